Context: an optimization exercise on an open-source flow, tuned for small area, a short achievable clock period and few clock cycles per item. The choices shown serve that exercise and are no tape-out recipe. RTL that was checked went through simulation tests only; none was proved equivalent to the original. The runs stand in the order in which they began. Some may have run side by side, so a run need not build on the results above it, and the first need not be the original design. Some runs may be left out. An edit can pass the tests and still lose a function that they never use. No functional check of the RTL was part of runs 10, 12, 15, 18, 21, 22 and 29 to 32.

<file path="flow/design.v">
package cdd_pkg;
  localparam int unsigned YEAR_W    = 14;
  localparam int unsigned MONTH_W   = 4;
  localparam int unsigned DAY_W     = 5;
  localparam int unsigned DAY_NUM_W = 22;
  localparam int unsigned DIFF_W    = 22;
  localparam int unsigned CUM_W     = 9;
  localparam int unsigned Q100_W    = 7;
  localparam int unsigned RECIP_W   = 13;
  localparam int unsigned PROD_W    = YEAR_W + RECIP_W;
  localparam logic [YEAR_W-1:0]  YEAR_FLOOR = 14'd1900;
  localparam logic [YEAR_W-1:0]  YEAR_CEIL  = 14'd9999;
  localparam logic [MONTH_W-1:0] MONTH_JAN  = 4'd1;
  localparam logic [MONTH_W-1:0] MONTH_FEB  = 4'd2;
  localparam logic [MONTH_W-1:0] MONTH_DEC  = 4'd12;
  localparam logic [DAY_W-1:0]   DAY_FIRST  = 5'd1;
  localparam logic [DAY_W-1:0]   FEB_LEAP_LEN = 5'd29;
  localparam logic [RECIP_W-1:0] RECIP_100  = 13'd5243;
  localparam int unsigned        RECIP_SHIFT = 19;
  localparam logic [YEAR_W-1:0]  HUNDRED    = 14'd100;
  localparam logic [DAY_NUM_W-1:0] DAYS_PER_YEAR = 22'd365;
  localparam logic [DIFF_W-1:0]  DIFF_MAX = 22'd2958463;
  localparam logic [13*DAY_W-1:0] MONTH_DAYS = {
    5'd31, 5'd30, 5'd31, 5'd30, 5'd31, 5'd31,
    5'd30, 5'd31, 5'd30, 5'd31, 5'd28, 5'd31, 5'd0
  };
  localparam logic [13*CUM_W-1:0] CUM_DAYS = {
    9'd334, 9'd304, 9'd273, 9'd243, 9'd212, 9'd181,
    9'd151, 9'd120, 9'd90, 9'd59, 9'd31, 9'd0, 9'd0
  };
  typedef struct packed {
    logic s1;
    logic s2;
    logic s3;
    logic s4;
  } adv_t;
endpackage
module cdd_pipe_ctrl (
  input  logic          clk_i,
  input  logic          rst_ni,
  input  logic          in_valid_i,
  output logic          in_ready_o,
  output logic          out_valid_o,
  input  logic          out_ready_i,
  output cdd_pkg::adv_t adv_o
);
  logic [3:0] valid_q, valid_d;
  cdd_pkg::adv_t adv;
  always_comb begin
    adv.s4 = !valid_q[3] || out_ready_i;
    adv.s3 = !valid_q[2] || adv.s4;
    adv.s2 = !valid_q[1] || adv.s3;
    adv.s1 = !valid_q[0] || adv.s2;
  end
  always_comb begin
    valid_d[0] = adv.s1 ? in_valid_i : valid_q[0];
    valid_d[1] = adv.s2 ? valid_q[0] : valid_q[1];
    valid_d[2] = adv.s3 ? valid_q[1] : valid_q[2];
    valid_d[3] = adv.s4 ? valid_q[2] : valid_q[3];
  end
  always_ff @(posedge clk_i or negedge rst_ni) begin
    if (!rst_ni) begin
      valid_q <= '0;
    end else begin
      valid_q <= valid_d;
    end
  end
  assign adv_o       = adv;
  assign in_ready_o  = adv.s1;
  assign out_valid_o = valid_q[3];
endmodule
module cdd_date_conv (
  input  logic                             clk_i,
  input  cdd_pkg::adv_t                    adv_i,
  input  logic [cdd_pkg::YEAR_W-1:0]       year_i,
  input  logic [cdd_pkg::MONTH_W-1:0]      month_i,
  input  logic [cdd_pkg::DAY_W-1:0]        day_i,
  output logic [cdd_pkg::DAY_NUM_W-1:0]    day_num_o
);
  logic [cdd_pkg::YEAR_W-1:0]  year_d, s1_year_q;
  logic [cdd_pkg::MONTH_W-1:0] month_d, s1_month_q;
  logic [cdd_pkg::DAY_W-1:0]   s1_day_q;
  logic [cdd_pkg::PROD_W-1:0]  prod_y;
  logic [cdd_pkg::Q100_W-1:0]  q100_d, s1_q100_q;
  always_comb begin
    if (year_i < cdd_pkg::YEAR_FLOOR) begin
      year_d = cdd_pkg::YEAR_FLOOR;
    end else if (year_i > cdd_pkg::YEAR_CEIL) begin
      year_d = cdd_pkg::YEAR_CEIL;
    end else begin
      year_d = year_i;
    end
    if (month_i < cdd_pkg::MONTH_JAN || month_i > cdd_pkg::MONTH_DEC) begin
      month_d = cdd_pkg::MONTH_JAN;
    end else begin
      month_d = month_i;
    end
    prod_y = {{cdd_pkg::RECIP_W{1'b0}}, year_d} *
             {{cdd_pkg::YEAR_W{1'b0}}, cdd_pkg::RECIP_100};
    q100_d = prod_y[cdd_pkg::RECIP_SHIFT +: cdd_pkg::Q100_W];
  end
  always_ff @(posedge clk_i) begin
    if (adv_i.s1) begin
      s1_year_q  <= year_d;
      s1_month_q <= month_d;
      s1_day_q   <= day_i;
      s1_q100_q  <= q100_d;
    end
  end
  logic                           div100, div400, leap;
  logic [cdd_pkg::YEAR_W-1:0]     back100, prev_year;
  logic [cdd_pkg::DAY_W-1:0]      lim, day_d;
  logic [cdd_pkg::CUM_W-1:0]      cum_d;
  logic [cdd_pkg::DAY_NUM_W-1:0]  yr_days_d;
  logic [cdd_pkg::Q100_W-1:0]     p100_d;
  logic [cdd_pkg::Q100_W-3:0]     p400_d;
  logic [cdd_pkg::DAY_NUM_W-1:0]  s2_yr_days_q;
  logic [cdd_pkg::YEAR_W-3:0]     s2_p4_q;
  logic [cdd_pkg::Q100_W-1:0]     s2_p100_q;
  logic [cdd_pkg::Q100_W-3:0]     s2_p400_q;
  logic [cdd_pkg::CUM_W-1:0]      s2_cum_q;
  logic [cdd_pkg::DAY_W-1:0]      s2_day_q;
  always_comb begin
    back100 = {{(cdd_pkg::YEAR_W - cdd_pkg::Q100_W){1'b0}}, s1_q100_q} * cdd_pkg::HUNDRED;
    div100  = (back100 == s1_year_q);
    div400  = div100 && (s1_q100_q[1:0] == 2'b00);
    leap    = (s1_year_q[1:0] == 2'b00) && (!div100 || div400);
    if (s1_month_q == cdd_pkg::MONTH_FEB && leap) begin
      lim = cdd_pkg::FEB_LEAP_LEN;
    end else begin
      lim = cdd_pkg::MONTH_DAYS[s1_month_q*cdd_pkg::DAY_W +: cdd_pkg::DAY_W];
    end
    if (s1_day_q == '0 || s1_day_q > lim) begin
      day_d = cdd_pkg::DAY_FIRST;
    end else begin
      day_d = s1_day_q;
    end
    cum_d = cdd_pkg::CUM_DAYS[s1_month_q*cdd_pkg::CUM_W +: cdd_pkg::CUM_W] +
            {{(cdd_pkg::CUM_W - 1){1'b0}}, (leap && s1_month_q > cdd_pkg::MONTH_FEB)};
    prev_year = s1_year_q - {{(cdd_pkg::YEAR_W - 1){1'b0}}, 1'b1};
    yr_days_d = {{(cdd_pkg::DAY_NUM_W - cdd_pkg::YEAR_W){1'b0}}, prev_year} *
                cdd_pkg::DAYS_PER_YEAR;
    p100_d = s1_q100_q - {{(cdd_pkg::Q100_W - 1){1'b0}}, div100};
    p400_d = s1_q100_q[cdd_pkg::Q100_W-1:2] - {{(cdd_pkg::Q100_W - 3){1'b0}}, div400};
  end
  always_ff @(posedge clk_i) begin
    if (adv_i.s2) begin
      s2_yr_days_q <= yr_days_d;
      s2_p4_q      <= prev_year[cdd_pkg::YEAR_W-1:2];
      s2_p100_q    <= p100_d;
      s2_p400_q    <= p400_d;
      s2_cum_q     <= cum_d;
      s2_day_q     <= day_d;
    end
  end
  logic [cdd_pkg::DAY_NUM_W-1:0] num_d, s3_num_q;
  always_comb begin
    num_d = s2_yr_days_q
          + {{(cdd_pkg::DAY_NUM_W - cdd_pkg::YEAR_W + 2){1'b0}}, s2_p4_q}
          - {{(cdd_pkg::DAY_NUM_W - cdd_pkg::Q100_W){1'b0}}, s2_p100_q}
          + {{(cdd_pkg::DAY_NUM_W - cdd_pkg::Q100_W + 2){1'b0}}, s2_p400_q}
          + {{(cdd_pkg::DAY_NUM_W - cdd_pkg::CUM_W){1'b0}}, s2_cum_q}
          + {{(cdd_pkg::DAY_NUM_W - cdd_pkg::DAY_W){1'b0}}, s2_day_q};
  end
  always_ff @(posedge clk_i) begin
    if (adv_i.s3) begin
      s3_num_q <= num_d;
    end
  end
  assign day_num_o = s3_num_q;
endmodule
module calendar_date_difference (
  input  logic                           clk_i,
  input  logic                           rst_ni,
  input  logic                           in_valid_i,
  output logic                           in_ready_o,
  input  logic [cdd_pkg::YEAR_W-1:0]     first_year_i,
  input  logic [cdd_pkg::MONTH_W-1:0]    first_month_i,
  input  logic [cdd_pkg::DAY_W-1:0]      first_day_i,
  input  logic [cdd_pkg::YEAR_W-1:0]     second_year_i,
  input  logic [cdd_pkg::MONTH_W-1:0]    second_month_i,
  input  logic [cdd_pkg::DAY_W-1:0]      second_day_i,
  output logic                           out_valid_o,
  input  logic                           out_ready_i,
  output logic [cdd_pkg::DIFF_W-1:0]     day_difference_o
);
  cdd_pkg::adv_t adv;
  logic [cdd_pkg::DAY_NUM_W-1:0] num_a, num_b;
  logic [cdd_pkg::DIFF_W-1:0]    diff_d, diff_q;
  cdd_pipe_ctrl u_ctrl (
    .clk_i       (clk_i),
    .rst_ni      (rst_ni),
    .in_valid_i  (in_valid_i),
    .in_ready_o  (in_ready_o),
    .out_valid_o (out_valid_o),
    .out_ready_i (out_ready_i),
    .adv_o       (adv)
  );
  cdd_date_conv u_conv_a (
    .clk_i     (clk_i),
    .adv_i     (adv),
    .year_i    (first_year_i),
    .month_i   (first_month_i),
    .day_i     (first_day_i),
    .day_num_o (num_a)
  );
  cdd_date_conv u_conv_b (
    .clk_i     (clk_i),
    .adv_i     (adv),
    .year_i    (second_year_i),
    .month_i   (second_month_i),
    .day_i     (second_day_i),
    .day_num_o (num_b)
  );
  always_comb begin
    if (num_a >= num_b) begin
      diff_d = num_a - num_b;
    end else begin
      diff_d = num_b - num_a;
    end
  end
  always_ff @(posedge clk_i) begin
    if (adv.s4) begin
      diff_q <= diff_d;
    end
  end
  assign day_difference_o = diff_q;
endmodule
</file>
<file path="flow/run.sh">
#!/bin/bash
# synth_recipe.tcl (not shown) runs the flow's synth.tcl, then flattens the netlist and writes it again
# the make line also repeats each setting of config.mk as NAME=value (left out here)
make -C /OpenROAD-flow-scripts/flow DESIGN_CONFIG=/design/flow/config.mk WORK_HOME=/design/flow/orfs CLKGATE_MAP_FILE= SYNTH_SCRIPT=/design/flow/synth_recipe.tcl finish
</file>
<file path="flow/config.mk">
export PLATFORM = sky130hd
export DESIGN_NAME = calendar_date_difference
export DESIGN_NICKNAME = calendar_date_difference
export VERILOG_FILES = /design/flow/design.v
export SDC_FILE = /design/flow/constraint.sdc
export NUM_CORES = 4
export LEC_CHECK = 0
export CAP_MARGIN = 20
export CORE_MARGIN = 2
export CORE_UTILIZATION = 40
export SLEW_MARGIN = 20
</file>
<file path="flow/constraint.sdc">
create_clock -name core_clock -period 7.0 [get_ports {clk_i}]
set_input_delay 1.4000 -clock core_clock [delete_from_list [all_inputs] [get_ports {clk_i}]]
set_output_delay 1.4000 -clock core_clock [all_outputs]
set_load 0.01 [all_outputs]
</file>
==> results of run 1 <==
-- per-layer routing --
layer / routed length [microns] / vias up / GRT usage [%]
met1: 28780 / 9039 / 23.08
met2: 26800 / 248 / 26.61
met3: 1913 / 77 / 1.908
li1: - / 9380 / -
met5: 0 / - / 0
met4: 1477 / 0 / 3.780
-- sequential cells by signal, indices dropped and copies added, names as in the netlist, 9 cells and up --
register and count:
u_conv_a.s3_num_q 22, u_conv_a.s2_cum_q 9, u_conv_b.s2_cum_q 9, u_conv_b.s3_num_q 22, u_conv_b.s2_p4_q 12, u_conv_b.s1_year_q 14, diff_q 22, u_conv_a.s1_year_q 14
u_conv_a.s2_yr_days_q 22, u_conv_a.s2_p4_q 12, u_conv_b.s2_yr_days_q 22
-- path summary, 6_finish.rpt --
check / start / endpoint / cells after the start
worst max-delay path: second_year_i[2] / u_conv_b.s1_q100_q[5] / 28
worst min-delay path: u_ctrl.valid_q[1] / u_ctrl.valid_q[2] / 1
worst max register to register: u_conv_b.s1_year_q[2] / u_conv_b.s2_yr_days_q[19] / 19
worst min register to register: u_ctrl.valid_q[1] / u_ctrl.valid_q[2] / 1
max in group asynchronous: rst_ni / u_ctrl.valid_q[2] / 1
min in group asynchronous: rst_ni / u_ctrl.valid_q[3] / 1
-- cell usage after synthesis, types with 8 or more instances --
| library cell | count |
|---|---|
| o211ai_1 | 10 |
| nor2_1 | 89 |
| clkbuf_1 | 17 |
| o21ai_1 | 12 |
| or3_1 | 20 |
| edfxtp_1 | 246 |
| a21o_1 | 47 |
| or2_2 | 13 |
| o21bai_1 | 8 |
| o21ai_0 | 52 |
| xor2_1 | 55 |
| nand2_1 | 83 |
| nor4_1 | 15 |
| ha_1 | 534 |
| fa_1 | 270 |
| a31oi_1 | 18 |
| nand3_1 | 40 |
| nand4_1 | 12 |
| o21a_1 | 21 |
| nand2b_1 | 29 |
| and3_1 | 19 |
| a21oi_1 | 98 |
| mux2i_1 | 21 |
| nor2b_1 | 34 |
| a211oi_1 | 8 |
| nor3_1 | 39 |
| xnor2_1 | 144 |
| inv_1 | 589 |
| and2_1 | 12 |
-- what timing repair did --
item                                    4_1_cts  5_1_grt
gates resized for setup                       0       47
setup buffers                                 0        8
endpoints found under the setup margin        0        9
hold buffers                                  0        0
-- cell families (layout without fill, tap and decap cells) --
family,Yosys count,in the layout,synth area share (%)
adders and majority gates,804,804,42.56
buffers and inverters,617,871,8.234
and+or+nand+nor,430,430,7.789
AOI/OAI and AO/OA,342,342,7.979
DFF,250,250,26.36
xor gates and xnor gates,199,199,6.137
muxes,24,24,0.9384
-- stage by stage --
| step | util, % | cells | TNS (ns) | worst slack, ns | hold slack [ns] |
|---|---|---|---|---|---|
| 2_1_floorplan | - | 2666 | 0 | 0.003444 | 0.4351 |
| 3_3_place_gp | 44.60 | 3795 | -3.656 | -0.5446 | 0.5224 |
| 3_5_place_dp | 44.60 | 3795 | -4.762 | -0.6159 | 0.5425 |
| 4_1_cts | 46.04 | 3851 | 0 | 0.02627 | 0.5571 |
| 5_1_grt | 46.41 | 3860 | -0.09349 | -0.06255 | 0.5834 |
| 6_report | 46.41 | 3860 | 0 | 0.1746 | 0.5484 |
-- layout make-up --
class                           count  area share, %
Clock buffer                       36          2.406
Clock inverter                     20         0.6802
Inverter                          590          6.810
Multi-Input combinational cell   1799          57.64
Sequential cell                   250          23.00
Tap cell                          940          3.612
Timing Repair Buffer              225          5.853
-- critical path, cell delays in order --
cell and delay, ns:
clkdlybuf4s50_1 0.42, a21o_1 0.22, a31oi_2 0.25, o21ai_1 0.13, nand2_1 0.15, or2_4 0.17
buf_6 0.13, inv_2 0.05, buf_4 0.14, fa_1 0.53, inv_1 0.04, ha_1 0.26
inv_1 0.04, fa_1 0.48, inv_1 0.06, fa_1 0.52, inv_1 0.06, fa_1 0.53
inv_1 0.06, ha_4 0.24, or2_2 0.29, a21oi_1 0.14, o21ai_1 0.12, a31oi_2 0.24
o21ai_2 0.10, o21a_1 0.21, nor2_2 0.12, xnor2_1 0.06
==> reports/qor.csv, run 1 <==
stage,metric,value,unit
sta,worst_pin_slew,0.9620,ns
drt,drc_errors,0,
hold_path,hold_class,reg -> reg,
worst_setup_path,path_class,in -> reg,
cts,cts-root-buf,clkbuf_16,
worst_setup_path,crit_required,7.35,ns
die,fp.dieW,270.5,microns
sta,max_freq,146.5,MHz
layout,fill_cells,6543,
status,status,no timing/DRC/antenna violations,
synth,synth.net_count,3520,
sta,hold_violations,0,
synth,yosysWarningCount,3,
cts,tritoncts,done,
sta,setup_viol,0,
global_routing,antenna_found_initial,0,
flow_run,drv_cap,0,
cts,numCtsBuffers,30,
layout,fin_area,0.03256,sq mm
global_routing,grt_pass1_wl,98460,microns
worst_setup_path,crit_arrival,7.17,ns
drt,viasPerCell,4.856,
placed_design,dpl_cell_area,0.03129,sq mm
die,die_h,270.5,microns
drt,drt-pass1-iter-count,5,
global_routing,grt_max_degree,80,
layout,n_antenna_cell,0,
die,io_pins,74,
synth,synth_edf_count,246,
cts,clk_latency,0.59,ns
layout,final_common_cell,inv_1,
die,core,0.07015,sq mm
global_routing,grt_pass1_vias,19686,
synth,synthFlopType,edfxtp_1,
synth,yosysTopAreaCellShare,26.01,%
drt,ant_nets,0,
die,dieArea,0.07315,sq mm
worst_setup_path,worstSetupEndpointType,flop,
cts,clock_path_buffers,3,
layout,layout_common_cells,"580 x inv_1, 523 x ha_1, 270 x fa_1",
layout,drive_above_1_share,9.075,%
synth,netlist_instances,2666,
global_routing,grt-ovfl-total,0,
sta,fin_skew,0.01838,ns
synth,yosysUniqueCellTypes,74,
layout,layout.area.seq,0.007487,sq mm
cts,clk_pin_slew,0.06,ns
die,start_util,40.48,%
worst_setup_path,cp_max_fo,4,
drt,finalWirelength,58960,microns
cts,cts_max_level,1,
sta,relSlewSlack,35.73,%
drt,drt_iter0_drc,965,
synth,synth.largest_area_cell,edfxtp_1,
sta,maxSlewViolCount,0,
sta,min_period,6.825,ns
layout,final_nets,3750,
synth,synthArstFlopShare,1.600,%
synth,syn_area_per_cell,10.65,sq um
die,num_rows,97,
synth,synth_seq_cells,250,
drt,num_vias,18744,
sta,period_share,97.51,%
synth,netlist_area,0.02840,sq mm
placed_design,io_buffers,73,
layout,areaGrowthSynthToFinish,14.64,%
synth,synth_area_leaders,"edfxtp_1 26%, ha_1 24%, fa_1 19%",
drt,wl_per_cell,15.27,microns
layout,multiInputGateArea,0.01877,sq mm
placed_design,place_congestion,0.9002,
worst_setup_path,cp-start-kind,primary input,
global_routing,grtUsageTotal,16.27,%
placed_design,hpwl,49790,microns
cts,clock_sinks,250,
worst_setup_path,rrSetupSlack,0.61,ns
synth,yosysSeqAreaShare,26.36,%
Testbench counts, summed over its fixed seeds: cycles 24,032, items 24,000.
Power of run 1 is left out: the tool's default activity adds up to more than one toggle a clock period on the data nets, which glitch-free logic cannot reach.
--- run 2: outline of the changes from run 1 ---
flow/design.v: 228 -> 2513 lines; modules unchanged: 0
  cdd_pipe_ctrl: edited, 34 -> 25 lines
  cdd_stage1: new, 1216 lines, shown in part
  cdd_stage2: new, 624 lines, not shown
  cdd_final: new, 514 lines, not shown
  cdd_clean: new, 40 lines, not shown
  calendar_date_difference: edited, 57 -> 88 lines, not shown
  removed: cdd_date_conv
  code outside the modules changed too, not shown
==> module cdd_pipe_ctrl as of run 2 <==
module cdd_pipe_ctrl (
  input  logic clk_i,
  input  logic rst_ni,
  input  logic in_valid_i,
  output logic in_ready_o,
  output logic out_valid_o,
  input  logic out_ready_i,
  output logic adv1_o,
  output logic adv2_o
);
  logic v1_q, v2_q;
  assign adv2_o      = !v2_q || out_ready_i;
  assign adv1_o      = !v1_q || adv2_o;
  assign in_ready_o  = adv1_o;
  assign out_valid_o = v2_q;
  always_ff @(posedge clk_i or negedge rst_ni) begin
    if (!rst_ni) begin
      v1_q <= 1'b0;
      v2_q <= 1'b0;
    end else begin
      if (adv1_o) v1_q <= in_valid_i;
      if (adv2_o) v2_q <= v1_q;
    end
  end
endmodule
==> module cdd_stage1 as of run 2, first 96 of 1216 lines <==
module cdd_stage1 (
  input  logic [13:0] a_year_i,
  input  logic [3:0]  a_month_i,
  input  logic [4:0]  a_day_i,
  input  logic [13:0] b_year_i,
  input  logic [3:0]  b_month_i,
  input  logic [4:0]  b_day_i,
  output logic [11:0] dt_o,
  output logic [8:0]  ua_o,
  output logic [8:0]  ub_o,
  output logic [1:0]  ra_o,
  output logic [1:0]  rb_o,
  output logic [6:0]  ca_o,
  output logic [6:0]  cb_o,
  output logic        la_o,
  output logic        ga_o,
  output logic        lb_o,
  output logic        gb_o
);
  logic [11:0] a_prod, b_prod, a_t, b_t;
  logic [8:0]  a_cum, b_cum;
  logic [4:0]  a_dlv, b_dlv;
  logic s1_s1;
  logic s1_c2;
  logic s1_s3;
  logic s1_c4;
  logic s1_s5;
  logic s1_c6;
  logic s1_s7;
  logic s1_c8;
  logic s1_s9;
  logic s1_c10;
  logic s1_s11;
  logic s1_c12;
  logic s1_s13;
  logic s1_c14;
  logic s1_s15;
  logic s1_c16;
  logic s1_s17;
  logic s1_c18;
  logic s1_s19;
  logic s1_c20;
  logic s1_s21;
  logic s1_c22;
  logic s1_s23;
  logic s1_c24;
  logic s1_s25;
  logic s1_c26;
  logic s1_i27;
  logic s1_s28;
  logic s1_c29;
  logic s1_i30;
  logic s1_s31;
  logic s1_c32;
  logic s1_i33;
  logic s1_s34;
  logic s1_c35;
  logic s1_s36;
  logic s1_c37;
  logic s1_s38;
  logic s1_c39;
  logic s1_s40;
  logic s1_c41;
  logic s1_s42;
  logic s1_c43;
  logic s1_s44;
  logic s1_c45;
  logic s1_s46;
  logic s1_c47;
  logic s1_s48;
  logic s1_c49;
  logic s1_s50;
  logic s1_c51;
  logic s1_s52;
  logic s1_c53;
  logic s1_s54;
  logic s1_c55;
  logic s1_s56;
  logic s1_c57;
  logic s1_s58;
  logic s1_c59;
  logic s1_s60;
  logic s1_c61;
  logic s1_s62;
  logic s1_c63;
  logic s1_s64;
  logic s1_c65;
  logic s1_s66;
  logic s1_c67;
  logic s1_s68;
  logic s1_c69;
  logic s1_s70;
  logic s1_c71;
  logic s1_s72;
  logic s1_c73;
  logic s1_s74;
removed: flow/run.sh
==> flow/flow/run.sh (new file) <==
#!/bin/bash
# Layout flow: the standard flow (standard.sh), with one change: the
# buffers that buffer_ports puts on every input and output port are
# sky130_fd_sc_hd__buf_2 instead of the cell OpenROAD picks by default.
set -euo pipefail
export BUFFER_PORTS_ARGS="-buffer_cell sky130_fd_sc_hd__buf_2"
bash standard.sh finish > standard_flow.log 2>&1
==> flow/standard.sh (new file) <==
#!/bin/bash
# synth_recipe.tcl (not shown) runs the flow's synth.tcl, then flattens the netlist and writes it again
# the make line also repeats each setting of config.mk as NAME=value (left out here)
make -C /OpenROAD-flow-scripts/flow DESIGN_CONFIG=/design/flow/config.mk WORK_HOME=/design/flow/orfs CLKGATE_MAP_FILE= SYNTH_SCRIPT=/design/flow/synth_recipe.tcl "${@:-finish}"
==> reports/qor.csv, run 2 <==
stage,metric,value,unit
synth,synthArstFlopShare,2.041,%
sta,max_freq,197.3,MHz
worst_setup_path,crit_required,7.08,ns
sta,rsz0062_at_grt,no,
die,core,0.02972,sq mm
sta,min_period,5.068,ns
synth,yosysUniqueCellTypes,69,
die,io_pins,74,
sta,relSlewSlack,31.50,%
cts,cts-root-buf,clkbuf_16,
synth,synth_edf_count,96,
layout,layout.area.seq,0.002933,sq mm
sta,period_share,72.40,%
global_routing,grt_pass1_wl,41930,microns
sta,hold_ws,0.4712,ns
cts,cts_max_level,3,
synth,netlist_top_cells_count,"269 x inv_1, 158 x ha_1, 123 x fa_1",
die,start_util,40.76,%
status,status,no timing/DRC/antenna violations,
layout,fin_area,0.01301,sq mm
sta,setup_tns,0,ns
drt,drc_errors,0,
die,die_h,178.0,microns
layout,n_antenna_cell,0,
cts,tritoncts,done,
cts,numCtsBuffers,9,
drt,num_vias,8398,
die,fp.dieW,178.0,microns
die,num_rows,63,
drt,ant_nets,0,
layout,largestRegisters,"cs_q (44), dt_q (12)",
synth,yosysSeqAreaShare,24.21,%
layout,top_register,cs_q,
global_routing,use_met2,27.70,%
flow_run,drv_cap,0,
worst_setup_path,worstSetupEndpointType,flop,
synth,synth.largest_area_cell,edfxtp_1,
cts,clock_sinks,98,
worst_setup_path,cp_max_fo,7,
global_routing,antenna_found_initial,0,
synth,yosysTopAreaCellShare,23.80,%
global_routing,use_met3,1.407,%
hold_path,hold_class,reg -> reg,
synth,synthFlopType,edfxtp_1,
cts,clk_pin_slew,0.07,ns
synth,yosysWarningCount,4,
drt,viasPerCell,5.008,
drt,finalWirelength,25220,microns
cts,clk_latency,0.35,ns
placed_design,io_buffers,73,
cts,cts_hold_buf,0,
worst_setup_path,rrSetupSlack,2.35,ns
die,dieArea,0.03169,sq mm
drt,drt_iter0_drc,503,
worst_setup_path,crit_arrival,5.15,ns
layout,layout_common_cells,"269 x inv_1, 158 x ha_1, 123 x fa_1",
synth,synth_seq_cells,98,
worst_setup_path,path_class,in -> reg,
sta,maxSlewViolCount,0,
layout,final_common_cell,inv_1,
layout,final_nets,1613,
drt,wl_per_cell,15.04,microns
sta,hold_violations,0,
synth,synth_area_leaders,"edfxtp_1 24%, fa_1 20%, ha_1 16%",
synth,syn_area_per_cell,9.761,sq um
global_routing,grt-ovfl-total,0,
synth,yosysMostFrequentCell,inv_1,
global_routing,grt_pass1_vias,8289,
layout,drive_above_1_share,8.858,%
placed_design,place_congestion,0.9106,
global_routing,grt-busiest-layer,met2,
layout,areaGrowthSynthToFinish,7.386,%
global_routing,met1_usage,23.25,%
synth,synth.net_count,1572,
sta,worst_pin_slew,1.027,ns
cts,clock_path_buffers,2,
layout,multiInputGateArea,0.007889,sq mm
global_routing,grt_max_degree,54,
sta,fin_skew,0.01119,ns
cts,cts.repair.resized,0,
synth,netlist_area,0.01211,sq mm
placed_design,dpl_cell_area,0.01270,sq mm
cts,cts_setup_buffers,0,
layout,fill_cells,2885,
placed_design,hpwl,21610,microns
worst_setup_path,cp-start-kind,primary input,
layout,fin_util,43.77,%
sta,setup_viol,0,
drt,drt-pass1-iter-count,7,
global_routing,grtUsageTotal,16.76,%
layout,largest_reg_flops,44,
synth,netlist_instances,1241,
-- run 2: path summary, 6_finish.rpt --
kind | startpoint | end | cells past startpoint
worst max-delay path | second_year_i[6] | dt_q[11] | 15
worst min-delay path | u_ctrl.v1_q | u_ctrl.v2_q | 1
worst max register to register | la_q | cs_q[11] | 10
worst min register to register | u_ctrl.v1_q | u_ctrl.v2_q | 1
max in group asynchronous | rst_ni | u_ctrl.v1_q | 1
min in group asynchronous | rst_ni | u_ctrl.v2_q | 1
-- run 2: final cells by class --
type                       instances  share of cell area (%)
multi-input combinational        829                   60.65
sequential                        98                   22.55
inverter                         269                   7.763
tap                              390                   3.751
timing repair buffer              75                   2.924
clock buffer                       9                   1.731
clock inverter                     7                  0.6349
-- run 2: cells by family after synthesis --
| kind of cell | Yosys count | synth area share [%] |
|---|---|---|
| flip-flops | 98 | 24.21 |
| multiplexers | 14 | 1.364 |
| AND/OR/NAND/NOR | 249 | 10.21 |
| XOR/XNOR | 69 | 4.989 |
| buffers and inverters | 314 | 10.68 |
| AO/OA/AOI/OAI | 216 | 11.90 |
| adder cells (fa/ha/maj) | 281 | 36.65 |
-- run 2: through the flow --
step                      cells  setup slack [ns]
after CTS                  1677             2.017
after global placement     1661             1.833
after global routing       1677             1.659
after detailed placement   1661             1.687
final                      1677             1.932
after floorplan            1241             2.453
-- run 2: critical path, stage by stage --
cell and delay [ns]:
buf_2 0.13, inv_1 0.16, a41oi_1 0.17, o31ai_1 0.69, nand2b_1 0.33, nor2_1 0.17, ha_1 0.26, ha_1 0.29
a21o_1 0.18, a21oi_1 0.22, nor2b_1 0.10, nor4_1 0.34, o31ai_1 0.18, o41ai_1 0.39, xnor2_1 0.14
-- run 2: layer usage --
layer  wire, microns  vias to the layer above  part of all wire, %
li1                -                     4208                    -
met5               0                        -                    0
met3             755                       29                  3.0
met4             619                        0                  2.5
met2           11730                      168                   47
met1           12110                     3993                   48
Testbench counts for the RTL of run 2, summed over its fixed seeds: cycles 24,016, items 24,000.
Power of run 2 is not shown: the default activity estimate is doubtful for this run.
==> run 3: changes to the inputs <==
--- a/flow/config.mk
+++ b/flow/config.mk
@@ -8,4 +8,5 @@
 export CAP_MARGIN = 20
 export CORE_MARGIN = 2
 export CORE_UTILIZATION = 40
+export SETUP_SLACK_MARGIN = 3.2
 export SLEW_MARGIN = 20
==> reports/qor.csv, run 3 <==
stage,metric,value,unit
layout,drive_above_1_share,33.12,%
synth,yosysWarningCount,4,
status,status,no timing/DRC/antenna violations,
placed_design,placedCellCount,1660,
global_routing,grt_pass1_wl,46840,microns
synth,synthArstFlopShare,2.041,%
worst_setup_path,cp_max_fo,6,
synth,synth.net_count,1572,
flow_run,drv_cap,0,
die,start_util,40.76,%
synth,yosys.area_share.xor_xnor,4.989,%
layout,final_nets,1733,
drt,drt_iter0_drc,525,
layout,multiInputGateArea,0.009355,sq mm
sta,setup_viol,0,
global_routing,grt_pass1_vias,9161,
layout,areaGrowthSynthToFinish,29.12,%
layout,top_register,cs_q,
synth,synth_seq_cells,98,
synth,netlist_top_cells_count,"269 x inv_1, 158 x ha_1, 123 x fa_1",
cts,numCtsBuffers,9,
sta,rsz0062_at_grt,yes,
cts,clk_latency,0.36,ns
global_routing,grtUsageTotal,18.66,%
sta,fin_skew,0.01798,ns
cts,cts_max_level,3,
synth,netlist_instances,1241,
die,io_pins,74,
synth,yosysUniqueCellTypes,69,
cts,clk_pin_slew,0.07,ns
synth,yosysMostFrequentCell,inv_1,
cts,tritoncts,done,
worst_setup_path,path_class,reg -> out,
sta,relSlewSlack,30.86,%
worst_setup_path,crit_required,5.60,ns
synth,synth.mux.area_fraction,1.363,%
sta,min_period,4.195,ns
placed_design,io_buffers,73,
cts,clock_sinks,98,
synth,synth_edf_count,96,
placed_design,dpl_cell_area,0.01306,sq mm
placed_design,place_congestion,0.8959,
cts,cts_hold_buf,0,
layout,largestRegisters,"cs_q (44), dt_q (12)",
layout,fill_cells,2626,
sta,maxSlewViolCount,0,
die,core,0.02972,sq mm
drt,viasPerCell,5.076,
synth,syn_area_per_cell,9.761,sq um
synth,synthFlopType,edfxtp_1,
synth,synthAdderAreaFrac,36.65,%
global_routing,grt-ovfl-total,0,
synth,yosys.area_share.simple,10.21,%
synth,yosysSeqAreaShare,24.21,%
drt,wl_per_cell,16.20,microns
hold_path,hold_class,reg -> reg,
worst_setup_path,crit_arrival,2.79,ns
worst_setup_path,worstSetupEndpointType,primary output,
synth,synth.largest_area_cell,edfxtp_1,
synth,synth_compound_area_share,11.90,%
layout,layout_common_cells,"236 x inv_1, 113 x ha_1, 103 x fa_1",
sta,hold_violations,0,
die,fp.dieW,178.0,microns
sta,period_share,59.93,%
synth,synth_area_leaders,"edfxtp_1 24%, fa_1 20%, ha_1 16%",
drt,drt-pass1-iter-count,5,
drt,ant_nets,0,
synth,synth_comb_area_leader,adder cells,
layout,fin_area,0.01564,sq mm
die,num_rows,63,
sta,setup_tns,0,ns
global_routing,antenna_found_initial,0,
die,dieArea,0.03169,sq mm
worst_setup_path,cp-start-kind,flop,
global_routing,grt_max_degree,54,
placed_design,hpwl,22060,microns
layout,n_antenna_cell,0,
sta,max_freq,238.4,MHz
drt,finalWirelength,29110,microns
layout,layout.area.seq,0.002933,sq mm
drt,num_vias,9121,
cts,cts-root-buf,clkbuf_16,
layout,final_cell_count_no_fill,1797,
cts,clock_path_buffers,2,
sta,worst_pin_slew,1.037,ns
layout,largest_reg_flops,44,
die,die_h,178.0,microns
drt,drc_errors,0,
layout,final_common_cell,inv_1,
synth,netlist_area,0.01211,sq mm
synth,yosysTopAreaCellShare,23.80,%
[run 3: cell types whose count changed in the layout (fill, tap and decap cells not counted), moves of 14 or more]
| cell | previous run | this run |
|---|---|---|
| a21oi_1 | 52 | 29 |
| a21oi_2 | 6 | 23 |
| buf_2 | 73 | 58 |
| buf_4 | 2 | 96 |
| buf_6 | 0 | 29 |
| fa_1 | 123 | 103 |
| fa_2 | 0 | 20 |
| ha_1 | 158 | 113 |
| ha_4 | 0 | 38 |
| inv_1 | 269 | 236 |
| inv_2 | 0 | 26 |
| nor2_1 | 70 | 45 |
| o21ai_0 | 42 | 28 |
[run 3: what timing repair did]
action / 4_1_cts / 5_1_grt
setup buffers: 76 / 44
pin swaps: 104 / 101
cloned: 1 / 0
endpoints found under the setup margin: 57 / 64
resized for setup: 161 / 140
[run 3: through the flow]
step                      hold slack [ns]  utilization, %  setup WS (ns)
after detailed placement           0.4588           43.96          2.003
after CTS                          0.4782           49.63          2.837
after global routing               0.5007           52.63          2.696
after floorplan                    0.4351               -          2.570
after global placement             0.4480           43.96          2.137
final                              0.4763           52.63          2.805
[run 3: area by class of cell]
cell class	count	area share [%]
inverter	269	6.640
tap	390	3.120
clock buffer	10	1.464
timing repair buffer	194	9.640
multi-input combinational	830	59.82
sequential	98	18.75
clock inverter	6	0.5680
[run 3: cells by family (layout without fill, tap and decap cells)]
logic type                 Yosys count  count (layout)
buffers and inverters              314             479
adders and majority gates          281             281
and+or+nand+nor                    249             249
AOI/OAI and AO/OA                  216             217
DFF                                 98              98
xor gates and xnor gates            69              69
muxes                               14              14
[run 3: path summary, 6_finish.rpt]
check,from,endpoint,slack (ns),cells after the start
hold reg to reg,u_ctrl.v1_q,u_ctrl.v2_q,0.48,1
setup reg to reg,la_q,cs_q[11],2.89,11
setup / recovery,cs_q[15],day_difference_o[16],2.81,12
hold / removal,u_ctrl.v1_q,u_ctrl.v2_q,0.48,1
min in group asynchronous,rst_ni,u_ctrl.v1_q,0.82,1
max in group asynchronous,rst_ni,u_ctrl.v2_q,6.09,1
[run 3: critical path, stage by stage (launching register included)]
cell and delay [ns]:
edfxtp_1 0.42, ha_4 0.30, a21oi_4 0.15, buf_4 0.14, buf_6 0.09, buf_6 0.09, o211ai_1 0.11, a21boi_2 0.24
o21ai_4 0.10, a221oi_2 0.29, mux2i_1 0.26, xnor2_1 0.13, buf_2 0.14
[run 3: per-layer routing]
metal  share of wire [%]  GRT usage, %  wire length (microns)  vias up
li1                    -             -                      -     4463
met1                  46         25.39                  13300     4447
met2                  50         32.48                  14480      177
met3                 2.8         1.428                    810       34
met4                 1.8         4.303                    520        0
met5                   0             0                      0        -
Power of run 3 is not shown: the default activity estimate is doubtful for this run.
==> run 4: changes to the inputs <==
--- a/flow/config.mk
+++ b/flow/config.mk
@@ -8,5 +8,5 @@
 export CAP_MARGIN = 20
 export CORE_MARGIN = 2
 export CORE_UTILIZATION = 40
-export SETUP_SLACK_MARGIN = 3.2
+export SETUP_SLACK_MARGIN = 3.7
 export SLEW_MARGIN = 20
==> reports/qor.csv, run 4 <==
stage,metric,value,unit
die,start_util,40.76,%
synth,yosysSeqAreaShare,24.21,%
layout,fill_cells,2541,
sta,setup_ws,2.816,ns
worst_setup_path,timing.rr.start,la_q,
synth,syn_area_per_cell,9.761,sq um
synth,yosys.area_share.simple,10.21,%
synth,synth.mux.area_fraction,1.363,%
synth,synth_compound_area_share,11.90,%
drt,drt_iter0_drc,394,
sta,relSlewSlack,32.53,%
placed_design,hpwl,22190,microns
hold_path,holdPathEnd,u_ctrl.v2_q,
die,fp.dieW,178.0,microns
worst_setup_path,cp-start-kind,flop,
synth,yosysUniqueCellTypes,69,
placed_design,pre_cts_ws,2.061,ns
drt,num_vias,9171,
synth,synth.net_count,1572,
global_routing,grt_pass1_wl,46210,microns
cts,clk_pin_slew,0.07,ns
drt,drt-pass1-iter-count,5,
die,io_pins,74,
worst_setup_path,worstPathCellList,ha_4 -> nand4_1 -> nor3_2 -> nand3_2 -> a31oi_4 -> buf_12 -> nor2_1 -> a31o_2 -> xnor2_1 -> buf_2,
cts,clock_path_buffers,2,
layout,final_common_cell,inv_1,
layout,largest_reg_flops,44,
layout,final_nets,1756,
cts,tritoncts,done,
synth,yosys.area_share.xor_xnor,4.989,%
cts,numCtsBuffers,9,
placed_design,io_buffers,73,
cts,clock_sinks,98,
sta,setup_viol,0,
drt,drt-met1-wl,13330,microns
drt,viasPerCell,5.039,
sta,worst_pin_slew,1.012,ns
synth,netlist_top_cells_count,"269 x inv_1, 158 x ha_1, 123 x fa_1",
synth,synth_comb_area_leader,adder cells,
synth,yosysMostFrequentCell,inv_1,
layout,areaGrowthSynthToFinish,33.14,%
sta,period_share,59.78,%
synth,yosysTopAreaCellShare,23.80,%
drt,route.met3.wl,714,microns
worst_setup_path,crit_slowest_cell,edfxtp_1,
worst_setup_path,r2r_cells,11,
drt,wl_per_cell,16.03,microns
sta,hold_violations,0,
layout,top_register,cs_q,
global_routing,antenna_found_initial,0,
synth,synth_seq_cells,98,
sta,fin_skew,0.009688,ns
synth,netlist_area,0.01211,sq mm
layout,largestRegisters,"cs_q (44), dt_q (12)",
sta,maxSlewViolCount,0,
synth,netlist_instances,1241,
worst_setup_path,slowest_delay,0.41,ns
die,core,0.02972,sq mm
worst_setup_path,crit_arrival,2.78,ns
worst_setup_path,crit_required,5.60,ns
layout,n_antenna_cell,0,
synth,synth_edf_count,96,
die,die_h,178.0,microns
global_routing,grt_pass1_vias,9158,
layout,multiInputGateArea,0.009554,sq mm
sta,min_period,4.184,ns
layout,layout_common_cells,"235 x inv_1, 117 x buf_4, 107 x ha_1",
sta,setup_tns,0,ns
worst_setup_path,cp_max_fo,18,
die,num_rows,63,
drt,routed.top_layer,met4,
drt,ant_nets,0,
hold_path,hold_depth,1,
placed_design,place_congestion,0.9059,
cts,clk_latency,0.35,ns
layout,fin_util,54.27,%
synth,yosysWarningCount,4,
hold_path,hold_class,reg -> reg,
synth,synthAdderAreaFrac,36.65,%
flow_run,drv_cap,0,
synth,synthArstFlopShare,2.041,%
global_routing,grt-ovfl-total,0,
sta,max_freq,239.0,MHz
layout,layout.area.seq,0.002933,sq mm
status,status,no timing/DRC/antenna violations,
die,dieArea,0.03169,sq mm
synth,synth.largest_area_cell,edfxtp_1,
sta,rsz0062_at_grt,yes,
worst_setup_path,rrSetupSlack,2.84,ns
worst_setup_path,r2r_end,cs_q[11],
synth,synthFlopType,edfxtp_1,
global_routing,grt_max_degree,54,
global_routing,grtUsageTotal,18.59,%
drt,finalWirelength,29180,microns
worst_setup_path,worstSetupEndpointType,primary output,
worst_setup_path,path_class,reg -> out,
cts,cts_max_level,3,
layout,drive_above_1_share,35.38,%
cts,cts-root-buf,clkbuf_16,
drt,routed-wl-met2,14550,microns
synth,synth_area_leaders,"edfxtp_1 24%, fa_1 20%, ha_1 16%",
drt,drc_errors,0,
hold_path,min_from,u_ctrl.v1_q,
run 4: cell types whose count changed in the layout (fill, tap and decap cells not counted), moves of 6 or more:
| cell | before | now |
|---|---|---|
| buf_4 | 96 | 117 |
| nand3_2 | 10 | 3 |
| ha_1 | 113 | 107 |
| nand2_1 | 38 | 44 |
| xnor2_1 | 41 | 35 |
run 4: per-layer routing:
layer / vias up / track usage (%)
li1: 4491 / -
met1: 4474 / 24.86
met2: 168 / 32.45
met3: 38 / 1.279
met4: 0 / 5.396
met5: - / 0
run 4: cell type report:
cell class | count | area share (%)
well taps | 390 | 3.026
clock inverters | 6 | 0.5431
repair buffers | 218 | 11.09
inverters | 269 | 6.432
multi-input cells | 829 | 59.24
flip-flops and latches | 98 | 18.19
clock buffers | 10 | 1.482
run 4: worst max-delay path: cells and delay by family (launching register included):
kind | cells | cell delay [ns]
flip-flops | 1 | 0.41
XOR/XNOR | 1 | 0.16
AND/OR/NAND/NOR | 4 | 0.70
AO/OA/AOI/OAI | 2 | 0.47
adder cells (fa/ha/maj) | 1 | 0.33
buffers and inverters | 2 | 0.35
run 4: timing repair:
action | 4_1_cts | 5_1_grt
setup buffers | 99 | 41
pin swaps | 141 | 74
gates cloned | 3 | 0
hold buffers | 0 | 0
endpoints found under the setup margin | 78 | 79
resized for setup | 198 | 82
run 4: through the flow:
| stage | cell area, sq um | cells | hold slack, ns |
|---|---|---|---|
| 3_5_place_dp | 13340 | 1661 | 0.4500 |
| 4_1_cts | 15420 | 1779 | 0.4758 |
| 5_1_grt | 16130 | 1820 | 0.5040 |
| 6_report | 16130 | 1820 | 0.4681 |
| 2_1_floorplan | 12770 | 1241 | 0.4351 |
| 3_3_place_gp | 13340 | 1661 | 0.4496 |
run 4: cells by family after synthesis:
| logic type | count (synthesis) |
|---|---|
| AND/OR/NAND/NOR | 249 |
| AO/OA/AOI/OAI | 216 |
| XOR/XNOR | 69 |
| multiplexers | 14 |
| adder cells (fa/ha/maj) | 281 |
| buffers and inverters | 314 |
| flip-flops | 98 |
run 4: worst max path at each step:
| stage | start | end | slack [ns] | depth (start not counted) |
|---|---|---|---|---|
| after floorplan | first_year_i[6] | dt_q[11] | 2.57 | 15 |
| after global placement | first_year_i[3] | dt_q[11] | 2.15 | 15 |
| after detailed placement | first_year_i[3] | dt_q[11] | 2.06 | 15 |
| after CTS | cs_q[17] | day_difference_o[7] | 2.85 | 11 |
| after global routing | cs_q[15] | day_difference_o[17] | 2.64 | 10 |
| final | cs_q[18] | day_difference_o[17] | 2.82 | 10 |
Power of run 4 is not shown: the default activity estimate is doubtful for this run.
==> run 5: changes to the inputs <==
==> flow/flow/run.sh (replaced) <==
#!/bin/bash
# Layout flow: the standard flow (standard.sh) with two changes:
# - the buffers that buffer_ports puts on every input and output port are
#   sky130_fd_sc_hd__buf_2 instead of the cell OpenROAD picks by default;
# - Yosys's synth skips its quick internal ABC pass (SYNTH_ARGS=-noabc), so
#   the full adders written in the RTL reach extract_fa as written; the
#   technology mapping ABC pass after it runs as usual.
set -euo pipefail
export BUFFER_PORTS_ARGS="-buffer_cell sky130_fd_sc_hd__buf_2"
export SYNTH_ARGS="-noabc"
bash standard.sh finish > standard_flow.log 2>&1
--- a/flow/config.mk
+++ b/flow/config.mk
@@ -8,5 +8,5 @@
 export CAP_MARGIN = 20
 export CORE_MARGIN = 2
 export CORE_UTILIZATION = 40
-export SETUP_SLACK_MARGIN = 3.7
+export SETUP_SLACK_MARGIN = 2.6
 export SLEW_MARGIN = 20
==> reports/qor.csv, run 5 <==
stage,metric,value,unit
drt,drc_errors,0,
sta,hold_ws,0.4658,ns
die,num_rows,62,
cts,clk_pin_slew,0.07,ns
status,status,no timing/DRC/antenna violations,
flow_run,drv_cap,0,
worst_setup_path,crit_arrival,4.46,ns
drt,wl_per_cell,14.48,microns
layout,top_register,cs_q,
global_routing,grt-ovfl-total,0,
synth,synthArstFlopShare,2.041,%
sta,setup_viol,0,
synth,synth_area_leaders,"edfxtp_1 25%, fa_1 21%, ha_1 15%",
worst_setup_path,worstSetupEndpoint,la_q,
sta,max_freq,229.8,MHz
die,io_pins,74,
placed_design,dpl_cell_area,0.01254,sq mm
synth,yosysMostFrequentCell,inv_1,
worst_setup_path,rrSetupSlack,2.67,ns
cts,cts-root-buf,clkbuf_16,
layout,drive_above_1_share,19.44,%
synth,syn_area_per_cell,9.911,sq um
worst_setup_path,timing.rr.start,ga_q,
layout,final_nets,1591,
placed_design,io_buffers,73,
synth,synth.largest_area_cell,edfxtp_1,
synth,netlist_instances,1182,
sta,fin_skew,0.01197,ns
cts,cts_max_level,3,
synth,yosysUniqueCellTypes,66,
sta,min_period,4.351,ns
global_routing,grt_pass1_wl,39280,microns
die,core,0.02878,sq mm
worst_setup_path,r2r_cells,15,
layout,areaGrowthSynthToFinish,16.88,%
cts,tritoncts,done,
layout,largest_reg_flops,44,
die,fp.dieW,175.1,microns
synth,synth_edf_count,96,
synth,synth_seq_cells,98,
hold_path,hold_class,reg -> reg,
synth,yosysSeqAreaShare,25.03,%
sta,worst_pin_slew,1.020,ns
drt,drt-pass1-iter-count,7,
placed_design,placedCellCount,1604,
worst_setup_path,cp_max_fo,4,
synth,synth.net_count,1502,
layout,final_cell_count_no_fill,1660,
layout,n_antenna_cell,0,
layout,layout_common_cells,"288 x inv_1, 120 x fa_1, 118 x ha_1",
placed_design,hpwl,19850,microns
hold_path,min_from,u_ctrl.v1_q,
sta,relSlewSlack,32.03,%
drt,num_vias,7963,
synth,netlist_area,0.01171,sq mm
drt,ant_nets,0,
cts,clock_path_buffers,2,
die,die_h,175.1,microns
die,dieArea,0.03067,sq mm
worst_setup_path,cp-startpoint,first_year_i[4],
sta,setup_tns,0,ns
synth,synthFlopType,edfxtp_1,
placed_design,place_congestion,0.8617,
synth,netlist_top_cells_count,"299 x inv_1, 145 x ha_1, 125 x fa_1",
layout,largestRegisters,"cs_q (44), dt_q (12)",
cts,clk_latency,0.35,ns
global_routing,grtUsageTotal,16.11,%
worst_setup_path,crit_required,7.11,ns
sta,hold_violations,0,
layout,final_common_cell,inv_1,
cts,numCtsBuffers,9,
synth,yosysWarningCount,4,
synth,yosysTopAreaCellShare,24.61,%
cts,clock_sinks,98,
sta,rsz0062_at_grt,yes,
global_routing,grt_pass1_vias,7844,
worst_setup_path,worstSetupEndpointType,flop,
worst_setup_path,r2r_end,cs_q[11],
worst_setup_path,path_class,in -> reg,
drt,finalWirelength,24040,microns
layout,fin_area,0.01369,sq mm
sta,period_share,62.16,%
worst_setup_path,cp-start-kind,primary input,
global_routing,grt_max_degree,53,
drt,viasPerCell,4.797,
drt,drt_iter0_drc,334,
sta,maxSlewViolCount,0,
die,start_util,40.71,%
global_routing,antenna_found_initial,0,
## run 5: cell types whose count changed in the layout (fill, tap and decap cells not counted), sizes merged, moves of 6 or more
cell / delta
xor2: +6
o21ai: -18
xnor2: +7
mux2i: -8
a21oi: +11
inv: +39
nand3: -10
nand2: -10
ha: -13
buf: -105
nor2: -25
## run 5: worst min path at each step
stage | end | slack [ns] | cells after the start
3_5_place_dp | u_ctrl.v2_q | 0.46 | 1
5_1_grt | u_ctrl.v2_q | 0.52 | 1
3_3_place_gp | u_ctrl.v2_q | 0.45 | 1
4_1_cts | u_ctrl.v2_q | 0.48 | 1
6_report | u_ctrl.v2_q | 0.47 | 1
2_1_floorplan | u_ctrl.v2_q | 0.43 | 1
## run 5: stage by stage
stage	utilization (%)	setup slack, ns
after floorplan	-	2.448
after global placement	43.57	1.842
after detailed placement	43.57	1.802
after CTS	45.78	2.578
after global routing	47.57	2.552
final	47.57	2.649
## run 5: cell type report
type	instances	area (sq um)
tap	384	480.5
timing repair buffer	113	715.7
fill	2702	15090
clock buffer	9	225.2
multi-input combinational	749	8137
inverter	300	1126
sequential	98	2933
clock inverter	7	75.07
## run 5: layer usage
layer / vias up / GRT usage [%] / wire length, microns
met2: 111 / 27.15 / 11530
li1: 4016 / - / -
met5: - / 0 / 0
met3: 22 / 1.849 / 636
met4: 0 / 3.889 / 336
met1: 3814 / 22.18 / 11540
## run 5: cells by family after synthesis
group | count (synthesis) | synth area share [%]
buffers and inverters | 336 | 11.49
adders and majority gates | 270 | 36.85
and+or+nand+nor | 208 | 9.591
AOI/OAI and AO/OA | 182 | 10.37
DFF | 98 | 25.03
xor gates and xnor gates | 82 | 6.131
muxes | 6 | 0.5340
## run 5: timing repair
action / 4_1_cts / 5_1_grt
pin swaps: 17 / 55
hold endpoints to repair: 0 / 0
hold buffers: 0 / 0
setup endpoints to repair: 30 / 30
cloned: 1 / 0
setup buffers: 20 / 19
resized for setup: 32 / 83
## run 5: worst max-delay path, stage by stage
cell	delay [ns]
buf_8	0.11
fa_1	0.55
inv_2	0.04
fa_1	0.48
inv_2	0.04
ha_4	0.23
buf_4	0.14
or4_1	0.51
nor3_1	0.15
a21oi_1	0.07
nor4_2	0.34
nor4b_2	0.09
buf_4	0.16
a21boi_2	0.14
Power of run 5 is not shown: the default activity estimate is doubtful for this run.
==> run 6: changes to the inputs <==
==> flow/flow/run.sh (replaced) <==
#!/bin/bash
# Layout flow: the standard flow (standard.sh), with one change: the
# buffers that buffer_ports puts on every input and output port are
# sky130_fd_sc_hd__buf_2 instead of the cell OpenROAD picks by default.
set -euo pipefail
export BUFFER_PORTS_ARGS="-buffer_cell sky130_fd_sc_hd__buf_2"
bash standard.sh finish > standard_flow.log 2>&1
==> reports/qor.csv, run 6 <==
stage,metric,value,unit
status,status,no timing/DRC/antenna violations,
drt,drt-pass1-iter-count,5,
sta,period_share,61.02,%
synth,syn_area_per_cell,9.761,sq um
synth,netlist_instances,1241,
flow_run,drv_cap,0,
cts,clk_pin_slew,0.07,ns
synth,yosysSeqAreaShare,24.21,%
layout,largest_reg_flops,44,
drt,wl_per_cell,15.51,microns
worst_setup_path,crit_required,7.11,ns
synth,netlist_area,0.01211,sq mm
drt,finalWirelength,26290,microns
layout,layout_common_cells,"265 x inv_1, 147 x ha_1, 121 x fa_1",
layout,layout.area.seq,0.002933,sq mm
die,core,0.02972,sq mm
layout,top_register,cs_q,
sta,hold_violations,0,
placed_design,hpwl,21870,microns
sta,setup_tns,0,ns
global_routing,grt_pass1_wl,42680,microns
synth,yosysMostFrequentCell,inv_1,
layout,final_common_cell,inv_1,
layout,n_antenna_cell,0,
worst_setup_path,path_class,in -> reg,
hold_path,hold_class,reg -> reg,
layout,multiInputGateArea,0.008183,sq mm
sta,setup_viol,0,
die,io_pins,74,
cts,clk_latency,0.35,ns
cts,clock_sinks,98,
sta,fin_skew,0.009701,ns
synth,synth_edf_count,96,
drt,viasPerCell,4.991,
synth,synth_seq_cells,98,
sta,worst_pin_slew,1.026,ns
synth,yosysUniqueCellTypes,69,
synth,synth_area_leaders,"edfxtp_1 24%, fa_1 20%, ha_1 16%",
drt,drc_errors,0,
die,start_util,40.76,%
global_routing,antenna_found_initial,0,
synth,synth.largest_area_cell,edfxtp_1,
cts,tritoncts,done,
worst_setup_path,cp_max_fo,4,
synth,synthArstFlopShare,2.041,%
drt,ant_nets,0,
sta,min_period,4.272,ns
sta,maxSlewViolCount,0,
placed_design,place_congestion,0.9187,
synth,netlist_top_cells_count,"269 x inv_1, 158 x ha_1, 123 x fa_1",
synth,synth.net_count,1572,
synth,synthFlopType,edfxtp_1,
layout,largestRegisters,"cs_q (44), dt_q (12)",
drt,num_vias,8459,
sta,relSlewSlack,31.60,%
layout,drive_above_1_share,13.95,%
synth,yosysTopAreaCellShare,23.80,%
drt,drt_iter0_drc,445,
worst_setup_path,crit_arrival,4.38,ns
cts,cts-root-buf,clkbuf_16,
cts,numCtsBuffers,9,
die,dieArea,0.03169,sq mm
synth,yosysWarningCount,4,
global_routing,grt-ovfl-total,0,
cts,cts_max_level,3,
cts,clock_path_buffers,2,
die,die_h,178.0,microns
global_routing,grt_max_degree,54,
die,num_rows,63,
layout,areaGrowthSynthToFinish,11.05,%
global_routing,grt_pass1_vias,8355,
layout,final_nets,1631,
global_routing,grtUsageTotal,17.21,%
worst_setup_path,worstSetupEndpointType,flop,
sta,rsz0062_at_grt,yes,
die,fp.dieW,178.0,microns
placed_design,io_buffers,73,
layout,fill_cells,2839,
sta,max_freq,234.1,MHz
worst_setup_path,cp-start-kind,primary input,
[run 6: path summary, 6_finish.rpt]
check                                startpoint          end  slack, ns  cells after the start
worst max-delay path            first_year_i[2]         la_q       2.73                     11
worst min-delay path                u_ctrl.v1_q  u_ctrl.v2_q       0.46                      1
worst max register to register             ga_q     cs_q[11]       2.77                     10
worst min register to register      u_ctrl.v1_q  u_ctrl.v2_q       0.46                      1
max in group asynchronous                rst_ni  u_ctrl.v1_q       6.09                      1
min in group asynchronous                rst_ni  u_ctrl.v2_q       0.82                      1
[run 6: through the flow]
stage	std cells	setup WS, ns	instance area [sq um]	util, %	hold WS [ns]
3_5_place_dp	1661	1.923	12720	42.81	0.4487
4_1_cts	1687	2.604	13180	44.36	0.4743
5_1_grt	1695	2.524	13450	45.27	0.4887
6_report	1695	2.728	13450	45.27	0.4650
2_1_floorplan	1241	2.524	12140	-	0.4351
3_3_place_gp	1661	1.983	12720	42.81	0.4464
[run 6: timing repair]
action | CTS | global route
hold endpoints to repair | 0 | 0
endpoints found under the setup margin | 30 | 38
cloned | 1 | 0
hold buffers | 0 | 0
gates resized for setup | 13 | 47
pin swaps | 6 | 15
setup buffers | 9 | 8
[run 6: per-layer routing]
| layer | wire (microns) | vias to the layer above | GRT usage, % |
|---|---|---|---|
| met5 | 0 | - | 0 |
| met4 | 394 | 0 | 4.781 |
| met3 | 801 | 26 | 1.620 |
| met2 | 12480 | 167 | 28.91 |
| met1 | 12610 | 4018 | 23.76 |
| li1 | - | 4248 | - |
[run 6: final cells by class]
type	count	area share (%)
flip-flops and latches	98	21.80
multi-input cells	830	60.83
clock inverters	6	0.4930
inverters	269	7.562
clock buffers	10	1.702
repair buffers	92	3.981
well taps	390	3.628
[run 6: kinds of logic (layout without fill, tap and decap cells)]
| family | after synthesis | count (layout) | synth area share [%] |
|---|---|---|---|
| buffers and inverters | 314 | 377 | 10.68 |
| multiplexers | 14 | 14 | 1.364 |
| AO/OA/AOI/OAI | 216 | 217 | 11.90 |
| adder cells (fa/ha/maj) | 281 | 281 | 36.65 |
| flip-flops | 98 | 98 | 24.21 |
| XOR/XNOR | 69 | 69 | 4.989 |
| AND/OR/NAND/NOR | 249 | 249 | 10.21 |
[run 6: critical path: stages]
cell,delay [ns]
buf_2,0.14
fa_1,0.56
fa_1,0.43
ha_1,0.34
nor3_2,0.28
a211oi_1,0.11
a2111oi_2,0.36
a31oi_1,0.08
a211oi_1,0.30
a31oi_2,0.21
nor2b_1,0.17
Power of run 6 is not shown: the default activity estimate is doubtful for this run.
==> run 7: changes to the inputs <==
--- a/flow/config.mk
+++ b/flow/config.mk
@@ -8,5 +8,5 @@
 export CAP_MARGIN = 20
 export CORE_MARGIN = 2
 export CORE_UTILIZATION = 40
-export SETUP_SLACK_MARGIN = 2.6
+export SETUP_SLACK_MARGIN = 2.9
 export SLEW_MARGIN = 20
==> reports/qor.csv, run 7 <==
stage,metric,value,unit
status,status,no timing/DRC/antenna violations,
hold_path,holdPathEnd,u_ctrl.v2_q,
sta,max_freq,237.6,MHz
synth,synth_compound_area_share,11.90,%
layout,top_register,cs_q,
cts,cts-root-buf,clkbuf_16,
global_routing,grt_pass1_vias,8562,
global_routing,grt_pass1_wl,44150,microns
worst_setup_path,path_buf_inv,2,
drt,drc_errors,0,
synth,synth_area_leaders,"edfxtp_1 24%, fa_1 20%, ha_1 16%",
sta,setup_viol,0,
cts,clock_sinks,98,
worst_setup_path,r2r_end,cs_q[11],
global_routing,grt_max_degree,55,
synth,synth_edf_count,96,
synth,yosysWarningCount,4,
synth,yosysMostFrequentCell,inv_1,
worst_setup_path,rrSetupSlack,2.79,ns
worst_setup_path,timing.rr.start,gb_q,
synth,yosys.area_share.simple,10.21,%
cts,tritoncts,done,
sta,maxSlewViolCount,0,
worst_setup_path,worstSetupEndpointType,flop,
synth,synthArstFlopShare,2.041,%
cts,cts_max_level,3,
sta,min_period,4.209,ns
cts,numCtsBuffers,9,
die,dieArea,0.03169,sq mm
die,core,0.02972,sq mm
cts,clk_pin_slew,0.07,ns
layout,final_nets,1684,
layout,fill_cells,2747,
die,fp.dieW,178.0,microns
sta,period_share,60.13,%
layout,final_common_cell,inv_1,
synth,synth_seq_cells,98,
layout,largest_reg_flops,44,
drt,ant_nets,0,
flow_run,drv_cap,0,
die,die_h,178.0,microns
sta,hold_violations,0,
global_routing,grt-ovfl-total,0,
layout,areaGrowthSynthToFinish,21.19,%
drt,wl_per_cell,15.93,microns
synth,synthAdderAreaFrac,36.65,%
sta,relSlewSlack,31.32,%
worst_setup_path,crit_slowest_cell,fa_2,
cts,cts_hold_buf,0,
global_routing,grtUsageTotal,17.65,%
placed_design,hpwl,21960,microns
die,num_rows,63,
cts,clock_path_buffers,2,
worst_setup_path,worstPathCellList,inv_1 -> fa_1 -> buf_4 -> xor2_2 -> o211ai_1 -> o21ai_1 -> fa_1 -> fa_2 -> fa_1 -> fa_2 -> fa_2,
drt,finalWirelength,27840,microns
worst_setup_path,slowest_delay,0.56,ns
layout,fin_area,0.01468,sq mm
synth,yosys.area_share.xor_xnor,4.989,%
synth,netlist_area,0.01211,sq mm
sta,rsz0062_at_grt,yes,
hold_path,min_from,u_ctrl.v1_q,
sta,hold_ws,0.4564,ns
cts,clk_latency,0.35,ns
worst_setup_path,r2r_cells,11,
placed_design,dpl_cell_area,0.01281,sq mm
layout,largestRegisters,"cs_q (44), dt_q (12)",
drt,drt_iter0_drc,436,
hold_path,hold_class,reg -> reg,
sta,fin_skew,0.01072,ns
synth,yosysSeqAreaShare,24.21,%
placed_design,place_congestion,0.9086,
drt,num_vias,8817,
die,io_pins,74,
worst_setup_path,cp_max_fo,2,
synth,synthFlopType,edfxtp_1,
worst_setup_path,crit_arrival,4.29,ns
synth,synth.mux.area_fraction,1.363,%
drt,drt-pass1-iter-count,4,
synth,syn_area_per_cell,9.761,sq um
global_routing,antenna_found_initial,0,
die,start_util,40.76,%
layout,n_antenna_cell,0,
drt,viasPerCell,5.044,
sta,setup_tns,0,ns
synth,netlist_instances,1241,
synth,yosysUniqueCellTypes,69,
worst_setup_path,path_delay_family,adder cells,
placed_design,io_buffers,73,
layout,layout_common_cells,"252 x inv_1, 121 x ha_1, 111 x fa_1",
worst_setup_path,cp-start-kind,flop,
worst_setup_path,path_class,reg -> reg,
synth,synth_comb_area_leader,adder cells,
synth,netlist_top_cells_count,"269 x inv_1, 158 x ha_1, 123 x fa_1",
synth,synth.net_count,1572,
sta,worst_pin_slew,1.030,ns
synth,yosysTopAreaCellShare,23.80,%
layout,drive_above_1_share,25.70,%
synth,synth.largest_area_cell,edfxtp_1,
worst_setup_path,crit_required,7.08,ns
hold_path,hold_depth,1,
-- run 7: repair_timing --
| action | in CTS | in global routing |
|---|---|---|
| resized for setup | 104 | 127 |
| setup buffers | 44 | 26 |
| pin swaps | 64 | 58 |
| endpoints found under the setup margin | 44 | 46 |
| cloned | 1 | 0 |
-- run 7: routing by layer --
metal / part of all wire, % / track usage (%) / vias to the layer above
li1: - / - / 4360
met1: 47 / 24.35 / 4249
met2: 49 / 30.14 / 168
met3: 3.0 / 1.939 / 40
met4: 1.6 / 3.552 / 0
met5: 0 / 0 / -
-- run 7: cells by family (layout without fill, tap and decap cells) --
logic type / after synthesis / count (layout)
and+or+nand+nor: 249 / 249
AOI/OAI and AO/OA: 216 / 217
DFF: 98 / 98
adders and majority gates: 281 / 281
xor gates and xnor gates: 69 / 69
buffers and inverters: 314 / 430
muxes: 14 / 14
-- run 7: worst register-to-register path, cell delays in order, from the launching register on --
cell and delay [ns]:
edfxtp_1 0.40, inv_1 0.09, fa_1 0.44, buf_4 0.17, xor2_2 0.18, o211ai_1 0.19, o21ai_1 0.12, fa_1 0.50
fa_2 0.38, fa_1 0.49, fa_2 0.56, fa_2 0.43
-- run 7: how the worst max path moves through the flow --
stage | end | slack (ns) | depth (start not counted) | startpoint
3_5_place_dp | dt_q[11] | 1.96 | 15 | second_year_i[7]
6_report | cs_q[11] | 2.79 | 11 | gb_q
3_3_place_gp | dt_q[11] | 2.01 | 15 | second_year_i[6]
5_1_grt | day_difference_o[17] | 2.71 | 11 | cs_q[16]
4_1_cts | dt_q[11] | 2.83 | 16 | first_year_i[6]
2_1_floorplan | dt_q[11] | 2.52 | 15 | first_year_i[6]
-- run 7: area by class of cell --
cell class / count / area, sq um / share of cell area (%)
clock buffer: 10 / 239.0 / 1.628
clock inverter: 6 / 66.31 / 0.4518
inverter: 269 / 1017 / 6.930
multi-input combinational: 830 / 8932 / 60.85
sequential: 98 / 2933 / 19.98
tap: 390 / 488.0 / 3.324
timing repair buffer: 145 / 1003 / 6.836
-- run 7: metrics by stage --
step	util, %	std cells	setup WS [ns]
finish	49.40	1748	2.791
detailed placement	43.11	1661	1.962
CTS	46.89	1722	2.833
floorplan	-	1241	2.524
global route	49.40	1748	2.705
global placement	43.11	1661	2.009
Power of run 7 is not shown: the default activity estimate is doubtful for this run.
==> run 8: changes to the inputs <==
--- a/flow/config.mk
+++ b/flow/config.mk
@@ -8,5 +8,5 @@
 export CAP_MARGIN = 20
 export CORE_MARGIN = 2
 export CORE_UTILIZATION = 40
-export SETUP_SLACK_MARGIN = 2.9
+export SETUP_SLACK_MARGIN = 2.2
 export SLEW_MARGIN = 20
==> reports/qor.csv, run 8 <==
stage,metric,value,unit
worst_setup_path,crit_slowest_cell,or3_1,
global_routing,grt_max_degree,54,
worst_setup_path,crit_arrival,4.70,ns
sta,worst_pin_slew,1.028,ns
sta,min_period,4.611,ns
synth,netlist_top_cells_count,"269 x inv_1, 158 x ha_1, 123 x fa_1",
global_routing,grt_pass1_vias,8298,
layout,final_common_cell,inv_1,
die,num_rows,63,
synth,yosysWarningCount,4,
status,status,no timing/DRC/antenna violations,
synth,yosysSeqAreaShare,24.21,%
global_routing,antenna_found_initial,0,
layout,final_nets,1618,
synth,synthArstFlopShare,2.041,%
die,core,0.02972,sq mm
die,fp.dieW,178.0,microns
hold_path,hold_class,reg -> reg,
cts,cts-root-buf,clkbuf_16,
drt,viasPerCell,5.006,
cts,numCtsBuffers,9,
global_routing,grt-ovfl-total,0,
cts,cts_hold_buf,0,
sta,maxSlewViolCount,0,
drt,num_vias,8420,
sta,relSlewSlack,31.47,%
synth,synthFlopType,edfxtp_1,
sta,setup_viol,0,
hold_path,hold_depth,1,
worst_setup_path,r2r_cells,10,
sta,fin_skew,0.01082,ns
placed_design,place_congestion,0.9106,
cts,clock_path_buffers,2,
layout,top_register,cs_q,
placed_design,io_buffers,73,
worst_setup_path,slowest_delay,0.38,ns
sta,setup_tns,0,ns
worst_setup_path,cp-start-kind,primary input,
die,io_pins,74,
global_routing,grtUsageTotal,16.94,%
die,die_h,178.0,microns
cts,tritoncts,done,
cts,clk_pin_slew,0.07,ns
placed_design,pre_cts_ws,1.687,ns
layout,n_antenna_cell,0,
layout,layout_common_cells,"269 x inv_1, 158 x ha_1, 123 x fa_1",
sta,max_freq,216.9,MHz
synth,syn_area_per_cell,9.761,sq um
synth,netlist_instances,1241,
worst_setup_path,path_buf_inv,3,
cts,cts_max_level,3,
cts,clock_sinks,98,
die,start_util,40.76,%
placed_design,hpwl,21610,microns
synth,synth_area_leaders,"edfxtp_1 24%, fa_1 20%, ha_1 16%",
sta,rsz0062_at_grt,no,
sta,setup_ws,2.389,ns
layout,largest_reg_flops,44,
worst_setup_path,worstSetupEndpointType,flop,
drt,wl_per_cell,15.16,microns
cts,clk_latency,0.35,ns
sta,hold_violations,0,
synth,synth_seq_cells,98,
synth,netlist_area,0.01211,sq mm
drt,finalWirelength,25500,microns
worst_setup_path,cp_max_fo,12,
synth,yosysMostFrequentCell,inv_1,
worst_setup_path,crit_required,7.09,ns
synth,yosysTopAreaCellShare,23.80,%
placed_design,placedCellCount,1661,
sta,period_share,65.87,%
layout,final_cell_count_no_fill,1682,
flow_run,drv_cap,0,
global_routing,grt_pass1_wl,42330,microns
drt,ant_nets,0,
synth,synth.net_count,1572,
worst_setup_path,path_delay_family,compound AO/OA/AOI/OAI gates,
drt,drt-pass1-iter-count,5,
worst_setup_path,cp.depth,16,
drt,drt_iter0_drc,512,
worst_setup_path,path_class,in -> reg,
die,dieArea,0.03169,sq mm
layout,largestRegisters,"cs_q (44), dt_q (12)",
synth,synth_edf_count,96,
drt,drc_errors,0,
synth,synth.largest_area_cell,edfxtp_1,
synth,yosysUniqueCellTypes,69,
worst_setup_path,worstPathCellList,buf_2 -> inv_1 -> o31a_1 -> nor2_1 -> nor4_1 -> buf_4 -> or3_1 -> ha_1 -> ha_1 -> a21o_1 -> a21oi_1 -> nor2b_1 -> nor4_1 -> o31ai_1 -> o41ai_2 -> xnor2_1,
layout,areaGrowthSynthToFinish,8.233,%
layout,drive_above_1_share,9.520,%
run 8: cell counts after synthesis:
No cell type changed its count.
run 8: cell type report:
cell class / instances / area [sq um]
inverters: 269 / 1010
fillers: 2878 / 16610
multi-input cells: 830 / 7949
clock buffers: 9 / 225.2
well taps: 390 / 488.0
flip-flops and latches: 98 / 2933
clock inverters: 7 / 82.58
repair buffers: 79 / 422.9
run 8: cell families after synthesis:
logic type	synth area share (%)
AOI/OAI and AO/OA	11.90
and+or+nand+nor	10.21
DFF	24.21
xor gates and xnor gates	4.989
muxes	1.364
buffers and inverters	10.68
adders and majority gates	36.65
run 8: layer usage:
metal  part of all wire (%)  GRT usage, %
met1                     48         23.45
met2                     47         28.07
met3                    2.6         1.407
met4                    2.5         5.635
met5                      0             0
run 8: stage by stage:
stage / area (sq um) / hold slack, ns / utilization [%]
global route: 13110 / 0.4982 / 44.12
detailed placement: 12700 / 0.4499 / 42.74
global placement: 12700 / 0.4466 / 42.74
floorplan: 12110 / 0.4351 / -
CTS: 13040 / 0.4775 / 43.89
finish: 13110 / 0.4712 / 44.12
run 8: final timing paths:
path / end / from / slack, ns
min reg2reg: u_ctrl.v2_q / u_ctrl.v1_q / 0.47
min in group asynchronous: u_ctrl.v2_q / rst_ni / 0.82
max: dt_q[11] / first_year_i[6] / 2.39
min: u_ctrl.v2_q / u_ctrl.v1_q / 0.47
max in group asynchronous: u_ctrl.v1_q / rst_ni / 6.09
max reg2reg: cs_q[11] / la_q / 2.53
run 8: repair_timing:
action / 4_1_cts / 5_1_grt
endpoints found under the setup margin: 7 / 13
gates resized for setup: 3 / 4
pin swaps: 1 / 2
cloned: 1 / 0
setup buffers: 0 / 4
Power of run 8 is not shown: the default activity estimate is doubtful for this run.
==> run 9: changes to the inputs <==
--- a/flow/design.v
+++ b/flow/design.v
@@ -431,217 +431,196 @@
   logic s1_c378;
   logic s1_s379;
   logic s1_c380;
-  logic s1_s381;
-  logic s1_c382;
-  logic s1_s383;
-  logic s1_c384;
-  logic s1_s385;
-  logic s1_c386;
-  logic s1_s387;
-  logic s1_c388;
-  logic s1_s389;
-  logic s1_c390;
-  logic s1_s391;
-  logic s1_c392;
-  logic s1_s393;
-  logic s1_c394;
-  logic s1_s395;
-  logic s1_c396;
-  logic s1_s397;
-  logic s1_c398;
-  logic s1_s399;
-  logic s1_c400;
-  logic s1_s401;
-  logic s1_c402;
-  logic s1_g403;
-  logic s1_p404;
-  logic s1_g405;
-  logic s1_p406;
-  logic s1_g407;
-  logic s1_p408;
-  logic s1_g409;
-  logic s1_p410;
-  logic s1_g411;
-  logic s1_p412;
-  logic s1_g413;
-  logic s1_p414;
-  logic s1_g415;
-  logic s1_p416;
-  logic s1_g417;
-  logic s1_p418;
-  logic s1_g419;
-  logic s1_p420;
-  logic s1_g421;
-  logic s1_p422;
-  logic s1_g423;
-  logic s1_p424;
-  logic s1_g425;
-  logic s1_p426;
-  logic s1_g427;
-  logic s1_p428;
-  logic s1_g429;
-  logic s1_p430;
-  logic s1_g431;
-  logic s1_p432;
-  logic s1_g433;
-  logic s1_p434;
-  logic s1_g435;
-  logic s1_p436;
-  logic s1_g437;
-  logic s1_p438;
-  logic s1_g439;
-  logic s1_p440;
-  logic s1_g441;
-  logic s1_p442;
-  logic s1_g443;
-  logic s1_p444;
-  logic s1_g445;
-  logic s1_p446;
-  logic s1_g447;
-  logic s1_p448;
-  logic s1_g449;
-  logic s1_p450;
-  logic s1_g451;
-  logic s1_p452;
-  logic s1_g453;
-  logic s1_p454;
-  logic s1_g455;
-  logic s1_p456;
-  logic s1_g457;
-  logic s1_p458;
-  logic s1_g459;
-  logic s1_p460;
-  logic s1_g461;
-  logic s1_p462;
-  logic s1_g463;
-  logic s1_p464;
-  logic s1_g465;
-  logic s1_p466;
-  logic s1_g467;
-  logic s1_p468;
-  logic s1_x469;
-  logic s1_x470;
-  logic s1_x471;
-  logic s1_x472;
-  logic s1_x473;
-  logic s1_x474;
-  logic s1_x475;
-  logic s1_x476;
-  logic s1_x477;
-  logic s1_x478;
-  logic s1_x479;
-  logic s1_s480;
-  logic s1_c481;
-  logic s1_s482;
-  logic s1_c483;
-  logic s1_s484;
-  logic s1_c485;
-  logic s1_s486;
-  logic s1_c487;
-  logic s1_s488;
-  logic s1_c489;
+  logic s1_g381;
+  logic s1_g382;
+  logic s1_p383;
+  logic s1_g384;
+  logic s1_p385;
+  logic s1_g386;
+  logic s1_p387;
+  logic s1_g388;
+  logic s1_p389;
+  logic s1_g390;
+  logic s1_p391;
+  logic s1_g392;
+  logic s1_p393;
+  logic s1_g394;
+  logic s1_p395;
+  logic s1_g396;
+  logic s1_p397;
+  logic s1_g398;
+  logic s1_p399;
+  logic s1_g400;
+  logic s1_p401;
+  logic s1_g402;
+  logic s1_p403;
+  logic s1_g404;
+  logic s1_p405;
+  logic s1_g406;
+  logic s1_p407;
+  logic s1_g408;
+  logic s1_p409;
+  logic s1_g410;
+  logic s1_p411;
+  logic s1_g412;
+  logic s1_p413;
+  logic s1_g414;
+  logic s1_p415;
+  logic s1_g416;
+  logic s1_p417;
+  logic s1_g418;
+  logic s1_p419;
+  logic s1_g420;
+  logic s1_p421;
+  logic s1_g422;
+  logic s1_p423;
+  logic s1_g424;
+  logic s1_p425;
+  logic s1_g426;
+  logic s1_p427;
+  logic s1_g428;
+  logic s1_p429;
+  logic s1_g430;
+  logic s1_p431;
+  logic s1_g432;
+  logic s1_p433;
+  logic s1_g434;
+  logic s1_p435;
+  logic s1_g436;
+  logic s1_p437;
+  logic s1_g438;
+  logic s1_p439;
+  logic s1_g440;
+  logic s1_p441;
+  logic s1_g442;
+  logic s1_p443;
+  logic s1_g444;
+  logic s1_p445;
+  logic s1_g446;
+  logic s1_p447;
+  logic s1_x448;
+  logic s1_x449;
+  logic s1_x450;
+  logic s1_x451;
+  logic s1_x452;
+  logic s1_x453;
+  logic s1_x454;
+  logic s1_x455;
+  logic s1_x456;
+  logic s1_x457;
+  logic s1_x458;
+  logic s1_s459;
+  logic s1_c460;
+  logic s1_s461;
+  logic s1_c462;
+  logic s1_s463;
+  logic s1_c464;
+  logic s1_s465;
+  logic s1_c466;
+  logic s1_s467;
+  logic s1_c468;
+  logic s1_g469;
+  logic s1_p470;
+  logic s1_g471;
+  logic s1_p472;
+  logic s1_g473;
+  logic s1_p474;
+  logic s1_g475;
+  logic s1_p476;
+  logic s1_g477;
+  logic s1_p478;
+  logic s1_p479;
+  logic s1_p480;
+  logic s1_p481;
+  logic s1_g482;
+  logic s1_p483;
+  logic s1_g484;
+  logic s1_p485;
+  logic s1_g486;
+  logic s1_p487;
+  logic s1_g488;
+  logic s1_p489;
   logic s1_g490;
   logic s1_p491;
   logic s1_g492;
   logic s1_p493;
-  logic s1_g494;
-  logic s1_p495;
-  logic s1_g496;
-  logic s1_p497;
-  logic s1_g498;
-  logic s1_p499;
+  logic s1_p494;
+  logic s1_g495;
+  logic s1_p496;
+  logic s1_g497;
+  logic s1_p498;
+  logic s1_g499;
   logic s1_p500;
-  logic s1_p501;
+  logic s1_g501;
   logic s1_p502;
   logic s1_g503;
   logic s1_p504;
   logic s1_g505;
   logic s1_p506;
-  logic s1_g507;
-  logic s1_p508;
-  logic s1_g509;
-  logic s1_p510;
-  logic s1_g511;
-  logic s1_p512;
-  logic s1_g513;
-  logic s1_p514;
-  logic s1_p515;
-  logic s1_g516;
-  logic s1_p517;
-  logic s1_g518;
-  logic s1_p519;
-  logic s1_g520;
-  logic s1_p521;
-  logic s1_g522;
-  logic s1_p523;
-  logic s1_g524;
-  logic s1_p525;
-  logic s1_g526;
-  logic s1_p527;
-  logic s1_x528;
-  logic s1_x529;
-  logic s1_x530;
-  logic s1_x531;
-  logic s1_x532;
-  logic s1_x533;
-  logic s1_x534;
-  logic s1_x535;
-  logic s1_s536;
-  logic s1_c537;
-  logic s1_s538;
-  logic s1_c539;
-  logic s1_s540;
-  logic s1_c541;
-  logic s1_s542;
-  logic s1_c543;
-  logic s1_s544;
-  logic s1_c545;
+  logic s1_x507;
+  logic s1_x508;
+  logic s1_x509;
+  logic s1_x510;
+  logic s1_x511;
+  logic s1_x512;
+  logic s1_x513;
+  logic s1_x514;
+  logic s1_s515;
+  logic s1_c516;
+  logic s1_s517;
+  logic s1_c518;
+  logic s1_s519;
+  logic s1_c520;
+  logic s1_s521;
+  logic s1_c522;
+  logic s1_s523;
+  logic s1_c524;
+  logic s1_g525;
+  logic s1_p526;
+  logic s1_g527;
+  logic s1_p528;
+  logic s1_g529;
+  logic s1_p530;
+  logic s1_g531;
+  logic s1_p532;
+  logic s1_g533;
+  logic s1_p534;
+  logic s1_p535;
+  logic s1_p536;
+  logic s1_p537;
+  logic s1_g538;
+  logic s1_p539;
+  logic s1_g540;
+  logic s1_p541;
+  logic s1_g542;
+  logic s1_p543;
+  logic s1_g544;
+  logic s1_p545;
   logic s1_g546;
   logic s1_p547;
   logic s1_g548;
   logic s1_p549;
-  logic s1_g550;
-  logic s1_p551;
-  logic s1_g552;
-  logic s1_p553;
-  logic s1_g554;
-  logic s1_p555;
+  logic s1_p550;
+  logic s1_g551;
+  logic s1_p552;
+  logic s1_g553;
+  logic s1_p554;
+  logic s1_g555;
   logic s1_p556;
-  logic s1_p557;
+  logic s1_g557;
   logic s1_p558;
   logic s1_g559;
   logic s1_p560;
   logic s1_g561;
   logic s1_p562;
-  logic s1_g563;
-  logic s1_p564;
-  logic s1_g565;
-  logic s1_p566;
-  logic s1_g567;
-  logic s1_p568;
-  logic s1_g569;
-  logic s1_p570;
-  logic s1_p571;
-  logic s1_g572;
-  logic s1_p573;
-  logic s1_g574;
-  logic s1_p575;
-  logic s1_g576;
-  logic s1_p577;
-  logic s1_g578;
-  logic s1_p579;
-  logic s1_g580;
-  logic s1_p581;
-  logic s1_g582;
-  logic s1_p583;
-  logic s1_x584;
-  logic s1_x585;
-  logic s1_x586;
-  logic s1_x587;
-  logic s1_x588;
-  logic s1_x589;
-  logic s1_x590;
-  logic s1_x591;
+  logic s1_x563;
+  logic s1_x564;
+  logic s1_x565;
+  logic s1_x566;
+  logic s1_x567;
+  logic s1_x568;
+  logic s1_x569;
+  logic s1_x570;
   cdd_clean u_clean_a (.year_i(a_year_i), .month_i(a_month_i), .day_i(a_day_i),
                        .prod_i(a_prod), .t_o(a_t), .r_o(ra_o), .c_o(ca_o),
                        .cum_o(a_cum), .dlv_o(a_dlv), .l_o(la_o), .g_o(ga_o));
@@ -1028,222 +1007,201 @@
   assign s1_c378 = a_t[10] & ~b_t[10];
   assign s1_s379 = a_t[11] ^ b_t[11];
   assign s1_c380 = a_t[11] & ~b_t[11];
-  assign s1_s381 = s1_c358 ^ s1_s359;
-  assign s1_c382 = s1_c358 & ~s1_s359;
-  assign s1_s383 = s1_c360 ^ s1_s361;
-  assign s1_c384 = s1_c360 & ~s1_s361;
-  assign s1_s385 = s1_c362 ^ s1_s363;
-  assign s1_c386 = s1_c362 & ~s1_s363;
-  assign s1_s387 = s1_c364 ^ s1_s365;
-  assign s1_c388 = s1_c364 & ~s1_s365;
-  assign s1_s389 = s1_c366 ^ s1_s367;
-  assign s1_c390 = s1_c366 & ~s1_s367;
-  assign s1_s391 = s1_c368 ^ s1_s369;
-  assign s1_c392 = s1_c368 & ~s1_s369;
-  assign s1_s393 = s1_c370 ^ s1_s371;
-  assign s1_c394 = s1_c370 & ~s1_s371;
-  assign s1_s395 = s1_c372 ^ s1_s373;
-  assign s1_c396 = s1_c372 & ~s1_s373;
-  assign s1_s397 = s1_c374 ^ s1_s375;
-  assign s1_c398 = s1_c374 & ~s1_s375;
-  assign s1_s399 = s1_c376 ^ s1_s377;
-  assign s1_c400 = s1_c376 & ~s1_s377;
-  assign s1_s401 = s1_c378 ^ s1_s379;
-  assign s1_c402 = s1_c378 & ~s1_s379;
-  assign s1_g403 = s1_c382 | (~s1_s381 & ~s1_s357);
-  assign s1_p404 = ~s1_s381 & s1_s357;
-  assign s1_g405 = s1_c384 | (~s1_s383 & s1_c382);
-  assign s1_p406 = ~s1_s383 & ~s1_s381;
-  assign s1_g407 = s1_c386 | (~s1_s385 & s1_c384);
-  assign s1_p408 = ~s1_s385 & ~s1_s383;
-  assign s1_g409 = s1_c388 | (~s1_s387 & s1_c386);
-  assign s1_p410 = ~s1_s387 & ~s1_s385;
-  assign s1_g411 = s1_c390 | (~s1_s389 & s1_c388);
-  assign s1_p412 = ~s1_s389 & ~s1_s387;
-  assign s1_g413 = s1_c392 | (~s1_s391 & s1_c390);
-  assign s1_p414 = ~s1_s391 & ~s1_s389;
-  assign s1_g415 = s1_c394 | (~s1_s393 & s1_c392);
-  assign s1_p416 = ~s1_s393 & ~s1_s391;
-  assign s1_g417 = s1_c396 | (~s1_s395 & s1_c394);
-  assign s1_p418 = ~s1_s395 & ~s1_s393;
-  assign s1_g419 = s1_c398 | (~s1_s397 & s1_c396);
-  assign s1_p420 = ~s1_s397 & ~s1_s395;
-  assign s1_g421 = s1_c400 | (~s1_s399 & s1_c398);
-  assign s1_p422 = ~s1_s399 & ~s1_s397;
-  assign s1_g423 = s1_c402 | (~s1_s401 & s1_c400);
-  assign s1_p424 = ~s1_s401 & ~s1_s399;
-  assign s1_g425 = s1_g405 | (s1_p406 & ~s1_s357);
-  assign s1_p426 = s1_p406 & s1_s357;
-  assign s1_g427 = s1_g407 | (s1_p408 & s1_g403);
-  assign s1_p428 = s1_p408 & s1_p404;
-  assign s1_g429 = s1_g409 | (s1_p410 & s1_g405);
-  assign s1_p430 = s1_p410 & s1_p406;
-  assign s1_g431 = s1_g411 | (s1_p412 & s1_g407);
-  assign s1_p432 = s1_p412 & s1_p408;
-  assign s1_g433 = s1_g413 | (s1_p414 & s1_g409);
-  assign s1_p434 = s1_p414 & s1_p410;
-  assign s1_g435 = s1_g415 | (s1_p416 & s1_g411);
-  assign s1_p436 = s1_p416 & s1_p412;
-  assign s1_g437 = s1_g417 | (s1_p418 & s1_g413);
-  assign s1_p438 = s1_p418 & s1_p414;
-  assign s1_g439 = s1_g419 | (s1_p420 & s1_g415);
-  assign s1_p440 = s1_p420 & s1_p416;
-  assign s1_g441 = s1_g421 | (s1_p422 & s1_g417);
-  assign s1_p442 = s1_p422 & s1_p418;
-  assign s1_g443 = s1_g423 | (s1_p424 & s1_g419);
-  assign s1_p444 = s1_p424 & s1_p420;
-  assign s1_g445 = s1_g429 | (s1_p430 & ~s1_s357);
-  assign s1_p446 = s1_p430 & s1_s357;
-  assign s1_g447 = s1_g431 | (s1_p432 & s1_g403);
-  assign s1_p448 = s1_p432 & s1_p404;
-  assign s1_g449 = s1_g433 | (s1_p434 & s1_g425);
-  assign s1_p450 = s1_p434 & s1_p426;
-  assign s1_g451 = s1_g435 | (s1_p436 & s1_g427);
-  assign s1_p452 = s1_p436 & s1_p428;
-  assign s1_g453 = s1_g437 | (s1_p438 & s1_g429);
-  assign s1_p454 = s1_p438 & s1_p430;
-  assign s1_g455 = s1_g439 | (s1_p440 & s1_g431);
-  assign s1_p456 = s1_p440 & s1_p432;
-  assign s1_g457 = s1_g441 | (s1_p442 & s1_g433);
-  assign s1_p458 = s1_p442 & s1_p434;
-  assign s1_g459 = s1_g443 | (s1_p444 & s1_g435);
-  assign s1_p460 = s1_p444 & s1_p436;
-  assign s1_g461 = s1_g453 | (s1_p454 & ~s1_s357);
-  assign s1_p462 = s1_p454 & s1_s357;
-  assign s1_g463 = s1_g455 | (s1_p456 & s1_g403);
-  assign s1_p464 = s1_p456 & s1_p404;
-  assign s1_g465 = s1_g457 | (s1_p458 & s1_g425);
-  assign s1_p466 = s1_p458 & s1_p426;
-  assign s1_g467 = s1_g459 | (s1_p460 & s1_g427);
-  assign s1_p468 = s1_p460 & s1_p428;
-  assign s1_x469 = s1_s381 ^ s1_s357;
-  assign s1_x470 = s1_s383 ^ s1_g403;
-  assign s1_x471 = s1_s385 ^ s1_g425;
-  assign s1_x472 = s1_s387 ^ s1_g427;
-  assign s1_x473 = s1_s389 ^ s1_g445;
-  assign s1_x474 = s1_s391 ^ s1_g447;
-  assign s1_x475 = s1_s393 ^ s1_g449;
-  assign s1_x476 = s1_s395 ^ s1_g451;
-  assign s1_x477 = s1_s397 ^ s1_g461;
-  assign s1_x478 = s1_s399 ^ s1_g463;
-  assign s1_x479 = s1_s401 ^ s1_g465;
-  assign s1_s480 = a_cum[0] ^ a_dlv[0];
-  assign s1_c481 = a_cum[0] & a_dlv[0];
-  assign s1_s482 = a_cum[1] ^ a_dlv[1];
-  assign s1_c483 = a_cum[1] & a_dlv[1];
-  assign s1_s484 = a_cum[2] ^ a_dlv[2];
-  assign s1_c485 = a_cum[2] & a_dlv[2];
-  assign s1_s486 = a_cum[3] ^ a_dlv[3];
-  assign s1_c487 = a_cum[3] & a_dlv[3];
-  assign s1_s488 = a_cum[4] ^ a_dlv[4];
-  assign s1_c489 = a_cum[4] & a_dlv[4];
-  assign s1_g490 = s1_c483 | (s1_s482 & s1_c481);
-  assign s1_p491 = s1_s482 & s1_s480;
-  assign s1_g492 = s1_c485 | (s1_s484 & s1_c483);
-  assign s1_p493 = s1_s484 & s1_s482;
-  assign s1_g494 = s1_c487 | (s1_s486 & s1_c485);
-  assign s1_p495 = s1_s486 & s1_s484;
-  assign s1_g496 = s1_c489 | (s1_s488 & s1_c487);
-  assign s1_p497 = s1_s488 & s1_s486;
-  assign s1_g498 = a_cum[5] & s1_c489;
-  assign s1_p499 = a_cum[5] & s1_s488;
-  assign s1_p500 = a_cum[6] & a_cum[5];
-  assign s1_p501 = a_cum[7] & a_cum[6];
-  assign s1_p502 = a_cum[8] & a_cum[7];
-  assign s1_g503 = s1_g492 | (s1_p493 & s1_c481);
-  assign s1_p504 = s1_p493 & s1_s480;
-  assign s1_g505 = s1_g494 | (s1_p495 & s1_g490);
-  assign s1_p506 = s1_p495 & s1_p491;
-  assign s1_g507 = s1_g496 | (s1_p497 & s1_g492);
-  assign s1_p508 = s1_p497 & s1_p493;
-  assign s1_g509 = s1_g498 | (s1_p499 & s1_g494);
-  assign s1_p510 = s1_p499 & s1_p495;
-  assign s1_g511 = s1_p500 & s1_g496;
-  assign s1_p512 = s1_p500 & s1_p497;
-  assign s1_g513 = s1_p501 & s1_g498;
-  assign s1_p514 = s1_p501 & s1_p499;
-  assign s1_p515 = s1_p502 & s1_p500;
-  assign s1_g516 = s1_g507 | (s1_p508 & s1_c481);
-  assign s1_p517 = s1_p508 & s1_s480;
-  assign s1_g518 = s1_g509 | (s1_p510 & s1_g490);
-  assign s1_p519 = s1_p510 & s1_p491;
-  assign s1_g520 = s1_g511 | (s1_p512 & s1_g503);
-  assign s1_p521 = s1_p512 & s1_p504;
-  assign s1_g522 = s1_g513 | (s1_p514 & s1_g505);
-  assign s1_p523 = s1_p514 & s1_p506;
-  assign s1_g524 = s1_p515 & s1_g507;
-  assign s1_p525 = s1_p515 & s1_p508;
-  assign s1_g526 = s1_g524 | (s1_p525 & s1_c481);
-  assign s1_p527 = s1_p525 & s1_s480;
-  assign s1_x528 = s1_s482 ^ s1_c481;
-  assign s1_x529 = s1_s484 ^ s1_g490;
-  assign s1_x530 = s1_s486 ^ s1_g503;
-  assign s1_x531 = s1_s488 ^ s1_g505;
-  assign s1_x532 = a_cum[5] ^ s1_g516;
-  assign s1_x533 = a_cum[6] ^ s1_g518;
-  assign s1_x534 = a_cum[7] ^ s1_g520;
-  assign s1_x535 = a_cum[8] ^ s1_g522;
-  assign s1_s536 = b_cum[0] ^ b_dlv[0];
-  assign s1_c537 = b_cum[0] & b_dlv[0];
-  assign s1_s538 = b_cum[1] ^ b_dlv[1];
-  assign s1_c539 = b_cum[1] & b_dlv[1];
-  assign s1_s540 = b_cum[2] ^ b_dlv[2];
-  assign s1_c541 = b_cum[2] & b_dlv[2];
-  assign s1_s542 = b_cum[3] ^ b_dlv[3];
-  assign s1_c543 = b_cum[3] & b_dlv[3];
-  assign s1_s544 = b_cum[4] ^ b_dlv[4];
-  assign s1_c545 = b_cum[4] & b_dlv[4];
-  assign s1_g546 = s1_c539 | (s1_s538 & s1_c537);
-  assign s1_p547 = s1_s538 & s1_s536;
-  assign s1_g548 = s1_c541 | (s1_s540 & s1_c539);
-  assign s1_p549 = s1_s540 & s1_s538;
-  assign s1_g550 = s1_c543 | (s1_s542 & s1_c541);
-  assign s1_p551 = s1_s542 & s1_s540;
-  assign s1_g552 = s1_c545 | (s1_s544 & s1_c543);
-  assign s1_p553 = s1_s544 & s1_s542;
-  assign s1_g554 = b_cum[5] & s1_c545;
-  assign s1_p555 = b_cum[5] & s1_s544;
-  assign s1_p556 = b_cum[6] & b_cum[5];
-  assign s1_p557 = b_cum[7] & b_cum[6];
-  assign s1_p558 = b_cum[8] & b_cum[7];
-  assign s1_g559 = s1_g548 | (s1_p549 & s1_c537);
-  assign s1_p560 = s1_p549 & s1_s536;
-  assign s1_g561 = s1_g550 | (s1_p551 & s1_g546);
-  assign s1_p562 = s1_p551 & s1_p547;
-  assign s1_g563 = s1_g552 | (s1_p553 & s1_g548);
-  assign s1_p564 = s1_p553 & s1_p549;
-  assign s1_g565 = s1_g554 | (s1_p555 & s1_g550);
-  assign s1_p566 = s1_p555 & s1_p551;
-  assign s1_g567 = s1_p556 & s1_g552;
-  assign s1_p568 = s1_p556 & s1_p553;
-  assign s1_g569 = s1_p557 & s1_g554;
-  assign s1_p570 = s1_p557 & s1_p555;
-  assign s1_p571 = s1_p558 & s1_p556;
-  assign s1_g572 = s1_g563 | (s1_p564 & s1_c537);
-  assign s1_p573 = s1_p564 & s1_s536;
-  assign s1_g574 = s1_g565 | (s1_p566 & s1_g546);
-  assign s1_p575 = s1_p566 & s1_p547;
-  assign s1_g576 = s1_g567 | (s1_p568 & s1_g559);
-  assign s1_p577 = s1_p568 & s1_p560;
-  assign s1_g578 = s1_g569 | (s1_p570 & s1_g561);
-  assign s1_p579 = s1_p570 & s1_p562;
-  assign s1_g580 = s1_p571 & s1_g563;
-  assign s1_p581 = s1_p571 & s1_p564;
-  assign s1_g582 = s1_g580 | (s1_p581 & s1_c537);
-  assign s1_p583 = s1_p581 & s1_s536;
-  assign s1_x584 = s1_s538 ^ s1_c537;
-  assign s1_x585 = s1_s540 ^ s1_g546;
-  assign s1_x586 = s1_s542 ^ s1_g559;
-  assign s1_x587 = s1_s544 ^ s1_g561;
-  assign s1_x588 = b_cum[5] ^ s1_g572;
-  assign s1_x589 = b_cum[6] ^ s1_g574;
-  assign s1_x590 = b_cum[7] ^ s1_g576;
-  assign s1_x591 = b_cum[8] ^ s1_g578;
+  assign s1_g381 = s1_c358 | ~s1_s357;
+  assign s1_g382 = s1_c360 | (~s1_s359 & s1_g381);
+  assign s1_p383 = ~s1_s359 & ~s1_s357;
+  assign s1_g384 = s1_c362 | (~s1_s361 & s1_c360);
+  assign s1_p385 = ~s1_s361 & ~s1_s359;
+  assign s1_g386 = s1_c364 | (~s1_s363 & s1_c362);
+  assign s1_p387 = ~s1_s363 & ~s1_s361;
+  assign s1_g388 = s1_c366 | (~s1_s365 & s1_c364);
+  assign s1_p389 = ~s1_s365 & ~s1_s363;
+  assign s1_g390 = s1_c368 | (~s1_s367 & s1_c366);
+  assign s1_p391 = ~s1_s367 & ~s1_s365;
+  assign s1_g392 = s1_c370 | (~s1_s369 & s1_c368);
+  assign s1_p393 = ~s1_s369 & ~s1_s367;
+  assign s1_g394 = s1_c372 | (~s1_s371 & s1_c370);
+  assign s1_p395 = ~s1_s371 & ~s1_s369;
+  assign s1_g396 = s1_c374 | (~s1_s373 & s1_c372);
+  assign s1_p397 = ~s1_s373 & ~s1_s371;
+  assign s1_g398 = s1_c376 | (~s1_s375 & s1_c374);
+  assign s1_p399 = ~s1_s375 & ~s1_s373;
+  assign s1_g400 = s1_c378 | (~s1_s377 & s1_c376);
+  assign s1_p401 = ~s1_s377 & ~s1_s375;
+  assign s1_g402 = s1_c380 | (~s1_s379 & s1_c378);
+  assign s1_p403 = ~s1_s379 & ~s1_s377;
+  assign s1_g404 = s1_g384 | (s1_p385 & s1_g381);
+  assign s1_p405 = s1_p385 & ~s1_s357;
+  assign s1_g406 = s1_g386 | (s1_p387 & s1_g382);
+  assign s1_p407 = s1_p387 & s1_p383;
+  assign s1_g408 = s1_g388 | (s1_p389 & s1_g384);
+  assign s1_p409 = s1_p389 & s1_p385;
+  assign s1_g410 = s1_g390 | (s1_p391 & s1_g386);
+  assign s1_p411 = s1_p391 & s1_p387;
+  assign s1_g412 = s1_g392 | (s1_p393 & s1_g388);
+  assign s1_p413 = s1_p393 & s1_p389;
+  assign s1_g414 = s1_g394 | (s1_p395 & s1_g390);
+  assign s1_p415 = s1_p395 & s1_p391;
+  assign s1_g416 = s1_g396 | (s1_p397 & s1_g392);
+  assign s1_p417 = s1_p397 & s1_p393;
+  assign s1_g418 = s1_g398 | (s1_p399 & s1_g394);
+  assign s1_p419 = s1_p399 & s1_p395;
+  assign s1_g420 = s1_g400 | (s1_p401 & s1_g396);
+  assign s1_p421 = s1_p401 & s1_p397;
+  assign s1_g422 = s1_g402 | (s1_p403 & s1_g398);
+  assign s1_p423 = s1_p403 & s1_p399;
+  assign s1_g424 = s1_g408 | (s1_p409 & s1_g381);
+  assign s1_p425 = s1_p409 & ~s1_s357;
+  assign s1_g426 = s1_g410 | (s1_p411 & s1_g382);
+  assign s1_p427 = s1_p411 & s1_p383;
+  assign s1_g428 = s1_g412 | (s1_p413 & s1_g404);
+  assign s1_p429 = s1_p413 & s1_p405;
+  assign s1_g430 = s1_g414 | (s1_p415 & s1_g406);
+  assign s1_p431 = s1_p415 & s1_p407;
+  assign s1_g432 = s1_g416 | (s1_p417 & s1_g408);
+  assign s1_p433 = s1_p417 & s1_p409;
+  assign s1_g434 = s1_g418 | (s1_p419 & s1_g410);
+  assign s1_p435 = s1_p419 & s1_p411;
+  assign s1_g436 = s1_g420 | (s1_p421 & s1_g412);
+  assign s1_p437 = s1_p421 & s1_p413;
+  assign s1_g438 = s1_g422 | (s1_p423 & s1_g414);
+  assign s1_p439 = s1_p423 & s1_p415;
+  assign s1_g440 = s1_g432 | (s1_p433 & s1_g381);
+  assign s1_p441 = s1_p433 & ~s1_s357;
+  assign s1_g442 = s1_g434 | (s1_p435 & s1_g382);
+  assign s1_p443 = s1_p435 & s1_p383;
+  assign s1_g444 = s1_g436 | (s1_p437 & s1_g404);
+  assign s1_p445 = s1_p437 & s1_p405;
+  assign s1_g446 = s1_g438 | (s1_p439 & s1_g406);
+  assign s1_p447 = s1_p439 & s1_p407;
+  assign s1_x448 = s1_s359 ^ s1_g381;
+  assign s1_x449 = s1_s361 ^ s1_g382;
+  assign s1_x450 = s1_s363 ^ s1_g404;
+  assign s1_x451 = s1_s365 ^ s1_g406;
+  assign s1_x452 = s1_s367 ^ s1_g424;
+  assign s1_x453 = s1_s369 ^ s1_g426;
+  assign s1_x454 = s1_s371 ^ s1_g428;
+  assign s1_x455 = s1_s373 ^ s1_g430;
+  assign s1_x456 = s1_s375 ^ s1_g440;
+  assign s1_x457 = s1_s377 ^ s1_g442;
+  assign s1_x458 = s1_s379 ^ s1_g444;
+  assign s1_s459 = a_cum[0] ^ a_dlv[0];
+  assign s1_c460 = a_cum[0] & a_dlv[0];
+  assign s1_s461 = a_cum[1] ^ a_dlv[1];
+  assign s1_c462 = a_cum[1] & a_dlv[1];
+  assign s1_s463 = a_cum[2] ^ a_dlv[2];
+  assign s1_c464 = a_cum[2] & a_dlv[2];
+  assign s1_s465 = a_cum[3] ^ a_dlv[3];
+  assign s1_c466 = a_cum[3] & a_dlv[3];
+  assign s1_s467 = a_cum[4] ^ a_dlv[4];
+  assign s1_c468 = a_cum[4] & a_dlv[4];
+  assign s1_g469 = s1_c462 | (s1_s461 & s1_c460);
+  assign s1_p470 = s1_s461 & s1_s459;
+  assign s1_g471 = s1_c464 | (s1_s463 & s1_c462);
+  assign s1_p472 = s1_s463 & s1_s461;
+  assign s1_g473 = s1_c466 | (s1_s465 & s1_c464);
+  assign s1_p474 = s1_s465 & s1_s463;
+  assign s1_g475 = s1_c468 | (s1_s467 & s1_c466);
+  assign s1_p476 = s1_s467 & s1_s465;
+  assign s1_g477 = a_cum[5] & s1_c468;
+  assign s1_p478 = a_cum[5] & s1_s467;
+  assign s1_p479 = a_cum[6] & a_cum[5];
+  assign s1_p480 = a_cum[7] & a_cum[6];
+  assign s1_p481 = a_cum[8] & a_cum[7];
+  assign s1_g482 = s1_g471 | (s1_p472 & s1_c460);
+  assign s1_p483 = s1_p472 & s1_s459;
+  assign s1_g484 = s1_g473 | (s1_p474 & s1_g469);
+  assign s1_p485 = s1_p474 & s1_p470;
+  assign s1_g486 = s1_g475 | (s1_p476 & s1_g471);
+  assign s1_p487 = s1_p476 & s1_p472;
+  assign s1_g488 = s1_g477 | (s1_p478 & s1_g473);
+  assign s1_p489 = s1_p478 & s1_p474;
+  assign s1_g490 = s1_p479 & s1_g475;
+  assign s1_p491 = s1_p479 & s1_p476;
+  assign s1_g492 = s1_p480 & s1_g477;
+  assign s1_p493 = s1_p480 & s1_p478;
+  assign s1_p494 = s1_p481 & s1_p479;
+  assign s1_g495 = s1_g486 | (s1_p487 & s1_c460);
+  assign s1_p496 = s1_p487 & s1_s459;
+  assign s1_g497 = s1_g488 | (s1_p489 & s1_g469);
+  assign s1_p498 = s1_p489 & s1_p470;
+  assign s1_g499 = s1_g490 | (s1_p491 & s1_g482);
+  assign s1_p500 = s1_p491 & s1_p483;
+  assign s1_g501 = s1_g492 | (s1_p493 & s1_g484);
+  assign s1_p502 = s1_p493 & s1_p485;
+  assign s1_g503 = s1_p494 & s1_g486;
+  assign s1_p504 = s1_p494 & s1_p487;
+  assign s1_g505 = s1_g503 | (s1_p504 & s1_c460);
+  assign s1_p506 = s1_p504 & s1_s459;
+  assign s1_x507 = s1_s461 ^ s1_c460;
+  assign s1_x508 = s1_s463 ^ s1_g469;
+  assign s1_x509 = s1_s465 ^ s1_g482;
+  assign s1_x510 = s1_s467 ^ s1_g484;
+  assign s1_x511 = a_cum[5] ^ s1_g495;
+  assign s1_x512 = a_cum[6] ^ s1_g497;
+  assign s1_x513 = a_cum[7] ^ s1_g499;
+  assign s1_x514 = a_cum[8] ^ s1_g501;
+  assign s1_s515 = b_cum[0] ^ b_dlv[0];
+  assign s1_c516 = b_cum[0] & b_dlv[0];
+  assign s1_s517 = b_cum[1] ^ b_dlv[1];
+  assign s1_c518 = b_cum[1] & b_dlv[1];
+  assign s1_s519 = b_cum[2] ^ b_dlv[2];
+  assign s1_c520 = b_cum[2] & b_dlv[2];
+  assign s1_s521 = b_cum[3] ^ b_dlv[3];
+  assign s1_c522 = b_cum[3] & b_dlv[3];
+  assign s1_s523 = b_cum[4] ^ b_dlv[4];
+  assign s1_c524 = b_cum[4] & b_dlv[4];
+  assign s1_g525 = s1_c518 | (s1_s517 & s1_c516);
+  assign s1_p526 = s1_s517 & s1_s515;
+  assign s1_g527 = s1_c520 | (s1_s519 & s1_c518);
+  assign s1_p528 = s1_s519 & s1_s517;
+  assign s1_g529 = s1_c522 | (s1_s521 & s1_c520);
+  assign s1_p530 = s1_s521 & s1_s519;
+  assign s1_g531 = s1_c524 | (s1_s523 & s1_c522);
+  assign s1_p532 = s1_s523 & s1_s521;
+  assign s1_g533 = b_cum[5] & s1_c524;
+  assign s1_p534 = b_cum[5] & s1_s523;
+  assign s1_p535 = b_cum[6] & b_cum[5];
+  assign s1_p536 = b_cum[7] & b_cum[6];
+  assign s1_p537 = b_cum[8] & b_cum[7];
+  assign s1_g538 = s1_g527 | (s1_p528 & s1_c516);
+  assign s1_p539 = s1_p528 & s1_s515;
+  assign s1_g540 = s1_g529 | (s1_p530 & s1_g525);
+  assign s1_p541 = s1_p530 & s1_p526;
+  assign s1_g542 = s1_g531 | (s1_p532 & s1_g527);
+  assign s1_p543 = s1_p532 & s1_p528;
+  assign s1_g544 = s1_g533 | (s1_p534 & s1_g529);
+  assign s1_p545 = s1_p534 & s1_p530;
+  assign s1_g546 = s1_p535 & s1_g531;
+  assign s1_p547 = s1_p535 & s1_p532;
+  assign s1_g548 = s1_p536 & s1_g533;
+  assign s1_p549 = s1_p536 & s1_p534;
+  assign s1_p550 = s1_p537 & s1_p535;
+  assign s1_g551 = s1_g542 | (s1_p543 & s1_c516);
+  assign s1_p552 = s1_p543 & s1_s515;
+  assign s1_g553 = s1_g544 | (s1_p545 & s1_g525);
+  assign s1_p554 = s1_p545 & s1_p526;
+  assign s1_g555 = s1_g546 | (s1_p547 & s1_g538);
+  assign s1_p556 = s1_p547 & s1_p539;
+  assign s1_g557 = s1_g548 | (s1_p549 & s1_g540);
+  assign s1_p558 = s1_p549 & s1_p541;
+  assign s1_g559 = s1_p550 & s1_g542;
+  assign s1_p560 = s1_p550 & s1_p543;
+  assign s1_g561 = s1_g559 | (s1_p560 & s1_c516);
+  assign s1_p562 = s1_p560 & s1_s515;
+  assign s1_x563 = s1_s517 ^ s1_c516;
+  assign s1_x564 = s1_s519 ^ s1_g525;
+  assign s1_x565 = s1_s521 ^ s1_g538;
+  assign s1_x566 = s1_s523 ^ s1_g540;
+  assign s1_x567 = b_cum[5] ^ s1_g551;
+  assign s1_x568 = b_cum[6] ^ s1_g553;
+  assign s1_x569 = b_cum[7] ^ s1_g555;
+  assign s1_x570 = b_cum[8] ^ s1_g557;
   assign a_prod = {s1_x178, s1_x177, s1_x176, s1_x175, s1_x174, s1_x173, s1_x172, s1_x171, s1_x170, s1_x169, s1_x168, s1_x167};
   assign b_prod = {s1_x356, s1_x355, s1_x354, s1_x353, s1_x352, s1_x351, s1_x350, s1_x349, s1_x348, s1_x347, s1_x346, s1_x345};
-  assign dt_o = {~s1_x479, ~s1_x478, ~s1_x477, ~s1_x476, ~s1_x475, ~s1_x474, ~s1_x473, ~s1_x472, ~s1_x471, ~s1_x470, s1_x469, s1_s357};
-  assign ua_o = {s1_x535, s1_x534, s1_x533, s1_x532, s1_x531, s1_x530, s1_x529, s1_x528, s1_s480};
-  assign ub_o = {s1_x591, s1_x590, s1_x589, s1_x588, s1_x587, s1_x586, s1_x585, s1_x584, s1_s536};
+  assign dt_o = {~s1_x458, ~s1_x457, ~s1_x456, ~s1_x455, ~s1_x454, ~s1_x453, ~s1_x452, ~s1_x451, ~s1_x450, ~s1_x449, ~s1_x448, s1_s357};
+  assign ua_o = {s1_x514, s1_x513, s1_x512, s1_x511, s1_x510, s1_x509, s1_x508, s1_x507, s1_s459};
+  assign ub_o = {s1_x570, s1_x569, s1_x568, s1_x567, s1_x566, s1_x565, s1_x564, s1_x563, s1_s515};
 endmodule
 module cdd_stage2 (
   input  logic [11:0] dt_i,
--- a/flow/config.mk
+++ b/flow/config.mk
@@ -7,6 +7,7 @@
 export LEC_CHECK = 0
 export CAP_MARGIN = 20
 export CORE_MARGIN = 2
-export CORE_UTILIZATION = 40
-export SETUP_SLACK_MARGIN = 2.2
+export CORE_UTILIZATION = 60
+export CTS_BUF_LIST = sky130_fd_sc_hd__clkbuf_8
+export SETUP_SLACK_MARGIN = 2.6
 export SLEW_MARGIN = 20
==> reports/qor.csv, run 9 <==
stage,metric,value,unit
worst_setup_path,crit_required,5.60,ns
die,die_h,144.2,microns
sta,relSlewSlack,32.35,%
status,status,no timing/DRC/antenna violations,
sta,min_period,4.365,ns
die,dieArea,0.02079,sq mm
layout,layout_common_cells,"271 x inv_1, 142 x ha_1, 123 x fa_1",
cts,clk_latency,0.38,ns
sta,rsz0062_at_grt,yes,
drt,wl_per_cell,15.31,microns
global_routing,grtUsageTotal,23.67,%
worst_setup_path,path_class,reg -> out,
synth,syn_area_per_cell,9.687,sq um
layout,n_antenna_cell,0,
flow_run,drv_cap,0,
layout,top_register,cs_q,
synth,synth_area_leaders,"edfxtp_1 24%, fa_1 21%, ha_1 16%",
synth,netlist_instances,1217,
drt,num_vias,8150,
die,io_pins,74,
cts,numCtsBuffers,9,
cts,cts_hold_buf,0,
synth,yosysWarningCount,4,
sta,maxSlewViolCount,0,
placed_design,place_congestion,0.9363,
hold_path,hold_depth,1,
layout,areaGrowthSynthToFinish,8.894,%
global_routing,antenna_found_initial,0,
synth,yosysSeqAreaShare,24.88,%
worst_setup_path,r2r_cells,10,
sta,period_share,62.36,%
cts,clock_sinks,98,
drt,finalWirelength,23600,microns
sta,hold_ws,0.4770,ns
worst_setup_path,worstSetupEndpointType,primary output,
placed_design,io_buffers,73,
synth,netlist_area,0.01179,sq mm
worst_setup_path,crit_arrival,2.96,ns
cts,tritoncts,done,
cts,clk_pin_slew,0.10,ns
synth,yosysMostFrequentCell,inv_1,
layout,drive_above_1_share,11.52,%
placed_design,hpwl,19970,microns
die,num_rows,51,
sta,worst_pin_slew,1.015,ns
layout,largest_reg_flops,44,
synth,synth_edf_count,96,
die,core,0.01940,sq mm
hold_path,hold_class,reg -> reg,
synth,synth_seq_cells,98,
sta,hold_violations,0,
synth,synth.largest_area_cell,edfxtp_1,
global_routing,grt_pass1_wl,37900,microns
synth,netlist_top_cells_count,"274 x inv_1, 148 x ha_1, 123 x fa_1",
drt,drc_errors,0,
synth,synthArstFlopShare,2.041,%
layout,largestRegisters,"cs_q (44), dt_q (12)",
global_routing,grt-ovfl-total,0,
drt,ant_nets,0,
die,fp.dieW,144.2,microns
synth,yosysUniqueCellTypes,57,
drt,drt_iter0_drc,407,
worst_setup_path,cp_max_fo,5,
drt,drt-pass1-iter-count,5,
layout,final_nets,1592,
die,start_util,60.77,%
global_routing,grt_max_degree,55,
worst_setup_path,cp-start-kind,flop,
sta,setup_viol,0,
sta,setup_tns,0,ns
drt,viasPerCell,5.289,
layout,final_common_cell,inv_1,
global_routing,grt_pass1_vias,7890,
cts,cts_max_level,3,
synth,synthFlopType,edfxtp_1,
synth,synth.net_count,1538,
synth,yosysTopAreaCellShare,24.45,%
cts,cts-root-buf,clkbuf_8,
sta,max_freq,229.1,MHz
cts,clock_path_buffers,2,
sta,fin_skew,0.01789,ns
[run 9: cell type report]
cell class,count,area [sq um]
multi-input combinational,805,7860
inverter,274,1028
clock buffer,9,123.9
tap,265,331.6
timing repair buffer,83,444.2
sequential,98,2933
clock inverter,7,116.4
fill,1668,6561
[run 9: repair_timing]
action | in CTS | in global routing
setup buffers | 2 | 4
pin swaps | 2 | 21
setup endpoints to repair | 25 | 32
gates resized for setup | 8 | 43
[run 9: logic make-up after synthesis]
family | after synthesis | synth area share [%]
buf+inv | 314 | 10.72
fa+ha+maj | 271 | 36.60
simple gates | 231 | 9.414
compound gates | 216 | 11.62
flops | 98 | 24.88
xor+xnor | 68 | 5.052
mux | 19 | 1.719
[run 9: metal layers]
metal  share of wire [%]  up-vias  routed length, microns  global-route usage [%]
met5                   0        -                       0                       0
met4                 2.2        0                     510                   7.767
met3                 2.9       24                     686                   1.854
met2                  48      150                   11410                   40.68
met1                  47     3876                   11000                   32.15
li1                    -     4100                       -                       -
[run 9: worst max-delay path, cell delays in order, from the launching register on]
cell,delay (ns)
edfxtp_1,0.43
ha_4,0.29
a211oi_4,0.29
o211ai_1,0.13
a21oi_2,0.29
nor2_2,0.09
o41ai_4,0.47
o21bai_1,0.12
a21oi_1,0.17
xnor2_1,0.14
buf_2,0.15
[run 9: final timing paths]
kind	startpoint	end	slack [ns]
max in group asynchronous	rst_ni	u_ctrl.v1_q	6.12
setup reg to reg	ga_q	cs_q[11]	2.79
hold reg to reg	u_ctrl.v1_q	u_ctrl.v2_q	0.48
hold / removal	u_ctrl.v1_q	u_ctrl.v2_q	0.48
setup / recovery	cs_q[3]	day_difference_o[16]	2.64
min in group asynchronous	rst_ni	u_ctrl.v2_q	0.78
[run 9: through the flow]
step	cells	worst slack [ns]	utilization [%]	area [sq um]
2_1_floorplan	1217	2.539	-	11800
3_3_place_gp	1519	2.247	63.40	12300
3_5_place_dp	1519	2.157	63.40	12300
4_1_cts	1537	2.571	64.93	12590
5_1_grt	1541	2.528	66.18	12840
6_report	1541	2.635	66.18	12840
Testbench counts for the RTL of run 9, summed over its fixed seeds: cycles 24,016, items 24,000.
Power of run 9 is not shown: the default activity estimate is doubtful for this run.
==> run 10: too many edits to list; what changed since run 9 <==
flow/design.v: 2471 -> 2563 lines; modules unchanged: 2
  cdd_stage1: edited, 1174 -> 1353 lines, shown in part
  cdd_stage2: edited, 624 -> 544 lines, not shown
  cdd_final: edited, 514 -> 514 lines, not shown
  calendar_date_difference: edited, 88 -> 81 lines
==> module cdd_stage1, changes in run 10, first 89 of 634 lines <==
@@ -6,10 +6,8 @@
   input  logic [3:0]  b_month_i,
   input  logic [4:0]  b_day_i,
   output logic [11:0] dt_o,
-  output logic [8:0]  ua_o,
-  output logic [8:0]  ub_o,
-  output logic [1:0]  ra_o,
-  output logic [1:0]  rb_o,
+  output logic [10:0] ua_o,
+  output logic [10:0] ub_o,
   output logic [6:0]  ca_o,
   output logic [6:0]  cb_o,
   output logic        la_o,
@@ -18,6 +16,7 @@
   output logic        gb_o
 );
   logic [11:0] a_prod, b_prod, a_t, b_t;
+  logic [1:0]  a_r, b_r;
   logic [8:0]  a_cum, b_cum;
   logic [4:0]  a_dlv, b_dlv;
   logic s1_s1;
@@ -488,62 +487,62 @@
   logic s1_c466;
   logic s1_s467;
   logic s1_c468;
-  logic s1_g469;
-  logic s1_p470;
-  logic s1_g471;
-  logic s1_p472;
-  logic s1_g473;
-  logic s1_p474;
-  logic s1_g475;
-  logic s1_p476;
-  logic s1_g477;
-  logic s1_p478;
-  logic s1_p479;
-  logic s1_p480;
-  logic s1_p481;
-  logic s1_g482;
-  logic s1_p483;
-  logic s1_g484;
-  logic s1_p485;
-  logic s1_g486;
-  logic s1_p487;
-  logic s1_g488;
-  logic s1_p489;
-  logic s1_g490;
-  logic s1_p491;
-  logic s1_g492;
-  logic s1_p493;
-  logic s1_p494;
-  logic s1_g495;
-  logic s1_p496;
-  logic s1_g497;
-  logic s1_p498;
-  logic s1_g499;
-  logic s1_p500;
+  logic s1_s469;
+  logic s1_c470;
+  logic s1_s471;
+  logic s1_c472;
+  logic s1_s473;
+  logic s1_c474;
+  logic s1_s475;
+  logic s1_c476;
+  logic s1_s477;
+  logic s1_c478;
+  logic s1_s479;
+  logic s1_c480;
+  logic s1_s481;
+  logic s1_c482;
+  logic s1_s483;
+  logic s1_c484;
+  logic s1_s485;
+  logic s1_c486;
+  logic s1_s487;
+  logic s1_c488;
+  logic s1_s489;
+  logic s1_c490;
+  logic s1_s491;
+  logic s1_c492;
+  logic s1_s493;
+  logic s1_c494;
+  logic s1_s495;
+  logic s1_c496;
+  logic s1_s497;
+  logic s1_c498;
+  logic s1_s499;
+  logic s1_c500;
==> module calendar_date_difference, changes in run 10 <==
@@ -15,8 +15,7 @@
 );
   logic        adv1, adv2;
   logic [11:0] dt_d, dt_q;
-  logic [8:0]  ua_d, ua_q, ub_d, ub_q;
-  logic [1:0]  ra_d, ra_q, rb_d, rb_q;
+  logic [10:0] ua_d, ua_q, ub_d, ub_q;
   logic [6:0]  ca_d, ca_q, cb_d, cb_q;
   logic        la_d, la_q, ga_d, ga_q, lb_d, lb_q, gb_d, gb_q;
   logic [43:0] cs_d, cs_q;
@@ -40,8 +39,6 @@
     .dt_o      (dt_d),
     .ua_o      (ua_d),
     .ub_o      (ub_d),
-    .ra_o      (ra_d),
-    .rb_o      (rb_d),
     .ca_o      (ca_d),
     .cb_o      (cb_d),
     .la_o      (la_d),
@@ -54,8 +51,6 @@
       dt_q <= dt_d;
       ua_q <= ua_d;
       ub_q <= ub_d;
-      ra_q <= ra_d;
-      rb_q <= rb_d;
       ca_q <= ca_d;
       cb_q <= cb_d;
       la_q <= la_d;
@@ -68,8 +63,6 @@
     .dt_i (dt_q),
     .ua_i (ua_q),
     .ub_i (ub_q),
-    .ra_i (ra_q),
-    .rb_i (rb_q),
     .ca_i (ca_q),
     .cb_i (cb_q),
     .la_i (la_q),
--- a/flow/config.mk
+++ b/flow/config.mk
@@ -7,7 +7,6 @@
 export LEC_CHECK = 0
 export CAP_MARGIN = 20
 export CORE_MARGIN = 2
-export CORE_UTILIZATION = 60
-export CTS_BUF_LIST = sky130_fd_sc_hd__clkbuf_8
+export CORE_UTILIZATION = 40
 export SETUP_SLACK_MARGIN = 2.6
 export SLEW_MARGIN = 20
==> reports/qor.csv, run 10 <==
stage,metric,value,unit
cts,clock_sinks,98,
die,dieArea,0.03118,sq mm
layout,largestRegisters,"cs_q (44), dt_q (12)",
global_routing,grt_max_degree,55,
synth,netlist_area,0.01191,sq mm
worst_setup_path,crit_required,5.60,ns
cts,clk_latency,0.35,ns
drt,drt-pass1-iter-count,5,
layout,n_antenna_cell,0,
layout,top_register,cs_q,
sta,fin_skew,0.007537,ns
synth,synthArstFlopShare,2.041,%
hold_path,holdPathEnd,u_ctrl.v2_q,
worst_setup_path,rrSetupSlack,2.88,ns
drt,wl_per_cell,15.29,microns
sta,hold_violations,0,
worst_setup_path,slowest_delay,0.41,ns
worst_setup_path,worstPathCellList,inv_2 -> ha_4 -> a21o_1 -> a221o_1 -> a211oi_4 -> o21ai_2 -> a221o_2 -> buf_12 -> a211o_1 -> a2bb2oi_2 -> xnor2_1 -> buf_2,
die,core,0.02948,sq mm
hold_path,hold_class,reg -> reg,
synth,yosysWarningCount,4,
global_routing,grt-ovfl-total,0,
layout,final_common_cell,inv_1,
hold_path,min_from,u_ctrl.v1_q,
synth,synth_area_leaders,"edfxtp_1 24%, fa_1 19%, ha_1 17%",
worst_setup_path,timing.rr.start,la_q,
worst_setup_path,cp-start-kind,flop,
drt,viasPerCell,4.975,
synth,netlist_instances,1223,
layout,drive_above_1_share,23.99,%
drt,drc_errors,0,
layout,layout_common_cells,"251 x inv_1, 138 x ha_1, 114 x fa_1",
placed_design,place_congestion,0.8835,
cts,numCtsBuffers,9,
synth,synth_edf_count,96,
cts,cts_max_level,3,
worst_setup_path,cp_max_fo,6,
layout,areaGrowthSynthToFinish,21.30,%
synth,yosysTopAreaCellShare,24.20,%
cts,clock_path_buffers,2,
die,die_h,176.6,microns
status,status,no timing/DRC/antenna violations,
global_routing,grtUsageTotal,17.40,%
sta,relSlewSlack,47.35,%
synth,netlist_top_cells_count,"271 x inv_1, 165 x ha_1, 116 x fa_1",
sta,worst_pin_slew,0.7830,ns
worst_setup_path,r2r_cells,12,
die,start_util,40.40,%
sta,maxSlewViolCount,0,
worst_setup_path,path_delay_family,compound AO/OA/AOI/OAI gates,
global_routing,grt_pass1_vias,8544,
placed_design,hpwl,20950,microns
sta,period_share,66.03,%
worst_setup_path,path_class,reg -> out,
die,fp.dieW,176.6,microns
drt,drt_iter0_drc,377,
synth,yosysSeqAreaShare,24.62,%
hold_path,hold_depth,1,
flow_run,drv_cap,0,
synth,syn_area_per_cell,9.740,sq um
sta,setup_viol,0,
global_routing,antenna_found_initial,0,
cts,cts_hold_buf,0,
cts,tritoncts,done,
worst_setup_path,crit_slowest_cell,a221o_1,
worst_setup_path,worstSetupEndpointType,primary output,
synth,yosysUniqueCellTypes,64,
die,num_rows,63,
synth,synthFlopType,edfxtp_1,
sta,min_period,4.622,ns
sta,setup_tns,0,ns
worst_setup_path,crit_arrival,3.22,ns
layout,largest_reg_flops,44,
drt,finalWirelength,26740,microns
synth,yosysMostFrequentCell,inv_1,
placed_design,io_buffers,73,
drt,num_vias,8702,
global_routing,grt_pass1_wl,43270,microns
synth,synth_seq_cells,98,
synth,synth.net_count,1554,
cts,cts-root-buf,clkbuf_16,
layout,final_nets,1685,
sta,max_freq,216.3,MHz
die,io_pins,74,
synth,synth.largest_area_cell,edfxtp_1,
worst_setup_path,r2r_end,cs_q[11],
cts,clk_pin_slew,0.06,ns
drt,ant_nets,0,
worst_setup_path,path_buf_inv,3,
sta,rsz0062_at_grt,yes,
[run 10: cell types whose count changed in the layout (fill, tap and decap cells not counted), moves of 10 or more]
cell        change
ha_4           +17
xnor2_1        -14
clkinvlp_4     +11
inv_1          -20
buf_4          +69
clkbuf_16      +10
a21oi_2        +13
nor2_1         -16
[run 10: per-stage QoR]
stage	hold WS (ns)	std cells	util [%]	worst slack, ns	cell area [sq um]
after global routing	0.5167	1749	49.01	2.244	14450
final	0.4678	1749	49.01	2.378	14450
after floorplan	0.4351	1223	-	2.500	12040
after detailed placement	0.4545	1646	42.90	1.906	12650
after CTS	0.4734	1698	45.79	2.369	13500
after global placement	0.4440	1646	42.90	1.962	12650
[run 10: worst max path at each step]
stage | from | to | slack, ns | depth (start not counted)
floorplan | first_year_i[5] | ua_q[9] | 2.50 | 15
global placement | first_year_i[5] | ua_q[9] | 1.96 | 15
detailed placement | second_year_i[6] | ub_q[10] | 1.91 | 16
CTS | cs_q[3] | day_difference_o[16] | 2.37 | 11
global route | cs_q[6] | day_difference_o[16] | 2.24 | 12
finish | cs_q[6] | day_difference_o[16] | 2.38 | 12
[run 10: cell type report]
class,count,area (sq um)
fill,2706,15030
tap,390,488.0
inverter,271,1061
clock inverter,5,55.05
multi-input combinational,812,8484
clock buffer,11,232.7
timing repair buffer,162,1195
sequential,98,2933
[run 10: routing by layer]
layer	routed length, microns	track usage [%]	vias up
met5	0	0	-
met4	342	3.822	0
met3	922	1.895	28
met2	12760	28.89	195
met1	12710	24.53	4178
li1	-	-	4301
[run 10: timing repair]
item	in CTS	in global routing
endpoints found under the setup margin	36	45
gates cloned	1	1
setup buffers	35	50
resized for setup	60	126
pin swaps	40	87
[run 10: worst reg2reg max path: cells and delay by family, from the launching register on]
family	cells	cell delay [ns]
xor+xnor	1	0.19
compound gates	1	0.19
fa+ha+maj	6	2.79
buf+inv	4	0.29
flops	1	0.40
[run 10: cell families (layout without fill, tap and decap cells)]
logic type	Yosys count	count (layout)	synth area share (%)
AOI/OAI and AO/OA	229	229	12.22
muxes	25	25	2.237
xor gates and xnor gates	68	68	5.000
buffers and inverters	313	449	10.76
DFF	98	98	24.62
adders and majority gates	281	281	36.83
and+or+nand+nor	209	209	8.340
Power of run 10 is not shown: the default activity estimate is doubtful for this run.
==> run 11: changes to the inputs <==
==> flow/design.v: back to that of run 9 <==
==> reports/qor.csv, run 11 <==
stage,metric,value,unit
synth,synthFlopType,edfxtp_1,
drt,num_vias,8101,
sta,hold_ws,0.4804,ns
sta,maxSlewViolCount,0,
synth,synth.net_count,1538,
sta,hold_violations,0,
cts,clock_sinks,98,
cts,cts-root-buf,clkbuf_16,
drt,wl_per_cell,14.78,microns
die,num_rows,62,
sta,setup_ws,2.726,ns
worst_setup_path,cp-start-kind,primary input,
cts,tritoncts,done,
layout,areaGrowthSynthToFinish,11.05,%
drt,drt-met1-wl,12010,microns
drt,finalWirelength,24580,microns
status,status,no timing/DRC/antenna violations,
layout,final_common_cell,inv_1,
sta,setup_viol,0,
synth,yosysSeqAreaShare,24.88,%
sta,max_freq,234.0,MHz
die,core,0.02886,sq mm
sta,setup_tns,0,ns
global_routing,grt_pass1_wl,40740,microns
worst_setup_path,path_class,in -> reg,
synth,yosysTopAreaCellShare,24.45,%
drt,drt-pass1-iter-count,5,
sta,worst_pin_slew,0.6748,ns
sta,min_period,4.274,ns
synth,synth_area_leaders,"edfxtp_1 24%, fa_1 21%, ha_1 16%",
sta,period_share,61.06,%
synth,yosysUniqueCellTypes,57,
layout,largest_reg_flops,44,
drt,routed.top_layer,met4,
cts,cts_hold_buf,0,
cts,clk_latency,0.36,ns
hold_path,hold_class,reg -> reg,
layout,drive_above_1_share,12.28,%
worst_setup_path,worstPathCellList,buf_2 -> fa_1 -> fa_1 -> ha_4 -> and3_1 -> a221o_1 -> o31a_1 -> a221o_1 -> a21oi_2 -> xnor2_1 -> a21oi_1,
cts,clk_pin_slew,0.07,ns
global_routing,grt_pass1_vias,8160,
sta,rsz0062_at_grt,no,
synth,synth.largest_area_cell,edfxtp_1,
worst_setup_path,crit_arrival,4.37,ns
worst_setup_path,worstSetupEndpointType,flop,
synth,synth_edf_count,96,
die,die_h,175.7,microns
synth,synthArstFlopShare,2.041,%
drt,route.met3.wl,752,microns
placed_design,io_buffers,73,
global_routing,antenna_found_initial,0,
die,io_pins,74,
worst_setup_path,cp_max_fo,4,
synth,netlist_instances,1217,
synth,yosysMostFrequentCell,inv_1,
die,start_util,40.85,%
worst_setup_path,slowest_delay,0.57,ns
sta,fin_skew,0.009702,ns
global_routing,grtUsageTotal,16.64,%
die,fp.dieW,175.7,microns
drt,viasPerCell,4.871,
layout,top_register,cs_q,
placed_design,pre_cts_ws,2.098,ns
placed_design,hpwl,20870,microns
cts,clock_path_buffers,2,
layout,n_antenna_cell,0,
flow_run,drv_cap,0,
sta,relSlewSlack,55.01,%
layout,layout_common_cells,"268 x inv_1, 138 x ha_1, 122 x fa_1",
synth,netlist_top_cells_count,"274 x inv_1, 148 x ha_1, 123 x fa_1",
layout,final_nets,1595,
die,dieArea,0.03086,sq mm
layout,final_cell_count_no_fill,1663,
drt,ant_nets,0,
synth,yosysWarningCount,4,
drt,drc_errors,0,
placed_design,placedCellCount,1638,
cts,numCtsBuffers,9,
worst_setup_path,crit_required,7.10,ns
synth,netlist_area,0.01179,sq mm
global_routing,grt_max_degree,54,
layout,largestRegisters,"cs_q (44), dt_q (12)",
synth,synth_seq_cells,98,
global_routing,grt-ovfl-total,0,
drt,routed-wl-met2,11190,microns
synth,syn_area_per_cell,9.687,sq um
worst_setup_path,crit_slowest_cell,fa_1,
drt,drt_iter0_drc,457,
placed_design,place_congestion,0.8950,
cts,cts_max_level,3,
## run 11: worst paths after layout
| path | slack [ns] | to | start | cells after the start |
|---|---|---|---|---|
| worst max register to register | 2.77 | cs_q[11] | ga_q | 10 |
| worst min-delay path | 0.48 | u_ctrl.v2_q | u_ctrl.v1_q | 1 |
| worst min register to register | 0.48 | u_ctrl.v2_q | u_ctrl.v1_q | 1 |
| min in group asynchronous | 0.81 | u_ctrl.v1_q | rst_ni | 1 |
| max in group asynchronous | 6.09 | u_ctrl.v2_q | rst_ni | 1 |
| worst max-delay path | 2.73 | ca_q[6] | first_year_i[3] | 11 |
## run 11: kinds of logic after synthesis
group | Yosys count | share of synthesized area, %
muxes | 19 | 1.719
adders and majority gates | 271 | 36.60
buffers and inverters | 314 | 10.72
DFF | 98 | 24.88
xor gates and xnor gates | 68 | 5.052
AOI/OAI and AO/OA | 216 | 11.62
and+or+nand+nor | 231 | 9.414
## run 11: repair_timing
| action | CTS | global route |
|---|---|---|
| hold endpoints to repair | 0 | 0 |
| pin swaps | 4 | 12 |
| endpoints found under the setup margin | 29 | 30 |
| gates resized for setup | 13 | 40 |
| setup buffers | 6 | 3 |
## run 11: through the flow
stage	util (%)	instance area, sq um
final	45.37	13090
after global routing	45.37	13090
after CTS	44.59	12870
after detailed placement	43.14	12450
after global placement	43.14	12450
after floorplan	-	11800
## run 11: layer usage
metal  global-route usage, %  vias up
li1                        -     4107
met1                   23.36     3831
met2                   26.54      136
met3                   1.905       27
met4                   6.267        0
met5                       0        -
## run 11: layout make-up
| cell class | count | area (sq um) |
|---|---|---|
| Tap cell | 384 | 480.5 |
| Multi-Input combinational cell | 805 | 7893 |
| Clock inverter | 7 | 68.82 |
| Timing Repair Buffer | 86 | 462.9 |
| Clock buffer | 9 | 225.2 |
| Inverter | 274 | 1028 |
| Fill cell | 2786 | 15770 |
| Sequential cell | 98 | 2933 |
## run 11: critical path, delay by kind of cell
kind | cells | cell delay [ns]
AO/OA/AOI/OAI | 5 | 1.28
XOR/XNOR | 1 | 0.12
adder cells (fa/ha/maj) | 3 | 1.27
buffers and inverters | 1 | 0.15
AND/OR/NAND/NOR | 1 | 0.15
Testbench counts for the RTL of run 11, summed over its fixed seeds: cycles 24,016, items 24,000.
Power of run 11 is not shown: the default activity estimate is doubtful for this run.
--- run 12: outline of the changes from run 11 ---
flow/design.v: 2471 -> 2471 lines; modules unchanged: 4
  cdd_stage2: edited, 624 -> 712 lines, not shown
  cdd_final: edited, 514 -> 426 lines, shown in part
==> module cdd_final, changes in run 12, first 106 of 782 lines <==
@@ -2,93 +2,93 @@
   input  logic [43:0] cs_i,
   output logic [21:0] diff_o
 );
-  logic s3_s1;
-  logic s3_c2;
-  logic s3_s3;
-  logic s3_c4;
-  logic s3_s5;
-  logic s3_c6;
-  logic s3_s7;
-  logic s3_c8;
-  logic s3_s9;
-  logic s3_c10;
-  logic s3_s11;
-  logic s3_c12;
-  logic s3_s13;
-  logic s3_c14;
-  logic s3_s15;
-  logic s3_c16;
-  logic s3_s17;
-  logic s3_c18;
-  logic s3_s19;
-  logic s3_c20;
-  logic s3_s21;
-  logic s3_c22;
-  logic s3_s23;
-  logic s3_c24;
-  logic s3_s25;
-  logic s3_c26;
-  logic s3_s27;
-  logic s3_c28;
-  logic s3_s29;
-  logic s3_c30;
-  logic s3_s31;
-  logic s3_c32;
-  logic s3_s33;
-  logic s3_c34;
-  logic s3_s35;
-  logic s3_c36;
-  logic s3_s37;
-  logic s3_c38;
-  logic s3_s39;
-  logic s3_c40;
-  logic s3_s41;
-  logic s3_c42;
-  logic s3_s43;
-  logic s3_c44;
-  logic s3_g45;
-  logic s3_p46;
-  logic s3_g47;
-  logic s3_p48;
-  logic s3_g49;
-  logic s3_p50;
-  logic s3_g51;
-  logic s3_p52;
-  logic s3_g53;
-  logic s3_p54;
-  logic s3_g55;
-  logic s3_p56;
-  logic s3_g57;
-  logic s3_p58;
-  logic s3_g59;
-  logic s3_p60;
-  logic s3_g61;
-  logic s3_p62;
-  logic s3_g63;
-  logic s3_p64;
-  logic s3_g65;
-  logic s3_p66;
-  logic s3_g67;
-  logic s3_p68;
-  logic s3_g69;
-  logic s3_p70;
-  logic s3_g71;
-  logic s3_p72;
-  logic s3_g73;
-  logic s3_p74;
-  logic s3_g75;
-  logic s3_p76;
-  logic s3_g77;
-  logic s3_p78;
-  logic s3_g79;
-  logic s3_p80;
-  logic s3_g81;
-  logic s3_p82;
-  logic s3_g83;
-  logic s3_p84;
-  logic s3_g85;
-  logic s3_p86;
-  logic s3_g87;
+  logic s3_g1;
+  logic s3_p2;
+  logic s3_g3;
+  logic s3_p4;
+  logic s3_g5;
+  logic s3_p6;
+  logic s3_g7;
+  logic s3_p8;
+  logic s3_g9;
+  logic s3_p10;
+  logic s3_g11;
+  logic s3_p12;
+  logic s3_g13;
+  logic s3_p14;
+  logic s3_g15;
==> reports/qor.csv, run 12 <==
stage,metric,value,unit
synth,netlist_top_cells_count,"300 x inv_1, 149 x ha_1, 123 x fa_1",
global_routing,grt-ovfl-total,0,
sta,period_share,63.79,%
synth,yosysMostFrequentCell,inv_1,
drt,viasPerCell,4.961,
drt,ant_nets,0,
layout,largest_reg_flops,44,
global_routing,grt_pass1_vias,8333,
die,start_util,40.78,%
layout,n_antenna_cell,0,
synth,syn_area_per_cell,9.660,sq um
die,dieArea,0.03179,sq mm
worst_setup_path,cp-start-kind,flop,
layout,largestRegisters,"cs_q (44), dt_q (12)",
cts,numCtsBuffers,9,
cts,tritoncts,done,
global_routing,grt_max_degree,54,
synth,synth_seq_cells,98,
layout,layout_common_cells,"294 x inv_1, 147 x ha_1, 117 x fa_1",
synth,synth_area_leaders,"edfxtp_1 24%, fa_1 20%, ha_1 15%",
sta,setup_tns,0,ns
sta,min_period,4.465,ns
sta,hold_violations,0,
sta,max_freq,223.9,MHz
global_routing,grt_pass1_wl,41430,microns
sta,rsz0062_at_grt,yes,
layout,drive_above_1_share,12.01,%
synth,synthFlopType,edfxtp_1,
worst_setup_path,crit_required,7.09,ns
synth,synth.net_count,1580,
synth,synthAdderAreaFrac,35.61,%
placed_design,io_buffers,73,
sta,setup_viol,0,
cts,clock_sinks,98,
sta,relSlewSlack,33.64,%
placed_design,place_congestion,0.9040,
layout,areaGrowthSynthToFinish,9.257,%
cts,clk_pin_slew,0.07,ns
synth,synth_comb_area_leader,adder cells,
flow_run,drv_cap,0,
die,core,0.02980,sq mm
layout,final_nets,1641,
synth,yosys.area_share.simple,10.60,%
synth,synth_compound_area_share,11.69,%
cts,cts_max_level,3,
synth,synth_edf_count,96,
drt,num_vias,8504,
drt,wl_per_cell,14.55,microns
die,die_h,178.3,microns
drt,drt_iter0_drc,475,
worst_setup_path,path_class,reg -> reg,
placed_design,hpwl,21440,microns
synth,yosys.area_share.xor_xnor,4.685,%
status,status,no timing/DRC/antenna violations,
cts,cts-root-buf,clkbuf_16,
cts,clock_path_buffers,2,
sta,maxSlewViolCount,0,
worst_setup_path,cp_max_fo,4,
die,io_pins,74,
synth,netlist_area,0.01215,sq mm
global_routing,antenna_found_initial,0,
synth,yosysTopAreaCellShare,23.72,%
synth,yosysSeqAreaShare,24.14,%
synth,synth.largest_area_cell,edfxtp_1,
cts,cts_hold_buf,0,
cts,clk_latency,0.35,ns
drt,drt-pass1-iter-count,6,
synth,yosysUniqueCellTypes,74,
layout,final_common_cell,inv_1,
die,num_rows,63,
synth,netlist_instances,1258,
sta,worst_pin_slew,0.9955,ns
synth,synth.mux.area_fraction,1.925,%
die,fp.dieW,178.3,microns
worst_setup_path,worstSetupEndpointType,flop,
layout,top_register,cs_q,
worst_setup_path,crit_arrival,4.56,ns
sta,fin_skew,0.01207,ns
hold_path,hold_class,reg -> reg,
drt,drc_errors,0,
drt,finalWirelength,24940,microns
synth,synthArstFlopShare,2.041,%
synth,yosysWarningCount,4,
global_routing,grtUsageTotal,16.44,%
run 12: worst max-delay path, cell delays in order (launching register included):
cell,delay [ns]
edfxtp_1,0.43
fa_2,0.60
inv_2,0.06
ha_4,0.27
o211ai_1,0.08
o21ai_1,0.13
fa_1,0.49
fa_2,0.36
fa_2,0.53
inv_2,0.04
fa_2,0.44
fa_1,0.49
inv_1,0.04
ha_1,0.25
run 12: layout make-up:
class,count,area (sq um)
Fill cell,2917,16520
Inverter,303,1142
Clock buffer,10,229.0
Timing Repair Buffer,87,474.2
Sequential cell,98,2933
Multi-Input combinational cell,820,7959
Clock inverter,6,51.30
Tap cell,390,488.0
run 12: per-stage QoR:
stage | hold WS [ns] | instance area, sq um | cells | setup slack, ns | utilization, %
2_1_floorplan | 0.4351 | 12170 | 1258 | 2.602 | -
3_3_place_gp | 0.4464 | 12800 | 1686 | 2.174 | 42.95
3_5_place_dp | 0.4506 | 12800 | 1686 | 1.946 | 42.95
4_1_cts | 0.4773 | 13130 | 1706 | 2.462 | 44.07
5_1_grt | 0.4924 | 13280 | 1714 | 2.411 | 44.56
6_report | 0.4724 | 13280 | 1714 | 2.535 | 44.56
run 12: cells by family after synthesis:
kind of cell / Yosys count
compound gates: 214
xor+xnor: 65
fa+ha+maj: 272
buf+inv: 340
flops: 98
mux: 22
simple gates: 247
run 12: worst paths after layout:
kind	cells past startpoint	to	from	slack [ns]
max in group asynchronous	1	u_ctrl.v2_q	rst_ni	6.09
min in group asynchronous	1	u_ctrl.v1_q	rst_ni	0.82
hold / removal	1	u_ctrl.v2_q	u_ctrl.v1_q	0.47
setup / recovery	13	cs_q[27]	ga_q	2.53
hold reg to reg	1	u_ctrl.v2_q	u_ctrl.v1_q	0.47
setup reg to reg	13	cs_q[27]	ga_q	2.53
run 12: layer usage:
layer / global-route usage (%) / up-vias / wire, microns / part of all wire [%]
li1: - / 4280 / - / -
met1: 23.06 / 4037 / 12210 / 49
met2: 27.62 / 171 / 11500 / 46
met3: 1.748 / 16 / 936 / 3.8
met4: 3.421 / 0 / 292 / 1.2
met5: 0 / - / 0 / 0
run 12: what timing repair did:
item,in CTS,in global routing
setup buffers,4,8
pin swaps,8,7
setup endpoints to repair,11,20
resized for setup,8,24
Power of run 12 is not shown: the default activity estimate is doubtful for this run.
==> run 13: changes to the inputs <==
==> flow/design.v: back to that of run 9 <==
==> flow/flow/run.sh (replaced) <==
#!/bin/bash
# Layout flow: the standard flow (standard.sh), with one change: the
# buffers that buffer_ports puts on every input and output port are
# sky130_fd_sc_hd__buf_1 instead of the cell OpenROAD picks by default.
set -euo pipefail
export BUFFER_PORTS_ARGS="-buffer_cell sky130_fd_sc_hd__buf_1"
bash standard.sh finish > standard_flow.log 2>&1
==> reports/qor.csv, run 13 <==
stage,metric,value,unit
synth,synth_edf_count,96,
worst_setup_path,path_class,in -> reg,
synth,synth.net_count,1538,
worst_setup_path,crit_required,7.08,ns
synth,yosysTopAreaCellShare,24.45,%
layout,largestRegisters,"cs_q (44), dt_q (12)",
drt,viasPerCell,4.846,
hold_path,hold_class,reg -> reg,
worst_setup_path,crit_arrival,4.39,ns
global_routing,antenna_found_initial,0,
sta,maxSlewViolCount,0,
drt,ant_nets,0,
cts,numCtsBuffers,9,
worst_setup_path,worstSetupEndpointType,flop,
synth,synthFlopType,edfxtp_1,
die,core,0.02886,sq mm
sta,worst_pin_slew,1.011,ns
sta,hold_violations,0,
cts,clock_sinks,98,
layout,fin_area,0.01304,sq mm
synth,yosysMostFrequentCell,inv_1,
placed_design,place_congestion,0.8801,
synth,syn_area_per_cell,9.687,sq um
synth,synthArstFlopShare,2.041,%
layout,largest_reg_flops,44,
sta,fin_skew,0.008035,ns
drt,wl_per_cell,14.74,microns
die,fp.dieW,175.7,microns
layout,n_antenna_cell,0,
layout,fill_cells,2811,
global_routing,grt-ovfl-total,0,
sta,min_period,4.313,ns
sta,rsz0062_at_grt,yes,
placed_design,io_buffers,73,
synth,synth_seq_cells,98,
global_routing,grt_pass1_vias,8099,
global_routing,grt_pass1_wl,40590,microns
layout,final_common_cell,inv_1,
cts,cts-root-buf,clkbuf_16,
sta,setup_viol,0,
flow_run,drv_cap,0,
drt,num_vias,8073,
layout,layout.area.seq,0.002933,sq mm
drt,drc_errors,0,
synth,yosysWarningCount,4,
placed_design,dpl_cell_area,0.01236,sq mm
worst_setup_path,cp_max_fo,4,
cts,clock_path_buffers,2,
placed_design,hpwl,20810,microns
layout,layout_common_cells,"264 x inv_1, 139 x ha_1, 121 x fa_1",
die,io_pins,74,
layout,final_nets,1598,
synth,netlist_top_cells_count,"274 x inv_1, 148 x ha_1, 123 x fa_1",
cts,clk_pin_slew,0.06,ns
cts,clk_latency,0.34,ns
sta,relSlewSlack,32.60,%
synth,synth.largest_area_cell,edfxtp_1,
sta,setup_tns,0,ns
drt,finalWirelength,24560,microns
die,die_h,175.7,microns
cts,cts_max_level,3,
worst_setup_path,cp-start-kind,primary input,
layout,top_register,cs_q,
layout,multiInputGateArea,0.007861,sq mm
synth,yosysUniqueCellTypes,57,
synth,netlist_area,0.01179,sq mm
die,dieArea,0.03086,sq mm
global_routing,grtUsageTotal,16.46,%
sta,max_freq,231.9,MHz
cts,tritoncts,done,
layout,drive_above_1_share,8.658,%
sta,period_share,61.62,%
global_routing,grt_max_degree,55,
layout,fin_util,45.20,%
status,status,no timing/DRC/antenna violations,
synth,netlist_instances,1217,
die,start_util,40.85,%
die,num_rows,62,
synth,yosysSeqAreaShare,24.88,%
drt,drt-pass1-iter-count,4,
synth,synth_area_leaders,"edfxtp_1 24%, fa_1 21%, ha_1 16%",
drt,drt_iter0_drc,470,
layout,areaGrowthSynthToFinish,10.63,%
-- run 13: final timing paths --
kind                                  from           to  slack (ns)  cells after the start
hold reg to reg                u_ctrl.v1_q  u_ctrl.v2_q        0.47                      1
setup / recovery           first_year_i[2]      ca_q[6]        2.69                     11
min in group asynchronous           rst_ni  u_ctrl.v1_q        0.83                      1
max in group asynchronous           rst_ni  u_ctrl.v2_q        6.05                      1
setup reg to reg                      ga_q     cs_q[11]        2.74                     10
hold / removal                 u_ctrl.v1_q  u_ctrl.v2_q        0.47                      1
-- run 13: cell type report --
class,instances,area share [%]
Timing Repair Buffer,89,3.377
Multi-Input combinational cell,805,60.27
Clock inverter,2,0.2686
Tap cell,384,3.684
Sequential cell,98,22.49
Inverter,274,7.886
Clock buffer,14,2.024
-- run 13: through the flow --
stage                     setup WS, ns  cells  hold WS, ns
after global routing             2.555   1666       0.5252
after CTS                        2.605   1661       0.4771
after global placement           1.928   1638       0.4472
final                            2.687   1666       0.4692
after floorplan                  2.539   1217       0.4351
after detailed placement         1.952   1638       0.4524
-- run 13: metal layers --
| metal | share of wire (%) | GRT usage (%) | vias up |
|---|---|---|---|
| li1 | - | - | 4108 |
| met1 | 50 | 23.79 | 3831 |
| met2 | 46 | 26.72 | 120 |
| met3 | 2.7 | 1.429 | 14 |
| met4 | 1.3 | 4.304 | 0 |
| met5 | 0 | 0 | - |
-- run 13: logic make-up (layout without fill, tap and decap cells) --
| logic type | after synthesis | in the layout | share of synthesized area, % |
|---|---|---|---|
| buffers and inverters | 314 | 379 | 10.72 |
| XOR/XNOR | 68 | 68 | 5.052 |
| AND/OR/NAND/NOR | 231 | 231 | 9.414 |
| multiplexers | 19 | 19 | 1.719 |
| AO/OA/AOI/OAI | 216 | 216 | 11.62 |
| adder cells (fa/ha/maj) | 271 | 271 | 36.60 |
| flip-flops | 98 | 98 | 24.88 |
-- run 13: repair_timing --
item / in CTS / in global routing
setup endpoints to repair: 33 / 42
setup buffers: 7 / 5
hold buffers: 0 / 0
gates resized for setup: 27 / 57
pin swaps: 8 / 11
-- run 13: critical path, cell delays in order --
cell and delay (ns):
buf_2 0.14, fa_1 0.50, fa_1 0.56, ha_4 0.22, a21o_1 0.17, a221o_1 0.36, o31a_1 0.30, a221o_1 0.34
a21oi_2 0.17, xnor2_1 0.14, a21oi_1 0.09
Testbench counts for the RTL of run 13, summed over its fixed seeds: cycles 24,016, items 24,000.
Power of run 13 is not shown: the default activity estimate is doubtful for this run.
==> run 14: changes to the inputs <==
==> flow/flow/run.sh (replaced) <==
#!/bin/bash
# Layout flow: the standard flow (standard.sh), with one change: the
# buffers that buffer_ports puts on every input and output port are
# sky130_fd_sc_hd__buf_2 instead of the cell OpenROAD picks by default.
set -euo pipefail
export BUFFER_PORTS_ARGS="-buffer_cell sky130_fd_sc_hd__buf_2"
bash standard.sh finish > standard_flow.log 2>&1
--- a/flow/config.mk
+++ b/flow/config.mk
@@ -8,5 +8,5 @@
 export CAP_MARGIN = 20
 export CORE_MARGIN = 2
 export CORE_UTILIZATION = 40
-export SETUP_SLACK_MARGIN = 2.6
+export SETUP_SLACK_MARGIN = 2.7
 export SLEW_MARGIN = 20
==> reports/qor.csv, run 14 <==
stage,metric,value,unit
die,dieArea,0.03086,sq mm
drt,drt-pass1-iter-count,5,
layout,n_antenna_cell,0,
synth,synth_edf_count,96,
synth,yosysTopAreaCellShare,24.45,%
drt,wl_per_cell,14.60,microns
sta,setup_viol,0,
synth,netlist_area,0.01179,sq mm
drt,finalWirelength,24490,microns
sta,relSlewSlack,31.08,%
cts,numCtsBuffers,9,
status,status,no timing/DRC/antenna violations,
placed_design,place_congestion,0.8985,
synth,yosysUniqueCellTypes,57,
worst_setup_path,path_buf_inv,1,
synth,yosysSeqAreaShare,24.88,%
sta,hold_violations,0,
worst_setup_path,slowest_delay,0.44,ns
layout,final_common_cell,inv_1,
placed_design,hpwl,20480,microns
die,start_util,40.85,%
worst_setup_path,worstPathCellList,ha_4 -> a211oi_4 -> o211ai_1 -> a21oi_2 -> nor2_2 -> o41ai_4 -> o41ai_1 -> a21oi_1 -> xnor2_1 -> buf_2,
cts,cts_hold_buf,0,
synth,netlist_instances,1217,
layout,layout_common_cells,"265 x inv_1, 136 x ha_1, 119 x fa_1",
synth,synth_seq_cells,98,
synth,yosysMostFrequentCell,inv_1,
worst_setup_path,crit_arrival,2.89,ns
synth,netlist_top_cells_count,"274 x inv_1, 148 x ha_1, 123 x fa_1",
layout,top_register,cs_q,
worst_setup_path,path_delay_family,compound AO/OA/AOI/OAI gates,
layout,final_nets,1609,
worst_setup_path,worstSetupEndpointType,primary output,
drt,drc_errors,0,
placed_design,io_buffers,73,
worst_setup_path,cp_max_fo,5,
drt,num_vias,8137,
worst_setup_path,rrSetupSlack,2.83,ns
synth,synth.net_count,1538,
layout,areaGrowthSynthToFinish,12.79,%
worst_setup_path,crit_required,5.60,ns
synth,yosysWarningCount,4,
die,io_pins,74,
cts,clock_path_buffers,2,
flow_run,drv_cap,0,
global_routing,grtUsageTotal,16.32,%
sta,rsz0062_at_grt,yes,
drt,ant_nets,0,
synth,synth_area_leaders,"edfxtp_1 24%, fa_1 21%, ha_1 16%",
sta,maxSlewViolCount,0,
drt,drt_iter0_drc,438,
layout,drive_above_1_share,14.62,%
worst_setup_path,cp-start-kind,flop,
cts,clk_latency,0.35,ns
layout,fill_cells,2802,
cts,clock_sinks,98,
worst_setup_path,crit_slowest_cell,o41ai_4,
hold_path,hold_class,reg -> reg,
cts,tritoncts,done,
sta,period_share,61.30,%
die,core,0.02886,sq mm
die,num_rows,62,
cts,cts-root-buf,clkbuf_16,
global_routing,grt-ovfl-total,0,
sta,setup_tns,0,ns
cts,cts_max_level,3,
sta,worst_pin_slew,1.034,ns
global_routing,grt_pass1_wl,40160,microns
sta,fin_skew,0.007254,ns
die,die_h,175.7,microns
synth,synth.largest_area_cell,edfxtp_1,
worst_setup_path,path_class,reg -> out,
drt,viasPerCell,4.852,
global_routing,antenna_found_initial,0,
layout,largestRegisters,"cs_q (44), dt_q (12)",
global_routing,grt_pass1_vias,8019,
synth,syn_area_per_cell,9.687,sq um
global_routing,grt_max_degree,55,
synth,synthArstFlopShare,2.041,%
cts,clk_pin_slew,0.07,ns
sta,max_freq,233.0,MHz
synth,synthFlopType,edfxtp_1,
sta,min_period,4.291,ns
layout,largest_reg_flops,44,
die,fp.dieW,175.7,microns
-- run 14: cell counts after synthesis --
Identical to the previous run, type by type.
-- run 14: metal layers --
metal	wire length, microns	GRT usage (%)	vias to the layer above
li1	-	-	4140
met1	12300	23.48	3826
met2	10970	25.69	146
met3	720	2.013	25
met4	499	5.200	0
met5	0	0	-
-- run 14: final timing paths --
path                                   from              endpoint  depth (start not counted)
worst min register to register  u_ctrl.v1_q           u_ctrl.v2_q                          1
worst max-delay path                cs_q[2]  day_difference_o[20]                         10
worst min-delay path            u_ctrl.v1_q           u_ctrl.v2_q                          1
worst max register to register         gb_q              cs_q[11]                         11
max in group asynchronous            rst_ni           u_ctrl.v1_q                          1
min in group asynchronous            rst_ni           u_ctrl.v2_q                          1
-- run 14: area by class of cell --
cell class | count | area [sq um] | share of cell area (%)
inverter | 274 | 1032 | 7.763
multi-input combinational | 805 | 7965 | 59.90
clock buffer | 11 | 232.7 | 1.750
clock inverter | 5 | 55.05 | 0.4140
sequential | 98 | 2933 | 22.06
timing repair buffer | 100 | 598.1 | 4.498
tap | 384 | 480.5 | 3.613
-- run 14: what timing repair did --
item	4_1_cts	5_1_grt
endpoints found under the hold margin	0	0
pin swaps	7	35
setup buffers	4	19
setup endpoints to repair	30	36
resized for setup	17	71
-- run 14: cells by family (layout without fill, tap and decap cells) --
group           count (synthesis)  after routing  synth area share, %
buf+inv                       314            390                10.72
fa+ha+maj                     271            271                36.60
simple gates                  231            231                9.414
compound gates                216            216                11.62
flops                          98             98                24.88
xor+xnor                       68             68                5.052
mux                            19             19                1.719
-- run 14: stage by stage --
stage          util (%)  worst slack [ns]  hold WS [ns]  instance area, sq um  cells
3_5_place_dp      43.27             2.149        0.4646                 12490   1638
2_1_floorplan         -             2.575        0.4351                 11840   1217
4_1_cts           44.64             2.684        0.4813                 12880   1658
6_report          46.08             2.709        0.4769                 13300   1677
3_3_place_gp      43.27             2.232        0.4505                 12490   1638
5_1_grt           46.08             2.602        0.5106                 13300   1677
Power of run 14 is not shown: the default activity estimate is doubtful for this run.
--- run 15: outline of the changes from run 14 ---
flow/design.v: 2471 -> 2485 lines; modules unchanged: 2
  cdd_stage1: edited, 1174 -> 1218 lines, not shown
  cdd_stage2: edited, 624 -> 597 lines, shown in part
  cdd_final: edited, 514 -> 514 lines, not shown
  calendar_date_difference: edited, 88 -> 85 lines
==> module cdd_stage2, changes in run 15, first 99 of 1025 lines <==
@@ -1,7 +1,6 @@
 module cdd_stage2 (
   input  logic [11:0] dt_i,
-  input  logic [8:0]  ua_i,
-  input  logic [8:0]  ub_i,
+  input  logic [9:0]  w_i,
   input  logic [1:0]  ra_i,
   input  logic [1:0]  rb_i,
   input  logic [6:0]  ca_i,
@@ -63,23 +62,23 @@
   logic s2_c48;
   logic s2_s49;
   logic s2_c50;
-  logic s2_s51;
-  logic s2_c52;
-  logic s2_s53;
-  logic s2_c54;
+  logic s2_i51;
+  logic s2_s52;
+  logic s2_c53;
+  logic s2_i54;
   logic s2_s55;
   logic s2_c56;
   logic s2_s57;
   logic s2_c58;
   logic s2_s59;
   logic s2_c60;
-  logic s2_s61;
-  logic s2_c62;
-  logic s2_s63;
-  logic s2_c64;
-  logic s2_i65;
-  logic s2_s66;
-  logic s2_c67;
+  logic s2_i61;
+  logic s2_s62;
+  logic s2_c63;
+  logic s2_i64;
+  logic s2_s65;
+  logic s2_c66;
+  logic s2_i67;
   logic s2_s68;
   logic s2_c69;
   logic s2_s70;
@@ -87,11 +86,11 @@
   logic s2_i72;
   logic s2_s73;
   logic s2_c74;
-  logic s2_s75;
-  logic s2_c76;
-  logic s2_s77;
-  logic s2_c78;
-  logic s2_i79;
+  logic s2_i75;
+  logic s2_s76;
+  logic s2_c77;
+  logic s2_s78;
+  logic s2_c79;
   logic s2_s80;
   logic s2_c81;
   logic s2_i82;
@@ -101,125 +100,125 @@
   logic s2_c86;
   logic s2_s87;
   logic s2_c88;
-  logic s2_i89;
-  logic s2_s90;
-  logic s2_c91;
-  logic s2_s92;
-  logic s2_c93;
-  logic s2_i94;
+  logic s2_s89;
+  logic s2_c90;
+  logic s2_s91;
+  logic s2_c92;
+  logic s2_s93;
+  logic s2_c94;
   logic s2_s95;
   logic s2_c96;
-  logic s2_i97;
-  logic s2_s98;
-  logic s2_c99;
-  logic s2_s100;
-  logic s2_c101;
-  logic s2_s102;
-  logic s2_c103;
-  logic s2_s104;
-  logic s2_c105;
-  logic s2_s106;
-  logic s2_c107;
-  logic s2_i108;
-  logic s2_s109;
-  logic s2_c110;
-  logic s2_s111;
-  logic s2_c112;
-  logic s2_s113;
-  logic s2_c114;
+  logic s2_s97;
+  logic s2_c98;
==> module calendar_date_difference, changes in run 15 <==
@@ -15,7 +15,7 @@
 );
   logic        adv1, adv2;
   logic [11:0] dt_d, dt_q;
-  logic [8:0]  ua_d, ua_q, ub_d, ub_q;
+  logic [9:0]  w_d, w_q;
   logic [1:0]  ra_d, ra_q, rb_d, rb_q;
   logic [6:0]  ca_d, ca_q, cb_d, cb_q;
   logic        la_d, la_q, ga_d, ga_q, lb_d, lb_q, gb_d, gb_q;
@@ -38,8 +38,7 @@
     .b_month_i (second_month_i),
     .b_day_i   (second_day_i),
     .dt_o      (dt_d),
-    .ua_o      (ua_d),
-    .ub_o      (ub_d),
+    .w_o       (w_d),
     .ra_o      (ra_d),
     .rb_o      (rb_d),
     .ca_o      (ca_d),
@@ -52,8 +51,7 @@
   always_ff @(posedge clk_i) begin
     if (adv1) begin
       dt_q <= dt_d;
-      ua_q <= ua_d;
-      ub_q <= ub_d;
+      w_q  <= w_d;
       ra_q <= ra_d;
       rb_q <= rb_d;
       ca_q <= ca_d;
@@ -66,8 +64,7 @@
   end
   cdd_stage2 u_s2 (
     .dt_i (dt_q),
-    .ua_i (ua_q),
-    .ub_i (ub_q),
+    .w_i  (w_q),
     .ra_i (ra_q),
     .rb_i (rb_q),
     .ca_i (ca_q),
--- a/flow/config.mk
+++ b/flow/config.mk
@@ -8,5 +8,5 @@
 export CAP_MARGIN = 20
 export CORE_MARGIN = 2
 export CORE_UTILIZATION = 40
-export SETUP_SLACK_MARGIN = 2.7
+export SETUP_SLACK_MARGIN = 2.6
 export SLEW_MARGIN = 20
==> reports/qor.csv, run 15 <==
stage,metric,value,unit
status,status,no timing/DRC/antenna violations,
sta,rsz0062_at_grt,yes,
synth,netlist_instances,1234,
synth,synth_edf_count,88,
layout,final_nets,1633,
cts,clk_latency,0.35,ns
layout,n_antenna_cell,0,
worst_setup_path,crit_arrival,4.85,ns
synth,yosysUniqueCellTypes,85,
drt,ant_nets,0,
worst_setup_path,worstSetupEndpointType,flop,
synth,synth_seq_cells,90,
synth,netlist_top_cells_count,"288 x inv_1, 157 x ha_1, 123 x fa_1",
die,start_util,40.58,%
cts,clk_pin_slew,0.06,ns
cts,cts_max_level,3,
global_routing,antenna_found_initial,0,
layout,areaGrowthSynthToFinish,12.53,%
cts,clock_sinks,90,
global_routing,grt-ovfl-total,0,
die,core,0.02956,sq mm
die,dieArea,0.03139,sq mm
sta,setup_viol,0,
flow_run,drv_cap,0,
cts,numCtsBuffers,9,
layout,fin_area,0.01350,sq mm
sta,maxSlewViolCount,0,
worst_setup_path,cp_max_fo,5,
sta,max_freq,210.1,MHz
placed_design,place_congestion,0.8583,
layout,final_common_cell,inv_1,
synth,synthArstFlopShare,2.222,%
worst_setup_path,crit_required,7.09,ns
sta,setup_tns,0,ns
drt,num_vias,8354,
layout,top_register,cs_q,
die,fp.dieW,177.2,microns
placed_design,io_buffers,73,
layout,final_cell_count_no_fill,1697,
global_routing,grt_pass1_vias,8289,
sta,hold_violations,0,
cts,tritoncts,done,
layout,largestRegisters,"cs_q (44), dt_q (12), w_q (10)",
synth,yosysMostFrequentCell,inv_1,
drt,drt_iter0_drc,406,
synth,yosysWarningCount,4,
cts,clock_path_buffers,2,
worst_setup_path,cp-start-kind,primary input,
global_routing,grt_max_degree,47,
drt,finalWirelength,24750,microns
synth,yosysSeqAreaShare,22.44,%
sta,relSlewSlack,47.87,%
synth,synth_area_leaders,"edfxtp_1 22%, fa_1 21%, ha_1 16%",
synth,syn_area_per_cell,9.722,sq um
hold_path,hold_class,reg -> reg,
synth,yosysTopAreaCellShare,22.03,%
drt,drt-pass1-iter-count,6,
sta,min_period,4.760,ns
layout,drive_above_1_share,18.90,%
synth,netlist_area,0.01200,sq mm
layout,largest_reg_flops,44,
synth,synth.largest_area_cell,edfxtp_1,
die,io_pins,74,
global_routing,grtUsageTotal,16.32,%
cts,cts-root-buf,clkbuf_16,
placed_design,dpl_cell_area,0.01260,sq mm
sta,period_share,67.99,%
layout,layout_common_cells,"279 x inv_1, 136 x ha_1, 122 x fa_1",
cts,cts_hold_buf,0,
die,num_rows,63,
placed_design,hpwl,20500,microns
placed_design,placedCellCount,1652,
sta,worst_pin_slew,0.7753,ns
global_routing,grt_pass1_wl,41080,microns
sta,fin_skew,0.01191,ns
drt,wl_per_cell,14.58,microns
worst_setup_path,path_class,in -> reg,
synth,synth.net_count,1564,
synth,synthFlopType,edfxtp_1,
die,die_h,177.2,microns
drt,drc_errors,0,
drt,viasPerCell,4.923,
==> run 15: cell count changes after synthesis, sizes merged, moves of 8 or more <==
cell,delta
ha,+9
buf,+15
mux2i,-10
inv,+14
xnor2,-13
a21o,-11
edfxtp,-8
==> run 15: final timing paths <==
check	cells after the start	slack, ns	start	to
min in group asynchronous	1	0.83	rst_ni	u_ctrl.v2_q
min	1	0.47	u_ctrl.v1_q	u_ctrl.v2_q
max in group asynchronous	1	6.08	rst_ni	u_ctrl.v1_q
max reg2reg	11	2.84	la_q	cs_q[11]
max	22	2.24	second_month_i[1]	w_q[8]
min reg2reg	1	0.47	u_ctrl.v1_q	u_ctrl.v2_q
==> run 15: kinds of logic (layout without fill, tap and decap cells) <==
logic type | Yosys count | count (layout) | share of synthesized area (%)
fa+ha+maj | 280 | 280 | 36.90
buf+inv | 337 | 410 | 11.88
xor+xnor | 59 | 59 | 4.370
flops | 90 | 90 | 22.44
mux | 14 | 14 | 1.418
simple gates | 227 | 227 | 9.283
compound gates | 227 | 227 | 13.70
==> run 15: layout make-up <==
type                       instances  area (sq um)
clock buffer                       9         225.2
multi-input combinational        807          8260
timing repair buffer             106         661.9
tap                              390         488.0
sequential                        90          2693
clock inverter                     6         65.06
inverter                         289          1106
fill                            2844         16060
==> run 15: critical path: stages <==
cell        delay, ns
buf_12           0.11
clkinvlp_4       0.11
ha_4             0.15
inv_4            0.04
nor2_4           0.08
o22ai_2          0.06
o21ai_1          0.17
a41oi_2          0.14
o21bai_4         0.20
and2_4           0.15
fa_1             0.46
fa_1             0.51
inv_2            0.05
ha_4             0.23
nor2b_4          0.12
o21ai_2          0.15
a21boi_2         0.09
o21a_1           0.19
o21ai_1          0.12
nand2b_1         0.08
a21oi_2          0.14
xnor2_1          0.08
==> run 15: through the flow <==
stage               setup slack [ns]  util (%)  hold slack, ns
CTS                            2.303     44.52          0.4815
finish                         2.240     45.67          0.4722
floorplan                      2.172         -          0.4351
detailed placement             1.660     42.63          0.4657
global route                   2.039     45.67          0.5070
global placement               1.775     42.63          0.4499
==> run 15: routing by layer <==
layer  GRT usage (%)  routed length [microns]  up-vias
li1                -                        -     4183
met1           23.08                    12180     4024
met2           26.70                    11540      127
met3           1.761                      722       20
met4           4.132                      304        0
met5               0                        0        -
==> run 15: what timing repair did <==
| item | CTS | global route |
|---|---|---|
| pin swaps | 20 | 22 |
| setup buffers | 16 | 14 |
| gates resized for setup | 39 | 54 |
| endpoints found under the hold margin | 0 | 0 |
| endpoints found under the setup margin | 13 | 36 |
Power of run 15 is not shown: the default activity estimate is doubtful for this run.
## Run 16: large edit since run 15, in outline
flow/design.v: 2485 -> 2431 lines; modules unchanged: 2
  cdd_stage1: edited, 1218 -> 1162 lines, shown in part
  cdd_stage2: edited, 597 -> 596 lines, not shown
  cdd_final: edited, 514 -> 514 lines, not shown
  calendar_date_difference: edited, 85 -> 88 lines
==> module cdd_stage1, changes in run 16, first 92 of 1478 lines <==
@@ -6,7 +6,8 @@
   input  logic [3:0]  b_month_i,
   input  logic [4:0]  b_day_i,
   output logic [11:0] dt_o,
-  output logic [9:0]  w_o,
+  output logic [8:0]  ua_o,
+  output logic [8:0]  ub_o,
   output logic [1:0]  ra_o,
   output logic [1:0]  rb_o,
   output logic [6:0]  ca_o,
@@ -17,6 +18,8 @@
   output logic        gb_o
 );
   logic [11:0] a_prod, b_prod, a_t, b_t;
+  logic [6:0]  a_c;
+  logic [1:0]  b_r;
   logic [8:0]  a_cum, b_cum;
   logic [4:0]  a_dlv, b_dlv;
   logic s1_s1;
@@ -43,15 +46,15 @@
   logic s1_c22;
   logic s1_s23;
   logic s1_c24;
-  logic s1_s25;
-  logic s1_c26;
-  logic s1_i27;
-  logic s1_s28;
-  logic s1_c29;
-  logic s1_i30;
-  logic s1_s31;
-  logic s1_c32;
-  logic s1_i33;
+  logic s1_i25;
+  logic s1_s26;
+  logic s1_c27;
+  logic s1_i28;
+  logic s1_s29;
+  logic s1_c30;
+  logic s1_i31;
+  logic s1_s32;
+  logic s1_c33;
   logic s1_s34;
   logic s1_c35;
   logic s1_s36;
@@ -98,10 +101,10 @@
   logic s1_c77;
   logic s1_s78;
   logic s1_c79;
-  logic s1_s80;
-  logic s1_c81;
-  logic s1_s82;
-  logic s1_c83;
+  logic s1_g80;
+  logic s1_p81;
+  logic s1_g82;
+  logic s1_p83;
   logic s1_g84;
   logic s1_p85;
   logic s1_g86;
@@ -180,10 +183,10 @@
   logic s1_p159;
   logic s1_g160;
   logic s1_p161;
-  logic s1_g162;
-  logic s1_p163;
-  logic s1_g164;
-  logic s1_p165;
+  logic s1_x162;
+  logic s1_x163;
+  logic s1_x164;
+  logic s1_x165;
   logic s1_x166;
   logic s1_x167;
   logic s1_x168;
@@ -193,10 +196,10 @@
   logic s1_x172;
   logic s1_x173;
   logic s1_x174;
-  logic s1_x175;
-  logic s1_x176;
-  logic s1_x177;
-  logic s1_x178;
+  logic s1_s175;
+  logic s1_c176;
+  logic s1_s177;
+  logic s1_c178;
   logic s1_s179;
   logic s1_c180;
   logic s1_s181;
@@ -217,19 +220,19 @@
   logic s1_c196;
   logic s1_s197;
==> module calendar_date_difference, changes in run 16 <==
@@ -15,7 +15,7 @@
 );
   logic        adv1, adv2;
   logic [11:0] dt_d, dt_q;
-  logic [9:0]  w_d, w_q;
+  logic [8:0]  ua_d, ua_q, ub_d, ub_q;
   logic [1:0]  ra_d, ra_q, rb_d, rb_q;
   logic [6:0]  ca_d, ca_q, cb_d, cb_q;
   logic        la_d, la_q, ga_d, ga_q, lb_d, lb_q, gb_d, gb_q;
@@ -38,7 +38,8 @@
     .b_month_i (second_month_i),
     .b_day_i   (second_day_i),
     .dt_o      (dt_d),
-    .w_o       (w_d),
+    .ua_o      (ua_d),
+    .ub_o      (ub_d),
     .ra_o      (ra_d),
     .rb_o      (rb_d),
     .ca_o      (ca_d),
@@ -51,7 +52,8 @@
   always_ff @(posedge clk_i) begin
     if (adv1) begin
       dt_q <= dt_d;
-      w_q  <= w_d;
+      ua_q <= ua_d;
+      ub_q <= ub_d;
       ra_q <= ra_d;
       rb_q <= rb_d;
       ca_q <= ca_d;
@@ -64,7 +66,8 @@
   end
   cdd_stage2 u_s2 (
     .dt_i (dt_q),
-    .w_i  (w_q),
+    .ua_i (ua_q),
+    .ub_i (ub_q),
     .ra_i (ra_q),
     .rb_i (rb_q),
     .ca_i (ca_q),
==> reports/qor.csv, run 16 <==
stage,metric,value,unit
die,fp.dieW,175.4,microns
drt,ant_nets,0,
worst_setup_path,timing.rr.start,lb_q,
drt,finalWirelength,24530,microns
sta,rsz0062_at_grt,yes,
status,status,no timing/DRC/antenna violations,
worst_setup_path,crit_arrival,4.44,ns
worst_setup_path,rrSetupSlack,3.13,ns
worst_setup_path,path_delay_family,adder cells,
layout,areaGrowthSynthToFinish,11.95,%
worst_setup_path,r2r_end,cs_q[13],
worst_setup_path,crit_slowest_cell,fa_1,
sta,max_freq,229.4,MHz
cts,cts_max_level,3,
hold_path,min_from,u_ctrl.v1_q,
cts,clk_latency,0.36,ns
cts,numCtsBuffers,9,
layout,top_register,cs_q,
worst_setup_path,worstPathCellList,buf_8 -> inv_4 -> fa_1 -> fa_1 -> inv_2 -> ha_4 -> a21oi_2 -> a2bb2oi_1 -> o211ai_1 -> a31o_2 -> and4_4 -> a2111oi_4 -> buf_4 -> xnor2_2 -> o21ai_1,
placed_design,io_buffers,73,
placed_design,place_congestion,0.8706,
worst_setup_path,cp_max_fo,3,
worst_setup_path,path_buf_inv,4,
flow_run,drv_cap,0,
drt,wl_per_cell,14.82,microns
sta,maxSlewViolCount,0,
drt,drc_errors,0,
sta,setup_viol,0,
layout,final_nets,1585,
drt,drt_iter0_drc,417,
synth,netlist_top_cells_count,"293 x inv_1, 135 x fa_1, 134 x ha_1",
synth,synth.largest_area_cell,edfxtp_1,
placed_design,pre_cts_ws,2.112,ns
layout,drive_above_1_share,14.16,%
die,core,0.02878,sq mm
sta,worst_pin_slew,0.9961,ns
layout,largestRegisters,"cs_q (43), dt_q (12)",
layout,n_antenna_cell,0,
sta,min_period,4.360,ns
global_routing,grt-ovfl-total,0,
synth,synth_edf_count,95,
layout,fin_util,45.71,%
cts,cts-root-buf,clkbuf_16,
synth,yosys.area_share.simple,8.997,%
placed_design,hpwl,20340,microns
synth,synthArstFlopShare,2.062,%
drt,num_vias,8193,
hold_path,holdPathEnd,u_ctrl.v2_q,
global_routing,grt_pass1_wl,40610,microns
synth,synthAdderAreaFrac,37.27,%
synth,synth_comb_area_leader,adder cells,
synth,synth.mux.area_fraction,1.107,%
worst_setup_path,slowest_delay,0.54,ns
die,num_rows,62,
synth,yosysTopAreaCellShare,24.28,%
synth,yosysUniqueCellTypes,69,
synth,netlist_instances,1202,
cts,clock_path_buffers,2,
synth,yosysMostFrequentCell,inv_1,
synth,yosys.area_share.xor_xnor,4.621,%
worst_setup_path,path_class,in -> reg,
die,io_pins,74,
sta,fin_skew,0.01756,ns
sta,setup_tns,0,ns
synth,syn_area_per_cell,9.776,sq um
drt,drt-pass1-iter-count,5,
synth,yosysSeqAreaShare,24.70,%
worst_setup_path,cp_common_cell,fa_1,
sta,period_share,62.28,%
global_routing,grt_max_degree,54,
synth,synthFlopType,edfxtp_1,
synth,yosysWarningCount,4,
layout,layout_common_cells,"283 x inv_1, 134 x fa_1, 124 x ha_1",
worst_setup_path,r2r_cells,13,
worst_setup_path,cp-startpoint,first_year_i[3],
synth,synth_compound_area_share,11.91,%
hold_path,hold_depth,1,
die,start_util,40.83,%
worst_setup_path,worstSetupEndpointType,flop,
layout,largest_reg_flops,43,
global_routing,antenna_found_initial,0,
worst_setup_path,crit_required,7.08,ns
cts,clk_pin_slew,0.07,ns
cts,clock_sinks,97,
global_routing,grt_pass1_vias,8093,
synth,netlist_area,0.01175,sq mm
sta,relSlewSlack,33.59,%
die,dieArea,0.03077,sq mm
sta,setup_ws,2.640,ns
worst_setup_path,cp-start-kind,primary input,
die,die_h,175.4,microns
sta,hold_violations,0,
global_routing,grtUsageTotal,16.36,%
synth,synth_seq_cells,97,
synth,synth.net_count,1521,
hold_path,hold_class,reg -> reg,
layout,final_common_cell,inv_1,
synth,synth_area_leaders,"edfxtp_1 24%, fa_1 23%, ha_1 14%",
cts,tritoncts,done,
cts,cts_hold_buf,0,
drt,viasPerCell,4.950,
## run 16: cells by family after synthesis
kind of cell,after synthesis
xor gates and xnor gates,62
adders and majority gates,269
buffers and inverters,332
muxes,11
AOI/OAI and AO/OA,214
and+or+nand+nor,217
DFF,97
## run 16: worst register-to-register path: cells and delay by family, from the launching register on
family                   cells  cell delay, ns
buffers and inverters        6            0.41
adder cells (fa/ha/maj)      7            2.85
flip-flops                   1            0.37
## run 16: layout make-up
cell class / instances / area, sq um
clock buffer: 9 / 225.2
clock inverter: 7 / 75.07
fill: 2799 / 15630
inverter: 293 / 1110
multi-input combinational: 775 / 7782
sequential: 97 / 2903
tap: 384 / 480.5
timing repair buffer: 90 / 579.3
## run 16: worst max-delay path by stage
stage                    end  slack, ns  depth (start not counted)
floorplan               gb_q       2.55                         13
global placement    dt_q[11]       2.24                         14
detailed placement   ua_q[8]       2.11                         21
CTS                     lb_q       2.59                         14
global route         ua_q[8]       2.36                         19
finish               ca_q[5]       2.64                         15
## run 16: repair_timing
item                       CTS  global route
setup buffers                4            12
pin swaps                    8            26
cloned                       1             1
gates resized for setup     17            79
setup endpoints to repair   25            35
## run 16: routing by layer
layer	vias up	global-route usage, %	wire [microns]
li1	4047	-	-
met1	3939	23.44	11710
met2	177	26.79	11470
met3	30	1.277	848
met4	0	4.410	507
met5	-	0	0
## run 16: through the flow
step                      area, sq um  instances  hold WS, ns
after floorplan                 11770       1202       0.4351
after global routing            13160       1655       0.5095
after CTS                       12800       1642       0.4825
after global placement          12390       1621       0.4494
after detailed placement        12390       1621       0.4663
final                           13160       1655       0.4754
Testbench counts for the RTL of run 16, summed over its fixed seeds: cycles 24,016, items 24,000.
Power of run 16 is not shown: the default activity estimate is doubtful for this run.
==> run 17: changes to the inputs <==
==> flow/flow/run.sh (replaced) <==
#!/bin/bash
# Layout flow: the standard flow (standard.sh) with two changes:
# - the buffers that buffer_ports puts on every input and output port are
#   sky130_fd_sc_hd__buf_2 instead of the cell OpenROAD picks by default;
# - Yosys's synth skips its quick internal ABC pass (SYNTH_ARGS=-noabc), so
#   the full adders written in the RTL reach extract_fa as written; the
#   technology mapping ABC pass after it runs as usual.
set -euo pipefail
export BUFFER_PORTS_ARGS="-buffer_cell sky130_fd_sc_hd__buf_2"
export SYNTH_ARGS="-noabc"
bash standard.sh finish > standard_flow.log 2>&1
==> reports/qor.csv, run 17 <==
stage,metric,value,unit
sta,period_share,61.76,%
sta,maxSlewViolCount,0,
sta,min_period,4.323,ns
global_routing,grt_pass1_wl,36970,microns
layout,areaGrowthSynthToFinish,14.95,%
drt,drt-met1-wl,11000,microns
global_routing,grtUsageTotal,16.16,%
drt,routed.top_layer,met4,
drt,viasPerCell,4.883,
synth,synth_seq_cells,97,
layout,layout_common_cells,"204 x inv_1, 132 x fa_1, 108 x ha_1",
cts,cts-root-buf,clkbuf_16,
cts,clk_pin_slew,0.07,ns
synth,synth_edf_count,95,
global_routing,grt-ovfl-total,0,
synth,yosysWarningCount,4,
layout,top_register,cs_q,
drt,finalWirelength,23050,microns
synth,synthAdderAreaFrac,38.33,%
drt,ant_nets,0,
global_routing,grt_pass1_vias,7358,
placed_design,hpwl,18870,microns
layout,multiInputGateArea,0.007706,sq mm
synth,synth.largest_area_cell,edfxtp_1,
drt,drc_errors,0,
layout,n_antenna_cell,0,
synth,synth.net_count,1389,
synth,yosys.area_share.xor_xnor,5.577,%
worst_setup_path,cp-start-kind,flop,
flow_run,drv_cap,0,
drt,wl_per_cell,14.94,microns
synth,synth_area_leaders,"edfxtp_1 26%, fa_1 24%, ha_1 14%",
sta,setup_viol,0,
die,dieArea,0.02923,sq mm
drt,routed-wl-met2,10830,microns
cts,clock_path_buffers,2,
sta,setup_ws,2.677,ns
layout,largestRegisters,"cs_q (43), dt_q (12)",
layout,fill_cells,2643,
worst_setup_path,path_class,reg -> out,
die,num_rows,61,
placed_design,io_buffers,73,
drt,num_vias,7534,
sta,rsz0062_at_grt,yes,
layout,largest_reg_flops,43,
die,core,0.02763,sq mm
sta,worst_pin_slew,0.9986,ns
hold_path,hold_class,reg -> reg,
sta,hold_violations,0,
die,fp.dieW,171.0,microns
sta,fin_skew,0.009678,ns
die,start_util,40.35,%
die,die_h,171.0,microns
synth,synth.mux.area_fraction,0.5499,%
drt,drt_iter0_drc,454,
cts,cts_max_level,3,
die,io_pins,74,
layout,final_common_cell,inv_1,
synth,yosysTopAreaCellShare,25.59,%
synth,netlist_area,0.01115,sq mm
global_routing,antenna_found_initial,0,
synth,yosys.area_share.simple,9.539,%
synth,synthArstFlopShare,2.062,%
global_routing,grt_max_degree,55,
cts,clk_latency,0.35,ns
drt,drt-pass1-iter-count,5,
cts,clock_sinks,97,
layout,layout.area.seq,0.002903,sq mm
cts,tritoncts,done,
drt,route.met3.wl,772,microns
synth,syn_area_per_cell,10.33,sq um
synth,synth_compound_area_share,10.81,%
layout,final_nets,1470,
synth,yosysSeqAreaShare,26.04,%
worst_setup_path,crit_required,5.60,ns
synth,yosysUniqueCellTypes,68,
sta,relSlewSlack,33.42,%
synth,synth_comb_area_leader,adder cells,
cts,numCtsBuffers,9,
status,status,no timing/DRC/antenna violations,
synth,netlist_instances,1079,
sta,max_freq,231.3,MHz
synth,yosysMostFrequentCell,inv_1,
placed_design,place_congestion,0.9411,
worst_setup_path,worstSetupEndpointType,primary output,
layout,drive_above_1_share,18.63,%
placed_design,pre_cts_ws,1.676,ns
worst_setup_path,cp_max_fo,26,
sta,setup_tns,0,ns
synth,synthFlopType,edfxtp_1,
worst_setup_path,crit_arrival,2.92,ns
synth,netlist_top_cells_count,"207 x inv_1, 136 x fa_1, 124 x ha_1",
==> run 17: cell count changes after synthesis, moves of 5 or more <==
cell	before	now
nor2b_1	12	3
o21ai_1	3	9
a21oi_1	71	60
buf_2	8	3
and2_1	7	12
inv_1	293	207
nand2_1	56	34
nor2_1	58	66
o21ai_0	42	23
ha_1	134	124
xnor2_1	40	51
clkbuf_1	8	13
o21bai_1	5	12
o211ai_1	9	3
==> run 17: kinds of logic (layout without fill, tap and decap cells) <==
| family | count (synthesis) | in the layout |
|---|---|---|
| simple gates | 213 | 213 |
| mux | 6 | 6 |
| flops | 97 | 97 |
| compound gates | 185 | 185 |
| buf+inv | 247 | 333 |
| xor+xnor | 71 | 71 |
| fa+ha+maj | 260 | 260 |
==> run 17: worst max-delay path, stage by stage (launching register included) <==
cell and delay (ns):
edfxtp_1 0.39, ha_2 0.41, nand4_1 0.24, nor3_2 0.22
nand4_1 0.11, nand3_1 0.11, buf_6 0.15, inv_8 0.09
fa_1 0.38, xnor2_1 0.20, xnor2_1 0.13, buf_2 0.15
==> run 17: path summary, 6_finish.rpt <==
path | slack [ns] | from | endpoint | depth (start not counted)
max | 2.68 | cs_q[32] | day_difference_o[1] | 11
min | 0.47 | u_ctrl.v1_q | u_ctrl.v2_q | 1
max reg2reg | 2.79 | gb_q | cs_q[13] | 10
min reg2reg | 0.47 | u_ctrl.v1_q | u_ctrl.v2_q | 1
max in group asynchronous | 6.09 | rst_ni | u_ctrl.v1_q | 1
min in group asynchronous | 0.82 | rst_ni | u_ctrl.v2_q | 1
==> run 17: per-layer routing <==
metal,GRT usage (%),vias to the layer above
met5,0,-
met4,4.864,0
met3,1.596,24
met2,26.60,140
met1,22.67,3615
li1,-,3755
==> run 17: repair_timing <==
| action | 4_1_cts | 5_1_grt |
|---|---|---|
| resized for setup | 31 | 71 |
| hold buffers | 0 | 0 |
| pin swaps | 7 | 36 |
| endpoints found under the setup margin | 39 | 30 |
| setup buffers | 10 | 24 |
==> run 17: final cells by class <==
cell class	count	share of cell area [%]
Timing Repair Buffer	109	5.135
Tap cell	378	3.690
Clock buffer	9	1.757
Sequential cell	97	22.65
Clock inverter	7	0.4881
Inverter	208	6.151
Multi-Input combinational cell	735	60.13
==> run 17: through the flow <==
step	util (%)	cells	hold slack, ns	instance area, sq um
detailed placement	42.62	1493	0.4562	11780
global placement	42.62	1493	0.4520	11780
global route	46.39	1543	0.5031	12820
CTS	44.51	1519	0.4740	12300
finish	46.39	1543	0.4714	12820
floorplan	-	1079	0.4348	11150
Power of run 17 is not shown: the default activity estimate is doubtful for this run.
## Run 18: large edit since run 17, in outline
flow/design.v: 2431 -> 2477 lines; modules unchanged: 4
  cdd_stage1: edited, 1162 -> 1198 lines, shown in part
  cdd_stage2: edited, 596 -> 606 lines, not shown
==> module cdd_stage1, changes in run 18, first 104 of 1888 lines <==
@@ -57,213 +57,213 @@
   logic s1_c33;
   logic s1_s34;
   logic s1_c35;
-  logic s1_s36;
-  logic s1_c37;
-  logic s1_s38;
+  logic s1_c36;
+  logic s1_s37;
+  logic s1_c38;
   logic s1_c39;
   logic s1_s40;
   logic s1_c41;
-  logic s1_s42;
-  logic s1_c43;
-  logic s1_s44;
+  logic s1_c42;
+  logic s1_s43;
+  logic s1_c44;
   logic s1_c45;
   logic s1_s46;
   logic s1_c47;
-  logic s1_s48;
-  logic s1_c49;
-  logic s1_s50;
+  logic s1_c48;
+  logic s1_s49;
+  logic s1_c50;
   logic s1_c51;
   logic s1_s52;
   logic s1_c53;
-  logic s1_s54;
-  logic s1_c55;
-  logic s1_s56;
+  logic s1_c54;
+  logic s1_s55;
+  logic s1_c56;
   logic s1_c57;
   logic s1_s58;
   logic s1_c59;
-  logic s1_s60;
-  logic s1_c61;
-  logic s1_s62;
-  logic s1_c63;
-  logic s1_s64;
-  logic s1_c65;
-  logic s1_s66;
-  logic s1_c67;
-  logic s1_s68;
-  logic s1_c69;
-  logic s1_s70;
-  logic s1_c71;
-  logic s1_s72;
-  logic s1_c73;
-  logic s1_s74;
-  logic s1_c75;
-  logic s1_s76;
-  logic s1_c77;
-  logic s1_s78;
-  logic s1_c79;
-  logic s1_g80;
-  logic s1_p81;
-  logic s1_g82;
-  logic s1_p83;
-  logic s1_g84;
-  logic s1_p85;
-  logic s1_g86;
-  logic s1_p87;
-  logic s1_g88;
-  logic s1_p89;
-  logic s1_g90;
-  logic s1_p91;
-  logic s1_g92;
-  logic s1_p93;
-  logic s1_g94;
-  logic s1_p95;
-  logic s1_g96;
-  logic s1_p97;
-  logic s1_g98;
-  logic s1_p99;
-  logic s1_g100;
-  logic s1_p101;
-  logic s1_g102;
-  logic s1_p103;
-  logic s1_g104;
-  logic s1_p105;
-  logic s1_g106;
-  logic s1_p107;
-  logic s1_g108;
-  logic s1_p109;
-  logic s1_g110;
-  logic s1_p111;
-  logic s1_g112;
-  logic s1_p113;
-  logic s1_g114;
-  logic s1_p115;
-  logic s1_g116;
-  logic s1_p117;
-  logic s1_g118;
-  logic s1_p119;
-  logic s1_g120;
-  logic s1_p121;
-  logic s1_g122;
-  logic s1_p123;
==> reports/qor.csv, run 18 <==
stage,metric,value,unit
status,status,no timing/DRC/antenna violations,
drt,wl_per_cell,15.04,microns
synth,yosysSeqAreaShare,25.73,%
global_routing,grt_pass1_wl,38120,microns
sta,max_freq,230.8,MHz
synth,synth.mux.area_fraction,0.2773,%
sta,setup_tns,0,ns
hold_path,hold_class,reg -> reg,
layout,top_register,cs_q,
drt,drc_errors,0,
synth,yosysWarningCount,4,
synth,synthArstFlopShare,2.062,%
layout,final_nets,1473,
synth,yosysMostFrequentCell,inv_1,
placed_design,place_congestion,0.8844,
synth,yosysUniqueCellTypes,66,
synth,netlist_instances,1100,
global_routing,grt-ovfl-total,0,
die,dieArea,0.02956,sq mm
sta,min_period,4.332,ns
sta,fin_skew,0.009495,ns
sta,period_share,61.88,%
layout,drive_above_1_share,16.27,%
die,io_pins,74,
worst_setup_path,crit_arrival,4.42,ns
placed_design,io_buffers,73,
drt,ant_nets,0,
placed_design,hpwl,19440,microns
layout,largest_reg_flops,43,
synth,syn_area_per_cell,10.26,sq um
drt,drt_iter0_drc,502,
worst_setup_path,cp_max_fo,6,
cts,numCtsBuffers,9,
synth,synth_edf_count,95,
die,core,0.02778,sq mm
cts,clock_sinks,97,
sta,hold_violations,0,
die,num_rows,61,
sta,rsz0062_at_grt,yes,
synth,yosys.area_share.simple,10.51,%
synth,synthFlopType,edfxtp_1,
layout,final_common_cell,inv_1,
cts,cts_max_level,3,
sta,maxSlewViolCount,0,
synth,synthAdderAreaFrac,37.89,%
cts,cts_hold_buf,0,
synth,netlist_area,0.01128,sq mm
worst_setup_path,worstSetupEndpointType,flop,
worst_setup_path,crit_required,7.09,ns
synth,synth_compound_area_share,11.30,%
drt,num_vias,7630,
sta,worst_pin_slew,1.013,ns
cts,clock_path_buffers,2,
die,fp.dieW,171.9,microns
sta,setup_viol,0,
drt,finalWirelength,23250,microns
cts,clk_latency,0.35,ns
drt,viasPerCell,4.935,
layout,largestRegisters,"cs_q (43), dt_q (12)",
global_routing,grt_max_degree,55,
worst_setup_path,cp-start-kind,primary input,
synth,synth.net_count,1410,
global_routing,grt_pass1_vias,7577,
synth,yosys.area_share.xor_xnor,5.357,%
synth,synth_area_leaders,"edfxtp_1 25%, fa_1 24%, ha_1 14%",
synth,synth_comb_area_leader,adder cells,
cts,tritoncts,done,
synth,yosysTopAreaCellShare,25.29,%
flow_run,drv_cap,0,
global_routing,grtUsageTotal,16.42,%
layout,n_antenna_cell,0,
worst_setup_path,path_class,in -> reg,
cts,clk_pin_slew,0.06,ns
drt,drt-pass1-iter-count,5,
die,die_h,171.9,microns
synth,netlist_top_cells_count,"195 x inv_1, 136 x fa_1, 124 x ha_1",
cts,cts-root-buf,clkbuf_16,
synth,synth_seq_cells,97,
layout,areaGrowthSynthToFinish,12.17,%
die,start_util,40.61,%
layout,layout_common_cells,"193 x inv_1, 133 x fa_1, 109 x ha_1",
global_routing,antenna_found_initial,0,
sta,relSlewSlack,32.50,%
synth,synth.largest_area_cell,edfxtp_1,
run 18: cell count changes in the layout (fill, tap and decap cells not counted), sizes merged, moves of 5 or more:
cell | before | now
buf | 109 | 92
nand2 | 34 | 50
o21ai | 32 | 46
inv | 211 | 200
nor2b | 3 | 12
xnor2 | 51 | 42
and2 | 12 | 5
xor2 | 20 | 27
o21bai | 12 | 7
run 18: critical path, stage by stage:
cell     delay (ns)
buf_2          0.15
nor4_2         0.26
nor2_1         0.09
o31a_2         0.38
or3_1          0.41
ha_1           0.30
a21o_1         0.16
a21o_1         0.19
a21o_1         0.20
a31o_1         0.24
and4_1         0.22
o31a_1         0.30
xnor2_1        0.13
run 18: metrics by stage:
stage / area (sq um) / setup slack [ns] / hold slack (ns) / util [%] / std cells
detailed placement: 11870 / 1.996 / 0.4626 / 42.72 / 1510
finish: 12650 / 2.668 / 0.4736 / 45.55 / 1546
floorplan: 11280 / 2.614 / 0.4348 / - / 1100
CTS: 12330 / 2.605 / 0.4802 / 44.38 / 1533
global placement: 11870 / 2.062 / 0.4500 / 42.72 / 1510
global route: 12650 / 2.569 / 0.5053 / 45.55 / 1546
run 18: timing repair:
| action | 4_1_cts | 5_1_grt |
|---|---|---|
| cloned | 1 | 0 |
| endpoints found under the setup margin | 26 | 28 |
| gates resized for setup | 20 | 52 |
| setup buffers | 6 | 13 |
| pin swaps | 6 | 32 |
run 18: final timing paths:
kind | slack (ns) | start | to | cells past startpoint
worst max-delay path | 2.67 | first_year_i[6] | dt_q[11] | 13
worst min-delay path | 0.47 | u_ctrl.v1_q | u_ctrl.v2_q | 1
worst max register to register | 2.78 | gb_q | cs_q[13] | 10
worst min register to register | 0.47 | u_ctrl.v1_q | u_ctrl.v2_q | 1
max in group asynchronous | 6.08 | rst_ni | u_ctrl.v2_q | 1
min in group asynchronous | 0.83 | rst_ni | u_ctrl.v1_q | 1
run 18: layer usage:
metal	vias to the layer above	share of wire [%]	GRT usage, %
met5	-	0	0
met4	0	1.7	4.202
met3	21	3.3	2.083
met2	133	48	27.36
met1	3681	47	22.78
li1	3795	-	-
run 18: area by class of cell:
| type | count | area [sq um] |
|---|---|---|
| clock inverters | 6 | 67.56 |
| well taps | 378 | 473.0 |
| repair buffers | 93 | 541.8 |
| fillers | 2704 | 15130 |
| flip-flops and latches | 97 | 2903 |
| inverters | 199 | 749.5 |
| clock buffers | 10 | 229.0 |
| multi-input cells | 763 | 7690 |
run 18: logic make-up after synthesis:
logic type / after synthesis
fa+ha+maj: 260
buf+inv: 241
xor+xnor: 69
mux: 3
flops: 97
simple gates: 234
compound gates: 196
Power of run 18 is not shown: the default activity estimate is doubtful for this run.
==> run 19: too many edits to list; what changed since run 18 <==
flow/design.v: 2477 -> 2559 lines; modules unchanged: 3
  cdd_stage1: edited, 1198 -> 1266 lines, shown in part
  cdd_stage2: edited, 606 -> 610 lines, not shown
  cdd_final: edited, 514 -> 524 lines, not shown
==> module cdd_stage1, changes in run 19, first 102 of 1926 lines <==
@@ -86,200 +86,200 @@
   logic s1_c62;
   logic s1_s63;
   logic s1_c64;
-  logic s1_s65;
-  logic s1_c66;
-  logic s1_s67;
-  logic s1_c68;
-  logic s1_s69;
-  logic s1_c70;
-  logic s1_s71;
+  logic s1_c65;
+  logic s1_s66;
+  logic s1_c67;
+  logic s1_s68;
+  logic s1_c69;
+  logic s1_s70;
+  logic s1_c71;
   logic s1_c72;
   logic s1_s73;
   logic s1_c74;
-  logic s1_s75;
-  logic s1_c76;
-  logic s1_s77;
+  logic s1_c75;
+  logic s1_s76;
+  logic s1_c77;
   logic s1_c78;
   logic s1_s79;
   logic s1_c80;
-  logic s1_s81;
-  logic s1_c82;
-  logic s1_s83;
+  logic s1_c81;
+  logic s1_s82;
+  logic s1_c83;
   logic s1_c84;
   logic s1_s85;
   logic s1_c86;
-  logic s1_s87;
-  logic s1_c88;
-  logic s1_g89;
-  logic s1_p90;
-  logic s1_g91;
-  logic s1_p92;
-  logic s1_g93;
-  logic s1_p94;
-  logic s1_g95;
-  logic s1_p96;
-  logic s1_g97;
-  logic s1_p98;
-  logic s1_g99;
-  logic s1_p100;
-  logic s1_g101;
-  logic s1_p102;
-  logic s1_g103;
-  logic s1_p104;
-  logic s1_g105;
-  logic s1_p106;
-  logic s1_g107;
-  logic s1_p108;
-  logic s1_g109;
-  logic s1_p110;
-  logic s1_g111;
-  logic s1_p112;
-  logic s1_g113;
-  logic s1_p114;
-  logic s1_g115;
-  logic s1_p116;
-  logic s1_g117;
-  logic s1_p118;
-  logic s1_g119;
-  logic s1_p120;
-  logic s1_g121;
-  logic s1_p122;
-  logic s1_g123;
-  logic s1_p124;
-  logic s1_g125;
-  logic s1_p126;
-  logic s1_g127;
-  logic s1_p128;
-  logic s1_g129;
-  logic s1_p130;
-  logic s1_g131;
-  logic s1_p132;
-  logic s1_g133;
-  logic s1_p134;
-  logic s1_g135;
-  logic s1_p136;
-  logic s1_g137;
-  logic s1_p138;
-  logic s1_g139;
-  logic s1_p140;
-  logic s1_g141;
-  logic s1_p142;
-  logic s1_g143;
-  logic s1_p144;
-  logic s1_g145;
-  logic s1_p146;
-  logic s1_g147;
-  logic s1_p148;
-  logic s1_g149;
--- a/flow/config.mk
+++ b/flow/config.mk
@@ -5,8 +5,9 @@
 export SDC_FILE = /design/flow/constraint.sdc
 export NUM_CORES = 4
 export LEC_CHECK = 0
+export ABC_CLOCK_PERIOD_IN_PS = 4500
 export CAP_MARGIN = 20
 export CORE_MARGIN = 2
 export CORE_UTILIZATION = 40
-export SETUP_SLACK_MARGIN = 2.6
+export SETUP_SLACK_MARGIN = 2.4
 export SLEW_MARGIN = 20
==> reports/qor.csv, run 19 <==
stage,metric,value,unit
synth,synth_area_leaders,"edfxtp_1 26%, fa_1 24%, ha_1 14%",
synth,syn_area_per_cell,10.33,sq um
die,start_util,40.39,%
drt,wl_per_cell,14.67,microns
layout,largest_reg_flops,43,
status,status,no timing/DRC/antenna violations,
sta,setup_tns,0,ns
worst_setup_path,path_class,in -> reg,
global_routing,grt_pass1_wl,36740,microns
layout,areaGrowthSynthToFinish,10.31,%
layout,top_register,cs_q,
cts,cts_max_level,3,
placed_design,place_congestion,0.8749,
synth,yosysMostFrequentCell,inv_1,
global_routing,grt_pass1_vias,7326,
synth,synthFlopType,edfxtp_1,
synth,synthArstFlopShare,2.062,%
sta,worst_pin_slew,1.010,ns
worst_setup_path,r2r_cells,11,
hold_path,hold_class,reg -> reg,
die,core,0.02763,sq mm
layout,drive_above_1_share,12.27,%
sta,maxSlewViolCount,0,
hold_path,holdPathEnd,u_ctrl.v2_q,
worst_setup_path,crit_slowest_cell,fa_1,
synth,synth_seq_cells,97,
synth,synth.net_count,1390,
synth,synth_edf_count,95,
cts,cts_hold_buf,0,
die,die_h,171.0,microns
layout,fill_cells,2684,
cts,cts-root-buf,clkbuf_16,
sta,period_share,63.46,%
drt,ant_nets,0,
worst_setup_path,crit_arrival,4.53,ns
synth,yosysWarningCount,4,
die,fp.dieW,171.0,microns
drt,drc_errors,0,
global_routing,grt_max_degree,55,
sta,fin_skew,0.009189,ns
die,io_pins,74,
synth,synth.largest_area_cell,edfxtp_1,
layout,n_antenna_cell,0,
sta,rsz0062_at_grt,yes,
worst_setup_path,crit_required,7.09,ns
worst_setup_path,cp_max_fo,5,
die,dieArea,0.02925,sq mm
hold_path,min_from,u_ctrl.v1_q,
synth,yosysTopAreaCellShare,25.56,%
layout,largestRegisters,"cs_q (43), dt_q (12)",
worst_setup_path,r2r_end,cs_q[13],
sta,setup_viol,0,
worst_setup_path,slowest_delay,0.46,ns
cts,tritoncts,done,
worst_setup_path,timing.rr.start,ga_q,
drt,finalWirelength,22290,microns
global_routing,grtUsageTotal,16.02,%
worst_setup_path,cp_common_cell,a21oi_2,
worst_setup_path,worstSetupEndpointType,flop,
flow_run,drv_cap,0,
sta,hold_violations,0,
drt,drt-pass1-iter-count,6,
synth,yosysUniqueCellTypes,72,
worst_setup_path,rrSetupSlack,2.58,ns
layout,final_common_cell,inv_1,
hold_path,hold_depth,1,
synth,netlist_instances,1080,
layout,layout_common_cells,"202 x inv_1, 136 x fa_1, 120 x ha_1",
worst_setup_path,path_delay_family,compound AO/OA/AOI/OAI gates,
placed_design,io_buffers,73,
placed_design,hpwl,18720,microns
global_routing,antenna_found_initial,0,
cts,numCtsBuffers,9,
synth,netlist_top_cells_count,"202 x inv_1, 136 x fa_1, 124 x ha_1",
worst_setup_path,path_buf_inv,2,
cts,clock_path_buffers,2,
worst_setup_path,worstPathCellList,buf_2 -> nor4_2 -> nor2_1 -> o31a_1 -> or2_2 -> nor2_2 -> ha_1 -> inv_1 -> fa_1 -> a21o_1 -> a21oi_2 -> o21bai_1 -> a21oi_2 -> o21bai_1 -> a21oi_2 -> nor4b_1 -> a311o_1,
drt,num_vias,7408,
sta,relSlewSlack,32.70,%
sta,min_period,4.442,ns
global_routing,grt-ovfl-total,0,
cts,clk_pin_slew,0.07,ns
cts,clk_latency,0.35,ns
drt,drt_iter0_drc,419,
worst_setup_path,cp-start-kind,primary input,
synth,netlist_area,0.01116,sq mm
drt,viasPerCell,4.877,
layout,final_nets,1446,
cts,clock_sinks,97,
sta,max_freq,225.1,MHz
die,num_rows,61,
synth,yosysSeqAreaShare,26.01,%
-- run 19: changes by cell type in the layout (fill, tap and decap cells not counted), sizes merged, moves of 4 or more --
cell	delta
buf	-11
nor2	-11
o21ai	-9
xnor2	+7
inv	+6
nor3	-5
a211o	-4
nand4	-4
o21a	-4
or2	+4
xor2	-4
-- run 19: logic make-up after synthesis --
logic type / after synthesis / share of synthesized area, %
mux: 5 / 0.4484
flops: 97 / 26.01
fa+ha+maj: 260 / 38.30
compound gates: 188 / 10.90
simple gates: 219 / 9.877
xor+xnor: 72 / 5.650
buf+inv: 239 / 8.823
-- run 19: through the flow --
stage	setup slack, ns	area [sq um]	util (%)	instances	hold slack, ns
finish	2.558	12310	44.56	1519	0.4696
global route	2.313	12310	44.56	1519	0.4970
CTS	2.393	12160	44.00	1516	0.4716
detailed placement	1.849	11790	42.69	1497	0.4554
global placement	1.898	11790	42.69	1497	0.4485
floorplan	2.422	11160	-	1080	0.4348
-- run 19: what timing repair did --
item                                    4_1_cts  5_1_grt
setup buffers                                 3        3
gates cloned                                  0        0
endpoints found under the setup margin       20       19
pin swaps                                     1        5
gates resized for setup                       5       28
-- run 19: how the worst max path moves through the flow --
stage | from | depth (start not counted) | endpoint | slack, ns
2_1_floorplan | first_year_i[7] | 16 | dt_q[10] | 2.42
3_3_place_gp | first_year_i[7] | 17 | dt_q[10] | 1.90
3_5_place_dp | first_year_i[7] | 17 | dt_q[10] | 1.85
4_1_cts | cs_q[30] | 10 | day_difference_o[0] | 2.39
5_1_grt | first_year_i[4] | 17 | dt_q[10] | 2.31
6_report | first_year_i[4] | 17 | dt_q[10] | 2.56
-- run 19: cell type report --
cell class | count | area (sq um) | area share, %
timing repair buffer | 81 | 425.4 | 3.455
tap | 378 | 473.0 | 3.841
clock buffer | 11 | 232.7 | 1.890
multi-input combinational | 744 | 7425 | 60.30
clock inverter | 5 | 86.33 | 0.7012
sequential | 97 | 2903 | 23.58
inverter | 203 | 767.0 | 6.230
-- run 19: metal layers --
metal	GRT usage (%)	share of wire, %	up-vias
li1	-	-	3732
met1	21.72	47	3508
met2	26.58	47	136
met3	1.735	3.2	32
met4	5.859	2.5	0
met5	0	0	-
Testbench counts for the RTL of run 19, summed over its fixed seeds: cycles 24,016, items 24,000.
Power of run 19 is not shown: the default activity estimate is doubtful for this run.
==> run 20: changes to the inputs <==
--- a/flow/config.mk
+++ b/flow/config.mk
@@ -5,7 +5,6 @@
 export SDC_FILE = /design/flow/constraint.sdc
 export NUM_CORES = 4
 export LEC_CHECK = 0
-export ABC_CLOCK_PERIOD_IN_PS = 4500
 export CAP_MARGIN = 20
 export CORE_MARGIN = 2
 export CORE_UTILIZATION = 40
==> reports/qor.csv, run 20 <==
stage,metric,value,unit
cts,cts_hold_buf,0,
placed_design,io_buffers,73,
die,core,0.02763,sq mm
layout,final_common_cell,inv_1,
synth,yosysSeqAreaShare,26.01,%
cts,tritoncts,done,
worst_setup_path,cp_max_fo,5,
layout,layout_common_cells,"202 x inv_1, 136 x fa_1, 120 x ha_1",
synth,netlist_top_cells_count,"202 x inv_1, 136 x fa_1, 124 x ha_1",
sta,fin_skew,0.009189,ns
global_routing,grt_max_degree,55,
layout,largest_reg_flops,43,
synth,netlist_instances,1080,
die,num_rows,61,
worst_setup_path,r2r_end,cs_q[13],
sta,hold_violations,0,
global_routing,grtUsageTotal,16.02,%
cts,clock_sinks,97,
die,io_pins,74,
drt,drt_iter0_drc,419,
synth,yosysTopAreaCellShare,25.56,%
worst_setup_path,path_class,in -> reg,
synth,yosys.area_share.xor_xnor,5.650,%
layout,areaGrowthSynthToFinish,10.31,%
layout,drive_above_1_share,12.27,%
synth,yosysUniqueCellTypes,72,
layout,largestRegisters,"cs_q (43), dt_q (12)",
synth,yosysWarningCount,4,
cts,cts-root-buf,clkbuf_16,
worst_setup_path,cp_common_cell,a21oi_2,
global_routing,grt-ovfl-total,0,
drt,finalWirelength,22290,microns
worst_setup_path,timing.rr.start,ga_q,
synth,synth_area_leaders,"edfxtp_1 26%, fa_1 24%, ha_1 14%",
synth,synth_edf_count,95,
worst_setup_path,r2r_cells,11,
synth,netlist_area,0.01116,sq mm
sta,period_share,63.46,%
drt,viasPerCell,4.877,
worst_setup_path,worstSetupEndpointType,flop,
drt,num_vias,7408,
synth,synthFlopType,edfxtp_1,
hold_path,min_from,u_ctrl.v1_q,
drt,ant_nets,0,
global_routing,grt_pass1_wl,36740,microns
flow_run,drv_cap,0,
synth,synth_compound_area_share,10.90,%
worst_setup_path,crit_slowest_cell,fa_1,
worst_setup_path,crit_required,7.09,ns
placed_design,place_congestion,0.8749,
die,dieArea,0.02925,sq mm
placed_design,placedCellCount,1497,
global_routing,grt_pass1_vias,7326,
synth,synth.mux.area_fraction,0.4484,%
placed_design,hpwl,18720,microns
drt,drc_errors,0,
layout,n_antenna_cell,0,
cts,numCtsBuffers,9,
worst_setup_path,rrSetupSlack,2.58,ns
status,status,no timing/DRC/antenna violations,
hold_path,hold_depth,1,
sta,setup_tns,0,ns
synth,synth_comb_area_leader,adder cells,
cts,clock_path_buffers,2,
synth,synth.net_count,1390,
worst_setup_path,crit_arrival,4.53,ns
worst_setup_path,cp-startpoint,first_year_i[4],
worst_setup_path,cp-start-kind,primary input,
synth,synthAdderAreaFrac,38.30,%
sta,min_period,4.442,ns
worst_setup_path,worstPathCellList,buf_2 -> nor4_2 -> nor2_1 -> o31a_1 -> or2_2 -> nor2_2 -> ha_1 -> inv_1 -> fa_1 -> a21o_1 -> a21oi_2 -> o21bai_1 -> a21oi_2 -> o21bai_1 -> a21oi_2 -> nor4b_1 -> a311o_1,
drt,wl_per_cell,14.67,microns
sta,rsz0062_at_grt,yes,
die,start_util,40.39,%
synth,syn_area_per_cell,10.33,sq um
synth,yosys.area_share.simple,9.877,%
sta,maxSlewViolCount,0,
drt,drt-pass1-iter-count,6,
sta,relSlewSlack,32.70,%
layout,top_register,cs_q,
synth,synth.largest_area_cell,edfxtp_1,
layout,final_cell_count_no_fill,1519,
cts,clk_latency,0.35,ns
cts,clk_pin_slew,0.07,ns
synth,synthArstFlopShare,2.062,%
worst_setup_path,path_delay_family,compound AO/OA/AOI/OAI gates,
hold_path,holdPathEnd,u_ctrl.v2_q,
die,fp.dieW,171.0,microns
sta,max_freq,225.1,MHz
sta,worst_pin_slew,1.010,ns
layout,final_nets,1446,
sta,setup_viol,0,
synth,synth_seq_cells,97,
synth,yosysMostFrequentCell,inv_1,
global_routing,antenna_found_initial,0,
hold_path,hold_class,reg -> reg,
cts,cts_max_level,3,
die,die_h,171.0,microns
worst_setup_path,path_buf_inv,2,
worst_setup_path,slowest_delay,0.46,ns
## run 20: final cells by class
class	instances	area [sq um]
clock buffer	11	232.7
clock inverter	5	86.33
fill	2684	15320
inverter	203	767.0
multi-input combinational	744	7425
sequential	97	2903
tap	378	473.0
timing repair buffer	81	425.4
## run 20: worst max-delay path by stage
stage | slack, ns | to | cells after the start
6_report | 2.56 | dt_q[10] | 17
5_1_grt | 2.31 | dt_q[10] | 17
3_3_place_gp | 1.90 | dt_q[10] | 17
4_1_cts | 2.39 | day_difference_o[0] | 10
3_5_place_dp | 1.85 | dt_q[10] | 17
2_1_floorplan | 2.42 | dt_q[10] | 16
## run 20: metrics by stage
step | utilization [%] | hold WS (ns) | instance area (sq um) | setup slack [ns]
2_1_floorplan | - | 0.4348 | 11160 | 2.422
3_3_place_gp | 42.69 | 0.4485 | 11790 | 1.898
3_5_place_dp | 42.69 | 0.4554 | 11790 | 1.849
4_1_cts | 44.00 | 0.4716 | 12160 | 2.393
5_1_grt | 44.56 | 0.4970 | 12310 | 2.313
6_report | 44.56 | 0.4696 | 12310 | 2.558
## run 20: layer usage
layer	global-route usage (%)	share of wire (%)	vias up
li1	-	-	3732
met1	21.72	47	3508
met2	26.58	47	136
met3	1.735	3.2	32
met4	5.859	2.5	0
met5	0	0	-
## run 20: cell families (layout without fill, tap and decap cells)
logic type      after synthesis  count (layout)
xor+xnor                     72              72
mux                           5               5
simple gates                219             219
buf+inv                     239             300
fa+ha+maj                   260             260
compound gates              188             188
flops                        97              97
## run 20: repair_timing
| item | CTS | global route |
|---|---|---|
| resized for setup | 5 | 28 |
| pin swaps | 1 | 5 |
| setup buffers | 3 | 3 |
| cloned | 0 | 0 |
| endpoints found under the setup margin | 20 | 19 |
| endpoints found under the hold margin | 0 | 0 |
Power of run 20 is not shown: the default activity estimate is doubtful for this run.
==> run 21: too many edits to list; what changed since run 20 <==
flow/design.v: 2559 -> 2327 lines; modules unchanged: 5
  cdd_stage1: edited, 1266 -> 1034 lines, shown in part
==> module cdd_stage1, changes in run 21, first 99 of 1619 lines <==
@@ -171,150 +171,150 @@
   logic s1_p147;
   logic s1_g148;
   logic s1_p149;
-  logic s1_g150;
-  logic s1_p151;
-  logic s1_g152;
-  logic s1_p153;
-  logic s1_g154;
-  logic s1_p155;
-  logic s1_g156;
-  logic s1_p157;
-  logic s1_g158;
-  logic s1_p159;
-  logic s1_g160;
-  logic s1_p161;
-  logic s1_g162;
-  logic s1_p163;
-  logic s1_g164;
-  logic s1_p165;
-  logic s1_g166;
-  logic s1_p167;
-  logic s1_g168;
-  logic s1_p169;
-  logic s1_g170;
-  logic s1_p171;
-  logic s1_g172;
-  logic s1_p173;
-  logic s1_g174;
-  logic s1_p175;
-  logic s1_g176;
-  logic s1_p177;
-  logic s1_g178;
-  logic s1_p179;
-  logic s1_g180;
-  logic s1_p181;
-  logic s1_x182;
-  logic s1_x183;
-  logic s1_x184;
-  logic s1_x185;
-  logic s1_x186;
-  logic s1_x187;
-  logic s1_x188;
-  logic s1_x189;
-  logic s1_x190;
-  logic s1_x191;
-  logic s1_x192;
-  logic s1_x193;
-  logic s1_x194;
-  logic s1_s195;
-  logic s1_c196;
-  logic s1_s197;
+  logic s1_x150;
+  logic s1_x151;
+  logic s1_x152;
+  logic s1_x153;
+  logic s1_x154;
+  logic s1_x155;
+  logic s1_x156;
+  logic s1_x157;
+  logic s1_x158;
+  logic s1_x159;
+  logic s1_x160;
+  logic s1_x161;
+  logic s1_x162;
+  logic s1_s163;
+  logic s1_c164;
+  logic s1_s165;
+  logic s1_c166;
+  logic s1_s167;
+  logic s1_c168;
+  logic s1_s169;
+  logic s1_c170;
+  logic s1_s171;
+  logic s1_c172;
+  logic s1_s173;
+  logic s1_c174;
+  logic s1_s175;
+  logic s1_c176;
+  logic s1_s177;
+  logic s1_c178;
+  logic s1_s179;
+  logic s1_c180;
+  logic s1_s181;
+  logic s1_c182;
+  logic s1_s183;
+  logic s1_c184;
+  logic s1_s185;
+  logic s1_c186;
+  logic s1_i187;
+  logic s1_s188;
+  logic s1_c189;
+  logic s1_i190;
+  logic s1_s191;
+  logic s1_c192;
+  logic s1_i193;
+  logic s1_s194;
+  logic s1_c195;
+  logic s1_s196;
==> reports/qor.csv, run 21 <==
stage,metric,value,unit
sta,min_period,4.566,ns
drt,ant_nets,0,
drt,finalWirelength,23470,microns
synth,synthFlopType,edfxtp_1,
worst_setup_path,crit_slowest_cell,o41a_1,
worst_setup_path,worstPathCellList,buf_2 -> o41a_1 -> o31a_4 -> or3_1 -> fa_2 -> a21o_1 -> a21o_1 -> a21oi_2 -> o21ai_2 -> a21o_1 -> fa_1 -> xor2_1,
drt,drt-pass1-iter-count,5,
worst_setup_path,crit_required,7.10,ns
layout,areaGrowthSynthToFinish,10.75,%
synth,synthArstFlopShare,2.062,%
placed_design,hpwl,19680,microns
layout,largestRegisters,"cs_q (43), dt_q (12)",
global_routing,grt_pass1_wl,39580,microns
flow_run,drv_cap,0,
cts,clock_sinks,97,
synth,yosysMostFrequentCell,inv_1,
worst_setup_path,slowest_delay,0.49,ns
sta,period_share,65.23,%
worst_setup_path,crit_arrival,4.67,ns
drt,wl_per_cell,15.46,microns
synth,yosysTopAreaCellShare,26.14,%
hold_path,hold_class,reg -> reg,
synth,synth_seq_cells,97,
global_routing,grtUsageTotal,16.29,%
cts,clk_pin_slew,0.06,ns
drt,drc_errors,0,
die,io_pins,74,
die,die_h,172.9,microns
drt,num_vias,7534,
die,num_rows,61,
sta,setup_viol,0,
global_routing,grt_max_degree,55,
synth,yosysSeqAreaShare,25.44,%
worst_setup_path,path_delay_family,compound AO/OA/AOI/OAI gates,
die,core,0.02793,sq mm
synth,yosysWarningCount,4,
global_routing,grt_pass1_vias,7745,
cts,clk_latency,0.35,ns
worst_setup_path,worstSetupEndpointType,flop,
cts,clock_path_buffers,2,
sta,relSlewSlack,32.50,%
layout,top_register,cs_q,
cts,cts_max_level,3,
die,fp.dieW,172.9,microns
sta,setup_tns,0,ns
global_routing,grt-ovfl-total,0,
synth,netlist_area,0.01141,sq mm
sta,maxSlewViolCount,0,
worst_setup_path,path_class,in -> reg,
die,dieArea,0.02989,sq mm
layout,drive_above_1_share,14.91,%
synth,synth_edf_count,95,
synth,synth.net_count,1392,
layout,final_nets,1455,
placed_design,place_congestion,0.8883,
sta,fin_skew,0.008564,ns
status,status,no timing/DRC/antenna violations,
synth,netlist_instances,1072,
cts,tritoncts,done,
cts,numCtsBuffers,9,
layout,final_common_cell,inv_1,
synth,netlist_top_cells_count,"197 x inv_1, 149 x fa_1, 121 x ha_1",
sta,rsz0062_at_grt,yes,
die,start_util,40.84,%
sta,max_freq,219.0,MHz
placed_design,io_buffers,73,
layout,largest_reg_flops,43,
sta,worst_pin_slew,1.003,ns
global_routing,antenna_found_initial,0,
layout,fin_util,45.23,%
worst_setup_path,cp_common_cell,a21o_1,
layout,n_antenna_cell,0,
drt,viasPerCell,4.963,
layout,layout_common_cells,"193 x inv_1, 146 x fa_1, 116 x ha_1",
cts,cts-root-buf,clkbuf_16,
synth,synth.largest_area_cell,fa_1,
sta,hold_violations,0,
synth,yosysUniqueCellTypes,73,
drt,drt_iter0_drc,434,
worst_setup_path,path_buf_inv,1,
worst_setup_path,cp-start-kind,primary input,
synth,syn_area_per_cell,10.64,sq um
synth,synth_area_leaders,"fa_1 26%, edfxtp_1 25%, ha_1 13%",
worst_setup_path,cp_max_fo,10,
cts,cts_hold_buf,0,
run 21: cell count changes in the layout (fill, tap and decap cells not counted), sizes merged, moves of 8 or more:
cell / before / now
a21oi: 63 / 47
nand3: 18 / 10
o21a: 2 / 12
mux2i: 5 / 17
buf: 81 / 95
inv: 206 / 198
fa: 136 / 149
xnor2: 49 / 32
nor2b: 15 / 6
run 21: worst paths after layout:
check,endpoint,from,slack (ns),cells after the start
min reg2reg,u_ctrl.v2_q,u_ctrl.v1_q,0.48,1
min,u_ctrl.v2_q,u_ctrl.v1_q,0.48,1
min in group asynchronous,u_ctrl.v2_q,rst_ni,0.82,1
max,dt_q[9],first_year_i[7],2.43,12
max reg2reg,cs_q[13],ga_q,2.61,11
max in group asynchronous,u_ctrl.v1_q,rst_ni,6.08,1
run 21: layout make-up:
| class | instances | area, sq um |
|---|---|---|
| Sequential cell | 97 | 2903 |
| Timing Repair Buffer | 95 | 559.3 |
| Clock inverter | 7 | 46.29 |
| Multi-Input combinational cell | 735 | 7690 |
| Tap cell | 378 | 473.0 |
| Fill cell | 2687 | 15300 |
| Clock buffer | 9 | 225.2 |
| Inverter | 197 | 739.5 |
run 21: per-stage QoR:
stage	setup slack, ns	instance area [sq um]	hold slack, ns	cells
5_1_grt	2.298	12640	0.5135	1518
3_3_place_gp	1.892	12020	0.4530	1481
3_5_place_dp	1.783	12020	0.4719	1481
6_report	2.434	12640	0.4793	1518
4_1_cts	2.401	12470	0.4868	1508
2_1_floorplan	2.363	11430	0.4348	1072
run 21: cells by family (layout without fill, tap and decap cells):
group	after synthesis	after routing	share of synthesized area, %
adders and majority gates	270	270	39.41
buffers and inverters	241	308	8.883
and+or+nand+nor	201	202	8.718
AOI/OAI and AO/OA	185	185	11.33
DFF	97	97	25.44
xor gates and xnor gates	59	59	4.529
muxes	19	19	1.689
run 21: timing repair:
item,CTS,global route
pin swaps,16,23
gates cloned,1,0
resized for setup,19,24
setup buffers,10,10
setup endpoints to repair,24,22
run 21: per-layer routing:
layer	vias to the layer above	GRT usage, %	wire length [microns]
met1	3681	22.78	11320
met4	0	4.838	444
met3	24	1.649	591
li1	3708	-	-
met2	121	26.88	11120
met5	-	0	0
Power of run 21 is not shown: the default activity estimate is doubtful for this run.
## Run 22: large edit since run 21, in outline
flow/design.v: 2327 -> 2415 lines; modules unchanged: 4
  cdd_stage1: edited, 1034 -> 1266 lines, shown in part
  cdd_final: edited, 524 -> 380 lines, not shown
==> module cdd_stage1, changes in run 22, first 99 of 1619 lines <==
@@ -171,150 +171,150 @@
   logic s1_p147;
   logic s1_g148;
   logic s1_p149;
-  logic s1_x150;
-  logic s1_x151;
-  logic s1_x152;
-  logic s1_x153;
-  logic s1_x154;
-  logic s1_x155;
-  logic s1_x156;
-  logic s1_x157;
-  logic s1_x158;
-  logic s1_x159;
-  logic s1_x160;
-  logic s1_x161;
-  logic s1_x162;
-  logic s1_s163;
-  logic s1_c164;
-  logic s1_s165;
-  logic s1_c166;
-  logic s1_s167;
-  logic s1_c168;
-  logic s1_s169;
-  logic s1_c170;
-  logic s1_s171;
-  logic s1_c172;
-  logic s1_s173;
-  logic s1_c174;
-  logic s1_s175;
-  logic s1_c176;
-  logic s1_s177;
-  logic s1_c178;
-  logic s1_s179;
-  logic s1_c180;
-  logic s1_s181;
-  logic s1_c182;
-  logic s1_s183;
-  logic s1_c184;
-  logic s1_s185;
-  logic s1_c186;
-  logic s1_i187;
-  logic s1_s188;
-  logic s1_c189;
-  logic s1_i190;
-  logic s1_s191;
-  logic s1_c192;
-  logic s1_i193;
-  logic s1_s194;
-  logic s1_c195;
-  logic s1_s196;
-  logic s1_c197;
+  logic s1_g150;
+  logic s1_p151;
+  logic s1_g152;
+  logic s1_p153;
+  logic s1_g154;
+  logic s1_p155;
+  logic s1_g156;
+  logic s1_p157;
+  logic s1_g158;
+  logic s1_p159;
+  logic s1_g160;
+  logic s1_p161;
+  logic s1_g162;
+  logic s1_p163;
+  logic s1_g164;
+  logic s1_p165;
+  logic s1_g166;
+  logic s1_p167;
+  logic s1_g168;
+  logic s1_p169;
+  logic s1_g170;
+  logic s1_p171;
+  logic s1_g172;
+  logic s1_p173;
+  logic s1_g174;
+  logic s1_p175;
+  logic s1_g176;
+  logic s1_p177;
+  logic s1_g178;
+  logic s1_p179;
+  logic s1_g180;
+  logic s1_p181;
+  logic s1_x182;
+  logic s1_x183;
+  logic s1_x184;
+  logic s1_x185;
+  logic s1_x186;
+  logic s1_x187;
+  logic s1_x188;
+  logic s1_x189;
+  logic s1_x190;
+  logic s1_x191;
+  logic s1_x192;
+  logic s1_x193;
+  logic s1_x194;
+  logic s1_s195;
+  logic s1_c196;
==> reports/qor.csv, run 22 <==
stage,metric,value,unit
layout,fin_area,0.01227,sq mm
layout,top_register,cs_q,
cts,cts_max_level,3,
worst_setup_path,cp-startpoint,first_year_i[7],
synth,synth_seq_cells,97,
synth,synthArstFlopShare,2.062,%
die,num_rows,61,
cts,clock_sinks,97,
cts,clk_latency,0.35,ns
sta,setup_viol,0,
global_routing,grtUsageTotal,16.04,%
layout,drive_above_1_share,12.12,%
worst_setup_path,cp-start-kind,primary input,
global_routing,grt_max_degree,55,
global_routing,grt_pass1_wl,37090,microns
global_routing,met1_usage,22.99,%
die,io_pins,74,
worst_setup_path,crit_arrival,4.56,ns
drt,drt_iter0_drc,461,
sta,rsz0062_at_grt,yes,
global_routing,grt_pass1_vias,7242,
synth,yosysSeqAreaShare,25.92,%
worst_setup_path,worstSetupEndpointType,flop,
hold_path,hold_depth,1,
synth,yosysTopAreaCellShare,25.48,%
layout,final_common_cell,inv_1,
hold_path,min_from,u_ctrl.v1_q,
global_routing,use_met3,2.140,%
cts,clk_pin_slew,0.07,ns
sta,hold_violations,0,
global_routing,grt-busiest-layer,met2,
placed_design,pre_cts_ws,1.989,ns
global_routing,antenna_found_initial,0,
synth,netlist_instances,1062,
synth,synthFlopType,edfxtp_1,
synth,netlist_area,0.01120,sq mm
status,status,no timing/DRC/antenna violations,
die,core,0.02771,sq mm
layout,fill_cells,2647,
cts,cts_hold_buf,0,
die,die_h,171.3,microns
sta,maxSlewViolCount,0,
global_routing,use_met2,25.75,%
placed_design,dpl_cell_area,0.01181,sq mm
sta,setup_ws,2.543,ns
drt,ant_nets,0,
sta,setup_tns,0,ns
synth,synth.net_count,1372,
placed_design,hpwl,18660,microns
synth,synth_area_leaders,"edfxtp_1 25%, fa_1 24%, ha_1 14%",
placed_design,place_congestion,0.9238,
cts,numCtsBuffers,9,
sta,relSlewSlack,33.57,%
sta,max_freq,224.4,MHz
placed_design,io_buffers,73,
worst_setup_path,rrSetupSlack,2.64,ns
sta,worst_pin_slew,0.9965,ns
drt,wl_per_cell,14.77,microns
worst_setup_path,path_class,in -> reg,
die,fp.dieW,171.3,microns
drt,num_vias,7285,
hold_path,hold_class,reg -> reg,
worst_setup_path,worstSetupEndpoint,dt_q[10],
cts,cts-root-buf,clkbuf_16,
worst_setup_path,crit_required,7.10,ns
layout,largestRegisters,"cs_q (43), dt_q (12)",
global_routing,grt-ovfl-total,0,
drt,drc_errors,0,
worst_setup_path,r2r_end,cs_q[13],
layout,final_nets,1427,
sta,fin_skew,0.009775,ns
sta,period_share,63.67,%
drt,drt-pass1-iter-count,5,
synth,synth_edf_count,95,
cts,tritoncts,done,
worst_setup_path,cp_max_fo,7,
drt,viasPerCell,4.857,
layout,areaGrowthSynthToFinish,9.587,%
worst_setup_path,timing.rr.start,ga_q,
synth,yosysUniqueCellTypes,66,
synth,netlist_top_cells_count,"194 x inv_1, 136 x fa_1, 124 x ha_1",
drt,finalWirelength,22150,microns
layout,layout_common_cells,"194 x inv_1, 135 x fa_1, 122 x ha_1",
worst_setup_path,r2r_cells,11,
cts,clock_path_buffers,2,
synth,yosysWarningCount,4,
layout,largest_reg_flops,43,
die,dieArea,0.02935,sq mm
flow_run,drv_cap,0,
sta,min_period,4.457,ns
synth,yosysMostFrequentCell,inv_1,
layout,n_antenna_cell,0,
synth,syn_area_per_cell,10.54,sq um
die,start_util,40.41,%
synth,synth.largest_area_cell,edfxtp_1,
==> run 22: cell count changes after synthesis, sizes merged, moves of 7 or more <==
cell	change
a21oi	+12
fa	-13
nand2	-20
nand4	-7
nor2b	+7
xnor2	+10
xor2	-7
==> run 22: logic make-up after synthesis <==
logic type               share of synthesized area (%)
adder cells (fa/ha/maj)                          38.17
buffers and inverters                            8.895
AO/OA/AOI/OAI                                    11.41
AND/OR/NAND/NOR                                  8.772
flip-flops                                       25.92
XOR/XNOR                                         4.850
multiplexers                                     1.978
==> run 22: how the worst min path moves through the flow <==
stage | end
floorplan | u_ctrl.v2_q
global placement | u_ctrl.v2_q
detailed placement | u_ctrl.v2_q
CTS | u_ctrl.v2_q
global route | u_ctrl.v2_q
finish | u_ctrl.v2_q
==> run 22: repair_timing <==
action                                  4_1_cts  5_1_grt
setup buffers                                 2        5
pin swaps                                     1        5
endpoints found under the hold margin         0        0
endpoints found under the setup margin       22       19
resized for setup                             3       16
==> run 22: layout make-up <==
type	instances	area [sq um]	share of cell area, %
inverter	197	739.5	6.026
clock inverter	7	101.3	0.8259
multi-input combinational	729	7388	60.21
tap	378	473.0	3.854
clock buffer	9	225.2	1.835
sequential	97	2903	23.66
timing repair buffer	83	440.4	3.589
==> run 22: routing by layer <==
metal  share of wire (%)  wire (microns)  vias to the layer above
li1                    -               -                     3678
met1                  49           10950                     3461
met2                  46           10110                      127
met3                 3.4             751                       19
met4                 1.5             338                        0
met5                   0               0                        -
==> run 22: worst max-delay path, cell delays in order <==
cell and delay (ns):
buf_2 0.15, nor4_2 0.26, nor2_1 0.07, o31a_2 0.38
or2_4 0.28, nor2_2 0.11, ha_1 0.17, inv_2 0.05
fa_2 0.39, a21o_1 0.17, a21oi_2 0.15, o21bai_1 0.09
a2111o_1 0.43, a31o_1 0.22, a21oi_2 0.14, xnor2_1 0.08
==> run 22: metrics by stage <==
stage               util, %  hold WS, ns  cells
detailed placement    42.62       0.4491   1477
global placement      42.62       0.4506   1477
finish                44.29       0.4676   1500
global route          44.29       0.5155   1500
CTS                   43.89       0.4751   1495
floorplan                 -       0.4348   1062
Power of run 22 is not shown: the default activity estimate is doubtful for this run.
==> run 23: changes to the inputs <==
==> flow/design.v: back to that of run 16 <==
==> reports/qor.csv, run 23 <==
stage,metric,value,unit
sta,rsz0062_at_grt,yes,
layout,final_nets,1445,
synth,synth_comb_area_leader,adder cells,
cts,numCtsBuffers,9,
worst_setup_path,timing.rr.start,ga_q,
cts,cts-root-buf,clkbuf_16,
synth,netlist_top_cells_count,"207 x inv_1, 136 x fa_1, 124 x ha_1",
die,start_util,40.35,%
hold_path,holdPathEnd,u_ctrl.v2_q,
layout,final_common_cell,inv_1,
die,die_h,171.0,microns
drt,ant_nets,0,
global_routing,grt-ovfl-total,0,
sta,setup_viol,0,
layout,largest_reg_flops,43,
synth,synth_seq_cells,97,
worst_setup_path,crit_arrival,3.04,ns
worst_setup_path,crit_required,5.60,ns
synth,netlist_area,0.01115,sq mm
synth,synthArstFlopShare,2.062,%
layout,areaGrowthSynthToFinish,9.965,%
placed_design,hpwl,18870,microns
drt,wl_per_cell,14.62,microns
hold_path,min_from,u_ctrl.v1_q,
die,io_pins,74,
sta,min_period,4.440,ns
drt,num_vias,7394,
synth,yosysMostFrequentCell,inv_1,
sta,period_share,63.42,%
global_routing,grt_pass1_wl,37100,microns
synth,synth.net_count,1389,
placed_design,place_congestion,0.9096,
synth,netlist_instances,1079,
layout,n_antenna_cell,0,
synth,yosysSeqAreaShare,26.04,%
synth,synth_edf_count,95,
die,core,0.02763,sq mm
worst_setup_path,rrSetupSlack,2.64,ns
worst_setup_path,cp_max_fo,6,
synth,synth_area_leaders,"edfxtp_1 26%, fa_1 24%, ha_1 14%",
worst_setup_path,path_class,reg -> out,
sta,max_freq,225.2,MHz
sta,setup_ws,2.560,ns
drt,drt-pass1-iter-count,5,
placed_design,pre_cts_ws,1.785,ns
hold_path,hold_depth,1,
synth,yosys.area_share.simple,9.539,%
synth,synthFlopType,edfxtp_1,
synth,synth.mux.area_fraction,0.5499,%
layout,drive_above_1_share,12.54,%
layout,layout_common_cells,"207 x inv_1, 136 x fa_1, 118 x ha_1",
cts,cts_hold_buf,0,
drt,drt_iter0_drc,510,
global_routing,antenna_found_initial,0,
sta,maxSlewViolCount,0,
synth,yosysUniqueCellTypes,68,
placed_design,placedCellCount,1493,
placed_design,io_buffers,73,
layout,largestRegisters,"cs_q (43), dt_q (12)",
layout,fill_cells,2668,
synth,yosysWarningCount,4,
cts,clock_path_buffers,2,
synth,synth_compound_area_share,10.81,%
sta,worst_pin_slew,1.004,ns
drt,finalWirelength,22200,microns
sta,hold_ws,0.4738,ns
layout,top_register,cs_q,
die,dieArea,0.02923,sq mm
sta,relSlewSlack,33.05,%
hold_path,hold_class,reg -> reg,
sta,hold_violations,0,
cts,clk_pin_slew,0.07,ns
drt,viasPerCell,4.871,
layout,final_cell_count_no_fill,1518,
die,num_rows,61,
synth,yosys.area_share.xor_xnor,5.577,%
cts,tritoncts,done,
worst_setup_path,r2r_cells,11,
sta,setup_tns,0,ns
worst_setup_path,worstSetupEndpointType,primary output,
drt,drc_errors,0,
global_routing,grt_pass1_vias,7383,
cts,clock_sinks,97,
synth,yosysTopAreaCellShare,25.59,%
cts,cts_max_level,3,
worst_setup_path,cp-start-kind,flop,
die,fp.dieW,171.0,microns
worst_setup_path,r2r_end,cs_q[13],
flow_run,drv_cap,0,
cts,clk_latency,0.35,ns
synth,synth.largest_area_cell,edfxtp_1,
global_routing,grtUsageTotal,16.02,%
synth,synthAdderAreaFrac,38.33,%
status,status,no timing/DRC/antenna violations,
sta,fin_skew,0.009546,ns
global_routing,grt_max_degree,55,
synth,syn_area_per_cell,10.33,sq um
[run 23: cell count changes after synthesis, sizes merged, moves of 6 or more]
cell / change
o21ai: -8
inv: +11
xnor2: +9
nor2: +10
mux2i: -16
nor3: +6
and2: +9
nand3: +7
nor2b: -10
[run 23: final cells by class]
class                   instances  area, sq um  share of cell area (%)
flip-flops and latches         97         2903                   23.68
clock inverters                 7        62.56                  0.5103
well taps                     378        473.0                   3.858
repair buffers                 84        451.7                   3.684
inverters                     208        785.8                   6.409
clock buffers                   9        225.2                   1.837
multi-input cells             735         7360                   60.03
[run 23: kinds of logic (layout without fill, tap and decap cells)]
family / Yosys count / in the layout
AOI/OAI and AO/OA: 185 / 185
xor gates and xnor gates: 71 / 71
buffers and inverters: 247 / 308
adders and majority gates: 260 / 260
DFF: 97 / 97
and+or+nand+nor: 213 / 213
muxes: 6 / 6
[run 23: worst max-delay path by stage]
stage,start,end,slack [ns],cells after the start
2_1_floorplan,first_year_i[5],dt_q[10],2.50,16
3_3_place_gp,second_year_i[6],dt_q[11],1.82,14
3_5_place_dp,first_year_i[2],dt_q[10],1.78,16
4_1_cts,cs_q[35],day_difference_o[12],2.41,12
5_1_grt,second_year_i[10],dt_q[10],2.33,18
6_report,cs_q[35],day_difference_o[12],2.56,12
[run 23: critical path: stages (launching register included)]
cell and delay (ns):
edfxtp_1 0.40, inv_1 0.08, ha_2 0.32, a21oi_2 0.15, o21ai_1 0.10, a221oi_2 0.33
nand3_1 0.13, buf_6 0.15, a221o_1 0.33, a21o_1 0.22, a21o_1 0.20, xnor2_1 0.14
buf_2 0.14
[run 23: routing by layer]
metal / wire, microns / GRT usage [%] / part of all wire (%) / vias up
li1: - / - / - / 3706
met1: 10860 / 22.62 / 49 / 3537
met2: 10350 / 26.51 / 47 / 137
met3: 773 / 1.966 / 3.5 / 14
met4: 207 / 3.537 / 0.93 / 0
met5: 0 / 0 / 0 / -
[run 23: per-stage QoR]
stage | util (%) | cell area [sq um]
after floorplan | - | 11150
after global placement | 42.60 | 11770
after detailed placement | 42.60 | 11770
after CTS | 43.85 | 12110
after global routing | 44.38 | 12260
final | 44.38 | 12260
[run 23: repair_timing]
item | in CTS | in global routing
pin swaps | 3 | 6
endpoints found under the setup margin | 12 | 16
gates resized for setup | 10 | 22
hold endpoints to repair | 0 | 0
setup buffers | 2 | 7
Testbench counts for the RTL of run 23, summed over its fixed seeds: cycles 24,016, items 24,000.
Power of run 23 is not shown: the default activity estimate is doubtful for this run.
==> run 24: changes to the inputs <==
--- a/flow/config.mk
+++ b/flow/config.mk
@@ -7,6 +7,7 @@
 export LEC_CHECK = 0
 export CAP_MARGIN = 20
 export CORE_MARGIN = 2
-export CORE_UTILIZATION = 40
+export CORE_UTILIZATION = 60
+export PLACE_DENSITY = 0.75
 export SETUP_SLACK_MARGIN = 2.4
 export SLEW_MARGIN = 20
==> reports/qor.csv, run 24 <==
stage,metric,value,unit
synth,yosysWarningCount,4,
global_routing,grt_max_degree,55,
synth,yosysTopAreaCellShare,25.59,%
die,core,0.01809,sq mm
drt,num_vias,7513,
worst_setup_path,cp-start-kind,primary input,
sta,maxSlewViolCount,0,
layout,areaGrowthSynthToFinish,7.856,%
worst_setup_path,crit_required,7.10,ns
cts,tritoncts,done,
sta,fin_skew,0.009506,ns
synth,synth.largest_area_cell,edfxtp_1,
cts,cts_max_level,3,
layout,top_register,cs_q,
worst_setup_path,worstSetupEndpointType,flop,
synth,yosysMostFrequentCell,inv_1,
cts,clk_pin_slew,0.07,ns
synth,yosysUniqueCellTypes,68,
synth,netlist_instances,1079,
sta,worst_pin_slew,0.9860,ns
placed_design,io_buffers,73,
sta,min_period,4.505,ns
drt,viasPerCell,5.500,
die,fp.dieW,140.3,microns
worst_setup_path,cp_max_fo,6,
synth,synthArstFlopShare,2.062,%
worst_setup_path,crit_arrival,4.60,ns
layout,fill_cells,1452,
drt,drt_iter0_drc,495,
placed_design,hpwl,18030,microns
layout,largest_reg_flops,43,
sta,rsz0062_at_grt,yes,
synth,synth_edf_count,95,
die,num_rows,49,
die,io_pins,74,
layout,final_common_cell,inv_1,
global_routing,grt-ovfl-total,0,
sta,hold_violations,0,
placed_design,place_congestion,0.9467,
global_routing,antenna_found_initial,0,
drt,finalWirelength,21630,microns
die,die_h,140.3,microns
status,status,no timing/DRC/antenna violations,
layout,largestRegisters,"cs_q (43), dt_q (12)",
global_routing,grtUsageTotal,23.47,%
cts,clk_latency,0.34,ns
worst_setup_path,path_class,in -> reg,
sta,setup_viol,0,
worst_setup_path,rrSetupSlack,2.60,ns
drt,wl_per_cell,15.83,microns
sta,period_share,64.35,%
worst_setup_path,crit_slowest_cell,fa_1,
layout,final_nets,1442,
layout,drive_above_1_share,12.05,%
cts,clock_path_buffers,2,
placed_design,pre_cts_ws,1.832,ns
sta,relSlewSlack,34.27,%
sta,setup_tns,0,ns
worst_setup_path,worstPathCellList,buf_2 -> nor4_1 -> nor2_1 -> o31a_2 -> or2_2 -> nor2_2 -> ha_1 -> inv_1 -> fa_1 -> a21o_1 -> a21oi_2 -> o21bai_1 -> a21oi_2 -> o21ai_1 -> a21o_1 -> a21oi_1 -> xnor2_1,
synth,synth_seq_cells,97,
synth,yosysSeqAreaShare,26.04,%
sta,setup_ws,2.495,ns
layout,n_antenna_cell,0,
worst_setup_path,slowest_delay,0.45,ns
flow_run,drv_cap,0,
cts,numCtsBuffers,9,
synth,netlist_top_cells_count,"207 x inv_1, 136 x fa_1, 124 x ha_1",
drt,ant_nets,0,
synth,synth_area_leaders,"edfxtp_1 26%, fa_1 24%, ha_1 14%",
cts,cts_hold_buf,0,
die,dieArea,0.01969,sq mm
layout,layout_common_cells,"207 x inv_1, 136 x fa_1, 121 x ha_1",
synth,netlist_area,0.01115,sq mm
cts,clock_sinks,97,
die,start_util,61.65,%
drt,drt-pass1-iter-count,4,
synth,synth.net_count,1389,
synth,syn_area_per_cell,10.33,sq um
global_routing,grt_pass1_vias,7606,
cts,cts-root-buf,clkbuf_16,
global_routing,grt_pass1_wl,36600,microns
synth,synthFlopType,edfxtp_1,
layout,fin_util,66.49,%
drt,drc_errors,0,
hold_path,hold_class,reg -> reg,
sta,max_freq,222.0,MHz
-- run 24: cell type report --
cell class                 count  area, sq um  area share [%]
timing repair buffer          81        425.4           3.538
sequential                    97         2903           24.14
multi-input combinational    735         7348           61.11
tap                          229        286.5           2.383
clock inverter                 6        50.05          0.4162
clock buffer                  10        229.0           1.904
inverter                     208        783.3           6.513
-- run 24: cell families after synthesis --
family / share of synthesized area (%)
AOI/OAI and AO/OA: 10.81
xor gates and xnor gates: 5.577
adders and majority gates: 38.33
buffers and inverters: 9.157
DFF: 26.04
muxes: 0.5499
and+or+nand+nor: 9.539
-- run 24: layer usage --
layer | up-vias | global-route usage (%) | part of all wire, %
met2 | 159 | 39.09 | 48
met5 | - | 0 | 0
met1 | 3624 | 33.01 | 46
met3 | 31 | 2.701 | 3.3
li1 | 3699 | - | -
met4 | 0 | 6.592 | 2.5
-- run 24: critical path, delay by kind of cell --
kind / cells / cell delay, ns
XOR/XNOR: 1 / 0.09
AND/OR/NAND/NOR: 4 / 0.79
buffers and inverters: 2 / 0.22
AO/OA/AOI/OAI: 8 / 1.50
adder cells (fa/ha/maj): 2 / 0.61
-- run 24: repair_timing --
action	4_1_cts	5_1_grt
resized for setup	8	20
endpoints found under the setup margin	25	17
setup buffers	3	3
pin swaps	2	6
-- run 24: worst paths after layout --
path / startpoint / cells after the start / end
setup / recovery: first_year_i[5] / 17 / dt_q[10]
hold / removal: u_ctrl.v1_q / 1 / u_ctrl.v2_q
setup reg to reg: ga_q / 11 / cs_q[13]
hold reg to reg: u_ctrl.v1_q / 1 / u_ctrl.v2_q
max in group asynchronous: rst_ni / 1 / u_ctrl.v1_q
min in group asynchronous: rst_ni / 1 / u_ctrl.v2_q
-- run 24: stage by stage --
stage               hold WS, ns  std cells  instance area [sq um]
detailed placement       0.4634       1344                  11580
global route             0.5262       1366                  12030
floorplan                0.4348       1079                  11150
global placement         0.4539       1344                  11580
CTS                      0.4795       1363                  11910
finish                   0.4733       1366                  12030
Power of run 24 is not shown: the default activity estimate is doubtful for this run.
==> run 25: changes to the inputs <==
==> flow/design.v: back to that of run 19 <==
==> flow/config.mk (replaced) <==
export PLATFORM = sky130hd
export DESIGN_NAME = calendar_date_difference
export DESIGN_NICKNAME = calendar_date_difference
export VERILOG_FILES = /design/flow/design.v
export SDC_FILE = /design/flow/constraint.sdc
export NUM_CORES = 4
export LEC_CHECK = 0
export CAP_MARGIN = 0
export CORE_MARGIN = 2
export CORE_UTILIZATION = 40
export SETUP_SLACK_MARGIN = 2.4
export SLEW_MARGIN = 0
==> reports/qor.csv, run 25 <==
stage,metric,value,unit
synth,syn_area_per_cell,10.33,sq um
die,die_h,171.0,microns
die,dieArea,0.02925,sq mm
sta,relSlewSlack,32.70,%
drt,drt_iter0_drc,419,
status,status,no timing/DRC/antenna violations,
placed_design,place_congestion,0.8749,
sta,setup_tns,0,ns
synth,yosysWarningCount,4,
synth,synth_edf_count,95,
cts,clk_pin_slew,0.07,ns
layout,areaGrowthSynthToFinish,10.31,%
worst_setup_path,crit_required,7.09,ns
sta,rsz0062_at_grt,yes,
layout,final_common_cell,inv_1,
placed_design,hpwl,18720,microns
die,core,0.02763,sq mm
sta,max_freq,225.1,MHz
drt,drt-pass1-iter-count,6,
cts,clock_sinks,97,
drt,finalWirelength,22290,microns
cts,cts_hold_buf,0,
layout,drive_above_1_share,12.27,%
layout,largestRegisters,"cs_q (43), dt_q (12)",
cts,clk_latency,0.35,ns
layout,layout_common_cells,"202 x inv_1, 136 x fa_1, 120 x ha_1",
hold_path,hold_depth,1,
sta,maxSlewViolCount,0,
synth,yosysSeqAreaShare,26.01,%
worst_setup_path,r2r_cells,11,
sta,min_period,4.442,ns
synth,netlist_top_cells_count,"202 x inv_1, 136 x fa_1, 124 x ha_1",
worst_setup_path,crit_arrival,4.53,ns
die,io_pins,74,
worst_setup_path,worstSetupEndpointType,flop,
drt,wl_per_cell,14.67,microns
synth,synth_seq_cells,97,
cts,cts-root-buf,clkbuf_16,
sta,fin_skew,0.009189,ns
worst_setup_path,path_class,in -> reg,
cts,clock_path_buffers,2,
cts,cts_max_level,3,
hold_path,hold_class,reg -> reg,
sta,setup_viol,0,
synth,yosysTopAreaCellShare,25.56,%
worst_setup_path,cp_max_fo,5,
global_routing,antenna_found_initial,0,
synth,synth_area_leaders,"edfxtp_1 26%, fa_1 24%, ha_1 14%",
sta,worst_pin_slew,1.010,ns
synth,yosysMostFrequentCell,inv_1,
cts,tritoncts,done,
global_routing,grt_max_degree,55,
global_routing,grt_pass1_vias,7326,
die,num_rows,61,
synth,netlist_instances,1080,
drt,viasPerCell,4.877,
worst_setup_path,cp-start-kind,primary input,
cts,numCtsBuffers,9,
die,fp.dieW,171.0,microns
die,start_util,40.39,%
synth,synthArstFlopShare,2.062,%
layout,final_nets,1446,
placed_design,io_buffers,73,
synth,synth.net_count,1390,
layout,n_antenna_cell,0,
drt,ant_nets,0,
sta,hold_violations,0,
layout,largest_reg_flops,43,
global_routing,grtUsageTotal,16.02,%
layout,top_register,cs_q,
global_routing,grt-ovfl-total,0,
sta,period_share,63.46,%
drt,num_vias,7408,
synth,yosysUniqueCellTypes,72,
global_routing,grt_pass1_wl,36740,microns
synth,netlist_area,0.01116,sq mm
synth,synth.largest_area_cell,edfxtp_1,
synth,synthFlopType,edfxtp_1,
flow_run,drv_cap,0,
drt,drc_errors,0,
## run 25: path summary, 6_finish.rpt
check	startpoint	to	slack, ns
setup / recovery	first_year_i[4]	dt_q[10]	2.56
setup reg to reg	ga_q	cs_q[13]	2.58
hold / removal	u_ctrl.v1_q	u_ctrl.v2_q	0.47
min in group asynchronous	rst_ni	u_ctrl.v1_q	0.82
hold reg to reg	u_ctrl.v1_q	u_ctrl.v2_q	0.47
max in group asynchronous	rst_ni	u_ctrl.v2_q	6.09
## run 25: routing by layer
layer	vias to the layer above	GRT usage, %	wire length, microns
li1	3732	-	-
met1	3508	21.72	10560
met2	136	26.58	10460
met3	32	1.735	707
met4	0	5.859	559
met5	-	0	0
## run 25: through the flow
stage | hold WS, ns | setup slack [ns] | instances | cell area (sq um) | util, %
6_report | 0.4696 | 2.558 | 1519 | 12310 | 44.56
5_1_grt | 0.4970 | 2.313 | 1519 | 12310 | 44.56
4_1_cts | 0.4716 | 2.393 | 1516 | 12160 | 44.00
3_5_place_dp | 0.4554 | 1.849 | 1497 | 11790 | 42.69
3_3_place_gp | 0.4485 | 1.898 | 1497 | 11790 | 42.69
2_1_floorplan | 0.4348 | 2.422 | 1080 | 11160 | -
## run 25: kinds of logic (layout without fill, tap and decap cells)
kind of cell               Yosys count  count (layout)  share of synthesized area, %
DFF                                 97              97                         26.01
AOI/OAI and AO/OA                  188             188                         10.90
adders and majority gates          260             260                         38.30
xor gates and xnor gates            72              72                         5.650
and+or+nand+nor                    219             219                         9.877
buffers and inverters              239             300                         8.823
muxes                                5               5                        0.4484
## run 25: layout make-up
cell class              instances  area (sq um)
clock buffers                  11         232.7
repair buffers                 81         425.4
clock inverters                 5         86.33
fillers                      2684         15320
inverters                     203         767.0
well taps                     378         473.0
multi-input cells             744          7425
flip-flops and latches         97          2903
## run 25: what timing repair did
| item | 4_1_cts | 5_1_grt |
|---|---|---|
| endpoints found under the setup margin | 20 | 19 |
| resized for setup | 5 | 28 |
| setup buffers | 3 | 3 |
| pin swaps | 1 | 5 |
## run 25: worst max-delay path, cell delays in order
cell and delay, ns:
buf_2 0.14, nor4_2 0.28, nor2_1 0.07, o31a_1 0.28, or2_2 0.32, nor2_2 0.11
ha_1 0.17, inv_1 0.06, fa_1 0.46, a21o_1 0.19, a21oi_2 0.17, o21bai_1 0.09
a21oi_2 0.17, o21bai_1 0.09, a21oi_2 0.18, nor4b_1 0.08, a311o_1 0.28
Testbench counts for the RTL of run 25, summed over its fixed seeds: cycles 24,016, items 24,000.
Power of run 25 is not shown: the default activity estimate is doubtful for this run.
==> run 26: changes to the inputs <==
==> flow/flow/run.sh (replaced) <==
#!/bin/bash
# Layout flow: the standard flow (standard.sh) with two changes:
# - the buffers that buffer_ports puts on every input and output port are
#   sky130_fd_sc_hd__buf_1 instead of the cell OpenROAD picks by default;
# - Yosys's synth skips its quick internal ABC pass (SYNTH_ARGS=-noabc), so
#   the full adders written in the RTL reach extract_fa as written; the
#   technology mapping ABC pass after it runs as usual.
set -euo pipefail
export BUFFER_PORTS_ARGS="-buffer_cell sky130_fd_sc_hd__buf_1"
export SYNTH_ARGS="-noabc"
bash standard.sh finish > standard_flow.log 2>&1
--- a/flow/config.mk
+++ b/flow/config.mk
@@ -5,8 +5,8 @@
 export SDC_FILE = /design/flow/constraint.sdc
 export NUM_CORES = 4
 export LEC_CHECK = 0
-export CAP_MARGIN = 0
+export CAP_MARGIN = 20
 export CORE_MARGIN = 2
 export CORE_UTILIZATION = 40
 export SETUP_SLACK_MARGIN = 2.4
-export SLEW_MARGIN = 0
+export SLEW_MARGIN = 20
==> reports/qor.csv, run 26 <==
stage,metric,value,unit
die,start_util,40.39,%
placed_design,dpl_cell_area,0.01170,sq mm
drt,drc_errors,0,
sta,hold_violations,0,
layout,drive_above_1_share,7.430,%
sta,setup_tns,0,ns
die,die_h,171.0,microns
die,io_pins,74,
status,status,no timing/DRC/antenna violations,
global_routing,grtUsageTotal,16.31,%
synth,synthFlopType,edfxtp_1,
cts,cts_hold_buf,0,
synth,synth_area_leaders,"edfxtp_1 26%, fa_1 24%, ha_1 14%",
sta,fin_skew,0.009895,ns
sta,setup_ws,2.575,ns
synth,yosysTopAreaCellShare,25.56,%
hold_path,hold_depth,1,
synth,netlist_instances,1080,
synth,synthArstFlopShare,2.062,%
worst_setup_path,path_delay_family,compound AO/OA/AOI/OAI gates,
die,num_rows,61,
cts,cts-root-buf,clkbuf_16,
sta,rsz0062_at_grt,yes,
layout,top_register,cs_q,
die,core,0.02763,sq mm
cts,clk_pin_slew,0.07,ns
cts,clock_sinks,97,
layout,fin_area,0.01226,sq mm
synth,yosysUniqueCellTypes,72,
global_routing,grt_pass1_vias,7516,
sta,worst_pin_slew,1.011,ns
synth,yosysWarningCount,4,
layout,areaGrowthSynthToFinish,9.888,%
worst_setup_path,cp_max_fo,5,
placed_design,pre_cts_ws,1.716,ns
drt,viasPerCell,4.882,
synth,yosysMostFrequentCell,inv_1,
layout,layout_common_cells,"202 x inv_1, 135 x fa_1, 118 x ha_1",
worst_setup_path,path_buf_inv,1,
worst_setup_path,crit_slowest_cell,or4b_1,
global_routing,grt-ovfl-total,0,
synth,synth.net_count,1390,
synth,netlist_top_cells_count,"202 x inv_1, 136 x fa_1, 124 x ha_1",
worst_setup_path,slowest_delay,0.46,ns
sta,setup_viol,0,
worst_setup_path,crit_arrival,3.02,ns
drt,drt_iter0_drc,437,
layout,final_common_cell,inv_1,
synth,yosysSeqAreaShare,26.01,%
sta,period_share,63.21,%
cts,clk_latency,0.35,ns
layout,final_nets,1449,
drt,drt-pass1-iter-count,5,
synth,netlist_area,0.01116,sq mm
worst_setup_path,worstSetupEndpointType,primary output,
drt,num_vias,7431,
global_routing,grt_pass1_wl,37870,microns
placed_design,io_buffers,73,
drt,finalWirelength,22530,microns
worst_setup_path,crit_required,5.60,ns
drt,wl_per_cell,14.80,microns
die,fp.dieW,171.0,microns
sta,relSlewSlack,32.60,%
drt,ant_nets,0,
cts,tritoncts,done,
cts,cts_max_level,3,
hold_path,hold_class,reg -> reg,
global_routing,antenna_found_initial,0,
cts,numCtsBuffers,9,
layout,n_antenna_cell,0,
synth,synth_seq_cells,97,
die,dieArea,0.02925,sq mm
layout,largest_reg_flops,43,
placed_design,hpwl,18760,microns
synth,synth_edf_count,95,
sta,max_freq,226.0,MHz
placed_design,place_congestion,0.8763,
worst_setup_path,r2r_cells,11,
worst_setup_path,cp-start-kind,flop,
synth,syn_area_per_cell,10.33,sq um
global_routing,grt_max_degree,55,
worst_setup_path,cp.depth,10,
layout,largestRegisters,"cs_q (43), dt_q (12)",
sta,maxSlewViolCount,0,
flow_run,drv_cap,0,
sta,min_period,4.425,ns
cts,clock_path_buffers,2,
worst_setup_path,worstPathCellList,ha_2 -> a21o_1 -> a211oi_2 -> nor2_1 -> o32a_1 -> o2111ai_2 -> a21oi_2 -> or4b_1 -> o311ai_1 -> buf_2,
worst_setup_path,path_class,reg -> out,
synth,synth.largest_area_cell,edfxtp_1,
## run 26: changes by cell type in the layout (fill, tap and decap cells not counted), sizes merged
cell    previous run  this run
buf               81        79
bufinv             2         1
clkbuf            11        14
clkinv             0         3
## run 26: logic make-up (layout without fill, tap and decap cells)
| kind of cell | count (synthesis) | count (layout) | share of synthesized area [%] |
|---|---|---|---|
| buffers and inverters | 239 | 303 | 8.823 |
| xor gates and xnor gates | 72 | 72 | 5.650 |
| AOI/OAI and AO/OA | 188 | 188 | 10.90 |
| and+or+nand+nor | 219 | 219 | 9.877 |
| muxes | 5 | 5 | 0.4484 |
| adders and majority gates | 260 | 260 | 38.30 |
| DFF | 97 | 97 | 26.01 |
## run 26: timing repair
action                     4_1_cts  5_1_grt
setup buffers                    4        5
pin swaps                        3        8
setup endpoints to repair       22       29
resized for setup                8       43
## run 26: worst paths after layout
| check | start | end | slack, ns |
|---|---|---|---|
| setup / recovery | cs_q[30] | day_difference_o[21] | 2.58 |
| hold / removal | u_ctrl.v1_q | u_ctrl.v2_q | 0.47 |
| setup reg to reg | ga_q | cs_q[13] | 2.62 |
| hold reg to reg | u_ctrl.v1_q | u_ctrl.v2_q | 0.47 |
| max in group asynchronous | rst_ni | u_ctrl.v2_q | 6.06 |
| min in group asynchronous | rst_ni | u_ctrl.v1_q | 0.81 |
## run 26: area by class of cell
type | count | area [sq um]
clock buffers | 9 | 225.2
multi-input cells | 744 | 7451
fillers | 2702 | 15360
flip-flops and latches | 97 | 2903
repair buffers | 84 | 367.9
clock inverters | 7 | 75.07
inverters | 203 | 769.5
well taps | 378 | 473.0
## run 26: routing by layer
layer	track usage (%)	share of wire (%)
met2	27.84	48
met1	22.59	48
met5	0	0
met3	1.619	2.8
met4	3.427	1.0
## run 26: stage by stage
step,hold WS (ns),util (%),cells
2_1_floorplan,0.4348,-,1080
3_3_place_gp,0.4470,42.36,1497
3_5_place_dp,0.4513,42.36,1497
4_1_cts,0.4760,43.67,1517
5_1_grt,0.4993,44.39,1522
6_report,0.4672,44.39,1522
Power of run 26 is not shown: the default activity estimate is doubtful for this run.
==> run 27: changes to the inputs <==
--- a/flow/config.mk
+++ b/flow/config.mk
@@ -8,5 +8,5 @@
 export CAP_MARGIN = 20
 export CORE_MARGIN = 2
 export CORE_UTILIZATION = 40
-export SETUP_SLACK_MARGIN = 2.4
+export SETUP_SLACK_MARGIN = 2.3
 export SLEW_MARGIN = 20
==> reports/qor.csv, run 27 <==
stage,metric,value,unit
sta,rsz0062_at_grt,yes,
cts,clk_pin_slew,0.07,ns
hold_path,holdPathEnd,u_ctrl.v2_q,
die,fp.dieW,171.0,microns
cts,clk_latency,0.35,ns
layout,largest_reg_flops,43,
synth,netlist_top_cells_count,"202 x inv_1, 136 x fa_1, 124 x ha_1",
global_routing,met1_usage,22.59,%
synth,synth_seq_cells,97,
worst_setup_path,crit_required,7.10,ns
layout,final_nets,1444,
drt,viasPerCell,4.869,
worst_setup_path,cp_max_fo,6,
drt,drt_iter0_drc,380,
layout,top_register,cs_q,
sta,hold_violations,0,
synth,yosysSeqAreaShare,26.01,%
worst_setup_path,cp-start-kind,primary input,
worst_setup_path,r2r_cells,11,
cts,clock_path_buffers,2,
die,io_pins,74,
worst_setup_path,slowest_delay,0.47,ns
synth,yosysWarningCount,4,
global_routing,grt_max_degree,55,
worst_setup_path,path_buf_inv,2,
synth,synth.largest_area_cell,edfxtp_1,
cts,cts-root-buf,clkbuf_16,
sta,relSlewSlack,32.60,%
synth,netlist_area,0.01116,sq mm
die,core,0.02763,sq mm
sta,setup_ws,2.392,ns
worst_setup_path,path_class,in -> reg,
cts,clock_sinks,97,
hold_path,hold_class,reg -> reg,
global_routing,antenna_found_initial,0,
placed_design,place_congestion,0.8763,
synth,syn_area_per_cell,10.33,sq um
die,dieArea,0.02925,sq mm
sta,min_period,4.608,ns
synth,yosysUniqueCellTypes,72,
sta,period_share,65.83,%
synth,synthFlopType,edfxtp_1,
synth,yosysMostFrequentCell,inv_1,
placed_design,pre_cts_ws,1.716,ns
global_routing,grt_pass1_wl,37760,microns
synth,yosysTopAreaCellShare,25.56,%
global_routing,grt-busiest-layer,met2,
drt,wl_per_cell,14.76,microns
drt,drc_errors,0,
sta,worst_pin_slew,1.011,ns
cts,numCtsBuffers,9,
drt,num_vias,7387,
sta,max_freq,217.0,MHz
synth,synth_edf_count,95,
hold_path,min_from,u_ctrl.v1_q,
synth,synthArstFlopShare,2.062,%
layout,n_antenna_cell,0,
global_routing,use_met2,27.63,%
global_routing,grt_pass1_vias,7501,
placed_design,dpl_cell_area,0.01170,sq mm
worst_setup_path,path_delay_family,compound AO/OA/AOI/OAI gates,
sta,maxSlewViolCount,0,
cts,tritoncts,done,
flow_run,drv_cap,0,
worst_setup_path,r2r_end,cs_q[13],
synth,synth.net_count,1390,
cts,cts_max_level,3,
die,num_rows,61,
worst_setup_path,worstPathCellList,buf_1 -> nor4_2 -> nor2_1 -> o31a_1 -> or2_2 -> nor2_1 -> ha_1 -> inv_1 -> fa_1 -> a21o_1 -> a21oi_1 -> o21bai_1 -> a21oi_2 -> o21bai_1 -> a21oi_2 -> nor4b_1 -> a311o_1,
worst_setup_path,crit_arrival,4.71,ns
sta,setup_viol,0,
layout,areaGrowthSynthToFinish,8.699,%
die,start_util,40.39,%
worst_setup_path,worstSetupEndpointType,flop,
status,status,no timing/DRC/antenna violations,
global_routing,grt-ovfl-total,0,
global_routing,use_met3,1.619,%
layout,largestRegisters,"cs_q (43), dt_q (12)",
drt,finalWirelength,22390,microns
worst_setup_path,rrSetupSlack,2.62,ns
layout,fin_area,0.01213,sq mm
global_routing,grtUsageTotal,16.25,%
layout,final_common_cell,inv_1,
sta,setup_tns,0,ns
worst_setup_path,timing.rr.start,ga_q,
synth,synth_area_leaders,"edfxtp_1 26%, fa_1 24%, ha_1 14%",
sta,fin_skew,0.009820,ns
hold_path,hold_depth,1,
drt,drt-pass1-iter-count,7,
synth,netlist_instances,1080,
placed_design,hpwl,18760,microns
die,die_h,171.0,microns
layout,layout_common_cells,"202 x inv_1, 136 x fa_1, 124 x ha_1",
layout,drive_above_1_share,5.268,%
sta,hold_ws,0.4672,ns
drt,ant_nets,0,
placed_design,io_buffers,73,
worst_setup_path,crit_slowest_cell,fa_1,
[run 27: cell types whose count changed in the layout (fill, tap and decap cells not counted), sizes merged]
cell | previous run | this run
buf | 79 | 74
[run 27: through the flow]
step,std cells,util (%)
CTS,1517,43.62
floorplan,1080,-
detailed placement,1497,42.36
global route,1517,43.91
global placement,1497,42.36
finish,1517,43.91
[run 27: area by class of cell]
type,instances,area (sq um)
inverters,203,767.0
well taps,378,473.0
clock inverters,7,75.07
repair buffers,79,325.3
flip-flops and latches,97,2903
multi-input cells,744,7363
clock buffers,9,225.2
fillers,2711,15500
[run 27: cells by family (layout without fill, tap and decap cells)]
logic type	Yosys count	in the layout	share of synthesized area, %
adder cells (fa/ha/maj)	260	260	38.30
buffers and inverters	239	298	8.823
AND/OR/NAND/NOR	219	219	9.877
AO/OA/AOI/OAI	188	188	10.90
flip-flops	97	97	26.01
XOR/XNOR	72	72	5.650
multiplexers	5	5	0.4484
[run 27: what timing repair did]
action	in CTS	in global routing
setup buffers	4	0
resized for setup	4	21
setup endpoints to repair	19	19
pin swaps	1	2
cloned	0	0
hold buffers	0	0
[run 27: worst max-delay path by stage]
stage          endpoint  depth (start not counted)  slack [ns]       startpoint
2_1_floorplan  dt_q[10]                         16        2.42  first_year_i[7]
3_3_place_gp   dt_q[10]                         17        1.83  first_year_i[7]
3_5_place_dp   dt_q[10]                         17        1.72  first_year_i[7]
4_1_cts        dt_q[10]                         17        2.32  first_year_i[7]
5_1_grt        dt_q[10]                         17        2.13  first_year_i[7]
6_report       dt_q[10]                         17        2.39  first_year_i[5]
[run 27: layer usage]
layer	up-vias	share of wire, %
met5	-	0
met4	0	0.90
met3	14	2.9
met2	126	48
met1	3530	48
li1	3717	-
Power of run 27 is not shown: the default activity estimate is doubtful for this run.
==> run 28: changes to the inputs <==
--- a/flow/config.mk
+++ b/flow/config.mk
@@ -8,5 +8,6 @@
 export CAP_MARGIN = 20
 export CORE_MARGIN = 2
 export CORE_UTILIZATION = 40
-export SETUP_SLACK_MARGIN = 2.3
+export CTS_BUF_LIST = sky130_fd_sc_hd__clkbuf_8
+export SETUP_SLACK_MARGIN = 2.4
 export SLEW_MARGIN = 20
==> reports/qor.csv, run 28 <==
stage,metric,value,unit
worst_setup_path,path_class,in -> reg,
sta,period_share,63.37,%
layout,layout_common_cells,"202 x inv_1, 135 x fa_1, 118 x ha_1",
layout,final_common_cell,inv_1,
synth,yosysWarningCount,4,
worst_setup_path,r2r_cells,11,
placed_design,place_congestion,0.8763,
cts,clk_pin_slew,0.10,ns
synth,synth.mux.area_fraction,0.4484,%
sta,setup_viol,0,
cts,cts-root-buf,clkbuf_8,
synth,synth_edf_count,95,
synth,yosysMostFrequentCell,inv_1,
cts,cts_hold_buf,0,
cts,numCtsBuffers,9,
synth,synth.largest_area_cell,edfxtp_1,
synth,synth_seq_cells,97,
worst_setup_path,crit_required,7.21,ns
global_routing,antenna_found_initial,0,
placed_design,pre_cts_ws,1.716,ns
drt,drt_iter0_drc,452,
sta,fin_skew,0.01379,ns
synth,synthArstFlopShare,2.062,%
drt,wl_per_cell,14.75,microns
synth,netlist_area,0.01116,sq mm
hold_path,hold_depth,1,
cts,clock_path_buffers,2,
synth,yosys.area_share.simple,9.877,%
die,io_pins,74,
layout,largestRegisters,"cs_q (43), dt_q (12)",
die,fp.dieW,171.0,microns
sta,maxSlewViolCount,0,
global_routing,grt_pass1_wl,37870,microns
placed_design,io_buffers,73,
layout,n_antenna_cell,0,
sta,setup_ws,2.564,ns
worst_setup_path,cp-start-kind,primary input,
die,start_util,40.39,%
die,die_h,171.0,microns
drt,finalWirelength,22410,microns
synth,synth_comb_area_leader,adder cells,
worst_setup_path,cp_max_fo,5,
global_routing,grt_pass1_vias,7528,
cts,clk_latency,0.38,ns
synth,synth_area_leaders,"edfxtp_1 26%, fa_1 24%, ha_1 14%",
hold_path,hold_class,reg -> reg,
worst_setup_path,crit_arrival,4.65,ns
worst_setup_path,worstSetupEndpointType,flop,
status,status,no timing/DRC/antenna violations,
synth,synthAdderAreaFrac,38.30,%
synth,synth_compound_area_share,10.90,%
sta,min_period,4.436,ns
drt,viasPerCell,4.867,
global_routing,grt-ovfl-total,0,
synth,yosys.area_share.xor_xnor,5.650,%
drt,drc_errors,0,
synth,netlist_instances,1080,
global_routing,grtUsageTotal,16.31,%
die,dieArea,0.02925,sq mm
placed_design,hpwl,18760,microns
sta,relSlewSlack,32.07,%
synth,yosysSeqAreaShare,26.01,%
synth,synth.net_count,1390,
layout,final_cell_count_no_fill,1519,
die,num_rows,61,
cts,cts_max_level,3,
die,core,0.02763,sq mm
layout,top_register,cs_q,
sta,hold_violations,0,
synth,yosysTopAreaCellShare,25.56,%
drt,ant_nets,0,
layout,areaGrowthSynthToFinish,8.912,%
synth,synthFlopType,edfxtp_1,
global_routing,grt_max_degree,55,
cts,clock_sinks,97,
drt,drt-pass1-iter-count,7,
sta,max_freq,225.4,MHz
sta,hold_ws,0.4742,ns
sta,setup_tns,0,ns
layout,drive_above_1_share,7.537,%
synth,netlist_top_cells_count,"202 x inv_1, 136 x fa_1, 124 x ha_1",
sta,rsz0062_at_grt,yes,
synth,yosysUniqueCellTypes,72,
flow_run,drv_cap,0,
layout,largest_reg_flops,43,
placed_design,placedCellCount,1497,
cts,tritoncts,done,
drt,num_vias,7393,
layout,final_nets,1446,
sta,worst_pin_slew,1.019,ns
synth,syn_area_per_cell,10.33,sq um
-- run 28: cell counts after synthesis --
No cell type changed its count.
-- run 28: logic make-up (layout without fill, tap and decap cells) --
group,after synthesis,after routing
fa+ha+maj,260,260
buf+inv,239,300
simple gates,219,219
compound gates,188,188
flops,97,97
xor+xnor,72,72
mux,5,5
-- run 28: repair_timing --
action	4_1_cts	5_1_grt
pin swaps	1	9
setup endpoints to repair	25	27
setup buffers	4	2
gates cloned	0	0
gates resized for setup	8	46
-- run 28: layout make-up --
type / instances / area [sq um]
Timing Repair Buffer: 81 / 346.6
Fill cell: 2708 / 15470
Multi-Input combinational cell: 744 / 7460
Tap cell: 378 / 473.0
Inverter: 203 / 774.5
Clock buffer: 9 / 123.9
Clock inverter: 7 / 75.07
Sequential cell: 97 / 2903
-- run 28: path summary, 6_finish.rpt --
path,start,slack [ns],end
min,u_ctrl.v1_q,0.47,u_ctrl.v2_q
max in group asynchronous,rst_ni,6.10,u_ctrl.v2_q
min reg2reg,u_ctrl.v1_q,0.47,u_ctrl.v2_q
min in group asynchronous,rst_ni,0.78,u_ctrl.v1_q
max,second_year_i[2],2.56,gb_q
max reg2reg,ga_q,2.62,cs_q[13]
-- run 28: routing by layer --
| metal | wire length, microns | vias up | share of wire, % | global-route usage (%) |
|---|---|---|---|---|
| li1 | - | 3723 | - | - |
| met1 | 10820 | 3533 | 48 | 22.61 |
| met2 | 10710 | 123 | 48 | 27.73 |
| met3 | 643 | 14 | 2.9 | 1.411 |
| met4 | 240 | 0 | 1.1 | 3.906 |
| met5 | 0 | - | 0 | 0 |
-- run 28: worst max-delay path, cell delays in order --
cell      delay, ns
buf_1          0.16
fa_1           0.56
inv_1          0.05
fa_1           0.52
inv_1          0.05
ha_1           0.35
a21oi_1        0.20
a21o_1         0.16
nand3b_1       0.08
a21o_1         0.21
a31o_2         0.25
o31a_1         0.38
nor4b_2        0.27
-- run 28: metrics by stage --
step,util (%),area [sq um]
finish,44.00,12160
global route,44.00,12160
CTS,43.36,11980
detailed placement,42.36,11700
global placement,42.36,11700
floorplan,-,11160
Power of run 28 is not shown: the default activity estimate is doubtful for this run.
==> run 29: changes to the inputs <==
--- a/flow/design.v
+++ b/flow/design.v
@@ -1307,7 +1307,8 @@
   input  logic        ga_i,
   input  logic        lb_i,
   input  logic        gb_i,
-  output logic [43:0] cs_o
+  output logic [43:0] cs_o,
+  output logic        sg_o
 );
   logic [5:0] kp;
   logic s2_s1;
@@ -1605,6 +1606,16 @@
   logic s2_c293;
   logic s2_s294;
   logic s2_c295;
+  logic        dt_zero, y_lt, y_eq;
+  logic [9:0]  ea, eb;
+  always_comb begin
+    dt_zero = (dt_i == 12'h800);
+    y_lt    = !dt_i[11] || (dt_zero && (ra_i < ~rb_i));
+    y_eq    = dt_zero && (ra_i == ~rb_i);
+    ea      = {1'b0, ua_i} - 10'(la_i) - (ga_i ? 10'd28 : 10'd0);
+    eb      = {1'b0, ~ub_i} - 10'(lb_i) - (gb_i ? 10'd28 : 10'd0);
+    sg_o    = y_lt || (y_eq && (ea <= eb));
+  end
   always_comb begin
     kp = 6'd32 - 6'(la_i) - (ga_i ? 6'd28 : 6'd0) + 6'(lb_i) + (gb_i ? 6'd28 : 6'd0);
   end
@@ -1907,6 +1918,7 @@
 endmodule
 module cdd_final (
   input  logic [43:0] cs_i,
+  input  logic        sg_i,
   output logic [21:0] diff_o
 );
   logic s3_s1;
@@ -2001,173 +2013,164 @@
   logic s3_g90;
   logic s3_p91;
   logic s3_g92;
-  logic s3_g93;
-  logic s3_p94;
-  logic s3_g95;
-  logic s3_p96;
-  logic s3_g97;
-  logic s3_p98;
-  logic s3_g99;
-  logic s3_p100;
-  logic s3_g101;
-  logic s3_p102;
-  logic s3_g103;
-  logic s3_p104;
-  logic s3_g105;
-  logic s3_p106;
-  logic s3_g107;
-  logic s3_p108;
-  logic s3_g109;
-  logic s3_p110;
-  logic s3_g111;
-  logic s3_p112;
-  logic s3_g113;
-  logic s3_p114;
-  logic s3_g115;
-  logic s3_p116;
-  logic s3_g117;
-  logic s3_p118;
-  logic s3_g119;
-  logic s3_p120;
-  logic s3_g121;
-  logic s3_p122;
-  logic s3_g123;
-  logic s3_p124;
-  logic s3_g125;
-  logic s3_p126;
-  logic s3_g127;
-  logic s3_p128;
-  logic s3_g129;
-  logic s3_p130;
-  logic s3_g131;
-  logic s3_p132;
-  logic s3_g133;
-  logic s3_p134;
-  logic s3_g135;
-  logic s3_p136;
-  logic s3_g137;
-  logic s3_p138;
-  logic s3_g139;
-  logic s3_p140;
-  logic s3_g141;
-  logic s3_p142;
-  logic s3_g143;
-  logic s3_p144;
-  logic s3_g145;
-  logic s3_p146;
-  logic s3_g147;
-  logic s3_p148;
-  logic s3_g149;
-  logic s3_p150;
-  logic s3_g151;
-  logic s3_p152;
-  logic s3_g153;
-  logic s3_p154;
-  logic s3_g155;
-  logic s3_p156;
-  logic s3_g157;
-  logic s3_p158;
-  logic s3_g159;
-  logic s3_p160;
-  logic s3_g161;
-  logic s3_p162;
-  logic s3_g163;
-  logic s3_p164;
-  logic s3_g165;
-  logic s3_p166;
-  logic s3_g167;
-  logic s3_p168;
-  logic s3_g169;
-  logic s3_p170;
-  logic s3_g171;
-  logic s3_p172;
-  logic s3_g173;
-  logic s3_p174;
-  logic s3_g175;
-  logic s3_p176;
-  logic s3_g177;
-  logic s3_p178;
-  logic s3_g179;
-  logic s3_p180;
-  logic s3_g181;
-  logic s3_p182;
-  logic s3_g183;
-  logic s3_p184;
-  logic s3_g185;
-  logic s3_p186;
-  logic s3_g187;
-  logic s3_p188;
-  logic s3_g189;
-  logic s3_p190;
-  logic s3_g191;
-  logic s3_p192;
-  logic s3_g193;
-  logic s3_p194;
-  logic s3_g195;
-  logic s3_p196;
-  logic s3_g197;
-  logic s3_p198;
-  logic s3_g199;
-  logic s3_p200;
-  logic s3_g201;
-  logic s3_p202;
-  logic s3_g203;
-  logic s3_p204;
-  logic s3_g205;
-  logic s3_p206;
-  logic s3_g207;
-  logic s3_p208;
-  logic s3_g209;
-  logic s3_p210;
-  logic s3_g211;
-  logic s3_p212;
-  logic s3_g213;
-  logic s3_p214;
-  logic s3_g215;
-  logic s3_p216;
-  logic s3_r217;
-  logic s3_k218;
-  logic s3_r219;
-  logic s3_k220;
-  logic s3_r221;
-  logic s3_k222;
-  logic s3_r223;
-  logic s3_k224;
-  logic s3_r225;
-  logic s3_k226;
-  logic s3_r227;
-  logic s3_k228;
-  logic s3_r229;
-  logic s3_k230;
-  logic s3_r231;
-  logic s3_k232;
-  logic s3_r233;
-  logic s3_k234;
-  logic s3_r235;
-  logic s3_k236;
-  logic s3_r237;
-  logic s3_k238;
-  logic s3_r239;
-  logic s3_k240;
-  logic s3_r241;
-  logic s3_k242;
-  logic s3_r243;
-  logic s3_k244;
-  logic s3_r245;
-  logic s3_k246;
-  logic s3_r247;
-  logic s3_k248;
-  logic s3_r249;
-  logic s3_k250;
-  logic s3_r251;
-  logic s3_k252;
-  logic s3_r253;
-  logic s3_k254;
-  logic s3_r255;
-  logic s3_k256;
-  logic s3_r257;
-  logic s3_k258;
-  logic s3_r259;
+  logic s3_p93;
+  logic s3_g94;
+  logic s3_p95;
+  logic s3_g96;
+  logic s3_p97;
+  logic s3_g98;
+  logic s3_p99;
+  logic s3_g100;
+  logic s3_p101;
+  logic s3_g102;
+  logic s3_p103;
+  logic s3_g104;
+  logic s3_p105;
+  logic s3_g106;
+  logic s3_p107;
+  logic s3_g108;
+  logic s3_p109;
+  logic s3_g110;
+  logic s3_p111;
+  logic s3_g112;
+  logic s3_p113;
+  logic s3_g114;
+  logic s3_p115;
+  logic s3_g116;
+  logic s3_p117;
+  logic s3_g118;
+  logic s3_p119;
+  logic s3_g120;
+  logic s3_p121;
+  logic s3_g122;
+  logic s3_p123;
+  logic s3_g124;
+  logic s3_p125;
+  logic s3_g126;
+  logic s3_p127;
+  logic s3_g128;
+  logic s3_p129;
+  logic s3_g130;
+  logic s3_p131;
+  logic s3_g132;
+  logic s3_p133;
+  logic s3_g134;
+  logic s3_p135;
+  logic s3_g136;
+  logic s3_p137;
+  logic s3_g138;
+  logic s3_p139;
+  logic s3_g140;
+  logic s3_p141;
+  logic s3_g142;
+  logic s3_p143;
+  logic s3_g144;
+  logic s3_p145;
+  logic s3_g146;
+  logic s3_p147;
+  logic s3_g148;
+  logic s3_p149;
+  logic s3_g150;
+  logic s3_p151;
+  logic s3_g152;
+  logic s3_p153;
+  logic s3_g154;
+  logic s3_p155;
+  logic s3_g156;
+  logic s3_p157;
+  logic s3_g158;
+  logic s3_p159;
+  logic s3_g160;
+  logic s3_p161;
+  logic s3_g162;
+  logic s3_p163;
+  logic s3_g164;
+  logic s3_p165;
+  logic s3_g166;
+  logic s3_p167;
+  logic s3_g168;
+  logic s3_p169;
+  logic s3_g170;
+  logic s3_p171;
+  logic s3_g172;
+  logic s3_p173;
+  logic s3_g174;
+  logic s3_p175;
+  logic s3_g176;
+  logic s3_p177;
+  logic s3_g178;
+  logic s3_p179;
+  logic s3_g180;
+  logic s3_p181;
+  logic s3_g182;
+  logic s3_p183;
+  logic s3_g184;
+  logic s3_p185;
+  logic s3_g186;
+  logic s3_p187;
+  logic s3_g188;
+  logic s3_p189;
+  logic s3_g190;
+  logic s3_p191;
+  logic s3_g192;
+  logic s3_p193;
+  logic s3_g194;
+  logic s3_p195;
+  logic s3_g196;
+  logic s3_p197;
+  logic s3_g198;
+  logic s3_p199;
+  logic s3_g200;
+  logic s3_p201;
+  logic s3_g202;
+  logic s3_p203;
+  logic s3_g204;
+  logic s3_p205;
+  logic s3_g206;
+  logic s3_p207;
+  logic s3_r208;
+  logic s3_k209;
+  logic s3_r210;
+  logic s3_k211;
+  logic s3_r212;
+  logic s3_k213;
+  logic s3_r214;
+  logic s3_k215;
+  logic s3_r216;
+  logic s3_k217;
+  logic s3_r218;
+  logic s3_k219;
+  logic s3_r220;
+  logic s3_k221;
+  logic s3_r222;
+  logic s3_k223;
+  logic s3_r224;
+  logic s3_k225;
+  logic s3_r226;
+  logic s3_k227;
+  logic s3_r228;
+  logic s3_k229;
+  logic s3_r230;
+  logic s3_k231;
+  logic s3_r232;
+  logic s3_k233;
+  logic s3_r234;
+  logic s3_k235;
+  logic s3_r236;
+  logic s3_k237;
+  logic s3_r238;
+  logic s3_k239;
+  logic s3_r240;
+  logic s3_k241;
+  logic s3_r242;
+  logic s3_k243;
+  logic s3_r244;
+  logic s3_k245;
+  logic s3_r246;
+  logic s3_k247;
+  logic s3_r248;
+  logic s3_k249;
+  logic s3_r250;
   assign s3_s1 = cs_i[1] ^ cs_i[0];
   assign s3_c2 = cs_i[1] & cs_i[0];
   assign s3_c3 = cs_i[1] ^ s3_c2;
@@ -2259,175 +2262,166 @@
   assign s3_p89 = ~s3_s45 & s3_s43;
   assign s3_g90 = s3_c49 | (s3_s48 & s3_c47);
   assign s3_p91 = s3_s48 & ~s3_s45;
-  assign s3_g92 = 1'b1 & s3_c49;
-  assign s3_g93 = s3_g52 | (s3_p53 & s3_c3);
-  assign s3_p94 = s3_p53 & ~s3_s1;
-  assign s3_g95 = s3_g54 | (s3_p55 & s3_g50);
-  assign s3_p96 = s3_p55 & s3_p51;
-  assign s3_g97 = s3_g56 | (s3_p57 & s3_g52);
-  assign s3_p98 = s3_p57 & s3_p53;
-  assign s3_g99 = s3_g58 | (s3_p59 & s3_g54);
-  assign s3_p100 = s3_p59 & s3_p55;
-  assign s3_g101 = s3_g60 | (s3_p61 & s3_g56);
-  assign s3_p102 = s3_p61 & s3_p57;
-  assign s3_g103 = s3_g62 | (s3_p63 & s3_g58);
-  assign s3_p104 = s3_p63 & s3_p59;
-  assign s3_g105 = s3_g64 | (s3_p65 & s3_g60);
-  assign s3_p106 = s3_p65 & s3_p61;
-  assign s3_g107 = s3_g66 | (s3_p67 & s3_g62);
-  assign s3_p108 = s3_p67 & s3_p63;
-  assign s3_g109 = s3_g68 | (s3_p69 & s3_g64);
-  assign s3_p110 = s3_p69 & s3_p65;
-  assign s3_g111 = s3_g70 | (s3_p71 & s3_g66);
-  assign s3_p112 = s3_p71 & s3_p67;
-  assign s3_g113 = s3_g72 | (s3_p73 & s3_g68);
-  assign s3_p114 = s3_p73 & s3_p69;
-  assign s3_g115 = s3_g74 | (s3_p75 & s3_g70);
-  assign s3_p116 = s3_p75 & s3_p71;
-  assign s3_g117 = s3_g76 | (s3_p77 & s3_g72);
-  assign s3_p118 = s3_p77 & s3_p73;
-  assign s3_g119 = s3_g78 | (s3_p79 & s3_g74);
-  assign s3_p120 = s3_p79 & s3_p75;
-  assign s3_g121 = s3_g80 | (s3_p81 & s3_g76);
-  assign s3_p122 = s3_p81 & s3_p77;
-  assign s3_g123 = s3_g82 | (s3_p83 & s3_g78);
-  assign s3_p124 = s3_p83 & s3_p79;
-  assign s3_g125 = s3_g84 | (s3_p85 & s3_g80);
-  assign s3_p126 = s3_p85 & s3_p81;
-  assign s3_g127 = s3_g86 | (s3_p87 & s3_g82);
-  assign s3_p128 = s3_p87 & s3_p83;
-  assign s3_g129 = s3_g88 | (s3_p89 & s3_g84);
-  assign s3_p130 = s3_p89 & s3_p85;
-  assign s3_g131 = s3_g90 | (s3_p91 & s3_g86);
-  assign s3_p132 = s3_p91 & s3_p87;
-  assign s3_g133 = s3_g92 | (s3_s48 & s3_g88);
-  assign s3_p134 = s3_s48 & s3_p89;
-  assign s3_g135 = s3_g97 | (s3_p98 & s3_c3);
-  assign s3_p136 = s3_p98 & ~s3_s1;
-  assign s3_g137 = s3_g99 | (s3_p100 & s3_g50);
-  assign s3_p138 = s3_p100 & s3_p51;
-  assign s3_g139 = s3_g101 | (s3_p102 & s3_g93);
-  assign s3_p140 = s3_p102 & s3_p94;
-  assign s3_g141 = s3_g103 | (s3_p104 & s3_g95);
-  assign s3_p142 = s3_p104 & s3_p96;
-  assign s3_g143 = s3_g105 | (s3_p106 & s3_g97);
-  assign s3_p144 = s3_p106 & s3_p98;
-  assign s3_g145 = s3_g107 | (s3_p108 & s3_g99);
-  assign s3_p146 = s3_p108 & s3_p100;
-  assign s3_g147 = s3_g109 | (s3_p110 & s3_g101);
-  assign s3_p148 = s3_p110 & s3_p102;
-  assign s3_g149 = s3_g111 | (s3_p112 & s3_g103);
-  assign s3_p150 = s3_p112 & s3_p104;
-  assign s3_g151 = s3_g113 | (s3_p114 & s3_g105);
-  assign s3_p152 = s3_p114 & s3_p106;
-  assign s3_g153 = s3_g115 | (s3_p116 & s3_g107);
-  assign s3_p154 = s3_p116 & s3_p108;
-  assign s3_g155 = s3_g117 | (s3_p118 & s3_g109);
-  assign s3_p156 = s3_p118 & s3_p110;
-  assign s3_g157 = s3_g119 | (s3_p120 & s3_g111);
-  assign s3_p158 = s3_p120 & s3_p112;
-  assign s3_g159 = s3_g121 | (s3_p122 & s3_g113);
-  assign s3_p160 = s3_p122 & s3_p114;
-  assign s3_g161 = s3_g123 | (s3_p124 & s3_g115);
-  assign s3_p162 = s3_p124 & s3_p116;
-  assign s3_g163 = s3_g125 | (s3_p126 & s3_g117);
-  assign s3_p164 = s3_p126 & s3_p118;
-  assign s3_g165 = s3_g127 | (s3_p128 & s3_g119);
-  assign s3_p166 = s3_p128 & s3_p120;
-  assign s3_g167 = s3_g129 | (s3_p130 & s3_g121);
-  assign s3_p168 = s3_p130 & s3_p122;
-  assign s3_g169 = s3_g131 | (s3_p132 & s3_g123);
-  assign s3_p170 = s3_p132 & s3_p124;
-  assign s3_g171 = s3_g133 | (s3_p134 & s3_g125);
-  assign s3_p172 = s3_p134 & s3_p126;
-  assign s3_g173 = s3_g143 | (s3_p144 & s3_c3);
-  assign s3_p174 = s3_p144 & ~s3_s1;
-  assign s3_g175 = s3_g145 | (s3_p146 & s3_g50);
-  assign s3_p176 = s3_p146 & s3_p51;
-  assign s3_g177 = s3_g147 | (s3_p148 & s3_g93);
-  assign s3_p178 = s3_p148 & s3_p94;
-  assign s3_g179 = s3_g149 | (s3_p150 & s3_g95);
-  assign s3_p180 = s3_p150 & s3_p96;
-  assign s3_g181 = s3_g151 | (s3_p152 & s3_g135);
-  assign s3_p182 = s3_p152 & s3_p136;
-  assign s3_g183 = s3_g153 | (s3_p154 & s3_g137);
-  assign s3_p184 = s3_p154 & s3_p138;
-  assign s3_g185 = s3_g155 | (s3_p156 & s3_g139);
-  assign s3_p186 = s3_p156 & s3_p140;
-  assign s3_g187 = s3_g157 | (s3_p158 & s3_g141);
-  assign s3_p188 = s3_p158 & s3_p142;
-  assign s3_g189 = s3_g159 | (s3_p160 & s3_g143);
-  assign s3_p190 = s3_p160 & s3_p144;
-  assign s3_g191 = s3_g161 | (s3_p162 & s3_g145);
-  assign s3_p192 = s3_p162 & s3_p146;
-  assign s3_g193 = s3_g163 | (s3_p164 & s3_g147);
-  assign s3_p194 = s3_p164 & s3_p148;
-  assign s3_g195 = s3_g165 | (s3_p166 & s3_g149);
-  assign s3_p196 = s3_p166 & s3_p150;
-  assign s3_g197 = s3_g167 | (s3_p168 & s3_g151);
-  assign s3_p198 = s3_p168 & s3_p152;
-  assign s3_g199 = s3_g169 | (s3_p170 & s3_g153);
-  assign s3_p200 = s3_p170 & s3_p154;
-  assign s3_g201 = s3_g171 | (s3_p172 & s3_g155);
-  assign s3_p202 = s3_p172 & s3_p156;
-  assign s3_g203 = s3_g189 | (s3_p190 & s3_c3);
-  assign s3_p204 = s3_p190 & ~s3_s1;
-  assign s3_g205 = s3_g191 | (s3_p192 & s3_g50);
-  assign s3_p206 = s3_p192 & s3_p51;
-  assign s3_g207 = s3_g193 | (s3_p194 & s3_g93);
-  assign s3_p208 = s3_p194 & s3_p94;
-  assign s3_g209 = s3_g195 | (s3_p196 & s3_g95);
-  assign s3_p210 = s3_p196 & s3_p96;
-  assign s3_g211 = s3_g197 | (s3_p198 & s3_g135);
-  assign s3_p212 = s3_p198 & s3_p136;
-  assign s3_g213 = s3_g199 | (s3_p200 & s3_g137);
-  assign s3_p214 = s3_p200 & s3_p138;
-  assign s3_g215 = s3_g201 | (s3_p202 & s3_g139);
-  assign s3_p216 = s3_p202 & s3_p140;
-  assign s3_r217 = ~s3_s1 ^ s3_g213 ^ ~s3_g213;
-  assign s3_k218 = s3_c3 | (~s3_s1 & s3_g213);
-  assign s3_r219 = s3_s4 ^ s3_k218 ^ ~s3_g213;
-  assign s3_k220 = s3_g50 | (s3_p51 & s3_g213);
-  assign s3_r221 = s3_s6 ^ s3_k220 ^ ~s3_g213;
-  assign s3_k222 = s3_g93 | (s3_p94 & s3_g213);
-  assign s3_r223 = s3_s8 ^ s3_k222 ^ ~s3_g213;
-  assign s3_k224 = s3_g95 | (s3_p96 & s3_g213);
-  assign s3_r225 = ~s3_s10 ^ s3_k224 ^ ~s3_g213;
-  assign s3_k226 = s3_g135 | (s3_p136 & s3_g213);
-  assign s3_r227 = ~s3_s13 ^ s3_k226 ^ ~s3_g213;
-  assign s3_k228 = s3_g137 | (s3_p138 & s3_g213);
-  assign s3_r229 = s3_s16 ^ s3_k228 ^ ~s3_g213;
-  assign s3_k230 = s3_g139 | (s3_p140 & s3_g213);
-  assign s3_r231 = s3_s18 ^ s3_k230 ^ ~s3_g213;
-  assign s3_k232 = s3_g141 | (s3_p142 & s3_g213);
-  assign s3_r233 = s3_s20 ^ s3_k232 ^ ~s3_g213;
-  assign s3_k234 = s3_g173 | (s3_p174 & s3_g213);
-  assign s3_r235 = s3_s22 ^ s3_k234 ^ ~s3_g213;
-  assign s3_k236 = s3_g175 | (s3_p176 & s3_g213);
-  assign s3_r237 = s3_s24 ^ s3_k236 ^ ~s3_g213;
-  assign s3_k238 = s3_g177 | (s3_p178 & s3_g213);
-  assign s3_r239 = s3_s26 ^ s3_k238 ^ ~s3_g213;
-  assign s3_k240 = s3_g179 | (s3_p180 & s3_g213);
-  assign s3_r241 = s3_s28 ^ s3_k240 ^ ~s3_g213;
-  assign s3_k242 = s3_g181 | (s3_p182 & s3_g213);
-  assign s3_r243 = s3_s30 ^ s3_k242 ^ ~s3_g213;
-  assign s3_k244 = s3_g183 | (s3_p184 & s3_g213);
-  assign s3_r245 = s3_s32 ^ s3_k244 ^ ~s3_g213;
-  assign s3_k246 = s3_g185 | (s3_p186 & s3_g213);
-  assign s3_r247 = s3_s34 ^ s3_k246 ^ ~s3_g213;
-  assign s3_k248 = s3_g187 | (s3_p188 & s3_g213);
-  assign s3_r249 = s3_s36 ^ s3_k248 ^ ~s3_g213;
-  assign s3_k250 = s3_g203 | (s3_p204 & s3_g213);
-  assign s3_r251 = ~s3_s38 ^ s3_k250 ^ ~s3_g213;
-  assign s3_k252 = s3_g205 | (s3_p206 & s3_g213);
-  assign s3_r253 = s3_s41 ^ s3_k252 ^ ~s3_g213;
-  assign s3_k254 = s3_g207 | (s3_p208 & s3_g213);
-  assign s3_r255 = s3_s43 ^ s3_k254 ^ ~s3_g213;
-  assign s3_k256 = s3_g209 | (s3_p210 & s3_g213);
-  assign s3_r257 = ~s3_s45 ^ s3_k256 ^ ~s3_g213;
-  assign s3_k258 = s3_g211 | (s3_p212 & s3_g213);
-  assign s3_r259 = s3_s48 ^ s3_k258 ^ ~s3_g213;
-  assign diff_o = {s3_r259, s3_r257, s3_r255, s3_r253, s3_r251, s3_r249, s3_r247, s3_r245, s3_r243, s3_r241, s3_r239, s3_r237, s3_r235, s3_r233, s3_r231, s3_r229, s3_r227, s3_r225, s3_r223, s3_r221, s3_r219, s3_r217};
+  assign s3_g92 = s3_g52 | (s3_p53 & s3_c3);
+  assign s3_p93 = s3_p53 & ~s3_s1;
+  assign s3_g94 = s3_g54 | (s3_p55 & s3_g50);
+  assign s3_p95 = s3_p55 & s3_p51;
+  assign s3_g96 = s3_g56 | (s3_p57 & s3_g52);
+  assign s3_p97 = s3_p57 & s3_p53;
+  assign s3_g98 = s3_g58 | (s3_p59 & s3_g54);
+  assign s3_p99 = s3_p59 & s3_p55;
+  assign s3_g100 = s3_g60 | (s3_p61 & s3_g56);
+  assign s3_p101 = s3_p61 & s3_p57;
+  assign s3_g102 = s3_g62 | (s3_p63 & s3_g58);
+  assign s3_p103 = s3_p63 & s3_p59;
+  assign s3_g104 = s3_g64 | (s3_p65 & s3_g60);
+  assign s3_p105 = s3_p65 & s3_p61;
+  assign s3_g106 = s3_g66 | (s3_p67 & s3_g62);
+  assign s3_p107 = s3_p67 & s3_p63;
+  assign s3_g108 = s3_g68 | (s3_p69 & s3_g64);
+  assign s3_p109 = s3_p69 & s3_p65;
+  assign s3_g110 = s3_g70 | (s3_p71 & s3_g66);
+  assign s3_p111 = s3_p71 & s3_p67;
+  assign s3_g112 = s3_g72 | (s3_p73 & s3_g68);
+  assign s3_p113 = s3_p73 & s3_p69;
+  assign s3_g114 = s3_g74 | (s3_p75 & s3_g70);
+  assign s3_p115 = s3_p75 & s3_p71;
+  assign s3_g116 = s3_g76 | (s3_p77 & s3_g72);
+  assign s3_p117 = s3_p77 & s3_p73;
+  assign s3_g118 = s3_g78 | (s3_p79 & s3_g74);
+  assign s3_p119 = s3_p79 & s3_p75;
+  assign s3_g120 = s3_g80 | (s3_p81 & s3_g76);
+  assign s3_p121 = s3_p81 & s3_p77;
+  assign s3_g122 = s3_g82 | (s3_p83 & s3_g78);
+  assign s3_p123 = s3_p83 & s3_p79;
+  assign s3_g124 = s3_g84 | (s3_p85 & s3_g80);
+  assign s3_p125 = s3_p85 & s3_p81;
+  assign s3_g126 = s3_g86 | (s3_p87 & s3_g82);
+  assign s3_p127 = s3_p87 & s3_p83;
+  assign s3_g128 = s3_g88 | (s3_p89 & s3_g84);
+  assign s3_p129 = s3_p89 & s3_p85;
+  assign s3_g130 = s3_g90 | (s3_p91 & s3_g86);
+  assign s3_p131 = s3_p91 & s3_p87;
+  assign s3_g132 = s3_g96 | (s3_p97 & s3_c3);
+  assign s3_p133 = s3_p97 & ~s3_s1;
+  assign s3_g134 = s3_g98 | (s3_p99 & s3_g50);
+  assign s3_p135 = s3_p99 & s3_p51;
+  assign s3_g136 = s3_g100 | (s3_p101 & s3_g92);
+  assign s3_p137 = s3_p101 & s3_p93;
+  assign s3_g138 = s3_g102 | (s3_p103 & s3_g94);
+  assign s3_p139 = s3_p103 & s3_p95;
+  assign s3_g140 = s3_g104 | (s3_p105 & s3_g96);
+  assign s3_p141 = s3_p105 & s3_p97;
+  assign s3_g142 = s3_g106 | (s3_p107 & s3_g98);
+  assign s3_p143 = s3_p107 & s3_p99;
+  assign s3_g144 = s3_g108 | (s3_p109 & s3_g100);
+  assign s3_p145 = s3_p109 & s3_p101;
+  assign s3_g146 = s3_g110 | (s3_p111 & s3_g102);
+  assign s3_p147 = s3_p111 & s3_p103;
+  assign s3_g148 = s3_g112 | (s3_p113 & s3_g104);
+  assign s3_p149 = s3_p113 & s3_p105;
+  assign s3_g150 = s3_g114 | (s3_p115 & s3_g106);
+  assign s3_p151 = s3_p115 & s3_p107;
+  assign s3_g152 = s3_g116 | (s3_p117 & s3_g108);
+  assign s3_p153 = s3_p117 & s3_p109;
+  assign s3_g154 = s3_g118 | (s3_p119 & s3_g110);
+  assign s3_p155 = s3_p119 & s3_p111;
+  assign s3_g156 = s3_g120 | (s3_p121 & s3_g112);
+  assign s3_p157 = s3_p121 & s3_p113;
+  assign s3_g158 = s3_g122 | (s3_p123 & s3_g114);
+  assign s3_p159 = s3_p123 & s3_p115;
+  assign s3_g160 = s3_g124 | (s3_p125 & s3_g116);
+  assign s3_p161 = s3_p125 & s3_p117;
+  assign s3_g162 = s3_g126 | (s3_p127 & s3_g118);
+  assign s3_p163 = s3_p127 & s3_p119;
+  assign s3_g164 = s3_g128 | (s3_p129 & s3_g120);
+  assign s3_p165 = s3_p129 & s3_p121;
+  assign s3_g166 = s3_g130 | (s3_p131 & s3_g122);
+  assign s3_p167 = s3_p131 & s3_p123;
+  assign s3_g168 = s3_g140 | (s3_p141 & s3_c3);
+  assign s3_p169 = s3_p141 & ~s3_s1;
+  assign s3_g170 = s3_g142 | (s3_p143 & s3_g50);
+  assign s3_p171 = s3_p143 & s3_p51;
+  assign s3_g172 = s3_g144 | (s3_p145 & s3_g92);
+  assign s3_p173 = s3_p145 & s3_p93;
+  assign s3_g174 = s3_g146 | (s3_p147 & s3_g94);
+  assign s3_p175 = s3_p147 & s3_p95;
+  assign s3_g176 = s3_g148 | (s3_p149 & s3_g132);
+  assign s3_p177 = s3_p149 & s3_p133;
+  assign s3_g178 = s3_g150 | (s3_p151 & s3_g134);
+  assign s3_p179 = s3_p151 & s3_p135;
+  assign s3_g180 = s3_g152 | (s3_p153 & s3_g136);
+  assign s3_p181 = s3_p153 & s3_p137;
+  assign s3_g182 = s3_g154 | (s3_p155 & s3_g138);
+  assign s3_p183 = s3_p155 & s3_p139;
+  assign s3_g184 = s3_g156 | (s3_p157 & s3_g140);
+  assign s3_p185 = s3_p157 & s3_p141;
+  assign s3_g186 = s3_g158 | (s3_p159 & s3_g142);
+  assign s3_p187 = s3_p159 & s3_p143;
+  assign s3_g188 = s3_g160 | (s3_p161 & s3_g144);
+  assign s3_p189 = s3_p161 & s3_p145;
+  assign s3_g190 = s3_g162 | (s3_p163 & s3_g146);
+  assign s3_p191 = s3_p163 & s3_p147;
+  assign s3_g192 = s3_g164 | (s3_p165 & s3_g148);
+  assign s3_p193 = s3_p165 & s3_p149;
+  assign s3_g194 = s3_g166 | (s3_p167 & s3_g150);
+  assign s3_p195 = s3_p167 & s3_p151;
+  assign s3_g196 = s3_g184 | (s3_p185 & s3_c3);
+  assign s3_p197 = s3_p185 & ~s3_s1;
+  assign s3_g198 = s3_g186 | (s3_p187 & s3_g50);
+  assign s3_p199 = s3_p187 & s3_p51;
+  assign s3_g200 = s3_g188 | (s3_p189 & s3_g92);
+  assign s3_p201 = s3_p189 & s3_p93;
+  assign s3_g202 = s3_g190 | (s3_p191 & s3_g94);
+  assign s3_p203 = s3_p191 & s3_p95;
+  assign s3_g204 = s3_g192 | (s3_p193 & s3_g132);
+  assign s3_p205 = s3_p193 & s3_p133;
+  assign s3_g206 = s3_g194 | (s3_p195 & s3_g134);
+  assign s3_p207 = s3_p195 & s3_p135;
+  assign s3_r208 = ~s3_s1 ^ ~sg_i ^ sg_i;
+  assign s3_k209 = s3_c3 | (~s3_s1 & ~sg_i);
+  assign s3_r210 = s3_s4 ^ s3_k209 ^ sg_i;
+  assign s3_k211 = s3_g50 | (s3_p51 & ~sg_i);
+  assign s3_r212 = s3_s6 ^ s3_k211 ^ sg_i;
+  assign s3_k213 = s3_g92 | (s3_p93 & ~sg_i);
+  assign s3_r214 = s3_s8 ^ s3_k213 ^ sg_i;
+  assign s3_k215 = s3_g94 | (s3_p95 & ~sg_i);
+  assign s3_r216 = ~s3_s10 ^ s3_k215 ^ sg_i;
+  assign s3_k217 = s3_g132 | (s3_p133 & ~sg_i);
+  assign s3_r218 = ~s3_s13 ^ s3_k217 ^ sg_i;
+  assign s3_k219 = s3_g134 | (s3_p135 & ~sg_i);
+  assign s3_r220 = s3_s16 ^ s3_k219 ^ sg_i;
+  assign s3_k221 = s3_g136 | (s3_p137 & ~sg_i);
+  assign s3_r222 = s3_s18 ^ s3_k221 ^ sg_i;
+  assign s3_k223 = s3_g138 | (s3_p139 & ~sg_i);
+  assign s3_r224 = s3_s20 ^ s3_k223 ^ sg_i;
+  assign s3_k225 = s3_g168 | (s3_p169 & ~sg_i);
+  assign s3_r226 = s3_s22 ^ s3_k225 ^ sg_i;
+  assign s3_k227 = s3_g170 | (s3_p171 & ~sg_i);
+  assign s3_r228 = s3_s24 ^ s3_k227 ^ sg_i;
+  assign s3_k229 = s3_g172 | (s3_p173 & ~sg_i);
+  assign s3_r230 = s3_s26 ^ s3_k229 ^ sg_i;
+  assign s3_k231 = s3_g174 | (s3_p175 & ~sg_i);
+  assign s3_r232 = s3_s28 ^ s3_k231 ^ sg_i;
+  assign s3_k233 = s3_g176 | (s3_p177 & ~sg_i);
+  assign s3_r234 = s3_s30 ^ s3_k233 ^ sg_i;
+  assign s3_k235 = s3_g178 | (s3_p179 & ~sg_i);
+  assign s3_r236 = s3_s32 ^ s3_k235 ^ sg_i;
+  assign s3_k237 = s3_g180 | (s3_p181 & ~sg_i);
+  assign s3_r238 = s3_s34 ^ s3_k237 ^ sg_i;
+  assign s3_k239 = s3_g182 | (s3_p183 & ~sg_i);
+  assign s3_r240 = s3_s36 ^ s3_k239 ^ sg_i;
+  assign s3_k241 = s3_g196 | (s3_p197 & ~sg_i);
+  assign s3_r242 = ~s3_s38 ^ s3_k241 ^ sg_i;
+  assign s3_k243 = s3_g198 | (s3_p199 & ~sg_i);
+  assign s3_r244 = s3_s41 ^ s3_k243 ^ sg_i;
+  assign s3_k245 = s3_g200 | (s3_p201 & ~sg_i);
+  assign s3_r246 = s3_s43 ^ s3_k245 ^ sg_i;
+  assign s3_k247 = s3_g202 | (s3_p203 & ~sg_i);
+  assign s3_r248 = ~s3_s45 ^ s3_k247 ^ sg_i;
+  assign s3_k249 = s3_g204 | (s3_p205 & ~sg_i);
+  assign s3_r250 = s3_s48 ^ s3_k249 ^ sg_i;
+  assign diff_o = {s3_r250, s3_r248, s3_r246, s3_r244, s3_r242, s3_r240, s3_r238, s3_r236, s3_r234, s3_r232, s3_r230, s3_r228, s3_r226, s3_r224, s3_r222, s3_r220, s3_r218, s3_r216, s3_r214, s3_r212, s3_r210, s3_r208};
 endmodule
 module cdd_clean (
   input  logic [13:0] year_i,
@@ -2491,6 +2485,7 @@
   logic [6:0]  ca_d, ca_q, cb_d, cb_q;
   logic        la_d, la_q, ga_d, ga_q, lb_d, lb_q, gb_d, gb_q;
   logic [43:0] cs_d, cs_q;
+  logic        sg_d, sg_q;
   cdd_pipe_ctrl u_ctrl (
     .clk_i       (clk_i),
     .rst_ni      (rst_ni),
@@ -2547,13 +2542,18 @@
     .ga_i (ga_q),
     .lb_i (lb_q),
     .gb_i (gb_q),
-    .cs_o (cs_d)
+    .cs_o (cs_d),
+    .sg_o (sg_d)
   );
   always_ff @(posedge clk_i) begin
-    if (adv2) cs_q <= cs_d;
+    if (adv2) begin
+      cs_q <= cs_d;
+      sg_q <= sg_d;
+    end
   end
   cdd_final u_final (
     .cs_i   (cs_q),
+    .sg_i   (sg_q),
     .diff_o (day_difference_o)
   );
 endmodule
--- a/flow/config.mk
+++ b/flow/config.mk
@@ -8,6 +8,5 @@
 export CAP_MARGIN = 20
 export CORE_MARGIN = 2
 export CORE_UTILIZATION = 40
-export CTS_BUF_LIST = sky130_fd_sc_hd__clkbuf_8
 export SETUP_SLACK_MARGIN = 2.4
 export SLEW_MARGIN = 20
==> reports/qor.csv, run 29 <==
stage,metric,value,unit
cts,clock_path_buffers,2,
drt,num_vias,8087,
die,core,0.02980,sq mm
cts,cts_hold_buf,0,
layout,drive_above_1_share,5.468,%
cts,cts-root-buf,clkbuf_16,
cts,clk_latency,0.36,ns
cts,clock_sinks,98,
die,num_rows,63,
sta,min_period,4.525,ns
drt,finalWirelength,24240,microns
drt,drt_iter0_drc,425,
status,status,no timing/DRC/antenna violations,
global_routing,grtUsageTotal,16.26,%
global_routing,grt_max_degree,46,
layout,layout_common_cells,"231 x inv_1, 160 x ha_1, 135 x fa_1",
synth,synthArstFlopShare,2.041,%
cts,tritoncts,done,
sta,relSlewSlack,54.45,%
layout,top_register,cs_q,
drt,drt-pass1-iter-count,5,
cts,numCtsBuffers,9,
hold_path,hold_class,reg -> reg,
placed_design,place_congestion,0.8536,
worst_setup_path,path_class,in -> reg,
cts,clk_pin_slew,0.08,ns
synth,yosysSeqAreaShare,24.09,%
worst_setup_path,crit_slowest_cell,fa_1,
sta,period_share,64.65,%
synth,synthFlopType,edfxtp_1,
sta,fin_skew,0.01104,ns
synth,synth_edf_count,96,
sta,rsz0062_at_grt,yes,
global_routing,grt_pass1_vias,8112,
layout,largestRegisters,"cs_q (43), dt_q (12)",
placed_design,placedCellCount,1631,
die,start_util,40.86,%
drt,ant_nets,0,
worst_setup_path,cp_max_fo,6,
worst_setup_path,path_buf_inv,2,
layout,multiInputGateArea,0.008210,sq mm
die,dieArea,0.03185,sq mm
worst_setup_path,cp_common_cell,nor2_1,
synth,syn_area_per_cell,10.12,sq um
placed_design,hpwl,20650,microns
sta,max_freq,221.0,MHz
layout,final_nets,1607,
sta,hold_violations,0,
synth,yosysUniqueCellTypes,62,
layout,final_cell_count_no_fill,1652,
worst_setup_path,worstSetupEndpointType,flop,
synth,synth.largest_area_cell,edfxtp_1,
sta,worst_pin_slew,0.6832,ns
die,die_h,178.5,microns
layout,fill_cells,2920,
drt,drc_errors,0,
layout,n_antenna_cell,0,
synth,synth_seq_cells,98,
sta,setup_viol,0,
layout,areaGrowthSynthToFinish,8.149,%
die,fp.dieW,178.5,microns
sta,hold_ws,0.4668,ns
drt,wl_per_cell,14.67,microns
synth,yosysWarningCount,4,
worst_setup_path,cp-start-kind,primary input,
synth,netlist_top_cells_count,"231 x inv_1, 163 x ha_1, 137 x fa_1",
synth,yosysTopAreaCellShare,23.68,%
flow_run,drv_cap,0,
worst_setup_path,crit_arrival,4.75,ns
placed_design,io_buffers,73,
synth,netlist_instances,1203,
worst_setup_path,worstPathCellList,buf_1 -> nor4_1 -> nor2_1 -> o31a_1 -> or2_2 -> nor2_1 -> ha_1 -> inv_1 -> fa_1 -> a21o_1 -> a21oi_2 -> o21bai_1 -> a21oi_1 -> o21ai_1 -> or4_1 -> nand3_1,
cts,cts_max_level,3,
drt,viasPerCell,4.895,
synth,netlist_area,0.01218,sq mm
layout,layout.area.seq,0.002933,sq mm
synth,synth.net_count,1553,
layout,final_common_cell,inv_1,
layout,fin_util,44.19,%
layout,largest_reg_flops,43,
worst_setup_path,crit_required,7.22,ns
sta,maxSlewViolCount,0,
global_routing,grt_pass1_wl,40840,microns
synth,synth_area_leaders,"edfxtp_1 24%, fa_1 23%, ha_1 17%",
die,io_pins,74,
worst_setup_path,path_delay_family,simple AND/OR/NAND/NOR gates,
worst_setup_path,slowest_delay,0.47,ns
global_routing,antenna_found_initial,0,
sta,setup_tns,0,ns
synth,yosysMostFrequentCell,inv_1,
global_routing,grt-ovfl-total,0,
[run 29: cell count changes after synthesis, moves of 6 or more]
cell,before,now
a211oi_1,2,9
a21oi_1,62,55
clkbuf_1,11,17
ha_1,124,163
inv_1,202,231
nand2b_1,11,17
nor2_1,55,64
o21a_1,2,16
o21ai_0,32,40
or3_1,4,11
xnor2_1,49,56
[run 29: repair_timing]
action / 4_1_cts / 5_1_grt
resized for setup: 7 / 23
endpoints found under the setup margin: 1 / 12
setup buffers: 1 / 3
pin swaps: 0 / 4
[run 29: path summary, 6_finish.rpt]
path,slack (ns),cells past startpoint,from,to
max in group asynchronous,6.06,1,rst_ni,u_ctrl.v1_q
worst min-delay path,0.47,1,u_ctrl.v1_q,u_ctrl.v2_q
worst min register to register,0.47,1,u_ctrl.v1_q,u_ctrl.v2_q
worst max register to register,2.61,13,ga_q,cs_q[9]
min in group asynchronous,0.81,1,rst_ni,u_ctrl.v2_q
worst max-delay path,2.47,16,first_year_i[7],dt_q[10]
[run 29: final cells by class]
type	count	area share (%)
sequential	98	22.27
clock buffer	9	1.710
inverter	231	6.585
clock inverter	7	0.5416
multi-input combinational	835	62.35
tap	390	3.706
timing repair buffer	82	2.832
[run 29: metal layers]
layer	part of all wire (%)	global-route usage (%)
met3	3.8	2.344
met2	47	27.04
met4	1.6	3.997
met1	47	22.34
met5	0	0
[run 29: kinds of logic (layout without fill, tap and decap cells)]
| family | count (synthesis) | count (layout) | share of synthesized area, % |
|---|---|---|---|
| xor+xnor | 84 | 84 | 6.043 |
| flops | 98 | 98 | 24.09 |
| mux | 4 | 4 | 0.3289 |
| buf+inv | 270 | 329 | 9.002 |
| simple gates | 239 | 239 | 10.02 |
| compound gates | 208 | 208 | 11.24 |
| fa+ha+maj | 300 | 300 | 39.28 |
[run 29: through the flow]
| stage | area (sq um) | worst slack [ns] |
|---|---|---|
| floorplan | 12180 | 2.421 |
| global placement | 12740 | 2.001 |
| detailed placement | 12740 | 1.886 |
| CTS | 13050 | 2.421 |
| global route | 13170 | 2.262 |
| finish | 13170 | 2.475 |
Power of run 29 is not shown: the default activity estimate is doubtful for this run.
==> run 30: changes to the inputs <==
--- a/flow/config.mk
+++ b/flow/config.mk
@@ -8,5 +8,5 @@
 export CAP_MARGIN = 20
 export CORE_MARGIN = 2
 export CORE_UTILIZATION = 40
-export SETUP_SLACK_MARGIN = 2.4
+export SETUP_SLACK_MARGIN = 2.7
 export SLEW_MARGIN = 20
==> reports/qor.csv, run 30 <==
stage,metric,value,unit
sta,setup_tns,0,ns
synth,synth.largest_area_cell,edfxtp_1,
cts,cts_hold_buf,0,
synth,synthArstFlopShare,2.041,%
worst_setup_path,path_class,in -> reg,
drt,finalWirelength,24350,microns
sta,relSlewSlack,30.72,%
layout,drive_above_1_share,10.75,%
sta,period_share,63.12,%
cts,cts-root-buf,clkbuf_16,
die,dieArea,0.03185,sq mm
placed_design,place_congestion,0.8620,
global_routing,grtUsageTotal,15.93,%
hold_path,hold_class,reg -> reg,
die,core,0.02980,sq mm
drt,ant_nets,0,
sta,hold_violations,0,
synth,synth_seq_cells,98,
drt,wl_per_cell,14.62,microns
worst_setup_path,path_buf_inv,5,
global_routing,grt_max_degree,54,
cts,clock_sinks,98,
worst_setup_path,crit_arrival,4.51,ns
cts,clk_pin_slew,0.06,ns
drt,viasPerCell,4.934,
drt,num_vias,8220,
worst_setup_path,worstPathCellList,buf_8 -> fa_1 -> inv_2 -> fa_1 -> inv_2 -> ha_4 -> and2_4 -> or3_4 -> o221a_4 -> o22a_4 -> buf_4 -> buf_6 -> a31o_4 -> xnor2_2 -> o21ai_1,
layout,final_common_cell,inv_1,
die,fp.dieW,178.5,microns
global_routing,grt_pass1_wl,39950,microns
worst_setup_path,cp-start-kind,primary input,
layout,largest_reg_flops,43,
layout,areaGrowthSynthToFinish,11.48,%
synth,yosysSeqAreaShare,24.09,%
synth,netlist_instances,1203,
cts,clock_path_buffers,2,
layout,fill_cells,2855,
sta,fin_skew,0.008826,ns
layout,top_register,cs_q,
worst_setup_path,slowest_delay,0.55,ns
die,die_h,178.5,microns
layout,final_nets,1620,
placed_design,io_buffers,73,
sta,worst_pin_slew,1.039,ns
layout,layout_common_cells,"225 x inv_1, 150 x ha_1, 134 x fa_1",
synth,synthFlopType,edfxtp_1,
drt,drt-pass1-iter-count,4,
die,io_pins,74,
cts,cts_max_level,3,
cts,numCtsBuffers,9,
global_routing,antenna_found_initial,1,
worst_setup_path,crit_slowest_cell,fa_1,
cts,clk_latency,0.36,ns
global_routing,grt-ovfl-total,0,
sta,min_period,4.419,ns
synth,yosysUniqueCellTypes,62,
worst_setup_path,cp_max_fo,5,
drt,drc_errors,0,
sta,maxSlewViolCount,0,
drt,drt_iter0_drc,336,
synth,synth_edf_count,96,
sta,max_freq,226.3,MHz
worst_setup_path,path_delay_family,adder cells,
synth,yosysMostFrequentCell,inv_1,
synth,netlist_area,0.01218,sq mm
die,start_util,40.86,%
synth,yosysWarningCount,4,
synth,syn_area_per_cell,10.12,sq um
synth,yosysTopAreaCellShare,23.68,%
worst_setup_path,crit_required,7.09,ns
sta,rsz0062_at_grt,yes,
status,status,no timing/DRC/antenna violations,
layout,largestRegisters,"cs_q (43), dt_q (12)",
synth,synth_area_leaders,"edfxtp_1 24%, fa_1 23%, ha_1 17%",
placed_design,hpwl,19990,microns
global_routing,grt_pass1_vias,8099,
sta,setup_viol,0,
flow_run,drv_cap,0,
cts,tritoncts,done,
worst_setup_path,worstSetupEndpointType,flop,
synth,synth.net_count,1553,
die,num_rows,63,
synth,netlist_top_cells_count,"231 x inv_1, 163 x ha_1, 137 x fa_1",
==> run 30: cell types whose count changed in the layout (fill, tap and decap cells not counted), sizes merged <==
cell / previous run / this run
inv: 235 / 234
buf: 74 / 87
clkinvlp: 0 / 1
bufinv: 0 / 1
diode: 0 / 1
clkinv: 3 / 2
==> run 30: timing repair <==
| item | 4_1_cts | 5_1_grt |
|---|---|---|
| hold endpoints to repair | 0 | 0 |
| cloned | 0 | 0 |
| endpoints found under the setup margin | 16 | 33 |
| setup buffers | 9 | 10 |
| resized for setup | 28 | 83 |
| pin swaps | 12 | 44 |
==> run 30: area by class of cell <==
class	instances	area (sq um)	area share [%]
multi-input combinational	835	8462	62.34
sequential	98	2933	21.61
inverter	231	867.1	6.388
timing repair buffer	95	520.5	3.835
tap	390	488.0	3.595
clock buffer	9	225.2	1.659
clock inverter	7	75.07	0.5531
antenna	1	2.502	0.01844
==> run 30: stage by stage <==
step	util, %	hold WS, ns	setup WS, ns	instances	cell area, sq um
CTS	44.37	0.4864	2.601	1655	13220
finish	45.55	0.4832	2.581	1666	13570
global route	45.55	0.5286	2.466	1666	13570
detailed placement	42.81	0.4712	2.108	1630	12750
global placement	42.81	0.4487	2.140	1630	12750
floorplan	-	0.4348	2.474	1203	12200
==> run 30: worst paths after layout <==
path	slack (ns)	cells after the start	from	endpoint
max	2.58	15	second_year_i[5]	cb_q[4]
min	0.48	1	u_ctrl.v1_q	u_ctrl.v2_q
max reg2reg	2.82	13	ga_q	cs_q[9]
min reg2reg	0.48	1	u_ctrl.v1_q	u_ctrl.v2_q
max in group asynchronous	6.05	1	rst_ni	u_ctrl.v1_q
min in group asynchronous	0.82	1	rst_ni	u_ctrl.v2_q
==> run 30: layer usage <==
layer	routed length, microns	GRT usage [%]
met1	11760	22.23
met2	11250	26.05
met3	722	1.513
met4	617	5.318
met5	0	0
==> run 30: cells by family (layout without fill, tap and decap cells) <==
family          count (synthesis)  in the layout  share of synthesized area, %
mux                             4              4                        0.3289
flops                          98             98                         24.09
other cells                     0              1                             0
simple gates                  239            239                         10.02
buf+inv                       270            342                         9.002
fa+ha+maj                     300            300                         39.28
compound gates                208            208                         11.24
xor+xnor                       84             84                         6.043
Power of run 30 is not shown: the default activity estimate is doubtful for this run.
==> run 31: changes to the inputs <==
--- a/flow/design.v
+++ b/flow/design.v
@@ -1606,15 +1606,17 @@
   logic s2_c293;
   logic s2_s294;
   logic s2_c295;
-  logic        dt_zero, y_lt, y_eq;
-  logic [9:0]  ea, eb;
+  logic        dt_zero, y_lt, y_eq, e_le, same_le;
+  logic [8:0]  ea, eb;
   always_comb begin
-    dt_zero = (dt_i == 12'h800);
-    y_lt    = !dt_i[11] || (dt_zero && (ra_i < ~rb_i));
-    y_eq    = dt_zero && (ra_i == ~rb_i);
-    ea      = {1'b0, ua_i} - 10'(la_i) - (ga_i ? 10'd28 : 10'd0);
-    eb      = {1'b0, ~ub_i} - 10'(lb_i) - (gb_i ? 10'd28 : 10'd0);
-    sg_o    = y_lt || (y_eq && (ea <= eb));
+    dt_zero = dt_i[11] && (dt_i[10:0] == 11'd0);
+    y_lt    = !dt_i[11] || (dt_zero && ((!ra_i[1] && !rb_i[1]) || ((!ra_i[1] || !rb_i[1]) && (!ra_i[0] && !rb_i[0]))));
+    y_eq    = dt_zero && (ra_i[0] != rb_i[0]) && (ra_i[1] != rb_i[1]);
+    ea      = ga_i ? 9'd32 : ua_i;
+    eb      = gb_i ? 9'd32 : ~ub_i;
+    e_le    = !(((!eb[8] && ea[8]) || ((!eb[8] || ea[8]) && ((!eb[7] && ea[7]) || ((!eb[7] || ea[7]) && ((!eb[6] && ea[6]) || ((!eb[6] || ea[6]) && ((!eb[5] && ea[5]) || ((!eb[5] || ea[5]) && ((!eb[4] && ea[4]) || ((!eb[4] || ea[4]) && ((!eb[3] && ea[3]) || ((!eb[3] || ea[3]) && ((!eb[2] && ea[2]) || ((!eb[2] || ea[2]) && ((!eb[1] && ea[1]) || ((!eb[1] || ea[1]) && (!eb[0] && ea[0]))))))))))))))))));
+    same_le = (la_i && !lb_i) || (e_le && (la_i || !lb_i));
+    sg_o    = y_lt || (y_eq && same_le);
   end
   always_comb begin
     kp = 6'd32 - 6'(la_i) - (ga_i ? 6'd28 : 6'd0) + 6'(lb_i) + (gb_i ? 6'd28 : 6'd0);
--- a/flow/config.mk
+++ b/flow/config.mk
@@ -8,5 +8,5 @@
 export CAP_MARGIN = 20
 export CORE_MARGIN = 2
 export CORE_UTILIZATION = 40
-export SETUP_SLACK_MARGIN = 2.7
+export SETUP_SLACK_MARGIN = 2.4
 export SLEW_MARGIN = 20
==> reports/qor.csv, run 31 <==
stage,metric,value,unit
placed_design,hpwl,18960,microns
worst_setup_path,timing.rr.start,gb_q,
cts,cts-root-buf,clkbuf_16,
synth,synthArstFlopShare,2.041,%
synth,synth.largest_area_cell,edfxtp_1,
cts,clk_latency,0.35,ns
drt,ant_nets,0,
cts,cts_max_level,3,
sta,setup_viol,0,
worst_setup_path,r2r_cells,10,
layout,drive_above_1_share,4.541,%
synth,yosysWarningCount,4,
synth,yosysMostFrequentCell,inv_1,
cts,numCtsBuffers,9,
drt,viasPerCell,4.802,
worst_setup_path,cp_max_fo,9,
global_routing,grtUsageTotal,15.39,%
synth,synthFlopType,edfxtp_1,
sta,relSlewSlack,54.53,%
cts,clock_path_buffers,2,
die,start_util,40.84,%
layout,top_register,cs_q,
synth,yosysTopAreaCellShare,25.34,%
die,fp.dieW,172.7,microns
synth,syn_area_per_cell,10.45,sq um
worst_setup_path,r2r_end,cs_q[13],
flow_run,drv_cap,0,
placed_design,place_congestion,0.8721,
drt,num_vias,7314,
worst_setup_path,worstSetupEndpointType,flop,
drt,wl_per_cell,14.72,microns
sta,setup_tns,0,ns
sta,hold_violations,0,
drt,routed-wl-met2,10210,microns
sta,max_freq,225.8,MHz
layout,layout_common_cells,"203 x inv_1, 136 x fa_1, 130 x ha_1",
layout,final_nets,1456,
worst_setup_path,cp-startpoint,gb_q,
synth,synth_seq_cells,98,
layout,final_cell_count_no_fill,1523,
worst_setup_path,cp-start-kind,flop,
drt,drt-pass1-iter-count,5,
synth,yosysSeqAreaShare,25.78,%
synth,netlist_instances,1089,
global_routing,antenna_found_initial,0,
status,status,no timing/DRC/antenna violations,
sta,hold_ws,0.4750,ns
cts,clk_pin_slew,0.07,ns
layout,n_antenna_cell,0,
global_routing,grt-ovfl-total,0,
sta,worst_pin_slew,0.6820,ns
cts,clock_sinks,98,
worst_setup_path,crit_arrival,4.52,ns
placed_design,io_buffers,73,
sta,rsz0062_at_grt,yes,
die,core,0.02786,sq mm
drt,route.met3.wl,681,microns
placed_design,placedCellCount,1501,
layout,final_common_cell,inv_1,
drt,drc_errors,0,
sta,maxSlewViolCount,0,
synth,netlist_top_cells_count,"203 x inv_1, 136 x fa_1, 130 x ha_1",
sta,fin_skew,0.009493,ns
synth,synth_edf_count,96,
worst_setup_path,worstSetupEndpoint,cs_q[13],
hold_path,hold_class,reg -> reg,
cts,tritoncts,done,
synth,yosysUniqueCellTypes,64,
sta,min_period,4.429,ns
global_routing,grt_pass1_wl,37200,microns
worst_setup_path,rrSetupSlack,2.57,ns
die,num_rows,61,
drt,drt-met1-wl,11280,microns
drt,drt_iter0_drc,507,
layout,areaGrowthSynthToFinish,8.116,%
worst_setup_path,path_class,reg -> reg,
die,die_h,172.7,microns
layout,largestRegisters,"cs_q (43), dt_q (12)",
synth,netlist_area,0.01138,sq mm
synth,synth_area_leaders,"edfxtp_1 25%, fa_1 24%, ha_1 14%",
sta,period_share,63.27,%
worst_setup_path,crit_required,7.09,ns
global_routing,grt_pass1_vias,7274,
die,io_pins,74,
layout,largest_reg_flops,43,
synth,synth.net_count,1405,
drt,finalWirelength,22410,microns
global_routing,grt_max_degree,55,
die,dieArea,0.02981,sq mm
drt,routed.top_layer,met4,
## run 31: repair_timing
action                                  in CTS  in global routing
endpoints found under the setup margin       2                  8
setup buffers                                0                  6
gates resized for setup                      3                  9
hold buffers                                 0                  0
pin swaps                                    0                  3
## run 31: how the worst min path moves through the flow
stage	start	end	slack, ns	depth (start not counted)
after floorplan	u_ctrl.v1_q	u_ctrl.v2_q	0.43	1
after global placement	u_ctrl.v1_q	u_ctrl.v2_q	0.45	1
after detailed placement	u_ctrl.v1_q	u_ctrl.v2_q	0.46	1
after CTS	u_ctrl.v1_q	u_ctrl.v2_q	0.48	1
after global routing	u_ctrl.v1_q	u_ctrl.v2_q	0.51	1
final	u_ctrl.v1_q	u_ctrl.v2_q	0.47	1
## run 31: cell type report
cell class,instances,area [sq um]
Fill cell,2613,15560
Multi-Input combinational cell,745,7505
Sequential cell,98,2933
Inverter,205,769.5
Tap cell,378,473.0
Timing Repair Buffer,81,336.6
Clock buffer,9,225.2
Clock inverter,7,58.81
## run 31: per-stage QoR
| stage | util [%] | setup WS, ns | area, sq um |
|---|---|---|---|
| after floorplan | - | 2.614 | 11380 |
| after global placement | 42.73 | 2.004 | 11900 |
| after detailed placement | 42.73 | 1.864 | 11900 |
| after CTS | 43.80 | 2.424 | 12200 |
| after global routing | 44.15 | 2.348 | 12300 |
| final | 44.15 | 2.571 | 12300 |
## run 31: cells by family after synthesis
logic type      share of synthesized area (%)
compound gates                          11.70
xor+xnor                                6.390
simple gates                            8.545
flops                                   25.78
fa+ha+maj                               38.23
mux                                    0.4399
buf+inv                                 8.919
## run 31: routing by layer
metal  up-vias  GRT usage (%)
met1      3456          22.91
met3        14          1.737
li1       3731              -
met4         0          3.107
met5         -              0
met2       113          24.33
## run 31: worst max-delay path, cell delays in order (launching register included)
cell and delay, ns:
edfxtp_1 0.53, ha_1 0.38, ha_1 0.16, inv_1 0.05
fa_1 0.43, xor2_1 0.19, fa_1 0.49, fa_1 0.52
fa_1 0.45, fa_1 0.49, fa_1 0.48
Power of run 31 is not shown: the default activity estimate is doubtful for this run.
==> run 32: changes to the inputs <==
--- a/flow/config.mk
+++ b/flow/config.mk
@@ -8,5 +8,5 @@
 export CAP_MARGIN = 20
 export CORE_MARGIN = 2
 export CORE_UTILIZATION = 40
-export SETUP_SLACK_MARGIN = 2.4
+export SETUP_SLACK_MARGIN = 2.6
 export SLEW_MARGIN = 20
==> reports/qor.csv, run 32 <==
stage,metric,value,unit
global_routing,grt-ovfl-total,0,
placed_design,place_congestion,0.8721,
drt,drt-pass1-iter-count,4,
sta,min_period,4.306,ns
layout,multiInputGateArea,0.007597,sq mm
synth,synth_area_leaders,"edfxtp_1 25%, fa_1 24%, ha_1 14%",
cts,tritoncts,done,
die,start_util,40.84,%
die,io_pins,74,
synth,synthFlopType,edfxtp_1,
flow_run,drv_cap,0,
sta,hold_violations,0,
cts,clk_latency,0.35,ns
status,status,no timing/DRC/antenna violations,
sta,relSlewSlack,54.64,%
die,num_rows,61,
synth,netlist_instances,1089,
layout,top_register,cs_q,
drt,drc_errors,0,
layout,final_nets,1462,
synth,yosysUniqueCellTypes,64,
sta,max_freq,232.3,MHz
die,fp.dieW,172.7,microns
sta,period_share,61.51,%
sta,rsz0062_at_grt,yes,
sta,fin_skew,0.01020,ns
layout,areaGrowthSynthToFinish,9.458,%
placed_design,dpl_cell_area,0.01190,sq mm
placed_design,io_buffers,73,
layout,fill_cells,2603,
drt,wl_per_cell,14.84,microns
worst_setup_path,worstSetupEndpointType,flop,
cts,cts_hold_buf,0,
layout,layout.area.seq,0.002933,sq mm
sta,setup_viol,0,
layout,final_common_cell,inv_1,
global_routing,grt_max_degree,55,
global_routing,grt_pass1_wl,37250,microns
global_routing,antenna_found_initial,0,
synth,yosysTopAreaCellShare,25.34,%
synth,netlist_top_cells_count,"203 x inv_1, 136 x fa_1, 130 x ha_1",
die,dieArea,0.02981,sq mm
synth,yosysSeqAreaShare,25.78,%
global_routing,grt_pass1_vias,7302,
synth,netlist_area,0.01138,sq mm
sta,setup_tns,0,ns
layout,layout_common_cells,"202 x inv_1, 135 x fa_1, 127 x ha_1",
drt,drt_iter0_drc,420,
sta,worst_pin_slew,0.6804,ns
synth,synth.net_count,1405,
die,core,0.02786,sq mm
cts,clk_pin_slew,0.07,ns
cts,cts-root-buf,clkbuf_16,
drt,viasPerCell,4.799,
drt,ant_nets,0,
layout,fin_area,0.01245,sq mm
cts,clock_path_buffers,2,
drt,num_vias,7338,
placed_design,hpwl,18960,microns
synth,synth_seq_cells,98,
synth,yosysWarningCount,4,
layout,drive_above_1_share,7.472,%
worst_setup_path,path_class,in -> reg,
cts,numCtsBuffers,9,
layout,n_antenna_cell,0,
cts,cts_max_level,3,
worst_setup_path,cp_max_fo,5,
synth,synth.largest_area_cell,edfxtp_1,
worst_setup_path,timing.rr.start,gb_q,
worst_setup_path,cp-startpoint,second_year_i[2],
worst_setup_path,crit_arrival,4.39,ns
worst_setup_path,crit_required,7.09,ns
hold_path,min_from,u_ctrl.v1_q,
worst_setup_path,cp-start-kind,primary input,
sta,maxSlewViolCount,0,
layout,largest_reg_flops,43,
synth,yosysMostFrequentCell,inv_1,
layout,largestRegisters,"cs_q (43), dt_q (12)",
global_routing,grtUsageTotal,15.41,%
synth,synthArstFlopShare,2.041,%
synth,syn_area_per_cell,10.45,sq um
synth,synth_edf_count,96,
hold_path,hold_class,reg -> reg,
cts,clock_sinks,98,
die,die_h,172.7,microns
drt,finalWirelength,22690,microns
## run 32: cell count changes in the layout (fill, tap and decap cells not counted), sizes merged
cell	delta
clkbuf	+11
buf	-5
## run 32: cells by family (layout without fill, tap and decap cells)
family | after synthesis | count (layout) | synth area share (%)
adders and majority gates | 266 | 266 | 38.23
buffers and inverters | 246 | 308 | 8.919
AOI/OAI and AO/OA | 196 | 196 | 11.70
and+or+nand+nor | 195 | 195 | 8.545
DFF | 98 | 98 | 25.78
xor gates and xnor gates | 83 | 83 | 6.390
muxes | 5 | 5 | 0.4399
## run 32: critical path, stage by stage
cell and delay (ns):
buf_1 0.15, fa_1 0.56, inv_1 0.05, fa_1 0.50, inv_1 0.04, ha_1 0.36
a21oi_2 0.22, a21oi_1 0.10, a211o_1 0.33, o311a_1 0.38, a21oi_4 0.21, nor4_2 0.07
## run 32: what timing repair did
action	4_1_cts	5_1_grt
gates resized for setup	7	36
setup endpoints to repair	9	19
setup buffers	5	7
pin swaps	1	16
cloned	0	0
## run 32: metal layers
| layer | wire length [microns] | GRT usage (%) |
|---|---|---|
| met2 | 10350 | 24.41 |
| met5 | 0 | 0 |
| met3 | 645 | 1.737 |
| met1 | 11460 | 22.91 |
| met4 | 232 | 3.107 |
## run 32: cell type report
cell class | instances | share of cell area [%]
Inverter | 205 | 6.179
Timing Repair Buffer | 87 | 3.185
Tap cell | 378 | 3.798
Clock inverter | 7 | 0.4722
Sequential cell | 98 | 23.55
Multi-Input combinational cell | 745 | 61.01
Clock buffer | 9 | 1.808
## run 32: worst paths after layout
check | to | slack (ns) | cells past startpoint
worst max-delay path | gb_q | 2.69 | 12
worst min-delay path | u_ctrl.v2_q | 0.47 | 1
worst max register to register | cs_q[13] | 2.72 | 10
worst min register to register | u_ctrl.v2_q | 0.47 | 1
max in group asynchronous | u_ctrl.v1_q | 6.05 | 1
min in group asynchronous | u_ctrl.v2_q | 0.82 | 1
## run 32: through the flow
step	worst slack (ns)	std cells	util, %	hold WS, ns
global route	2.492	1529	44.70	0.5065
CTS	2.454	1522	44.01	0.4758
finish	2.694	1529	44.70	0.4740
global placement	2.004	1501	42.73	0.4467
detailed placement	1.864	1501	42.73	0.4556
floorplan	2.614	1089	-	0.4348
Power of run 32 is not shown: the default activity estimate is doubtful for this run.
==> run 33: changes to the inputs <==
--- a/flow/design.v
+++ b/flow/design.v
@@ -2044,135 +2044,49 @@
   logic s3_p119;
   logic s3_g120;
   logic s3_p121;
-  logic s3_g122;
-  logic s3_p123;
-  logic s3_g124;
-  logic s3_p125;
-  logic s3_g126;
-  logic s3_p127;
-  logic s3_g128;
-  logic s3_p129;
-  logic s3_g130;
-  logic s3_p131;
-  logic s3_g132;
-  logic s3_p133;
-  logic s3_g134;
-  logic s3_p135;
-  logic s3_g136;
-  logic s3_p137;
-  logic s3_g138;
-  logic s3_p139;
-  logic s3_g140;
-  logic s3_p141;
-  logic s3_g142;
-  logic s3_p143;
-  logic s3_g144;
-  logic s3_p145;
-  logic s3_g146;
-  logic s3_p147;
-  logic s3_g148;
-  logic s3_p149;
-  logic s3_g150;
-  logic s3_p151;
-  logic s3_g152;
-  logic s3_p153;
-  logic s3_g154;
-  logic s3_p155;
-  logic s3_g156;
-  logic s3_p157;
-  logic s3_g158;
-  logic s3_p159;
-  logic s3_g160;
-  logic s3_p161;
-  logic s3_g162;
-  logic s3_p163;
-  logic s3_g164;
-  logic s3_p165;
-  logic s3_g166;
-  logic s3_p167;
-  logic s3_g168;
-  logic s3_p169;
-  logic s3_g170;
-  logic s3_p171;
-  logic s3_g172;
-  logic s3_p173;
-  logic s3_g174;
-  logic s3_p175;
-  logic s3_g176;
-  logic s3_p177;
-  logic s3_g178;
-  logic s3_p179;
-  logic s3_g180;
-  logic s3_p181;
-  logic s3_g182;
-  logic s3_p183;
-  logic s3_g184;
-  logic s3_p185;
-  logic s3_g186;
-  logic s3_p187;
-  logic s3_g188;
-  logic s3_p189;
-  logic s3_g190;
-  logic s3_p191;
-  logic s3_g192;
-  logic s3_p193;
-  logic s3_g194;
-  logic s3_p195;
-  logic s3_g196;
-  logic s3_p197;
-  logic s3_g198;
-  logic s3_p199;
-  logic s3_g200;
-  logic s3_p201;
-  logic s3_g202;
-  logic s3_p203;
-  logic s3_g204;
-  logic s3_p205;
-  logic s3_g206;
-  logic s3_p207;
-  logic s3_r208;
-  logic s3_k209;
-  logic s3_r210;
-  logic s3_k211;
-  logic s3_r212;
-  logic s3_k213;
-  logic s3_r214;
-  logic s3_k215;
-  logic s3_r216;
-  logic s3_k217;
-  logic s3_r218;
-  logic s3_k219;
-  logic s3_r220;
-  logic s3_k221;
-  logic s3_r222;
-  logic s3_k223;
-  logic s3_r224;
-  logic s3_k225;
-  logic s3_r226;
-  logic s3_k227;
-  logic s3_r228;
-  logic s3_k229;
-  logic s3_r230;
-  logic s3_k231;
-  logic s3_r232;
-  logic s3_k233;
-  logic s3_r234;
-  logic s3_k235;
-  logic s3_r236;
-  logic s3_k237;
-  logic s3_r238;
-  logic s3_k239;
-  logic s3_r240;
-  logic s3_k241;
-  logic s3_r242;
-  logic s3_k243;
-  logic s3_r244;
-  logic s3_k245;
-  logic s3_r246;
-  logic s3_k247;
-  logic s3_r248;
-  logic s3_k249;
-  logic s3_r250;
+  logic s3_r122;
+  logic s3_k123;
+  logic s3_r124;
+  logic s3_k125;
+  logic s3_r126;
+  logic s3_k127;
+  logic s3_r128;
+  logic s3_k129;
+  logic s3_r130;
+  logic s3_k131;
+  logic s3_r132;
+  logic s3_k133;
+  logic s3_r134;
+  logic s3_k135;
+  logic s3_r136;
+  logic s3_k137;
+  logic s3_r138;
+  logic s3_k139;
+  logic s3_r140;
+  logic s3_k141;
+  logic s3_r142;
+  logic s3_k143;
+  logic s3_r144;
+  logic s3_k145;
+  logic s3_r146;
+  logic s3_k147;
+  logic s3_r148;
+  logic s3_k149;
+  logic s3_r150;
+  logic s3_k151;
+  logic s3_r152;
+  logic s3_k153;
+  logic s3_r154;
+  logic s3_k155;
+  logic s3_r156;
+  logic s3_k157;
+  logic s3_r158;
+  logic s3_k159;
+  logic s3_r160;
+  logic s3_k161;
+  logic s3_r162;
+  logic s3_k163;
+  logic s3_r164;
   assign s3_s1 = cs_i[1] ^ cs_i[0];
   assign s3_c2 = cs_i[1] & cs_i[0];
   assign s3_c3 = cs_i[1] ^ s3_c2;
@@ -2224,206 +2138,120 @@
   assign s3_c49 = cs_i[42] & cs_i[43];
   assign s3_g50 = s3_c5 | (s3_s4 & s3_c3);
   assign s3_p51 = s3_s4 & ~s3_s1;
-  assign s3_g52 = s3_c7 | (s3_s6 & s3_c5);
-  assign s3_p53 = s3_s6 & s3_s4;
-  assign s3_g54 = s3_c9 | (s3_s8 & s3_c7);
-  assign s3_p55 = s3_s8 & s3_s6;
-  assign s3_g56 = s3_c12 | (~s3_s10 & s3_c9);
-  assign s3_p57 = ~s3_s10 & s3_s8;
-  assign s3_g58 = s3_c15 | (~s3_s13 & s3_c12);
-  assign s3_p59 = ~s3_s13 & ~s3_s10;
-  assign s3_g60 = s3_c17 | (s3_s16 & s3_c15);
-  assign s3_p61 = s3_s16 & ~s3_s13;
-  assign s3_g62 = s3_c19 | (s3_s18 & s3_c17);
-  assign s3_p63 = s3_s18 & s3_s16;
-  assign s3_g64 = s3_c21 | (s3_s20 & s3_c19);
-  assign s3_p65 = s3_s20 & s3_s18;
-  assign s3_g66 = s3_c23 | (s3_s22 & s3_c21);
-  assign s3_p67 = s3_s22 & s3_s20;
-  assign s3_g68 = s3_c25 | (s3_s24 & s3_c23);
-  assign s3_p69 = s3_s24 & s3_s22;
-  assign s3_g70 = s3_c27 | (s3_s26 & s3_c25);
-  assign s3_p71 = s3_s26 & s3_s24;
-  assign s3_g72 = s3_c29 | (s3_s28 & s3_c27);
-  assign s3_p73 = s3_s28 & s3_s26;
-  assign s3_g74 = s3_c31 | (s3_s30 & s3_c29);
-  assign s3_p75 = s3_s30 & s3_s28;
-  assign s3_g76 = s3_c33 | (s3_s32 & s3_c31);
-  assign s3_p77 = s3_s32 & s3_s30;
-  assign s3_g78 = s3_c35 | (s3_s34 & s3_c33);
-  assign s3_p79 = s3_s34 & s3_s32;
-  assign s3_g80 = s3_c37 | (s3_s36 & s3_c35);
-  assign s3_p81 = s3_s36 & s3_s34;
-  assign s3_g82 = s3_c40 | (~s3_s38 & s3_c37);
-  assign s3_p83 = ~s3_s38 & s3_s36;
-  assign s3_g84 = s3_c42 | (s3_s41 & s3_c40);
-  assign s3_p85 = s3_s41 & ~s3_s38;
-  assign s3_g86 = s3_c44 | (s3_s43 & s3_c42);
-  assign s3_p87 = s3_s43 & s3_s41;
-  assign s3_g88 = s3_c47 | (~s3_s45 & s3_c44);
-  assign s3_p89 = ~s3_s45 & s3_s43;
-  assign s3_g90 = s3_c49 | (s3_s48 & s3_c47);
-  assign s3_p91 = s3_s48 & ~s3_s45;
-  assign s3_g92 = s3_g52 | (s3_p53 & s3_c3);
-  assign s3_p93 = s3_p53 & ~s3_s1;
-  assign s3_g94 = s3_g54 | (s3_p55 & s3_g50);
-  assign s3_p95 = s3_p55 & s3_p51;
-  assign s3_g96 = s3_g56 | (s3_p57 & s3_g52);
-  assign s3_p97 = s3_p57 & s3_p53;
-  assign s3_g98 = s3_g58 | (s3_p59 & s3_g54);
-  assign s3_p99 = s3_p59 & s3_p55;
-  assign s3_g100 = s3_g60 | (s3_p61 & s3_g56);
-  assign s3_p101 = s3_p61 & s3_p57;
-  assign s3_g102 = s3_g62 | (s3_p63 & s3_g58);
-  assign s3_p103 = s3_p63 & s3_p59;
-  assign s3_g104 = s3_g64 | (s3_p65 & s3_g60);
-  assign s3_p105 = s3_p65 & s3_p61;
-  assign s3_g106 = s3_g66 | (s3_p67 & s3_g62);
-  assign s3_p107 = s3_p67 & s3_p63;
-  assign s3_g108 = s3_g68 | (s3_p69 & s3_g64);
-  assign s3_p109 = s3_p69 & s3_p65;
-  assign s3_g110 = s3_g70 | (s3_p71 & s3_g66);
-  assign s3_p111 = s3_p71 & s3_p67;
-  assign s3_g112 = s3_g72 | (s3_p73 & s3_g68);
-  assign s3_p113 = s3_p73 & s3_p69;
-  assign s3_g114 = s3_g74 | (s3_p75 & s3_g70);
-  assign s3_p115 = s3_p75 & s3_p71;
-  assign s3_g116 = s3_g76 | (s3_p77 & s3_g72);
-  assign s3_p117 = s3_p77 & s3_p73;
-  assign s3_g118 = s3_g78 | (s3_p79 & s3_g74);
-  assign s3_p119 = s3_p79 & s3_p75;
-  assign s3_g120 = s3_g80 | (s3_p81 & s3_g76);
-  assign s3_p121 = s3_p81 & s3_p77;
-  assign s3_g122 = s3_g82 | (s3_p83 & s3_g78);
-  assign s3_p123 = s3_p83 & s3_p79;
-  assign s3_g124 = s3_g84 | (s3_p85 & s3_g80);
-  assign s3_p125 = s3_p85 & s3_p81;
-  assign s3_g126 = s3_g86 | (s3_p87 & s3_g82);
-  assign s3_p127 = s3_p87 & s3_p83;
-  assign s3_g128 = s3_g88 | (s3_p89 & s3_g84);
-  assign s3_p129 = s3_p89 & s3_p85;
-  assign s3_g130 = s3_g90 | (s3_p91 & s3_g86);
-  assign s3_p131 = s3_p91 & s3_p87;
-  assign s3_g132 = s3_g96 | (s3_p97 & s3_c3);
-  assign s3_p133 = s3_p97 & ~s3_s1;
-  assign s3_g134 = s3_g98 | (s3_p99 & s3_g50);
-  assign s3_p135 = s3_p99 & s3_p51;
-  assign s3_g136 = s3_g100 | (s3_p101 & s3_g92);
-  assign s3_p137 = s3_p101 & s3_p93;
-  assign s3_g138 = s3_g102 | (s3_p103 & s3_g94);
-  assign s3_p139 = s3_p103 & s3_p95;
-  assign s3_g140 = s3_g104 | (s3_p105 & s3_g96);
-  assign s3_p141 = s3_p105 & s3_p97;
-  assign s3_g142 = s3_g106 | (s3_p107 & s3_g98);
-  assign s3_p143 = s3_p107 & s3_p99;
-  assign s3_g144 = s3_g108 | (s3_p109 & s3_g100);
-  assign s3_p145 = s3_p109 & s3_p101;
-  assign s3_g146 = s3_g110 | (s3_p111 & s3_g102);
-  assign s3_p147 = s3_p111 & s3_p103;
-  assign s3_g148 = s3_g112 | (s3_p113 & s3_g104);
-  assign s3_p149 = s3_p113 & s3_p105;
-  assign s3_g150 = s3_g114 | (s3_p115 & s3_g106);
-  assign s3_p151 = s3_p115 & s3_p107;
-  assign s3_g152 = s3_g116 | (s3_p117 & s3_g108);
-  assign s3_p153 = s3_p117 & s3_p109;
-  assign s3_g154 = s3_g118 | (s3_p119 & s3_g110);
-  assign s3_p155 = s3_p119 & s3_p111;
-  assign s3_g156 = s3_g120 | (s3_p121 & s3_g112);
-  assign s3_p157 = s3_p121 & s3_p113;
-  assign s3_g158 = s3_g122 | (s3_p123 & s3_g114);
-  assign s3_p159 = s3_p123 & s3_p115;
-  assign s3_g160 = s3_g124 | (s3_p125 & s3_g116);
-  assign s3_p161 = s3_p125 & s3_p117;
-  assign s3_g162 = s3_g126 | (s3_p127 & s3_g118);
-  assign s3_p163 = s3_p127 & s3_p119;
-  assign s3_g164 = s3_g128 | (s3_p129 & s3_g120);
-  assign s3_p165 = s3_p129 & s3_p121;
-  assign s3_g166 = s3_g130 | (s3_p131 & s3_g122);
-  assign s3_p167 = s3_p131 & s3_p123;
-  assign s3_g168 = s3_g140 | (s3_p141 & s3_c3);
-  assign s3_p169 = s3_p141 & ~s3_s1;
-  assign s3_g170 = s3_g142 | (s3_p143 & s3_g50);
-  assign s3_p171 = s3_p143 & s3_p51;
-  assign s3_g172 = s3_g144 | (s3_p145 & s3_g92);
-  assign s3_p173 = s3_p145 & s3_p93;
-  assign s3_g174 = s3_g146 | (s3_p147 & s3_g94);
-  assign s3_p175 = s3_p147 & s3_p95;
-  assign s3_g176 = s3_g148 | (s3_p149 & s3_g132);
-  assign s3_p177 = s3_p149 & s3_p133;
-  assign s3_g178 = s3_g150 | (s3_p151 & s3_g134);
-  assign s3_p179 = s3_p151 & s3_p135;
-  assign s3_g180 = s3_g152 | (s3_p153 & s3_g136);
-  assign s3_p181 = s3_p153 & s3_p137;
-  assign s3_g182 = s3_g154 | (s3_p155 & s3_g138);
-  assign s3_p183 = s3_p155 & s3_p139;
-  assign s3_g184 = s3_g156 | (s3_p157 & s3_g140);
-  assign s3_p185 = s3_p157 & s3_p141;
-  assign s3_g186 = s3_g158 | (s3_p159 & s3_g142);
-  assign s3_p187 = s3_p159 & s3_p143;
-  assign s3_g188 = s3_g160 | (s3_p161 & s3_g144);
-  assign s3_p189 = s3_p161 & s3_p145;
-  assign s3_g190 = s3_g162 | (s3_p163 & s3_g146);
-  assign s3_p191 = s3_p163 & s3_p147;
-  assign s3_g192 = s3_g164 | (s3_p165 & s3_g148);
-  assign s3_p193 = s3_p165 & s3_p149;
-  assign s3_g194 = s3_g166 | (s3_p167 & s3_g150);
-  assign s3_p195 = s3_p167 & s3_p151;
-  assign s3_g196 = s3_g184 | (s3_p185 & s3_c3);
-  assign s3_p197 = s3_p185 & ~s3_s1;
-  assign s3_g198 = s3_g186 | (s3_p187 & s3_g50);
-  assign s3_p199 = s3_p187 & s3_p51;
-  assign s3_g200 = s3_g188 | (s3_p189 & s3_g92);
-  assign s3_p201 = s3_p189 & s3_p93;
-  assign s3_g202 = s3_g190 | (s3_p191 & s3_g94);
-  assign s3_p203 = s3_p191 & s3_p95;
-  assign s3_g204 = s3_g192 | (s3_p193 & s3_g132);
-  assign s3_p205 = s3_p193 & s3_p133;
-  assign s3_g206 = s3_g194 | (s3_p195 & s3_g134);
-  assign s3_p207 = s3_p195 & s3_p135;
-  assign s3_r208 = ~s3_s1 ^ ~sg_i ^ sg_i;
-  assign s3_k209 = s3_c3 | (~s3_s1 & ~sg_i);
-  assign s3_r210 = s3_s4 ^ s3_k209 ^ sg_i;
-  assign s3_k211 = s3_g50 | (s3_p51 & ~sg_i);
-  assign s3_r212 = s3_s6 ^ s3_k211 ^ sg_i;
-  assign s3_k213 = s3_g92 | (s3_p93 & ~sg_i);
-  assign s3_r214 = s3_s8 ^ s3_k213 ^ sg_i;
-  assign s3_k215 = s3_g94 | (s3_p95 & ~sg_i);
-  assign s3_r216 = ~s3_s10 ^ s3_k215 ^ sg_i;
-  assign s3_k217 = s3_g132 | (s3_p133 & ~sg_i);
-  assign s3_r218 = ~s3_s13 ^ s3_k217 ^ sg_i;
-  assign s3_k219 = s3_g134 | (s3_p135 & ~sg_i);
-  assign s3_r220 = s3_s16 ^ s3_k219 ^ sg_i;
-  assign s3_k221 = s3_g136 | (s3_p137 & ~sg_i);
-  assign s3_r222 = s3_s18 ^ s3_k221 ^ sg_i;
-  assign s3_k223 = s3_g138 | (s3_p139 & ~sg_i);
-  assign s3_r224 = s3_s20 ^ s3_k223 ^ sg_i;
-  assign s3_k225 = s3_g168 | (s3_p169 & ~sg_i);
-  assign s3_r226 = s3_s22 ^ s3_k225 ^ sg_i;
-  assign s3_k227 = s3_g170 | (s3_p171 & ~sg_i);
-  assign s3_r228 = s3_s24 ^ s3_k227 ^ sg_i;
-  assign s3_k229 = s3_g172 | (s3_p173 & ~sg_i);
-  assign s3_r230 = s3_s26 ^ s3_k229 ^ sg_i;
-  assign s3_k231 = s3_g174 | (s3_p175 & ~sg_i);
-  assign s3_r232 = s3_s28 ^ s3_k231 ^ sg_i;
-  assign s3_k233 = s3_g176 | (s3_p177 & ~sg_i);
-  assign s3_r234 = s3_s30 ^ s3_k233 ^ sg_i;
-  assign s3_k235 = s3_g178 | (s3_p179 & ~sg_i);
-  assign s3_r236 = s3_s32 ^ s3_k235 ^ sg_i;
-  assign s3_k237 = s3_g180 | (s3_p181 & ~sg_i);
-  assign s3_r238 = s3_s34 ^ s3_k237 ^ sg_i;
-  assign s3_k239 = s3_g182 | (s3_p183 & ~sg_i);
-  assign s3_r240 = s3_s36 ^ s3_k239 ^ sg_i;
-  assign s3_k241 = s3_g196 | (s3_p197 & ~sg_i);
-  assign s3_r242 = ~s3_s38 ^ s3_k241 ^ sg_i;
-  assign s3_k243 = s3_g198 | (s3_p199 & ~sg_i);
-  assign s3_r244 = s3_s41 ^ s3_k243 ^ sg_i;
-  assign s3_k245 = s3_g200 | (s3_p201 & ~sg_i);
-  assign s3_r246 = s3_s43 ^ s3_k245 ^ sg_i;
-  assign s3_k247 = s3_g202 | (s3_p203 & ~sg_i);
-  assign s3_r248 = ~s3_s45 ^ s3_k247 ^ sg_i;
-  assign s3_k249 = s3_g204 | (s3_p205 & ~sg_i);
-  assign s3_r250 = s3_s48 ^ s3_k249 ^ sg_i;
-  assign diff_o = {s3_r250, s3_r248, s3_r246, s3_r244, s3_r242, s3_r240, s3_r238, s3_r236, s3_r234, s3_r232, s3_r230, s3_r228, s3_r226, s3_r224, s3_r222, s3_r220, s3_r218, s3_r216, s3_r214, s3_r212, s3_r210, s3_r208};
+  assign s3_g52 = s3_c9 | (s3_s8 & s3_c7);
+  assign s3_p53 = s3_s8 & s3_s6;
+  assign s3_g54 = s3_c15 | (~s3_s13 & s3_c12);
+  assign s3_p55 = ~s3_s13 & ~s3_s10;
+  assign s3_g56 = s3_c19 | (s3_s18 & s3_c17);
+  assign s3_p57 = s3_s18 & s3_s16;
+  assign s3_g58 = s3_c23 | (s3_s22 & s3_c21);
+  assign s3_p59 = s3_s22 & s3_s20;
+  assign s3_g60 = s3_c27 | (s3_s26 & s3_c25);
+  assign s3_p61 = s3_s26 & s3_s24;
+  assign s3_g62 = s3_c31 | (s3_s30 & s3_c29);
+  assign s3_p63 = s3_s30 & s3_s28;
+  assign s3_g64 = s3_c35 | (s3_s34 & s3_c33);
+  assign s3_p65 = s3_s34 & s3_s32;
+  assign s3_g66 = s3_c40 | (~s3_s38 & s3_c37);
+  assign s3_p67 = ~s3_s38 & s3_s36;
+  assign s3_g68 = s3_c44 | (s3_s43 & s3_c42);
+  assign s3_p69 = s3_s43 & s3_s41;
+  assign s3_g70 = s3_c49 | (s3_s48 & s3_c47);
+  assign s3_p71 = s3_s48 & ~s3_s45;
+  assign s3_g72 = s3_g52 | (s3_p53 & s3_g50);
+  assign s3_p73 = s3_p53 & s3_p51;
+  assign s3_g74 = s3_g56 | (s3_p57 & s3_g54);
+  assign s3_p75 = s3_p57 & s3_p55;
+  assign s3_g76 = s3_g60 | (s3_p61 & s3_g58);
+  assign s3_p77 = s3_p61 & s3_p59;
+  assign s3_g78 = s3_g64 | (s3_p65 & s3_g62);
+  assign s3_p79 = s3_p65 & s3_p63;
+  assign s3_g80 = s3_g68 | (s3_p69 & s3_g66);
+  assign s3_p81 = s3_p69 & s3_p67;
+  assign s3_g82 = s3_g74 | (s3_p75 & s3_g72);
+  assign s3_p83 = s3_p75 & s3_p73;
+  assign s3_g84 = s3_g78 | (s3_p79 & s3_g76);
+  assign s3_p85 = s3_p79 & s3_p77;
+  assign s3_g86 = s3_g84 | (s3_p85 & s3_g82);
+  assign s3_p87 = s3_p85 & s3_p83;
+  assign s3_g88 = s3_g76 | (s3_p77 & s3_g82);
+  assign s3_p89 = s3_p77 & s3_p83;
+  assign s3_g90 = s3_g80 | (s3_p81 & s3_g86);
+  assign s3_p91 = s3_p81 & s3_p87;
+  assign s3_g92 = s3_g54 | (s3_p55 & s3_g72);
+  assign s3_p93 = s3_p55 & s3_p73;
+  assign s3_g94 = s3_g58 | (s3_p59 & s3_g82);
+  assign s3_p95 = s3_p59 & s3_p83;
+  assign s3_g96 = s3_g62 | (s3_p63 & s3_g88);
+  assign s3_p97 = s3_p63 & s3_p89;
+  assign s3_g98 = s3_g66 | (s3_p67 & s3_g86);
+  assign s3_p99 = s3_p67 & s3_p87;
+  assign s3_g100 = s3_g70 | (s3_p71 & s3_g90);
+  assign s3_p101 = s3_p71 & s3_p91;
+  assign s3_g102 = s3_c7 | (s3_s6 & s3_g50);
+  assign s3_p103 = s3_s6 & s3_p51;
+  assign s3_g104 = s3_c12 | (~s3_s10 & s3_g72);
+  assign s3_p105 = ~s3_s10 & s3_p73;
+  assign s3_g106 = s3_c17 | (s3_s16 & s3_g92);
+  assign s3_p107 = s3_s16 & s3_p93;
+  assign s3_g108 = s3_c21 | (s3_s20 & s3_g82);
+  assign s3_p109 = s3_s20 & s3_p83;
+  assign s3_g110 = s3_c25 | (s3_s24 & s3_g94);
+  assign s3_p111 = s3_s24 & s3_p95;
+  assign s3_g112 = s3_c29 | (s3_s28 & s3_g88);
+  assign s3_p113 = s3_s28 & s3_p89;
+  assign s3_g114 = s3_c33 | (s3_s32 & s3_g96);
+  assign s3_p115 = s3_s32 & s3_p97;
+  assign s3_g116 = s3_c37 | (s3_s36 & s3_g86);
+  assign s3_p117 = s3_s36 & s3_p87;
+  assign s3_g118 = s3_c42 | (s3_s41 & s3_g98);
+  assign s3_p119 = s3_s41 & s3_p99;
+  assign s3_g120 = s3_c47 | (~s3_s45 & s3_g90);
+  assign s3_p121 = ~s3_s45 & s3_p91;
+  assign s3_r122 = ~s3_s1 ^ ~sg_i ^ sg_i;
+  assign s3_k123 = s3_c3 | (~s3_s1 & ~sg_i);
+  assign s3_r124 = s3_s4 ^ s3_k123 ^ sg_i;
+  assign s3_k125 = s3_g50 | (s3_p51 & ~sg_i);
+  assign s3_r126 = s3_s6 ^ s3_k125 ^ sg_i;
+  assign s3_k127 = s3_g102 | (s3_p103 & ~sg_i);
+  assign s3_r128 = s3_s8 ^ s3_k127 ^ sg_i;
+  assign s3_k129 = s3_g72 | (s3_p73 & ~sg_i);
+  assign s3_r130 = ~s3_s10 ^ s3_k129 ^ sg_i;
+  assign s3_k131 = s3_g104 | (s3_p105 & ~sg_i);
+  assign s3_r132 = ~s3_s13 ^ s3_k131 ^ sg_i;
+  assign s3_k133 = s3_g92 | (s3_p93 & ~sg_i);
+  assign s3_r134 = s3_s16 ^ s3_k133 ^ sg_i;
+  assign s3_k135 = s3_g106 | (s3_p107 & ~sg_i);
+  assign s3_r136 = s3_s18 ^ s3_k135 ^ sg_i;
+  assign s3_k137 = s3_g82 | (s3_p83 & ~sg_i);
+  assign s3_r138 = s3_s20 ^ s3_k137 ^ sg_i;
+  assign s3_k139 = s3_g108 | (s3_p109 & ~sg_i);
+  assign s3_r140 = s3_s22 ^ s3_k139 ^ sg_i;
+  assign s3_k141 = s3_g94 | (s3_p95 & ~sg_i);
+  assign s3_r142 = s3_s24 ^ s3_k141 ^ sg_i;
+  assign s3_k143 = s3_g110 | (s3_p111 & ~sg_i);
+  assign s3_r144 = s3_s26 ^ s3_k143 ^ sg_i;
+  assign s3_k145 = s3_g88 | (s3_p89 & ~sg_i);
+  assign s3_r146 = s3_s28 ^ s3_k145 ^ sg_i;
+  assign s3_k147 = s3_g112 | (s3_p113 & ~sg_i);
+  assign s3_r148 = s3_s30 ^ s3_k147 ^ sg_i;
+  assign s3_k149 = s3_g96 | (s3_p97 & ~sg_i);
+  assign s3_r150 = s3_s32 ^ s3_k149 ^ sg_i;
+  assign s3_k151 = s3_g114 | (s3_p115 & ~sg_i);
+  assign s3_r152 = s3_s34 ^ s3_k151 ^ sg_i;
+  assign s3_k153 = s3_g86 | (s3_p87 & ~sg_i);
+  assign s3_r154 = s3_s36 ^ s3_k153 ^ sg_i;
+  assign s3_k155 = s3_g116 | (s3_p117 & ~sg_i);
+  assign s3_r156 = ~s3_s38 ^ s3_k155 ^ sg_i;
+  assign s3_k157 = s3_g98 | (s3_p99 & ~sg_i);
+  assign s3_r158 = s3_s41 ^ s3_k157 ^ sg_i;
+  assign s3_k159 = s3_g118 | (s3_p119 & ~sg_i);
+  assign s3_r160 = s3_s43 ^ s3_k159 ^ sg_i;
+  assign s3_k161 = s3_g90 | (s3_p91 & ~sg_i);
+  assign s3_r162 = ~s3_s45 ^ s3_k161 ^ sg_i;
+  assign s3_k163 = s3_g120 | (s3_p121 & ~sg_i);
+  assign s3_r164 = s3_s48 ^ s3_k163 ^ sg_i;
+  assign diff_o = {s3_r164, s3_r162, s3_r160, s3_r158, s3_r156, s3_r154, s3_r152, s3_r150, s3_r148, s3_r146, s3_r144, s3_r142, s3_r140, s3_r138, s3_r136, s3_r134, s3_r132, s3_r130, s3_r128, s3_r126, s3_r124, s3_r122};
 endmodule
 module cdd_clean (
   input  logic [13:0] year_i,
--- a/flow/config.mk
+++ b/flow/config.mk
@@ -8,5 +8,5 @@
 export CAP_MARGIN = 20
 export CORE_MARGIN = 2
 export CORE_UTILIZATION = 40
-export SETUP_SLACK_MARGIN = 2.6
+export SETUP_SLACK_MARGIN = 2.4
 export SLEW_MARGIN = 20
==> reports/qor.csv, run 33 <==
stage,metric,value,unit
status,status,no timing/DRC/antenna violations,
sta,min_period,4.441,ns
worst_setup_path,crit_arrival,4.55,ns
die,fp.dieW,171.6,microns
die,start_util,40.55,%
layout,areaGrowthSynthToFinish,8.130,%
synth,synth_seq_cells,98,
drt,num_vias,7341,
sta,hold_violations,0,
synth,synth.net_count,1395,
sta,rsz0062_at_grt,yes,
worst_setup_path,worstSetupEndpointType,flop,
global_routing,grt_max_degree,54,
layout,layout.area.seq,0.002933,sq mm
synth,netlist_top_cells_count,"209 x inv_1, 136 x fa_1, 130 x ha_1",
worst_setup_path,path_class,reg -> reg,
cts,cts-root-buf,clkbuf_16,
die,dieArea,0.02944,sq mm
cts,clock_path_buffers,2,
drt,drt-pass1-iter-count,4,
cts,cts_max_level,3,
worst_setup_path,cp-start-kind,flop,
global_routing,grt_pass1_vias,7288,
sta,maxSlewViolCount,0,
synth,yosysTopAreaCellShare,25.66,%
die,num_rows,61,
global_routing,grtUsageTotal,15.58,%
layout,final_common_cell,inv_1,
global_routing,antenna_found_initial,0,
cts,clock_sinks,98,
layout,top_register,cs_q,
synth,synthFlopType,edfxtp_1,
worst_setup_path,crit_required,7.11,ns
placed_design,place_congestion,0.8830,
layout,largestRegisters,"cs_q (43), dt_q (12)",
flow_run,drv_cap,0,
synth,synth.largest_area_cell,edfxtp_1,
synth,netlist_instances,1079,
sta,worst_pin_slew,0.6873,ns
layout,layout_common_cells,"209 x inv_1, 136 x fa_1, 130 x ha_1",
drt,wl_per_cell,14.50,microns
placed_design,hpwl,18700,microns
placed_design,dpl_cell_area,0.01178,sq mm
drt,drt_iter0_drc,326,
die,io_pins,74,
sta,period_share,63.44,%
layout,n_antenna_cell,0,
worst_setup_path,cp_max_fo,3,
layout,fill_cells,2643,
die,core,0.02771,sq mm
synth,netlist_area,0.01123,sq mm
sta,setup_tns,0,ns
hold_path,hold_class,reg -> reg,
placed_design,io_buffers,73,
sta,fin_skew,0.009331,ns
die,die_h,171.6,microns
cts,numCtsBuffers,9,
drt,viasPerCell,4.852,
synth,yosysSeqAreaShare,26.11,%
global_routing,grt_pass1_wl,35960,microns
synth,yosysMostFrequentCell,inv_1,
drt,finalWirelength,21940,microns
synth,synthArstFlopShare,2.041,%
sta,setup_viol,0,
global_routing,grt-ovfl-total,0,
cts,tritoncts,done,
synth,syn_area_per_cell,10.41,sq um
layout,drive_above_1_share,3.877,%
cts,clk_latency,0.35,ns
synth,synth_edf_count,96,
synth,yosysUniqueCellTypes,65,
sta,max_freq,225.2,MHz
layout,fin_util,43.85,%
sta,relSlewSlack,54.18,%
cts,clk_pin_slew,0.07,ns
layout,multiInputGateArea,0.007338,sq mm
cts,cts_hold_buf,0,
layout,fin_area,0.01215,sq mm
synth,synth_area_leaders,"edfxtp_1 26%, fa_1 24%, ha_1 14%",
synth,yosysWarningCount,4,
drt,ant_nets,0,
drt,drc_errors,0,
layout,largest_reg_flops,43,
layout,final_nets,1446,
-- run 33: logic make-up after synthesis --
logic type	after synthesis	synth area share, %
AO/OA/AOI/OAI	178	10.45
flip-flops	98	26.11
adder cells (fa/ha/maj)	267	38.80
buffers and inverters	248	9.032
multiplexers	4	0.3564
XOR/XNOR	81	6.315
AND/OR/NAND/NOR	203	8.943
-- run 33: final timing paths --
check	slack, ns	to	from	cells after the start
worst max-delay path	2.56	cs_q[9]	gb_q	12
worst min-delay path	0.47	u_ctrl.v2_q	u_ctrl.v1_q	1
worst max register to register	2.56	cs_q[9]	gb_q	12
worst min register to register	0.47	u_ctrl.v2_q	u_ctrl.v1_q	1
max in group asynchronous	6.05	u_ctrl.v1_q	rst_ni	1
min in group asynchronous	0.82	u_ctrl.v2_q	rst_ni	1
-- run 33: layout make-up --
type,count,area share (%)
multi-input cells,733,60.41
flip-flops and latches,98,24.14
inverters,209,6.458
well taps,378,3.893
repair buffers,79,2.657
clock buffers,10,1.967
clock inverters,6,0.4738
-- run 33: per-layer routing --
layer / part of all wire [%] / vias up / wire, microns / global-route usage (%)
li1: - / 3697 / - / -
met1: 49 / 3518 / 10820 / 21.82
met2: 46 / 105 / 10050 / 25.56
met3: 3.0 / 21 / 668 / 1.772
met4: 1.8 / 0 / 405 / 4.495
met5: 0 / - / 0 / 0
-- run 33: critical path, cell delays in order, from the launching register on --
cell and delay [ns]:
edfxtp_1 0.47, ha_1 0.36, ha_1 0.15, inv_1 0.06
fa_1 0.50, fa_1 0.41, fa_1 0.57, inv_1 0.06
fa_1 0.49, inv_1 0.05, fa_1 0.50, fa_1 0.54
inv_1 0.04
-- run 33: timing repair --
action	CTS	global route
setup endpoints to repair	3	8
resized for setup	2	9
cloned	0	0
setup buffers	1	1
-- run 33: stage by stage --
step / instances / setup WS [ns] / hold WS [ns]
3_3_place_gp: 1495 / 2.075 / 0.4491
3_5_place_dp: 1495 / 1.956 / 0.4648
5_1_grt: 1513 / 2.330 / 0.5086
2_1_floorplan: 1079 / 2.634 / 0.4348
6_report: 1513 / 2.559 / 0.4722
4_1_cts: 1512 / 2.469 / 0.4848
Testbench counts for the RTL of run 33, summed over its fixed seeds: cycles 24,016, items 24,000.
Power of run 33 is not shown: the default activity estimate is doubtful for this run.
==> run 34: changes to the inputs <==
--- a/flow/config.mk
+++ b/flow/config.mk
@@ -8,5 +8,5 @@
 export CAP_MARGIN = 20
 export CORE_MARGIN = 2
 export CORE_UTILIZATION = 40
-export SETUP_SLACK_MARGIN = 2.4
+export SETUP_SLACK_MARGIN = 2.6
 export SLEW_MARGIN = 20
==> reports/qor.csv, run 34 <==
stage,metric,value,unit
sta,setup_ws,2.705,ns
sta,setup_tns,0,ns
hold_path,min_from,u_ctrl.v1_q,
global_routing,grt_max_degree,54,
layout,n_antenna_cell,0,
cts,cts_max_level,3,
sta,worst_pin_slew,0.6593,ns
cts,clk_pin_slew,0.07,ns
synth,yosysMostFrequentCell,inv_1,
layout,largest_reg_flops,43,
synth,yosysWarningCount,4,
drt,drc_errors,0,
global_routing,grt_pass1_wl,36040,microns
synth,netlist_instances,1079,
global_routing,grt-ovfl-total,0,
sta,maxSlewViolCount,0,
worst_setup_path,timing.rr.start,gb_q,
worst_setup_path,cp-startpoint,first_year_i[5],
worst_setup_path,crit_required,7.18,ns
synth,netlist_area,0.01123,sq mm
cts,numCtsBuffers,9,
flow_run,drv_cap,0,
layout,final_cell_count_no_fill,1519,
worst_setup_path,worstPathCellList,buf_1 -> fa_1 -> inv_1 -> fa_1 -> inv_1 -> ha_1 -> or4_1 -> nor3_1 -> a21oi_1 -> a21oi_1 -> a31oi_4 -> nor4_2,
synth,yosysUniqueCellTypes,65,
sta,setup_viol,0,
drt,finalWirelength,21990,microns
drt,wl_per_cell,14.48,microns
worst_setup_path,cp-start-kind,primary input,
die,core,0.02771,sq mm
cts,clk_latency,0.35,ns
worst_setup_path,crit_slowest_cell,fa_1,
die,io_pins,74,
worst_setup_path,slowest_delay,0.55,ns
hold_path,hold_class,reg -> reg,
status,status,no timing/DRC/antenna violations,
sta,max_freq,232.8,MHz
drt,num_vias,7372,
layout,drive_above_1_share,6.661,%
synth,synth_seq_cells,98,
worst_setup_path,path_class,in -> reg,
die,start_util,40.55,%
global_routing,grtUsageTotal,15.63,%
placed_design,placedCellCount,1495,
layout,final_nets,1452,
synth,syn_area_per_cell,10.41,sq um
cts,clock_sinks,98,
global_routing,grt_pass1_vias,7281,
synth,synth_area_leaders,"edfxtp_1 26%, fa_1 24%, ha_1 14%",
layout,final_common_cell,inv_1,
sta,relSlewSlack,56.05,%
hold_path,hold_depth,1,
cts,clock_path_buffers,2,
layout,largestRegisters,"cs_q (43), dt_q (12)",
synth,synthArstFlopShare,2.041,%
synth,synth.largest_area_cell,edfxtp_1,
synth,synth.net_count,1395,
sta,hold_violations,0,
synth,yosysSeqAreaShare,26.11,%
global_routing,antenna_found_initial,0,
placed_design,io_buffers,73,
sta,period_share,61.36,%
die,num_rows,61,
sta,min_period,4.295,ns
layout,layout_common_cells,"207 x inv_1, 133 x fa_1, 128 x ha_1",
layout,fill_cells,2623,
synth,synth_edf_count,96,
synth,synthFlopType,edfxtp_1,
drt,ant_nets,0,
worst_setup_path,r2r_cells,10,
worst_setup_path,cp_max_fo,6,
cts,cts-root-buf,clkbuf_16,
synth,yosysTopAreaCellShare,25.66,%
layout,fin_util,44.45,%
drt,drt-pass1-iter-count,5,
placed_design,pre_cts_ws,1.956,ns
sta,fin_skew,0.009163,ns
placed_design,place_congestion,0.8830,
die,fp.dieW,171.6,microns
layout,top_register,cs_q,
die,die_h,171.6,microns
placed_design,hpwl,18700,microns
die,dieArea,0.02944,sq mm
layout,areaGrowthSynthToFinish,9.611,%
sta,rsz0062_at_grt,yes,
synth,netlist_top_cells_count,"209 x inv_1, 136 x fa_1, 130 x ha_1",
worst_setup_path,worstSetupEndpointType,flop,
drt,drt_iter0_drc,346,
worst_setup_path,rrSetupSlack,2.75,ns
cts,tritoncts,done,
drt,viasPerCell,4.853,
worst_setup_path,crit_arrival,4.47,ns
run 34: cell count changes in the layout (fill, tap and decap cells not counted), sizes merged:
cell	previous run	this run
buf	76	74
clkbuf	13	21
run 34: final cells by class:
cell class | instances | area, sq um | area share (%)
multi-input combinational | 733 | 7448 | 60.49
clock inverter | 6 | 57.56 | 0.4674
timing repair buffer | 85 | 379.1 | 3.079
sequential | 98 | 2933 | 23.82
inverter | 209 | 784.5 | 6.371
clock buffer | 10 | 239.0 | 1.941
tap | 378 | 473.0 | 3.841
run 34: cell families after synthesis:
group,share of synthesized area (%)
flip-flops,26.11
buffers and inverters,9.032
AO/OA/AOI/OAI,10.45
XOR/XNOR,6.315
adder cells (fa/ha/maj),38.80
multiplexers,0.3564
AND/OR/NAND/NOR,8.943
run 34: final timing paths:
| kind | end |
|---|---|
| min in group asynchronous | u_ctrl.v2_q |
| max | ga_q |
| min | u_ctrl.v2_q |
| min reg2reg | u_ctrl.v2_q |
| max in group asynchronous | u_ctrl.v1_q |
| max reg2reg | cs_q[13] |
run 34: stage by stage:
step | hold WS [ns] | cell area, sq um
3_5_place_dp | 0.4648 | 11780
2_1_floorplan | 0.4348 | 11230
3_3_place_gp | 0.4491 | 11780
6_report | 0.4725 | 12310
4_1_cts | 0.4848 | 12150
5_1_grt | 0.5086 | 12310
run 34: layer usage:
layer	part of all wire (%)	up-vias	global-route usage, %	routed length (microns)
li1	-	3712	-	-
met1	48	3522	21.94	10660
met2	46	114	25.72	10190
met3	3.3	24	1.772	736
met4	1.9	0	4.237	409
met5	0	-	0	0
run 34: what timing repair did:
action,4_1_cts,5_1_grt
setup buffers,2,6
pin swaps,0,13
hold buffers,0,0
gates cloned,0,0
resized for setup,10,32
setup endpoints to repair,13,22
run 34: critical path: cells and delay by family:
family	cells	cell delay, ns
simple gates	3	0.93
buf+inv	3	0.29
compound gates	3	0.46
fa+ha+maj	3	1.39
Power of run 34 is not shown: the default activity estimate is doubtful for this run.
==> run 35: changes to the inputs <==
--- a/flow/config.mk
+++ b/flow/config.mk
@@ -8,5 +8,6 @@
 export CAP_MARGIN = 20
 export CORE_MARGIN = 2
 export CORE_UTILIZATION = 40
-export SETUP_SLACK_MARGIN = 2.6
+export CTS_BUF_LIST = sky130_fd_sc_hd__clkbuf_8
+export SETUP_SLACK_MARGIN = 2.5
 export SLEW_MARGIN = 20
==> reports/qor.csv, run 35 <==
stage,metric,value,unit
synth,netlist_area,0.01123,sq mm
sta,fin_skew,0.01375,ns
global_routing,use_met3,1.795,%
cts,cts_max_level,3,
layout,final_common_cell,inv_1,
cts,numCtsBuffers,9,
global_routing,grtUsageTotal,15.58,%
worst_setup_path,crit_required,7.13,ns
synth,synthAdderAreaFrac,38.80,%
global_routing,antenna_found_initial,0,
global_routing,use_met2,25.58,%
placed_design,hpwl,18700,microns
layout,largest_reg_flops,43,
synth,synth.net_count,1395,
synth,netlist_top_cells_count,"209 x inv_1, 136 x fa_1, 130 x ha_1",
placed_design,placedCellCount,1495,
sta,setup_viol,0,
layout,final_nets,1447,
sta,hold_violations,0,
layout,drive_above_1_share,4.577,%
hold_path,hold_class,reg -> reg,
sta,relSlewSlack,54.02,%
drt,viasPerCell,4.843,
cts,clock_path_buffers,2,
sta,maxSlewViolCount,0,
synth,synth_seq_cells,98,
drt,drt_iter0_drc,337,
worst_setup_path,rrSetupSlack,2.65,ns
die,fp.dieW,171.6,microns
layout,top_register,cs_q,
worst_setup_path,cp_max_fo,3,
cts,cts_hold_buf,0,
placed_design,place_congestion,0.8830,
cts,cts-root-buf,clkbuf_8,
synth,syn_area_per_cell,10.41,sq um
layout,final_cell_count_no_fill,1514,
worst_setup_path,timing.rr.start,gb_q,
status,status,no timing/DRC/antenna violations,
die,num_rows,61,
worst_setup_path,path_class,reg -> reg,
synth,synth_compound_area_share,10.45,%
layout,n_antenna_cell,0,
synth,netlist_instances,1079,
global_routing,grt-busiest-layer,met2,
global_routing,met1_usage,21.84,%
cts,clk_pin_slew,0.10,ns
worst_setup_path,cp-start-kind,flop,
sta,rsz0062_at_grt,yes,
sta,setup_tns,0,ns
synth,yosysMostFrequentCell,inv_1,
layout,fin_util,43.60,%
cts,clock_sinks,98,
die,start_util,40.55,%
worst_setup_path,crit_arrival,4.48,ns
synth,synth.mux.area_fraction,0.3564,%
synth,yosys.area_share.simple,8.943,%
synth,synthArstFlopShare,2.041,%
sta,max_freq,229.8,MHz
synth,yosysTopAreaCellShare,25.66,%
placed_design,io_buffers,73,
drt,wl_per_cell,14.47,microns
sta,worst_pin_slew,0.6897,ns
layout,largestRegisters,"cs_q (43), dt_q (12)",
worst_setup_path,cp-startpoint,gb_q,
layout,layout_common_cells,"208 x inv_1, 135 x fa_1, 129 x ha_1",
layout,areaGrowthSynthToFinish,7.518,%
drt,finalWirelength,21910,microns
global_routing,grt_pass1_wl,36000,microns
drt,ant_nets,0,
drt,drc_errors,0,
synth,synth_area_leaders,"edfxtp_1 26%, fa_1 24%, ha_1 14%",
synth,synthFlopType,edfxtp_1,
worst_setup_path,worstSetupEndpointType,flop,
die,core,0.02771,sq mm
global_routing,grt-ovfl-total,0,
synth,yosysUniqueCellTypes,65,
flow_run,drv_cap,0,
global_routing,grt_max_degree,54,
sta,period_share,62.16,%
drt,drt-pass1-iter-count,4,
synth,synth_comb_area_leader,adder cells,
cts,tritoncts,done,
sta,min_period,4.351,ns
synth,yosys.area_share.xor_xnor,6.315,%
hold_path,min_from,u_ctrl.v1_q,
die,die_h,171.6,microns
die,io_pins,74,
synth,yosysWarningCount,4,
synth,synth.largest_area_cell,edfxtp_1,
synth,synth_edf_count,96,
die,dieArea,0.02944,sq mm
synth,yosysSeqAreaShare,26.11,%
cts,clk_latency,0.38,ns
global_routing,grt_pass1_vias,7309,
drt,num_vias,7333,
run 35: cell types whose count changed in the layout (fill, tap and decap cells not counted), sizes merged:
cell / before / now
clkbuf: 21 / 15
buf: 74 / 75
run 35: repair_timing:
action                     in CTS  in global routing
gates resized for setup         2                 17
setup endpoints to repair       7                 12
setup buffers                   2                  1
run 35: layer usage:
layer / up-vias / part of all wire (%)
met4: 0 / 1.8
met3: 22 / 3.2
met1: 3504 / 49
li1: 3698 / -
met2: 109 / 46
met5: - / 0
run 35: metrics by stage:
stage	area (sq um)	setup WS, ns	hold WS [ns]
floorplan	11230	2.634	0.4348
global placement	11780	2.075	0.4491
detailed placement	11780	1.956	0.4648
CTS	12000	2.526	0.4925
global route	12080	2.448	0.5125
finish	12080	2.649	0.4815
run 35: area by class of cell:
type / instances / area, sq um
well taps: 378 / 473.0
repair buffers: 80 / 332.8
clock inverters: 6 / 57.56
fillers: 2652 / 15630
inverters: 209 / 784.5
flip-flops and latches: 98 / 2933
multi-input cells: 733 / 7361
clock buffers: 10 / 137.6
run 35: worst max-delay path: stages (launching register included):
cell and delay, ns:
edfxtp_1 0.50, ha_4 0.33, ha_1 0.13, inv_1 0.05, fa_1 0.43, xor2_1 0.23
fa_1 0.49, fa_1 0.52, fa_1 0.46, fa_1 0.49, fa_1 0.47
run 35: final timing paths:
check                         endpoint  cells past startpoint
max in group asynchronous  u_ctrl.v1_q                      1
min in group asynchronous  u_ctrl.v2_q                      1
setup / recovery              cs_q[13]                     10
hold reg to reg            u_ctrl.v2_q                      1
setup reg to reg              cs_q[13]                     10
hold / removal             u_ctrl.v2_q                      1
run 35: cells by family after synthesis:
logic type	count (synthesis)
AO/OA/AOI/OAI	178
XOR/XNOR	81
adder cells (fa/ha/maj)	267
buffers and inverters	248
flip-flops	98
multiplexers	4
AND/OR/NAND/NOR	203
Power of run 35 is not shown: the default activity estimate is doubtful for this run.
==> run 36: changes to the inputs <==
--- a/flow/config.mk
+++ b/flow/config.mk
@@ -9,5 +9,5 @@
 export CORE_MARGIN = 2
 export CORE_UTILIZATION = 40
 export CTS_BUF_LIST = sky130_fd_sc_hd__clkbuf_8
-export SETUP_SLACK_MARGIN = 2.5
+export SETUP_SLACK_MARGIN = 2.9
 export SLEW_MARGIN = 20
==> reports/qor.csv, run 36 <==
stage,metric,value,unit
status,status,no timing/DRC/antenna violations,
die,core,0.02771,sq mm
die,die_h,171.6,microns
synth,netlist_top_cells_count,"209 x inv_1, 136 x fa_1, 130 x ha_1",
sta,worst_pin_slew,0.9034,ns
flow_run,drv_cap,0,
layout,final_nets,1476,
synth,yosysWarningCount,4,
sta,min_period,4.117,ns
die,fp.dieW,171.6,microns
drt,finalWirelength,23050,microns
sta,fin_skew,0.01673,ns
global_routing,antenna_found_initial,0,
global_routing,grt-ovfl-total,0,
cts,cts_max_level,3,
synth,synth.net_count,1395,
drt,ant_nets,0,
cts,clk_latency,0.38,ns
hold_path,hold_class,reg -> reg,
sta,rsz0062_at_grt,yes,
drt,drt-pass1-iter-count,4,
placed_design,io_buffers,73,
cts,tritoncts,done,
layout,drive_above_1_share,15.54,%
synth,netlist_instances,1079,
die,io_pins,74,
worst_setup_path,cp_max_fo,3,
placed_design,place_congestion,0.8581,
layout,layout_common_cells,"202 x inv_1, 127 x fa_1, 109 x ha_1",
synth,yosysUniqueCellTypes,65,
layout,areaGrowthSynthToFinish,14.37,%
sta,setup_tns,0,ns
synth,yosysTopAreaCellShare,25.66,%
layout,final_cell_count_no_fill,1543,
layout,largestRegisters,"cs_q (43), dt_q (12)",
worst_setup_path,crit_arrival,4.26,ns
drt,drc_errors,0,
layout,final_common_cell,inv_1,
die,num_rows,61,
layout,top_register,cs_q,
cts,clock_path_buffers,2,
synth,synth.largest_area_cell,edfxtp_1,
synth,yosysSeqAreaShare,26.11,%
global_routing,grt_pass1_wl,37720,microns
cts,clk_pin_slew,0.10,ns
synth,yosysMostFrequentCell,inv_1,
worst_setup_path,cp-start-kind,flop,
global_routing,grt_max_degree,55,
synth,synthArstFlopShare,2.041,%
synth,syn_area_per_cell,10.41,sq um
placed_design,placedCellCount,1495,
drt,wl_per_cell,14.94,microns
sta,hold_violations,0,
cts,clock_sinks,98,
worst_setup_path,path_class,reg -> reg,
layout,n_antenna_cell,0,
sta,relSlewSlack,39.22,%
worst_setup_path,worstSetupEndpointType,flop,
sta,maxSlewViolCount,0,
cts,numCtsBuffers,9,
drt,drt_iter0_drc,410,
sta,max_freq,242.9,MHz
worst_setup_path,crit_required,7.14,ns
synth,netlist_area,0.01123,sq mm
global_routing,grtUsageTotal,16.29,%
layout,largest_reg_flops,43,
synth,synthFlopType,edfxtp_1,
synth,synth_area_leaders,"edfxtp_1 26%, fa_1 24%, ha_1 14%",
cts,cts-root-buf,clkbuf_8,
synth,synth_seq_cells,98,
sta,setup_viol,0,
drt,num_vias,7495,
placed_design,hpwl,18880,microns
synth,synth_edf_count,96,
global_routing,grt_pass1_vias,7435,
die,start_util,40.55,%
die,dieArea,0.02944,sq mm
drt,viasPerCell,4.857,
sta,period_share,58.82,%
==> run 36: cell types whose count changed in the layout (fill, tap and decap cells not counted), moves of 12 or more <==
cell / previous run / this run
buf_4: 7 / 37
a21oi_1: 56 / 44
ha_1: 129 / 109
buf_1: 68 / 42
ha_4: 1 / 16
==> run 36: cell families after synthesis <==
logic type / after synthesis / synth area share [%]
fa+ha+maj: 267 / 38.80
flops: 98 / 26.11
simple gates: 203 / 8.943
mux: 4 / 0.3564
compound gates: 178 / 10.45
xor+xnor: 81 / 6.315
buf+inv: 248 / 9.032
==> run 36: routing by layer <==
| layer | wire (microns) | share of wire (%) | up-vias | GRT usage [%] |
|---|---|---|---|---|
| met5 | 0 | 0 | - | 0 |
| li1 | - | - | 3753 | - |
| met3 | 797 | 3.5 | 27 | 1.772 |
| met1 | 10990 | 48 | 3583 | 23.13 |
| met2 | 10830 | 47 | 132 | 26.56 |
| met4 | 432 | 1.9 | 0 | 4.422 |
==> run 36: area by class of cell <==
type                            instances  area, sq um
Clock buffer                           10        137.6
Clock inverter                          6        66.31
Fill cell                            2625        14860
Inverter                              209        784.5
Multi-Input combinational cell        733         7826
Sequential cell                        98         2933
Tap cell                              378        473.0
Timing Repair Buffer                  109        628.1
==> run 36: per-stage QoR <==
step | worst slack, ns | cell area [sq um] | util, % | hold slack (ns)
floorplan | 2.861 | 11380 | - | 0.4348
global placement | 2.301 | 11920 | 43.04 | 0.4547
detailed placement | 2.231 | 11920 | 43.04 | 0.4631
CTS | 2.825 | 12280 | 44.31 | 0.4861
global route | 2.727 | 12850 | 46.38 | 0.5049
finish | 2.883 | 12850 | 46.38 | 0.4824
==> run 36: path summary, 6_finish.rpt <==
kind / startpoint / endpoint / slack (ns) / depth (start not counted)
setup / recovery: gb_q / cs_q[9] / 2.88 / 10
hold / removal: u_ctrl.v1_q / u_ctrl.v2_q / 0.48 / 1
setup reg to reg: gb_q / cs_q[9] / 2.88 / 10
hold reg to reg: u_ctrl.v1_q / u_ctrl.v2_q / 0.48 / 1
max in group asynchronous: rst_ni / u_ctrl.v2_q / 6.11 / 1
min in group asynchronous: rst_ni / u_ctrl.v1_q / 0.77 / 1
==> run 36: what timing repair did <==
| action | 4_1_cts | 5_1_grt |
|---|---|---|
| setup buffers | 6 | 26 |
| gates cloned | 0 | 0 |
| hold buffers | 0 | 0 |
| pin swaps | 6 | 43 |
| gates resized for setup | 27 | 103 |
| endpoints found under the setup margin | 22 | 39 |
==> run 36: worst max-delay path, stage by stage, from the launching register on <==
cell	delay [ns]
edfxtp_1	0.50
ha_4	0.34
ha_4	0.12
inv_2	0.03
fa_2	0.53
fa_2	0.44
fa_2	0.36
fa_2	0.57
fa_2	0.45
fa_1	0.49
inv_1	0.03
Power of run 36 is not shown: the default activity estimate is doubtful for this run.
==> run 37: changes to the inputs <==
--- a/flow/config.mk
+++ b/flow/config.mk
@@ -9,5 +9,5 @@
 export CORE_MARGIN = 2
 export CORE_UTILIZATION = 40
 export CTS_BUF_LIST = sky130_fd_sc_hd__clkbuf_8
-export SETUP_SLACK_MARGIN = 2.9
+export SETUP_SLACK_MARGIN = 2.7
 export SLEW_MARGIN = 20
==> reports/qor.csv, run 37 <==
stage,metric,value,unit
status,status,no timing/DRC/antenna violations,
cts,clock_path_buffers,2,
sta,rsz0062_at_grt,yes,
worst_setup_path,cp_max_fo,3,
drt,ant_nets,0,
drt,num_vias,7379,
cts,cts_hold_buf,0,
global_routing,use_met3,1.473,%
cts,cts-root-buf,clkbuf_8,
layout,largestRegisters,"cs_q (43), dt_q (12)",
synth,synthFlopType,edfxtp_1,
synth,synth.net_count,1395,
sta,setup_ws,2.783,ns
layout,final_nets,1455,
synth,synth.mux.area_fraction,0.3564,%
worst_setup_path,rrSetupSlack,2.78,ns
synth,yosysSeqAreaShare,26.11,%
synth,netlist_instances,1079,
synth,synth.largest_area_cell,edfxtp_1,
cts,clk_pin_slew,0.10,ns
synth,synth_seq_cells,98,
global_routing,grt_max_degree,46,
worst_setup_path,crit_slowest_cell,edfxtp_1,
synth,netlist_area,0.01123,sq mm
die,num_rows,61,
sta,worst_pin_slew,1.025,ns
sta,relSlewSlack,31.68,%
synth,synth_edf_count,96,
worst_setup_path,cp-start-kind,flop,
worst_setup_path,slowest_delay,0.51,ns
global_routing,use_met2,26.37,%
sta,fin_skew,0.01474,ns
global_routing,grt-busiest-layer,met2,
global_routing,grt_pass1_vias,7386,
placed_design,hpwl,18930,microns
drt,wl_per_cell,14.78,microns
drt,finalWirelength,22500,microns
sta,period_share,60.24,%
cts,cts_max_level,3,
flow_run,drv_cap,0,
drt,drt_iter0_drc,369,
drt,viasPerCell,4.848,
drt,drt-pass1-iter-count,5,
sta,hold_violations,0,
hold_path,hold_class,reg -> reg,
synth,yosys.area_share.simple,8.943,%
worst_setup_path,path_buf_inv,4,
die,start_util,40.55,%
worst_setup_path,path_class,reg -> reg,
die,core,0.02771,sq mm
sta,hold_ws,0.4873,ns
worst_setup_path,crit_arrival,4.37,ns
cts,clk_latency,0.39,ns
die,die_h,171.6,microns
sta,setup_tns,0,ns
sta,min_period,4.217,ns
synth,yosysTopAreaCellShare,25.66,%
die,io_pins,74,
die,dieArea,0.02944,sq mm
sta,max_freq,237.2,MHz
synth,yosysWarningCount,4,
worst_setup_path,cp_common_cell,fa_1,
sta,setup_viol,0,
synth,synth_comb_area_leader,adder cells,
layout,fin_util,44.29,%
cts,numCtsBuffers,9,
synth,synthArstFlopShare,2.041,%
sta,maxSlewViolCount,0,
synth,synth_compound_area_share,10.45,%
layout,largest_reg_flops,43,
worst_setup_path,crit_required,7.16,ns
global_routing,antenna_found_initial,0,
worst_setup_path,worstSetupEndpointType,flop,
worst_setup_path,path_delay_family,adder cells,
placed_design,io_buffers,73,
synth,netlist_top_cells_count,"209 x inv_1, 136 x fa_1, 130 x ha_1",
layout,final_common_cell,inv_1,
synth,yosys.area_share.xor_xnor,6.315,%
cts,clock_sinks,98,
placed_design,place_congestion,0.8668,
global_routing,grtUsageTotal,16.10,%
synth,syn_area_per_cell,10.41,sq um
drt,drc_errors,0,
cts,tritoncts,done,
die,fp.dieW,171.6,microns
global_routing,met1_usage,22.59,%
layout,layout_common_cells,"205 x inv_1, 131 x fa_1, 126 x ha_1",
global_routing,grt_pass1_wl,37200,microns
synth,yosysUniqueCellTypes,65,
layout,drive_above_1_share,8.741,%
placed_design,pre_cts_ws,2.021,ns
layout,n_antenna_cell,0,
synth,synth_area_leaders,"edfxtp_1 26%, fa_1 24%, ha_1 14%",
synth,synthAdderAreaFrac,38.80,%
worst_setup_path,worstPathCellList,ha_4 -> ha_4 -> inv_2 -> fa_2 -> fa_2 -> fa_1 -> inv_1 -> fa_1 -> inv_2 -> fa_1 -> fa_1 -> inv_1,
synth,yosysMostFrequentCell,inv_1,
layout,top_register,cs_q,
global_routing,grt-ovfl-total,0,
layout,areaGrowthSynthToFinish,9.233,%
## run 37: layer usage
layer / wire (microns) / share of wire, %
met1: 10790 / 48
met2: 10510 / 47
met3: 767 / 3.4
met4: 430 / 1.9
met5: 0 / 0
## run 37: cell type report
type	instances	area, sq um
Tap cell	378	473.0
Multi-Input combinational cell	733	7475
Fill cell	2627	15430
Clock inverter	6	55.05
Clock buffer	10	137.6
Timing Repair Buffer	88	414.1
Sequential cell	98	2933
Inverter	209	784.5
## run 37: logic make-up after synthesis
group / count (synthesis)
multiplexers: 4
adder cells (fa/ha/maj): 267
AND/OR/NAND/NOR: 203
XOR/XNOR: 81
flip-flops: 98
buffers and inverters: 248
AO/OA/AOI/OAI: 178
## run 37: what timing repair did
item                       CTS  global route
pin swaps                    4            14
setup endpoints to repair   15            25
setup buffers                3             8
resized for setup           17            47
## run 37: path summary, 6_finish.rpt
kind,endpoint,start,depth (start not counted)
min in group asynchronous,u_ctrl.v2_q,rst_ni,1
min,u_ctrl.v2_q,u_ctrl.v1_q,1
max in group asynchronous,u_ctrl.v1_q,rst_ni,1
max reg2reg,cs_q[9],gb_q,12
min reg2reg,u_ctrl.v2_q,u_ctrl.v1_q,1
max,cs_q[9],gb_q,12
## run 37: per-stage QoR
step | std cells | cell area [sq um]
6_report | 1522 | 12270
2_1_floorplan | 1079 | 11240
3_3_place_gp | 1495 | 11790
3_5_place_dp | 1495 | 11790
5_1_grt | 1522 | 12270
4_1_cts | 1514 | 12070
Power of run 37 is not shown: the default activity estimate is doubtful for this run.
==> run 38: changes to the inputs <==
--- a/flow/config.mk
+++ b/flow/config.mk
@@ -9,5 +9,5 @@
 export CORE_MARGIN = 2
 export CORE_UTILIZATION = 40
 export CTS_BUF_LIST = sky130_fd_sc_hd__clkbuf_8
-export SETUP_SLACK_MARGIN = 2.7
+export SETUP_SLACK_MARGIN = 3.1
 export SLEW_MARGIN = 20
==> reports/qor.csv, run 38 <==
stage,metric,value,unit
synth,syn_area_per_cell,10.41,sq um
worst_setup_path,worstPathCellList,ha_4 -> ha_4 -> inv_2 -> fa_2 -> fa_2 -> fa_2 -> fa_2 -> fa_2 -> fa_1 -> inv_1,
synth,yosysUniqueCellTypes,65,
global_routing,grtUsageTotal,16.82,%
synth,yosysMostFrequentCell,inv_1,
worst_setup_path,crit_arrival,4.27,ns
worst_setup_path,cp-start-kind,flop,
sta,maxSlewViolCount,0,
flow_run,drv_cap,0,
layout,layout_common_cells,"198 x inv_1, 120 x fa_1, 103 x ha_1",
sta,worst_pin_slew,1.015,ns
hold_path,hold_class,reg -> reg,
synth,yosysWarningCount,4,
synth,yosysTopAreaCellShare,25.66,%
worst_setup_path,worstSetupEndpointType,flop,
global_routing,grt-ovfl-total,0,
synth,netlist_instances,1079,
sta,period_share,59.09,%
layout,areaGrowthSynthToFinish,19.28,%
drt,drc_errors,0,
global_routing,grt_pass1_wl,39140,microns
synth,yosysSeqAreaShare,26.11,%
sta,setup_viol,0,
die,io_pins,74,
sta,rsz0062_at_grt,yes,
global_routing,grt_max_degree,55,
worst_setup_path,cp_common_cell,fa_2,
die,fp.dieW,171.6,microns
cts,cts_hold_buf,0,
hold_path,min_from,u_ctrl.v1_q,
worst_setup_path,slowest_delay,0.56,ns
layout,fill_cells,2542,
global_routing,antenna_found_initial,0,
layout,final_nets,1503,
cts,clk_latency,0.38,ns
synth,netlist_top_cells_count,"209 x inv_1, 136 x fa_1, 130 x ha_1",
placed_design,io_buffers,73,
die,num_rows,61,
placed_design,place_congestion,0.8517,
layout,final_common_cell,inv_1,
drt,finalWirelength,24040,microns
worst_setup_path,timing.rr.start,gb_q,
layout,largestRegisters,"cs_q (43), dt_q (12)",
global_routing,grt_pass1_vias,7936,
cts,clock_sinks,98,
layout,drive_above_1_share,22.32,%
die,dieArea,0.02944,sq mm
layout,largest_reg_flops,43,
synth,netlist_area,0.01123,sq mm
synth,synth_seq_cells,98,
synth,synth.net_count,1395,
worst_setup_path,path_class,reg -> reg,
synth,synthArstFlopShare,2.041,%
layout,n_antenna_cell,0,
worst_setup_path,crit_slowest_cell,fa_2,
synth,synthFlopType,edfxtp_1,
worst_setup_path,cp_max_fo,4,
placed_design,hpwl,19030,microns
cts,cts-root-buf,clkbuf_8,
die,start_util,40.55,%
cts,clock_path_buffers,2,
worst_setup_path,cp-startpoint,gb_q,
die,core,0.02771,sq mm
sta,setup_tns,0,ns
drt,ant_nets,0,
drt,drt_iter0_drc,278,
layout,top_register,cs_q,
cts,clk_pin_slew,0.10,ns
sta,fin_skew,0.01271,ns
cts,tritoncts,done,
cts,numCtsBuffers,9,
die,die_h,171.6,microns
drt,viasPerCell,4.893,
worst_setup_path,crit_required,7.13,ns
sta,relSlewSlack,32.32,%
sta,min_period,4.136,ns
drt,drt-pass1-iter-count,4,
drt,num_vias,7682,
sta,hold_violations,0,
cts,cts_max_level,3,
synth,synth_area_leaders,"edfxtp_1 26%, fa_1 24%, ha_1 14%",
status,status,no timing/DRC/antenna violations,
drt,wl_per_cell,15.31,microns
synth,synth_edf_count,96,
synth,synth.largest_area_cell,edfxtp_1,
sta,max_freq,241.8,MHz
[run 38: cell counts after synthesis]
Identical to the previous run, type by type.
[run 38: final timing paths]
kind,end,slack [ns],depth (start not counted)
worst min register to register,u_ctrl.v2_q,0.48,1
worst max-delay path,cs_q[9],2.86,10
worst min-delay path,u_ctrl.v2_q,0.48,1
worst max register to register,cs_q[9],2.86,10
min in group asynchronous,u_ctrl.v1_q,0.79,1
max in group asynchronous,u_ctrl.v2_q,6.09,1
[run 38: final cells by class]
class | instances | area [sq um] | share of cell area, %
Inverter | 209 | 784.5 | 5.854
Clock inverter | 7 | 47.55 | 0.3548
Timing Repair Buffer | 136 | 942.2 | 7.031
Sequential cell | 98 | 2933 | 21.89
Multi-Input combinational cell | 733 | 8097 | 60.42
Clock buffer | 9 | 123.9 | 0.9244
Tap cell | 378 | 473.0 | 3.529
[run 38: through the flow]
stage	instance area [sq um]	worst slack (ns)	hold WS, ns	instances	utilization (%)
after global placement	12000	2.330	0.4554	1494	43.31
after floorplan	11460	2.861	0.4348	1079	-
after detailed placement	12000	2.210	0.4457	1494	43.31
after CTS	12860	2.857	0.4756	1545	46.43
after global routing	13400	2.758	0.5211	1570	48.37
final	13400	2.864	0.4755	1570	48.37
[run 38: critical path: cells and delay by family, from the launching register on]
| family | cells | cell delay, ns |
|---|---|---|
| adders and majority gates | 8 | 3.29 |
| buffers and inverters | 2 | 0.07 |
| DFF | 1 | 0.52 |
[run 38: kinds of logic (layout without fill, tap and decap cells)]
family,Yosys count,after routing,synth area share [%]
multiplexers,4,4,0.3564
AND/OR/NAND/NOR,203,203,8.943
adder cells (fa/ha/maj),267,267,38.80
XOR/XNOR,81,81,6.315
AO/OA/AOI/OAI,178,178,10.45
buffers and inverters,248,361,9.032
flip-flops,98,98,26.11
[run 38: what timing repair did]
item,in CTS,in global routing
setup buffers,35,24
endpoints found under the setup margin,47,44
cloned,0,1
pin swaps,46,64
resized for setup,110,88
[run 38: routing by layer]
layer	GRT usage [%]	share of wire [%]	vias to the layer above
met2	28.74	48	104
met3	1.956	2.9	22
met5	0	0	-
met1	22.79	47	3756
li1	-	-	3800
met4	4.237	1.8	0
Power of run 38 is not shown: the default activity estimate is doubtful for this run.
==> run 39: changes to the inputs <==
--- a/flow/config.mk
+++ b/flow/config.mk
@@ -9,5 +9,5 @@
 export CORE_MARGIN = 2
 export CORE_UTILIZATION = 40
 export CTS_BUF_LIST = sky130_fd_sc_hd__clkbuf_8
-export SETUP_SLACK_MARGIN = 3.1
+export SETUP_SLACK_MARGIN = 2.8
 export SLEW_MARGIN = 20
==> reports/qor.csv, run 39 <==
stage,metric,value,unit
placed_design,place_congestion,0.8714,
drt,num_vias,7483,
synth,synth_area_leaders,"edfxtp_1 26%, fa_1 24%, ha_1 14%",
layout,final_common_cell,inv_1,
synth,synth.largest_area_cell,edfxtp_1,
synth,synth_edf_count,96,
global_routing,grt-busiest-layer,met2,
drt,wl_per_cell,14.73,microns
sta,fin_skew,0.009289,ns
cts,cts_hold_buf,0,
global_routing,grt_pass1_wl,37440,microns
die,fp.dieW,171.6,microns
layout,n_antenna_cell,0,
die,io_pins,74,
synth,synth.net_count,1395,
die,num_rows,61,
sta,rsz0062_at_grt,yes,
drt,viasPerCell,4.894,
cts,clk_latency,0.38,ns
worst_setup_path,worstPathCellList,ha_4 -> ha_4 -> inv_2 -> fa_2 -> fa_2 -> fa_1 -> fa_1 -> fa_1 -> fa_1 -> inv_1,
hold_path,hold_class,reg -> reg,
cts,cts-root-buf,clkbuf_8,
flow_run,drv_cap,0,
synth,netlist_instances,1079,
synth,synthArstFlopShare,2.041,%
global_routing,use_met3,1.979,%
synth,synth_seq_cells,98,
global_routing,grt_pass1_vias,7497,
synth,yosysTopAreaCellShare,25.66,%
synth,yosysUniqueCellTypes,65,
drt,drc_errors,0,
placed_design,io_buffers,73,
sta,max_freq,238.1,MHz
global_routing,met1_usage,22.73,%
synth,netlist_top_cells_count,"209 x inv_1, 136 x fa_1, 130 x ha_1",
layout,final_nets,1462,
sta,setup_tns,0,ns
drt,drt_iter0_drc,392,
sta,hold_violations,0,
worst_setup_path,cp-start-kind,flop,
cts,cts_max_level,3,
worst_setup_path,crit_slowest_cell,fa_1,
worst_setup_path,crit_required,7.15,ns
synth,yosysWarningCount,4,
sta,min_period,4.199,ns
synth,yosysMostFrequentCell,inv_1,
placed_design,hpwl,18940,microns
die,start_util,40.55,%
synth,netlist_area,0.01123,sq mm
layout,top_register,cs_q,
layout,largestRegisters,"cs_q (43), dt_q (12)",
layout,drive_above_1_share,11.82,%
die,die_h,171.6,microns
worst_setup_path,cp_common_cell,fa_1,
global_routing,antenna_found_initial,0,
worst_setup_path,path_delay_family,adder cells,
sta,worst_pin_slew,0.6605,ns
layout,layout_common_cells,"204 x inv_1, 131 x fa_1, 118 x ha_1",
cts,tritoncts,done,
global_routing,use_met2,26.40,%
worst_setup_path,slowest_delay,0.56,ns
sta,setup_viol,0,
cts,clock_path_buffers,2,
cts,clock_sinks,98,
drt,finalWirelength,22520,microns
synth,yosysSeqAreaShare,26.11,%
worst_setup_path,worstSetupEndpointType,flop,
layout,fill_cells,2616,
global_routing,grtUsageTotal,16.18,%
die,core,0.02771,sq mm
synth,syn_area_per_cell,10.41,sq um
drt,ant_nets,0,
cts,numCtsBuffers,9,
sta,relSlewSlack,55.97,%
sta,maxSlewViolCount,0,
worst_setup_path,path_buf_inv,2,
global_routing,grt-ovfl-total,0,
global_routing,grt_max_degree,54,
worst_setup_path,path_class,reg -> reg,
worst_setup_path,crit_arrival,4.34,ns
die,dieArea,0.02944,sq mm
worst_setup_path,cp_max_fo,4,
synth,synthFlopType,edfxtp_1,
cts,clk_pin_slew,0.10,ns
layout,largest_reg_flops,43,
sta,period_share,59.99,%
drt,drt-pass1-iter-count,5,
status,status,no timing/DRC/antenna violations,
layout,areaGrowthSynthToFinish,11.38,%
[run 39: worst register-to-register path, stage by stage (launching register included)]
cell,delay (ns)
edfxtp_1,0.53
ha_4,0.34
ha_4,0.12
inv_2,0.04
fa_2,0.53
fa_2,0.44
fa_1,0.40
fa_1,0.56
fa_1,0.45
fa_1,0.51
inv_1,0.04
[run 39: per-stage QoR]
| step | hold slack [ns] | setup slack (ns) | cells | util, % | area (sq um) |
|---|---|---|---|---|---|
| floorplan | 0.4348 | 2.768 | 1079 | - | 11290 |
| global placement | 0.4488 | 2.131 | 1494 | 42.69 | 11830 |
| detailed placement | 0.4648 | 2.038 | 1494 | 42.69 | 11830 |
| CTS | 0.4916 | 2.728 | 1517 | 44.02 | 12200 |
| global route | 0.5238 | 2.691 | 1529 | 45.17 | 12510 |
| finish | 0.4866 | 2.801 | 1529 | 45.17 | 12510 |
[run 39: kinds of logic after synthesis]
kind of cell    after synthesis  synth area share, %
fa+ha+maj                   267                38.80
buf+inv                     248                9.032
simple gates                203                8.943
compound gates              178                10.45
flops                        98                26.11
xor+xnor                     81                6.315
mux                           4               0.3564
[run 39: cell type report]
type / instances / area (sq um) / area share [%]
Inverter: 209 / 787.0 / 6.289
Tap cell: 378 / 473.0 / 3.780
Sequential cell: 98 / 2933 / 23.44
Clock inverter: 7 / 83.83 / 0.6699
Multi-Input combinational cell: 733 / 7619 / 60.88
Clock buffer: 9 / 123.9 / 0.9899
Timing Repair Buffer: 95 / 494.2 / 3.950
[run 39: worst paths after layout]
kind | startpoint | to | slack [ns] | cells past startpoint
max in group asynchronous | rst_ni | u_ctrl.v1_q | 6.10 | 1
setup / recovery | gb_q | cs_q[9] | 2.80 | 10
hold reg to reg | u_ctrl.v1_q | u_ctrl.v2_q | 0.49 | 1
hold / removal | u_ctrl.v1_q | u_ctrl.v2_q | 0.49 | 1
setup reg to reg | gb_q | cs_q[9] | 2.80 | 10
min in group asynchronous | rst_ni | u_ctrl.v2_q | 0.78 | 1
[run 39: timing repair]
item,4_1_cts,5_1_grt
hold endpoints to repair,0,0
setup buffers,7,11
pin swaps,13,25
resized for setup,28,64
endpoints found under the setup margin,22,32
[run 39: per-layer routing]
| layer | share of wire (%) | wire length, microns |
|---|---|---|
| met5 | 0 | 0 |
| met4 | 1.8 | 409 |
| met3 | 3.0 | 683 |
| met2 | 47 | 10580 |
| met1 | 48 | 10850 |
Power of run 39 is not shown: the default activity estimate is doubtful for this run.
==> run 40: changes to the inputs <==
--- a/flow/config.mk
+++ b/flow/config.mk
@@ -7,7 +7,7 @@
 export LEC_CHECK = 0
 export CAP_MARGIN = 20
 export CORE_MARGIN = 2
-export CORE_UTILIZATION = 40
+export CORE_UTILIZATION = 50
 export CTS_BUF_LIST = sky130_fd_sc_hd__clkbuf_8
-export SETUP_SLACK_MARGIN = 2.8
+export SETUP_SLACK_MARGIN = 2.7
 export SLEW_MARGIN = 20
==> reports/qor.csv, run 40 <==
stage,metric,value,unit
status,status,no timing/DRC/antenna violations,
layout,drive_above_1_share,9.258,%
layout,n_antenna_cell,0,
drt,finalWirelength,21960,microns
die,die_h,153.9,microns
global_routing,antenna_found_initial,0,
drt,wl_per_cell,15.41,microns
worst_setup_path,path_delay_family,adder cells,
placed_design,io_buffers,73,
cts,numCtsBuffers,9,
layout,final_common_cell,inv_1,
synth,yosysTopAreaCellShare,25.66,%
sta,hold_violations,0,
synth,synthFlopType,edfxtp_1,
synth,synth_seq_cells,98,
drt,ant_nets,0,
synth,synth.net_count,1395,
drt,drt_iter0_drc,393,
worst_setup_path,crit_slowest_cell,fa_1,
sta,max_freq,238.3,MHz
worst_setup_path,path_buf_inv,4,
global_routing,grt_max_degree,54,
global_routing,grt-ovfl-total,0,
cts,clk_pin_slew,0.10,ns
cts,tritoncts,done,
synth,yosysWarningCount,4,
layout,largest_reg_flops,43,
layout,areaGrowthSynthToFinish,8.809,%
cts,cts-root-buf,clkbuf_8,
sta,period_share,59.94,%
worst_setup_path,cp_max_fo,5,
drt,drc_errors,0,
cts,clk_latency,0.37,ns
flow_run,drv_cap,0,
sta,setup_ws,2.804,ns
synth,synth_edf_count,96,
die,dieArea,0.02368,sq mm
worst_setup_path,path_class,in -> reg,
sta,maxSlewViolCount,0,
layout,final_cell_count_no_fill,1425,
placed_design,placedCellCount,1396,
synth,synth.largest_area_cell,edfxtp_1,
layout,fill_cells,1952,
sta,min_period,4.196,ns
die,start_util,51.16,%
global_routing,grt_pass1_vias,7507,
worst_setup_path,worstPathCellList,buf_1 -> fa_1 -> inv_1 -> fa_1 -> inv_1 -> ha_1 -> or4_1 -> nor3_1 -> a21oi_1 -> o31ai_2 -> buf_4 -> and4b_1,
layout,top_register,cs_q,
synth,netlist_instances,1079,
synth,yosysUniqueCellTypes,65,
synth,yosysSeqAreaShare,26.11,%
placed_design,place_congestion,0.8885,
global_routing,grt_pass1_wl,36860,microns
die,fp.dieW,153.9,microns
die,core,0.02196,sq mm
sta,fin_skew,0.01171,ns
layout,final_nets,1456,
drt,num_vias,7428,
sta,setup_viol,0,
synth,yosysMostFrequentCell,inv_1,
sta,rsz0062_at_grt,yes,
placed_design,hpwl,18490,microns
cts,clock_sinks,98,
synth,netlist_area,0.01123,sq mm
sta,setup_tns,0,ns
cts,clock_path_buffers,2,
worst_setup_path,worstSetupEndpointType,flop,
layout,layout_common_cells,"205 x inv_1, 132 x fa_1, 125 x ha_1",
placed_design,pre_cts_ws,1.932,ns
worst_setup_path,slowest_delay,0.57,ns
die,num_rows,54,
synth,syn_area_per_cell,10.41,sq um
synth,netlist_top_cells_count,"209 x inv_1, 136 x fa_1, 130 x ha_1",
worst_setup_path,cp-start-kind,primary input,
layout,largestRegisters,"cs_q (43), dt_q (12)",
synth,synth_area_leaders,"edfxtp_1 26%, fa_1 24%, ha_1 14%",
cts,cts_max_level,3,
die,io_pins,74,
global_routing,grtUsageTotal,19.61,%
synth,synthArstFlopShare,2.041,%
sta,relSlewSlack,56.17,%
drt,viasPerCell,5.213,
worst_setup_path,crit_required,7.24,ns
worst_setup_path,crit_arrival,4.43,ns
drt,drt-pass1-iter-count,4,
sta,worst_pin_slew,0.6575,ns
hold_path,hold_class,reg -> reg,
==> run 40: cell counts after synthesis <==
No cell type changed its count.
==> run 40: timing repair <==
item	4_1_cts	5_1_grt
hold endpoints to repair	0	0
setup buffers	3	10
cloned	0	0
resized for setup	17	55
setup endpoints to repair	17	28
pin swaps	5	16
hold buffers	0	0
==> run 40: final cells by class <==
cell class                      count  area (sq um)  share of cell area [%]
Clock buffer                        9         123.9                   1.013
Timing Repair Buffer               89         424.2                   3.470
Clock inverter                      7         95.09                  0.7779
Sequential cell                    98          2933                   23.99
Inverter                          209         787.0                   6.438
Tap cell                          280         350.3                   2.866
Multi-Input combinational cell    733          7511                   61.44
==> run 40: routing by layer <==
| layer | track usage [%] | up-vias | share of wire [%] | routed length [microns] |
|---|---|---|---|---|
| li1 | - | 3714 | - | - |
| met1 | 27.73 | 3570 | 49 | 10770 |
| met2 | 31.85 | 123 | 46 | 10070 |
| met3 | 2.959 | 21 | 3.2 | 693 |
| met4 | 5.296 | 0 | 2.0 | 432 |
| met5 | 0 | - | 0 | 0 |
==> run 40: metrics by stage <==
stage,cell area [sq um],hold WS (ns),util [%]
CTS,11970,0.4661,54.50
detailed placement,11660,0.4504,53.11
global placement,11660,0.4545,53.11
floorplan,11240,0.4348,-
finish,12220,0.4596,55.67
global route,12220,0.4979,55.67
==> run 40: worst paths after layout <==
kind	slack (ns)	to	cells past startpoint	startpoint
setup reg to reg	2.82	cs_q[9]	12	gb_q
hold / removal	0.46	u_ctrl.v2_q	1	u_ctrl.v1_q
hold reg to reg	0.46	u_ctrl.v2_q	1	u_ctrl.v1_q
max in group asynchronous	6.07	u_ctrl.v1_q	1	rst_ni
min in group asynchronous	0.79	u_ctrl.v2_q	1	rst_ni
setup / recovery	2.80	gb_q	12	second_year_i[2]
==> run 40: cell families after synthesis <==
| group | synth area share (%) |
|---|---|
| buf+inv | 9.032 |
| compound gates | 10.45 |
| xor+xnor | 6.315 |
| fa+ha+maj | 38.80 |
| mux | 0.3564 |
| simple gates | 8.943 |
| flops | 26.11 |
Power of run 40 is not shown: the default activity estimate is doubtful for this run.

## what the ideal ports hide
No port has a modelled driver above. Below, the same layouts with a new extraction and two added sets of constraints. Step 1 assumes that a clkbuf_16 drives the clock port and a buf_2 every other input. Step 2 adds t to the input delays and takes it off the output delays; t is the mean of the earliest and latest rising clock arrival at the registers after step 1. Input paths then give back, and output paths get back, about the clock's delay inside the block. Three values: ideal, step 1, step 2; two values: the first two.
| run | t (ns) | setup WS [ns] | hold WS [ns] | slew at the worst register clock pin (ns) | pins driven straight from the clock port |
|---|---|---|---|---|---|
| run 1 | 0.641 | 0.175 / 0.209 / -0.432 | 0.548 / 0.548 / 0.548 | 0.07 / 0.07 | 1 |
| run 2 | 0.389 | 1.932 / 1.957 / 1.568 | 0.471 / 0.471 / 0.471 | 0.07 / 0.07 | 1 |
| run 3 | 0.393 | 2.805 / 2.761 / 2.426 | 0.476 / 0.476 / 0.476 | 0.08 / 0.08 | 1 |
| run 4 | 0.390 | 2.816 / 2.773 / 2.451 | 0.468 / 0.468 / 0.468 | 0.07 / 0.07 | 1 |
| run 5 | 0.386 | 2.649 / 2.644 / 2.259 | 0.466 / 0.466 / 0.466 | 0.07 / 0.07 | 1 |
| run 6 | 0.393 | 2.728 / 2.701 / 2.360 | 0.465 / 0.465 / 0.465 | 0.07 / 0.07 | 1 |
| run 7 | 0.383 | 2.791 / 2.751 / 2.477 | 0.456 / 0.456 / 0.456 | 0.07 / 0.07 | 1 |
| run 8 | 0.390 | 2.389 / 2.380 / 2.020 | 0.471 / 0.471 / 0.471 | 0.07 / 0.07 | 1 |
| run 9 | 0.410 | 2.635 / 2.597 / 2.294 | 0.477 / 0.477 / 0.477 | 0.10 / 0.10 | 1 |
| run 10 | 0.388 | 2.378 / 2.336 / 2.236 | 0.468 / 0.468 / 0.468 | 0.07 / 0.07 | 1 |
| run 11 | 0.398 | 2.726 / 2.712 / 2.354 | 0.480 / 0.480 / 0.480 | 0.07 / 0.07 | 1 |
| run 12 | 0.388 | 2.535 / 2.535 / 2.419 | 0.472 / 0.472 / 0.472 | 0.07 / 0.07 | 1 |
| run 13 | 0.383 | 2.687 / 2.674 / 2.327 | 0.469 / 0.469 / 0.469 | 0.07 / 0.07 | 1 |
| run 14 | 0.392 | 2.709 / 2.664 / 2.388 | 0.477 / 0.477 / 0.477 | 0.07 / 0.07 | 1 |
| run 15 | 0.387 | 2.240 / 2.233 / 1.846 | 0.472 / 0.472 / 0.472 | 0.07 / 0.07 | 1 |
| run 16 | 0.385 | 2.640 / 2.627 / 2.242 | 0.475 / 0.475 / 0.475 | 0.08 / 0.08 | 1 |
| run 17 | 0.389 | 2.677 / 2.637 / 2.330 | 0.471 / 0.471 / 0.471 | 0.07 / 0.07 | 1 |
| run 18 | 0.386 | 2.668 / 2.669 / 2.308 | 0.474 / 0.474 / 0.474 | 0.07 / 0.07 | 1 |
| run 19 | 0.390 | 2.558 / 2.521 / 2.194 | 0.470 / 0.470 / 0.470 | 0.07 / 0.07 | 1 |
| run 20 | 0.390 | 2.558 / 2.521 / 2.194 | 0.470 / 0.470 / 0.470 | 0.07 / 0.07 | 1 |
| run 21 | 0.391 | 2.434 / 2.458 / 2.068 | 0.479 / 0.479 / 0.479 | 0.07 / 0.07 | 1 |
| run 22 | 0.390 | 2.543 / 2.570 / 2.180 | 0.468 / 0.468 / 0.468 | 0.07 / 0.07 | 1 |
| run 23 | 0.388 | 2.560 / 2.518 / 2.207 | 0.474 / 0.474 / 0.474 | 0.07 / 0.07 | 1 |
| run 24 | 0.378 | 2.495 / 2.516 / 2.139 | 0.473 / 0.473 / 0.473 | 0.07 / 0.07 | 1 |
| run 25 | 0.390 | 2.558 / 2.521 / 2.194 | 0.470 / 0.470 / 0.470 | 0.07 / 0.07 | 1 |
| run 26 | 0.389 | 2.575 / 2.534 / 2.242 | 0.467 / 0.467 / 0.467 | 0.07 / 0.07 | 1 |
| run 27 | 0.387 | 2.392 / 2.412 / 2.025 | 0.467 / 0.467 / 0.467 | 0.07 / 0.07 | 1 |
| run 28 | 0.413 | 2.564 / 2.535 / 2.168 | 0.474 / 0.474 / 0.474 | 0.10 / 0.10 | 1 |
| run 29 | 0.402 | 2.475 / 2.501 / 2.099 | 0.467 / 0.467 / 0.467 | 0.08 / 0.08 | 1 |
| run 30 | 0.400 | 2.581 / 2.590 / 2.191 | 0.483 / 0.483 / 0.483 | 0.07 / 0.07 | 1 |
| run 31 | 0.384 | 2.571 / 2.571 / 2.231 | 0.475 / 0.475 / 0.475 | 0.07 / 0.07 | 1 |
| run 32 | 0.384 | 2.694 / 2.710 / 2.326 | 0.474 / 0.474 / 0.474 | 0.07 / 0.07 | 1 |
| run 33 | 0.381 | 2.559 / 2.559 / 2.249 | 0.472 / 0.472 / 0.472 | 0.07 / 0.07 | 1 |
| run 34 | 0.382 | 2.705 / 2.722 / 2.340 | 0.473 / 0.473 / 0.473 | 0.07 / 0.07 | 1 |
| run 35 | 0.409 | 2.649 / 2.649 / 2.284 | 0.481 / 0.481 / 0.481 | 0.10 / 0.10 | 1 |
| run 36 | 0.406 | 2.883 / 2.883 / 2.544 | 0.482 / 0.482 / 0.482 | 0.10 / 0.10 | 1 |
| run 37 | 0.423 | 2.783 / 2.783 / 2.407 | 0.487 / 0.487 / 0.487 | 0.10 / 0.10 | 1 |
| run 38 | 0.404 | 2.864 / 2.864 / 2.550 | 0.476 / 0.476 / 0.476 | 0.10 / 0.10 | 1 |
| run 39 | 0.411 | 2.801 / 2.801 / 2.547 | 0.487 / 0.487 / 0.487 | 0.10 / 0.10 | 1 |
| run 40 | 0.408 | 2.804 / 2.822 / 2.417 | 0.460 / 0.460 / 0.460 | 0.10 / 0.10 | 1 |
With both steps, setup timing fails in run 1, where it was met with ideal ports. For run 1, which loses most, drivers alone change the setup slack by +0.034 ns; drivers and shift together by -0.607 ns.
